This design comes from an exercise in tuning for small area and a short achievable clock period on the open sky130 flow, not from production work. At most, simulation tests tie the RTL to the original design; equivalence was not proved. Runs are listed by start time; runs that overlapped did not see each other's results, and the first one shown may already differ from the original design. Some runs may be left out. An edit can pass the tests and still lose a function that they never use. Only the layout flow was run in runs 2, 5, 9 and 10; the RTL was not checked for function there. Power figures rest on the tool's default switching activity, not on a simulated workload.

--- flow/config.mk ---
export PLATFORM = sky130hd
export DESIGN_NAME = issue_unit
export DESIGN_NICKNAME = issue_unit
export VERILOG_FILES = /design/flow/design.v
export SDC_FILE = /design/flow/constraint.sdc
export NUM_CORES = 4
export LEC_CHECK = 0
export CAP_MARGIN = 20
export CORE_MARGIN = 2
export CORE_UTILIZATION = 40
export SLEW_MARGIN = 20
--- flow/constraint.sdc ---
create_clock -name core_clock -period 8.0 [get_ports {clk}]
set_input_delay 1.6000 -clock core_clock [delete_from_list [all_inputs] [get_ports {clk}]]
set_output_delay 1.6000 -clock core_clock [all_outputs]
set_load 0.01 [all_outputs]
--- flow/design.v ---
package cpu_pkg;
   localparam int TAG_W  = 6;
   localparam int DATA_W = 32;
   localparam logic [5:0] FN_ADD  = 6'h20;
   localparam logic [5:0] FN_ADDU = 6'h21;
   localparam logic [5:0] FN_SUB  = 6'h22;
   localparam logic [5:0] FN_AND  = 6'h24;
   localparam logic [5:0] FN_OR   = 6'h25;
   localparam logic [5:0] FN_XOR  = 6'h26;
   localparam logic [5:0] FN_NOR  = 6'h27;
   localparam logic [5:0] FN_SLT  = 6'h2A;
   localparam logic [5:0] FN_SLTU = 6'h2B;
   typedef struct packed {
      logic [TAG_W-1:0]  tag;
      logic [DATA_W-1:0] data;
      logic              valid;
   } cdb_t;
endpackage
module issue_mul_pipe #(
   parameter int MUL_LAT = 4,
   parameter int TAG_W   = 6,
   parameter int DATA_W  = 32
) (
   input  logic              clk,
   input  logic              reset,
   input  logic              in_valid,
   input  logic [TAG_W-1:0]  in_tag,
   input  logic [DATA_W-1:0] in_a,
   input  logic [DATA_W-1:0] in_b,
   output logic              near_v,
   output logic              final_v,
   output logic [TAG_W-1:0]  final_tag,
   output logic [DATA_W-1:0] final_data
);
   logic [MUL_LAT:1]  mv;
   logic [TAG_W-1:0]  tag_q  [1:MUL_LAT];
   logic [DATA_W-1:0] prod_q [2:MUL_LAT];
   logic [DATA_W-1:0] op_a;
   logic [DATA_W-1:0] op_b;
   always_ff @(posedge clk) begin
      if (!reset) begin
         mv <= '0;
      end else begin
         mv <= {mv[MUL_LAT-1:1], in_valid};
      end
   end
   always_ff @(posedge clk) begin
      if (!reset) begin
         op_a <= '0;
         op_b <= '0;
         for (int k = 1; k <= MUL_LAT; k++) tag_q[k] <= '0;
         for (int k = 2; k <= MUL_LAT; k++) prod_q[k] <= '0;
      end else begin
         op_a     <= in_a;
         op_b     <= in_b;
         tag_q[1] <= in_tag;
         for (int k = 2; k <= MUL_LAT; k++) tag_q[k] <= tag_q[k-1];
         prod_q[2] <= op_a * op_b;
         for (int k = 3; k <= MUL_LAT; k++) prod_q[k] <= prod_q[k-1];
      end
   end
   assign near_v     = mv[MUL_LAT-1];
   assign final_v    = mv[MUL_LAT];
   assign final_tag  = tag_q[MUL_LAT];
   assign final_data = prod_q[MUL_LAT];
endmodule
module issue_unit #(
   parameter int MUL_LAT = 4,
   parameter int TAG_W   = 6,
   parameter int DATA_W  = 32
) (
   input  logic              clk,
   input  logic              reset,
   input  logic [5:0]        issueint_opcode,
   input  logic [TAG_W-1:0]  issueint_rdtag,
   input  logic [DATA_W-1:0] issueint_rsdata,
   input  logic [DATA_W-1:0] issueint_rtdata,
   input  logic              issueint_ready,
   output logic              issueint_done,
   input  logic [TAG_W-1:0]  issuemul_rdtag,
   input  logic [DATA_W-1:0] issuemul_rsdata,
   input  logic [DATA_W-1:0] issuemul_rtdata,
   input  logic              issuemul_ready,
   output logic              issuemul_done,
   output logic [TAG_W-1:0]  cdb_tag,
   output logic [DATA_W-1:0] cdb_data,
   output logic              cdb_valid
);
   logic              near_v;
   logic              final_v;
   logic [TAG_W-1:0]  mul_tag;
   logic [DATA_W-1:0] mul_data;
   logic              int_accept;
   logic              mul_accept;
   logic [DATA_W-1:0] alu_result;
   logic              alu_v_r;
   logic [TAG_W-1:0]  alu_tag_r;
   logic [DATA_W-1:0] alu_data_r;
   function automatic logic [DATA_W-1:0] alu_eval(input logic [5:0] op,
                                                  input logic [DATA_W-1:0] a,
                                                  input logic [DATA_W-1:0] b);
      logic [DATA_W-1:0] r;
      r = '0;
      case (op)
         cpu_pkg::FN_ADD, cpu_pkg::FN_ADDU: r = a + b;
         cpu_pkg::FN_SUB:          r = a - b;
         cpu_pkg::FN_AND:          r = a & b;
         cpu_pkg::FN_OR:           r = a | b;
         cpu_pkg::FN_XOR:          r = a ^ b;
         cpu_pkg::FN_NOR:          r = ~(a | b);
         cpu_pkg::FN_SLT:          r = {{(DATA_W-1){1'b0}}, ($signed(a) < $signed(b))};
         cpu_pkg::FN_SLTU:         r = {{(DATA_W-1){1'b0}}, (a < b)};
         default:         r = '0;
      endcase
      alu_eval = r;
   endfunction
   issue_mul_pipe #(
      .MUL_LAT (MUL_LAT),
      .TAG_W   (TAG_W),
      .DATA_W  (DATA_W)
   ) u_mul (
      .clk        (clk),
      .reset      (reset),
      .in_valid   (mul_accept),
      .in_tag     (issuemul_rdtag),
      .in_a       (issuemul_rsdata),
      .in_b       (issuemul_rtdata),
      .near_v     (near_v),
      .final_v    (final_v),
      .final_tag  (mul_tag),
      .final_data (mul_data)
   );
   always_comb begin
      int_accept = 1'b0;
      mul_accept = 1'b0;
      if (reset) begin
         mul_accept = issuemul_ready;
         int_accept = issueint_ready & ~near_v;
      end else begin
         mul_accept = 1'b0;
         int_accept = 1'b0;
      end
   end
   assign issueint_done = int_accept;
   assign issuemul_done = mul_accept;
   always_comb begin
      alu_result = alu_eval(issueint_opcode, issueint_rsdata, issueint_rtdata);
   end
   always_ff @(posedge clk) begin
      if (!reset) begin
         alu_v_r    <= 1'b0;
         alu_tag_r  <= '0;
         alu_data_r <= '0;
      end else begin
         alu_v_r    <= int_accept;
         alu_tag_r  <= int_accept ? issueint_rdtag : '0;
         alu_data_r <= int_accept ? alu_result : '0;
      end
   end
   always_comb begin
      cdb_valid = 1'b0;
      cdb_tag   = '0;
      cdb_data  = '0;
      if (final_v) begin
         cdb_valid = 1'b1;
         cdb_tag   = mul_tag;
         cdb_data  = mul_data;
      end else if (alu_v_r) begin
         cdb_valid = 1'b1;
         cdb_tag   = alu_tag_r;
         cdb_data  = alu_data_r;
      end else begin
         cdb_valid = 1'b0;
         cdb_tag   = '0;
         cdb_data  = '0;
      end
   end
endmodule
--- flow/run.sh ---
#!/bin/bash
# synth_recipe.tcl (not shown) runs the flow's synth.tcl, then flattens the netlist and writes it again
# the make line also repeats each setting of config.mk as NAME=value (left out here)
make -C /OpenROAD-flow-scripts/flow DESIGN_CONFIG=/design/flow/config.mk WORK_HOME=/design/flow/orfs CLKGATE_MAP_FILE= SYNTH_SCRIPT=/design/flow/synth_recipe.tcl finish
==> summary.md, run 1 <==
| Metric | Value |
|---|---|
| Yosys warnings | `4` |
| Clock root buffer | `clkbuf_16` |
| Port bufs | `190` |
| Mapped cell area | `approximately 27,000 sq um` |
| Startpoint types | `flop` |
| Post-route setup TNS | `0 ns` |
| Initial core utilization | `roughly 40%` |
| Top cells by count, synth | `and2_1, inv_1, fa_1` |
| Period utilization | `92.9%` |
| Core area | `67,000 sq um` |
| Post-detail-place hpwl | `63,800 um` |
| Per-cell routed wire length | `20.2 um` |
| # rows | `95` |
| Clock tree buffer depth | `3` |
| Yosys top cell area share | `30.3%` |
| EDFF count, synth | `0` |
| Sequential area share after synthesis | `16.8%` |
| Max VDD drop | `0.193 mV` |
| Nets@finish | `3,894` |
| Mapped Cells | `roughly 3,000` |
| Max-slew headroom | `25.3%` |
| Final Hold Slack | `0.427 ns` |
| CP max FO | `24` |
| Setup Fix Bufs, Post-CTS | `0` |
| Synth Flop Type | `dfxtp_1` |
| Required @ worst endpoint | `8.47 ns` |
| Placed insts | `3,957` |
| Total CTS buffers | `29` |
| Async SR Flop Fraction | `0%` |
| Drt drc | `0` |
| # diodes | `0` |
| Status | `complete, no violations` |
| First-pass GRT wire length | `129,000 um` |
| Number of DRC markers in iteration 0 | `about 1,300` |
| Placed cell area | `29,800 sq um` |
| Total grt overflow | `0` |
| Fin area | `a little over 30,000 sq um` |
| Total Wirelength | `81,200 um` |
| Final Non-Filler Cells | `between 4,000 and 5,000` |
| Synthesis-to-finish area growth | `13.7%` |
| PostCTS Resize Cnt | `0` |
| Hold Crit Class | `reg -> reg` |
| Clock Skew | `~0.019 ns` |
| Clk sinks | `between 200 and 250` |
| Antenna viol nets, final | `0` |
| Synth area leaders | `fa_1, dfxtp_1, and2_1, ha_1, inv_1` |
| RSZ-0062 raised after global routing | `no` |
| F_max | `134 MHz` |
| Synth area leader | `fa_1` |
| Max Cap Violations | `0` |
| Die area | `69,800 sq um` |
| WS Path Type | `reg -> reg` |
| Final critical-path required period | `7.44 ns` |
| Largest net degree at the start of global routing | `104` |
| Avg Cell Area, Syn | `9.00 sq um` |
| Share of cells above drive strength 1 | `4.05%` |
| LEAKAGE | `14.1 nW` |
| Final Hold Fails | `0` |
| Worst-path clk slew | `0.07 ns` |
| Yosys cell types | `83` |
| Worst-Skew Late Latency | `0.60 ns` |
| Total Power | `5.81 mW` |
| Pwr/cell area | `189 nW/um^2` |
| Crit path DAT | `7.91 ns` |
| Die W | `264 um` |
| Vias per inst | `5.24` |
| Initial antenna violation count | `0` |
| Vias in the first global route | `~23,000` |
| Pins Over Slew Limit | `0` |
| I/O pin cnt | `between 150 and 200` |
| TritonCTS clock tree | `done` |
| Routed vias | `21,000` |
| RD Place Congestion | `0.915` |
| Pre-antenna DRT Iters | `7` |
| Final setup vio count | `0` |
| Hold buffer count at cts | `0` |
| FF+latch count, synth | `227` |
| Critical path capture point type | `flop` |
| Htree depth | `1` |
| Die Y | `around 260 um` |
| All-Layer GR Usage | `a little under a quarter` |
| Actual slew at the worst max-slew pin | `1.12 ns` |
## state kept, by name, indices dropped and copies added (netlist names)
| register | cells |
|---|---|
| u_mul.prod_q | 96 |
| alu_data_r | 32 |
| u_mul.op_a | 32 |
| u_mul.op_b | 32 |
| u_mul.tag_q | 24 |
| alu_tag_r | 6 |
| u_mul.mv | 4 |
| alu_v_r | 1 |
## worst paths after layout
path,slack (ns),depth (start not counted),endpoint,from
worst max-delay path,0.56,19,u_mul.prod_q[2][30],u_mul.op_b[8]
worst min-delay path,0.43,1,u_mul.prod_q[3][16],u_mul.prod_q[2][16]
worst max register to register,0.56,19,u_mul.prod_q[2][30],u_mul.op_b[8]
worst min register to register,0.43,1,u_mul.prod_q[3][16],u_mul.prod_q[2][16]
## where the power goes
| group | switching (mW) | internal [mW] | total, mW |
|---|---|---|---|
| logic | 1.77 | 1.36 | 3.13 |
| clock network | 0.567 | 0.750 | 1.32 |
| registers | 0.102 | 1.26 | 1.36 |
| total | 2.44 | 3.37 | 5.81 |
## worst max-delay path, stage by stage, from the launching register on
cell,delay [ns]
dfxtp_1,1.06
and2_1,0.28
fa_1,0.42
fa_1,0.55
inv_1,0.06
fa_1,0.50
fa_1,0.52
inv_1,0.06
fa_1,0.55
fa_1,0.43
fa_1,0.52
fa_1,0.44
ha_1,0.38
a21o_1,0.20
a21oi_1,0.32
o21bai_1,0.13
a21oi_1,0.30
nand3_1,0.13
or3_1,0.35
o311ai_0,0.09
## layout by cell type, fill, tap and decap left out, types with 38 or more instances in the layout
| master | synthesis | layout |
|---|---|---|
| clkdlybuf4s50_1 | 0 | 188 |
| xnor2_1 | 101 | 101 |
| a21oi_1 | 94 | 94 |
| buf_4 | 0 | 47 |
| dfxtp_1 | 227 | 227 |
| nor2_1 | 78 | 77 |
| fa_1 | 410 | 410 |
| o21ai_0 | 64 | 64 |
| nand2_1 | 280 | 280 |
| ha_1 | 219 | 219 |
| inv_1 | 483 | 483 |
| a22o_1 | 38 | 38 |
| and2_1 | 483 | 483 |
## layout make-up
type	count	area (sq um)
Clock buffer	38	800
Clock inverter	16	158
Fill cell	6505	36300
Inverter	484	1820
Multi-Input combinational cell	2137	20100
Sequential cell	227	4540
Tap cell	873	1090
Timing Repair Buffer	236	2240
## cell families after synthesis
group | after synthesis | share of synthesized area (%)
AOI/OAI and AO/OA | 393 | 10.2
xor gates and xnor gates | 117 | 3.79
adders and majority gates | 629 | 40.4
buffers and inverters | 644 | 8.95
DFF | 227 | 16.8
muxes | 6 | 0.222
and+or+nand+nor | 992 | 19.6
## through the flow
step                utilization [%]  setup slack [ns]
global placement               44.5             0.834
floorplan                         -              1.27
CTS                            45.9             0.669
global route                   45.9             0.285
detailed placement             44.5             0.706
finish                         45.9             0.565
## routing by layer
layer / global-route usage (%) / wire length (um) / vias to the layer above
met1: 29.2 / 33500 / 10500
met5: 0 / 0 / -
met4: 9.83 / 3720 / 0
met3: 2.71 / 4150 / 214
met2: 41.8 / 39800 / 716
li1: - / - / 9621
==> run 2: changes to the inputs <==
==> flow/design.v (replaced) <==
package cpu_pkg;
   localparam int TAG_W  = 6;
   localparam int DATA_W = 32;
   localparam logic [5:0] FN_ADD  = 6'h20;
   localparam logic [5:0] FN_ADDU = 6'h21;
   localparam logic [5:0] FN_SUB  = 6'h22;
   localparam logic [5:0] FN_AND  = 6'h24;
   localparam logic [5:0] FN_OR   = 6'h25;
   localparam logic [5:0] FN_XOR  = 6'h26;
   localparam logic [5:0] FN_NOR  = 6'h27;
   localparam logic [5:0] FN_SLT  = 6'h2A;
   localparam logic [5:0] FN_SLTU = 6'h2B;
   typedef struct packed {
      logic [TAG_W-1:0]  tag;
      logic [DATA_W-1:0] data;
      logic              valid;
   } cdb_t;
endpackage
module issue_mul_pipe #(
   parameter int MUL_LAT = 4,
   parameter int TAG_W   = 6,
   parameter int DATA_W  = 32
) (
   input  logic              clk,
   input  logic              reset,
   input  logic              in_valid,
   input  logic [TAG_W-1:0]  in_tag,
   input  logic [DATA_W-1:0] in_a,
   input  logic [DATA_W-1:0] in_b,
   output logic              near_v,
   output logic [TAG_W-1:0]  near_tag,
   output logic [DATA_W-1:0] near_data
);
   localparam int K = 16;
   logic [3:1]        mv;
   logic [TAG_W-1:0]  tag1_q, tag2_q, tag3_q;
   logic [31:0]       a_q, b_q;
   logic [K-1:0]      lo2_q;
   logic              c2_q;
   logic [31:K]       hx2_q, hy2_q;
   logic [31:0]       p3_q;
   logic [15:0]       bneg, bone, btwo;
   logic [31:0]       rx, ry;
   logic [K:0]        lo_sum;
   logic [31:K]       hi_sum;
   logic pp0_0;
   logic pp0_1;
   logic pp0_2;
   logic pp0_3;
   logic pp0_4;
   logic pp0_5;
   logic pp0_6;
   logic pp0_7;
   logic pp0_8;
   logic pp0_9;
   logic pp0_10;
   logic pp0_11;
   logic pp0_12;
   logic pp0_13;
   logic pp0_14;
   logic pp0_15;
   logic pp0_16;
   logic pp0_17;
   logic pp0_18;
   logic pp0_19;
   logic pp0_20;
   logic pp0_21;
   logic pp0_22;
   logic pp0_23;
   logic pp0_24;
   logic pp0_25;
   logic pp0_26;
   logic pp0_27;
   logic pp0_28;
   logic pp0_29;
   logic pp0_30;
   logic pp0_31;
   logic pp1_0;
   logic pp1_1;
   logic pp1_2;
   logic pp1_3;
   logic pp1_4;
   logic pp1_5;
   logic pp1_6;
   logic pp1_7;
   logic pp1_8;
   logic pp1_9;
   logic pp1_10;
   logic pp1_11;
   logic pp1_12;
   logic pp1_13;
   logic pp1_14;
   logic pp1_15;
   logic pp1_16;
   logic pp1_17;
   logic pp1_18;
   logic pp1_19;
   logic pp1_20;
   logic pp1_21;
   logic pp1_22;
   logic pp1_23;
   logic pp1_24;
   logic pp1_25;
   logic pp1_26;
   logic pp1_27;
   logic pp1_28;
   logic pp1_29;
   logic pp2_0;
   logic pp2_1;
   logic pp2_2;
   logic pp2_3;
   logic pp2_4;
   logic pp2_5;
   logic pp2_6;
   logic pp2_7;
   logic pp2_8;
   logic pp2_9;
   logic pp2_10;
   logic pp2_11;
   logic pp2_12;
   logic pp2_13;
   logic pp2_14;
   logic pp2_15;
   logic pp2_16;
   logic pp2_17;
   logic pp2_18;
   logic pp2_19;
   logic pp2_20;
   logic pp2_21;
   logic pp2_22;
   logic pp2_23;
   logic pp2_24;
   logic pp2_25;
   logic pp2_26;
   logic pp2_27;
   logic pp3_0;
   logic pp3_1;
   logic pp3_2;
   logic pp3_3;
   logic pp3_4;
   logic pp3_5;
   logic pp3_6;
   logic pp3_7;
   logic pp3_8;
   logic pp3_9;
   logic pp3_10;
   logic pp3_11;
   logic pp3_12;
   logic pp3_13;
   logic pp3_14;
   logic pp3_15;
   logic pp3_16;
   logic pp3_17;
   logic pp3_18;
   logic pp3_19;
   logic pp3_20;
   logic pp3_21;
   logic pp3_22;
   logic pp3_23;
   logic pp3_24;
   logic pp3_25;
   logic pp4_0;
   logic pp4_1;
   logic pp4_2;
   logic pp4_3;
   logic pp4_4;
   logic pp4_5;
   logic pp4_6;
   logic pp4_7;
   logic pp4_8;
   logic pp4_9;
   logic pp4_10;
   logic pp4_11;
   logic pp4_12;
   logic pp4_13;
   logic pp4_14;
   logic pp4_15;
   logic pp4_16;
   logic pp4_17;
   logic pp4_18;
   logic pp4_19;
   logic pp4_20;
   logic pp4_21;
   logic pp4_22;
   logic pp4_23;
   logic pp5_0;
   logic pp5_1;
   logic pp5_2;
   logic pp5_3;
   logic pp5_4;
   logic pp5_5;
   logic pp5_6;
   logic pp5_7;
   logic pp5_8;
   logic pp5_9;
   logic pp5_10;
   logic pp5_11;
   logic pp5_12;
   logic pp5_13;
   logic pp5_14;
   logic pp5_15;
   logic pp5_16;
   logic pp5_17;
   logic pp5_18;
   logic pp5_19;
   logic pp5_20;
   logic pp5_21;
   logic pp6_0;
   logic pp6_1;
   logic pp6_2;
   logic pp6_3;
   logic pp6_4;
   logic pp6_5;
   logic pp6_6;
   logic pp6_7;
   logic pp6_8;
   logic pp6_9;
   logic pp6_10;
   logic pp6_11;
   logic pp6_12;
   logic pp6_13;
   logic pp6_14;
   logic pp6_15;
   logic pp6_16;
   logic pp6_17;
   logic pp6_18;
   logic pp6_19;
   logic pp7_0;
   logic pp7_1;
   logic pp7_2;
   logic pp7_3;
   logic pp7_4;
   logic pp7_5;
   logic pp7_6;
   logic pp7_7;
   logic pp7_8;
   logic pp7_9;
   logic pp7_10;
   logic pp7_11;
   logic pp7_12;
   logic pp7_13;
   logic pp7_14;
   logic pp7_15;
   logic pp7_16;
   logic pp7_17;
   logic pp8_0;
   logic pp8_1;
   logic pp8_2;
   logic pp8_3;
   logic pp8_4;
   logic pp8_5;
   logic pp8_6;
   logic pp8_7;
   logic pp8_8;
   logic pp8_9;
   logic pp8_10;
   logic pp8_11;
   logic pp8_12;
   logic pp8_13;
   logic pp8_14;
   logic pp8_15;
   logic pp9_0;
   logic pp9_1;
   logic pp9_2;
   logic pp9_3;
   logic pp9_4;
   logic pp9_5;
   logic pp9_6;
   logic pp9_7;
   logic pp9_8;
   logic pp9_9;
   logic pp9_10;
   logic pp9_11;
   logic pp9_12;
   logic pp9_13;
   logic pp10_0;
   logic pp10_1;
   logic pp10_2;
   logic pp10_3;
   logic pp10_4;
   logic pp10_5;
   logic pp10_6;
   logic pp10_7;
   logic pp10_8;
   logic pp10_9;
   logic pp10_10;
   logic pp10_11;
   logic pp11_0;
   logic pp11_1;
   logic pp11_2;
   logic pp11_3;
   logic pp11_4;
   logic pp11_5;
   logic pp11_6;
   logic pp11_7;
   logic pp11_8;
   logic pp11_9;
   logic pp12_0;
   logic pp12_1;
   logic pp12_2;
   logic pp12_3;
   logic pp12_4;
   logic pp12_5;
   logic pp12_6;
   logic pp12_7;
   logic pp13_0;
   logic pp13_1;
   logic pp13_2;
   logic pp13_3;
   logic pp13_4;
   logic pp13_5;
   logic pp14_0;
   logic pp14_1;
   logic pp14_2;
   logic pp14_3;
   logic pp15_0;
   logic pp15_1;
   logic fs0;
   logic fc0;
   logic fs1;
   logic fc1;
   logic fs2;
   logic fc2;
   logic fs3;
   logic fc3;
   logic fs4;
   logic fc4;
   logic fs5;
   logic fc5;
   logic fs6;
   logic fc6;
   logic fs7;
   logic fc7;
   logic fs8;
   logic fc8;
   logic fs9;
   logic fc9;
   logic fs10;
   logic fc10;
   logic fs11;
   logic fc11;
   logic fs12;
   logic fc12;
   logic fs13;
   logic fc13;
   logic fs14;
   logic fc14;
   logic fs15;
   logic fc15;
   logic fs16;
   logic fc16;
   logic fs17;
   logic fc17;
   logic fs18;
   logic fc18;
   logic fs19;
   logic fc19;
   logic fs20;
   logic fc20;
   logic fs21;
   logic fc21;
   logic fs22;
   logic fc22;
   logic fs23;
   logic fc23;
   logic fs24;
   logic fc24;
   logic fs25;
   logic fc25;
   logic fs26;
   logic fc26;
   logic fs27;
   logic fc27;
   logic fs28;
   logic fc28;
   logic fs29;
   logic fc29;
   logic fs30;
   logic fc30;
   logic fs31;
   logic fc31;
   logic fs32;
   logic fc32;
   logic fs33;
   logic fc33;
   logic fs34;
   logic fc34;
   logic fs35;
   logic fc35;
   logic fs36;
   logic fc36;
   logic fs37;
   logic fc37;
   logic fs38;
   logic fc38;
   logic fs39;
   logic fc39;
   logic fs40;
   logic fc40;
   logic fs41;
   logic fc41;
   logic fs42;
   logic fc42;
   logic fs43;
   logic fc43;
   logic fs44;
   logic fc44;
   logic fs45;
   logic fc45;
   logic fs46;
   logic fc46;
   logic fs47;
   logic fc47;
   logic fs48;
   logic fc48;
   logic fs49;
   logic fc49;
   logic fs50;
   logic fc50;
   logic fs51;
   logic fc51;
   logic fs52;
   logic fc52;
   logic fs53;
   logic fc53;
   logic fs54;
   logic fc54;
   logic fs55;
   logic fc55;
   logic fs56;
   logic fc56;
   logic fs57;
   logic fc57;
   logic fs58;
   logic fc58;
   logic fs59;
   logic fc59;
   logic fs60;
   logic fc60;
   logic fs61;
   logic fc61;
   logic fs62;
   logic fc62;
   logic fs63;
   logic fc63;
   logic fs64;
   logic fc64;
   logic fs65;
   logic fc65;
   logic fs66;
   logic fc66;
   logic fs67;
   logic fc67;
   logic fs68;
   logic fc68;
   logic fs69;
   logic fc69;
   logic fs70;
   logic fc70;
   logic fs71;
   logic fc71;
   logic fs72;
   logic fc72;
   logic fs73;
   logic fc73;
   logic fs74;
   logic fc74;
   logic fs75;
   logic fc75;
   logic fs76;
   logic fc76;
   logic fs77;
   logic fc77;
   logic fs78;
   logic fc78;
   logic fs79;
   logic fc79;
   logic fs80;
   logic fc80;
   logic fs81;
   logic fc81;
   logic fs82;
   logic fc82;
   logic fs83;
   logic fc83;
   logic fs84;
   logic fc84;
   logic fs85;
   logic fc85;
   logic fs86;
   logic fc86;
   logic fs87;
   logic fc87;
   logic fs88;
   logic fc88;
   logic fs89;
   logic fc89;
   logic fs90;
   logic fc90;
   logic fs91;
   logic fc91;
   logic fs92;
   logic fc92;
   logic fs93;
   logic fc93;
   logic fs94;
   logic fc94;
   logic fs95;
   logic fc95;
   logic fs96;
   logic fc96;
   logic fs97;
   logic fc97;
   logic fs98;
   logic fc98;
   logic fs99;
   logic fc99;
   logic fs100;
   logic fc100;
   logic fs101;
   logic fc101;
   logic fs102;
   logic fc102;
   logic fs103;
   logic fc103;
   logic fs104;
   logic fc104;
   logic fs105;
   logic fc105;
   logic fs106;
   logic fc106;
   logic fs107;
   logic fc107;
   logic fs108;
   logic fc108;
   logic fs109;
   logic fc109;
   logic fs110;
   logic fc110;
   logic fs111;
   logic fc111;
   logic fs112;
   logic fc112;
   logic fs113;
   logic fc113;
   logic fs114;
   logic fc114;
   logic fs115;
   logic fc115;
   logic fs116;
   logic fc116;
   logic fs117;
   logic fc117;
   logic fs118;
   logic fc118;
   logic fs119;
   logic fc119;
   logic fs120;
   logic fc120;
   logic fs121;
   logic fc121;
   logic fs122;
   logic fc122;
   logic fs123;
   logic fc123;
   logic fs124;
   logic fc124;
   logic fs125;
   logic fc125;
   logic fs126;
   logic fc126;
   logic fs127;
   logic fc127;
   logic fs128;
   logic fc128;
   logic fs129;
   logic fc129;
   logic fs130;
   logic fc130;
   logic fs131;
   logic fc131;
   logic fs132;
   logic fc132;
   logic fs133;
   logic fc133;
   logic fs134;
   logic fc134;
   logic fs135;
   logic fc135;
   logic fs136;
   logic fc136;
   logic fs137;
   logic fc137;
   logic fs138;
   logic fc138;
   logic fs139;
   logic fc139;
   logic fs140;
   logic fc140;
   logic fs141;
   logic fc141;
   logic fs142;
   logic fc142;
   logic fs143;
   logic fc143;
   logic fs144;
   logic fc144;
   logic fs145;
   logic fc145;
   logic fs146;
   logic fc146;
   logic fs147;
   logic fc147;
   logic fs148;
   logic fc148;
   logic fs149;
   logic fc149;
   logic fs150;
   logic fc150;
   logic fs151;
   logic fc151;
   logic fs152;
   logic fc152;
   logic fs153;
   logic fc153;
   logic fs154;
   logic fc154;
   logic fs155;
   logic fc155;
   logic fs156;
   logic fc156;
   logic fs157;
   logic fc157;
   logic fs158;
   logic fc158;
   logic fs159;
   logic fc159;
   logic fs160;
   logic fc160;
   logic fs161;
   logic fc161;
   logic fs162;
   logic fc162;
   logic fs163;
   logic fc163;
   logic fs164;
   logic fc164;
   logic fs165;
   logic fc165;
   logic fs166;
   logic fc166;
   logic fs167;
   logic fc167;
   logic fs168;
   logic fc168;
   logic fs169;
   logic fc169;
   logic fs170;
   logic fc170;
   logic fs171;
   logic fc171;
   logic fs172;
   logic fc172;
   logic fs173;
   logic fc173;
   logic fs174;
   logic fc174;
   logic fs175;
   logic fc175;
   logic fs176;
   logic fc176;
   logic fs177;
   logic fc177;
   logic fs178;
   logic fc178;
   logic fs179;
   logic fc179;
   logic fs180;
   logic fc180;
   logic fs181;
   logic fc181;
   logic fs182;
   logic fc182;
   logic fs183;
   logic fc183;
   logic fs184;
   logic fc184;
   logic fs185;
   logic fc185;
   logic fs186;
   logic fc186;
   logic fs187;
   logic fc187;
   logic fs188;
   logic fc188;
   logic fs189;
   logic fc189;
   logic fs190;
   logic fc190;
   logic fs191;
   logic fc191;
   logic fs192;
   logic fc192;
   logic fs193;
   logic fc193;
   logic fs194;
   logic fc194;
   logic fs195;
   logic fc195;
   logic fs196;
   logic fc196;
   logic fs197;
   logic fc197;
   logic fs198;
   logic fc198;
   logic fs199;
   logic fc199;
   logic fs200;
   logic fc200;
   logic fs201;
   logic fc201;
   logic fs202;
   logic fc202;
   logic fs203;
   logic fc203;
   logic fs204;
   logic fc204;
   logic fs205;
   logic fc205;
   logic fs206;
   logic fc206;
   logic fs207;
   logic fc207;
   logic fs208;
   logic fc208;
   logic fs209;
   logic fc209;
   logic fs210;
   logic fc210;
   logic fs211;
   logic fc211;
   logic fs212;
   logic fc212;
   logic fs213;
   logic fc213;
   logic fs214;
   logic fc214;
   logic fs215;
   logic fc215;
   logic fs216;
   logic fc216;
   logic fs217;
   logic fc217;
   logic fs218;
   logic fc218;
   logic fs219;
   logic fc219;
   logic fs220;
   logic fc220;
   logic fs221;
   logic fc221;
   logic fs222;
   logic fc222;
   logic fs223;
   logic fc223;
   logic fs224;
   logic fc224;
   logic fs225;
   logic fs226;
   logic fs227;
   logic fs228;
   logic fs229;
   logic fs230;
   logic fs231;
   logic fs232;
   logic fs233;
   logic fs234;
   logic fs235;
   logic fs236;
   logic fs237;
   logic fs238;
   logic fs239;
   assign bneg[0] = b_q[1];
   assign bone[0] = b_q[0] ^ 1'b0;
   assign btwo[0] = (b_q[1] & ~b_q[0] & ~1'b0) | (~b_q[1] & b_q[0] & 1'b0);
   assign pp0_0 = (bone[0] & a_q[0]) ^ bneg[0];
   assign pp0_1 = ((bone[0] & a_q[1]) | (btwo[0] & a_q[0])) ^ bneg[0];
   assign pp0_2 = ((bone[0] & a_q[2]) | (btwo[0] & a_q[1])) ^ bneg[0];
   assign pp0_3 = ((bone[0] & a_q[3]) | (btwo[0] & a_q[2])) ^ bneg[0];
   assign pp0_4 = ((bone[0] & a_q[4]) | (btwo[0] & a_q[3])) ^ bneg[0];
   assign pp0_5 = ((bone[0] & a_q[5]) | (btwo[0] & a_q[4])) ^ bneg[0];
   assign pp0_6 = ((bone[0] & a_q[6]) | (btwo[0] & a_q[5])) ^ bneg[0];
   assign pp0_7 = ((bone[0] & a_q[7]) | (btwo[0] & a_q[6])) ^ bneg[0];
   assign pp0_8 = ((bone[0] & a_q[8]) | (btwo[0] & a_q[7])) ^ bneg[0];
   assign pp0_9 = ((bone[0] & a_q[9]) | (btwo[0] & a_q[8])) ^ bneg[0];
   assign pp0_10 = ((bone[0] & a_q[10]) | (btwo[0] & a_q[9])) ^ bneg[0];
   assign pp0_11 = ((bone[0] & a_q[11]) | (btwo[0] & a_q[10])) ^ bneg[0];
   assign pp0_12 = ((bone[0] & a_q[12]) | (btwo[0] & a_q[11])) ^ bneg[0];
   assign pp0_13 = ((bone[0] & a_q[13]) | (btwo[0] & a_q[12])) ^ bneg[0];
   assign pp0_14 = ((bone[0] & a_q[14]) | (btwo[0] & a_q[13])) ^ bneg[0];
   assign pp0_15 = ((bone[0] & a_q[15]) | (btwo[0] & a_q[14])) ^ bneg[0];
   assign pp0_16 = ((bone[0] & a_q[16]) | (btwo[0] & a_q[15])) ^ bneg[0];
   assign pp0_17 = ((bone[0] & a_q[17]) | (btwo[0] & a_q[16])) ^ bneg[0];
   assign pp0_18 = ((bone[0] & a_q[18]) | (btwo[0] & a_q[17])) ^ bneg[0];
   assign pp0_19 = ((bone[0] & a_q[19]) | (btwo[0] & a_q[18])) ^ bneg[0];
   assign pp0_20 = ((bone[0] & a_q[20]) | (btwo[0] & a_q[19])) ^ bneg[0];
   assign pp0_21 = ((bone[0] & a_q[21]) | (btwo[0] & a_q[20])) ^ bneg[0];
   assign pp0_22 = ((bone[0] & a_q[22]) | (btwo[0] & a_q[21])) ^ bneg[0];
   assign pp0_23 = ((bone[0] & a_q[23]) | (btwo[0] & a_q[22])) ^ bneg[0];
   assign pp0_24 = ((bone[0] & a_q[24]) | (btwo[0] & a_q[23])) ^ bneg[0];
   assign pp0_25 = ((bone[0] & a_q[25]) | (btwo[0] & a_q[24])) ^ bneg[0];
   assign pp0_26 = ((bone[0] & a_q[26]) | (btwo[0] & a_q[25])) ^ bneg[0];
   assign pp0_27 = ((bone[0] & a_q[27]) | (btwo[0] & a_q[26])) ^ bneg[0];
   assign pp0_28 = ((bone[0] & a_q[28]) | (btwo[0] & a_q[27])) ^ bneg[0];
   assign pp0_29 = ((bone[0] & a_q[29]) | (btwo[0] & a_q[28])) ^ bneg[0];
   assign pp0_30 = ((bone[0] & a_q[30]) | (btwo[0] & a_q[29])) ^ bneg[0];
   assign pp0_31 = ((bone[0] & a_q[31]) | (btwo[0] & a_q[30])) ^ bneg[0];
   assign bneg[1] = b_q[3];
   assign bone[1] = b_q[2] ^ b_q[1];
   assign btwo[1] = (b_q[3] & ~b_q[2] & ~b_q[1]) | (~b_q[3] & b_q[2] & b_q[1]);
   assign pp1_0 = (bone[1] & a_q[0]) ^ bneg[1];
   assign pp1_1 = ((bone[1] & a_q[1]) | (btwo[1] & a_q[0])) ^ bneg[1];
   assign pp1_2 = ((bone[1] & a_q[2]) | (btwo[1] & a_q[1])) ^ bneg[1];
   assign pp1_3 = ((bone[1] & a_q[3]) | (btwo[1] & a_q[2])) ^ bneg[1];
   assign pp1_4 = ((bone[1] & a_q[4]) | (btwo[1] & a_q[3])) ^ bneg[1];
   assign pp1_5 = ((bone[1] & a_q[5]) | (btwo[1] & a_q[4])) ^ bneg[1];
   assign pp1_6 = ((bone[1] & a_q[6]) | (btwo[1] & a_q[5])) ^ bneg[1];
   assign pp1_7 = ((bone[1] & a_q[7]) | (btwo[1] & a_q[6])) ^ bneg[1];
   assign pp1_8 = ((bone[1] & a_q[8]) | (btwo[1] & a_q[7])) ^ bneg[1];
   assign pp1_9 = ((bone[1] & a_q[9]) | (btwo[1] & a_q[8])) ^ bneg[1];
   assign pp1_10 = ((bone[1] & a_q[10]) | (btwo[1] & a_q[9])) ^ bneg[1];
   assign pp1_11 = ((bone[1] & a_q[11]) | (btwo[1] & a_q[10])) ^ bneg[1];
   assign pp1_12 = ((bone[1] & a_q[12]) | (btwo[1] & a_q[11])) ^ bneg[1];
   assign pp1_13 = ((bone[1] & a_q[13]) | (btwo[1] & a_q[12])) ^ bneg[1];
   assign pp1_14 = ((bone[1] & a_q[14]) | (btwo[1] & a_q[13])) ^ bneg[1];
   assign pp1_15 = ((bone[1] & a_q[15]) | (btwo[1] & a_q[14])) ^ bneg[1];
   assign pp1_16 = ((bone[1] & a_q[16]) | (btwo[1] & a_q[15])) ^ bneg[1];
   assign pp1_17 = ((bone[1] & a_q[17]) | (btwo[1] & a_q[16])) ^ bneg[1];
   assign pp1_18 = ((bone[1] & a_q[18]) | (btwo[1] & a_q[17])) ^ bneg[1];
   assign pp1_19 = ((bone[1] & a_q[19]) | (btwo[1] & a_q[18])) ^ bneg[1];
   assign pp1_20 = ((bone[1] & a_q[20]) | (btwo[1] & a_q[19])) ^ bneg[1];
   assign pp1_21 = ((bone[1] & a_q[21]) | (btwo[1] & a_q[20])) ^ bneg[1];
   assign pp1_22 = ((bone[1] & a_q[22]) | (btwo[1] & a_q[21])) ^ bneg[1];
   assign pp1_23 = ((bone[1] & a_q[23]) | (btwo[1] & a_q[22])) ^ bneg[1];
   assign pp1_24 = ((bone[1] & a_q[24]) | (btwo[1] & a_q[23])) ^ bneg[1];
   assign pp1_25 = ((bone[1] & a_q[25]) | (btwo[1] & a_q[24])) ^ bneg[1];
   assign pp1_26 = ((bone[1] & a_q[26]) | (btwo[1] & a_q[25])) ^ bneg[1];
   assign pp1_27 = ((bone[1] & a_q[27]) | (btwo[1] & a_q[26])) ^ bneg[1];
   assign pp1_28 = ((bone[1] & a_q[28]) | (btwo[1] & a_q[27])) ^ bneg[1];
   assign pp1_29 = ((bone[1] & a_q[29]) | (btwo[1] & a_q[28])) ^ bneg[1];
   assign bneg[2] = b_q[5];
   assign bone[2] = b_q[4] ^ b_q[3];
   assign btwo[2] = (b_q[5] & ~b_q[4] & ~b_q[3]) | (~b_q[5] & b_q[4] & b_q[3]);
   assign pp2_0 = (bone[2] & a_q[0]) ^ bneg[2];
   assign pp2_1 = ((bone[2] & a_q[1]) | (btwo[2] & a_q[0])) ^ bneg[2];
   assign pp2_2 = ((bone[2] & a_q[2]) | (btwo[2] & a_q[1])) ^ bneg[2];
   assign pp2_3 = ((bone[2] & a_q[3]) | (btwo[2] & a_q[2])) ^ bneg[2];
   assign pp2_4 = ((bone[2] & a_q[4]) | (btwo[2] & a_q[3])) ^ bneg[2];
   assign pp2_5 = ((bone[2] & a_q[5]) | (btwo[2] & a_q[4])) ^ bneg[2];
   assign pp2_6 = ((bone[2] & a_q[6]) | (btwo[2] & a_q[5])) ^ bneg[2];
   assign pp2_7 = ((bone[2] & a_q[7]) | (btwo[2] & a_q[6])) ^ bneg[2];
   assign pp2_8 = ((bone[2] & a_q[8]) | (btwo[2] & a_q[7])) ^ bneg[2];
   assign pp2_9 = ((bone[2] & a_q[9]) | (btwo[2] & a_q[8])) ^ bneg[2];
   assign pp2_10 = ((bone[2] & a_q[10]) | (btwo[2] & a_q[9])) ^ bneg[2];
   assign pp2_11 = ((bone[2] & a_q[11]) | (btwo[2] & a_q[10])) ^ bneg[2];
   assign pp2_12 = ((bone[2] & a_q[12]) | (btwo[2] & a_q[11])) ^ bneg[2];
   assign pp2_13 = ((bone[2] & a_q[13]) | (btwo[2] & a_q[12])) ^ bneg[2];
   assign pp2_14 = ((bone[2] & a_q[14]) | (btwo[2] & a_q[13])) ^ bneg[2];
   assign pp2_15 = ((bone[2] & a_q[15]) | (btwo[2] & a_q[14])) ^ bneg[2];
   assign pp2_16 = ((bone[2] & a_q[16]) | (btwo[2] & a_q[15])) ^ bneg[2];
   assign pp2_17 = ((bone[2] & a_q[17]) | (btwo[2] & a_q[16])) ^ bneg[2];
   assign pp2_18 = ((bone[2] & a_q[18]) | (btwo[2] & a_q[17])) ^ bneg[2];
   assign pp2_19 = ((bone[2] & a_q[19]) | (btwo[2] & a_q[18])) ^ bneg[2];
   assign pp2_20 = ((bone[2] & a_q[20]) | (btwo[2] & a_q[19])) ^ bneg[2];
   assign pp2_21 = ((bone[2] & a_q[21]) | (btwo[2] & a_q[20])) ^ bneg[2];
   assign pp2_22 = ((bone[2] & a_q[22]) | (btwo[2] & a_q[21])) ^ bneg[2];
   assign pp2_23 = ((bone[2] & a_q[23]) | (btwo[2] & a_q[22])) ^ bneg[2];
   assign pp2_24 = ((bone[2] & a_q[24]) | (btwo[2] & a_q[23])) ^ bneg[2];
   assign pp2_25 = ((bone[2] & a_q[25]) | (btwo[2] & a_q[24])) ^ bneg[2];
   assign pp2_26 = ((bone[2] & a_q[26]) | (btwo[2] & a_q[25])) ^ bneg[2];
   assign pp2_27 = ((bone[2] & a_q[27]) | (btwo[2] & a_q[26])) ^ bneg[2];
   assign bneg[3] = b_q[7];
   assign bone[3] = b_q[6] ^ b_q[5];
   assign btwo[3] = (b_q[7] & ~b_q[6] & ~b_q[5]) | (~b_q[7] & b_q[6] & b_q[5]);
   assign pp3_0 = (bone[3] & a_q[0]) ^ bneg[3];
   assign pp3_1 = ((bone[3] & a_q[1]) | (btwo[3] & a_q[0])) ^ bneg[3];
   assign pp3_2 = ((bone[3] & a_q[2]) | (btwo[3] & a_q[1])) ^ bneg[3];
   assign pp3_3 = ((bone[3] & a_q[3]) | (btwo[3] & a_q[2])) ^ bneg[3];
   assign pp3_4 = ((bone[3] & a_q[4]) | (btwo[3] & a_q[3])) ^ bneg[3];
   assign pp3_5 = ((bone[3] & a_q[5]) | (btwo[3] & a_q[4])) ^ bneg[3];
   assign pp3_6 = ((bone[3] & a_q[6]) | (btwo[3] & a_q[5])) ^ bneg[3];
   assign pp3_7 = ((bone[3] & a_q[7]) | (btwo[3] & a_q[6])) ^ bneg[3];
   assign pp3_8 = ((bone[3] & a_q[8]) | (btwo[3] & a_q[7])) ^ bneg[3];
   assign pp3_9 = ((bone[3] & a_q[9]) | (btwo[3] & a_q[8])) ^ bneg[3];
   assign pp3_10 = ((bone[3] & a_q[10]) | (btwo[3] & a_q[9])) ^ bneg[3];
   assign pp3_11 = ((bone[3] & a_q[11]) | (btwo[3] & a_q[10])) ^ bneg[3];
   assign pp3_12 = ((bone[3] & a_q[12]) | (btwo[3] & a_q[11])) ^ bneg[3];
   assign pp3_13 = ((bone[3] & a_q[13]) | (btwo[3] & a_q[12])) ^ bneg[3];
   assign pp3_14 = ((bone[3] & a_q[14]) | (btwo[3] & a_q[13])) ^ bneg[3];
   assign pp3_15 = ((bone[3] & a_q[15]) | (btwo[3] & a_q[14])) ^ bneg[3];
   assign pp3_16 = ((bone[3] & a_q[16]) | (btwo[3] & a_q[15])) ^ bneg[3];
   assign pp3_17 = ((bone[3] & a_q[17]) | (btwo[3] & a_q[16])) ^ bneg[3];
   assign pp3_18 = ((bone[3] & a_q[18]) | (btwo[3] & a_q[17])) ^ bneg[3];
   assign pp3_19 = ((bone[3] & a_q[19]) | (btwo[3] & a_q[18])) ^ bneg[3];
   assign pp3_20 = ((bone[3] & a_q[20]) | (btwo[3] & a_q[19])) ^ bneg[3];
   assign pp3_21 = ((bone[3] & a_q[21]) | (btwo[3] & a_q[20])) ^ bneg[3];
   assign pp3_22 = ((bone[3] & a_q[22]) | (btwo[3] & a_q[21])) ^ bneg[3];
   assign pp3_23 = ((bone[3] & a_q[23]) | (btwo[3] & a_q[22])) ^ bneg[3];
   assign pp3_24 = ((bone[3] & a_q[24]) | (btwo[3] & a_q[23])) ^ bneg[3];
   assign pp3_25 = ((bone[3] & a_q[25]) | (btwo[3] & a_q[24])) ^ bneg[3];
   assign bneg[4] = b_q[9];
   assign bone[4] = b_q[8] ^ b_q[7];
   assign btwo[4] = (b_q[9] & ~b_q[8] & ~b_q[7]) | (~b_q[9] & b_q[8] & b_q[7]);
   assign pp4_0 = (bone[4] & a_q[0]) ^ bneg[4];
   assign pp4_1 = ((bone[4] & a_q[1]) | (btwo[4] & a_q[0])) ^ bneg[4];
   assign pp4_2 = ((bone[4] & a_q[2]) | (btwo[4] & a_q[1])) ^ bneg[4];
   assign pp4_3 = ((bone[4] & a_q[3]) | (btwo[4] & a_q[2])) ^ bneg[4];
   assign pp4_4 = ((bone[4] & a_q[4]) | (btwo[4] & a_q[3])) ^ bneg[4];
   assign pp4_5 = ((bone[4] & a_q[5]) | (btwo[4] & a_q[4])) ^ bneg[4];
   assign pp4_6 = ((bone[4] & a_q[6]) | (btwo[4] & a_q[5])) ^ bneg[4];
   assign pp4_7 = ((bone[4] & a_q[7]) | (btwo[4] & a_q[6])) ^ bneg[4];
   assign pp4_8 = ((bone[4] & a_q[8]) | (btwo[4] & a_q[7])) ^ bneg[4];
   assign pp4_9 = ((bone[4] & a_q[9]) | (btwo[4] & a_q[8])) ^ bneg[4];
   assign pp4_10 = ((bone[4] & a_q[10]) | (btwo[4] & a_q[9])) ^ bneg[4];
   assign pp4_11 = ((bone[4] & a_q[11]) | (btwo[4] & a_q[10])) ^ bneg[4];
   assign pp4_12 = ((bone[4] & a_q[12]) | (btwo[4] & a_q[11])) ^ bneg[4];
   assign pp4_13 = ((bone[4] & a_q[13]) | (btwo[4] & a_q[12])) ^ bneg[4];
   assign pp4_14 = ((bone[4] & a_q[14]) | (btwo[4] & a_q[13])) ^ bneg[4];
   assign pp4_15 = ((bone[4] & a_q[15]) | (btwo[4] & a_q[14])) ^ bneg[4];
   assign pp4_16 = ((bone[4] & a_q[16]) | (btwo[4] & a_q[15])) ^ bneg[4];
   assign pp4_17 = ((bone[4] & a_q[17]) | (btwo[4] & a_q[16])) ^ bneg[4];
   assign pp4_18 = ((bone[4] & a_q[18]) | (btwo[4] & a_q[17])) ^ bneg[4];
   assign pp4_19 = ((bone[4] & a_q[19]) | (btwo[4] & a_q[18])) ^ bneg[4];
   assign pp4_20 = ((bone[4] & a_q[20]) | (btwo[4] & a_q[19])) ^ bneg[4];
   assign pp4_21 = ((bone[4] & a_q[21]) | (btwo[4] & a_q[20])) ^ bneg[4];
   assign pp4_22 = ((bone[4] & a_q[22]) | (btwo[4] & a_q[21])) ^ bneg[4];
   assign pp4_23 = ((bone[4] & a_q[23]) | (btwo[4] & a_q[22])) ^ bneg[4];
   assign bneg[5] = b_q[11];
   assign bone[5] = b_q[10] ^ b_q[9];
   assign btwo[5] = (b_q[11] & ~b_q[10] & ~b_q[9]) | (~b_q[11] & b_q[10] & b_q[9]);
   assign pp5_0 = (bone[5] & a_q[0]) ^ bneg[5];
   assign pp5_1 = ((bone[5] & a_q[1]) | (btwo[5] & a_q[0])) ^ bneg[5];
   assign pp5_2 = ((bone[5] & a_q[2]) | (btwo[5] & a_q[1])) ^ bneg[5];
   assign pp5_3 = ((bone[5] & a_q[3]) | (btwo[5] & a_q[2])) ^ bneg[5];
   assign pp5_4 = ((bone[5] & a_q[4]) | (btwo[5] & a_q[3])) ^ bneg[5];
   assign pp5_5 = ((bone[5] & a_q[5]) | (btwo[5] & a_q[4])) ^ bneg[5];
   assign pp5_6 = ((bone[5] & a_q[6]) | (btwo[5] & a_q[5])) ^ bneg[5];
   assign pp5_7 = ((bone[5] & a_q[7]) | (btwo[5] & a_q[6])) ^ bneg[5];
   assign pp5_8 = ((bone[5] & a_q[8]) | (btwo[5] & a_q[7])) ^ bneg[5];
   assign pp5_9 = ((bone[5] & a_q[9]) | (btwo[5] & a_q[8])) ^ bneg[5];
   assign pp5_10 = ((bone[5] & a_q[10]) | (btwo[5] & a_q[9])) ^ bneg[5];
   assign pp5_11 = ((bone[5] & a_q[11]) | (btwo[5] & a_q[10])) ^ bneg[5];
   assign pp5_12 = ((bone[5] & a_q[12]) | (btwo[5] & a_q[11])) ^ bneg[5];
   assign pp5_13 = ((bone[5] & a_q[13]) | (btwo[5] & a_q[12])) ^ bneg[5];
   assign pp5_14 = ((bone[5] & a_q[14]) | (btwo[5] & a_q[13])) ^ bneg[5];
   assign pp5_15 = ((bone[5] & a_q[15]) | (btwo[5] & a_q[14])) ^ bneg[5];
   assign pp5_16 = ((bone[5] & a_q[16]) | (btwo[5] & a_q[15])) ^ bneg[5];
   assign pp5_17 = ((bone[5] & a_q[17]) | (btwo[5] & a_q[16])) ^ bneg[5];
   assign pp5_18 = ((bone[5] & a_q[18]) | (btwo[5] & a_q[17])) ^ bneg[5];
   assign pp5_19 = ((bone[5] & a_q[19]) | (btwo[5] & a_q[18])) ^ bneg[5];
   assign pp5_20 = ((bone[5] & a_q[20]) | (btwo[5] & a_q[19])) ^ bneg[5];
   assign pp5_21 = ((bone[5] & a_q[21]) | (btwo[5] & a_q[20])) ^ bneg[5];
   assign bneg[6] = b_q[13];
   assign bone[6] = b_q[12] ^ b_q[11];
   assign btwo[6] = (b_q[13] & ~b_q[12] & ~b_q[11]) | (~b_q[13] & b_q[12] & b_q[11]);
   assign pp6_0 = (bone[6] & a_q[0]) ^ bneg[6];
   assign pp6_1 = ((bone[6] & a_q[1]) | (btwo[6] & a_q[0])) ^ bneg[6];
   assign pp6_2 = ((bone[6] & a_q[2]) | (btwo[6] & a_q[1])) ^ bneg[6];
   assign pp6_3 = ((bone[6] & a_q[3]) | (btwo[6] & a_q[2])) ^ bneg[6];
   assign pp6_4 = ((bone[6] & a_q[4]) | (btwo[6] & a_q[3])) ^ bneg[6];
   assign pp6_5 = ((bone[6] & a_q[5]) | (btwo[6] & a_q[4])) ^ bneg[6];
   assign pp6_6 = ((bone[6] & a_q[6]) | (btwo[6] & a_q[5])) ^ bneg[6];
   assign pp6_7 = ((bone[6] & a_q[7]) | (btwo[6] & a_q[6])) ^ bneg[6];
   assign pp6_8 = ((bone[6] & a_q[8]) | (btwo[6] & a_q[7])) ^ bneg[6];
   assign pp6_9 = ((bone[6] & a_q[9]) | (btwo[6] & a_q[8])) ^ bneg[6];
   assign pp6_10 = ((bone[6] & a_q[10]) | (btwo[6] & a_q[9])) ^ bneg[6];
   assign pp6_11 = ((bone[6] & a_q[11]) | (btwo[6] & a_q[10])) ^ bneg[6];
   assign pp6_12 = ((bone[6] & a_q[12]) | (btwo[6] & a_q[11])) ^ bneg[6];
   assign pp6_13 = ((bone[6] & a_q[13]) | (btwo[6] & a_q[12])) ^ bneg[6];
   assign pp6_14 = ((bone[6] & a_q[14]) | (btwo[6] & a_q[13])) ^ bneg[6];
   assign pp6_15 = ((bone[6] & a_q[15]) | (btwo[6] & a_q[14])) ^ bneg[6];
   assign pp6_16 = ((bone[6] & a_q[16]) | (btwo[6] & a_q[15])) ^ bneg[6];
   assign pp6_17 = ((bone[6] & a_q[17]) | (btwo[6] & a_q[16])) ^ bneg[6];
   assign pp6_18 = ((bone[6] & a_q[18]) | (btwo[6] & a_q[17])) ^ bneg[6];
   assign pp6_19 = ((bone[6] & a_q[19]) | (btwo[6] & a_q[18])) ^ bneg[6];
   assign bneg[7] = b_q[15];
   assign bone[7] = b_q[14] ^ b_q[13];
   assign btwo[7] = (b_q[15] & ~b_q[14] & ~b_q[13]) | (~b_q[15] & b_q[14] & b_q[13]);
   assign pp7_0 = (bone[7] & a_q[0]) ^ bneg[7];
   assign pp7_1 = ((bone[7] & a_q[1]) | (btwo[7] & a_q[0])) ^ bneg[7];
   assign pp7_2 = ((bone[7] & a_q[2]) | (btwo[7] & a_q[1])) ^ bneg[7];
   assign pp7_3 = ((bone[7] & a_q[3]) | (btwo[7] & a_q[2])) ^ bneg[7];
   assign pp7_4 = ((bone[7] & a_q[4]) | (btwo[7] & a_q[3])) ^ bneg[7];
   assign pp7_5 = ((bone[7] & a_q[5]) | (btwo[7] & a_q[4])) ^ bneg[7];
   assign pp7_6 = ((bone[7] & a_q[6]) | (btwo[7] & a_q[5])) ^ bneg[7];
   assign pp7_7 = ((bone[7] & a_q[7]) | (btwo[7] & a_q[6])) ^ bneg[7];
   assign pp7_8 = ((bone[7] & a_q[8]) | (btwo[7] & a_q[7])) ^ bneg[7];
   assign pp7_9 = ((bone[7] & a_q[9]) | (btwo[7] & a_q[8])) ^ bneg[7];
   assign pp7_10 = ((bone[7] & a_q[10]) | (btwo[7] & a_q[9])) ^ bneg[7];
   assign pp7_11 = ((bone[7] & a_q[11]) | (btwo[7] & a_q[10])) ^ bneg[7];
   assign pp7_12 = ((bone[7] & a_q[12]) | (btwo[7] & a_q[11])) ^ bneg[7];
   assign pp7_13 = ((bone[7] & a_q[13]) | (btwo[7] & a_q[12])) ^ bneg[7];
   assign pp7_14 = ((bone[7] & a_q[14]) | (btwo[7] & a_q[13])) ^ bneg[7];
   assign pp7_15 = ((bone[7] & a_q[15]) | (btwo[7] & a_q[14])) ^ bneg[7];
   assign pp7_16 = ((bone[7] & a_q[16]) | (btwo[7] & a_q[15])) ^ bneg[7];
   assign pp7_17 = ((bone[7] & a_q[17]) | (btwo[7] & a_q[16])) ^ bneg[7];
   assign bneg[8] = b_q[17];
   assign bone[8] = b_q[16] ^ b_q[15];
   assign btwo[8] = (b_q[17] & ~b_q[16] & ~b_q[15]) | (~b_q[17] & b_q[16] & b_q[15]);
   assign pp8_0 = (bone[8] & a_q[0]) ^ bneg[8];
   assign pp8_1 = ((bone[8] & a_q[1]) | (btwo[8] & a_q[0])) ^ bneg[8];
   assign pp8_2 = ((bone[8] & a_q[2]) | (btwo[8] & a_q[1])) ^ bneg[8];
   assign pp8_3 = ((bone[8] & a_q[3]) | (btwo[8] & a_q[2])) ^ bneg[8];
   assign pp8_4 = ((bone[8] & a_q[4]) | (btwo[8] & a_q[3])) ^ bneg[8];
   assign pp8_5 = ((bone[8] & a_q[5]) | (btwo[8] & a_q[4])) ^ bneg[8];
   assign pp8_6 = ((bone[8] & a_q[6]) | (btwo[8] & a_q[5])) ^ bneg[8];
   assign pp8_7 = ((bone[8] & a_q[7]) | (btwo[8] & a_q[6])) ^ bneg[8];
   assign pp8_8 = ((bone[8] & a_q[8]) | (btwo[8] & a_q[7])) ^ bneg[8];
   assign pp8_9 = ((bone[8] & a_q[9]) | (btwo[8] & a_q[8])) ^ bneg[8];
   assign pp8_10 = ((bone[8] & a_q[10]) | (btwo[8] & a_q[9])) ^ bneg[8];
   assign pp8_11 = ((bone[8] & a_q[11]) | (btwo[8] & a_q[10])) ^ bneg[8];
   assign pp8_12 = ((bone[8] & a_q[12]) | (btwo[8] & a_q[11])) ^ bneg[8];
   assign pp8_13 = ((bone[8] & a_q[13]) | (btwo[8] & a_q[12])) ^ bneg[8];
   assign pp8_14 = ((bone[8] & a_q[14]) | (btwo[8] & a_q[13])) ^ bneg[8];
   assign pp8_15 = ((bone[8] & a_q[15]) | (btwo[8] & a_q[14])) ^ bneg[8];
   assign bneg[9] = b_q[19];
   assign bone[9] = b_q[18] ^ b_q[17];
   assign btwo[9] = (b_q[19] & ~b_q[18] & ~b_q[17]) | (~b_q[19] & b_q[18] & b_q[17]);
   assign pp9_0 = (bone[9] & a_q[0]) ^ bneg[9];
   assign pp9_1 = ((bone[9] & a_q[1]) | (btwo[9] & a_q[0])) ^ bneg[9];
   assign pp9_2 = ((bone[9] & a_q[2]) | (btwo[9] & a_q[1])) ^ bneg[9];
   assign pp9_3 = ((bone[9] & a_q[3]) | (btwo[9] & a_q[2])) ^ bneg[9];
   assign pp9_4 = ((bone[9] & a_q[4]) | (btwo[9] & a_q[3])) ^ bneg[9];
   assign pp9_5 = ((bone[9] & a_q[5]) | (btwo[9] & a_q[4])) ^ bneg[9];
   assign pp9_6 = ((bone[9] & a_q[6]) | (btwo[9] & a_q[5])) ^ bneg[9];
   assign pp9_7 = ((bone[9] & a_q[7]) | (btwo[9] & a_q[6])) ^ bneg[9];
   assign pp9_8 = ((bone[9] & a_q[8]) | (btwo[9] & a_q[7])) ^ bneg[9];
   assign pp9_9 = ((bone[9] & a_q[9]) | (btwo[9] & a_q[8])) ^ bneg[9];
   assign pp9_10 = ((bone[9] & a_q[10]) | (btwo[9] & a_q[9])) ^ bneg[9];
   assign pp9_11 = ((bone[9] & a_q[11]) | (btwo[9] & a_q[10])) ^ bneg[9];
   assign pp9_12 = ((bone[9] & a_q[12]) | (btwo[9] & a_q[11])) ^ bneg[9];
   assign pp9_13 = ((bone[9] & a_q[13]) | (btwo[9] & a_q[12])) ^ bneg[9];
   assign bneg[10] = b_q[21];
   assign bone[10] = b_q[20] ^ b_q[19];
   assign btwo[10] = (b_q[21] & ~b_q[20] & ~b_q[19]) | (~b_q[21] & b_q[20] & b_q[19]);
   assign pp10_0 = (bone[10] & a_q[0]) ^ bneg[10];
   assign pp10_1 = ((bone[10] & a_q[1]) | (btwo[10] & a_q[0])) ^ bneg[10];
   assign pp10_2 = ((bone[10] & a_q[2]) | (btwo[10] & a_q[1])) ^ bneg[10];
   assign pp10_3 = ((bone[10] & a_q[3]) | (btwo[10] & a_q[2])) ^ bneg[10];
   assign pp10_4 = ((bone[10] & a_q[4]) | (btwo[10] & a_q[3])) ^ bneg[10];
   assign pp10_5 = ((bone[10] & a_q[5]) | (btwo[10] & a_q[4])) ^ bneg[10];
   assign pp10_6 = ((bone[10] & a_q[6]) | (btwo[10] & a_q[5])) ^ bneg[10];
   assign pp10_7 = ((bone[10] & a_q[7]) | (btwo[10] & a_q[6])) ^ bneg[10];
   assign pp10_8 = ((bone[10] & a_q[8]) | (btwo[10] & a_q[7])) ^ bneg[10];
   assign pp10_9 = ((bone[10] & a_q[9]) | (btwo[10] & a_q[8])) ^ bneg[10];
   assign pp10_10 = ((bone[10] & a_q[10]) | (btwo[10] & a_q[9])) ^ bneg[10];
   assign pp10_11 = ((bone[10] & a_q[11]) | (btwo[10] & a_q[10])) ^ bneg[10];
   assign bneg[11] = b_q[23];
   assign bone[11] = b_q[22] ^ b_q[21];
   assign btwo[11] = (b_q[23] & ~b_q[22] & ~b_q[21]) | (~b_q[23] & b_q[22] & b_q[21]);
   assign pp11_0 = (bone[11] & a_q[0]) ^ bneg[11];
   assign pp11_1 = ((bone[11] & a_q[1]) | (btwo[11] & a_q[0])) ^ bneg[11];
   assign pp11_2 = ((bone[11] & a_q[2]) | (btwo[11] & a_q[1])) ^ bneg[11];
   assign pp11_3 = ((bone[11] & a_q[3]) | (btwo[11] & a_q[2])) ^ bneg[11];
   assign pp11_4 = ((bone[11] & a_q[4]) | (btwo[11] & a_q[3])) ^ bneg[11];
   assign pp11_5 = ((bone[11] & a_q[5]) | (btwo[11] & a_q[4])) ^ bneg[11];
   assign pp11_6 = ((bone[11] & a_q[6]) | (btwo[11] & a_q[5])) ^ bneg[11];
   assign pp11_7 = ((bone[11] & a_q[7]) | (btwo[11] & a_q[6])) ^ bneg[11];
   assign pp11_8 = ((bone[11] & a_q[8]) | (btwo[11] & a_q[7])) ^ bneg[11];
   assign pp11_9 = ((bone[11] & a_q[9]) | (btwo[11] & a_q[8])) ^ bneg[11];
   assign bneg[12] = b_q[25];
   assign bone[12] = b_q[24] ^ b_q[23];
   assign btwo[12] = (b_q[25] & ~b_q[24] & ~b_q[23]) | (~b_q[25] & b_q[24] & b_q[23]);
   assign pp12_0 = (bone[12] & a_q[0]) ^ bneg[12];
   assign pp12_1 = ((bone[12] & a_q[1]) | (btwo[12] & a_q[0])) ^ bneg[12];
   assign pp12_2 = ((bone[12] & a_q[2]) | (btwo[12] & a_q[1])) ^ bneg[12];
   assign pp12_3 = ((bone[12] & a_q[3]) | (btwo[12] & a_q[2])) ^ bneg[12];
   assign pp12_4 = ((bone[12] & a_q[4]) | (btwo[12] & a_q[3])) ^ bneg[12];
   assign pp12_5 = ((bone[12] & a_q[5]) | (btwo[12] & a_q[4])) ^ bneg[12];
   assign pp12_6 = ((bone[12] & a_q[6]) | (btwo[12] & a_q[5])) ^ bneg[12];
   assign pp12_7 = ((bone[12] & a_q[7]) | (btwo[12] & a_q[6])) ^ bneg[12];
   assign bneg[13] = b_q[27];
   assign bone[13] = b_q[26] ^ b_q[25];
   assign btwo[13] = (b_q[27] & ~b_q[26] & ~b_q[25]) | (~b_q[27] & b_q[26] & b_q[25]);
   assign pp13_0 = (bone[13] & a_q[0]) ^ bneg[13];
   assign pp13_1 = ((bone[13] & a_q[1]) | (btwo[13] & a_q[0])) ^ bneg[13];
   assign pp13_2 = ((bone[13] & a_q[2]) | (btwo[13] & a_q[1])) ^ bneg[13];
   assign pp13_3 = ((bone[13] & a_q[3]) | (btwo[13] & a_q[2])) ^ bneg[13];
   assign pp13_4 = ((bone[13] & a_q[4]) | (btwo[13] & a_q[3])) ^ bneg[13];
   assign pp13_5 = ((bone[13] & a_q[5]) | (btwo[13] & a_q[4])) ^ bneg[13];
   assign bneg[14] = b_q[29];
   assign bone[14] = b_q[28] ^ b_q[27];
   assign btwo[14] = (b_q[29] & ~b_q[28] & ~b_q[27]) | (~b_q[29] & b_q[28] & b_q[27]);
   assign pp14_0 = (bone[14] & a_q[0]) ^ bneg[14];
   assign pp14_1 = ((bone[14] & a_q[1]) | (btwo[14] & a_q[0])) ^ bneg[14];
   assign pp14_2 = ((bone[14] & a_q[2]) | (btwo[14] & a_q[1])) ^ bneg[14];
   assign pp14_3 = ((bone[14] & a_q[3]) | (btwo[14] & a_q[2])) ^ bneg[14];
   assign bneg[15] = b_q[31];
   assign bone[15] = b_q[30] ^ b_q[29];
   assign btwo[15] = (b_q[31] & ~b_q[30] & ~b_q[29]) | (~b_q[31] & b_q[30] & b_q[29]);
   assign pp15_0 = (bone[15] & a_q[0]) ^ bneg[15];
   assign pp15_1 = ((bone[15] & a_q[1]) | (btwo[15] & a_q[0])) ^ bneg[15];
   assign fs0 = bneg[1] ^ pp0_2 ^ pp1_0;
   assign fc0 = (bneg[1] & pp0_2) | (bneg[1] & pp1_0) | (pp0_2 & pp1_0);
   assign fs1 = pp0_3 ^ pp1_1 ^ fc0;
   assign fc1 = (pp0_3 & pp1_1) | (pp0_3 & fc0) | (pp1_1 & fc0);
   assign fs2 = bneg[2] ^ pp0_4 ^ pp1_2;
   assign fc2 = (bneg[2] & pp0_4) | (bneg[2] & pp1_2) | (pp0_4 & pp1_2);
   assign fs3 = pp2_0 ^ fs2 ^ fc1;
   assign fc3 = (pp2_0 & fs2) | (pp2_0 & fc1) | (fs2 & fc1);
   assign fs4 = pp0_5 ^ pp1_3 ^ pp2_1;
   assign fc4 = (pp0_5 & pp1_3) | (pp0_5 & pp2_1) | (pp1_3 & pp2_1);
   assign fs5 = fc2 ^ fs4 ^ fc3;
   assign fc5 = (fc2 & fs4) | (fc2 & fc3) | (fs4 & fc3);
   assign fs6 = bneg[3] ^ pp0_6 ^ pp1_4;
   assign fc6 = (bneg[3] & pp0_6) | (bneg[3] & pp1_4) | (pp0_6 & pp1_4);
   assign fs7 = pp2_2 ^ pp3_0 ^ fc4;
   assign fc7 = (pp2_2 & pp3_0) | (pp2_2 & fc4) | (pp3_0 & fc4);
   assign fs8 = fs6 ^ fs7 ^ fc5;
   assign fc8 = (fs6 & fs7) | (fs6 & fc5) | (fs7 & fc5);
   assign fs9 = pp0_7 ^ pp1_5 ^ pp2_3;
   assign fc9 = (pp0_7 & pp1_5) | (pp0_7 & pp2_3) | (pp1_5 & pp2_3);
   assign fs10 = pp3_1 ^ fc6 ^ fs9;
   assign fc10 = (pp3_1 & fc6) | (pp3_1 & fs9) | (fc6 & fs9);
   assign fs11 = fc7 ^ fs10 ^ fc8;
   assign fc11 = (fc7 & fs10) | (fc7 & fc8) | (fs10 & fc8);
   assign fs12 = bneg[4] ^ pp0_8 ^ pp1_6;
   assign fc12 = (bneg[4] & pp0_8) | (bneg[4] & pp1_6) | (pp0_8 & pp1_6);
   assign fs13 = pp2_4 ^ pp3_2 ^ pp4_0;
   assign fc13 = (pp2_4 & pp3_2) | (pp2_4 & pp4_0) | (pp3_2 & pp4_0);
   assign fs14 = fc9 ^ fs12 ^ fs13;
   assign fc14 = (fc9 & fs12) | (fc9 & fs13) | (fs12 & fs13);
   assign fs15 = fc10 ^ fs14 ^ fc11;
   assign fc15 = (fc10 & fs14) | (fc10 & fc11) | (fs14 & fc11);
   assign fs16 = pp0_9 ^ pp1_7 ^ pp2_5;
   assign fc16 = (pp0_9 & pp1_7) | (pp0_9 & pp2_5) | (pp1_7 & pp2_5);
   assign fs17 = pp3_3 ^ pp4_1 ^ fc12;
   assign fc17 = (pp3_3 & pp4_1) | (pp3_3 & fc12) | (pp4_1 & fc12);
   assign fs18 = fc13 ^ fs16 ^ fc14;
   assign fc18 = (fc13 & fs16) | (fc13 & fc14) | (fs16 & fc14);
   assign fs19 = fs17 ^ fs18 ^ fc15;
   assign fc19 = (fs17 & fs18) | (fs17 & fc15) | (fs18 & fc15);
   assign fs20 = bneg[5] ^ pp0_10 ^ pp1_8;
   assign fc20 = (bneg[5] & pp0_10) | (bneg[5] & pp1_8) | (pp0_10 & pp1_8);
   assign fs21 = pp2_6 ^ pp3_4 ^ pp4_2;
   assign fc21 = (pp2_6 & pp3_4) | (pp2_6 & pp4_2) | (pp3_4 & pp4_2);
   assign fs22 = pp5_0 ^ fc16 ^ fs20;
   assign fc22 = (pp5_0 & fc16) | (pp5_0 & fs20) | (fc16 & fs20);
   assign fs23 = fs21 ^ fc17 ^ fs22;
   assign fc23 = (fs21 & fc17) | (fs21 & fs22) | (fc17 & fs22);
   assign fs24 = fc18 ^ fs23 ^ fc19;
   assign fc24 = (fc18 & fs23) | (fc18 & fc19) | (fs23 & fc19);
   assign fs25 = pp0_11 ^ pp1_9 ^ pp2_7;
   assign fc25 = (pp0_11 & pp1_9) | (pp0_11 & pp2_7) | (pp1_9 & pp2_7);
   assign fs26 = pp3_5 ^ pp4_3 ^ pp5_1;
   assign fc26 = (pp3_5 & pp4_3) | (pp3_5 & pp5_1) | (pp4_3 & pp5_1);
   assign fs27 = fc20 ^ fc21 ^ fs25;
   assign fc27 = (fc20 & fc21) | (fc20 & fs25) | (fc21 & fs25);
   assign fs28 = fs26 ^ fc22 ^ fs27;
   assign fc28 = (fs26 & fc22) | (fs26 & fs27) | (fc22 & fs27);
   assign fs29 = fc23 ^ fs28 ^ fc24;
   assign fc29 = (fc23 & fs28) | (fc23 & fc24) | (fs28 & fc24);
   assign fs30 = bneg[6] ^ pp0_12 ^ pp1_10;
   assign fc30 = (bneg[6] & pp0_12) | (bneg[6] & pp1_10) | (pp0_12 & pp1_10);
   assign fs31 = pp2_8 ^ pp3_6 ^ pp4_4;
   assign fc31 = (pp2_8 & pp3_6) | (pp2_8 & pp4_4) | (pp3_6 & pp4_4);
   assign fs32 = pp5_2 ^ pp6_0 ^ fc25;
   assign fc32 = (pp5_2 & pp6_0) | (pp5_2 & fc25) | (pp6_0 & fc25);
   assign fs33 = fc26 ^ fs30 ^ fs31;
   assign fc33 = (fc26 & fs30) | (fc26 & fs31) | (fs30 & fs31);
   assign fs34 = fc27 ^ fs32 ^ fs33;
   assign fc34 = (fc27 & fs32) | (fc27 & fs33) | (fs32 & fs33);
   assign fs35 = fc28 ^ fs34 ^ fc29;
   assign fc35 = (fc28 & fs34) | (fc28 & fc29) | (fs34 & fc29);
   assign fs36 = pp0_13 ^ pp1_11 ^ pp2_9;
   assign fc36 = (pp0_13 & pp1_11) | (pp0_13 & pp2_9) | (pp1_11 & pp2_9);
   assign fs37 = pp3_7 ^ pp4_5 ^ pp5_3;
   assign fc37 = (pp3_7 & pp4_5) | (pp3_7 & pp5_3) | (pp4_5 & pp5_3);
   assign fs38 = pp6_1 ^ fc30 ^ fc31;
   assign fc38 = (pp6_1 & fc30) | (pp6_1 & fc31) | (fc30 & fc31);
   assign fs39 = fs36 ^ fs37 ^ fc32;
   assign fc39 = (fs36 & fs37) | (fs36 & fc32) | (fs37 & fc32);
   assign fs40 = fc33 ^ fs38 ^ fs39;
   assign fc40 = (fc33 & fs38) | (fc33 & fs39) | (fs38 & fs39);
   assign fs41 = fc34 ^ fs40 ^ fc35;
   assign fc41 = (fc34 & fs40) | (fc34 & fc35) | (fs40 & fc35);
   assign fs42 = bneg[7] ^ pp0_14 ^ pp1_12;
   assign fc42 = (bneg[7] & pp0_14) | (bneg[7] & pp1_12) | (pp0_14 & pp1_12);
   assign fs43 = pp2_10 ^ pp3_8 ^ pp4_6;
   assign fc43 = (pp2_10 & pp3_8) | (pp2_10 & pp4_6) | (pp3_8 & pp4_6);
   assign fs44 = pp5_4 ^ pp6_2 ^ pp7_0;
   assign fc44 = (pp5_4 & pp6_2) | (pp5_4 & pp7_0) | (pp6_2 & pp7_0);
   assign fs45 = fc36 ^ fc37 ^ fs42;
   assign fc45 = (fc36 & fc37) | (fc36 & fs42) | (fc37 & fs42);
   assign fs46 = fs43 ^ fs44 ^ fc38;
   assign fc46 = (fs43 & fs44) | (fs43 & fc38) | (fs44 & fc38);
   assign fs47 = fs45 ^ fc39 ^ fs46;
   assign fc47 = (fs45 & fc39) | (fs45 & fs46) | (fc39 & fs46);
   assign fs48 = fc40 ^ fs47 ^ fc41;
   assign fc48 = (fc40 & fs47) | (fc40 & fc41) | (fs47 & fc41);
   assign fs49 = pp0_15 ^ pp1_13 ^ pp2_11;
   assign fc49 = (pp0_15 & pp1_13) | (pp0_15 & pp2_11) | (pp1_13 & pp2_11);
   assign fs50 = pp3_9 ^ pp4_7 ^ pp5_5;
   assign fc50 = (pp3_9 & pp4_7) | (pp3_9 & pp5_5) | (pp4_7 & pp5_5);
   assign fs51 = pp6_3 ^ pp7_1 ^ fc42;
   assign fc51 = (pp6_3 & pp7_1) | (pp6_3 & fc42) | (pp7_1 & fc42);
   assign fs52 = fc43 ^ fc44 ^ fs49;
   assign fc52 = (fc43 & fc44) | (fc43 & fs49) | (fc44 & fs49);
   assign fs53 = fs50 ^ fc45 ^ fs51;
   assign fc53 = (fs50 & fc45) | (fs50 & fs51) | (fc45 & fs51);
   assign fs54 = fs52 ^ fc46 ^ fs53;
   assign fc54 = (fs52 & fc46) | (fs52 & fs53) | (fc46 & fs53);
   assign fs55 = fc47 ^ fs54 ^ fc48;
   assign fc55 = (fc47 & fs54) | (fc47 & fc48) | (fs54 & fc48);
   assign fs56 = bneg[8] ^ pp0_16 ^ pp1_14;
   assign fc56 = (bneg[8] & pp0_16) | (bneg[8] & pp1_14) | (pp0_16 & pp1_14);
   assign fs57 = pp2_12 ^ pp3_10 ^ pp4_8;
   assign fc57 = (pp2_12 & pp3_10) | (pp2_12 & pp4_8) | (pp3_10 & pp4_8);
   assign fs58 = pp5_6 ^ pp6_4 ^ pp7_2;
   assign fc58 = (pp5_6 & pp6_4) | (pp5_6 & pp7_2) | (pp6_4 & pp7_2);
   assign fs59 = pp8_0 ^ fc49 ^ fc50;
   assign fc59 = (pp8_0 & fc49) | (pp8_0 & fc50) | (fc49 & fc50);
   assign fs60 = fs56 ^ fs57 ^ fs58;
   assign fc60 = (fs56 & fs57) | (fs56 & fs58) | (fs57 & fs58);
   assign fs61 = fc51 ^ fc52 ^ fs59;
   assign fc61 = (fc51 & fc52) | (fc51 & fs59) | (fc52 & fs59);
   assign fs62 = fs60 ^ fc53 ^ fs61;
   assign fc62 = (fs60 & fc53) | (fs60 & fs61) | (fc53 & fs61);
   assign fs63 = fc54 ^ fs62 ^ fc55;
   assign fc63 = (fc54 & fs62) | (fc54 & fc55) | (fs62 & fc55);
   assign fs64 = pp0_17 ^ pp1_15 ^ pp2_13;
   assign fc64 = (pp0_17 & pp1_15) | (pp0_17 & pp2_13) | (pp1_15 & pp2_13);
   assign fs65 = pp3_11 ^ pp4_9 ^ pp5_7;
   assign fc65 = (pp3_11 & pp4_9) | (pp3_11 & pp5_7) | (pp4_9 & pp5_7);
   assign fs66 = pp6_5 ^ pp7_3 ^ pp8_1;
   assign fc66 = (pp6_5 & pp7_3) | (pp6_5 & pp8_1) | (pp7_3 & pp8_1);
   assign fs67 = fc56 ^ fc57 ^ fc58;
   assign fc67 = (fc56 & fc57) | (fc56 & fc58) | (fc57 & fc58);
   assign fs68 = fs64 ^ fs65 ^ fs66;
   assign fc68 = (fs64 & fs65) | (fs64 & fs66) | (fs65 & fs66);
   assign fs69 = fc59 ^ fc60 ^ fs67;
   assign fc69 = (fc59 & fc60) | (fc59 & fs67) | (fc60 & fs67);
   assign fs70 = fs68 ^ fc61 ^ fs69;
   assign fc70 = (fs68 & fc61) | (fs68 & fs69) | (fc61 & fs69);
   assign fs71 = fc62 ^ fs70 ^ fc63;
   assign fc71 = (fc62 & fs70) | (fc62 & fc63) | (fs70 & fc63);
   assign fs72 = bneg[9] ^ pp0_18 ^ pp1_16;
   assign fc72 = (bneg[9] & pp0_18) | (bneg[9] & pp1_16) | (pp0_18 & pp1_16);
   assign fs73 = pp2_14 ^ pp3_12 ^ pp4_10;
   assign fc73 = (pp2_14 & pp3_12) | (pp2_14 & pp4_10) | (pp3_12 & pp4_10);
   assign fs74 = pp5_8 ^ pp6_6 ^ pp7_4;
   assign fc74 = (pp5_8 & pp6_6) | (pp5_8 & pp7_4) | (pp6_6 & pp7_4);
   assign fs75 = pp8_2 ^ pp9_0 ^ fc64;
   assign fc75 = (pp8_2 & pp9_0) | (pp8_2 & fc64) | (pp9_0 & fc64);
   assign fs76 = fc65 ^ fc66 ^ fs72;
   assign fc76 = (fc65 & fc66) | (fc65 & fs72) | (fc66 & fs72);
   assign fs77 = fs73 ^ fs74 ^ fc67;
   assign fc77 = (fs73 & fs74) | (fs73 & fc67) | (fs74 & fc67);
   assign fs78 = fc68 ^ fs75 ^ fs76;
   assign fc78 = (fc68 & fs75) | (fc68 & fs76) | (fs75 & fs76);
   assign fs79 = fc69 ^ fs77 ^ fs78;
   assign fc79 = (fc69 & fs77) | (fc69 & fs78) | (fs77 & fs78);
   assign fs80 = fc70 ^ fs79 ^ fc71;
   assign fc80 = (fc70 & fs79) | (fc70 & fc71) | (fs79 & fc71);
   assign fs81 = pp0_19 ^ pp1_17 ^ pp2_15;
   assign fc81 = (pp0_19 & pp1_17) | (pp0_19 & pp2_15) | (pp1_17 & pp2_15);
   assign fs82 = pp3_13 ^ pp4_11 ^ pp5_9;
   assign fc82 = (pp3_13 & pp4_11) | (pp3_13 & pp5_9) | (pp4_11 & pp5_9);
   assign fs83 = pp6_7 ^ pp7_5 ^ pp8_3;
   assign fc83 = (pp6_7 & pp7_5) | (pp6_7 & pp8_3) | (pp7_5 & pp8_3);
   assign fs84 = pp9_1 ^ fc72 ^ fc73;
   assign fc84 = (pp9_1 & fc72) | (pp9_1 & fc73) | (fc72 & fc73);
   assign fs85 = fc74 ^ fs81 ^ fs82;
   assign fc85 = (fc74 & fs81) | (fc74 & fs82) | (fs81 & fs82);
   assign fs86 = fs83 ^ fc75 ^ fc76;
   assign fc86 = (fs83 & fc75) | (fs83 & fc76) | (fc75 & fc76);
   assign fs87 = fs84 ^ fs85 ^ fc77;
   assign fc87 = (fs84 & fs85) | (fs84 & fc77) | (fs85 & fc77);
   assign fs88 = fc78 ^ fs86 ^ fs87;
   assign fc88 = (fc78 & fs86) | (fc78 & fs87) | (fs86 & fs87);
   assign fs89 = fc79 ^ fs88 ^ fc80;
   assign fc89 = (fc79 & fs88) | (fc79 & fc80) | (fs88 & fc80);
   assign fs90 = bneg[10] ^ pp0_20 ^ pp1_18;
   assign fc90 = (bneg[10] & pp0_20) | (bneg[10] & pp1_18) | (pp0_20 & pp1_18);
   assign fs91 = pp2_16 ^ pp3_14 ^ pp4_12;
   assign fc91 = (pp2_16 & pp3_14) | (pp2_16 & pp4_12) | (pp3_14 & pp4_12);
   assign fs92 = pp5_10 ^ pp6_8 ^ pp7_6;
   assign fc92 = (pp5_10 & pp6_8) | (pp5_10 & pp7_6) | (pp6_8 & pp7_6);
   assign fs93 = pp8_4 ^ pp9_2 ^ pp10_0;
   assign fc93 = (pp8_4 & pp9_2) | (pp8_4 & pp10_0) | (pp9_2 & pp10_0);
   assign fs94 = fc81 ^ fc82 ^ fc83;
   assign fc94 = (fc81 & fc82) | (fc81 & fc83) | (fc82 & fc83);
   assign fs95 = fs90 ^ fs91 ^ fs92;
   assign fc95 = (fs90 & fs91) | (fs90 & fs92) | (fs91 & fs92);
   assign fs96 = fs93 ^ fc84 ^ fc85;
   assign fc96 = (fs93 & fc84) | (fs93 & fc85) | (fc84 & fc85);
   assign fs97 = fs94 ^ fs95 ^ fc86;
   assign fc97 = (fs94 & fs95) | (fs94 & fc86) | (fs95 & fc86);
   assign fs98 = fs96 ^ fc87 ^ fs97;
   assign fc98 = (fs96 & fc87) | (fs96 & fs97) | (fc87 & fs97);
   assign fs99 = fc88 ^ fs98 ^ fc89;
   assign fc99 = (fc88 & fs98) | (fc88 & fc89) | (fs98 & fc89);
   assign fs100 = pp0_21 ^ pp1_19 ^ pp2_17;
   assign fc100 = (pp0_21 & pp1_19) | (pp0_21 & pp2_17) | (pp1_19 & pp2_17);
   assign fs101 = pp3_15 ^ pp4_13 ^ pp5_11;
   assign fc101 = (pp3_15 & pp4_13) | (pp3_15 & pp5_11) | (pp4_13 & pp5_11);
   assign fs102 = pp6_9 ^ pp7_7 ^ pp8_5;
   assign fc102 = (pp6_9 & pp7_7) | (pp6_9 & pp8_5) | (pp7_7 & pp8_5);
   assign fs103 = pp9_3 ^ pp10_1 ^ fc90;
   assign fc103 = (pp9_3 & pp10_1) | (pp9_3 & fc90) | (pp10_1 & fc90);
   assign fs104 = fc91 ^ fc92 ^ fc93;
   assign fc104 = (fc91 & fc92) | (fc91 & fc93) | (fc92 & fc93);
   assign fs105 = fs100 ^ fs101 ^ fs102;
   assign fc105 = (fs100 & fs101) | (fs100 & fs102) | (fs101 & fs102);
   assign fs106 = fc94 ^ fc95 ^ fs103;
   assign fc106 = (fc94 & fc95) | (fc94 & fs103) | (fc95 & fs103);
   assign fs107 = fs104 ^ fs105 ^ fc96;
   assign fc107 = (fs104 & fs105) | (fs104 & fc96) | (fs105 & fc96);
   assign fs108 = fs106 ^ fc97 ^ fs107;
   assign fc108 = (fs106 & fc97) | (fs106 & fs107) | (fc97 & fs107);
   assign fs109 = fc98 ^ fs108 ^ fc99;
   assign fc109 = (fc98 & fs108) | (fc98 & fc99) | (fs108 & fc99);
   assign fs110 = bneg[11] ^ pp0_22 ^ pp1_20;
   assign fc110 = (bneg[11] & pp0_22) | (bneg[11] & pp1_20) | (pp0_22 & pp1_20);
   assign fs111 = pp2_18 ^ pp3_16 ^ pp4_14;
   assign fc111 = (pp2_18 & pp3_16) | (pp2_18 & pp4_14) | (pp3_16 & pp4_14);
   assign fs112 = pp5_12 ^ pp6_10 ^ pp7_8;
   assign fc112 = (pp5_12 & pp6_10) | (pp5_12 & pp7_8) | (pp6_10 & pp7_8);
   assign fs113 = pp8_6 ^ pp9_4 ^ pp10_2;
   assign fc113 = (pp8_6 & pp9_4) | (pp8_6 & pp10_2) | (pp9_4 & pp10_2);
   assign fs114 = pp11_0 ^ fc100 ^ fc101;
   assign fc114 = (pp11_0 & fc100) | (pp11_0 & fc101) | (fc100 & fc101);
   assign fs115 = fc102 ^ fs110 ^ fs111;
   assign fc115 = (fc102 & fs110) | (fc102 & fs111) | (fs110 & fs111);
   assign fs116 = fs112 ^ fs113 ^ fc103;
   assign fc116 = (fs112 & fs113) | (fs112 & fc103) | (fs113 & fc103);
   assign fs117 = fc104 ^ fc105 ^ fs114;
   assign fc117 = (fc104 & fc105) | (fc104 & fs114) | (fc105 & fs114);
   assign fs118 = fs115 ^ fc106 ^ fs116;
   assign fc118 = (fs115 & fc106) | (fs115 & fs116) | (fc106 & fs116);
   assign fs119 = fs117 ^ fc107 ^ fs118;
   assign fc119 = (fs117 & fc107) | (fs117 & fs118) | (fc107 & fs118);
   assign fs120 = fc108 ^ fs119 ^ fc109;
   assign fc120 = (fc108 & fs119) | (fc108 & fc109) | (fs119 & fc109);
   assign fs121 = pp0_23 ^ pp1_21 ^ pp2_19;
   assign fc121 = (pp0_23 & pp1_21) | (pp0_23 & pp2_19) | (pp1_21 & pp2_19);
   assign fs122 = pp3_17 ^ pp4_15 ^ pp5_13;
   assign fc122 = (pp3_17 & pp4_15) | (pp3_17 & pp5_13) | (pp4_15 & pp5_13);
   assign fs123 = pp6_11 ^ pp7_9 ^ pp8_7;
   assign fc123 = (pp6_11 & pp7_9) | (pp6_11 & pp8_7) | (pp7_9 & pp8_7);
   assign fs124 = pp9_5 ^ pp10_3 ^ pp11_1;
   assign fc124 = (pp9_5 & pp10_3) | (pp9_5 & pp11_1) | (pp10_3 & pp11_1);
   assign fs125 = fc110 ^ fc111 ^ fc112;
   assign fc125 = (fc110 & fc111) | (fc110 & fc112) | (fc111 & fc112);
   assign fs126 = fc113 ^ fs121 ^ fs122;
   assign fc126 = (fc113 & fs121) | (fc113 & fs122) | (fs121 & fs122);
   assign fs127 = fs123 ^ fs124 ^ fc114;
   assign fc127 = (fs123 & fs124) | (fs123 & fc114) | (fs124 & fc114);
   assign fs128 = fc115 ^ fs125 ^ fs126;
   assign fc128 = (fc115 & fs125) | (fc115 & fs126) | (fs125 & fs126);
   assign fs129 = fc116 ^ fc117 ^ fs127;
   assign fc129 = (fc116 & fc117) | (fc116 & fs127) | (fc117 & fs127);
   assign fs130 = fs128 ^ fc118 ^ fs129;
   assign fc130 = (fs128 & fc118) | (fs128 & fs129) | (fc118 & fs129);
   assign fs131 = fc119 ^ fs130 ^ fc120;
   assign fc131 = (fc119 & fs130) | (fc119 & fc120) | (fs130 & fc120);
   assign fs132 = bneg[12] ^ pp0_24 ^ pp1_22;
   assign fc132 = (bneg[12] & pp0_24) | (bneg[12] & pp1_22) | (pp0_24 & pp1_22);
   assign fs133 = pp2_20 ^ pp3_18 ^ pp4_16;
   assign fc133 = (pp2_20 & pp3_18) | (pp2_20 & pp4_16) | (pp3_18 & pp4_16);
   assign fs134 = pp5_14 ^ pp6_12 ^ pp7_10;
   assign fc134 = (pp5_14 & pp6_12) | (pp5_14 & pp7_10) | (pp6_12 & pp7_10);
   assign fs135 = pp8_8 ^ pp9_6 ^ pp10_4;
   assign fc135 = (pp8_8 & pp9_6) | (pp8_8 & pp10_4) | (pp9_6 & pp10_4);
   assign fs136 = pp11_2 ^ pp12_0 ^ fc121;
   assign fc136 = (pp11_2 & pp12_0) | (pp11_2 & fc121) | (pp12_0 & fc121);
   assign fs137 = fc122 ^ fc123 ^ fc124;
   assign fc137 = (fc122 & fc123) | (fc122 & fc124) | (fc123 & fc124);
   assign fs138 = fs132 ^ fs133 ^ fs134;
   assign fc138 = (fs132 & fs133) | (fs132 & fs134) | (fs133 & fs134);
   assign fs139 = fs135 ^ fc125 ^ fc126;
   assign fc139 = (fs135 & fc125) | (fs135 & fc126) | (fc125 & fc126);
   assign fs140 = fs136 ^ fs137 ^ fs138;
   assign fc140 = (fs136 & fs137) | (fs136 & fs138) | (fs137 & fs138);
   assign fs141 = fc127 ^ fc128 ^ fs139;
   assign fc141 = (fc127 & fc128) | (fc127 & fs139) | (fc128 & fs139);
   assign fs142 = fs140 ^ fc129 ^ fs141;
   assign fc142 = (fs140 & fc129) | (fs140 & fs141) | (fc129 & fs141);
   assign fs143 = fc130 ^ fs142 ^ fc131;
   assign fc143 = (fc130 & fs142) | (fc130 & fc131) | (fs142 & fc131);
   assign fs144 = pp0_25 ^ pp1_23 ^ pp2_21;
   assign fc144 = (pp0_25 & pp1_23) | (pp0_25 & pp2_21) | (pp1_23 & pp2_21);
   assign fs145 = pp3_19 ^ pp4_17 ^ pp5_15;
   assign fc145 = (pp3_19 & pp4_17) | (pp3_19 & pp5_15) | (pp4_17 & pp5_15);
   assign fs146 = pp6_13 ^ pp7_11 ^ pp8_9;
   assign fc146 = (pp6_13 & pp7_11) | (pp6_13 & pp8_9) | (pp7_11 & pp8_9);
   assign fs147 = pp9_7 ^ pp10_5 ^ pp11_3;
   assign fc147 = (pp9_7 & pp10_5) | (pp9_7 & pp11_3) | (pp10_5 & pp11_3);
   assign fs148 = pp12_1 ^ fc132 ^ fc133;
   assign fc148 = (pp12_1 & fc132) | (pp12_1 & fc133) | (fc132 & fc133);
   assign fs149 = fc134 ^ fc135 ^ fs144;
   assign fc149 = (fc134 & fc135) | (fc134 & fs144) | (fc135 & fs144);
   assign fs150 = fs145 ^ fs146 ^ fs147;
   assign fc150 = (fs145 & fs146) | (fs145 & fs147) | (fs146 & fs147);
   assign fs151 = fc136 ^ fc137 ^ fc138;
   assign fc151 = (fc136 & fc137) | (fc136 & fc138) | (fc137 & fc138);
   assign fs152 = fs148 ^ fs149 ^ fs150;
   assign fc152 = (fs148 & fs149) | (fs148 & fs150) | (fs149 & fs150);
   assign fs153 = fc139 ^ fc140 ^ fs151;
   assign fc153 = (fc139 & fc140) | (fc139 & fs151) | (fc140 & fs151);
   assign fs154 = fs152 ^ fc141 ^ fs153;
   assign fc154 = (fs152 & fc141) | (fs152 & fs153) | (fc141 & fs153);
   assign fs155 = fc142 ^ fs154 ^ fc143;
   assign fc155 = (fc142 & fs154) | (fc142 & fc143) | (fs154 & fc143);
   assign fs156 = bneg[13] ^ pp0_26 ^ pp1_24;
   assign fc156 = (bneg[13] & pp0_26) | (bneg[13] & pp1_24) | (pp0_26 & pp1_24);
   assign fs157 = pp2_22 ^ pp3_20 ^ pp4_18;
   assign fc157 = (pp2_22 & pp3_20) | (pp2_22 & pp4_18) | (pp3_20 & pp4_18);
   assign fs158 = pp5_16 ^ pp6_14 ^ pp7_12;
   assign fc158 = (pp5_16 & pp6_14) | (pp5_16 & pp7_12) | (pp6_14 & pp7_12);
   assign fs159 = pp8_10 ^ pp9_8 ^ pp10_6;
   assign fc159 = (pp8_10 & pp9_8) | (pp8_10 & pp10_6) | (pp9_8 & pp10_6);
   assign fs160 = pp11_4 ^ pp12_2 ^ pp13_0;
   assign fc160 = (pp11_4 & pp12_2) | (pp11_4 & pp13_0) | (pp12_2 & pp13_0);
   assign fs161 = fc144 ^ fc145 ^ fc146;
   assign fc161 = (fc144 & fc145) | (fc144 & fc146) | (fc145 & fc146);
   assign fs162 = fc147 ^ fs156 ^ fs157;
   assign fc162 = (fc147 & fs156) | (fc147 & fs157) | (fs156 & fs157);
   assign fs163 = fs158 ^ fs159 ^ fs160;
   assign fc163 = (fs158 & fs159) | (fs158 & fs160) | (fs159 & fs160);
   assign fs164 = fc148 ^ fc149 ^ fc150;
   assign fc164 = (fc148 & fc149) | (fc148 & fc150) | (fc149 & fc150);
   assign fs165 = fs161 ^ fs162 ^ fs163;
   assign fc165 = (fs161 & fs162) | (fs161 & fs163) | (fs162 & fs163);
   assign fs166 = fc151 ^ fc152 ^ fs164;
   assign fc166 = (fc151 & fc152) | (fc151 & fs164) | (fc152 & fs164);
   assign fs167 = fs165 ^ fc153 ^ fs166;
   assign fc167 = (fs165 & fc153) | (fs165 & fs166) | (fc153 & fs166);
   assign fs168 = fc154 ^ fs167 ^ fc155;
   assign fc168 = (fc154 & fs167) | (fc154 & fc155) | (fs167 & fc155);
   assign fs169 = pp0_27 ^ pp1_25 ^ pp2_23;
   assign fc169 = (pp0_27 & pp1_25) | (pp0_27 & pp2_23) | (pp1_25 & pp2_23);
   assign fs170 = pp3_21 ^ pp4_19 ^ pp5_17;
   assign fc170 = (pp3_21 & pp4_19) | (pp3_21 & pp5_17) | (pp4_19 & pp5_17);
   assign fs171 = pp6_15 ^ pp7_13 ^ pp8_11;
   assign fc171 = (pp6_15 & pp7_13) | (pp6_15 & pp8_11) | (pp7_13 & pp8_11);
   assign fs172 = pp9_9 ^ pp10_7 ^ pp11_5;
   assign fc172 = (pp9_9 & pp10_7) | (pp9_9 & pp11_5) | (pp10_7 & pp11_5);
   assign fs173 = pp12_3 ^ pp13_1 ^ fc156;
   assign fc173 = (pp12_3 & pp13_1) | (pp12_3 & fc156) | (pp13_1 & fc156);
   assign fs174 = fc157 ^ fc158 ^ fc159;
   assign fc174 = (fc157 & fc158) | (fc157 & fc159) | (fc158 & fc159);
   assign fs175 = fc160 ^ fs169 ^ fs170;
   assign fc175 = (fc160 & fs169) | (fc160 & fs170) | (fs169 & fs170);
   assign fs176 = fs171 ^ fs172 ^ fc161;
   assign fc176 = (fs171 & fs172) | (fs171 & fc161) | (fs172 & fc161);
   assign fs177 = fc162 ^ fc163 ^ fs173;
   assign fc177 = (fc162 & fc163) | (fc162 & fs173) | (fc163 & fs173);
   assign fs178 = fs174 ^ fs175 ^ fc164;
   assign fc178 = (fs174 & fs175) | (fs174 & fc164) | (fs175 & fc164);
   assign fs179 = fs176 ^ fc165 ^ fs177;
   assign fc179 = (fs176 & fc165) | (fs176 & fs177) | (fc165 & fs177);
   assign fs180 = fc166 ^ fs178 ^ fs179;
   assign fc180 = (fc166 & fs178) | (fc166 & fs179) | (fs178 & fs179);
   assign fs181 = fc167 ^ fs180 ^ fc168;
   assign fc181 = (fc167 & fs180) | (fc167 & fc168) | (fs180 & fc168);
   assign fs182 = bneg[14] ^ pp0_28 ^ pp1_26;
   assign fc182 = (bneg[14] & pp0_28) | (bneg[14] & pp1_26) | (pp0_28 & pp1_26);
   assign fs183 = pp2_24 ^ pp3_22 ^ pp4_20;
   assign fc183 = (pp2_24 & pp3_22) | (pp2_24 & pp4_20) | (pp3_22 & pp4_20);
   assign fs184 = pp5_18 ^ pp6_16 ^ pp7_14;
   assign fc184 = (pp5_18 & pp6_16) | (pp5_18 & pp7_14) | (pp6_16 & pp7_14);
   assign fs185 = pp8_12 ^ pp9_10 ^ pp10_8;
   assign fc185 = (pp8_12 & pp9_10) | (pp8_12 & pp10_8) | (pp9_10 & pp10_8);
   assign fs186 = pp11_6 ^ pp12_4 ^ pp13_2;
   assign fc186 = (pp11_6 & pp12_4) | (pp11_6 & pp13_2) | (pp12_4 & pp13_2);
   assign fs187 = pp14_0 ^ fc169 ^ fc170;
   assign fc187 = (pp14_0 & fc169) | (pp14_0 & fc170) | (fc169 & fc170);
   assign fs188 = fc171 ^ fc172 ^ fs182;
   assign fc188 = (fc171 & fc172) | (fc171 & fs182) | (fc172 & fs182);
   assign fs189 = fs183 ^ fs184 ^ fs185;
   assign fc189 = (fs183 & fs184) | (fs183 & fs185) | (fs184 & fs185);
   assign fs190 = fs186 ^ fc173 ^ fc174;
   assign fc190 = (fs186 & fc173) | (fs186 & fc174) | (fc173 & fc174);
   assign fs191 = fc175 ^ fs187 ^ fs188;
   assign fc191 = (fc175 & fs187) | (fc175 & fs188) | (fs187 & fs188);
   assign fs192 = fs189 ^ fc176 ^ fc177;
   assign fc192 = (fs189 & fc176) | (fs189 & fc177) | (fc176 & fc177);
   assign fs193 = fs190 ^ fs191 ^ fc178;
   assign fc193 = (fs190 & fs191) | (fs190 & fc178) | (fs191 & fc178);
   assign fs194 = fc179 ^ fs192 ^ fs193;
   assign fc194 = (fc179 & fs192) | (fc179 & fs193) | (fs192 & fs193);
   assign fs195 = fc180 ^ fs194 ^ fc181;
   assign fc195 = (fc180 & fs194) | (fc180 & fc181) | (fs194 & fc181);
   assign fs196 = pp0_29 ^ pp1_27 ^ pp2_25;
   assign fc196 = (pp0_29 & pp1_27) | (pp0_29 & pp2_25) | (pp1_27 & pp2_25);
   assign fs197 = pp3_23 ^ pp4_21 ^ pp5_19;
   assign fc197 = (pp3_23 & pp4_21) | (pp3_23 & pp5_19) | (pp4_21 & pp5_19);
   assign fs198 = pp6_17 ^ pp7_15 ^ pp8_13;
   assign fc198 = (pp6_17 & pp7_15) | (pp6_17 & pp8_13) | (pp7_15 & pp8_13);
   assign fs199 = pp9_11 ^ pp10_9 ^ pp11_7;
   assign fc199 = (pp9_11 & pp10_9) | (pp9_11 & pp11_7) | (pp10_9 & pp11_7);
   assign fs200 = pp12_5 ^ pp13_3 ^ pp14_1;
   assign fc200 = (pp12_5 & pp13_3) | (pp12_5 & pp14_1) | (pp13_3 & pp14_1);
   assign fs201 = fc182 ^ fc183 ^ fc184;
   assign fc201 = (fc182 & fc183) | (fc182 & fc184) | (fc183 & fc184);
   assign fs202 = fc185 ^ fc186 ^ fs196;
   assign fc202 = (fc185 & fc186) | (fc185 & fs196) | (fc186 & fs196);
   assign fs203 = fs197 ^ fs198 ^ fs199;
   assign fc203 = (fs197 & fs198) | (fs197 & fs199) | (fs198 & fs199);
   assign fs204 = fs200 ^ fc187 ^ fc188;
   assign fc204 = (fs200 & fc187) | (fs200 & fc188) | (fc187 & fc188);
   assign fs205 = fc189 ^ fs201 ^ fs202;
   assign fc205 = (fc189 & fs201) | (fc189 & fs202) | (fs201 & fs202);
   assign fs206 = fs203 ^ fc190 ^ fc191;
   assign fc206 = (fs203 & fc190) | (fs203 & fc191) | (fc190 & fc191);
   assign fs207 = fs204 ^ fs205 ^ fc192;
   assign fc207 = (fs204 & fs205) | (fs204 & fc192) | (fs205 & fc192);
   assign fs208 = fs206 ^ fc193 ^ fs207;
   assign fc208 = (fs206 & fc193) | (fs206 & fs207) | (fc193 & fs207);
   assign fs209 = fc194 ^ fs208 ^ fc195;
   assign fc209 = (fc194 & fs208) | (fc194 & fc195) | (fs208 & fc195);
   assign fs210 = bneg[15] ^ pp0_30 ^ pp1_28;
   assign fc210 = (bneg[15] & pp0_30) | (bneg[15] & pp1_28) | (pp0_30 & pp1_28);
   assign fs211 = pp2_26 ^ pp3_24 ^ pp4_22;
   assign fc211 = (pp2_26 & pp3_24) | (pp2_26 & pp4_22) | (pp3_24 & pp4_22);
   assign fs212 = pp5_20 ^ pp6_18 ^ pp7_16;
   assign fc212 = (pp5_20 & pp6_18) | (pp5_20 & pp7_16) | (pp6_18 & pp7_16);
   assign fs213 = pp8_14 ^ pp9_12 ^ pp10_10;
   assign fc213 = (pp8_14 & pp9_12) | (pp8_14 & pp10_10) | (pp9_12 & pp10_10);
   assign fs214 = pp11_8 ^ pp12_6 ^ pp13_4;
   assign fc214 = (pp11_8 & pp12_6) | (pp11_8 & pp13_4) | (pp12_6 & pp13_4);
   assign fs215 = pp14_2 ^ pp15_0 ^ fc196;
   assign fc215 = (pp14_2 & pp15_0) | (pp14_2 & fc196) | (pp15_0 & fc196);
   assign fs216 = fc197 ^ fc198 ^ fc199;
   assign fc216 = (fc197 & fc198) | (fc197 & fc199) | (fc198 & fc199);
   assign fs217 = fc200 ^ fs210 ^ fs211;
   assign fc217 = (fc200 & fs210) | (fc200 & fs211) | (fs210 & fs211);
   assign fs218 = fs212 ^ fs213 ^ fs214;
   assign fc218 = (fs212 & fs213) | (fs212 & fs214) | (fs213 & fs214);
   assign fs219 = fc201 ^ fc202 ^ fc203;
   assign fc219 = (fc201 & fc202) | (fc201 & fc203) | (fc202 & fc203);
   assign fs220 = fs215 ^ fs216 ^ fs217;
   assign fc220 = (fs215 & fs216) | (fs215 & fs217) | (fs216 & fs217);
   assign fs221 = fs218 ^ fc204 ^ fc205;
   assign fc221 = (fs218 & fc204) | (fs218 & fc205) | (fc204 & fc205);
   assign fs222 = fs219 ^ fs220 ^ fc206;
   assign fc222 = (fs219 & fs220) | (fs219 & fc206) | (fs220 & fc206);
   assign fs223 = fs221 ^ fc207 ^ fs222;
   assign fc223 = (fs221 & fc207) | (fs221 & fs222) | (fc207 & fs222);
   assign fs224 = fc208 ^ fs223 ^ fc209;
   assign fc224 = (fc208 & fs223) | (fc208 & fc209) | (fs223 & fc209);
   assign fs225 = pp0_31 ^ pp1_29 ^ pp2_27;
   assign fs226 = pp3_25 ^ pp4_23 ^ pp5_21;
   assign fs227 = pp6_19 ^ pp7_17 ^ pp8_15;
   assign fs228 = pp9_13 ^ pp10_11 ^ pp11_9;
   assign fs229 = pp12_7 ^ pp13_5 ^ pp14_3;
   assign fs230 = pp15_1 ^ fc210 ^ fc211;
   assign fs231 = fc212 ^ fc213 ^ fc214;
   assign fs232 = fs225 ^ fs226 ^ fs227;
   assign fs233 = fs228 ^ fs229 ^ fc215;
   assign fs234 = fc216 ^ fc217 ^ fc218;
   assign fs235 = fs230 ^ fs231 ^ fs232;
   assign fs236 = fc219 ^ fs233 ^ fc220;
   assign fs237 = fs234 ^ fs235 ^ fc221;
   assign fs238 = fs236 ^ fc222 ^ fs237;
   assign fs239 = fc223 ^ fs238 ^ fc224;
   assign rx[0] = pp0_0;
   assign ry[0] = bneg[0];
   assign rx[1] = pp0_1;
   assign ry[1] = 1'b0;
   assign rx[2] = fs0;
   assign ry[2] = 1'b0;
   assign rx[3] = fs1;
   assign ry[3] = 1'b0;
   assign rx[4] = fs3;
   assign ry[4] = 1'b0;
   assign rx[5] = fs5;
   assign ry[5] = 1'b0;
   assign rx[6] = fs8;
   assign ry[6] = 1'b0;
   assign rx[7] = fs11;
   assign ry[7] = 1'b0;
   assign rx[8] = fs15;
   assign ry[8] = 1'b0;
   assign rx[9] = fs19;
   assign ry[9] = 1'b0;
   assign rx[10] = fs24;
   assign ry[10] = 1'b0;
   assign rx[11] = fs29;
   assign ry[11] = 1'b0;
   assign rx[12] = fs35;
   assign ry[12] = 1'b0;
   assign rx[13] = fs41;
   assign ry[13] = 1'b0;
   assign rx[14] = fs48;
   assign ry[14] = 1'b0;
   assign rx[15] = fs55;
   assign ry[15] = 1'b0;
   assign rx[16] = fs63;
   assign ry[16] = 1'b0;
   assign rx[17] = fs71;
   assign ry[17] = 1'b0;
   assign rx[18] = fs80;
   assign ry[18] = 1'b0;
   assign rx[19] = fs89;
   assign ry[19] = 1'b0;
   assign rx[20] = fs99;
   assign ry[20] = 1'b0;
   assign rx[21] = fs109;
   assign ry[21] = 1'b0;
   assign rx[22] = fs120;
   assign ry[22] = 1'b0;
   assign rx[23] = fs131;
   assign ry[23] = 1'b0;
   assign rx[24] = fs143;
   assign ry[24] = 1'b0;
   assign rx[25] = fs155;
   assign ry[25] = 1'b0;
   assign rx[26] = fs168;
   assign ry[26] = 1'b0;
   assign rx[27] = fs181;
   assign ry[27] = 1'b0;
   assign rx[28] = fs195;
   assign ry[28] = 1'b0;
   assign rx[29] = fs209;
   assign ry[29] = 1'b0;
   assign rx[30] = fs224;
   assign ry[30] = 1'b0;
   assign rx[31] = fs239;
   assign ry[31] = 1'b0;
   assign lo_sum = {1'b0, rx[K-1:0]} + {1'b0, ry[K-1:0]};
   assign hi_sum = hx2_q + hy2_q + {{(31-K){1'b0}}, c2_q};
   always_ff @(posedge clk) begin
      if (!reset) mv <= '0;
      else        mv <= {mv[2:1], in_valid};
   end
   always_ff @(posedge clk) begin
      a_q    <= in_a;
      b_q    <= in_b;
      tag1_q <= in_tag;
      lo2_q  <= lo_sum[K-1:0];
      c2_q   <= lo_sum[K];
      hx2_q  <= rx[31:K];
      hy2_q  <= ry[31:K];
      tag2_q <= tag1_q;
      p3_q   <= {hi_sum, lo2_q};
      tag3_q <= tag2_q;
   end
   assign near_v    = mv[3];
   assign near_tag  = tag3_q;
   assign near_data = p3_q;
endmodule
module issue_unit #(
   parameter int MUL_LAT = 4,
   parameter int TAG_W   = 6,
   parameter int DATA_W  = 32
) (
   input  logic              clk,
   input  logic              reset,
   input  logic [5:0]        issueint_opcode,
   input  logic [TAG_W-1:0]  issueint_rdtag,
   input  logic [DATA_W-1:0] issueint_rsdata,
   input  logic [DATA_W-1:0] issueint_rtdata,
   input  logic              issueint_ready,
   output logic              issueint_done,
   input  logic [TAG_W-1:0]  issuemul_rdtag,
   input  logic [DATA_W-1:0] issuemul_rsdata,
   input  logic [DATA_W-1:0] issuemul_rtdata,
   input  logic              issuemul_ready,
   output logic              issuemul_done,
   output logic [TAG_W-1:0]  cdb_tag,
   output logic [DATA_W-1:0] cdb_data,
   output logic              cdb_valid
);
   logic              near_v;
   logic [TAG_W-1:0]  near_tag;
   logic [DATA_W-1:0] near_data;
   logic [DATA_W-1:0] alu_result;
   logic              cdb_v_q;
   logic [TAG_W-1:0]  cdb_tag_q;
   logic [DATA_W-1:0] cdb_data_q;
   logic [5:0]        op;
   logic              is_sub, is_slt, is_sltu, is_add, is_logic;
   logic [DATA_W-1:0] a, b, bx, sum, logic_r;
   logic              cout, lt;
   assign op = issueint_opcode;
   assign a  = issueint_rsdata;
   assign b  = issueint_rtdata;
   assign is_add   = (op == cpu_pkg::FN_ADD) | (op == cpu_pkg::FN_ADDU) | (op == cpu_pkg::FN_SUB);
   assign is_sub   = (op == cpu_pkg::FN_SUB) | is_slt | is_sltu;
   assign is_slt   = (op == cpu_pkg::FN_SLT);
   assign is_sltu  = (op == cpu_pkg::FN_SLTU);
   assign is_logic = (op[5:2] == 4'b1001);
   assign bx = b ^ {DATA_W{is_sub}};
   assign {cout, sum} = {1'b0, a} + {1'b0, bx} + {{DATA_W{1'b0}}, is_sub};
   assign lt = is_sltu ? ~cout : ((a[DATA_W-1] ^ b[DATA_W-1]) ? a[DATA_W-1] : sum[DATA_W-1]);
   always_comb begin
      case (op[1:0])
         2'b00:   logic_r = a & b;
         2'b01:   logic_r = a | b;
         2'b10:   logic_r = a ^ b;
         default: logic_r = ~(a | b);
      endcase
   end
   always_comb begin
      alu_result = '0;
      if (is_add)   alu_result = sum;
      if (is_logic) alu_result = logic_r;
      if (is_slt | is_sltu) alu_result = {{(DATA_W-1){1'b0}}, lt};
   end
   issue_mul_pipe #(
      .MUL_LAT (MUL_LAT),
      .TAG_W   (TAG_W),
      .DATA_W  (DATA_W)
   ) u_mul (
      .clk       (clk),
      .reset     (reset),
      .in_valid  (issuemul_done),
      .in_tag    (issuemul_rdtag),
      .in_a      (issuemul_rsdata),
      .in_b      (issuemul_rtdata),
      .near_v    (near_v),
      .near_tag  (near_tag),
      .near_data (near_data)
   );
   assign issuemul_done = reset & issuemul_ready;
   assign issueint_done = reset & issueint_ready & ~near_v;
   always_ff @(posedge clk) begin
      if (!reset) cdb_v_q <= 1'b0;
      else        cdb_v_q <= near_v | issueint_ready;
   end
   always_ff @(posedge clk) begin
      cdb_tag_q  <= near_v ? near_tag  : issueint_rdtag;
      cdb_data_q <= near_v ? near_data : alu_result;
   end
   assign cdb_valid = cdb_v_q;
   assign cdb_tag   = cdb_tag_q;
   assign cdb_data  = cdb_data_q;
endmodule
==> summary.md, run 2 <==
| Metric | Value |
|---|---|
| Max Cap Violations | `0` |
| Core area | `60,600 sq um` |
| Mapped cell area | `24,600 sq um` |
| Period utilization | `133%` |
| Pwr/cell area | `321 nW/um^2` |
| Yosys cell types | `between 70 and 80` |
| Vias per inst | `roughly 5.8` |
| Worst reg2reg path depth | `52` |
| Setup Fix Bufs, Post-CTS | `0` |
| Max-slew headroom | `35.3%` |
| Number of DRC markers in iteration 0 | `about 2,200` |
| Nets@finish | `3,824` |
| I/O pin cnt | `191` |
| Most frequent cells in the layout | `nand2_1, a21oi_1, inv_1, buf_4, o21ai_0` |
| Most used cell, CP | `fa_2` |
| Antenna viol nets, final | `0` |
| Clk sinks | `189` |
| Hold Crit Class | `reg -> reg` |
| FF+latch count, synth | `between 150 and 200` |
| Violated Checks | `setup timing` |
| Critical path capture point type | `flop` |
| Status | `finished with violations` |
| Yosys top cell area share | `18.3%` |
| Mapped Cells | `3,216` |
| Clock Skew | `around 0.016 ns` |
| Per-cell routed wire length | `20.3 um` |
| Synth Flop Type | `dfxtp_1` |
| Post-layout util | `47.9%` |
| Synth area leader | `fa_1` |
| Reg2reg setup slack | `-2.67 ns` |
| Die Y | `around 250 um` |
| Reg2reg end | `u_mul.hx2_q[31]` |
| Initial antenna violation count | `1` |
| Synthesis-to-finish area growth | `18.0%` |
| Die W | `252 um` |
| Hold buffer count at cts | `0` |
| Worst r2r src | `u_mul.b_q[3]` |
| # rows | `90` |
| Final WS setup | `-2.67 ns` |
| Async SR Flop Fraction | `0%` |
| Sequential area share after synthesis | `15.4%` |
| Placed cell area | `28,300 sq um` |
| Post-detail-place hpwl | `65,000 um` |
| Hold Startpoint | `u_mul.lo2_q[10]` |
| Crit path DAT | `11.08 ns` |
| Total Wirelength | `about 84,000 um` |
| RD Place Congestion | `between 0.9 and 1` |
| EDFF count, synth | `0` |
| Final critical-path required period | `10.67 ns` |
| CP max FO | `10` |
| LEAKAGE | `11.8 nW` |
| Total grt overflow | `0` |
| Avg Cell Area, Syn | `7.64 sq um` |
| Pre-antenna DRT Iters | `5` |
| RSZ-0062 raised after global routing | `yes` |
| Die area | `63,400 sq um` |
| WS Path Type | `reg -> reg` |
| Count leader, synth | `nand2_1` |
| Fin area | `~29,000 sq um` |
| Total Power | `a little over 9 mW` |
| Worst-path clk slew | `about 0.090 ns` |
| Clock tree buffer depth | `2` |
| Largest net degree at the start of global routing | `91` |
| Final Hold Fails | `0` |
| Max VDD drop | `0.904 mV` |
| F_max | `about 94 MHz` |
| Top cells by count, synth | `nand2_1, clkbuf_1, inv_1` |
| Actual slew at the worst max-slew pin | `0.961 ns` |
| Post-place setup slack | `-2.87 ns` |
| All-Layer GR Usage | `26.5%` |
| Startpoint types | `flop` |
| Htree depth | `4` |
| Synth area leaders | `fa_1, dfxtp_1, nand2_1, a21oi_1, ha_1` |
| CP max stage cell | `fa_2` |
| Fillers | `roughly 6,000` |
| First-pass GRT wire length | `between 100,000 and 150,000 um` |
| TritonCTS clock tree | `done` |
| Clock root buffer | `clkbuf_16` |
| Worst-Skew Late Latency | `0.51 ns` |
| Initial core utilization | `40.5%` |
| Worst Hold End | `u_mul.p3_q[10]` |
| Post-route setup TNS | `-9.40 ns` |
| # diodes | `0` |
| Required @ worst endpoint | `8.41 ns` |
| Final setup vio count | `8` |
| Share of cells above drive strength 1 | `a little under an eighth` |
| Most common cell after layout, fill and taps aside | `nand2_1` |
| Routed vias | `23,900` |
| Total CTS buffers | `17` |
| Drt drc | `0` |
| Port bufs | `190` |
| Yosys warnings | `2` |
| Hold path depth | `0` |
| Slowest stage delay, CP | `~0.52 ns` |
| Pins Over Slew Limit | `0` |
| Vias in the first global route | `22,600` |
run 2: cell count changes in the layout (fill, tap and decap cells not counted), moves of 78 or more:
| cell | delta |
|---|---|
| a211oi_1 | +78 |
| a21oi_1 | +160 |
| a22oi_1 | +101 |
| and2_1 | -457 |
| buf_4 | +203 |
| fa_1 | -209 |
| ha_1 | -120 |
| inv_1 | -233 |
| maj3_1 | +87 |
| nand2_1 | +178 |
| o21ai_0 | +159 |
run 2: timing repair:
item,in CTS,in global routing
pin swaps,9,2
gates resized for setup,19,8
endpoints found under the hold margin,0,0
gates cloned,0,0
setup endpoints to repair,9,9
run 2: cell families after synthesis:
kind of cell	share of synthesized area (%)
multiplexers	1.86
flip-flops	15.4
XOR/XNOR	5.80
adder cells (fa/ha/maj)	26.9
AO/OA/AOI/OAI	25.7
buffers and inverters	9.30
AND/OR/NAND/NOR	15.1
run 2: area by class of cell:
type	instances	area, sq um	share of cell area, %
tap	782	978	3.37
clock inverter	14	181	0.626
inverter	265	995	3.43
multi-input combinational	2427	18600	64.3
timing repair buffer	450	3940	13.6
sequential	189	3820	13.2
clock buffer	18	439	1.51
run 2: critical path: cells and delay by family (launching register included):
kind | cells | cell delay, ns
XOR/XNOR | 8 | 1.34
adder cells (fa/ha/maj) | 27 | 7.60
flip-flops | 1 | 0.38
AO/OA/AOI/OAI | 2 | 0.30
buffers and inverters | 15 | 0.92
run 2: worst max-delay path by stage:
stage	startpoint	to	slack, ns	depth (start not counted)
2_1_floorplan	u_mul.b_q[3]	u_mul.hx2_q[31]	-2.67	55
3_3_place_gp	u_mul.b_q[2]	u_mul.hx2_q[31]	-2.87	52
3_5_place_dp	u_mul.b_q[2]	u_mul.hx2_q[31]	-2.87	52
4_1_cts	u_mul.b_q[2]	u_mul.hx2_q[31]	-2.71	52
5_1_grt	u_mul.b_q[2]	u_mul.hx2_q[31]	-3.21	53
6_report	u_mul.b_q[3]	u_mul.hx2_q[31]	-2.67	52
run 2: per-stage QoR:
step	cells	hold slack, ns
floorplan	3216	0.310
global placement	4113	0.311
detailed placement	4113	0.312
CTS	4145	0.320
global route	4145	0.329
finish	4145	0.316
run 2: report_power, final:
part           switching (mW)  internal, mW
Combinational            3.80          3.20
Clock                   0.491         0.437
Sequential              0.111          1.27
run 2: routing by layer:
layer  GRT usage, %  wire length (um)  share of wire [%]
met1           36.3             37000                 44
met2           41.8             37600                 45
met3           3.22              5910                7.0
met4           12.1              3710                4.4
met5              0                 0                  0
--- run 3: outline of the changes from run 2 ---
flow/design.v: 1740 -> 1511 lines; modules unchanged: 0
  issue_mul_pipe: edited, 1635 -> 1391 lines, shown in part
  mul_fa: new, 10 lines
  mul_ha: new, 9 lines
  issue_unit: edited, 87 -> 83 lines
==> module issue_mul_pipe, changes in run 3, first 93 of 1312 lines <==
@@ -13,15 +13,16 @@
    output logic [TAG_W-1:0]  near_tag,
    output logic [DATA_W-1:0] near_data
 );
-   localparam int K = 16;
+   localparam int K = 14;
    logic [3:1]        mv;
    logic [TAG_W-1:0]  tag1_q, tag2_q, tag3_q;
-   logic [31:0]       a_q, b_q;
+   logic [31:0]       a_q;
+   logic [15:0]       bneg, bone, btwo;    
+   logic [15:0]       eneg, eone, etwo;
    logic [K-1:0]      lo2_q;
    logic              c2_q;
    logic [31:K]       hx2_q, hy2_q;
    logic [31:0]       p3_q;
-   logic [15:0]       bneg, bone, btwo;
    logic [31:0]       rx, ry;
    logic [K:0]        lo_sum;
    logic [31:K]       hi_sum;
@@ -297,30 +298,46 @@
    logic pp14_3;
    logic pp15_0;
    logic pp15_1;
+   logic hs0;
+   logic hc0;
+   logic hs1;
+   logic hc1;
    logic fs0;
    logic fc0;
+   logic hs2;
+   logic hc2;
    logic fs1;
    logic fc1;
+   logic hs3;
+   logic hc3;
    logic fs2;
    logic fc2;
    logic fs3;
    logic fc3;
+   logic hs4;
+   logic hc4;
    logic fs4;
    logic fc4;
    logic fs5;
    logic fc5;
+   logic hs5;
+   logic hc5;
    logic fs6;
    logic fc6;
    logic fs7;
    logic fc7;
    logic fs8;
    logic fc8;
+   logic hs6;
+   logic hc6;
    logic fs9;
    logic fc9;
    logic fs10;
    logic fc10;
    logic fs11;
    logic fc11;
+   logic hs7;
+   logic hc7;
    logic fs12;
    logic fc12;
    logic fs13;
@@ -329,6 +346,8 @@
    logic fc14;
    logic fs15;
    logic fc15;
+   logic hs8;
+   logic hc8;
    logic fs16;
    logic fc16;
    logic fs17;
@@ -337,6 +356,8 @@
    logic fc18;
    logic fs19;
    logic fc19;
+   logic hs9;
+   logic hc9;
    logic fs20;
    logic fc20;
    logic fs21;
@@ -347,6 +368,8 @@
    logic fc23;
    logic fs24;
    logic fc24;
+   logic hs10;
+   logic hc10;
    logic fs25;
    logic fc25;
==> module mul_fa as of run 3 <==
module mul_fa (
   input  logic a,
   input  logic b,
   input  logic c,
   output logic s,
   output logic co
);
   assign s  = a ^ b ^ c;
   assign co = (a & b) | (a & c) | (b & c);
endmodule
==> module mul_ha as of run 3 <==
module mul_ha (
   input  logic a,
   input  logic b,
   output logic s,
   output logic c
);
   assign s = a ^ b;
   assign c = a & b;
endmodule
==> module issue_unit, changes in run 3 <==
@@ -28,20 +28,18 @@
    logic [TAG_W-1:0]  cdb_tag_q;
    logic [DATA_W-1:0] cdb_data_q;
    logic [5:0]        op;
-   logic              is_sub, is_slt, is_sltu, is_add, is_logic;
+   logic              sel_add, sel_logic, sel_cmp;
    logic [DATA_W-1:0] a, b, bx, sum, logic_r;
    logic              cout, lt;
    assign op = issueint_opcode;
    assign a  = issueint_rsdata;
    assign b  = issueint_rtdata;
-   assign is_add   = (op == cpu_pkg::FN_ADD) | (op == cpu_pkg::FN_ADDU) | (op == cpu_pkg::FN_SUB);
-   assign is_sub   = (op == cpu_pkg::FN_SUB) | is_slt | is_sltu;
-   assign is_slt   = (op == cpu_pkg::FN_SLT);
-   assign is_sltu  = (op == cpu_pkg::FN_SLTU);
-   assign is_logic = (op[5:2] == 4'b1001);
-   assign bx = b ^ {DATA_W{is_sub}};
-   assign {cout, sum} = {1'b0, a} + {1'b0, bx} + {{DATA_W{1'b0}}, is_sub};
-   assign lt = is_sltu ? ~cout : ((a[DATA_W-1] ^ b[DATA_W-1]) ? a[DATA_W-1] : sum[DATA_W-1]);
+   assign sel_add   = (op[5:2] == 4'b1000) & ~(op[1] & op[0]);    
+   assign sel_logic = (op[5:2] == 4'b1001);                       
+   assign sel_cmp   = (op[5:1] == 5'b10101);                      
+   assign bx = b ^ {DATA_W{op[1]}};
+   assign {cout, sum} = {1'b0, a} + {1'b0, bx} + {{DATA_W{1'b0}}, op[1]};
+   assign lt = op[0] ? ~cout : ((a[DATA_W-1] ^ b[DATA_W-1]) ? a[DATA_W-1] : sum[DATA_W-1]);
    always_comb begin
       case (op[1:0])
          2'b00:   logic_r = a & b;
@@ -51,10 +49,8 @@
       endcase
    end
    always_comb begin
-      alu_result = '0;
-      if (is_add)   alu_result = sum;
-      if (is_logic) alu_result = logic_r;
-      if (is_slt | is_sltu) alu_result = {{(DATA_W-1){1'b0}}, lt};
+      alu_result = ({DATA_W{sel_add}} & sum) | ({DATA_W{sel_logic}} & logic_r);
+      alu_result[0] = alu_result[0] | (sel_cmp & lt);
    end
    issue_mul_pipe #(
       .MUL_LAT (MUL_LAT),
--- a/flow/config.mk
+++ b/flow/config.mk
@@ -5,7 +5,10 @@
 export SDC_FILE = /design/flow/constraint.sdc
 export NUM_CORES = 4
 export LEC_CHECK = 0
+export ABC_CLOCK_PERIOD_IN_PS = 4000
 export CAP_MARGIN = 20
 export CORE_MARGIN = 2
 export CORE_UTILIZATION = 40
+export SETUP_SLACK_MARGIN = 4.0
 export SLEW_MARGIN = 20
+export SYNTH_HIERARCHICAL = 1
==> summary.md, run 3 <==
| Metric | Value |
|---|---|
| Register share of total power | `17.4%` |
| F_max | `248 MHz` |
| Nets@finish | `about 2,800` |
| Complex-gate fraction of the synthesized area | `18.5%` |
| Yosys warnings | `8` |
| Routed vias | `17,300` |
| Hold buffer count at cts | `0` |
| Required @ worst endpoint | `8.47 ns` |
| TritonCTS clock tree | `done` |
| Die Y | `232 um` |
| Max-slew headroom | `20.1%` |
| Pins Over Slew Limit | `0` |
| EDFF count, synth | `0` |
| CP max FO | `12` |
| Avg Cell Area, Syn | `slightly below 10 sq um` |
| CP max stage cell | `fa_1` |
| Number of DRC markers in iteration 0 | `~1,800` |
| Vias in the first global route | `17,500` |
| Post-synthesis adder-cell area fraction | `29.9%` |
| Clock root buffer | `clkbuf_16` |
| Clock Skew | `roughly 0.019 ns` |
| Comb power frac | `69.7%` |
| Simple-gate area share of the yosys netlist | `6.12%` |
| RD Place Congestion | `0.911` |
| Max VDD drop | `0.478 mV` |
| Largest net degree at the start of global routing | `70` |
| Most frequent cells in the layout | `xnor2_1, a22oi_1, fa_1` |
| Final setup vio count | `0` |
| Internal | `5.43 mW` |
| Final Non-Filler Cells | `2,930` |
| Core area | `51,300 sq um` |
| Clock power share | `12.9%` |
| Synth area leader | `dfxtp_1` |
| Final Hold Slack | `between 0.3 and 0.4 ns` |
| Clk sinks | `roughly 220` |
| Top cells by count, synth | `xnor2_1, a22oi_1, dfxtp_1` |
| # diodes | `0` |
| All-Layer GR Usage | `24.9%` |
| Mux share of post-synthesis cell area | `2.16%` |
| Initial antenna violation count | `1` |
| Post-route setup TNS | `0 ns` |
| Drt drc | `0` |
| Most common cell after layout, fill and taps aside | `xnor2_1` |
| Synth Flop Type | `dfxtp_1` |
| Period utilization | `50.4%` |
| Yosys cell types | `67` |
| Async SR Flop Fraction | `0%` |
| Htree depth | `1` |
| Post-synthesis xor/xnor area fraction | `16.8%` |
| Reg2reg setup slack | `3.97 ns` |
| Net Switching | `4.16 mW` |
| Post-layout util | `roughly 51%` |
| Share of cells above drive strength 1 | `14.2%` |
| WS Path Type | `reg -> reg` |
| Total Wirelength | `a little over 70,000 um` |
| FF+latch count, synth | `223` |
| # rows | `83` |
| Hold Crit Class | `reg -> reg` |
| First-pass GRT wire length | `about 100,000 um` |
| Biggest regs | `cdb_data_q: 32 flops, u_mul.a_q: 32 flops, u_mul.p3_q: 32 flops` |
| Startpoint types | `flop` |
| Clock tree buffer depth | `3` |
| Die W | `232 um` |
| Max Cap Violations | `0` |
| I/O pin cnt | `191` |
| Actual slew at the worst max-slew pin | `1.20 ns` |
| Slowest stage delay, CP | `0.57 ns` |
| CP Cell Sequence | `buf_12 -> a22oi_2 -> xnor2_1 -> fa_2 -> fa_2 -> fa_2 -> fa_1 -> fa_1 -> fa_1 -> ha_4` |
| Count leader, synth | `xnor2_1` |
| Antenna viol nets, final | `0` |
| Mapped Cells | `2,100` |
| Synth area leaders | `dfxtp_1, fa_1, xnor2_1, a22oi_1, ha_1` |
| Worst-path clk slew | `around 0.06 ns` |
| Crit path DAT | `4.50 ns` |
| Placed insts | `between 2,000 and 3,000` |
| Total Power | `9.59 mW` |
| Post-detail-place hpwl | `45,000 um` |
| Mapped cell area | `20,700 sq um` |
| Final critical-path required period | `4.03 ns` |
| RSZ-0062 raised after global routing | `yes` |
| Sequential area share after synthesis | `~22%` |
| Synthesis-to-finish area growth | `25.3%` |
| Critical path capture point type | `flop` |
| Total grt overflow | `0` |
| Total CTS buffers | `27` |
| Port bufs | `190` |
| Status | `complete, no violations` |
| Fillers | `4,616` |
| Yosys top cell area share | `21.5%` |
| Vias per inst | `~5.9` |
| Sw Ratio | `43.4%` |
| Per-cell routed wire length | `24.0 um` |
| LEAKAGE | `~10 nW` |
| Final Hold Fails | `0` |
| Pwr/cell area | `369 nW/um^2` |
| Largest family of logic cells by synthesized area | `adder cells` |
| Initial core utilization | `between 40% and 50%` |
| Die area | `53,600 sq um` |
| Pre-antenna DRT Iters | `6` |
| Worst-Skew Late Latency | `0.58 ns` |
[run 3: changes by cell type in the layout (fill, tap and decap cells not counted), sizes merged, moves of 87 or more]
cell   before  now
buf       262   69
nand2     459   98
inv       271   94
a22oi     123  278
maj3       87    0
nor2      127   38
o21ai     230  101
a21oi     254   59
xnor2     107  332
[run 3: stage by stage]
stage                     instance area, sq um  setup WS (ns)
after floorplan                          20900           3.66
after global placement                   23200           2.71
after detailed placement                 23200           2.69
after CTS                                25000           3.99
after global routing                     26000           3.92
final                                    26000           3.97
[run 3: path summary, 6_finish.rpt]
kind,start,endpoint,depth (start not counted)
worst max-delay path,u_mul.bone[3],u_mul.hy2_q[29],10
worst min-delay path,u_mul.lo2_q[13],u_mul.p3_q[13],0
worst max register to register,u_mul.bone[3],u_mul.hy2_q[29],10
worst min register to register,u_mul.lo2_q[13],u_mul.p3_q[13],0
[run 3: per-module statistics from Yosys (local to each module, per instance), excerpt]
module	area, sq um	cells
issue_unit	5590	718
mul_fa	20.0	1
mul_ha	12.5	1
[run 3: area by class of cell]
| cell class | instances | area (sq um) | area share [%] |
|---|---|---|---|
| Sequential cell | 223 | 4600 | 17.7 |
| Tap cell | 680 | 851 | 3.28 |
| Timing Repair Buffer | 279 | 3480 | 13.4 |
| Inverter | 89 | 334 | 1.29 |
| Multi-Input combinational cell | 1612 | 15800 | 60.9 |
| Clock inverter | 12 | 146 | 0.564 |
| Clock buffer | 35 | 746 | 2.87 |
[run 3: per-layer routing]
layer / up-vias / global-route usage (%) / wire, um
met2: 1018 / 41.9 / 32600
met1: 8498 / 31.2 / 27600
met5: - / 0 / 31
met3: 292 / 3.84 / 6220
met4: 2 / 11.9 / 4040
li1: 7527 / - / -
[run 3: power by group through the flow]
stage	clock, mW	sequential [mW]	combinational, mW
finish	1.24	1.67	6.68
global placement	0	1.67	5.68
global route	1.32	1.69	7.30
CTS	1.27	1.66	6.07
floorplan	0	1.60	3.97
detailed placement	0	1.68	5.79
[run 3: worst max-delay path, delay by kind of cell, from the launching register on]
family                   cells  cell delay [ns]
buffers and inverters        1             0.17
XOR/XNOR                     1             0.35
adder cells (fa/ha/maj)      7             2.89
AO/OA/AOI/OAI                1             0.10
flip-flops                   1             0.40
[run 3: logic make-up after synthesis]
family                   count (synthesis)
multiplexers                            43
AND/OR/NAND/NOR                        253
flip-flops                             223
AO/OA/AOI/OAI                          550
XOR/XNOR                               398
adder cells (fa/ha/maj)                368
buffers and inverters                  265
[run 3: timing repair]
| action | in CTS | in global routing |
|---|---|---|
| gates resized for setup | 169 | 131 |
| gates cloned | 11 | 12 |
| setup endpoints to repair | 52 | 26 |
| setup buffers | 9 | 12 |
| pin swaps | 15 | 47 |
==> run 4: changes to the inputs <==
--- a/flow/config.mk
+++ b/flow/config.mk
@@ -5,10 +5,8 @@
 export SDC_FILE = /design/flow/constraint.sdc
 export NUM_CORES = 4
 export LEC_CHECK = 0
-export ABC_CLOCK_PERIOD_IN_PS = 4000
 export CAP_MARGIN = 20
 export CORE_MARGIN = 2
 export CORE_UTILIZATION = 40
-export SETUP_SLACK_MARGIN = 4.0
 export SLEW_MARGIN = 20
 export SYNTH_HIERARCHICAL = 1
==> summary.md, run 4 <==
| Metric | Value |
|---|---|
| Sequential area share after synthesis | `21.5%` |
| Max Cap Violations | `0` |
| Core area | `51,300 sq um` |
| Most frequent cells in the layout | `xnor2_1, a22oi_1, dfxtp_1` |
| Pins Over Slew Limit | `0` |
| Per-cell routed wire length | `22.0 um` |
| RSZ-0062 raised after global routing | `no` |
| I/O pin cnt | `191` |
| Die area | `53,600 sq um` |
| Comb power frac | `between 60% and 70%` |
| WS Path Type | `in -> reg` |
| Avg Cell Area, Syn | `9.87 sq um` |
| Mapped cell area | `20,700 sq um` |
| Register share of total power | `19.1%` |
| Max VDD drop | `0.273 mV` |
| Clk sinks | `223` |
| TritonCTS clock tree | `done` |
| Most common cell after layout, fill and taps aside | `xnor2_1` |
| Post-place setup slack | `2.52 ns` |
| Setup Fix Bufs, Post-CTS | `0` |
| Actual slew at the worst max-slew pin | `1.19 ns` |
| Reg2reg setup slack | `3.22 ns` |
| Port bufs | `190` |
| Hold Crit Class | `reg -> reg` |
| Largest net degree at the start of global routing | `70` |
| Net Switching | `3.77 mW` |
| Final critical-path required period | `between 4 and 5 ns` |
| FF+latch count, synth | `223` |
| Max-slew headroom | `between 20% and 30%` |
| Worst Hold End | `u_mul.p3_q[12]` |
| Biggest regs | `cdb_data_q: 32 flops, u_mul.a_q: 32 flops, u_mul.p3_q: 32 flops` |
| Vias per inst | `5.72` |
| Number of DRC markers in iteration 0 | `1,508` |
| Yosys cell types | `67` |
| Final Hold Fails | `0` |
| Clock root buffer | `clkbuf_16` |
| Reg2reg end | `u_mul.hy2_q[31]` |
| Hold path depth | `0` |
| All-Layer GR Usage | `23.4%` |
| Worst-path clk slew | `0.06 ns` |
| Yosys warnings | `8` |
| Post-layout util | `between 40 and 50%` |
| Clock Skew | `0.0133 ns` |
| Die Y | `232 um` |
| Nets@finish | `2,699` |
| Count leader, synth | `xnor2_1` |
| Pwr/cell area | `364 nW/um^2` |
| # diodes | `0` |
| Period utilization | `61.0%` |
| PostCTS Resize Cnt | `0` |
| Initial antenna violation count | `0` |
| RD Place Congestion | `0.906` |
| Worst reg2reg path depth | `9` |
| Clock tree buffer depth | `3` |
| Synth area leader | `dfxtp_1` |
| EDFF count, synth | `0` |
| Startpoint types | `input port` |
| Hold Startpoint | `u_mul.lo2_q[12]` |
| Worst-Skew Late Latency | `0.57 ns` |
| Critical path capture point type | `flop` |
| Synth Flop Type | `dfxtp_1` |
| Required @ worst endpoint | `around 8.5 ns` |
| Drt drc | `0` |
| Routed vias | `16,400` |
| Hold buffer count at cts | `0` |
| Yosys top cell area share | `21.5%` |
| Die W | `232 um` |
| Final WS setup | `3.12 ns` |
| Internal | `~5 mW` |
| Synth area leaders | `dfxtp_1, fa_1, xnor2_1, a22oi_1, ha_1` |
| Initial core utilization | `40.4%` |
| Worst r2r src | `u_mul.a_q[10]` |
| Post-route setup TNS | `0 ns` |
| Share of cells above drive strength 1 | `5.69%` |
| F_max | `205 MHz` |
| CP max FO | `52` |
| Async SR Flop Fraction | `0%` |
| # rows | `83` |
| Sw Ratio | `between 40% and 50%` |
| Antenna viol nets, final | `0` |
| Post-detail-place hpwl | `~44,000 um` |
| Htree depth | `1` |
| Mapped Cells | `2,100` |
| Crit path DAT | `5.36 ns` |
| Pre-antenna DRT Iters | `6` |
| Clock power share | `14.7%` |
| Total CTS buffers | `27` |
| Top cells by count, synth | `xnor2_1, a22oi_1, dfxtp_1` |
| Vias in the first global route | `~17,000` |
| CP startpoint | `issueint_opcode[1]` |
| LEAKAGE | `9.38 nW` |
| Total grt overflow | `0` |
| Final setup vio count | `0` |
| Synthesis-to-finish area growth | `16.0%` |
| First-pass GRT wire length | `98,300 um` |
| Total Wirelength | `63,400 um` |
| Status | `complete, no violations` |
[run 4: through the flow]
step	area, sq um	total power, mW	instances	hold slack [ns]
3_5_place_dp	23100	7.42	2832	0.312
6_report	24000	8.74	2878	0.316
4_1_cts	24000	8.78	2878	0.316
2_1_floorplan	20700	5.56	2100	0.310
5_1_grt	24000	9.63	2878	0.325
3_3_place_gp	23100	7.30	2832	0.310
[run 4: how the worst max path moves through the flow]
stage	depth (start not counted)	slack, ns	endpoint
floorplan	14	2.94	cdb_data_q[30]
global placement	12	2.62	cdb_data_q[30]
detailed placement	12	2.52	cdb_data_q[30]
CTS	12	3.12	cdb_data_q[30]
global route	12	2.86	cdb_data_q[0]
finish	12	3.12	cdb_data_q[30]
[run 4: critical path: stages]
cell and delay, ns:
buf_4 0.62, buf_4 0.75, xor2_1 0.15, ha_1 0.37
a21oi_1 0.23, o21ai_1 0.18, or2_2 0.34, and3_1 0.20
a21o_4 0.20, o21ai_2 0.16, mux2_4 0.32, a221oi_2 0.23
[run 4: cell type report]
class / instances / area, sq um
repair buffers: 228 / 2180
well taps: 680 / 851
clock inverters: 16 / 219
clock buffers: 30 / 717
flip-flops and latches: 223 / 4470
inverters: 89 / 334
multi-input cells: 1612 / 15300
fillers: 4931 / 27300
[run 4: kinds of logic (layout without fill, tap and decap cells)]
family,after synthesis,count (layout),share of synthesized area (%)
AND/OR/NAND/NOR,253,253,6.12
buffers and inverters,265,363,4.87
XOR/XNOR,398,398,16.8
multiplexers,43,43,2.16
AO/OA/AOI/OAI,550,550,18.5
adder cells (fa/ha/maj),368,368,29.9
flip-flops,223,223,21.5
[run 4: modules after synthesis (local to each module, per instance), excerpt]
module	cell area, sq um	times used
mul_fa	20.0	210
mul_ha	12.5	30
issue_unit	5590	1
[run 4: power by group through the flow]
stage          Sequential [mW]  Clock [mW]  Combinational [mW]
2_1_floorplan             1.60           0                3.95
6_report                  1.67        1.28                5.78
3_3_place_gp              1.69           0                5.61
4_1_cts                   1.67        1.32                5.78
5_1_grt                   1.69        1.37                6.57
3_5_place_dp              1.69           0                5.73
[run 4: per-layer routing]
| metal | vias to the layer above | track usage, % | part of all wire, % |
|---|---|---|---|
| li1 | 7400 | - | - |
| met1 | 8075 | 29.5 | 41 |
| met2 | 791 | 40.0 | 48 |
| met3 | 182 | 3.95 | 7.6 |
| met4 | 0 | 9.07 | 3.9 |
| met5 | - | 0 | 0 |
==> run 5: changes to the inputs <==
--- a/flow/design.v
+++ b/flow/design.v
@@ -1466,7 +1466,29 @@
    assign sel_logic = (op[5:2] == 4'b1001);                       
    assign sel_cmp   = (op[5:1] == 5'b10101);                      
    assign bx = b ^ {DATA_W{op[1]}};
-   assign {cout, sum} = {1'b0, a} + {1'b0, bx} + {{DATA_W{1'b0}}, op[1]};
+   logic [DATA_W-1:0] pg_g [0:5];
+   logic [DATA_W-1:0] pg_p [0:5];
+   logic [DATA_W:0]   carry;
+   always_comb begin
+      pg_g[0] = a & bx;
+      pg_p[0] = a ^ bx;
+      pg_g[0][0] = (a[0] & bx[0]) | ((a[0] ^ bx[0]) & op[1]);
+      for (int l = 0; l < 5; l++) begin
+         for (int i = 0; i < DATA_W; i++) begin
+            if (i & (1 << l)) begin
+               pg_g[l+1][i] = pg_g[l][i] | (pg_p[l][i] & pg_g[l][((i >> l) << l) - 1]);
+               pg_p[l+1][i] = pg_p[l][i] & pg_p[l][((i >> l) << l) - 1];
+            end else begin
+               pg_g[l+1][i] = pg_g[l][i];
+               pg_p[l+1][i] = pg_p[l][i];
+            end
+         end
+      end
+      carry[0] = op[1];
+      for (int i = 0; i < DATA_W; i++) carry[i+1] = pg_g[5][i];
+   end
+   assign sum  = pg_p[0] ^ carry[DATA_W-1:0];
+   assign cout = carry[DATA_W];
    assign lt = op[0] ? ~cout : ((a[DATA_W-1] ^ b[DATA_W-1]) ? a[DATA_W-1] : sum[DATA_W-1]);
    always_comb begin
       case (op[1:0])
--- a/flow/config.mk
+++ b/flow/config.mk
@@ -5,8 +5,10 @@
 export SDC_FILE = /design/flow/constraint.sdc
 export NUM_CORES = 4
 export LEC_CHECK = 0
+export ABC_CLOCK_PERIOD_IN_PS = 4000
 export CAP_MARGIN = 20
 export CORE_MARGIN = 2
 export CORE_UTILIZATION = 40
+export SETUP_SLACK_MARGIN = 4.3
 export SLEW_MARGIN = 20
 export SYNTH_HIERARCHICAL = 1
==> summary.md, run 5 <==
| Metric | Value |
|---|---|
| Synthesis-to-finish area growth | `31.1%` |
| Total grt overflow | `0` |
| Worst-Skew Late Latency | `0.57 ns` |
| Total Power | `between 9 and 10 mW` |
| Multi-input combinational cell area | `16,100 sq um` |
| DR WL met2 | `around 30,000 um` |
| Total Wirelength | `roughly 66,000 um` |
| Pins Over Slew Limit | `0` |
| Period utilization | `49.8%` |
| Sequential area share after synthesis | `between 20 and 25%` |
| Final Hold Slack | `0.321 ns` |
| Max Cap Violations | `0` |
| Hold buffer count at cts | `0` |
| Reg2reg setup slack | `4.02 ns` |
| Total CTS buffers | `26` |
| Worst reg2reg path depth | `13` |
| Die area | `52,800 sq um` |
| Most common cell after layout, fill and taps aside | `xnor2_1` |
| Largest net degree at the start of global routing | `84` |
| Share of cells above drive strength 1 | `between 20% and 30%` |
| Die Y | `between 200 and 250 um` |
| DRT met1 WL | `between 20,000 and 30,000 um` |
| Fillers | `4,350` |
| Routed vias | `16,700` |
| Vias in the first global route | `16,800` |
| Synth Flop Type | `dfxtp_1` |
| Worst-path clk slew | `about 0.060 ns` |
| # diodes | `0` |
| Vias per inst | `5.70` |
| Max VDD drop | `0.282 mV` |
| Critical path capture point type | `flop` |
| Synth area leader | `dfxtp_1` |
| Per-cell routed wire length | `~23 um` |
| WS Path Type | `reg -> reg` |
| Status | `complete, no violations` |
| Yosys warnings | `10` |
| Top cells by count, synth | `xnor2_1, a22oi_1, dfxtp_1` |
| Antenna viol nets, final | `0` |
| Final Non-Filler Cells | `2,935` |
| Hold Crit Class | `reg -> reg` |
| Final WS setup | `4.02 ns` |
| Clock tree buffer depth | `3` |
| Required @ worst endpoint | `8.41 ns` |
| Clock Skew | `between 0.02 and 0.03 ns` |
| Reg2reg end | `u_mul.lo2_q[13]` |
| Initial core utilization | `40.5%` |
| Crit path DAT | `4.39 ns` |
| Post-place setup slack | `between 3 and 4 ns` |
| TritonCTS clock tree | `done` |
| Clock root buffer | `clkbuf_16` |
| LEAKAGE | `approximately 11 nW` |
| Startpoint types | `flop` |
| Final setup vio count | `0` |
| Pwr/cell area | `353 nW/um^2` |
| CP startpoint | `u_mul.bone[1]` |
| RD Place Congestion | `0.883` |
| FF/Latch Area | `4620 sq um` |
| Mapped Cells | `2,064` |
| Final critical-path required period | `3.98 ns` |
| Avg Cell Area, Syn | `9.88 sq um` |
| Number of DRC markers in iteration 0 | `1,768` |
| Die W | `230 um` |
| WL met3 | `just under 6000 um` |
| Max layer used | `met4` |
| Htree depth | `1` |
| First-pass GRT wire length | `a little under 100,000 um` |
| Port bufs | `190` |
| Placed insts | `~2,800` |
| Most frequent cells in the layout | `xnor2_1, a22oi_1, dfxtp_1` |
| CP max FO | `7` |
| Clk sinks | `223` |
| Yosys top cell area share | `between 20% and 30%` |
| FF+latch count, synth | `223` |
| Biggest regs | `cdb_data_q: 32 flops, u_mul.a_q: 32 flops, u_mul.p3_q: 32 flops` |
| Final Hold Fails | `0` |
| All-Layer GR Usage | `24.0%` |
| F_max | `between 200 and 300 MHz` |
| Worst Setup EP | `u_mul.lo2_q[13]` |
| EDFF count, synth | `0` |
| I/O pin cnt | `around 190` |
| Post-route setup TNS | `0 ns` |
| Drt drc | `0` |
| Actual slew at the worst max-slew pin | `1.06 ns` |
| Count leader, synth | `xnor2_1` |
| Mapped cell area | `around 20,000 sq um` |
| Worst r2r src | `u_mul.bone[1]` |
| Yosys cell types | `70` |
| Async SR Flop Fraction | `0%` |
| Initial antenna violation count | `0` |
| Max-slew headroom | `just under 30%` |
| Core area | `between 50,000 and 60,000 sq um` |
| RSZ-0062 raised after global routing | `yes` |
| Post-detail-place hpwl | `41,200 um` |
| Pre-antenna DRT Iters | `6` |
| Synth area leaders | `dfxtp_1, fa_1, xnor2_1, a22oi_1, ha_1` |
| # rows | `a little over 80` |
| Nets@finish | `around 2,800` |
==> run 5: cell types whose count changed after synthesis, moves of 7 or more <==
cell,delta
inv_1,+35
a22oi_1,-8
a211oi_1,+8
nand2_1,-17
nor3_1,-7
clkbuf_1,-13
and3_1,-8
a21o_1,-8
buf_2,+11
buf_1,-8
nor2_1,+19
xnor2_1,-37
==> run 5: worst min path at each step <==
stage	start	to	slack, ns	cells past startpoint
after floorplan	u_mul.lo2_q[0]	u_mul.p3_q[0]	0.31	0
after global placement	u_mul.tag1_q[5]	u_mul.tag2_q[5]	0.31	0
after detailed placement	u_mul.lo2_q[6]	u_mul.p3_q[6]	0.31	0
after CTS	u_mul.tag1_q[4]	u_mul.tag2_q[4]	0.33	0
after global routing	u_mul.tag2_q[0]	u_mul.tag3_q[0]	0.33	0
final	u_mul.tag2_q[0]	u_mul.tag3_q[0]	0.32	0
==> run 5: kinds of logic after synthesis <==
family,after synthesis,synth area share (%)
adders and majority gates,371,30.8
buffers and inverters,293,5.60
AOI/OAI and AO/OA,541,18.4
DFF,223,21.9
and+or+nand+nor,229,5.46
muxes,48,2.42
xor gates and xnor gates,359,15.4
==> run 5: metal layers <==
layer	vias up	GRT usage, %
met1	8259	31.9
met5	-	0
met3	168	4.34
met2	835	38.7
met4	0	9.46
li1	7471	-
==> run 5: repair_timing <==
action / in CTS / in global routing
gates resized for setup: 265 / 197
cloned: 14 / 6
setup buffers: 39 / 41
pin swaps: 66 / 101
endpoints found under the setup margin: 65 / 50
==> run 5: layout make-up <==
class	instances	share of cell area, %
clock buffer	31	2.70
clock inverter	15	0.847
multi-input combinational	1548	60.2
timing repair buffer	322	14.0
inverter	124	1.74
sequential	223	17.3
tap	672	3.15
==> run 5: critical path, stage by stage (launching register included) <==
cell and delay, ns:
dfxtp_4 0.38, bufbuf_16 0.29, a22oi_2 0.21, xnor2_2 0.16
fa_2 0.48, fa_2 0.37, fa_1 0.57, ha_4 0.22
ha_4 0.29, o21a_1 0.14, a21oi_2 0.08, a21o_1 0.18
a221oi_2 0.30, o2111ai_2 0.16
==> run 5: report_power, final <==
part	leakage [nW]	internal [mW]	total (mW)	switching, mW
combinational	8.20	3.10	6.43	3.33
clock	0.455	0.804	1.31	0.508
sequential	1.88	1.51	1.69	0.173
==> run 5: per-stage QoR <==
| stage | cell area (sq um) | util (%) |
|---|---|---|
| 2_1_floorplan | 21100 | - |
| 3_3_place_gp | 23000 | 45.7 |
| 3_5_place_dp | 23000 | 45.7 |
| 4_1_cts | 25500 | 50.7 |
| 5_1_grt | 26700 | 53.2 |
| 6_report | 26700 | 53.2 |
==> run 5: Yosys stat by module, one instance, submodules excluded, excerpt <==
module,flip-flops and latches,cells inside,times used,area (sq um)
issue_unit,39,661,1,5110
mul_ha,0,1,30,12.5
mul_fa,0,1,210,20.0
==> run 6: changes to the inputs <==
--- a/flow/design.v
+++ b/flow/design.v
@@ -31,7 +31,8 @@
    output logic [TAG_W-1:0]  near_tag,
    output logic [DATA_W-1:0] near_data
 );
-   localparam int K = 14;
+   localparam int K = 10;
+   localparam int M = 20;
    logic [3:1]        mv;
    logic [TAG_W-1:0]  tag1_q, tag2_q, tag3_q;
    logic [31:0]       a_q;
@@ -40,8 +41,9 @@
    logic [K-1:0]      lo2_q;
    logic              c2_q;
    logic [31:K]       hx2_q, hy2_q;
+   logic [31:M]       hz2_q;
    logic [31:0]       p3_q;
-   logic [31:0]       rx, ry;
+   logic [31:0]       rx, ry, rz;
    logic [K:0]        lo_sum;
    logic [31:K]       hi_sum;
    logic pp0_0;
@@ -514,8 +516,6 @@
    logic fc79;
    logic fs80;
    logic fc80;
-   logic hs18;
-   logic hc18;
    logic fs81;
    logic fc81;
    logic fs82;
@@ -532,10 +532,10 @@
    logic fc87;
    logic fs88;
    logic fc88;
+   logic hs18;
+   logic hc18;
    logic fs89;
    logic fc89;
-   logic hs19;
-   logic hc19;
    logic fs90;
    logic fc90;
    logic fs91;
@@ -552,12 +552,12 @@
    logic fc96;
    logic fs97;
    logic fc97;
+   logic hs19;
+   logic hc19;
    logic fs98;
    logic fc98;
    logic fs99;
    logic fc99;
-   logic hs20;
-   logic hc20;
    logic fs100;
    logic fc100;
    logic fs101;
@@ -572,14 +572,14 @@
    logic fc105;
    logic fs106;
    logic fc106;
+   logic hs20;
+   logic hc20;
    logic fs107;
    logic fc107;
    logic fs108;
    logic fc108;
    logic fs109;
    logic fc109;
-   logic hs21;
-   logic hc21;
    logic fs110;
    logic fc110;
    logic fs111;
@@ -594,6 +594,8 @@
    logic fc115;
    logic fs116;
    logic fc116;
+   logic hs21;
+   logic hc21;
    logic fs117;
    logic fc117;
    logic fs118;
@@ -602,8 +604,6 @@
    logic fc119;
    logic fs120;
    logic fc120;
-   logic hs22;
-   logic hc22;
    logic fs121;
    logic fc121;
    logic fs122;
@@ -616,6 +616,8 @@
    logic fc125;
    logic fs126;
    logic fc126;
+   logic hs22;
+   logic hc22;
    logic fs127;
    logic fc127;
    logic fs128;
@@ -626,8 +628,6 @@
    logic fc130;
    logic fs131;
    logic fc131;
-   logic hs23;
-   logic hc23;
    logic fs132;
    logic fc132;
    logic fs133;
@@ -640,6 +640,8 @@
    logic fc136;
    logic fs137;
    logic fc137;
+   logic hs23;
+   logic hc23;
    logic fs138;
    logic fc138;
    logic fs139;
@@ -652,8 +654,6 @@
    logic fc142;
    logic fs143;
    logic fc143;
-   logic hs24;
-   logic hc24;
    logic fs144;
    logic fc144;
    logic fs145;
@@ -664,6 +664,8 @@
    logic fc147;
    logic fs148;
    logic fc148;
+   logic hs24;
+   logic hc24;
    logic fs149;
    logic fc149;
    logic fs150;
@@ -678,8 +680,6 @@
    logic fc154;
    logic fs155;
    logic fc155;
-   logic hs25;
-   logic hc25;
    logic fs156;
    logic fc156;
    logic fs157;
@@ -690,6 +690,8 @@
    logic fc159;
    logic fs160;
    logic fc160;
+   logic hs25;
+   logic hc25;
    logic fs161;
    logic fc161;
    logic fs162;
@@ -706,8 +708,6 @@
    logic fc167;
    logic fs168;
    logic fc168;
-   logic hs26;
-   logic hc26;
    logic fs169;
    logic fc169;
    logic fs170;
@@ -716,6 +716,8 @@
    logic fc171;
    logic fs172;
    logic fc172;
+   logic hs26;
+   logic hc26;
    logic fs173;
    logic fc173;
    logic fs174;
@@ -734,8 +736,6 @@
    logic fc180;
    logic fs181;
    logic fc181;
-   logic hs27;
-   logic hc27;
    logic fs182;
    logic fc182;
    logic fs183;
@@ -744,6 +744,8 @@
    logic fc184;
    logic fs185;
    logic fc185;
+   logic hs27;
+   logic hc27;
    logic fs186;
    logic fc186;
    logic fs187;
@@ -764,38 +766,14 @@
    logic fc194;
    logic fs195;
    logic fc195;
-   logic hs28;
-   logic hc28;
    logic fs196;
    logic fc196;
    logic fs197;
    logic fc197;
    logic fs198;
    logic fc198;
-   logic fs199;
-   logic fc199;
-   logic fs200;
-   logic fc200;
-   logic fs201;
-   logic fc201;
-   logic fs202;
-   logic fc202;
-   logic fs203;
-   logic fc203;
-   logic fs204;
-   logic fc204;
-   logic fs205;
-   logic fc205;
-   logic fs206;
-   logic fc206;
-   logic fs207;
-   logic fc207;
-   logic fs208;
-   logic fc208;
-   logic fs209;
-   logic fc209;
-   logic hs29;
-   logic hc29;
+   logic hs28;
+   logic hc28;
    assign pp0_0 = (bone[0] & a_q[0]) ^ bneg[0];
    assign pp0_1 = ((bone[0] & a_q[1]) | (btwo[0] & a_q[0])) ^ bneg[0];
    assign pp0_2 = ((bone[0] & a_q[2]) | (btwo[0] & a_q[1])) ^ bneg[0];
@@ -1167,7 +1145,6 @@
    mul_fa u_fa78 (.a(fs75), .b(fc67), .c(fc68), .s(fs78), .co(fc78));
    mul_fa u_fa79 (.a(fs76), .b(fs77), .c(fc69), .s(fs79), .co(fc79));
    mul_fa u_fa80 (.a(fs78), .b(fc70), .c(fs79), .s(fs80), .co(fc80));
-   mul_ha u_ha18 (.a(fc71), .b(fs80), .s(hs18), .c(hc18));
    mul_fa u_fa81 (.a(pp0_21), .b(pp1_19), .c(pp2_17), .s(fs81), .co(fc81));
    mul_fa u_fa82 (.a(pp3_15), .b(pp4_13), .c(pp5_11), .s(fs82), .co(fc82));
    mul_fa u_fa83 (.a(pp6_9), .b(pp7_7), .c(pp8_5), .s(fs83), .co(fc83));
@@ -1176,202 +1153,223 @@
    mul_fa u_fa86 (.a(fs81), .b(fs82), .c(fs83), .s(fs86), .co(fc86));
    mul_fa u_fa87 (.a(fc76), .b(fc77), .c(fs84), .s(fs87), .co(fc87));
    mul_fa u_fa88 (.a(fs85), .b(fs86), .c(fc78), .s(fs88), .co(fc88));
-   mul_fa u_fa89 (.a(fs87), .b(fc79), .c(fs88), .s(fs89), .co(fc89));
-   mul_ha u_ha19 (.a(fc80), .b(fs89), .s(hs19), .c(hc19));
-   mul_fa u_fa90 (.a(bneg[11]), .b(pp0_22), .c(pp1_20), .s(fs90), .co(fc90));
-   mul_fa u_fa91 (.a(pp2_18), .b(pp3_16), .c(pp4_14), .s(fs91), .co(fc91));
-   mul_fa u_fa92 (.a(pp5_12), .b(pp6_10), .c(pp7_8), .s(fs92), .co(fc92));
-   mul_fa u_fa93 (.a(pp8_6), .b(pp9_4), .c(pp10_2), .s(fs93), .co(fc93));
-   mul_fa u_fa94 (.a(pp11_0), .b(fc81), .c(fc82), .s(fs94), .co(fc94));
-   mul_fa u_fa95 (.a(fc83), .b(fs90), .c(fs91), .s(fs95), .co(fc95));
-   mul_fa u_fa96 (.a(fs92), .b(fs93), .c(fc84), .s(fs96), .co(fc96));
-   mul_fa u_fa97 (.a(fc85), .b(fc86), .c(fs94), .s(fs97), .co(fc97));
-   mul_fa u_fa98 (.a(fs95), .b(fc87), .c(fs96), .s(fs98), .co(fc98));
-   mul_fa u_fa99 (.a(fs97), .b(fc88), .c(fs98), .s(fs99), .co(fc99));
-   mul_ha u_ha20 (.a(fc89), .b(fs99), .s(hs20), .c(hc20));
-   mul_fa u_fa100 (.a(pp0_23), .b(pp1_21), .c(pp2_19), .s(fs100), .co(fc100));
-   mul_fa u_fa101 (.a(pp3_17), .b(pp4_15), .c(pp5_13), .s(fs101), .co(fc101));
-   mul_fa u_fa102 (.a(pp6_11), .b(pp7_9), .c(pp8_7), .s(fs102), .co(fc102));
-   mul_fa u_fa103 (.a(pp9_5), .b(pp10_3), .c(pp11_1), .s(fs103), .co(fc103));
-   mul_fa u_fa104 (.a(fc90), .b(fc91), .c(fc92), .s(fs104), .co(fc104));
-   mul_fa u_fa105 (.a(fc93), .b(fs100), .c(fs101), .s(fs105), .co(fc105));
-   mul_fa u_fa106 (.a(fs102), .b(fs103), .c(fc94), .s(fs106), .co(fc106));
-   mul_fa u_fa107 (.a(fc95), .b(fs104), .c(fs105), .s(fs107), .co(fc107));
-   mul_fa u_fa108 (.a(fc96), .b(fc97), .c(fs106), .s(fs108), .co(fc108));
-   mul_fa u_fa109 (.a(fs107), .b(fc98), .c(fs108), .s(fs109), .co(fc109));
-   mul_ha u_ha21 (.a(fc99), .b(fs109), .s(hs21), .c(hc21));
-   mul_fa u_fa110 (.a(bneg[12]), .b(pp0_24), .c(pp1_22), .s(fs110), .co(fc110));
-   mul_fa u_fa111 (.a(pp2_20), .b(pp3_18), .c(pp4_16), .s(fs111), .co(fc111));
-   mul_fa u_fa112 (.a(pp5_14), .b(pp6_12), .c(pp7_10), .s(fs112), .co(fc112));
-   mul_fa u_fa113 (.a(pp8_8), .b(pp9_6), .c(pp10_4), .s(fs113), .co(fc113));
-   mul_fa u_fa114 (.a(pp11_2), .b(pp12_0), .c(fc100), .s(fs114), .co(fc114));
-   mul_fa u_fa115 (.a(fc101), .b(fc102), .c(fc103), .s(fs115), .co(fc115));
-   mul_fa u_fa116 (.a(fs110), .b(fs111), .c(fs112), .s(fs116), .co(fc116));
-   mul_fa u_fa117 (.a(fs113), .b(fc104), .c(fc105), .s(fs117), .co(fc117));
-   mul_fa u_fa118 (.a(fs114), .b(fs115), .c(fs116), .s(fs118), .co(fc118));
-   mul_fa u_fa119 (.a(fc106), .b(fc107), .c(fs117), .s(fs119), .co(fc119));
-   mul_fa u_fa120 (.a(fs118), .b(fc108), .c(fs119), .s(fs120), .co(fc120));
-   mul_ha u_ha22 (.a(fc109), .b(fs120), .s(hs22), .c(hc22));
-   mul_fa u_fa121 (.a(pp0_25), .b(pp1_23), .c(pp2_21), .s(fs121), .co(fc121));
-   mul_fa u_fa122 (.a(pp3_19), .b(pp4_17), .c(pp5_15), .s(fs122), .co(fc122));
-   mul_fa u_fa123 (.a(pp6_13), .b(pp7_11), .c(pp8_9), .s(fs123), .co(fc123));
-   mul_fa u_fa124 (.a(pp9_7), .b(pp10_5), .c(pp11_3), .s(fs124), .co(fc124));
-   mul_fa u_fa125 (.a(pp12_1), .b(fc110), .c(fc111), .s(fs125), .co(fc125));
-   mul_fa u_fa126 (.a(fc112), .b(fc113), .c(fs121), .s(fs126), .co(fc126));
-   mul_fa u_fa127 (.a(fs122), .b(fs123), .c(fs124), .s(fs127), .co(fc127));
-   mul_fa u_fa128 (.a(fc114), .b(fc115), .c(fc116), .s(fs128), .co(fc128));
-   mul_fa u_fa129 (.a(fs125), .b(fs126), .c(fs127), .s(fs129), .co(fc129));
-   mul_fa u_fa130 (.a(fc117), .b(fc118), .c(fs128), .s(fs130), .co(fc130));
-   mul_fa u_fa131 (.a(fs129), .b(fc119), .c(fs130), .s(fs131), .co(fc131));
-   mul_ha u_ha23 (.a(fc120), .b(fs131), .s(hs23), .c(hc23));
-   mul_fa u_fa132 (.a(bneg[13]), .b(pp0_26), .c(pp1_24), .s(fs132), .co(fc132));
-   mul_fa u_fa133 (.a(pp2_22), .b(pp3_20), .c(pp4_18), .s(fs133), .co(fc133));
-   mul_fa u_fa134 (.a(pp5_16), .b(pp6_14), .c(pp7_12), .s(fs134), .co(fc134));
-   mul_fa u_fa135 (.a(pp8_10), .b(pp9_8), .c(pp10_6), .s(fs135), .co(fc135));
-   mul_fa u_fa136 (.a(pp11_4), .b(pp12_2), .c(pp13_0), .s(fs136), .co(fc136));
-   mul_fa u_fa137 (.a(fc121), .b(fc122), .c(fc123), .s(fs137), .co(fc137));
-   mul_fa u_fa138 (.a(fc124), .b(fs132), .c(fs133), .s(fs138), .co(fc138));
-   mul_fa u_fa139 (.a(fs134), .b(fs135), .c(fs136), .s(fs139), .co(fc139));
-   mul_fa u_fa140 (.a(fc125), .b(fc126), .c(fc127), .s(fs140), .co(fc140));
-   mul_fa u_fa141 (.a(fs137), .b(fs138), .c(fs139), .s(fs141), .co(fc141));
-   mul_fa u_fa142 (.a(fc128), .b(fc129), .c(fs140), .s(fs142), .co(fc142));
-   mul_fa u_fa143 (.a(fs141), .b(fc130), .c(fs142), .s(fs143), .co(fc143));
-   mul_ha u_ha24 (.a(fc131), .b(fs143), .s(hs24), .c(hc24));
-   mul_fa u_fa144 (.a(pp0_27), .b(pp1_25), .c(pp2_23), .s(fs144), .co(fc144));
-   mul_fa u_fa145 (.a(pp3_21), .b(pp4_19), .c(pp5_17), .s(fs145), .co(fc145));
-   mul_fa u_fa146 (.a(pp6_15), .b(pp7_13), .c(pp8_11), .s(fs146), .co(fc146));
-   mul_fa u_fa147 (.a(pp9_9), .b(pp10_7), .c(pp11_5), .s(fs147), .co(fc147));
-   mul_fa u_fa148 (.a(pp12_3), .b(pp13_1), .c(fc132), .s(fs148), .co(fc148));
-   mul_fa u_fa149 (.a(fc133), .b(fc134), .c(fc135), .s(fs149), .co(fc149));
-   mul_fa u_fa150 (.a(fc136), .b(fs144), .c(fs145), .s(fs150), .co(fc150));
-   mul_fa u_fa151 (.a(fs146), .b(fs147), .c(fc137), .s(fs151), .co(fc151));
-   mul_fa u_fa152 (.a(fc138), .b(fc139), .c(fs148), .s(fs152), .co(fc152));
-   mul_fa u_fa153 (.a(fs149), .b(fs150), .c(fc140), .s(fs153), .co(fc153));
-   mul_fa u_fa154 (.a(fs151), .b(fc141), .c(fs152), .s(fs154), .co(fc154));
-   mul_fa u_fa155 (.a(fc142), .b(fs153), .c(fs154), .s(fs155), .co(fc155));
-   mul_ha u_ha25 (.a(fc143), .b(fs155), .s(hs25), .c(hc25));
-   mul_fa u_fa156 (.a(bneg[14]), .b(pp0_28), .c(pp1_26), .s(fs156), .co(fc156));
-   mul_fa u_fa157 (.a(pp2_24), .b(pp3_22), .c(pp4_20), .s(fs157), .co(fc157));
-   mul_fa u_fa158 (.a(pp5_18), .b(pp6_16), .c(pp7_14), .s(fs158), .co(fc158));
-   mul_fa u_fa159 (.a(pp8_12), .b(pp9_10), .c(pp10_8), .s(fs159), .co(fc159));
-   mul_fa u_fa160 (.a(pp11_6), .b(pp12_4), .c(pp13_2), .s(fs160), .co(fc160));
-   mul_fa u_fa161 (.a(pp14_0), .b(fc144), .c(fc145), .s(fs161), .co(fc161));
-   mul_fa u_fa162 (.a(fc146), .b(fc147), .c(fs156), .s(fs162), .co(fc162));
-   mul_fa u_fa163 (.a(fs157), .b(fs158), .c(fs159), .s(fs163), .co(fc163));
-   mul_fa u_fa164 (.a(fs160), .b(fc148), .c(fc149), .s(fs164), .co(fc164));
-   mul_fa u_fa165 (.a(fc150), .b(fs161), .c(fs162), .s(fs165), .co(fc165));
-   mul_fa u_fa166 (.a(fs163), .b(fc151), .c(fc152), .s(fs166), .co(fc166));
-   mul_fa u_fa167 (.a(fs164), .b(fs165), .c(fc153), .s(fs167), .co(fc167));
-   mul_fa u_fa168 (.a(fc154), .b(fs166), .c(fs167), .s(fs168), .co(fc168));
-   mul_ha u_ha26 (.a(fc155), .b(hc25), .s(hs26), .c(hc26));
-   mul_fa u_fa169 (.a(pp0_29), .b(pp1_27), .c(pp2_25), .s(fs169), .co(fc169));
-   mul_fa u_fa170 (.a(pp3_23), .b(pp4_21), .c(pp5_19), .s(fs170), .co(fc170));
-   mul_fa u_fa171 (.a(pp6_17), .b(pp7_15), .c(pp8_13), .s(fs171), .co(fc171));
-   mul_fa u_fa172 (.a(pp9_11), .b(pp10_9), .c(pp11_7), .s(fs172), .co(fc172));
-   mul_fa u_fa173 (.a(pp12_5), .b(pp13_3), .c(pp14_1), .s(fs173), .co(fc173));
-   mul_fa u_fa174 (.a(fc156), .b(fc157), .c(fc158), .s(fs174), .co(fc174));
-   mul_fa u_fa175 (.a(fc159), .b(fc160), .c(fs169), .s(fs175), .co(fc175));
-   mul_fa u_fa176 (.a(fs170), .b(fs171), .c(fs172), .s(fs176), .co(fc176));
-   mul_fa u_fa177 (.a(fs173), .b(fc161), .c(fc162), .s(fs177), .co(fc177));
-   mul_fa u_fa178 (.a(fc163), .b(fs174), .c(fs175), .s(fs178), .co(fc178));
-   mul_fa u_fa179 (.a(fs176), .b(fc164), .c(fc165), .s(fs179), .co(fc179));
-   mul_fa u_fa180 (.a(fs177), .b(fs178), .c(fc166), .s(fs180), .co(fc180));
-   mul_fa u_fa181 (.a(fs179), .b(fc167), .c(fs180), .s(fs181), .co(fc181));
-   mul_ha u_ha27 (.a(fc168), .b(fs181), .s(hs27), .c(hc27));
-   mul_fa u_fa182 (.a(bneg[15]), .b(pp0_30), .c(pp1_28), .s(fs182), .co(fc182));
-   mul_fa u_fa183 (.a(pp2_26), .b(pp3_24), .c(pp4_22), .s(fs183), .co(fc183));
-   mul_fa u_fa184 (.a(pp5_20), .b(pp6_18), .c(pp7_16), .s(fs184), .co(fc184));
-   mul_fa u_fa185 (.a(pp8_14), .b(pp9_12), .c(pp10_10), .s(fs185), .co(fc185));
-   mul_fa u_fa186 (.a(pp11_8), .b(pp12_6), .c(pp13_4), .s(fs186), .co(fc186));
-   mul_fa u_fa187 (.a(pp14_2), .b(pp15_0), .c(fc169), .s(fs187), .co(fc187));
-   mul_fa u_fa188 (.a(fc170), .b(fc171), .c(fc172), .s(fs188), .co(fc188));
-   mul_fa u_fa189 (.a(fc173), .b(fs182), .c(fs183), .s(fs189), .co(fc189));
-   mul_fa u_fa190 (.a(fs184), .b(fs185), .c(fs186), .s(fs190), .co(fc190));
-   mul_fa u_fa191 (.a(fc174), .b(fc175), .c(fc176), .s(fs191), .co(fc191));
-   mul_fa u_fa192 (.a(fs187), .b(fs188), .c(fs189), .s(fs192), .co(fc192));
-   mul_fa u_fa193 (.a(fs190), .b(fc177), .c(fc178), .s(fs193), .co(fc193));
-   mul_fa u_fa194 (.a(fs191), .b(fs192), .c(fc179), .s(fs194), .co(fc194));
-   mul_fa u_fa195 (.a(fs193), .b(fc180), .c(fs194), .s(fs195), .co(fc195));
-   mul_ha u_ha28 (.a(fc181), .b(fs195), .s(hs28), .c(hc28));
-   mul_fa u_fa196 (.a(pp0_31), .b(pp1_29), .c(pp2_27), .s(fs196), .co(fc196));
-   mul_fa u_fa197 (.a(pp3_25), .b(pp4_23), .c(pp5_21), .s(fs197), .co(fc197));
-   mul_fa u_fa198 (.a(pp6_19), .b(pp7_17), .c(pp8_15), .s(fs198), .co(fc198));
-   mul_fa u_fa199 (.a(pp9_13), .b(pp10_11), .c(pp11_9), .s(fs199), .co(fc199));
-   mul_fa u_fa200 (.a(pp12_7), .b(pp13_5), .c(pp14_3), .s(fs200), .co(fc200));
-   mul_fa u_fa201 (.a(pp15_1), .b(fc182), .c(fc183), .s(fs201), .co(fc201));
-   mul_fa u_fa202 (.a(fc184), .b(fc185), .c(fc186), .s(fs202), .co(fc202));
-   mul_fa u_fa203 (.a(fs196), .b(fs197), .c(fs198), .s(fs203), .co(fc203));
-   mul_fa u_fa204 (.a(fs199), .b(fs200), .c(fc187), .s(fs204), .co(fc204));
-   mul_fa u_fa205 (.a(fc188), .b(fc189), .c(fc190), .s(fs205), .co(fc205));
-   mul_fa u_fa206 (.a(fs201), .b(fs202), .c(fs203), .s(fs206), .co(fc206));
-   mul_fa u_fa207 (.a(fc191), .b(fs204), .c(fc192), .s(fs207), .co(fc207));
-   mul_fa u_fa208 (.a(fs205), .b(fs206), .c(fc193), .s(fs208), .co(fc208));
-   mul_fa u_fa209 (.a(fs207), .b(fc194), .c(fs208), .s(fs209), .co(fc209));
-   mul_ha u_ha29 (.a(fc195), .b(fs209), .s(hs29), .c(hc29));
+   mul_ha u_ha18 (.a(fs87), .b(fc79), .s(hs18), .c(hc18));
+   mul_fa u_fa89 (.a(bneg[11]), .b(pp0_22), .c(pp1_20), .s(fs89), .co(fc89));
+   mul_fa u_fa90 (.a(pp2_18), .b(pp3_16), .c(pp4_14), .s(fs90), .co(fc90));
+   mul_fa u_fa91 (.a(pp5_12), .b(pp6_10), .c(pp7_8), .s(fs91), .co(fc91));
+   mul_fa u_fa92 (.a(pp8_6), .b(pp9_4), .c(pp10_2), .s(fs92), .co(fc92));
+   mul_fa u_fa93 (.a(pp11_0), .b(fc81), .c(fc82), .s(fs93), .co(fc93));
+   mul_fa u_fa94 (.a(fc83), .b(fs89), .c(fs90), .s(fs94), .co(fc94));
+   mul_fa u_fa95 (.a(fs91), .b(fs92), .c(fc84), .s(fs95), .co(fc95));
+   mul_fa u_fa96 (.a(fc85), .b(fc86), .c(fs93), .s(fs96), .co(fc96));
+   mul_fa u_fa97 (.a(fs94), .b(fc87), .c(fs95), .s(fs97), .co(fc97));
+   mul_ha u_ha19 (.a(fs96), .b(fc88), .s(hs19), .c(hc19));
+   mul_fa u_fa98 (.a(pp0_23), .b(pp1_21), .c(pp2_19), .s(fs98), .co(fc98));
+   mul_fa u_fa99 (.a(pp3_17), .b(pp4_15), .c(pp5_13), .s(fs99), .co(fc99));
+   mul_fa u_fa100 (.a(pp6_11), .b(pp7_9), .c(pp8_7), .s(fs100), .co(fc100));
+   mul_fa u_fa101 (.a(pp9_5), .b(pp10_3), .c(pp11_1), .s(fs101), .co(fc101));
+   mul_fa u_fa102 (.a(fc89), .b(fc90), .c(fc91), .s(fs102), .co(fc102));
+   mul_fa u_fa103 (.a(fc92), .b(fs98), .c(fs99), .s(fs103), .co(fc103));
+   mul_fa u_fa104 (.a(fs100), .b(fs101), .c(fc93), .s(fs104), .co(fc104));
+   mul_fa u_fa105 (.a(fc94), .b(fs102), .c(fs103), .s(fs105), .co(fc105));
+   mul_fa u_fa106 (.a(fc95), .b(fc96), .c(fs104), .s(fs106), .co(fc106));
+   mul_ha u_ha20 (.a(fs105), .b(fc97), .s(hs20), .c(hc20));
+   mul_fa u_fa107 (.a(bneg[12]), .b(pp0_24), .c(pp1_22), .s(fs107), .co(fc107));
+   mul_fa u_fa108 (.a(pp2_20), .b(pp3_18), .c(pp4_16), .s(fs108), .co(fc108));
+   mul_fa u_fa109 (.a(pp5_14), .b(pp6_12), .c(pp7_10), .s(fs109), .co(fc109));
+   mul_fa u_fa110 (.a(pp8_8), .b(pp9_6), .c(pp10_4), .s(fs110), .co(fc110));
+   mul_fa u_fa111 (.a(pp11_2), .b(pp12_0), .c(fc98), .s(fs111), .co(fc111));
+   mul_fa u_fa112 (.a(fc99), .b(fc100), .c(fc101), .s(fs112), .co(fc112));
+   mul_fa u_fa113 (.a(fs107), .b(fs108), .c(fs109), .s(fs113), .co(fc113));
+   mul_fa u_fa114 (.a(fs110), .b(fc102), .c(fc103), .s(fs114), .co(fc114));
+   mul_fa u_fa115 (.a(fs111), .b(fs112), .c(fs113), .s(fs115), .co(fc115));
+   mul_fa u_fa116 (.a(fc104), .b(fc105), .c(fs114), .s(fs116), .co(fc116));
+   mul_ha u_ha21 (.a(fs115), .b(fc106), .s(hs21), .c(hc21));
+   mul_fa u_fa117 (.a(pp0_25), .b(pp1_23), .c(pp2_21), .s(fs117), .co(fc117));
+   mul_fa u_fa118 (.a(pp3_19), .b(pp4_17), .c(pp5_15), .s(fs118), .co(fc118));
+   mul_fa u_fa119 (.a(pp6_13), .b(pp7_11), .c(pp8_9), .s(fs119), .co(fc119));
+   mul_fa u_fa120 (.a(pp9_7), .b(pp10_5), .c(pp11_3), .s(fs120), .co(fc120));
+   mul_fa u_fa121 (.a(pp12_1), .b(fc107), .c(fc108), .s(fs121), .co(fc121));
+   mul_fa u_fa122 (.a(fc109), .b(fc110), .c(fs117), .s(fs122), .co(fc122));
+   mul_fa u_fa123 (.a(fs118), .b(fs119), .c(fs120), .s(fs123), .co(fc123));
+   mul_fa u_fa124 (.a(fc111), .b(fc112), .c(fc113), .s(fs124), .co(fc124));
+   mul_fa u_fa125 (.a(fs121), .b(fs122), .c(fs123), .s(fs125), .co(fc125));
+   mul_fa u_fa126 (.a(fc114), .b(fc115), .c(fs124), .s(fs126), .co(fc126));
+   mul_ha u_ha22 (.a(fs125), .b(fc116), .s(hs22), .c(hc22));
+   mul_fa u_fa127 (.a(bneg[13]), .b(pp0_26), .c(pp1_24), .s(fs127), .co(fc127));
+   mul_fa u_fa128 (.a(pp2_22), .b(pp3_20), .c(pp4_18), .s(fs128), .co(fc128));
+   mul_fa u_fa129 (.a(pp5_16), .b(pp6_14), .c(pp7_12), .s(fs129), .co(fc129));
+   mul_fa u_fa130 (.a(pp8_10), .b(pp9_8), .c(pp10_6), .s(fs130), .co(fc130));
+   mul_fa u_fa131 (.a(pp11_4), .b(pp12_2), .c(pp13_0), .s(fs131), .co(fc131));
+   mul_fa u_fa132 (.a(fc117), .b(fc118), .c(fc119), .s(fs132), .co(fc132));
+   mul_fa u_fa133 (.a(fc120), .b(fs127), .c(fs128), .s(fs133), .co(fc133));
+   mul_fa u_fa134 (.a(fs129), .b(fs130), .c(fs131), .s(fs134), .co(fc134));
+   mul_fa u_fa135 (.a(fc121), .b(fc122), .c(fc123), .s(fs135), .co(fc135));
+   mul_fa u_fa136 (.a(fs132), .b(fs133), .c(fs134), .s(fs136), .co(fc136));
+   mul_fa u_fa137 (.a(fc124), .b(fc125), .c(fs135), .s(fs137), .co(fc137));
+   mul_ha u_ha23 (.a(fs136), .b(fc126), .s(hs23), .c(hc23));
+   mul_fa u_fa138 (.a(pp0_27), .b(pp1_25), .c(pp2_23), .s(fs138), .co(fc138));
+   mul_fa u_fa139 (.a(pp3_21), .b(pp4_19), .c(pp5_17), .s(fs139), .co(fc139));
+   mul_fa u_fa140 (.a(pp6_15), .b(pp7_13), .c(pp8_11), .s(fs140), .co(fc140));
+   mul_fa u_fa141 (.a(pp9_9), .b(pp10_7), .c(pp11_5), .s(fs141), .co(fc141));
+   mul_fa u_fa142 (.a(pp12_3), .b(pp13_1), .c(fc127), .s(fs142), .co(fc142));
+   mul_fa u_fa143 (.a(fc128), .b(fc129), .c(fc130), .s(fs143), .co(fc143));
+   mul_fa u_fa144 (.a(fc131), .b(fs138), .c(fs139), .s(fs144), .co(fc144));
+   mul_fa u_fa145 (.a(fs140), .b(fs141), .c(fc132), .s(fs145), .co(fc145));
+   mul_fa u_fa146 (.a(fc133), .b(fc134), .c(fs142), .s(fs146), .co(fc146));
+   mul_fa u_fa147 (.a(fs143), .b(fs144), .c(fc135), .s(fs147), .co(fc147));
+   mul_fa u_fa148 (.a(fs145), .b(fc136), .c(fs146), .s(fs148), .co(fc148));
+   mul_ha u_ha24 (.a(fc137), .b(fs147), .s(hs24), .c(hc24));
+   mul_fa u_fa149 (.a(bneg[14]), .b(pp0_28), .c(pp1_26), .s(fs149), .co(fc149));
+   mul_fa u_fa150 (.a(pp2_24), .b(pp3_22), .c(pp4_20), .s(fs150), .co(fc150));
+   mul_fa u_fa151 (.a(pp5_18), .b(pp6_16), .c(pp7_14), .s(fs151), .co(fc151));
+   mul_fa u_fa152 (.a(pp8_12), .b(pp9_10), .c(pp10_8), .s(fs152), .co(fc152));
+   mul_fa u_fa153 (.a(pp11_6), .b(pp12_4), .c(pp13_2), .s(fs153), .co(fc153));
+   mul_fa u_fa154 (.a(pp14_0), .b(fc138), .c(fc139), .s(fs154), .co(fc154));
+   mul_fa u_fa155 (.a(fc140), .b(fc141), .c(fs149), .s(fs155), .co(fc155));
+   mul_fa u_fa156 (.a(fs150), .b(fs151), .c(fs152), .s(fs156), .co(fc156));
+   mul_fa u_fa157 (.a(fs153), .b(fc142), .c(fc143), .s(fs157), .co(fc157));
+   mul_fa u_fa158 (.a(fc144), .b(fs154), .c(fs155), .s(fs158), .co(fc158));
+   mul_fa u_fa159 (.a(fs156), .b(fc145), .c(fc146), .s(fs159), .co(fc159));
+   mul_fa u_fa160 (.a(fs157), .b(fs158), .c(fc147), .s(fs160), .co(fc160));
+   mul_ha u_ha25 (.a(fc148), .b(fs159), .s(hs25), .c(hc25));
+   mul_fa u_fa161 (.a(pp0_29), .b(pp1_27), .c(pp2_25), .s(fs161), .co(fc161));
+   mul_fa u_fa162 (.a(pp3_23), .b(pp4_21), .c(pp5_19), .s(fs162), .co(fc162));
+   mul_fa u_fa163 (.a(pp6_17), .b(pp7_15), .c(pp8_13), .s(fs163), .co(fc163));
+   mul_fa u_fa164 (.a(pp9_11), .b(pp10_9), .c(pp11_7), .s(fs164), .co(fc164));
+   mul_fa u_fa165 (.a(pp12_5), .b(pp13_3), .c(pp14_1), .s(fs165), .co(fc165));
+   mul_fa u_fa166 (.a(fc149), .b(fc150), .c(fc151), .s(fs166), .co(fc166));
+   mul_fa u_fa167 (.a(fc152), .b(fc153), .c(fs161), .s(fs167), .co(fc167));
+   mul_fa u_fa168 (.a(fs162), .b(fs163), .c(fs164), .s(fs168), .co(fc168));
+   mul_fa u_fa169 (.a(fs165), .b(fc154), .c(fc155), .s(fs169), .co(fc169));
+   mul_fa u_fa170 (.a(fc156), .b(fs166), .c(fs167), .s(fs170), .co(fc170));
+   mul_fa u_fa171 (.a(fs168), .b(fc157), .c(fc158), .s(fs171), .co(fc171));
+   mul_fa u_fa172 (.a(fs169), .b(fs170), .c(fc159), .s(fs172), .co(fc172));
+   mul_ha u_ha26 (.a(fs171), .b(hc25), .s(hs26), .c(hc26));
+   mul_fa u_fa173 (.a(bneg[15]), .b(pp0_30), .c(pp1_28), .s(fs173), .co(fc173));
+   mul_fa u_fa174 (.a(pp2_26), .b(pp3_24), .c(pp4_22), .s(fs174), .co(fc174));
+   mul_fa u_fa175 (.a(pp5_20), .b(pp6_18), .c(pp7_16), .s(fs175), .co(fc175));
+   mul_fa u_fa176 (.a(pp8_14), .b(pp9_12), .c(pp10_10), .s(fs176), .co(fc176));
+   mul_fa u_fa177 (.a(pp11_8), .b(pp12_6), .c(pp13_4), .s(fs177), .co(fc177));
+   mul_fa u_fa178 (.a(pp14_2), .b(pp15_0), .c(fc161), .s(fs178), .co(fc178));
+   mul_fa u_fa179 (.a(fc162), .b(fc163), .c(fc164), .s(fs179), .co(fc179));
+   mul_fa u_fa180 (.a(fc165), .b(fs173), .c(fs174), .s(fs180), .co(fc180));
+   mul_fa u_fa181 (.a(fs175), .b(fs176), .c(fs177), .s(fs181), .co(fc181));
+   mul_fa u_fa182 (.a(fc166), .b(fc167), .c(fc168), .s(fs182), .co(fc182));
+   mul_fa u_fa183 (.a(fs178), .b(fs179), .c(fs180), .s(fs183), .co(fc183));
+   mul_fa u_fa184 (.a(fs181), .b(fc169), .c(fc170), .s(fs184), .co(fc184));
+   mul_fa u_fa185 (.a(fs182), .b(fs183), .c(fc171), .s(fs185), .co(fc185));
+   mul_ha u_ha27 (.a(fs184), .b(fc172), .s(hs27), .c(hc27));
+   mul_fa u_fa186 (.a(pp0_31), .b(pp1_29), .c(pp2_27), .s(fs186), .co(fc186));
+   mul_fa u_fa187 (.a(pp3_25), .b(pp4_23), .c(pp5_21), .s(fs187), .co(fc187));
+   mul_fa u_fa188 (.a(pp6_19), .b(pp7_17), .c(pp8_15), .s(fs188), .co(fc188));
+   mul_fa u_fa189 (.a(pp9_13), .b(pp10_11), .c(pp11_9), .s(fs189), .co(fc189));
+   mul_fa u_fa190 (.a(pp12_7), .b(pp13_5), .c(pp14_3), .s(fs190), .co(fc190));
+   mul_fa u_fa191 (.a(pp15_1), .b(fc173), .c(fc174), .s(fs191), .co(fc191));
+   mul_fa u_fa192 (.a(fc175), .b(fc176), .c(fc177), .s(fs192), .co(fc192));
+   mul_fa u_fa193 (.a(fs186), .b(fs187), .c(fs188), .s(fs193), .co(fc193));
+   mul_fa u_fa194 (.a(fs189), .b(fs190), .c(fc178), .s(fs194), .co(fc194));
+   mul_fa u_fa195 (.a(fc179), .b(fc180), .c(fc181), .s(fs195), .co(fc195));
+   mul_fa u_fa196 (.a(fs191), .b(fs192), .c(fs193), .s(fs196), .co(fc196));
+   mul_fa u_fa197 (.a(fc182), .b(fs194), .c(fc183), .s(fs197), .co(fc197));
+   mul_fa u_fa198 (.a(fs195), .b(fs196), .c(fc184), .s(fs198), .co(fc198));
+   mul_ha u_ha28 (.a(fs197), .b(fc185), .s(hs28), .c(hc28));
    assign rx[0] = pp0_0;
    assign ry[0] = bneg[0];
+   assign rz[0] = 1'b0;
    assign rx[1] = pp0_1;
    assign ry[1] = 1'b0;
+   assign rz[1] = 1'b0;
    assign rx[2] = pp1_0;
    assign ry[2] = hs0;
+   assign rz[2] = 1'b0;
    assign rx[3] = hc0;
    assign ry[3] = hs1;
+   assign rz[3] = 1'b0;
    assign rx[4] = fs0;
    assign ry[4] = hs2;
+   assign rz[4] = 1'b0;
    assign rx[5] = fs1;
    assign ry[5] = hs3;
+   assign rz[5] = 1'b0;
    assign rx[6] = fs3;
    assign ry[6] = hs4;
+   assign rz[6] = 1'b0;
    assign rx[7] = fs5;
    assign ry[7] = hs5;
+   assign rz[7] = 1'b0;
    assign rx[8] = hc5;
    assign ry[8] = hs6;
+   assign rz[8] = 1'b0;
    assign rx[9] = fs11;
    assign ry[9] = hs7;
+   assign rz[9] = 1'b0;
    assign rx[10] = fs15;
    assign ry[10] = hs8;
+   assign rz[10] = 1'b0;
    assign rx[11] = hc8;
    assign ry[11] = hs9;
+   assign rz[11] = 1'b0;
    assign rx[12] = hc9;
    assign ry[12] = hs10;
+   assign rz[12] = 1'b0;
    assign rx[13] = fs29;
    assign ry[13] = hs11;
+   assign rz[13] = 1'b0;
    assign rx[14] = hc11;
    assign ry[14] = hs12;
+   assign rz[14] = 1'b0;
    assign rx[15] = hc12;
    assign ry[15] = hs13;
+   assign rz[15] = 1'b0;
    assign rx[16] = hc13;
    assign ry[16] = hs14;
+   assign rz[16] = 1'b0;
    assign rx[17] = hc14;
    assign ry[17] = hs15;
+   assign rz[17] = 1'b0;
    assign rx[18] = hc15;
    assign ry[18] = hs16;
+   assign rz[18] = 1'b0;
    assign rx[19] = fs71;
    assign ry[19] = hs17;
-   assign rx[20] = hc17;
-   assign ry[20] = hs18;
-   assign rx[21] = hc18;
-   assign ry[21] = hs19;
-   assign rx[22] = hc19;
-   assign ry[22] = hs20;
-   assign rx[23] = hc20;
-   assign ry[23] = hs21;
-   assign rx[24] = hc21;
-   assign ry[24] = hs22;
-   assign rx[25] = hc22;
-   assign ry[25] = hs23;
-   assign rx[26] = hc23;
-   assign ry[26] = hs24;
-   assign rx[27] = hc24;
-   assign ry[27] = hs25;
-   assign rx[28] = fs168;
-   assign ry[28] = hs26;
-   assign rx[29] = hc26;
-   assign ry[29] = hs27;
-   assign rx[30] = hc27;
-   assign ry[30] = hs28;
-   assign rx[31] = hc28;
-   assign ry[31] = hs29;
+   assign rz[19] = 1'b0;
+   assign rx[20] = fc71;
+   assign ry[20] = hc17;
+   assign rz[20] = fs80;
+   assign rx[21] = fs88;
+   assign ry[21] = fc80;
+   assign rz[21] = hs18;
+   assign rx[22] = fs97;
+   assign ry[22] = hc18;
+   assign rz[22] = hs19;
+   assign rx[23] = fs106;
+   assign ry[23] = hc19;
+   assign rz[23] = hs20;
+   assign rx[24] = fs116;
+   assign ry[24] = hc20;
+   assign rz[24] = hs21;
+   assign rx[25] = fs126;
+   assign ry[25] = hc21;
+   assign rz[25] = hs22;
+   assign rx[26] = fs137;
+   assign ry[26] = hc22;
+   assign rz[26] = hs23;
+   assign rx[27] = fs148;
+   assign ry[27] = hc23;
+   assign rz[27] = hs24;
+   assign rx[28] = hc24;
+   assign ry[28] = fs160;
+   assign rz[28] = hs25;
+   assign rx[29] = fc160;
+   assign ry[29] = fs172;
+   assign rz[29] = hs26;
+   assign rx[30] = hc26;
+   assign ry[30] = fs185;
+   assign rz[30] = hs27;
+   assign rx[31] = fs198;
+   assign ry[31] = hc27;
+   assign rz[31] = hs28;
    always_comb begin
       for (int i = 0; i < 16; i++) begin
          logic b2, b1, b0;
@@ -1384,7 +1382,7 @@
       end
    end
    assign lo_sum = {1'b0, rx[K-1:0]} + {1'b0, ry[K-1:0]};
-   assign hi_sum = hx2_q + hy2_q + {{(31-K){1'b0}}, c2_q};
+   assign hi_sum = hx2_q + hy2_q + {{(31-K){1'b0}}, c2_q} + {hz2_q, {(M-K){1'b0}}};
    always_ff @(posedge clk) begin
       if (!reset) mv <= '0;
       else        mv <= {mv[2:1], in_valid};
@@ -1399,6 +1397,7 @@
       c2_q   <= lo_sum[K];
       hx2_q  <= rx[31:K];
       hy2_q  <= ry[31:K];
+      hz2_q  <= rz[31:M];
       tag2_q <= tag1_q;
       p3_q   <= {hi_sum, lo2_q};
       tag3_q <= tag2_q;
==> flow/flow/run.sh (new file) <==
#!/bin/bash
set -euo pipefail
export BUFFER_PORTS_ARGS="-buffer_cell sky130_fd_sc_hd__buf_1"
bash standard.sh > standard.log 2>&1
==> flow/standard.sh (new file) <==
#!/bin/bash
# synth_recipe.tcl (not shown) runs the flow's synth.tcl, then flattens the netlist and writes it again
# the make line also repeats each setting of config.mk as NAME=value (left out here)
make -C /OpenROAD-flow-scripts/flow DESIGN_CONFIG=/design/flow/config.mk WORK_HOME=/design/flow/orfs CLKGATE_MAP_FILE= SYNTH_SCRIPT=/design/flow/synth_recipe.tcl "${@:-finish}"
removed: flow/run.sh
==> summary.md, run 6 <==
| Metric | Value |
|---|---|
| Required @ worst endpoint | `between 6 and 7 ns` |
| Most common cell after layout, fill and taps aside | `xnor2_1` |
| F_max | `275 MHz` |
| Initial core utilization | `40.2%` |
| CP Cell Sequence | `buf_2 -> nand2_1 -> nor2_1 -> buf_1` |
| Pwr/cell area | `342 nW/um^2` |
| TritonCTS clock tree | `done` |
| Final critical-path required period | `3.63 ns` |
| Pins Over Slew Limit | `0` |
| Mapped cell area | `20,500 sq um` |
| Final Hold Fails | `0` |
| WS Path Type | `in -> out` |
| Startpoint types | `input port` |
| Clock root buffer | `clkbuf_16` |
| Synthesis-to-finish area growth | `13.2%` |
| CP max stage cell | `buf_1` |
| Slowest stage delay, CP | `0.16 ns` |
| Htree depth | `1` |
| Die area | `53,200 sq um` |
| Clock Skew | `0.0126 ns` |
| Largest family of logic cells by synthesized area | `adder cells` |
| Worst-Skew Late Latency | `just under 0.6 ns` |
| Status | `complete, no violations` |
| Number of DRC markers in iteration 0 | `around 1,400` |
| Synth area leader | `dfxtp_1` |
| Yosys top cell area share | `around a quarter` |
| RD Place Congestion | `0.889` |
| M3 GR Usage | `slightly below 4%` |
| Placed cell area | `21,800 sq um` |
| LEAKAGE | `9.29 nW` |
| Synth area leaders | `dfxtp_1, fa_1, xnor2_1, a22oi_1, ha_1` |
| Fillers | `4,848` |
| Avg Cell Area, Syn | `10.0 sq um` |
| Hold Crit Class | `reg -> reg` |
| I/O pin cnt | `191` |
| Simple-gate area share of the yosys netlist | `just under 5%` |
| Worst-path clk slew | `0.06 ns` |
| Most frequent cells in the layout | `xnor2_1, a22oi_1, fa_1` |
| Port bufs | `190` |
| Buf/Inv on CP | `2` |
| CP max FO | `6` |
| Per-cell routed wire length | `20.4 um` |
| Nets@finish | `approximately 2,700` |
| Total CTS buffers | `28` |
| Worst r2r src | `u_mul.a_q[16]` |
| Final Non-Filler Cells | `2,855` |
| # diodes | `0` |
| Total grt overflow | `0` |
| Die W | `~230 um` |
| Largest net degree at the start of global routing | `between 80 and 90` |
| Async SR Flop Fraction | `0%` |
| Placed insts | `between 2,000 and 3,000` |
| Top cells by count, synth | `xnor2_1, a22oi_1, dfxtp_1` |
| # rows | `slightly above 80` |
| Routed vias | `15,800` |
| Post-synthesis adder-cell area fraction | `a little under a third` |
| Clock tree buffer depth | `3` |
| Total Wirelength | `58,400 um` |
| Yosys cell types | `a little over 60` |
| Pre-antenna DRT Iters | `6` |
| Clk sinks | `239` |
| Count leader, synth | `xnor2_1` |
| Complex-gate fraction of the synthesized area | `around 17%` |
| Crit path DAT | `~2.0 ns` |
| Met2 usage | `35.0%` |
| M1 GR Usage | `between 20% and 30%` |
| Post-route setup TNS | `0 ns` |
| Die Y | `231 um` |
| GR peak layer | `met2` |
| Max-slew headroom | `31.5%` |
| All-Layer GR Usage | `between 20% and 30%` |
| Crit path max-delay family | `buffers and inverters` |
| Post-synthesis xor/xnor area fraction | `15.8%` |
| Initial antenna violation count | `0` |
| Drt drc | `0` |
| Final setup vio count | `0` |
| Fin area | `23,300 sq um` |
| Biggest regs | `cdb_data_q: 32 flops, u_mul.a_q: 32 flops, u_mul.p3_q: 32 flops` |
| Core area | `51,100 sq um` |
| Max VDD drop | `0.201 mV` |
| Actual slew at the worst max-slew pin | `approximately 1.0 ns` |
| Mux share of post-synthesis cell area | `2.34%` |
| RSZ-0062 raised after global routing | `yes` |
| Hold Startpoint | `u_mul.tag1_q[5]` |
| Max Cap Violations | `0` |
| Vias in the first global route | `around 16,000` |
| Vias per inst | `about 5.5` |
| Mapped Cells | `slightly above 2,000` |
| Antenna viol nets, final | `0` |
| Sequential area share after synthesis | `a little under a quarter` |
| Share of cells above drive strength 1 | `8.46%` |
| First-pass GRT wire length | `90,700 um` |
| Critical path capture point type | `primary output` |
| Post-detail-place hpwl | `40,200 um` |
| Period utilization | `45.4%` |
| FF+latch count, synth | `239` |
| CP startpoint | `reset` |
| EDFF count, synth | `0` |
| Synth Flop Type | `dfxtp_1` |
| Yosys warnings | `10` |
-- run 6: final cells by class --
cell class	instances	area [sq um]	share of cell area, %
clock buffers	36	771	3.31
well taps	680	851	3.66
inverters	117	439	1.89
clock inverters	16	173	0.742
repair buffers	245	1390	5.98
multi-input cells	1522	14800	63.7
flip-flops and latches	239	4830	20.8
-- run 6: per-stage QoR --
stage               setup WS [ns]  util (%)  total power, mW  hold WS [ns]
global route                 4.27      45.5             8.72         0.330
detailed placement           2.90      42.7             6.65         0.312
CTS                          4.28      44.9             7.99         0.327
floorplan                    3.71         -             5.16         0.310
finish                       4.37      45.5             7.97         0.323
global placement             2.96      42.7             6.53         0.310
-- run 6: routing by layer --
metal / wire length, um / vias to the layer above
li1: - / 7198
met3: 4900 / 132
met2: 26800 / 767
met4: 1910 / 0
met5: 0 / -
met1: 24800 / 7689
-- run 6: timing repair --
action | CTS | global route
pin swaps | 3 | 21
gates resized for setup | 31 | 54
endpoints found under the setup margin | 50 | 16
setup buffers | 2 | 10
hold buffers | 0 | 0
cloned | 3 | 4
-- run 6: worst paths after layout --
check                                       end  slack, ns  cells past startpoint
worst max-delay path              issueint_done       4.37                      4
worst min-delay path            u_mul.tag2_q[5]       0.32                      0
worst max register to register  u_mul.hz2_q[30]       4.40                      8
worst min register to register  u_mul.tag2_q[5]       0.32                      0
-- run 6: cell families (layout without fill, tap and decap cells) --
logic type	after synthesis	in the layout
AO/OA/AOI/OAI	518	518
adder cells (fa/ha/maj)	379	379
flip-flops	239	239
AND/OR/NAND/NOR	208	208
XOR/XNOR	370	370
multiplexers	47	47
buffers and inverters	285	414
-- run 6: modules after synthesis (local to each module, per instance), a selection --
| module | cells inside | cell area, sq um | copies in the design | flops+latches |
|---|---|---|---|---|
| issue_unit | 661 | 5110 | 1 | 39 |
| mul_fa | 1 | 20.0 | 199 | 0 |
| mul_ha | 1 | 12.5 | 29 | 0 |
-- run 6: report_power, final --
group	leakage [nW]	switching, mW	internal, mW
registers	2.01	0.169	1.61
clock network	0.455	0.550	0.729
logic	6.83	2.72	2.20
==> run 7: changes to the inputs <==
--- a/flow/config.mk
+++ b/flow/config.mk
@@ -9,6 +9,7 @@
 export CAP_MARGIN = 20
 export CORE_MARGIN = 2
 export CORE_UTILIZATION = 40
+export CTS_BUF_LIST = sky130_fd_sc_hd__clkbuf_4 sky130_fd_sc_hd__clkbuf_8
 export SETUP_SLACK_MARGIN = 4.3
 export SLEW_MARGIN = 20
 export SYNTH_HIERARCHICAL = 1
==> summary.md, run 7 <==
| Metric | Value |
|---|---|
| Status | `complete, no violations` |
| RSZ-0062 raised after global routing | `yes` |
| Hold path depth | `0` |
| Placed insts | `~2,800` |
| Synth area leader | `dfxtp_1` |
| Core area | `51,100 sq um` |
| Mapped cell area | `20,500 sq um` |
| Worst-path clk slew | `0.07 ns` |
| Biggest regs | `cdb_data_q: 32 flops, u_mul.a_q: 32 flops, u_mul.p3_q: 32 flops` |
| Reg2reg end | `u_mul.hz2_q[31]` |
| Initial antenna violation count | `0` |
| Vias in the first global route | `between 15,000 and 20,000` |
| Drt drc | `0` |
| Final setup vio count | `0` |
| Fin area | `23,400 sq um` |
| Total Wirelength | `between 50,000 and 60,000 um` |
| Crit path DAT | `4.12 ns` |
| Synthesis-to-finish area growth | `13.7%` |
| Hold Startpoint | `u_mul.tag2_q[0]` |
| I/O pin cnt | `191` |
| Avg Cell Area, Syn | `~10 sq um` |
| Clock tree buffer depth | `3` |
| RD Place Congestion | `0.889` |
| Worst reg2reg path depth | `8` |
| Port bufs | `190` |
| Count leader, synth | `xnor2_1` |
| Most common cell after layout, fill and taps aside | `xnor2_1` |
| Startpoint types | `input port` |
| Total grt overflow | `0` |
| Clock root buffer | `clkbuf_8` |
| Per-cell routed wire length | `20.2 um` |
| TritonCTS clock tree | `done` |
| Htree depth | `2` |
| Max Cap Violations | `0` |
| Post-place setup slack | `2.90 ns` |
| Comb power frac | `60.7%` |
| Fillers | `4,849` |
| Yosys warnings | `10` |
| Max-slew headroom | `roughly a third` |
| Final Hold Slack | `0.322 ns` |
| All-Layer GR Usage | `21.6%` |
| WS Path Type | `in -> reg` |
| Antenna viol nets, final | `0` |
| Pins Over Slew Limit | `0` |
| Final Non-Filler Cells | `about 2,900` |
| Most frequent cells in the layout | `xnor2_1, a22oi_1, fa_1, dfxtp_1, buf_1` |
| Pre-antenna DRT Iters | `6` |
| Async SR Flop Fraction | `0%` |
| Clock power share | `17.3%` |
| Die area | `53,200 sq um` |
| Reg2reg setup slack | `4.43 ns` |
| Top cells by count, synth | `xnor2_1, a22oi_1, dfxtp_1` |
| Routed vias | `roughly 16,000` |
| Total CTS buffers | `44` |
| Initial core utilization | `40.2%` |
| Synth Flop Type | `dfxtp_1` |
| F_max | `274 MHz` |
| Yosys top cell area share | `approximately a quarter` |
| # rows | `83` |
| Post-route setup TNS | `0 ns` |
| Required @ worst endpoint | `8.47 ns` |
| Register share of total power | `21.9%` |
| Placed cell area | `21,800 sq um` |
| Actual slew at the worst max-slew pin | `between 1 and 1.5 ns` |
| Final WS setup | `4.35 ns` |
| Yosys cell types | `61` |
| EDFF count, synth | `0` |
| Largest net degree at the start of global routing | `84` |
| Worst-Skew Late Latency | `0.63 ns` |
| Worst r2r src | `u_mul.bneg[0]` |
| Clk sinks | `239` |
| Mapped Cells | `2,046` |
| Die Y | `231 um` |
| Number of DRC markers in iteration 0 | `1,328` |
| Vias per inst | `between 5 and 6` |
| Nets@finish | `2,696` |
| Share of cells above drive strength 1 | `9.68%` |
| Sequential area share after synthesis | `23.3%` |
| FF+latch count, synth | `239` |
| Die W | `~230 um` |
| Post-detail-place hpwl | `40,200 um` |
| Final critical-path required period | `3.65 ns` |
| Worst Hold End | `u_mul.tag3_q[0]` |
| Critical path capture point type | `flop` |
| # diodes | `0` |
| Net Switching | `3.44 mW` |
| Sw Ratio | `42.4%` |
| First-pass GRT wire length | `90,500 um` |
| Final Hold Fails | `0` |
| Clock Skew | `0.0275 ns` |
| Period utilization | `roughly 46%` |
| CP max FO | `4` |
| Internal | `about 4.7 mW` |
| Synth area leaders | `dfxtp_1, fa_1, xnor2_1, a22oi_1, ha_1` |
| LEAKAGE | `9.37 nW` |
| Hold Crit Class | `reg -> reg` |
| Max VDD drop | `0.198 mV` |
| Pwr/cell area | `~350 nW/um^2` |
## run 7: cell types whose count changed in the layout (fill, tap and decap cells not counted), sizes merged
| cell | change |
|---|---|
| clkbuf | +28 |
| bufinv | +5 |
| clkinvlp | -3 |
| inv | -3 |
| buf | -2 |
| bufbuf | -1 |
| clkinv | +1 |
## run 7: worst max-delay path by stage
| stage | startpoint | endpoint | slack, ns |
|---|---|---|---|
| 5_1_grt | issueint_opcode[1] | cdb_data_q[28] | 4.28 |
| 4_1_cts | issueint_opcode[1] | cdb_data_q[30] | 4.26 |
| 3_3_place_gp | issueint_opcode[1] | cdb_data_q[30] | 2.96 |
| 2_1_floorplan | issueint_opcode[1] | cdb_data_q[15] | 3.71 |
| 3_5_place_dp | issueint_opcode[1] | cdb_data_q[30] | 2.90 |
| 6_report | issueint_rtdata[0] | cdb_data_q[21] | 4.35 |
## run 7: cell type report
| class | instances | area (sq um) | share of cell area, % |
|---|---|---|---|
| multi-input combinational | 1522 | 14800 | 63.3 |
| clock inverter | 16 | 263 | 1.12 |
| sequential | 239 | 4840 | 20.7 |
| tap | 680 | 851 | 3.64 |
| inverter | 117 | 439 | 1.88 |
| clock buffer | 63 | 811 | 3.47 |
| timing repair buffer | 243 | 1360 | 5.83 |
## run 7: timing repair
item,CTS,global route
gates resized for setup,30,58
endpoints found under the hold margin,0,0
endpoints found under the setup margin,47,16
pin swaps,0,15
gates cloned,1,4
setup buffers,0,12
hold buffers,0,0
## run 7: Yosys stat by module (local to each module, per instance), a selection
module      copies in the design  cell area (sq um)  flops+latches  cells inside
issue_unit                     1               5110             39           661
mul_fa                       199               20.0              0             1
mul_ha                        29               12.5              0             1
## run 7: cells by family (layout without fill, tap and decap cells)
| logic type | count (synthesis) | after routing | share of synthesized area (%) |
|---|---|---|---|
| AOI/OAI and AO/OA | 518 | 518 | 17.4 |
| DFF | 239 | 239 | 23.3 |
| and+or+nand+nor | 208 | 208 | 4.87 |
| xor gates and xnor gates | 370 | 370 | 15.8 |
| muxes | 47 | 47 | 2.34 |
| buffers and inverters | 285 | 439 | 5.29 |
| adders and majority gates | 379 | 379 | 31.0 |
## run 7: worst max-delay path, stage by stage
cell,delay (ns)
clkbuf_2,0.13
mux2_2,0.38
fa_2,0.37
a211oi_2,0.26
o211ai_1,0.16
nand4_1,0.23
a21oi_4,0.13
or4_2,0.55
a32oi_1,0.22
o21ai_1,0.09
## run 7: through the flow
| stage | utilization, % | power, mW |
|---|---|---|
| after floorplan | - | 5.16 |
| after global placement | 42.7 | 6.53 |
| after detailed placement | 42.7 | 6.65 |
| after CTS | 45.0 | 8.13 |
| after global routing | 45.7 | 8.85 |
| final | 45.7 | 8.10 |
## run 7: power by group through the flow
stage | sequential [mW] | combinational (mW) | clock (mW)
after floorplan | 1.72 | 3.44 | 0
after global placement | 1.79 | 4.74 | 0
after detailed placement | 1.80 | 4.85 | 0
after CTS | 1.77 | 4.90 | 1.46
after global routing | 1.80 | 5.54 | 1.50
final | 1.78 | 4.91 | 1.40
## run 7: routing by layer
metal  wire length (um)  track usage (%)  vias up
li1                   -                -     7239
met1              24500             28.3     7768
met2              26800             34.8      758
met3               4800             4.47      148
met4               2110             8.55        0
met5                  0                0        -
==> run 8: changes to the inputs <==
--- a/flow/design.v
+++ b/flow/design.v
@@ -47,6 +47,7 @@
    logic [K:0]        lo_sum;
    logic [31:K]       hi_sum;
    logic pp0_0;
+   logic nx0;
    logic pp0_1;
    logic pp0_2;
    logic pp0_3;
@@ -79,6 +80,7 @@
    logic pp0_30;
    logic pp0_31;
    logic pp1_0;
+   logic nx1;
    logic pp1_1;
    logic pp1_2;
    logic pp1_3;
@@ -109,6 +111,7 @@
    logic pp1_28;
    logic pp1_29;
    logic pp2_0;
+   logic nx2;
    logic pp2_1;
    logic pp2_2;
    logic pp2_3;
@@ -137,6 +140,7 @@
    logic pp2_26;
    logic pp2_27;
    logic pp3_0;
+   logic nx3;
    logic pp3_1;
    logic pp3_2;
    logic pp3_3;
@@ -163,6 +167,7 @@
    logic pp3_24;
    logic pp3_25;
    logic pp4_0;
+   logic nx4;
    logic pp4_1;
    logic pp4_2;
    logic pp4_3;
@@ -187,6 +192,7 @@
    logic pp4_22;
    logic pp4_23;
    logic pp5_0;
+   logic nx5;
    logic pp5_1;
    logic pp5_2;
    logic pp5_3;
@@ -209,6 +215,7 @@
    logic pp5_20;
    logic pp5_21;
    logic pp6_0;
+   logic nx6;
    logic pp6_1;
    logic pp6_2;
    logic pp6_3;
@@ -229,6 +236,7 @@
    logic pp6_18;
    logic pp6_19;
    logic pp7_0;
+   logic nx7;
    logic pp7_1;
    logic pp7_2;
    logic pp7_3;
@@ -247,6 +255,7 @@
    logic pp7_16;
    logic pp7_17;
    logic pp8_0;
+   logic nx8;
    logic pp8_1;
    logic pp8_2;
    logic pp8_3;
@@ -263,6 +272,7 @@
    logic pp8_14;
    logic pp8_15;
    logic pp9_0;
+   logic nx9;
    logic pp9_1;
    logic pp9_2;
    logic pp9_3;
@@ -277,6 +287,7 @@
    logic pp9_12;
    logic pp9_13;
    logic pp10_0;
+   logic nx10;
    logic pp10_1;
    logic pp10_2;
    logic pp10_3;
@@ -289,6 +300,7 @@
    logic pp10_10;
    logic pp10_11;
    logic pp11_0;
+   logic nx11;
    logic pp11_1;
    logic pp11_2;
    logic pp11_3;
@@ -299,6 +311,7 @@
    logic pp11_8;
    logic pp11_9;
    logic pp12_0;
+   logic nx12;
    logic pp12_1;
    logic pp12_2;
    logic pp12_3;
@@ -307,57 +320,52 @@
    logic pp12_6;
    logic pp12_7;
    logic pp13_0;
+   logic nx13;
    logic pp13_1;
    logic pp13_2;
    logic pp13_3;
    logic pp13_4;
    logic pp13_5;
    logic pp14_0;
+   logic nx14;
    logic pp14_1;
    logic pp14_2;
    logic pp14_3;
    logic pp15_0;
+   logic nx15;
    logic pp15_1;
    logic hs0;
    logic hc0;
-   logic hs1;
-   logic hc1;
    logic fs0;
    logic fc0;
-   logic hs2;
-   logic hc2;
    logic fs1;
    logic fc1;
-   logic hs3;
-   logic hc3;
+   logic hs1;
+   logic hc1;
    logic fs2;
    logic fc2;
    logic fs3;
    logic fc3;
-   logic hs4;
-   logic hc4;
    logic fs4;
    logic fc4;
    logic fs5;
    logic fc5;
-   logic hs5;
-   logic hc5;
+   logic hs2;
+   logic hc2;
    logic fs6;
    logic fc6;
    logic fs7;
    logic fc7;
    logic fs8;
    logic fc8;
-   logic hs6;
-   logic hc6;
    logic fs9;
    logic fc9;
    logic fs10;
    logic fc10;
    logic fs11;
    logic fc11;
-   logic hs7;
-   logic hc7;
+   logic hs3;
+   logic hc3;
    logic fs12;
    logic fc12;
    logic fs13;
@@ -366,8 +374,6 @@
    logic fc14;
    logic fs15;
    logic fc15;
-   logic hs8;
-   logic hc8;
    logic fs16;
    logic fc16;
    logic fs17;
@@ -376,8 +382,8 @@
    logic fc18;
    logic fs19;
    logic fc19;
-   logic hs9;
-   logic hc9;
+   logic hs4;
+   logic hc4;
    logic fs20;
    logic fc20;
    logic fs21;
@@ -388,8 +394,6 @@
    logic fc23;
    logic fs24;
    logic fc24;
-   logic hs10;
-   logic hc10;
    logic fs25;
    logic fc25;
    logic fs26;
@@ -400,8 +404,8 @@
    logic fc28;
    logic fs29;
    logic fc29;
-   logic hs11;
-   logic hc11;
+   logic hs5;
+   logic hc5;
    logic fs30;
    logic fc30;
    logic fs31;
@@ -414,8 +418,6 @@
    logic fc34;
    logic fs35;
    logic fc35;
-   logic hs12;
-   logic hc12;
    logic fs36;
    logic fc36;
    logic fs37;
@@ -428,8 +430,8 @@
    logic fc40;
    logic fs41;
    logic fc41;
-   logic hs13;
-   logic hc13;
+   logic hs6;
+   logic hc6;
    logic fs42;
    logic fc42;
    logic fs43;
@@ -444,8 +446,6 @@
    logic fc47;
    logic fs48;
    logic fc48;
-   logic hs14;
-   logic hc14;
    logic fs49;
    logic fc49;
    logic fs50;
@@ -460,8 +460,8 @@
    logic fc54;
    logic fs55;
    logic fc55;
-   logic hs15;
-   logic hc15;
+   logic hs7;
+   logic hc7;
    logic fs56;
    logic fc56;
    logic fs57;
@@ -478,8 +478,6 @@
    logic fc62;
    logic fs63;
    logic fc63;
-   logic hs16;
-   logic hc16;
    logic fs64;
    logic fc64;
    logic fs65;
@@ -496,8 +494,8 @@
    logic fc70;
    logic fs71;
    logic fc71;
-   logic hs17;
-   logic hc17;
+   logic hs8;
+   logic hc8;
    logic fs72;
    logic fc72;
    logic fs73;
@@ -514,6 +512,8 @@
    logic fc78;
    logic fs79;
    logic fc79;
+   logic hs9;
+   logic hc9;
    logic fs80;
    logic fc80;
    logic fs81;
@@ -532,8 +532,6 @@
    logic fc87;
    logic fs88;
    logic fc88;
-   logic hs18;
-   logic hc18;
    logic fs89;
    logic fc89;
    logic fs90;
@@ -552,8 +550,6 @@
    logic fc96;
    logic fs97;
    logic fc97;
-   logic hs19;
-   logic hc19;
    logic fs98;
    logic fc98;
    logic fs99;
@@ -572,8 +568,8 @@
    logic fc105;
    logic fs106;
    logic fc106;
-   logic hs20;
-   logic hc20;
+   logic hs10;
+   logic hc10;
    logic fs107;
    logic fc107;
    logic fs108;
@@ -594,8 +590,6 @@
    logic fc115;
    logic fs116;
    logic fc116;
-   logic hs21;
-   logic hc21;
    logic fs117;
    logic fc117;
    logic fs118;
@@ -616,8 +610,8 @@
    logic fc125;
    logic fs126;
    logic fc126;
-   logic hs22;
-   logic hc22;
+   logic hs11;
+   logic hc11;
    logic fs127;
    logic fc127;
    logic fs128;
@@ -640,8 +634,6 @@
    logic fc136;
    logic fs137;
    logic fc137;
-   logic hs23;
-   logic hc23;
    logic fs138;
    logic fc138;
    logic fs139;
@@ -664,8 +656,8 @@
    logic fc147;
    logic fs148;
    logic fc148;
-   logic hs24;
-   logic hc24;
+   logic hs12;
+   logic hc12;
    logic fs149;
    logic fc149;
    logic fs150;
@@ -690,8 +682,6 @@
    logic fc159;
    logic fs160;
    logic fc160;
-   logic hs25;
-   logic hc25;
    logic fs161;
    logic fc161;
    logic fs162;
@@ -716,8 +706,8 @@
    logic fc171;
    logic fs172;
    logic fc172;
-   logic hs26;
-   logic hc26;
+   logic hs13;
+   logic hc13;
    logic fs173;
    logic fc173;
    logic fs174;
@@ -744,8 +734,6 @@
    logic fc184;
    logic fs185;
    logic fc185;
-   logic hs27;
-   logic hc27;
    logic fs186;
    logic fc186;
    logic fs187;
@@ -772,9 +760,10 @@
    logic fc197;
    logic fs198;
    logic fc198;
-   logic hs28;
-   logic hc28;
-   assign pp0_0 = (bone[0] & a_q[0]) ^ bneg[0];
+   logic hs14;
+   logic hc14;
+   assign pp0_0 = bone[0] & a_q[0];
+   assign nx0 = bneg[0] & ~pp0_0;
    assign pp0_1 = ((bone[0] & a_q[1]) | (btwo[0] & a_q[0])) ^ bneg[0];
    assign pp0_2 = ((bone[0] & a_q[2]) | (btwo[0] & a_q[1])) ^ bneg[0];
    assign pp0_3 = ((bone[0] & a_q[3]) | (btwo[0] & a_q[2])) ^ bneg[0];
@@ -806,7 +795,8 @@
    assign pp0_29 = ((bone[0] & a_q[29]) | (btwo[0] & a_q[28])) ^ bneg[0];
    assign pp0_30 = ((bone[0] & a_q[30]) | (btwo[0] & a_q[29])) ^ bneg[0];
    assign pp0_31 = ((bone[0] & a_q[31]) | (btwo[0] & a_q[30])) ^ bneg[0];
-   assign pp1_0 = (bone[1] & a_q[0]) ^ bneg[1];
+   assign pp1_0 = bone[1] & a_q[0];
+   assign nx1 = bneg[1] & ~pp1_0;
    assign pp1_1 = ((bone[1] & a_q[1]) | (btwo[1] & a_q[0])) ^ bneg[1];
    assign pp1_2 = ((bone[1] & a_q[2]) | (btwo[1] & a_q[1])) ^ bneg[1];
    assign pp1_3 = ((bone[1] & a_q[3]) | (btwo[1] & a_q[2])) ^ bneg[1];
@@ -836,7 +826,8 @@
    assign pp1_27 = ((bone[1] & a_q[27]) | (btwo[1] & a_q[26])) ^ bneg[1];
    assign pp1_28 = ((bone[1] & a_q[28]) | (btwo[1] & a_q[27])) ^ bneg[1];
    assign pp1_29 = ((bone[1] & a_q[29]) | (btwo[1] & a_q[28])) ^ bneg[1];
-   assign pp2_0 = (bone[2] & a_q[0]) ^ bneg[2];
+   assign pp2_0 = bone[2] & a_q[0];
+   assign nx2 = bneg[2] & ~pp2_0;
    assign pp2_1 = ((bone[2] & a_q[1]) | (btwo[2] & a_q[0])) ^ bneg[2];
    assign pp2_2 = ((bone[2] & a_q[2]) | (btwo[2] & a_q[1])) ^ bneg[2];
    assign pp2_3 = ((bone[2] & a_q[3]) | (btwo[2] & a_q[2])) ^ bneg[2];
@@ -864,7 +855,8 @@
    assign pp2_25 = ((bone[2] & a_q[25]) | (btwo[2] & a_q[24])) ^ bneg[2];
    assign pp2_26 = ((bone[2] & a_q[26]) | (btwo[2] & a_q[25])) ^ bneg[2];
    assign pp2_27 = ((bone[2] & a_q[27]) | (btwo[2] & a_q[26])) ^ bneg[2];
-   assign pp3_0 = (bone[3] & a_q[0]) ^ bneg[3];
+   assign pp3_0 = bone[3] & a_q[0];
+   assign nx3 = bneg[3] & ~pp3_0;
    assign pp3_1 = ((bone[3] & a_q[1]) | (btwo[3] & a_q[0])) ^ bneg[3];
    assign pp3_2 = ((bone[3] & a_q[2]) | (btwo[3] & a_q[1])) ^ bneg[3];
    assign pp3_3 = ((bone[3] & a_q[3]) | (btwo[3] & a_q[2])) ^ bneg[3];
@@ -890,7 +882,8 @@
    assign pp3_23 = ((bone[3] & a_q[23]) | (btwo[3] & a_q[22])) ^ bneg[3];
    assign pp3_24 = ((bone[3] & a_q[24]) | (btwo[3] & a_q[23])) ^ bneg[3];
    assign pp3_25 = ((bone[3] & a_q[25]) | (btwo[3] & a_q[24])) ^ bneg[3];
-   assign pp4_0 = (bone[4] & a_q[0]) ^ bneg[4];
+   assign pp4_0 = bone[4] & a_q[0];
+   assign nx4 = bneg[4] & ~pp4_0;
    assign pp4_1 = ((bone[4] & a_q[1]) | (btwo[4] & a_q[0])) ^ bneg[4];
    assign pp4_2 = ((bone[4] & a_q[2]) | (btwo[4] & a_q[1])) ^ bneg[4];
    assign pp4_3 = ((bone[4] & a_q[3]) | (btwo[4] & a_q[2])) ^ bneg[4];
@@ -914,7 +907,8 @@
    assign pp4_21 = ((bone[4] & a_q[21]) | (btwo[4] & a_q[20])) ^ bneg[4];
    assign pp4_22 = ((bone[4] & a_q[22]) | (btwo[4] & a_q[21])) ^ bneg[4];
    assign pp4_23 = ((bone[4] & a_q[23]) | (btwo[4] & a_q[22])) ^ bneg[4];
-   assign pp5_0 = (bone[5] & a_q[0]) ^ bneg[5];
+   assign pp5_0 = bone[5] & a_q[0];
+   assign nx5 = bneg[5] & ~pp5_0;
    assign pp5_1 = ((bone[5] & a_q[1]) | (btwo[5] & a_q[0])) ^ bneg[5];
    assign pp5_2 = ((bone[5] & a_q[2]) | (btwo[5] & a_q[1])) ^ bneg[5];
    assign pp5_3 = ((bone[5] & a_q[3]) | (btwo[5] & a_q[2])) ^ bneg[5];
@@ -936,7 +930,8 @@
    assign pp5_19 = ((bone[5] & a_q[19]) | (btwo[5] & a_q[18])) ^ bneg[5];
    assign pp5_20 = ((bone[5] & a_q[20]) | (btwo[5] & a_q[19])) ^ bneg[5];
    assign pp5_21 = ((bone[5] & a_q[21]) | (btwo[5] & a_q[20])) ^ bneg[5];
-   assign pp6_0 = (bone[6] & a_q[0]) ^ bneg[6];
+   assign pp6_0 = bone[6] & a_q[0];
+   assign nx6 = bneg[6] & ~pp6_0;
    assign pp6_1 = ((bone[6] & a_q[1]) | (btwo[6] & a_q[0])) ^ bneg[6];
    assign pp6_2 = ((bone[6] & a_q[2]) | (btwo[6] & a_q[1])) ^ bneg[6];
    assign pp6_3 = ((bone[6] & a_q[3]) | (btwo[6] & a_q[2])) ^ bneg[6];
@@ -956,7 +951,8 @@
    assign pp6_17 = ((bone[6] & a_q[17]) | (btwo[6] & a_q[16])) ^ bneg[6];
    assign pp6_18 = ((bone[6] & a_q[18]) | (btwo[6] & a_q[17])) ^ bneg[6];
    assign pp6_19 = ((bone[6] & a_q[19]) | (btwo[6] & a_q[18])) ^ bneg[6];
-   assign pp7_0 = (bone[7] & a_q[0]) ^ bneg[7];
+   assign pp7_0 = bone[7] & a_q[0];
+   assign nx7 = bneg[7] & ~pp7_0;
    assign pp7_1 = ((bone[7] & a_q[1]) | (btwo[7] & a_q[0])) ^ bneg[7];
    assign pp7_2 = ((bone[7] & a_q[2]) | (btwo[7] & a_q[1])) ^ bneg[7];
    assign pp7_3 = ((bone[7] & a_q[3]) | (btwo[7] & a_q[2])) ^ bneg[7];
@@ -974,7 +970,8 @@
    assign pp7_15 = ((bone[7] & a_q[15]) | (btwo[7] & a_q[14])) ^ bneg[7];
    assign pp7_16 = ((bone[7] & a_q[16]) | (btwo[7] & a_q[15])) ^ bneg[7];
    assign pp7_17 = ((bone[7] & a_q[17]) | (btwo[7] & a_q[16])) ^ bneg[7];
-   assign pp8_0 = (bone[8] & a_q[0]) ^ bneg[8];
+   assign pp8_0 = bone[8] & a_q[0];
+   assign nx8 = bneg[8] & ~pp8_0;
    assign pp8_1 = ((bone[8] & a_q[1]) | (btwo[8] & a_q[0])) ^ bneg[8];
    assign pp8_2 = ((bone[8] & a_q[2]) | (btwo[8] & a_q[1])) ^ bneg[8];
    assign pp8_3 = ((bone[8] & a_q[3]) | (btwo[8] & a_q[2])) ^ bneg[8];
@@ -990,7 +987,8 @@
    assign pp8_13 = ((bone[8] & a_q[13]) | (btwo[8] & a_q[12])) ^ bneg[8];
    assign pp8_14 = ((bone[8] & a_q[14]) | (btwo[8] & a_q[13])) ^ bneg[8];
    assign pp8_15 = ((bone[8] & a_q[15]) | (btwo[8] & a_q[14])) ^ bneg[8];
-   assign pp9_0 = (bone[9] & a_q[0]) ^ bneg[9];
+   assign pp9_0 = bone[9] & a_q[0];
+   assign nx9 = bneg[9] & ~pp9_0;
    assign pp9_1 = ((bone[9] & a_q[1]) | (btwo[9] & a_q[0])) ^ bneg[9];
    assign pp9_2 = ((bone[9] & a_q[2]) | (btwo[9] & a_q[1])) ^ bneg[9];
    assign pp9_3 = ((bone[9] & a_q[3]) | (btwo[9] & a_q[2])) ^ bneg[9];
@@ -1004,7 +1002,8 @@
    assign pp9_11 = ((bone[9] & a_q[11]) | (btwo[9] & a_q[10])) ^ bneg[9];
    assign pp9_12 = ((bone[9] & a_q[12]) | (btwo[9] & a_q[11])) ^ bneg[9];
    assign pp9_13 = ((bone[9] & a_q[13]) | (btwo[9] & a_q[12])) ^ bneg[9];
-   assign pp10_0 = (bone[10] & a_q[0]) ^ bneg[10];
+   assign pp10_0 = bone[10] & a_q[0];
+   assign nx10 = bneg[10] & ~pp10_0;
    assign pp10_1 = ((bone[10] & a_q[1]) | (btwo[10] & a_q[0])) ^ bneg[10];
    assign pp10_2 = ((bone[10] & a_q[2]) | (btwo[10] & a_q[1])) ^ bneg[10];
    assign pp10_3 = ((bone[10] & a_q[3]) | (btwo[10] & a_q[2])) ^ bneg[10];
@@ -1016,7 +1015,8 @@
    assign pp10_9 = ((bone[10] & a_q[9]) | (btwo[10] & a_q[8])) ^ bneg[10];
    assign pp10_10 = ((bone[10] & a_q[10]) | (btwo[10] & a_q[9])) ^ bneg[10];
    assign pp10_11 = ((bone[10] & a_q[11]) | (btwo[10] & a_q[10])) ^ bneg[10];
-   assign pp11_0 = (bone[11] & a_q[0]) ^ bneg[11];
+   assign pp11_0 = bone[11] & a_q[0];
+   assign nx11 = bneg[11] & ~pp11_0;
    assign pp11_1 = ((bone[11] & a_q[1]) | (btwo[11] & a_q[0])) ^ bneg[11];
    assign pp11_2 = ((bone[11] & a_q[2]) | (btwo[11] & a_q[1])) ^ bneg[11];
    assign pp11_3 = ((bone[11] & a_q[3]) | (btwo[11] & a_q[2])) ^ bneg[11];
@@ -1026,7 +1026,8 @@
    assign pp11_7 = ((bone[11] & a_q[7]) | (btwo[11] & a_q[6])) ^ bneg[11];
    assign pp11_8 = ((bone[11] & a_q[8]) | (btwo[11] & a_q[7])) ^ bneg[11];
    assign pp11_9 = ((bone[11] & a_q[9]) | (btwo[11] & a_q[8])) ^ bneg[11];
-   assign pp12_0 = (bone[12] & a_q[0]) ^ bneg[12];
+   assign pp12_0 = bone[12] & a_q[0];
+   assign nx12 = bneg[12] & ~pp12_0;
    assign pp12_1 = ((bone[12] & a_q[1]) | (btwo[12] & a_q[0])) ^ bneg[12];
    assign pp12_2 = ((bone[12] & a_q[2]) | (btwo[12] & a_q[1])) ^ bneg[12];
    assign pp12_3 = ((bone[12] & a_q[3]) | (btwo[12] & a_q[2])) ^ bneg[12];
@@ -1034,342 +1035,331 @@
    assign pp12_5 = ((bone[12] & a_q[5]) | (btwo[12] & a_q[4])) ^ bneg[12];
    assign pp12_6 = ((bone[12] & a_q[6]) | (btwo[12] & a_q[5])) ^ bneg[12];
    assign pp12_7 = ((bone[12] & a_q[7]) | (btwo[12] & a_q[6])) ^ bneg[12];
-   assign pp13_0 = (bone[13] & a_q[0]) ^ bneg[13];
+   assign pp13_0 = bone[13] & a_q[0];
+   assign nx13 = bneg[13] & ~pp13_0;
    assign pp13_1 = ((bone[13] & a_q[1]) | (btwo[13] & a_q[0])) ^ bneg[13];
    assign pp13_2 = ((bone[13] & a_q[2]) | (btwo[13] & a_q[1])) ^ bneg[13];
    assign pp13_3 = ((bone[13] & a_q[3]) | (btwo[13] & a_q[2])) ^ bneg[13];
    assign pp13_4 = ((bone[13] & a_q[4]) | (btwo[13] & a_q[3])) ^ bneg[13];
    assign pp13_5 = ((bone[13] & a_q[5]) | (btwo[13] & a_q[4])) ^ bneg[13];
-   assign pp14_0 = (bone[14] & a_q[0]) ^ bneg[14];
+   assign pp14_0 = bone[14] & a_q[0];
+   assign nx14 = bneg[14] & ~pp14_0;
    assign pp14_1 = ((bone[14] & a_q[1]) | (btwo[14] & a_q[0])) ^ bneg[14];
    assign pp14_2 = ((bone[14] & a_q[2]) | (btwo[14] & a_q[1])) ^ bneg[14];
    assign pp14_3 = ((bone[14] & a_q[3]) | (btwo[14] & a_q[2])) ^ bneg[14];
-   assign pp15_0 = (bone[15] & a_q[0]) ^ bneg[15];
+   assign pp15_0 = bone[15] & a_q[0];
+   assign nx15 = bneg[15] & ~pp15_0;
    assign pp15_1 = ((bone[15] & a_q[1]) | (btwo[15] & a_q[0])) ^ bneg[15];
-   mul_ha u_ha0 (.a(bneg[1]), .b(pp0_2), .s(hs0), .c(hc0));
-   mul_ha u_ha1 (.a(pp0_3), .b(pp1_1), .s(hs1), .c(hc1));
-   mul_fa u_fa0 (.a(bneg[2]), .b(pp0_4), .c(pp1_2), .s(fs0), .co(fc0));
-   mul_ha u_ha2 (.a(pp2_0), .b(hc1), .s(hs2), .c(hc2));
-   mul_fa u_fa1 (.a(pp0_5), .b(pp1_3), .c(pp2_1), .s(fs1), .co(fc1));
-   mul_ha u_ha3 (.a(fc0), .b(hc2), .s(hs3), .c(hc3));
-   mul_fa u_fa2 (.a(bneg[3]), .b(pp0_6), .c(pp1_4), .s(fs2), .co(fc2));
-   mul_fa u_fa3 (.a(pp2_2), .b(pp3_0), .c(fc1), .s(fs3), .co(fc3));
-   mul_ha u_ha4 (.a(fs2), .b(hc3), .s(hs4), .c(hc4));
+   mul_ha u_ha0 (.a(pp0_3), .b(nx1), .s(hs0), .c(hc0));
+   mul_fa u_fa0 (.a(pp0_4), .b(pp1_2), .c(pp2_0), .s(fs0), .co(fc0));
+   mul_fa u_fa1 (.a(pp0_5), .b(pp1_3), .c(nx2), .s(fs1), .co(fc1));
+   mul_ha u_ha1 (.a(pp2_1), .b(fc0), .s(hs1), .c(hc1));
+   mul_fa u_fa2 (.a(pp0_6), .b(pp1_4), .c(pp2_2), .s(fs2), .co(fc2));
+   mul_fa u_fa3 (.a(pp3_0), .b(fc1), .c(fs2), .s(fs3), .co(fc3));
    mul_fa u_fa4 (.a(pp0_7), .b(pp1_5), .c(pp2_3), .s(fs4), .co(fc4));
-   mul_fa u_fa5 (.a(pp3_1), .b(fc2), .c(fs4), .s(fs5), .co(fc5));
-   mul_ha u_ha5 (.a(fc3), .b(hc4), .s(hs5), .c(hc5));
-   mul_fa u_fa6 (.a(bneg[4]), .b(pp0_8), .c(pp1_6), .s(fs6), .co(fc6));
-   mul_fa u_fa7 (.a(pp2_4), .b(pp3_2), .c(pp4_0), .s(fs7), .co(fc7));
-   mul_fa u_fa8 (.a(fc4), .b(fs6), .c(fs7), .s(fs8), .co(fc8));
-   mul_ha u_ha6 (.a(fc5), .b(fs8), .s(hs6), .c(hc6));
+   mul_fa u_fa5 (.a(nx3), .b(pp3_1), .c(fc2), .s(fs5), .co(fc5));
+   mul_ha u_ha2 (.a(fs4), .b(fc3), .s(hs2), .c(hc2));
+   mul_fa u_fa6 (.a(pp0_8), .b(pp1_6), .c(pp2_4), .s(fs6), .co(fc6));
+   mul_fa u_fa7 (.a(pp3_2), .b(pp4_0), .c(fc4), .s(fs7), .co(fc7));
+   mul_fa u_fa8 (.a(fs6), .b(fc5), .c(fs7), .s(fs8), .co(fc8));
    mul_fa u_fa9 (.a(pp0_9), .b(pp1_7), .c(pp2_5), .s(fs9), .co(fc9));
-   mul_fa u_fa10 (.a(pp3_3), .b(pp4_1), .c(fc6), .s(fs10), .co(fc10));
-   mul_fa u_fa11 (.a(fc7), .b(fs9), .c(fc8), .s(fs11), .co(fc11));
-   mul_ha u_ha7 (.a(fs10), .b(hc6), .s(hs7), .c(hc7));
-   mul_fa u_fa12 (.a(bneg[5]), .b(pp0_10), .c(pp1_8), .s(fs12), .co(fc12));
-   mul_fa u_fa13 (.a(pp2_6), .b(pp3_4), .c(pp4_2), .s(fs13), .co(fc13));
-   mul_fa u_fa14 (.a(pp5_0), .b(fc9), .c(fs12), .s(fs14), .co(fc14));
-   mul_fa u_fa15 (.a(fs13), .b(fc10), .c(fs14), .s(fs15), .co(fc15));
-   mul_ha u_ha8 (.a(fc11), .b(hc7), .s(hs8), .c(hc8));
+   mul_fa u_fa10 (.a(pp3_3), .b(nx4), .c(pp4_1), .s(fs10), .co(fc10));
+   mul_fa u_fa11 (.a(fc6), .b(fs9), .c(fs10), .s(fs11), .co(fc11));
+   mul_ha u_ha3 (.a(fc7), .b(fs11), .s(hs3), .c(hc3));
+   mul_fa u_fa12 (.a(pp0_10), .b(pp1_8), .c(pp2_6), .s(fs12), .co(fc12));
+   mul_fa u_fa13 (.a(pp3_4), .b(pp4_2), .c(pp5_0), .s(fs13), .co(fc13));
+   mul_fa u_fa14 (.a(fc9), .b(fc10), .c(fs12), .s(fs14), .co(fc14));
+   mul_fa u_fa15 (.a(fs13), .b(fc11), .c(fs14), .s(fs15), .co(fc15));
    mul_fa u_fa16 (.a(pp0_11), .b(pp1_9), .c(pp2_7), .s(fs16), .co(fc16));
-   mul_fa u_fa17 (.a(pp3_5), .b(pp4_3), .c(pp5_1), .s(fs17), .co(fc17));
-   mul_fa u_fa18 (.a(fc12), .b(fc13), .c(fs16), .s(fs18), .co(fc18));
-   mul_fa u_fa19 (.a(fs17), .b(fc14), .c(fs18), .s(fs19), .co(fc19));
-   mul_ha u_ha9 (.a(fc15), .b(fs19), .s(hs9), .c(hc9));
-   mul_fa u_fa20 (.a(bneg[6]), .b(pp0_12), .c(pp1_10), .s(fs20), .co(fc20));
-   mul_fa u_fa21 (.a(pp2_8), .b(pp3_6), .c(pp4_4), .s(fs21), .co(fc21));
-   mul_fa u_fa22 (.a(pp5_2), .b(pp6_0), .c(fc16), .s(fs22), .co(fc22));
-   mul_fa u_fa23 (.a(fc17), .b(fs20), .c(fs21), .s(fs23), .co(fc23));
-   mul_fa u_fa24 (.a(fc18), .b(fs22), .c(fs23), .s(fs24), .co(fc24));
-   mul_ha u_ha10 (.a(fc19), .b(fs24), .s(hs10), .c(hc10));
+   mul_fa u_fa17 (.a(pp3_5), .b(pp4_3), .c(nx5), .s(fs17), .co(fc17));
+   mul_fa u_fa18 (.a(pp5_1), .b(fc12), .c(fc13), .s(fs18), .co(fc18));
+   mul_fa u_fa19 (.a(fs16), .b(fs17), .c(fc14), .s(fs19), .co(fc19));
+   mul_ha u_ha4 (.a(fs18), .b(fc15), .s(hs4), .c(hc4));
+   mul_fa u_fa20 (.a(pp0_12), .b(pp1_10), .c(pp2_8), .s(fs20), .co(fc20));
+   mul_fa u_fa21 (.a(pp3_6), .b(pp4_4), .c(pp5_2), .s(fs21), .co(fc21));
+   mul_fa u_fa22 (.a(pp6_0), .b(fc16), .c(fc17), .s(fs22), .co(fc22));
+   mul_fa u_fa23 (.a(fs20), .b(fs21), .c(fc18), .s(fs23), .co(fc23));
+   mul_fa u_fa24 (.a(fs22), .b(fc19), .c(fs23), .s(fs24), .co(fc24));
    mul_fa u_fa25 (.a(pp0_13), .b(pp1_11), .c(pp2_9), .s(fs25), .co(fc25));
    mul_fa u_fa26 (.a(pp3_7), .b(pp4_5), .c(pp5_3), .s(fs26), .co(fc26));
-   mul_fa u_fa27 (.a(pp6_1), .b(fc20), .c(fc21), .s(fs27), .co(fc27));
-   mul_fa u_fa28 (.a(fs25), .b(fs26), .c(fc22), .s(fs28), .co(fc28));
-   mul_fa u_fa29 (.a(fc23), .b(fs27), .c(fs28), .s(fs29), .co(fc29));
-   mul_ha u_ha11 (.a(fc24), .b(hc10), .s(hs11), .c(hc11));
-   mul_fa u_fa30 (.a(bneg[7]), .b(pp0_14), .c(pp1_12), .s(fs30), .co(fc30));
-   mul_fa u_fa31 (.a(pp2_10), .b(pp3_8), .c(pp4_6), .s(fs31), .co(fc31));
-   mul_fa u_fa32 (.a(pp5_4), .b(pp6_2), .c(pp7_0), .s(fs32), .co(fc32));
-   mul_fa u_fa33 (.a(fc25), .b(fc26), .c(fs30), .s(fs33), .co(fc33));
-   mul_fa u_fa34 (.a(fs31), .b(fs32), .c(fc27), .s(fs34), .co(fc34));
-   mul_fa u_fa35 (.a(fs33), .b(fc28), .c(fs34), .s(fs35), .co(fc35));
-   mul_ha u_ha12 (.a(fc29), .b(fs35), .s(hs12), .c(hc12));
+   mul_fa u_fa27 (.a(nx6), .b(pp6_1), .c(fc20), .s(fs27), .co(fc27));
+   mul_fa u_fa28 (.a(fc21), .b(fs25), .c(fs26), .s(fs28), .co(fc28));
+   mul_fa u_fa29 (.a(fc22), .b(fs27), .c(fs28), .s(fs29), .co(fc29));
+   mul_ha u_ha5 (.a(fc23), .b(fs29), .s(hs5), .c(hc5));
+   mul_fa u_fa30 (.a(pp0_14), .b(pp1_12), .c(pp2_10), .s(fs30), .co(fc30));
+   mul_fa u_fa31 (.a(pp3_8), .b(pp4_6), .c(pp5_4), .s(fs31), .co(fc31));
+   mul_fa u_fa32 (.a(pp6_2), .b(pp7_0), .c(fc25), .s(fs32), .co(fc32));
+   mul_fa u_fa33 (.a(fc26), .b(fs30), .c(fs31), .s(fs33), .co(fc33));
+   mul_fa u_fa34 (.a(fc27), .b(fc28), .c(fs32), .s(fs34), .co(fc34));
+   mul_fa u_fa35 (.a(fs33), .b(fc29), .c(fs34), .s(fs35), .co(fc35));
    mul_fa u_fa36 (.a(pp0_15), .b(pp1_13), .c(pp2_11), .s(fs36), .co(fc36));
    mul_fa u_fa37 (.a(pp3_9), .b(pp4_7), .c(pp5_5), .s(fs37), .co(fc37));
-   mul_fa u_fa38 (.a(pp6_3), .b(pp7_1), .c(fc30), .s(fs38), .co(fc38));
-   mul_fa u_fa39 (.a(fc31), .b(fc32), .c(fs36), .s(fs39), .co(fc39));
-   mul_fa u_fa40 (.a(fs37), .b(fc33), .c(fs38), .s(fs40), .co(fc40));
-   mul_fa u_fa41 (.a(fs39), .b(fc34), .c(fs40), .s(fs41), .co(fc41));
-   mul_ha u_ha13 (.a(fc35), .b(fs41), .s(hs13), .c(hc13));
-   mul_fa u_fa42 (.a(bneg[8]), .b(pp0_16), .c(pp1_14), .s(fs42), .co(fc42));
-   mul_fa u_fa43 (.a(pp2_12), .b(pp3_10), .c(pp4_8), .s(fs43), .co(fc43));
-   mul_fa u_fa44 (.a(pp5_6), .b(pp6_4), .c(pp7_2), .s(fs44), .co(fc44));
-   mul_fa u_fa45 (.a(pp8_0), .b(fc36), .c(fc37), .s(fs45), .co(fc45));
+   mul_fa u_fa38 (.a(pp6_3), .b(nx7), .c(pp7_1), .s(fs38), .co(fc38));
+   mul_fa u_fa39 (.a(fc30), .b(fc31), .c(fs36), .s(fs39), .co(fc39));
+   mul_fa u_fa40 (.a(fs37), .b(fs38), .c(fc32), .s(fs40), .co(fc40));
+   mul_fa u_fa41 (.a(fc33), .b(fs39), .c(fc34), .s(fs41), .co(fc41));
+   mul_ha u_ha6 (.a(fs40), .b(fc35), .s(hs6), .c(hc6));
+   mul_fa u_fa42 (.a(pp0_16), .b(pp1_14), .c(pp2_12), .s(fs42), .co(fc42));
+   mul_fa u_fa43 (.a(pp3_10), .b(pp4_8), .c(pp5_6), .s(fs43), .co(fc43));
+   mul_fa u_fa44 (.a(pp6_4), .b(pp7_2), .c(pp8_0), .s(fs44), .co(fc44));
+   mul_fa u_fa45 (.a(fc36), .b(fc37), .c(fc38), .s(fs45), .co(fc45));
    mul_fa u_fa46 (.a(fs42), .b(fs43), .c(fs44), .s(fs46), .co(fc46));
-   mul_fa u_fa47 (.a(fc38), .b(fc39), .c(fs45), .s(fs47), .co(fc47));
-   mul_fa u_fa48 (.a(fs46), .b(fc40), .c(fs47), .s(fs48), .co(fc48));
-   mul_ha u_ha14 (.a(fc41), .b(fs48), .s(hs14), .c(hc14));
+   mul_fa u_fa47 (.a(fc39), .b(fs45), .c(fs46), .s(fs47), .co(fc47));
+   mul_fa u_fa48 (.a(fc40), .b(fs47), .c(fc41), .s(fs48), .co(fc48));
    mul_fa u_fa49 (.a(pp0_17), .b(pp1_15), .c(pp2_13), .s(fs49), .co(fc49));
    mul_fa u_fa50 (.a(pp3_11), .b(pp4_9), .c(pp5_7), .s(fs50), .co(fc50));
-   mul_fa u_fa51 (.a(pp6_5), .b(pp7_3), .c(pp8_1), .s(fs51), .co(fc51));
-   mul_fa u_fa52 (.a(fc42), .b(fc43), .c(fc44), .s(fs52), .co(fc52));
-   mul_fa u_fa53 (.a(fs49), .b(fs50), .c(fs51), .s(fs53), .co(fc53));
-   mul_fa u_fa54 (.a(fc45), .b(fc46), .c(fs52), .s(fs54), .co(fc54));
-   mul_fa u_fa55 (.a(fs53), .b(fc47), .c(fs54), .s(fs55), .co(fc55));
-   mul_ha u_ha15 (.a(fc48), .b(fs55), .s(hs15), .c(hc15));
-   mul_fa u_fa56 (.a(bneg[9]), .b(pp0_18), .c(pp1_16), .s(fs56), .co(fc56));
-   mul_fa u_fa57 (.a(pp2_14), .b(pp3_12), .c(pp4_10), .s(fs57), .co(fc57));
-   mul_fa u_fa58 (.a(pp5_8), .b(pp6_6), .c(pp7_4), .s(fs58), .co(fc58));
-   mul_fa u_fa59 (.a(pp8_2), .b(pp9_0), .c(fc49), .s(fs59), .co(fc59));
-   mul_fa u_fa60 (.a(fc50), .b(fc51), .c(fs56), .s(fs60), .co(fc60));
-   mul_fa u_fa61 (.a(fs57), .b(fs58), .c(fc52), .s(fs61), .co(fc61));
-   mul_fa u_fa62 (.a(fc53), .b(fs59), .c(fs60), .s(fs62), .co(fc62));
-   mul_fa u_fa63 (.a(fc54), .b(fs61), .c(fs62), .s(fs63), .co(fc63));
-   mul_ha u_ha16 (.a(fc55), .b(fs63), .s(hs16), .c(hc16));
+   mul_fa u_fa51 (.a(pp6_5), .b(pp7_3), .c(nx8), .s(fs51), .co(fc51));
+   mul_fa u_fa52 (.a(pp8_1), .b(fc42), .c(fc43), .s(fs52), .co(fc52));
+   mul_fa u_fa53 (.a(fc44), .b(fs49), .c(fs50), .s(fs53), .co(fc53));
+   mul_fa u_fa54 (.a(fs51), .b(fc45), .c(fc46), .s(fs54), .co(fc54));
+   mul_fa u_fa55 (.a(fs52), .b(fs53), .c(fc47), .s(fs55), .co(fc55));
+   mul_ha u_ha7 (.a(fs54), .b(fs55), .s(hs7), .c(hc7));
+   mul_fa u_fa56 (.a(pp0_18), .b(pp1_16), .c(pp2_14), .s(fs56), .co(fc56));
+   mul_fa u_fa57 (.a(pp3_12), .b(pp4_10), .c(pp5_8), .s(fs57), .co(fc57));
+   mul_fa u_fa58 (.a(pp6_6), .b(pp7_4), .c(pp8_2), .s(fs58), .co(fc58));
+   mul_fa u_fa59 (.a(pp9_0), .b(fc49), .c(fc50), .s(fs59), .co(fc59));
+   mul_fa u_fa60 (.a(fc51), .b(fs56), .c(fs57), .s(fs60), .co(fc60));
+   mul_fa u_fa61 (.a(fs58), .b(fc52), .c(fc53), .s(fs61), .co(fc61));
+   mul_fa u_fa62 (.a(fs59), .b(fs60), .c(fc54), .s(fs62), .co(fc62));
+   mul_fa u_fa63 (.a(fs61), .b(fc55), .c(fs62), .s(fs63), .co(fc63));
    mul_fa u_fa64 (.a(pp0_19), .b(pp1_17), .c(pp2_15), .s(fs64), .co(fc64));
    mul_fa u_fa65 (.a(pp3_13), .b(pp4_11), .c(pp5_9), .s(fs65), .co(fc65));
    mul_fa u_fa66 (.a(pp6_7), .b(pp7_5), .c(pp8_3), .s(fs66), .co(fc66));
-   mul_fa u_fa67 (.a(pp9_1), .b(fc56), .c(fc57), .s(fs67), .co(fc67));
-   mul_fa u_fa68 (.a(fc58), .b(fs64), .c(fs65), .s(fs68), .co(fc68));
-   mul_fa u_fa69 (.a(fs66), .b(fc59), .c(fc60), .s(fs69), .co(fc69));
-   mul_fa u_fa70 (.a(fs67), .b(fs68), .c(fc61), .s(fs70), .co(fc70));
-   mul_fa u_fa71 (.a(fc62), .b(fs69), .c(fs70), .s(fs71), .co(fc71));
-   mul_ha u_ha17 (.a(fc63), .b(hc16), .s(hs17), .c(hc17));
-   mul_fa u_fa72 (.a(bneg[10]), .b(pp0_20), .c(pp1_18), .s(fs72), .co(fc72));
-   mul_fa u_fa73 (.a(pp2_16), .b(pp3_14), .c(pp4_12), .s(fs73), .co(fc73));
-   mul_fa u_fa74 (.a(pp5_10), .b(pp6_8), .c(pp7_6), .s(fs74), .co(fc74));
-   mul_fa u_fa75 (.a(pp8_4), .b(pp9_2), .c(pp10_0), .s(fs75), .co(fc75));
-   mul_fa u_fa76 (.a(fc64), .b(fc65), .c(fc66), .s(fs76), .co(fc76));
-   mul_fa u_fa77 (.a(fs72), .b(fs73), .c(fs74), .s(fs77), .co(fc77));
-   mul_fa u_fa78 (.a(fs75), .b(fc67), .c(fc68), .s(fs78), .co(fc78));
-   mul_fa u_fa79 (.a(fs76), .b(fs77), .c(fc69), .s(fs79), .co(fc79));
-   mul_fa u_fa80 (.a(fs78), .b(fc70), .c(fs79), .s(fs80), .co(fc80));
-   mul_fa u_fa81 (.a(pp0_21), .b(pp1_19), .c(pp2_17), .s(fs81), .co(fc81));
-   mul_fa u_fa82 (.a(pp3_15), .b(pp4_13), .c(pp5_11), .s(fs82), .co(fc82));
-   mul_fa u_fa83 (.a(pp6_9), .b(pp7_7), .c(pp8_5), .s(fs83), .co(fc83));
-   mul_fa u_fa84 (.a(pp9_3), .b(pp10_1), .c(fc72), .s(fs84), .co(fc84));
-   mul_fa u_fa85 (.a(fc73), .b(fc74), .c(fc75), .s(fs85), .co(fc85));
-   mul_fa u_fa86 (.a(fs81), .b(fs82), .c(fs83), .s(fs86), .co(fc86));
-   mul_fa u_fa87 (.a(fc76), .b(fc77), .c(fs84), .s(fs87), .co(fc87));
-   mul_fa u_fa88 (.a(fs85), .b(fs86), .c(fc78), .s(fs88), .co(fc88));
-   mul_ha u_ha18 (.a(fs87), .b(fc79), .s(hs18), .c(hc18));
-   mul_fa u_fa89 (.a(bneg[11]), .b(pp0_22), .c(pp1_20), .s(fs89), .co(fc89));
-   mul_fa u_fa90 (.a(pp2_18), .b(pp3_16), .c(pp4_14), .s(fs90), .co(fc90));
-   mul_fa u_fa91 (.a(pp5_12), .b(pp6_10), .c(pp7_8), .s(fs91), .co(fc91));
-   mul_fa u_fa92 (.a(pp8_6), .b(pp9_4), .c(pp10_2), .s(fs92), .co(fc92));
-   mul_fa u_fa93 (.a(pp11_0), .b(fc81), .c(fc82), .s(fs93), .co(fc93));
+   mul_fa u_fa67 (.a(nx9), .b(pp9_1), .c(fc56), .s(fs67), .co(fc67));
+   mul_fa u_fa68 (.a(fc57), .b(fc58), .c(fs64), .s(fs68), .co(fc68));
+   mul_fa u_fa69 (.a(fs65), .b(fs66), .c(fc59), .s(fs69), .co(fc69));
+   mul_fa u_fa70 (.a(fc60), .b(fs67), .c(fs68), .s(fs70), .co(fc70));
+   mul_fa u_fa71 (.a(fc61), .b(fs69), .c(fs70), .s(fs71), .co(fc71));
+   mul_ha u_ha8 (.a(fc62), .b(fs71), .s(hs8), .c(hc8));
+   mul_fa u_fa72 (.a(pp0_20), .b(pp1_18), .c(pp2_16), .s(fs72), .co(fc72));
+   mul_fa u_fa73 (.a(pp3_14), .b(pp4_12), .c(pp5_10), .s(fs73), .co(fc73));
+   mul_fa u_fa74 (.a(pp6_8), .b(pp7_6), .c(pp8_4), .s(fs74), .co(fc74));
+   mul_fa u_fa75 (.a(pp9_2), .b(pp10_0), .c(fc64), .s(fs75), .co(fc75));
+   mul_fa u_fa76 (.a(fc65), .b(fc66), .c(fs72), .s(fs76), .co(fc76));
+   mul_fa u_fa77 (.a(fs73), .b(fs74), .c(fc67), .s(fs77), .co(fc77));
+   mul_fa u_fa78 (.a(fc68), .b(fs75), .c(fs76), .s(fs78), .co(fc78));
+   mul_fa u_fa79 (.a(fc69), .b(fs77), .c(fc70), .s(fs79), .co(fc79));
+   mul_ha u_ha9 (.a(fs78), .b(fc71), .s(hs9), .c(hc9));
+   mul_fa u_fa80 (.a(pp0_21), .b(pp1_19), .c(pp2_17), .s(fs80), .co(fc80));
+   mul_fa u_fa81 (.a(pp3_15), .b(pp4_13), .c(pp5_11), .s(fs81), .co(fc81));
+   mul_fa u_fa82 (.a(pp6_9), .b(pp7_7), .c(pp8_5), .s(fs82), .co(fc82));
+   mul_fa u_fa83 (.a(pp9_3), .b(nx10), .c(pp10_1), .s(fs83), .co(fc83));
+   mul_fa u_fa84 (.a(fc72), .b(fc73), .c(fc74), .s(fs84), .co(fc84));
+   mul_fa u_fa85 (.a(fs80), .b(fs81), .c(fs82), .s(fs85), .co(fc85));
+   mul_fa u_fa86 (.a(fs83), .b(fc75), .c(fc76), .s(fs86), .co(fc86));
+   mul_fa u_fa87 (.a(fs84), .b(fs85), .c(fc77), .s(fs87), .co(fc87));
+   mul_fa u_fa88 (.a(fc78), .b(fs86), .c(fs87), .s(fs88), .co(fc88));
+   mul_fa u_fa89 (.a(pp0_22), .b(pp1_20), .c(pp2_18), .s(fs89), .co(fc89));
+   mul_fa u_fa90 (.a(pp3_16), .b(pp4_14), .c(pp5_12), .s(fs90), .co(fc90));
+   mul_fa u_fa91 (.a(pp6_10), .b(pp7_8), .c(pp8_6), .s(fs91), .co(fc91));
+   mul_fa u_fa92 (.a(pp9_4), .b(pp10_2), .c(pp11_0), .s(fs92), .co(fc92));
+   mul_fa u_fa93 (.a(fc80), .b(fc81), .c(fc82), .s(fs93), .co(fc93));
    mul_fa u_fa94 (.a(fc83), .b(fs89), .c(fs90), .s(fs94), .co(fc94));
    mul_fa u_fa95 (.a(fs91), .b(fs92), .c(fc84), .s(fs95), .co(fc95));
-   mul_fa u_fa96 (.a(fc85), .b(fc86), .c(fs93), .s(fs96), .co(fc96));
-   mul_fa u_fa97 (.a(fs94), .b(fc87), .c(fs95), .s(fs97), .co(fc97));
-   mul_ha u_ha19 (.a(fs96), .b(fc88), .s(hs19), .c(hc19));
+   mul_fa u_fa96 (.a(fc85), .b(fs93), .c(fs94), .s(fs96), .co(fc96));
+   mul_fa u_fa97 (.a(fc86), .b(fs95), .c(fs96), .s(fs97), .co(fc97));
    mul_fa u_fa98 (.a(pp0_23), .b(pp1_21), .c(pp2_19), .s(fs98), .co(fc98));
    mul_fa u_fa99 (.a(pp3_17), .b(pp4_15), .c(pp5_13), .s(fs99), .co(fc99));
    mul_fa u_fa100 (.a(pp6_11), .b(pp7_9), .c(pp8_7), .s(fs100), .co(fc100));
-   mul_fa u_fa101 (.a(pp9_5), .b(pp10_3), .c(pp11_1), .s(fs101), .co(fc101));
-   mul_fa u_fa102 (.a(fc89), .b(fc90), .c(fc91), .s(fs102), .co(fc102));
-   mul_fa u_fa103 (.a(fc92), .b(fs98), .c(fs99), .s(fs103), .co(fc103));
-   mul_fa u_fa104 (.a(fs100), .b(fs101), .c(fc93), .s(fs104), .co(fc104));
-   mul_fa u_fa105 (.a(fc94), .b(fs102), .c(fs103), .s(fs105), .co(fc105));
-   mul_fa u_fa106 (.a(fc95), .b(fc96), .c(fs104), .s(fs106), .co(fc106));
-   mul_ha u_ha20 (.a(fs105), .b(fc97), .s(hs20), .c(hc20));
-   mul_fa u_fa107 (.a(bneg[12]), .b(pp0_24), .c(pp1_22), .s(fs107), .co(fc107));
-   mul_fa u_fa108 (.a(pp2_20), .b(pp3_18), .c(pp4_16), .s(fs108), .co(fc108));
-   mul_fa u_fa109 (.a(pp5_14), .b(pp6_12), .c(pp7_10), .s(fs109), .co(fc109));
-   mul_fa u_fa110 (.a(pp8_8), .b(pp9_6), .c(pp10_4), .s(fs110), .co(fc110));
-   mul_fa u_fa111 (.a(pp11_2), .b(pp12_0), .c(fc98), .s(fs111), .co(fc111));
-   mul_fa u_fa112 (.a(fc99), .b(fc100), .c(fc101), .s(fs112), .co(fc112));
-   mul_fa u_fa113 (.a(fs107), .b(fs108), .c(fs109), .s(fs113), .co(fc113));
-   mul_fa u_fa114 (.a(fs110), .b(fc102), .c(fc103), .s(fs114), .co(fc114));
+   mul_fa u_fa101 (.a(pp9_5), .b(pp10_3), .c(nx11), .s(fs101), .co(fc101));
+   mul_fa u_fa102 (.a(pp11_1), .b(fc89), .c(fc90), .s(fs102), .co(fc102));
+   mul_fa u_fa103 (.a(fc91), .b(fc92), .c(fs98), .s(fs103), .co(fc103));
+   mul_fa u_fa104 (.a(fs99), .b(fs100), .c(fs101), .s(fs104), .co(fc104));
+   mul_fa u_fa105 (.a(fc93), .b(fc94), .c(fs102), .s(fs105), .co(fc105));
+   mul_fa u_fa106 (.a(fs103), .b(fs104), .c(fc95), .s(fs106), .co(fc106));
+   mul_ha u_ha10 (.a(fc96), .b(fs105), .s(hs10), .c(hc10));
+   mul_fa u_fa107 (.a(pp0_24), .b(pp1_22), .c(pp2_20), .s(fs107), .co(fc107));
+   mul_fa u_fa108 (.a(pp3_18), .b(pp4_16), .c(pp5_14), .s(fs108), .co(fc108));
+   mul_fa u_fa109 (.a(pp6_12), .b(pp7_10), .c(pp8_8), .s(fs109), .co(fc109));
+   mul_fa u_fa110 (.a(pp9_6), .b(pp10_4), .c(pp11_2), .s(fs110), .co(fc110));
+   mul_fa u_fa111 (.a(pp12_0), .b(fc98), .c(fc99), .s(fs111), .co(fc111));
+   mul_fa u_fa112 (.a(fc100), .b(fc101), .c(fs107), .s(fs112), .co(fc112));
+   mul_fa u_fa113 (.a(fs108), .b(fs109), .c(fs110), .s(fs113), .co(fc113));
+   mul_fa u_fa114 (.a(fc102), .b(fc103), .c(fc104), .s(fs114), .co(fc114));
    mul_fa u_fa115 (.a(fs111), .b(fs112), .c(fs113), .s(fs115), .co(fc115));
-   mul_fa u_fa116 (.a(fc104), .b(fc105), .c(fs114), .s(fs116), .co(fc116));
-   mul_ha u_ha21 (.a(fs115), .b(fc106), .s(hs21), .c(hc21));
+   mul_fa u_fa116 (.a(fc105), .b(fs114), .c(fs115), .s(fs116), .co(fc116));
    mul_fa u_fa117 (.a(pp0_25), .b(pp1_23), .c(pp2_21), .s(fs117), .co(fc117));
    mul_fa u_fa118 (.a(pp3_19), .b(pp4_17), .c(pp5_15), .s(fs118), .co(fc118));
    mul_fa u_fa119 (.a(pp6_13), .b(pp7_11), .c(pp8_9), .s(fs119), .co(fc119));
    mul_fa u_fa120 (.a(pp9_7), .b(pp10_5), .c(pp11_3), .s(fs120), .co(fc120));
-   mul_fa u_fa121 (.a(pp12_1), .b(fc107), .c(fc108), .s(fs121), .co(fc121));
-   mul_fa u_fa122 (.a(fc109), .b(fc110), .c(fs117), .s(fs122), .co(fc122));
-   mul_fa u_fa123 (.a(fs118), .b(fs119), .c(fs120), .s(fs123), .co(fc123));
-   mul_fa u_fa124 (.a(fc111), .b(fc112), .c(fc113), .s(fs124), .co(fc124));
-   mul_fa u_fa125 (.a(fs121), .b(fs122), .c(fs123), .s(fs125), .co(fc125));
-   mul_fa u_fa126 (.a(fc114), .b(fc115), .c(fs124), .s(fs126), .co(fc126));
-   mul_ha u_ha22 (.a(fs125), .b(fc116), .s(hs22), .c(hc22));
-   mul_fa u_fa127 (.a(bneg[13]), .b(pp0_26), .c(pp1_24), .s(fs127), .co(fc127));
-   mul_fa u_fa128 (.a(pp2_22), .b(pp3_20), .c(pp4_18), .s(fs128), .co(fc128));
-   mul_fa u_fa129 (.a(pp5_16), .b(pp6_14), .c(pp7_12), .s(fs129), .co(fc129));
-   mul_fa u_fa130 (.a(pp8_10), .b(pp9_8), .c(pp10_6), .s(fs130), .co(fc130));
-   mul_fa u_fa131 (.a(pp11_4), .b(pp12_2), .c(pp13_0), .s(fs131), .co(fc131));
-   mul_fa u_fa132 (.a(fc117), .b(fc118), .c(fc119), .s(fs132), .co(fc132));
-   mul_fa u_fa133 (.a(fc120), .b(fs127), .c(fs128), .s(fs133), .co(fc133));
-   mul_fa u_fa134 (.a(fs129), .b(fs130), .c(fs131), .s(fs134), .co(fc134));
-   mul_fa u_fa135 (.a(fc121), .b(fc122), .c(fc123), .s(fs135), .co(fc135));
-   mul_fa u_fa136 (.a(fs132), .b(fs133), .c(fs134), .s(fs136), .co(fc136));
-   mul_fa u_fa137 (.a(fc124), .b(fc125), .c(fs135), .s(fs137), .co(fc137));
-   mul_ha u_ha23 (.a(fs136), .b(fc126), .s(hs23), .c(hc23));
+   mul_fa u_fa121 (.a(nx12), .b(pp12_1), .c(fc107), .s(fs121), .co(fc121));
+   mul_fa u_fa122 (.a(fc108), .b(fc109), .c(fc110), .s(fs122), .co(fc122));
+   mul_fa u_fa123 (.a(fs117), .b(fs118), .c(fs119), .s(fs123), .co(fc123));
+   mul_fa u_fa124 (.a(fs120), .b(fc111), .c(fc112), .s(fs124), .co(fc124));
+   mul_fa u_fa125 (.a(fc113), .b(fs121), .c(fs122), .s(fs125), .co(fc125));
+   mul_fa u_fa126 (.a(fs123), .b(fc114), .c(fc115), .s(fs126), .co(fc126));
+   mul_ha u_ha11 (.a(fs124), .b(fs125), .s(hs11), .c(hc11));
+   mul_fa u_fa127 (.a(pp0_26), .b(pp1_24), .c(pp2_22), .s(fs127), .co(fc127));
+   mul_fa u_fa128 (.a(pp3_20), .b(pp4_18), .c(pp5_16), .s(fs128), .co(fc128));
+   mul_fa u_fa129 (.a(pp6_14), .b(pp7_12), .c(pp8_10), .s(fs129), .co(fc129));
+   mul_fa u_fa130 (.a(pp9_8), .b(pp10_6), .c(pp11_4), .s(fs130), .co(fc130));
+   mul_fa u_fa131 (.a(pp12_2), .b(pp13_0), .c(fc117), .s(fs131), .co(fc131));
+   mul_fa u_fa132 (.a(fc118), .b(fc119), .c(fc120), .s(fs132), .co(fc132));
+   mul_fa u_fa133 (.a(fs127), .b(fs128), .c(fs129), .s(fs133), .co(fc133));
+   mul_fa u_fa134 (.a(fs130), .b(fc121), .c(fc122), .s(fs134), .co(fc134));
+   mul_fa u_fa135 (.a(fc123), .b(fs131), .c(fs132), .s(fs135), .co(fc135));
+   mul_fa u_fa136 (.a(fs133), .b(fc124), .c(fc125), .s(fs136), .co(fc136));
+   mul_fa u_fa137 (.a(fs134), .b(fs135), .c(hc11), .s(fs137), .co(fc137));
    mul_fa u_fa138 (.a(pp0_27), .b(pp1_25), .c(pp2_23), .s(fs138), .co(fc138));
    mul_fa u_fa139 (.a(pp3_21), .b(pp4_19), .c(pp5_17), .s(fs139), .co(fc139));
    mul_fa u_fa140 (.a(pp6_15), .b(pp7_13), .c(pp8_11), .s(fs140), .co(fc140));
    mul_fa u_fa141 (.a(pp9_9), .b(pp10_7), .c(pp11_5), .s(fs141), .co(fc141));
-   mul_fa u_fa142 (.a(pp12_3), .b(pp13_1), .c(fc127), .s(fs142), .co(fc142));
-   mul_fa u_fa143 (.a(fc128), .b(fc129), .c(fc130), .s(fs143), .co(fc143));
-   mul_fa u_fa144 (.a(fc131), .b(fs138), .c(fs139), .s(fs144), .co(fc144));
-   mul_fa u_fa145 (.a(fs140), .b(fs141), .c(fc132), .s(fs145), .co(fc145));
-   mul_fa u_fa146 (.a(fc133), .b(fc134), .c(fs142), .s(fs146), .co(fc146));
-   mul_fa u_fa147 (.a(fs143), .b(fs144), .c(fc135), .s(fs147), .co(fc147));
-   mul_fa u_fa148 (.a(fs145), .b(fc136), .c(fs146), .s(fs148), .co(fc148));
-   mul_ha u_ha24 (.a(fc137), .b(fs147), .s(hs24), .c(hc24));
-   mul_fa u_fa149 (.a(bneg[14]), .b(pp0_28), .c(pp1_26), .s(fs149), .co(fc149));
-   mul_fa u_fa150 (.a(pp2_24), .b(pp3_22), .c(pp4_20), .s(fs150), .co(fc150));
-   mul_fa u_fa151 (.a(pp5_18), .b(pp6_16), .c(pp7_14), .s(fs151), .co(fc151));
-   mul_fa u_fa152 (.a(pp8_12), .b(pp9_10), .c(pp10_8), .s(fs152), .co(fc152));
-   mul_fa u_fa153 (.a(pp11_6), .b(pp12_4), .c(pp13_2), .s(fs153), .co(fc153));
-   mul_fa u_fa154 (.a(pp14_0), .b(fc138), .c(fc139), .s(fs154), .co(fc154));
-   mul_fa u_fa155 (.a(fc140), .b(fc141), .c(fs149), .s(fs155), .co(fc155));
+   mul_fa u_fa142 (.a(pp12_3), .b(nx13), .c(pp13_1), .s(fs142), .co(fc142));
+   mul_fa u_fa143 (.a(fc127), .b(fc128), .c(fc129), .s(fs143), .co(fc143));
+   mul_fa u_fa144 (.a(fc130), .b(fs138), .c(fs139), .s(fs144), .co(fc144));
+   mul_fa u_fa145 (.a(fs140), .b(fs141), .c(fs142), .s(fs145), .co(fc145));
+   mul_fa u_fa146 (.a(fc131), .b(fc132), .c(fc133), .s(fs146), .co(fc146));
+   mul_fa u_fa147 (.a(fs143), .b(fs144), .c(fs145), .s(fs147), .co(fc147));
+   mul_fa u_fa148 (.a(fc134), .b(fc135), .c(fs146), .s(fs148), .co(fc148));
+   mul_ha u_ha12 (.a(fs147), .b(fc136), .s(hs12), .c(hc12));
+   mul_fa u_fa149 (.a(pp0_28), .b(pp1_26), .c(pp2_24), .s(fs149), .co(fc149));
+   mul_fa u_fa150 (.a(pp3_22), .b(pp4_20), .c(pp5_18), .s(fs150), .co(fc150));
+   mul_fa u_fa151 (.a(pp6_16), .b(pp7_14), .c(pp8_12), .s(fs151), .co(fc151));
+   mul_fa u_fa152 (.a(pp9_10), .b(pp10_8), .c(pp11_6), .s(fs152), .co(fc152));
+   mul_fa u_fa153 (.a(pp12_4), .b(pp13_2), .c(pp14_0), .s(fs153), .co(fc153));
+   mul_fa u_fa154 (.a(fc138), .b(fc139), .c(fc140), .s(fs154), .co(fc154));
+   mul_fa u_fa155 (.a(fc141), .b(fc142), .c(fs149), .s(fs155), .co(fc155));
    mul_fa u_fa156 (.a(fs150), .b(fs151), .c(fs152), .s(fs156), .co(fc156));
-   mul_fa u_fa157 (.a(fs153), .b(fc142), .c(fc143), .s(fs157), .co(fc157));
-   mul_fa u_fa158 (.a(fc144), .b(fs154), .c(fs155), .s(fs158), .co(fc158));
-   mul_fa u_fa159 (.a(fs156), .b(fc145), .c(fc146), .s(fs159), .co(fc159));
-   mul_fa u_fa160 (.a(fs157), .b(fs158), .c(fc147), .s(fs160), .co(fc160));
-   mul_ha u_ha25 (.a(fc148), .b(fs159), .s(hs25), .c(hc25));
+   mul_fa u_fa157 (.a(fs153), .b(fc143), .c(fc144), .s(fs157), .co(fc157));
+   mul_fa u_fa158 (.a(fc145), .b(fs154), .c(fs155), .s(fs158), .co(fc158));
+   mul_fa u_fa159 (.a(fs156), .b(fc146), .c(fc147), .s(fs159), .co(fc159));
+   mul_fa u_fa160 (.a(fs157), .b(fs158), .c(fc148), .s(fs160), .co(fc160));
    mul_fa u_fa161 (.a(pp0_29), .b(pp1_27), .c(pp2_25), .s(fs161), .co(fc161));
    mul_fa u_fa162 (.a(pp3_23), .b(pp4_21), .c(pp5_19), .s(fs162), .co(fc162));
    mul_fa u_fa163 (.a(pp6_17), .b(pp7_15), .c(pp8_13), .s(fs163), .co(fc163));
    mul_fa u_fa164 (.a(pp9_11), .b(pp10_9), .c(pp11_7), .s(fs164), .co(fc164));
-   mul_fa u_fa165 (.a(pp12_5), .b(pp13_3), .c(pp14_1), .s(fs165), .co(fc165));
-   mul_fa u_fa166 (.a(fc149), .b(fc150), .c(fc151), .s(fs166), .co(fc166));
-   mul_fa u_fa167 (.a(fc152), .b(fc153), .c(fs161), .s(fs167), .co(fc167));
-   mul_fa u_fa168 (.a(fs162), .b(fs163), .c(fs164), .s(fs168), .co(fc168));
-   mul_fa u_fa169 (.a(fs165), .b(fc154), .c(fc155), .s(fs169), .co(fc169));
-   mul_fa u_fa170 (.a(fc156), .b(fs166), .c(fs167), .s(fs170), .co(fc170));
-   mul_fa u_fa171 (.a(fs168), .b(fc157), .c(fc158), .s(fs171), .co(fc171));
-   mul_fa u_fa172 (.a(fs169), .b(fs170), .c(fc159), .s(fs172), .co(fc172));
-   mul_ha u_ha26 (.a(fs171), .b(hc25), .s(hs26), .c(hc26));
-   mul_fa u_fa173 (.a(bneg[15]), .b(pp0_30), .c(pp1_28), .s(fs173), .co(fc173));
-   mul_fa u_fa174 (.a(pp2_26), .b(pp3_24), .c(pp4_22), .s(fs174), .co(fc174));
-   mul_fa u_fa175 (.a(pp5_20), .b(pp6_18), .c(pp7_16), .s(fs175), .co(fc175));
-   mul_fa u_fa176 (.a(pp8_14), .b(pp9_12), .c(pp10_10), .s(fs176), .co(fc176));
-   mul_fa u_fa177 (.a(pp11_8), .b(pp12_6), .c(pp13_4), .s(fs177), .co(fc177));
-   mul_fa u_fa178 (.a(pp14_2), .b(pp15_0), .c(fc161), .s(fs178), .co(fc178));
-   mul_fa u_fa179 (.a(fc162), .b(fc163), .c(fc164), .s(fs179), .co(fc179));
-   mul_fa u_fa180 (.a(fc165), .b(fs173), .c(fs174), .s(fs180), .co(fc180));
-   mul_fa u_fa181 (.a(fs175), .b(fs176), .c(fs177), .s(fs181), .co(fc181));
-   mul_fa u_fa182 (.a(fc166), .b(fc167), .c(fc168), .s(fs182), .co(fc182));
-   mul_fa u_fa183 (.a(fs178), .b(fs179), .c(fs180), .s(fs183), .co(fc183));
-   mul_fa u_fa184 (.a(fs181), .b(fc169), .c(fc170), .s(fs184), .co(fc184));
-   mul_fa u_fa185 (.a(fs182), .b(fs183), .c(fc171), .s(fs185), .co(fc185));
-   mul_ha u_ha27 (.a(fs184), .b(fc172), .s(hs27), .c(hc27));
+   mul_fa u_fa165 (.a(pp12_5), .b(pp13_3), .c(nx14), .s(fs165), .co(fc165));
+   mul_fa u_fa166 (.a(pp14_1), .b(fc149), .c(fc150), .s(fs166), .co(fc166));
+   mul_fa u_fa167 (.a(fc151), .b(fc152), .c(fc153), .s(fs167), .co(fc167));
+   mul_fa u_fa168 (.a(fs161), .b(fs162), .c(fs163), .s(fs168), .co(fc168));
+   mul_fa u_fa169 (.a(fs164), .b(fs165), .c(fc154), .s(fs169), .co(fc169));
+   mul_fa u_fa170 (.a(fc155), .b(fc156), .c(fs166), .s(fs170), .co(fc170));
+   mul_fa u_fa171 (.a(fs167), .b(fs168), .c(fc157), .s(fs171), .co(fc171));
+   mul_fa u_fa172 (.a(fs169), .b(fc158), .c(fs170), .s(fs172), .co(fc172));
+   mul_ha u_ha13 (.a(fc159), .b(fs171), .s(hs13), .c(hc13));
+   mul_fa u_fa173 (.a(pp0_30), .b(pp1_28), .c(pp2_26), .s(fs173), .co(fc173));
+   mul_fa u_fa174 (.a(pp3_24), .b(pp4_22), .c(pp5_20), .s(fs174), .co(fc174));
+   mul_fa u_fa175 (.a(pp6_18), .b(pp7_16), .c(pp8_14), .s(fs175), .co(fc175));
+   mul_fa u_fa176 (.a(pp9_12), .b(pp10_10), .c(pp11_8), .s(fs176), .co(fc176));
+   mul_fa u_fa177 (.a(pp12_6), .b(pp13_4), .c(pp14_2), .s(fs177), .co(fc177));
+   mul_fa u_fa178 (.a(pp15_0), .b(fc161), .c(fc162), .s(fs178), .co(fc178));
+   mul_fa u_fa179 (.a(fc163), .b(fc164), .c(fc165), .s(fs179), .co(fc179));
+   mul_fa u_fa180 (.a(fs173), .b(fs174), .c(fs175), .s(fs180), .co(fc180));
+   mul_fa u_fa181 (.a(fs176), .b(fs177), .c(fc166), .s(fs181), .co(fc181));
+   mul_fa u_fa182 (.a(fc167), .b(fc168), .c(fs178), .s(fs182), .co(fc182));
+   mul_fa u_fa183 (.a(fs179), .b(fs180), .c(fc169), .s(fs183), .co(fc183));
+   mul_fa u_fa184 (.a(fc170), .b(fs181), .c(fs182), .s(fs184), .co(fc184));
+   mul_fa u_fa185 (.a(fc171), .b(fs183), .c(fc172), .s(fs185), .co(fc185));
    mul_fa u_fa186 (.a(pp0_31), .b(pp1_29), .c(pp2_27), .s(fs186), .co(fc186));
    mul_fa u_fa187 (.a(pp3_25), .b(pp4_23), .c(pp5_21), .s(fs187), .co(fc187));
    mul_fa u_fa188 (.a(pp6_19), .b(pp7_17), .c(pp8_15), .s(fs188), .co(fc188));
    mul_fa u_fa189 (.a(pp9_13), .b(pp10_11), .c(pp11_9), .s(fs189), .co(fc189));
    mul_fa u_fa190 (.a(pp12_7), .b(pp13_5), .c(pp14_3), .s(fs190), .co(fc190));
-   mul_fa u_fa191 (.a(pp15_1), .b(fc173), .c(fc174), .s(fs191), .co(fc191));
-   mul_fa u_fa192 (.a(fc175), .b(fc176), .c(fc177), .s(fs192), .co(fc192));
-   mul_fa u_fa193 (.a(fs186), .b(fs187), .c(fs188), .s(fs193), .co(fc193));
-   mul_fa u_fa194 (.a(fs189), .b(fs190), .c(fc178), .s(fs194), .co(fc194));
-   mul_fa u_fa195 (.a(fc179), .b(fc180), .c(fc181), .s(fs195), .co(fc195));
+   mul_fa u_fa191 (.a(nx15), .b(pp15_1), .c(fc173), .s(fs191), .co(fc191));
+   mul_fa u_fa192 (.a(fc174), .b(fc175), .c(fc176), .s(fs192), .co(fc192));
+   mul_fa u_fa193 (.a(fc177), .b(fs186), .c(fs187), .s(fs193), .co(fc193));
+   mul_fa u_fa194 (.a(fs188), .b(fs189), .c(fs190), .s(fs194), .co(fc194));
+   mul_fa u_fa195 (.a(fc178), .b(fc179), .c(fc180), .s(fs195), .co(fc195));
    mul_fa u_fa196 (.a(fs191), .b(fs192), .c(fs193), .s(fs196), .co(fc196));
-   mul_fa u_fa197 (.a(fc182), .b(fs194), .c(fc183), .s(fs197), .co(fc197));
-   mul_fa u_fa198 (.a(fs195), .b(fs196), .c(fc184), .s(fs198), .co(fc198));
-   mul_ha u_ha28 (.a(fs197), .b(fc185), .s(hs28), .c(hc28));
+   mul_fa u_fa197 (.a(fs194), .b(fc181), .c(fc182), .s(fs197), .co(fc197));
+   mul_fa u_fa198 (.a(fs195), .b(fs196), .c(fc183), .s(fs198), .co(fc198));
+   mul_ha u_ha14 (.a(fc184), .b(fs197), .s(hs14), .c(hc14));
    assign rx[0] = pp0_0;
-   assign ry[0] = bneg[0];
+   assign ry[0] = 1'b0;
    assign rz[0] = 1'b0;
-   assign rx[1] = pp0_1;
-   assign ry[1] = 1'b0;
+   assign rx[1] = nx0;
+   assign ry[1] = pp0_1;
    assign rz[1] = 1'b0;
-   assign rx[2] = pp1_0;
-   assign ry[2] = hs0;
+   assign rx[2] = pp0_2;
+   assign ry[2] = pp1_0;
    assign rz[2] = 1'b0;
-   assign rx[3] = hc0;
-   assign ry[3] = hs1;
+   assign rx[3] = pp1_1;
+   assign ry[3] = hs0;
    assign rz[3] = 1'b0;
-   assign rx[4] = fs0;
-   assign ry[4] = hs2;
+   assign rx[4] = hc0;
+   assign ry[4] = fs0;
    assign rz[4] = 1'b0;
    assign rx[5] = fs1;
-   assign ry[5] = hs3;
+   assign ry[5] = hs1;
    assign rz[5] = 1'b0;
-   assign rx[6] = fs3;
-   assign ry[6] = hs4;
+   assign rx[6] = hc1;
+   assign ry[6] = fs3;
    assign rz[6] = 1'b0;
    assign rx[7] = fs5;
-   assign ry[7] = hs5;
+   assign ry[7] = hs2;
    assign rz[7] = 1'b0;
-   assign rx[8] = hc5;
-   assign ry[8] = hs6;
+   assign rx[8] = hc2;
+   assign ry[8] = fs8;
    assign rz[8] = 1'b0;
-   assign rx[9] = fs11;
-   assign ry[9] = hs7;
+   assign rx[9] = fc8;
+   assign ry[9] = hs3;
    assign rz[9] = 1'b0;
-   assign rx[10] = fs15;
-   assign ry[10] = hs8;
+   assign rx[10] = hc3;
+   assign ry[10] = fs15;
    assign rz[10] = 1'b0;
-   assign rx[11] = hc8;
-   assign ry[11] = hs9;
+   assign rx[11] = fs19;
+   assign ry[11] = hs4;
    assign rz[11] = 1'b0;
-   assign rx[12] = hc9;
-   assign ry[12] = hs10;
+   assign rx[12] = hc4;
+   assign ry[12] = fs24;
    assign rz[12] = 1'b0;
-   assign rx[13] = fs29;
-   assign ry[13] = hs11;
+   assign rx[13] = fc24;
+   assign ry[13] = hs5;
    assign rz[13] = 1'b0;
-   assign rx[14] = hc11;
-   assign ry[14] = hs12;
+   assign rx[14] = hc5;
+   assign ry[14] = fs35;
    assign rz[14] = 1'b0;
-   assign rx[15] = hc12;
-   assign ry[15] = hs13;
+   assign rx[15] = fs41;
+   assign ry[15] = hs6;
    assign rz[15] = 1'b0;
-   assign rx[16] = hc13;
-   assign ry[16] = hs14;
+   assign rx[16] = hc6;
+   assign ry[16] = fs48;
    assign rz[16] = 1'b0;
-   assign rx[17] = hc14;
-   assign ry[17] = hs15;
+   assign rx[17] = fc48;
+   assign ry[17] = hs7;
    assign rz[17] = 1'b0;
-   assign rx[18] = hc15;
-   assign ry[18] = hs16;
+   assign rx[18] = hc7;
+   assign ry[18] = fs63;
    assign rz[18] = 1'b0;
-   assign rx[19] = fs71;
-   assign ry[19] = hs17;
+   assign rx[19] = fc63;
+   assign ry[19] = hs8;
    assign rz[19] = 1'b0;
-   assign rx[20] = fc71;
-   assign ry[20] = hc17;
-   assign rz[20] = fs80;
-   assign rx[21] = fs88;
-   assign ry[21] = fc80;
-   assign rz[21] = hs18;
-   assign rx[22] = fs97;
-   assign ry[22] = hc18;
-   assign rz[22] = hs19;
+   assign rx[20] = fs79;
+   assign ry[20] = hc8;
+   assign rz[20] = hs9;
+   assign rx[21] = fc79;
+   assign ry[21] = hc9;
+   assign rz[21] = fs88;
+   assign rx[22] = fc87;
+   assign ry[22] = fc88;
+   assign rz[22] = fs97;
    assign rx[23] = fs106;
-   assign ry[23] = hc19;
-   assign rz[23] = hs20;
-   assign rx[24] = fs116;
-   assign ry[24] = hc20;
-   assign rz[24] = hs21;
-   assign rx[25] = fs126;
-   assign ry[25] = hc21;
-   assign rz[25] = hs22;
-   assign rx[26] = fs137;
-   assign ry[26] = hc22;
-   assign rz[26] = hs23;
+   assign ry[23] = fc97;
+   assign rz[23] = hs10;
+   assign rx[24] = hc10;
+   assign ry[24] = fc106;
+   assign rz[24] = fs116;
+   assign rx[25] = fc116;
+   assign ry[25] = fs126;
+   assign rz[25] = hs11;
+   assign rx[26] = fc126;
+   assign ry[26] = fs136;
+   assign rz[26] = fs137;
    assign rx[27] = fs148;
-   assign ry[27] = hc23;
-   assign rz[27] = hs24;
-   assign rx[28] = hc24;
-   assign ry[28] = fs160;
-   assign rz[28] = hs25;
-   assign rx[29] = fc160;
-   assign ry[29] = fs172;
-   assign rz[29] = hs26;
-   assign rx[30] = hc26;
-   assign ry[30] = fs185;
-   assign rz[30] = hs27;
+   assign ry[27] = fc137;
+   assign rz[27] = hs12;
+   assign rx[28] = fs159;
+   assign ry[28] = hc12;
+   assign rz[28] = fs160;
+   assign rx[29] = fs172;
+   assign ry[29] = fc160;
+   assign rz[29] = hs13;
+   assign rx[30] = fs184;
+   assign ry[30] = hc13;
+   assign rz[30] = fs185;
    assign rx[31] = fs198;
-   assign ry[31] = hc27;
-   assign rz[31] = hs28;
+   assign ry[31] = fc185;
+   assign rz[31] = hs14;
    always_comb begin
       for (int i = 0; i < 16; i++) begin
          logic b2, b1, b0;
--- a/flow/config.mk
+++ b/flow/config.mk
@@ -9,7 +9,6 @@
 export CAP_MARGIN = 20
 export CORE_MARGIN = 2
 export CORE_UTILIZATION = 40
-export CTS_BUF_LIST = sky130_fd_sc_hd__clkbuf_4 sky130_fd_sc_hd__clkbuf_8
 export SETUP_SLACK_MARGIN = 4.3
 export SLEW_MARGIN = 20
 export SYNTH_HIERARCHICAL = 1
==> summary.md, run 8 <==
| Metric | Value |
|---|---|
| Htree depth | `1` |
| TritonCTS clock tree | `done` |
| Synthesis-to-finish area growth | `12.3%` |
| Synth area leaders | `dfxtp_1, fa_1, xnor2_1, a22oi_1, ha_1` |
| F_max | `275 MHz` |
| Worst-Skew Late Latency | `0.59 ns` |
| RD Place Congestion | `0.906` |
| Share of cells above drive strength 1 | `8.13%` |
| Antenna viol nets, final | `0` |
| Port bufs | `190` |
| Actual slew at the worst max-slew pin | `approximately 1 ns` |
| Worst-path clk slew | `0.06 ns` |
| Sequential area share after synthesis | `23.7%` |
| Reg2reg setup slack | `4.39 ns` |
| Max VDD drop | `0.224 mV` |
| Routed vias | `15,400` |
| Largest net degree at the start of global routing | `84` |
| RSZ-0062 raised after global routing | `yes` |
| Mapped Cells | `approximately 2,000` |
| Hold Startpoint | `u_mul.lo2_q[2]` |
| Avg Cell Area, Syn | `10.1 sq um` |
| Initial antenna violation count | `0` |
| Startpoint types | `input port` |
| WS Path Type | `in -> out` |
| EDFF count, synth | `0` |
| Yosys cell types | `55` |
| Nets@finish | `2,610` |
| Total Power | `7.54 mW` |
| Pwr/cell area | `333 nW/um^2` |
| Max Cap Violations | `0` |
| Synth Flop Type | `dfxtp_1` |
| Count leader, synth | `xnor2_1` |
| Hold Crit Class | `reg -> reg` |
| Final setup vio count | `0` |
| Die W | `approximately 230 um` |
| Vias in the first global route | `15,900` |
| Pre-antenna DRT Iters | `6` |
| Mapped cell area | `20,200 sq um` |
| Critical path capture point type | `primary output` |
| Worst r2r src | `u_mul.btwo[5]` |
| Die area | `~52,000 sq um` |
| # diodes | `0` |
| Max-slew headroom | `31.9%` |
| Total grt overflow | `0` |
| Number of DRC markers in iteration 0 | `1,434` |
| Top cells by count, synth | `xnor2_1, a22oi_1, dfxtp_1` |
| Worst Hold End | `u_mul.p3_q[2]` |
| Clock tree buffer depth | `3` |
| Period utilization | `45.4%` |
| Drt drc | `0` |
| Met2 usage | `34.2%` |
| Fillers | `4,753` |
| Vias per inst | `around 5.5` |
| # rows | `82` |
| I/O pin cnt | `191` |
| Synth area leader | `dfxtp_1` |
| Status | `complete, no violations` |
| Clock root buffer | `clkbuf_16` |
| Total CTS buffers | `29` |
| All-Layer GR Usage | `21.2%` |
| Most frequent cells in the layout | `xnor2_1, a22oi_1, fa_1` |
| Post-route setup TNS | `0 ns` |
| Die Y | `around 230 um` |
| M1 GR Usage | `approximately 28%` |
| Most common cell after layout, fill and taps aside | `xnor2_1` |
| Post-detail-place hpwl | `40,100 um` |
| LEAKAGE | `9.01 nW` |
| Initial core utilization | `40.4%` |
| Async SR Flop Fraction | `0%` |
| Reg2reg end | `u_mul.hz2_q[28]` |
| Crit path DAT | `2.03 ns` |
| Pins Over Slew Limit | `0` |
| Final Hold Fails | `0` |
| CP max FO | `6` |
| Biggest regs | `cdb_data_q: 32 flops, u_mul.a_q: 32 flops, u_mul.p3_q: 32 flops` |
| Total Wirelength | `around 57,000 um` |
| Yosys top cell area share | `23.7%` |
| First-pass GRT wire length | `roughly 90,000 um` |
| Yosys warnings | `10` |
| Clock Skew | `0.0218 ns` |
| Clk sinks | `239` |
| FF+latch count, synth | `approximately 240` |
| Required @ worst endpoint | `6.40 ns` |
| Per-cell routed wire length | `20.3 um` |
| Final critical-path required period | `between 3 and 4 ns` |
| Worst reg2reg path depth | `7` |
| Hold path depth | `0` |
| GR peak layer | `met2` |
| Core area | `between 40,000 and 50,000 sq um` |
| M3 GR Usage | `approximately 4.4%` |
-- run 8: how the worst max path moves through the flow --
stage               depth (start not counted)                from             end
finish                                      4               reset   issueint_done
global route                               12  issueint_opcode[1]  cdb_data_q[16]
CTS                                        13  issueint_opcode[1]  cdb_data_q[30]
detailed placement                         13  issueint_opcode[1]  cdb_data_q[30]
global placement                           13  issueint_opcode[1]  cdb_data_q[30]
floorplan                                  15  issueint_opcode[1]  cdb_data_q[15]
-- run 8: metal layers --
| layer | share of wire [%] | up-vias | wire length [um] |
|---|---|---|---|
| li1 | - | 6986 | - |
| met1 | 43 | 7531 | 24200 |
| met2 | 46 | 705 | 26000 |
| met3 | 8.3 | 135 | 4670 |
| met4 | 3.0 | 0 | 1720 |
| met5 | 0 | - | 0 |
-- run 8: critical path, stage by stage --
cell	delay, ns
buf_2	0.12
nand2_1	0.06
nor2_1	0.09
buf_1	0.17
-- run 8: repair_timing --
action	4_1_cts	5_1_grt
pin swaps	0	17
setup buffers	1	8
hold buffers	0	0
cloned	2	2
gates resized for setup	27	29
setup endpoints to repair	44	21
-- run 8: final cells by class --
class | count | area (sq um) | share of cell area [%]
flip-flops and latches | 239 | 4830 | 21.3
clock buffers | 36 | 782 | 3.45
repair buffers | 231 | 1160 | 5.10
clock inverters | 15 | 160 | 0.707
multi-input cells | 1472 | 14400 | 63.7
inverters | 122 | 458 | 2.02
well taps | 672 | 841 | 3.71
-- run 8: modules after synthesis, one instance, submodules excluded, a selection --
module | times used | flops+latches | cells | area (sq um)
mul_fa | 199 | 0 | 1 | 20.0
mul_ha | 15 | 0 | 1 | 12.5
issue_unit | 1 | 39 | 661 | 5110
-- run 8: report_power, final --
part / internal [mW] / switching [mW] / leakage (nW) / total, mW
registers: 1.60 / 0.195 / 2.01 / 1.80
clock network: 0.760 / 0.532 / 0.463 / 1.29
logic: 2.05 / 2.41 / 6.54 / 4.45
total: 4.41 / 3.13 / 9.01 / 7.54
-- run 8: kinds of logic after synthesis --
| group | share of synthesized area [%] |
|---|---|
| flops | 23.7 |
| mux | 2.33 |
| compound gates | 17.3 |
| simple gates | 5.24 |
| buf+inv | 5.35 |
| fa+ha+maj | 30.7 |
| xor+xnor | 15.3 |
-- run 8: through the flow --
step	utilization [%]	std cells	instance area [sq um]	hold slack [ns]	worst slack, ns
floorplan	-	1996	20300	0.310	3.71
global placement	42.8	2723	21400	0.310	2.97
detailed placement	42.8	2723	21400	0.312	2.93
CTS	45.0	2777	22500	0.323	4.27
global route	45.4	2787	22700	0.327	4.26
finish	45.4	2787	22700	0.324	4.37
==> run 9: changes to the inputs <==
--- a/flow/design.v
+++ b/flow/design.v
@@ -1372,7 +1372,76 @@
       end
    end
    assign lo_sum = {1'b0, rx[K-1:0]} + {1'b0, ry[K-1:0]};
-   assign hi_sum = hx2_q + hy2_q + {{(31-K){1'b0}}, c2_q} + {hz2_q, {(M-K){1'b0}}};
+   logic [31:K]       hu, hv;
+   assign hu[10] = hx2_q[10];
+   assign hv[10] = hy2_q[10];
+   assign hu[11] = hx2_q[11];
+   assign hv[11] = hy2_q[11];
+   assign hu[12] = hx2_q[12];
+   assign hv[12] = hy2_q[12];
+   assign hu[13] = hx2_q[13];
+   assign hv[13] = hy2_q[13];
+   assign hu[14] = hx2_q[14];
+   assign hv[14] = hy2_q[14];
+   assign hu[15] = hx2_q[15];
+   assign hv[15] = hy2_q[15];
+   assign hu[16] = hx2_q[16];
+   assign hv[16] = hy2_q[16];
+   assign hu[17] = hx2_q[17];
+   assign hv[17] = hy2_q[17];
+   assign hu[18] = hx2_q[18];
+   assign hv[18] = hy2_q[18];
+   assign hu[19] = hx2_q[19];
+   assign hv[19] = hy2_q[19];
+   logic bs20, bc20;
+   mul_fa u_bfa20 (.a(hx2_q[20]), .b(hy2_q[20]), .c(hz2_q[20]), .s(bs20), .co(bc20));
+   assign hu[20] = bs20;
+   assign hv[20] = 1'b0;
+   logic bs21, bc21;
+   mul_fa u_bfa21 (.a(hx2_q[21]), .b(hy2_q[21]), .c(hz2_q[21]), .s(bs21), .co(bc21));
+   assign hu[21] = bs21;
+   assign hv[21] = bc20;
+   logic bs22, bc22;
+   mul_fa u_bfa22 (.a(hx2_q[22]), .b(hy2_q[22]), .c(hz2_q[22]), .s(bs22), .co(bc22));
+   assign hu[22] = bs22;
+   assign hv[22] = bc21;
+   logic bs23, bc23;
+   mul_fa u_bfa23 (.a(hx2_q[23]), .b(hy2_q[23]), .c(hz2_q[23]), .s(bs23), .co(bc23));
+   assign hu[23] = bs23;
+   assign hv[23] = bc22;
+   logic bs24, bc24;
+   mul_fa u_bfa24 (.a(hx2_q[24]), .b(hy2_q[24]), .c(hz2_q[24]), .s(bs24), .co(bc24));
+   assign hu[24] = bs24;
+   assign hv[24] = bc23;
+   logic bs25, bc25;
+   mul_fa u_bfa25 (.a(hx2_q[25]), .b(hy2_q[25]), .c(hz2_q[25]), .s(bs25), .co(bc25));
+   assign hu[25] = bs25;
+   assign hv[25] = bc24;
+   logic bs26, bc26;
+   mul_fa u_bfa26 (.a(hx2_q[26]), .b(hy2_q[26]), .c(hz2_q[26]), .s(bs26), .co(bc26));
+   assign hu[26] = bs26;
+   assign hv[26] = bc25;
+   logic bs27, bc27;
+   mul_fa u_bfa27 (.a(hx2_q[27]), .b(hy2_q[27]), .c(hz2_q[27]), .s(bs27), .co(bc27));
+   assign hu[27] = bs27;
+   assign hv[27] = bc26;
+   logic bs28, bc28;
+   mul_fa u_bfa28 (.a(hx2_q[28]), .b(hy2_q[28]), .c(hz2_q[28]), .s(bs28), .co(bc28));
+   assign hu[28] = bs28;
+   assign hv[28] = bc27;
+   logic bs29, bc29;
+   mul_fa u_bfa29 (.a(hx2_q[29]), .b(hy2_q[29]), .c(hz2_q[29]), .s(bs29), .co(bc29));
+   assign hu[29] = bs29;
+   assign hv[29] = bc28;
+   logic bs30, bc30;
+   mul_fa u_bfa30 (.a(hx2_q[30]), .b(hy2_q[30]), .c(hz2_q[30]), .s(bs30), .co(bc30));
+   assign hu[30] = bs30;
+   assign hv[30] = bc29;
+   logic bs31, bc31;
+   mul_fa u_bfa31 (.a(hx2_q[31]), .b(hy2_q[31]), .c(hz2_q[31]), .s(bs31), .co(bc31));
+   assign hu[31] = bs31;
+   assign hv[31] = bc30;
+   issue_mul_bk #(.W(32 - K)) u_hi (.a(hu), .b(hv), .cin(c2_q), .s(hi_sum));
    always_ff @(posedge clk) begin
       if (!reset) mv <= '0;
       else        mv <= {mv[2:1], in_valid};
@@ -1406,6 +1475,36 @@
    assign s  = a ^ b ^ c;
    assign co = (a & b) | (a & c) | (b & c);
 endmodule
+module issue_mul_bk #(
+   parameter int W = 22
+) (
+   input  logic [W-1:0] a,
+   input  logic [W-1:0] b,
+   input  logic         cin,
+   output logic [W-1:0] s
+);
+   logic [W-1:0] p, g, gg, pp;
+   always_comb begin
+      p  = a ^ b;
+      g  = a & b;
+      gg = g;
+      pp = p;
+      gg[0] = g[0] | (p[0] & cin);
+      for (int d = 1; d < W; d = d * 2) begin
+         for (int i = 2 * d - 1; i < W; i += 2 * d) begin
+            gg[i] = gg[i] | (pp[i] & gg[i-d]);
+            pp[i] = pp[i] & pp[i-d];
+         end
+      end
+      for (int d = 1 << ($clog2(W) - 1); d >= 1; d = d / 2) begin
+         for (int i = 3 * d - 1; i < W; i += 2 * d) begin
+            gg[i] = gg[i] | (pp[i] & gg[i-d]);
+            pp[i] = pp[i] & pp[i-d];
+         end
+      end
+      s = p ^ {gg[W-2:0], cin};
+   end
+endmodule
 module mul_ha (
    input  logic a,
    input  logic b,
@@ -1478,7 +1577,7 @@
    end
    assign sum  = pg_p[0] ^ carry[DATA_W-1:0];
    assign cout = carry[DATA_W];
-   assign lt = op[0] ? ~cout : ((a[DATA_W-1] ^ b[DATA_W-1]) ? a[DATA_W-1] : sum[DATA_W-1]);
+   assign lt = ~cout ^ (~op[0] & (a[DATA_W-1] ^ b[DATA_W-1]));
    always_comb begin
       case (op[1:0])
          2'b00:   logic_r = a & b;
--- a/flow/config.mk
+++ b/flow/config.mk
@@ -9,6 +9,6 @@
 export CAP_MARGIN = 20
 export CORE_MARGIN = 2
 export CORE_UTILIZATION = 40
-export SETUP_SLACK_MARGIN = 4.3
+export SETUP_SLACK_MARGIN = 4.45
 export SLEW_MARGIN = 20
 export SYNTH_HIERARCHICAL = 1
==> summary.md, run 9 <==
| Metric | Value |
|---|---|
| Status | `complete, no violations` |
| Number of DRC markers in iteration 0 | `1,467` |
| Actual slew at the worst max-slew pin | `1.05 ns` |
| Max Cap Violations | `0` |
| Synth area leader | `dfxtp_1` |
| Initial core utilization | `40.4%` |
| Nets@finish | `2,625` |
| Final Hold Fails | `0` |
| Max VDD drop | `0.180 mV` |
| Pre-antenna DRT Iters | `6` |
| Avg Cell Area, Syn | `~10 sq um` |
| Largest net degree at the start of global routing | `83` |
| Worst r2r src | `u_mul.bneg[3]` |
| Initial antenna violation count | `0` |
| Synth area leaders | `dfxtp_1, fa_1, xnor2_1, a22oi_1, ha_1` |
| Die area | `52,300 sq um` |
| Count leader, synth | `xnor2_1` |
| Reg2reg setup slack | `4.52 ns` |
| Max-slew headroom | `29.9%` |
| Clock Skew | `0.0256 ns` |
| Biggest regs | `cdb_data_q: 32 flops, u_mul.a_q: 32 flops, u_mul.p3_q: 32 flops` |
| Post-route setup TNS | `0 ns` |
| Async SR Flop Fraction | `0%` |
| Pwr/cell area | `319 nW/um^2` |
| Total CTS buffers | `29` |
| Top cells by count, synth | `xnor2_1, a22oi_1, dfxtp_1` |
| CP max stage cell | `fa_1` |
| Die Y | `229 um` |
| Share of cells above drive strength 1 | `10.3%` |
| Worst-Skew Late Latency | `around 0.6 ns` |
| Clock root buffer | `clkbuf_16` |
| Levels on crit path | `14` |
| Antenna viol nets, final | `0` |
| Hold Startpoint | `u_mul.tag2_q[3]` |
| Synthesis-to-finish area growth | `14.9%` |
| FF+latch count, synth | `about 240` |
| Hold Crit Class | `reg -> reg` |
| Mapped Cells | `1,984` |
| Worst-path clk slew | `0.06 ns` |
| Yosys top cell area share | `23.7%` |
| Clk sinks | `about 240` |
| Total grt overflow | `0` |
| Die W | `229 um` |
| # rows | `just over 80` |
| Yosys cell types | `58` |
| RD Place Congestion | `between 0.8 and 0.9` |
| Sequential area share after synthesis | `23.7%` |
| First-pass GRT wire length | `90,200 um` |
| Synth Flop Type | `dfxtp_1` |
| M1 GR Usage | `~28%` |
| Routed vias | `15,700` |
| Required @ worst endpoint | `8.42 ns` |
| EDFF count, synth | `0` |
| Drt drc | `0` |
| Period utilization | `46.2%` |
| Htree depth | `1` |
| Total Wirelength | `between 50,000 and 60,000 um` |
| TritonCTS clock tree | `done` |
| Worst reg2reg path depth | `7` |
| Post-detail-place hpwl | `between 40,000 and 50,000 um` |
| Mapped cell area | `20,200 sq um` |
| Worst Setup EP | `cdb_data_q[16]` |
| I/O pin cnt | `191` |
| Yosys warnings | `11` |
| CP max FO | `7` |
| Final Hold Slack | `0.321 ns` |
| CP Cell Sequence | `clkbuf_16 -> buf_12 -> xor2_4 -> ha_4 -> a211oi_2 -> o21a_1 -> o21a_4 -> o21ai_4 -> buf_6 -> inv_1 -> fa_1 -> inv_1 -> a221oi_2 -> a21oi_1` |
| M3 GR Usage | `3.78%` |
| Buf/Inv on CP | `5` |
| Met2 usage | `36.9%` |
| F_max | `270 MHz` |
| Vias in the first global route | `16,300` |
| Final critical-path required period | `3.70 ns` |
| Crit path DAT | `just over 4 ns` |
| Core area | `50,000 sq um` |
| Slowest stage delay, CP | `around 0.47 ns` |
| Placed insts | `2,710` |
| # diodes | `0` |
| Reg2reg end | `u_mul.hz2_q[28]` |
| Clock tree buffer depth | `3` |
| Pins Over Slew Limit | `0` |
| Most used cell, CP | `inv_1` |
| GR peak layer | `met2` |
| Critical path capture point type | `flop` |
| Post-layout util | `46.4%` |
| Most frequent cells in the layout | `xnor2_1, a22oi_1, fa_1` |
| CP startpoint | `issueint_opcode[1]` |
| RSZ-0062 raised after global routing | `yes` |
| WS Path Type | `in -> reg` |
| Crit path max-delay family | `compound AO/OA/AOI/OAI gates` |
| Total Power | `7.41 mW` |
| Port bufs | `190` |
| Final setup vio count | `0` |
| Most common cell after layout, fill and taps aside | `xnor2_1` |
| Final Non-Filler Cells | `2,803` |
| Per-cell routed wire length | `21.2 um` |
| LEAKAGE | `about 9.2 nW` |
| Vias per inst | `5.60` |
| All-Layer GR Usage | `21.8%` |
| Startpoint types | `input port` |
-- run 9: cell count changes after synthesis, sizes merged, moves of 5 or more --
cell,change
buf,+34
clkbuf,-32
fa,+11
ha,-11
a21oi,-10
inv,+10
xnor2,-8
a211oi,-7
a2111oi,+5
nor3,+5
xor2,-5
-- run 9: repair_timing --
action | CTS | global route
resized for setup | 63 | 53
cloned | 4 | 1
hold buffers | 0 | 0
setup buffers | 12 | 24
setup endpoints to repair | 73 | 26
pin swaps | 16 | 33
-- run 9: modules after synthesis (local to each module, per instance), a selection --
module,copies in the design,cell area (sq um)
mul_fa,211,20.0
mul_ha,15,12.5
issue_unit,1,5060
-- run 9: report_power, final --
group | total (mW) | internal, mW | switching, mW | leakage, nW
Combinational | 4.14 | 1.92 | 2.22 | 6.67
Sequential | 1.83 | 1.60 | 0.225 | 2.01
Clock | 1.44 | 0.888 | 0.551 | 0.504
Total | 7.41 | 4.41 | 3.00 | 9.19
-- run 9: cell type report --
cell class | count | area [sq um]
Clock buffer | 33 | 771
Clock inverter | 19 | 280
Fill cell | 4694 | 26800
Inverter | 132 | 495
Multi-Input combinational cell | 1449 | 14400
Sequential cell | 239 | 4880
Tap cell | 672 | 841
Timing Repair Buffer | 259 | 1520
-- run 9: cells by family after synthesis --
| logic type | count (synthesis) | synth area share, % |
|---|---|---|
| DFF | 239 | 23.7 |
| AOI/OAI and AO/OA | 489 | 16.9 |
| buffers and inverters | 297 | 5.95 |
| adders and majority gates | 365 | 31.1 |
| and+or+nand+nor | 211 | 5.37 |
| other | 1 | 0.0186 |
| xor gates and xnor gates | 340 | 14.7 |
| muxes | 42 | 2.13 |
-- run 9: worst min-delay path by stage --
stage                      end  slack, ns  cells after the start
6_report       u_mul.tag3_q[3]       0.32                      0
5_1_grt        u_mul.tag2_q[0]       0.33                      0
4_1_cts        u_mul.tag3_q[3]       0.33                      0
3_5_place_dp     u_mul.p3_q[9]       0.31                      0
3_3_place_gp   u_mul.tag3_q[3]       0.31                      0
2_1_floorplan    u_mul.p3_q[0]       0.31                      0
-- run 9: per-layer routing --
metal / up-vias / part of all wire, %
met4: 0 / 4.0
met2: 788 / 48
met5: - / 0
met3: 176 / 7.7
li1: 6985 / -
met1: 7746 / 41
-- run 9: through the flow --
step | cell area, sq um | setup WS, ns
after floorplan | 20300 | 3.65
after CTS | 22700 | 4.36
after global placement | 21300 | 2.81
final | 23200 | 4.30
after detailed placement | 21300 | 2.70
after global routing | 23200 | 4.27
==> run 10: changes to the inputs <==
--- a/flow/design.v
+++ b/flow/design.v
@@ -1578,16 +1578,16 @@
    assign sum  = pg_p[0] ^ carry[DATA_W-1:0];
    assign cout = carry[DATA_W];
    assign lt = ~cout ^ (~op[0] & (a[DATA_W-1] ^ b[DATA_W-1]));
+   issue_logic #(.W(DATA_W)) u_logic (
+      .p  (pg_p[0]),
+      .g  (pg_g[0]),
+      .bx (bx),
+      .op (op[1:0]),
+      .sel(sel_logic),
+      .r  (logic_r)
+   );
    always_comb begin
-      case (op[1:0])
-         2'b00:   logic_r = a & b;
-         2'b01:   logic_r = a | b;
-         2'b10:   logic_r = a ^ b;
-         default: logic_r = ~(a | b);
-      endcase
-   end
-   always_comb begin
-      alu_result = ({DATA_W{sel_add}} & sum) | ({DATA_W{sel_logic}} & logic_r);
+      alu_result = ({DATA_W{sel_add}} & sum) | logic_r;
       alu_result[0] = alu_result[0] | (sel_cmp & lt);
    end
    issue_mul_pipe #(
@@ -1619,3 +1619,20 @@
    assign cdb_tag   = cdb_tag_q;
    assign cdb_data  = cdb_data_q;
 endmodule
+module issue_logic #(
+   parameter int W = 32
+) (
+   input  logic [W-1:0] p,
+   input  logic [W-1:0] g,
+   input  logic [W-1:0] bx,
+   input  logic [1:0]   op,
+   input  logic         sel,
+   output logic [W-1:0] r
+);
+   logic s_g, s_p, s_np, s_pb;
+   assign s_g  = sel & ~op[1];             
+   assign s_p  = sel & ~op[1] & op[0];     
+   assign s_np = sel & op[1] & ~op[0];     
+   assign s_pb = sel & op[1] & op[0];      
+   assign r = ({W{s_g}} & g) | ({W{s_p}} & p) | ({W{s_np}} & ~p) | ({W{s_pb}} & p & bx);
+endmodule
==> summary.md, run 10 <==
| Metric | Value |
|---|---|
| EDFF count, synth | `0` |
| Final setup vio count | `0` |
| Share of cells above drive strength 1 | `13.5%` |
| Nets@finish | `2,399` |
| WL met3 | `4390 um` |
| Max-slew headroom | `56.6%` |
| CP max stage cell | `and3_4` |
| Clk sinks | `approximately 240` |
| Pwr/cell area | `between 300 and 400 nW/um^2` |
| Core area | `47,700 sq um` |
| Synth Flop Type | `dfxtp_1` |
| Levels on crit path | `3` |
| Htree depth | `1` |
| Clock Skew | `approximately 0.031 ns` |
| DRT met1 WL | `approximately 24,000 um` |
| Worst-path clk slew | `~0.050 ns` |
| Post-detail-place hpwl | `roughly 38,000 um` |
| Total Wirelength | `57,000 um` |
| Period utilization | `about 45%` |
| RSZ-0062 raised after global routing | `yes` |
| Port bufs | `190` |
| TritonCTS clock tree | `done` |
| Buf/Inv on CP | `2` |
| Top cells by count, synth | `xnor2_1, a22oi_1, dfxtp_1` |
| Async SR Flop Fraction | `0%` |
| Hold path depth | `0` |
| Yosys top cell area share | `24.8%` |
| DR WL met2 | `26,700 um` |
| Mapped cell area | `just under 20,000 sq um` |
| FF+latch count, synth | `between 200 and 250` |
| Total grt overflow | `0` |
| Vias per inst | `5.78` |
| I/O pin cnt | `191` |
| Post-layout util | `46.8%` |
| Number of DRC markers in iteration 0 | `1,232` |
| Initial core utilization | `40.5%` |
| Required @ worst endpoint | `between 6 and 7 ns` |
| Final critical-path required period | `3.57 ns` |
| Status | `complete, no violations` |
| Initial antenna violation count | `0` |
| Post-route setup TNS | `0 ns` |
| LEAKAGE | `8.10 nW` |
| Crit path DAT | `just under 2 ns` |
| Reg2reg setup slack | `4.54 ns` |
| Post-synthesis xor/xnor area fraction | `15.3%` |
| Drt drc | `0` |
| Pins Over Slew Limit | `0` |
| Die Y | `224 um` |
| Synthesis-to-finish area growth | `15.6%` |
| Startpoint types | `input port` |
| Worst-Skew Late Latency | `0.59 ns` |
| # rows | `80` |
| CP max FO | `3` |
| Max Cap Violations | `0` |
| Count leader, synth | `xnor2_1` |
| Post-synthesis adder-cell area fraction | `28.5%` |
| Synth area leader | `dfxtp_1` |
| F_max | `280 MHz` |
| Clock root buffer | `clkbuf_16` |
| RD Place Congestion | `0.871` |
| Die W | `224 um` |
| Yosys warnings | `13` |
| Biggest regs | `cdb_data_q: 32 flops, u_mul.a_q: 32 flops, u_mul.p3_q: 32 flops` |
| Avg Cell Area, Syn | `roughly 11 sq um` |
| Complex-gate fraction of the synthesized area | `18.3%` |
| Actual slew at the worst max-slew pin | `between 0.6 and 0.7 ns` |
| Most frequent cells in the layout | `xnor2_1, a22oi_1, fa_1` |
| # diodes | `0` |
| Pre-antenna DRT Iters | `6` |
| Max VDD drop | `0.196 mV` |
| Mux share of post-synthesis cell area | `1.31%` |
| Simple-gate area share of the yosys netlist | `7.00%` |
| Hold Crit Class | `reg -> reg` |
| Final Hold Fails | `0` |
| First-pass GRT wire length | `87,100 um` |
| Vias in the first global route | `15,400` |
| Slowest stage delay, CP | `0.17 ns` |
| Mapped Cells | `~1,800` |
| Fillers | `4,415` |
| Clock tree buffer depth | `3` |
| Largest net degree at the start of global routing | `68` |
| Sequential area share after synthesis | `24.8%` |
| Die area | `50,100 sq um` |
| Max layer used | `met4` |
| Total CTS buffers | `29` |
| Yosys cell types | `71` |
| Synth area leaders | `dfxtp_1, fa_1, xnor2_1, a22oi_1, ha_1` |
| Antenna viol nets, final | `0` |
| CP Cell Sequence | `buf_8 -> and3_4 -> buf_6` |
| Routed vias | `14,900` |
| Critical path capture point type | `primary output` |
| Largest family of logic cells by synthesized area | `adder cells` |
| All-Layer GR Usage | `22.2%` |
| Crit path max-delay family | `buffers and inverters` |
| Per-cell routed wire length | `22.1 um` |
| Worst reg2reg path depth | `8` |
| Most common cell after layout, fill and taps aside | `xnor2_1` |
| WS Path Type | `in -> out` |
run 10: modules after synthesis, one instance, submodules excluded, a selection:
module,flip-flops and latches,copies in the design,cells inside,cell area [sq um]
mul_ha,0,15,1,12.5
issue_unit,39,1,359,3120
mul_fa,0,211,1,20.0
run 10: metrics by stage:
step	power (mW)	cells	hold WS (ns)	area (sq um)	worst slack, ns
after global placement	5.82	2508	0.311	20400	2.89
after detailed placement	5.95	2508	0.312	20400	2.77
final	7.39	2582	0.324	22300	4.43
after global routing	8.06	2582	0.330	22300	4.37
after CTS	7.41	2572	0.325	21800	4.43
after floorplan	4.71	1833	0.310	19400	4.00
run 10: power breakdown:
group	switching [mW]	internal, mW	leakage (nW)	total (mW)
combinational	2.28	1.93	5.60	4.21
sequential	0.200	1.60	2.01	1.80
clock	0.533	0.847	0.490	1.38
run 10: final cells by class:
| cell class | count | area, sq um | area share [%] |
|---|---|---|---|
| multi-input combinational | 1390 | 14100 | 63.1 |
| sequential | 239 | 4860 | 21.8 |
| timing repair buffer | 246 | 1460 | 6.54 |
| clock buffer | 38 | 820 | 3.67 |
| tap | 615 | 769 | 3.45 |
| clock inverter | 13 | 185 | 0.829 |
| inverter | 41 | 154 | 0.689 |
run 10: routing by layer:
metal,GRT usage [%],vias to the layer above
li1,-,6582
met1,28.6,7377
met2,37.3,777
met3,3.74,177
met4,8.26,0
met5,0,-
run 10: logic make-up after synthesis:
kind of cell    after synthesis
compound gates              481
xor+xnor                    338
fa+ha+maj                   302
simple gates                243
flops                       239
buf+inv                     204
mux                          24
other cells                   1
run 10: worst paths after layout:
kind	start	to
setup / recovery	reset	issueint_done
hold / removal	u_mul.tag2_q[0]	u_mul.tag3_q[0]
setup reg to reg	u_mul.btwo[3]	u_mul.hz2_q[28]
hold reg to reg	u_mul.tag2_q[0]	u_mul.tag3_q[0]
run 10: worst reg2reg max path: cells and delay by family (launching register included):
family,cells,cell delay [ns]
adder cells (fa/ha/maj),5,2.35
buffers and inverters,1,0.35
flip-flops,1,0.30
XOR/XNOR,1,0.18
AO/OA/AOI/OAI,1,0.16
run 10: what timing repair did:
| item | in CTS | in global routing |
|---|---|---|
| endpoints found under the setup margin | 69 | 34 |
| pin swaps | 19 | 24 |
| setup buffers | 11 | 7 |
| cloned | 2 | 3 |
| hold buffers | 0 | 0 |
| resized for setup | 87 | 77 |
==> run 11: changes to the inputs <==
--- a/flow/design.v
+++ b/flow/design.v
@@ -1441,7 +1441,7 @@
    mul_fa u_bfa31 (.a(hx2_q[31]), .b(hy2_q[31]), .c(hz2_q[31]), .s(bs31), .co(bc31));
    assign hu[31] = bs31;
    assign hv[31] = bc30;
-   issue_mul_bk #(.W(32 - K)) u_hi (.a(hu), .b(hv), .cin(c2_q), .s(hi_sum));
+   issue_mul_bk #(.W(32 - K), .TOP(16)) u_hi (.a(hu), .b(hv), .cin(c2_q), .s(hi_sum));
    always_ff @(posedge clk) begin
       if (!reset) mv <= '0;
       else        mv <= {mv[2:1], in_valid};
@@ -1476,7 +1476,8 @@
    assign co = (a & b) | (a & c) | (b & c);
 endmodule
 module issue_mul_bk #(
-   parameter int W = 22
+   parameter int W   = 22,
+   parameter int TOP = 16     
 ) (
    input  logic [W-1:0] a,
    input  logic [W-1:0] b,
@@ -1496,7 +1497,7 @@
             pp[i] = pp[i] & pp[i-d];
          end
       end
-      for (int d = 1 << ($clog2(W) - 1); d >= 1; d = d / 2) begin
+      for (int d = TOP; d >= 1; d = d / 2) begin
          for (int i = 3 * d - 1; i < W; i += 2 * d) begin
             gg[i] = gg[i] | (pp[i] & gg[i-d]);
             pp[i] = pp[i] & pp[i-d];
==> summary.md, run 11 <==
| Metric | Value |
|---|---|
| Vias in the first global route | `15,700` |
| RD Place Congestion | `slightly below 0.9` |
| All-Layer GR Usage | `22.3%` |
| Clock root buffer | `clkbuf_16` |
| Final critical-path required period | `3.67 ns` |
| WS Path Type | `in -> reg` |
| # diodes | `0` |
| Largest family of logic cells by synthesized area | `adder cells` |
| LEAKAGE | `between 8 and 9 nW` |
| Final Hold Slack | `0.323 ns` |
| Clock Skew | `0.0275 ns` |
| Worst-Skew Late Latency | `0.58 ns` |
| Total grt overflow | `0` |
| Pwr/cell area | `330 nW/um^2` |
| Worst reg2reg path depth | `7` |
| Port bufs | `190` |
| Reg2reg end | `u_mul.hz2_q[30]` |
| Antenna viol nets, final | `0` |
| Largest net degree at the start of global routing | `slightly below 70` |
| Final Non-Filler Cells | `2,595` |
| Final setup vio count | `0` |
| Levels on crit path | `12` |
| Mux share of post-synthesis cell area | `about 1.3%` |
| Multi-input combinational cell area | `14,000 sq um` |
| Async SR Flop Fraction | `0%` |
| Die W | `about 220 um` |
| Drt drc | `0` |
| CP max FO | `8` |
| EDFF count, synth | `0` |
| Status | `complete, no violations` |
| Buf/Inv on CP | `2` |
| Worst r2r src | `u_mul.bone[8]` |
| Pins Over Slew Limit | `0` |
| Yosys cell types | `69` |
| Synthesis-to-finish area growth | `15.0%` |
| Crit path max-delay family | `compound AO/OA/AOI/OAI gates` |
| Fillers | `4,519` |
| Synth Flop Type | `dfxtp_1` |
| Avg Cell Area, Syn | `10.5 sq um` |
| FF+latch count, synth | `239` |
| Synth area leaders | `dfxtp_1, fa_1, xnor2_1, a22oi_1, ha_1` |
| Count leader, synth | `xnor2_1` |
| Sequential area share after synthesis | `24.8%` |
| Nets@finish | `around 2,400` |
| Vias per inst | `5.78` |
| Routed vias | `15,000` |
| Share of cells above drive strength 1 | `13.2%` |
| Most frequent cells in the layout | `xnor2_1, a22oi_1, fa_1` |
| Placed insts | `2,512` |
| Clk sinks | `239` |
| Per-cell routed wire length | `22.0 um` |
| Biggest regs | `cdb_data_q: 32 flops, u_mul.a_q: 32 flops, u_mul.p3_q: 32 flops` |
| Pre-antenna DRT Iters | `6` |
| Post-synthesis xor/xnor area fraction | `15.3%` |
| Startpoint types | `input port` |
| Period utilization | `45.9%` |
| Total Power | `between 7 and 8 mW` |
| Slowest stage delay, CP | `~0.43 ns` |
| F_max | `272 MHz` |
| Required @ worst endpoint | `8.43 ns` |
| Htree depth | `1` |
| Complex-gate fraction of the synthesized area | `18.3%` |
| Post-detail-place hpwl | `approximately 38,000 um` |
| Die area | `50,100 sq um` |
| Final Hold Fails | `0` |
| Total CTS buffers | `29` |
| Yosys top cell area share | `24.8%` |
| Most common cell after layout, fill and taps aside | `xnor2_1` |
| Simple-gate area share of the yosys netlist | `between 7 and 8%` |
| Post-route setup TNS | `0 ns` |
| Initial core utilization | `40.5%` |
| RSZ-0062 raised after global routing | `yes` |
| Core area | `47,700 sq um` |
| Most used cell, CP | `buf_16` |
| Max Cap Violations | `0` |
| Mapped cell area | `19,300 sq um` |
| Critical path capture point type | `flop` |
| # rows | `80` |
| Number of DRC markers in iteration 0 | `1,574` |
| Actual slew at the worst max-slew pin | `0.901 ns` |
| Top cells by count, synth | `xnor2_1, a22oi_1, dfxtp_1` |
| CP max stage cell | `fa_2` |
| Crit path DAT | `4.11 ns` |
| Worst Setup EP | `cdb_data_q[18]` |
| TritonCTS clock tree | `done` |
| Total Wirelength | `~57,000 um` |
| Max-slew headroom | `40.0%` |
| CP Cell Sequence | `buf_16 -> buf_16 -> mux2_4 -> fa_2 -> a211oi_4 -> nor3_4 -> o21ai_4 -> a21boi_2 -> o21a_1 -> or3_1 -> a31oi_1 -> o21ai_1` |
| Mapped Cells | `1,834` |
| First-pass GRT wire length | `a little under 90,000 um` |
| Max VDD drop | `0.160 mV` |
| I/O pin cnt | `between 150 and 200` |
| Hold Crit Class | `reg -> reg` |
| Reg2reg setup slack | `between 4 and 5 ns` |
| Synth area leader | `dfxtp_1` |
| CP startpoint | `issueint_opcode[1]` |
| Die Y | `224 um` |
| Initial antenna violation count | `0` |
| Yosys warnings | `13` |
| FF/Latch Area | `4860 sq um` |
| Clock tree buffer depth | `3` |
| Post-synthesis adder-cell area fraction | `28.5%` |
| Worst-path clk slew | `0.06 ns` |
run 11: changes by cell type in the layout (fill, tap and decap cells not counted), moves of 6 or more:
cell    before  now
buf_4       25   36
ha_1        53   59
ha_4        13    6
xor2_1      46   55
xor2_2      14    5
run 11: power by group:
| group | switching (mW) | total (mW) | internal, mW |
|---|---|---|---|
| logic | 2.31 | 4.25 | 1.94 |
| clock network | 0.536 | 1.30 | 0.763 |
| registers | 0.195 | 1.80 | 1.60 |
| total | 3.04 | 7.34 | 4.30 |
run 11: modules after synthesis (local to each module, per instance), excerpt:
module,area [sq um],flip-flops and latches
issue_unit,3120,39
mul_fa,20.0,0
mul_ha,12.5,0
run 11: worst min-delay path by stage:
stage | to | cells past startpoint | startpoint
after floorplan | u_mul.p3_q[0] | 0 | u_mul.lo2_q[0]
after global routing | u_mul.tag3_q[1] | 0 | u_mul.tag2_q[1]
after detailed placement | u_mul.p3_q[2] | 0 | u_mul.lo2_q[2]
after CTS | u_mul.tag3_q[0] | 0 | u_mul.tag2_q[0]
after global placement | u_mul.tag3_q[0] | 0 | u_mul.tag2_q[0]
final | u_mul.tag2_q[5] | 0 | u_mul.tag1_q[5]
run 11: stage by stage:
step                      utilization (%)  worst slack, ns  area [sq um]
after global placement               42.7             2.77         20400
after CTS                            45.6             4.40         21800
final                                46.5             4.33         22200
after floorplan                         -             4.00         19500
after global routing                 46.5             4.20         22200
after detailed placement             42.7             2.63         20400
run 11: per-layer routing:
layer	routed length [um]	global-route usage [%]	up-vias
met3	4440	3.71	129
li1	-	-	6613
met4	1630	7.66	0
met5	0	0	-
met1	23600	29.1	7509
met2	27300	37.6	747
run 11: worst reg2reg max path, cell delays in order, from the launching register on:
cell and delay, ns:
dfxtp_2 0.60, a22oi_1 0.20, xnor2_1 0.21, fa_1 0.49, fa_1 0.47, fa_1 0.46, fa_1 0.43, fa_1 0.49
run 11: final cells by class:
| class | instances | share of cell area [%] |
|---|---|---|
| clock inverter | 13 | 0.625 |
| tap | 615 | 3.46 |
| clock buffer | 36 | 3.56 |
| multi-input combinational | 1392 | 62.8 |
| sequential | 239 | 21.9 |
| timing repair buffer | 259 | 7.01 |
| inverter | 41 | 0.693 |
run 11: repair_timing:
| item | 4_1_cts | 5_1_grt |
|---|---|---|
| pin swaps | 14 | 20 |
| cloned | 3 | 0 |
| gates resized for setup | 66 | 86 |
| endpoints found under the setup margin | 70 | 37 |
| hold buffers | 0 | 0 |
| setup buffers | 17 | 14 |
run 11: cells by family after synthesis:
kind of cell             Yosys count
AO/OA/AOI/OAI                    482
XOR/XNOR                         338
adder cells (fa/ha/maj)          302
AND/OR/NAND/NOR                  244
flip-flops                       239
buffers and inverters            204
multiplexers                      24
other                              1
==> run 12: changes to the inputs <==
--- a/flow/config.mk
+++ b/flow/config.mk
@@ -9,6 +9,8 @@
 export CAP_MARGIN = 20
 export CORE_MARGIN = 2
 export CORE_UTILIZATION = 40
+export CTS_CLUSTER_DIAMETER = 120
+export CTS_CLUSTER_SIZE = 22
 export SETUP_SLACK_MARGIN = 4.45
 export SLEW_MARGIN = 20
 export SYNTH_HIERARCHICAL = 1
==> summary.md, run 12 <==
| Metric | Value |
|---|---|
| Status | `complete, no violations` |
| F_max | `267 MHz` |
| RSZ-0062 raised after global routing | `yes` |
| Core area | `47,700 sq um` |
| Synth Flop Type | `dfxtp_1` |
| Avg Cell Area, Syn | `10.5 sq um` |
| Yosys cell types | `slightly below 70` |
| Fillers | `4,519` |
| Worst Setup EP | `cdb_data_q[0]` |
| Mapped Cells | `1,834` |
| Most common cell after layout, fill and taps aside | `xnor2_1` |
| Hold Crit Class | `reg -> reg` |
| # diodes | `0` |
| Per-cell routed wire length | `22.0 um` |
| Pwr/cell area | `313 nW/um^2` |
| Synthesis-to-finish area growth | `13.3%` |
| Biggest regs | `cdb_data_q: 32 flops, u_mul.a_q: 32 flops, u_mul.p3_q: 32 flops` |
| Die W | `224 um` |
| Drt drc | `0` |
| Largest net degree at the start of global routing | `between 60 and 70` |
| CP startpoint | `issueint_opcode[1]` |
| Multi-input combinational cell area | `roughly 14,000 sq um` |
| Initial antenna violation count | `0` |
| Worst reg2reg path depth | `7` |
| Period utilization | `46.7%` |
| LEAKAGE | `approximately 8 nW` |
| Yosys top cell area share | `24.8%` |
| Top cells by count, synth | `xnor2_1, a22oi_1, dfxtp_1` |
| FF+latch count, synth | `around 240` |
| Final Hold Fails | `0` |
| Count leader, synth | `xnor2_1` |
| Async SR Flop Fraction | `0%` |
| Worst-Skew Late Latency | `between 0.5 and 0.6 ns` |
| TritonCTS clock tree | `done` |
| FF/Latch Area | `just under 5000 sq um` |
| Startpoint types | `input port` |
| All-Layer GR Usage | `~22%` |
| Worst r2r src | `u_mul.a_q[16]` |
| Most frequent cells in the layout | `xnor2_1, a22oi_1, fa_1` |
| # rows | `80` |
| Final setup vio count | `0` |
| Crit path DAT | `4.13 ns` |
| Post-route setup TNS | `0 ns` |
| Clock root buffer | `clkbuf_16` |
| Final critical-path required period | `around 3.7 ns` |
| Final Non-Filler Cells | `about 2,600` |
| Reg2reg setup slack | `4.53 ns` |
| Vias per inst | `5.83` |
| Sequential area share after synthesis | `approximately 25%` |
| Hold buffer count at cts | `0` |
| Share of cells above drive strength 1 | `around an eighth` |
| Post-detail-place hpwl | `37,800 um` |
| RD Place Congestion | `0.878` |
| Clock Skew | `~0.026 ns` |
| Die Y | `roughly 220 um` |
| Synth area leader | `dfxtp_1` |
| Required @ worst endpoint | `around 8.4 ns` |
| Max-slew headroom | `39.8%` |
| Pins Over Slew Limit | `0` |
| Vias in the first global route | `15,600` |
| Mapped cell area | `between 15,000 and 20,000 sq um` |
| Total Wirelength | `56,600 um` |
| First-pass GRT wire length | `87,600 um` |
| Die area | `between 50,000 and 60,000 sq um` |
| Max Cap Violations | `0` |
| Max VDD drop | `0.168 mV` |
| EDFF count, synth | `0` |
| Routed vias | `approximately 15,000` |
| Actual slew at the worst max-slew pin | `between 0.9 and 1 ns` |
| WS Path Type | `in -> reg` |
| Nets@finish | `2,404` |
| Critical path capture point type | `flop` |
| I/O pin cnt | `191` |
| Reg2reg end | `u_mul.hz2_q[28]` |
| Pre-antenna DRT Iters | `6` |
| Clk sinks | `around 240` |
| Total CTS buffers | `15` |
| Total grt overflow | `0` |
| Synth area leaders | `dfxtp_1, fa_1, xnor2_1, a22oi_1, ha_1` |
| Worst-path clk slew | `0.09 ns` |
| Initial core utilization | `40.5%` |
| Htree depth | `1` |
| Port bufs | `between 150 and 200` |
| Number of DRC markers in iteration 0 | `1,585` |
| Yosys warnings | `13` |
| Antenna viol nets, final | `0` |
| Clock tree buffer depth | `3` |
| Placed insts | `2,512` |
| CP max FO | `7` |
## run 12: final cells by class
cell class | instances | share of cell area, %
Clock buffer | 15 | 1.71
Sequential cell | 239 | 22.2
Inverter | 41 | 0.703
Timing Repair Buffer | 263 | 7.42
Tap cell | 615 | 3.51
Clock inverter | 4 | 0.211
Multi-Input combinational cell | 1392 | 64.3
## run 12: repair_timing
action,in CTS,in global routing
endpoints found under the setup margin,70,37
gates resized for setup,98,72
gates cloned,4,0
setup buffers,22,12
pin swaps,24,35
## run 12: logic make-up (layout without fill, tap and decap cells)
kind of cell,after synthesis,count (layout),synth area share [%]
and+or+nand+nor,244,244,7.03
xor gates and xnor gates,338,338,15.3
buffers and inverters,204,323,4.81
AOI/OAI and AO/OA,482,482,18.3
adders and majority gates,302,302,28.5
muxes,24,24,1.31
other,1,2,0.0194
DFF,239,239,24.8
## run 12: critical path, stage by stage
cell and delay, ns:
buf_16 0.13, buf_16 0.15, xor2_2 0.21, ha_4 0.33, nand4_1 0.23, nor3_4 0.37, o21ai_4 0.12, buf_6 0.14
a211oi_4 0.23, nor2_2 0.09, o221ai_2 0.22, mux2i_1 0.22, a21oi_1 0.08
## run 12: per-module statistics from Yosys, one instance, submodules excluded, excerpt
| module | cells inside | flip-flops and latches | cell area (sq um) |
|---|---|---|---|
| mul_fa | 1 | 0 | 20.0 |
| issue_unit | 359 | 39 | 3120 |
| mul_ha | 1 | 0 | 12.5 |
## run 12: through the flow
stage / instance area, sq um / util [%] / power, mW / hold slack (ns) / setup WS [ns]
finish: 21900 / 45.9 / 6.85 / 0.322 / 4.26
global route: 21900 / 45.9 / 7.50 / 0.322 / 4.19
global placement: 20400 / 42.7 / 5.86 / 0.310 / 2.77
CTS: 21500 / 45.1 / 6.86 / 0.326 / 4.30
detailed placement: 20400 / 42.7 / 5.98 / 0.313 / 2.63
floorplan: 19500 / - / 4.71 / 0.310 / 4.00
## run 12: worst min-delay path by stage
stage / from / end / slack [ns] / cells after the start
6_report: u_mul.tag1_q[3] / u_mul.tag2_q[3] / 0.32 / 0
5_1_grt: u_mul.tag1_q[3] / u_mul.tag2_q[3] / 0.32 / 0
4_1_cts: u_mul.lo2_q[4] / u_mul.p3_q[4] / 0.33 / 0
3_5_place_dp: u_mul.lo2_q[2] / u_mul.p3_q[2] / 0.31 / 0
3_3_place_gp: u_mul.tag2_q[0] / u_mul.tag3_q[0] / 0.31 / 0
2_1_floorplan: u_mul.lo2_q[0] / u_mul.p3_q[0] / 0.31 / 0
## run 12: power breakdown
part / leakage (nW) / switching (mW) / total [mW] / internal (mW)
sequential: 2.01 / 0.195 / 1.79 / 1.60
clock: 0.207 / 0.437 / 0.786 / 0.349
combinational: 5.72 / 2.32 / 4.27 / 1.95
total: 7.93 / 2.95 / 6.85 / 3.90
## run 12: layer usage
| layer | wire (um) | up-vias | GRT usage (%) |
|---|---|---|---|
| met4 | 1720 | 0 | 7.81 |
| met5 | 0 | - | 0 |
| met1 | 23400 | 7482 | 29.0 |
| li1 | - | 6568 | - |
| met2 | 27100 | 805 | 37.6 |
| met3 | 4380 | 131 | 3.58 |
==> run 13: changes to the inputs <==
--- a/flow/config.mk
+++ b/flow/config.mk
@@ -8,9 +8,7 @@
 export ABC_CLOCK_PERIOD_IN_PS = 4000
 export CAP_MARGIN = 20
 export CORE_MARGIN = 2
-export CORE_UTILIZATION = 40
-export CTS_CLUSTER_DIAMETER = 120
-export CTS_CLUSTER_SIZE = 22
+export CORE_UTILIZATION = 55
 export SETUP_SLACK_MARGIN = 4.45
 export SLEW_MARGIN = 20
 export SYNTH_HIERARCHICAL = 1
==> summary.md, run 13 <==
| Metric | Value |
|---|---|
| Most common cell after layout, fill and taps aside | `xnor2_1` |
| Slowest stage delay, CP | `between 0.15 and 0.2 ns` |
| Drt drc | `0` |
| Clock power share | `17.6%` |
| Largest family of logic cells by synthesized area | `adder cells` |
| Hold path depth | `0` |
| Pins Over Slew Limit | `0` |
| Simple-gate area share of the yosys netlist | `7.03%` |
| Mapped Cells | `between 1,500 and 2,000` |
| Clock root buffer | `clkbuf_16` |
| Initial core utilization | `55.9%` |
| Post-route setup TNS | `0 ns` |
| Async SR Flop Fraction | `0%` |
| Post-layout util | `roughly 64%` |
| Htree depth | `1` |
| Largest net degree at the start of global routing | `62` |
| LEAKAGE | `8.10 nW` |
| CP startpoint | `reset` |
| Hold buffer count at cts | `0` |
| Total Wirelength | `54,600 um` |
| Internal | `between 4 and 5 mW` |
| CP max stage cell | `and3_4` |
| CP max FO | `4` |
| Hold Crit Class | `reg -> reg` |
| Share of cells above drive strength 1 | `13.9%` |
| CP Cell Sequence | `buf_8 -> and3_4 -> buf_6` |
| Antenna viol nets, final | `0` |
| Pre-antenna DRT Iters | `6` |
| Avg Cell Area, Syn | `10.5 sq um` |
| Placed insts | `2,352` |
| Synthesis-to-finish area growth | `14.6%` |
| Post-detail-place hpwl | `36,000 um` |
| Final setup vio count | `0` |
| Worst Setup EP | `issueint_done` |
| Post-synthesis adder-cell area fraction | `28.5%` |
| Reg2reg end | `u_mul.hz2_q[30]` |
| # rows | `68` |
| Comb power frac | `57.9%` |
| EDFF count, synth | `0` |
| Synth area leader | `dfxtp_1` |
| Max Cap Violations | `0` |
| I/O pin cnt | `between 150 and 200` |
| TritonCTS clock tree | `done` |
| Biggest regs | `cdb_data_q: 32 flops, u_mul.a_q: 32 flops, u_mul.p3_q: 32 flops` |
| WS Path Type | `in -> out` |
| Die area | `36,600 sq um` |
| Register share of total power | `~25%` |
| Actual slew at the worst max-slew pin | `0.754 ns` |
| Fillers | `approximately 2,900` |
| Multi-input combinational cell area | `14,200 sq um` |
| Period utilization | `around 45%` |
| Die W | `191 um` |
| First-pass GRT wire length | `84,600 um` |
| Total Power | `7.34 mW` |
| Max VDD drop | `0.240 mV` |
| Final critical-path required period | `between 3 and 4 ns` |
| Status | `complete, no violations` |
| Most frequent cells in the layout | `xnor2_1, a22oi_1, fa_1` |
| Startpoint types | `input port` |
| Total grt overflow | `0` |
| Clk sinks | `239` |
| Final Hold Fails | `0` |
| Complex-gate fraction of the synthesized area | `18.3%` |
| Initial antenna violation count | `0` |
| Critical path capture point type | `primary output` |
| Per-cell routed wire length | `22.4 um` |
| Post-synthesis xor/xnor area fraction | `around 15%` |
| Nets@finish | `2,411` |
| Yosys warnings | `13` |
| Number of DRC markers in iteration 0 | `1,158` |
| Clock Skew | `about 0.011 ns` |
| Worst r2r src | `u_mul.btwo[5]` |
| Worst-Skew Late Latency | `0.57 ns` |
| Pwr/cell area | `332 nW/um^2` |
| Port bufs | `190` |
| Sequential area share after synthesis | `24.8%` |
| Top cells by count, synth | `xnor2_1, a22oi_1, dfxtp_1` |
| Vias in the first global route | `about 16,000` |
| FF+latch count, synth | `approximately 240` |
| Synth Flop Type | `dfxtp_1` |
| Final Hold Slack | `0.322 ns` |
| RSZ-0062 raised after global routing | `yes` |
| Routed vias | `14,800` |
| # diodes | `0` |
| Worst-path clk slew | `about 0.060 ns` |
| Yosys top cell area share | `24.8%` |
| Reg2reg setup slack | `around 4.5 ns` |
| Die Y | `~190 um` |
| Final Non-Filler Cells | `2,434` |
| Crit path DAT | `about 2 ns` |
| Synth area leaders | `dfxtp_1, fa_1, xnor2_1, a22oi_1, ha_1` |
| Required @ worst endpoint | `6.40 ns` |
| Core area | `34,500 sq um` |
| Total CTS buffers | `28` |
| Clock tree buffer depth | `3` |
| Count leader, synth | `xnor2_1` |
| FF/Latch Area | `4850 sq um` |
| RD Place Congestion | `0.879` |
| Sw Ratio | `41.2%` |
| F_max | `around 280 MHz` |
| Vias per inst | `6.10` |
| All-Layer GR Usage | `between 20 and 30%` |
| Net Switching | `3.02 mW` |
| Max-slew headroom | `about half` |
| Mapped cell area | `around 19,000 sq um` |
| Mux share of post-synthesis cell area | `1.31%` |
| Worst reg2reg path depth | `8` |
| Yosys cell types | `69` |
==> run 13: repair_timing <==
item | CTS | global route
gates cloned | 2 | 2
pin swaps | 23 | 29
setup buffers | 12 | 16
gates resized for setup | 90 | 74
endpoints found under the setup margin | 58 | 35
==> run 13: layout make-up <==
class / count / area share, %
multi-input combinational: 1392 / 64.0
clock inverter: 12 / 0.718
sequential: 239 / 21.9
inverter: 41 / 0.712
timing repair buffer: 257 / 6.62
clock buffer: 38 / 3.51
tap: 455 / 2.57
==> run 13: worst min path at each step <==
stage	start	to	slack (ns)
after floorplan	u_mul.lo2_q[0]	u_mul.p3_q[0]	0.31
after global placement	u_mul.tag2_q[4]	u_mul.tag3_q[4]	0.31
after detailed placement	u_mul.lo2_q[1]	u_mul.p3_q[1]	0.31
after CTS	u_mul.lo2_q[7]	u_mul.p3_q[7]	0.32
after global routing	u_mul.tag2_q[2]	u_mul.tag3_q[2]	0.33
final	u_mul.lo2_q[7]	u_mul.p3_q[7]	0.32
==> run 13: logic make-up (layout without fill, tap and decap cells) <==
kind of cell | Yosys count | in the layout
other | 1 | 2
adder cells (fa/ha/maj) | 302 | 302
AO/OA/AOI/OAI | 482 | 482
buffers and inverters | 204 | 348
AND/OR/NAND/NOR | 244 | 244
XOR/XNOR | 338 | 338
multiplexers | 24 | 24
flip-flops | 239 | 239
==> run 13: power by group through the flow <==
stage / combinational (mW) / sequential (mW) / clock (mW)
2_1_floorplan: 2.99 / 1.73 / 0
3_3_place_gp: 4.06 / 1.82 / 0
3_5_place_dp: 4.14 / 1.82 / 0
4_1_cts: 4.22 / 1.80 / 1.33
5_1_grt: 4.79 / 1.83 / 1.38
6_report: 4.25 / 1.80 / 1.29
==> run 13: per-module statistics from Yosys (local to each module, per instance), excerpt <==
module,flops+latches,cells
mul_ha,0,1
mul_fa,0,1
issue_unit,39,359
==> run 13: worst max-delay path: cells and delay by family <==
family	cells	cell delay [ns]
AND/OR/NAND/NOR	1	0.17
buffers and inverters	2	0.21
==> run 13: through the flow <==
step,cell area [sq um],setup WS [ns]
floorplan,19500,4.00
global placement,20200,3.14
detailed placement,20200,3.06
CTS,21600,4.40
global route,22100,4.39
finish,22100,4.42
==> run 13: routing by layer <==
metal	part of all wire (%)	GRT usage [%]	up-vias	wire (um)
met2	49	50.6	699	26600
met5	0	0	-	0
met4	4.0	13.5	0	2160
li1	-	-	6610	-
met3	7.1	3.78	151	3870
met1	40	38.0	7384	22000
==> run 14: changes to the inputs <==
--- a/flow/config.mk
+++ b/flow/config.mk
@@ -8,7 +8,8 @@
 export ABC_CLOCK_PERIOD_IN_PS = 4000
 export CAP_MARGIN = 20
 export CORE_MARGIN = 2
-export CORE_UTILIZATION = 55
+export CORE_UTILIZATION = 40
+export PLACE_DENSITY = 0.7
 export SETUP_SLACK_MARGIN = 4.45
 export SLEW_MARGIN = 20
 export SYNTH_HIERARCHICAL = 1
==> summary.md, run 14 <==
| Metric | Value |
|---|---|
| LEAKAGE | `7.91 nW` |
| Internal | `roughly 4.3 mW` |
| Worst reg2reg path depth | `6` |
| Simple-gate area share of the yosys netlist | `under 10%` |
| Initial antenna violation count | `0` |
| Clock root buffer | `clkbuf_16` |
| Biggest regs | `cdb_data_q: 32 flops, u_mul.a_q: 32 flops, u_mul.p3_q: 32 flops` |
| Critical path capture point type | `primary output` |
| Max VDD drop | `0.187 mV` |
| Hold Startpoint | `u_mul.lo2_q[7]` |
| Hold buffer count at cts | `0` |
| Reg2reg end | `u_mul.hz2_q[30]` |
| Pwr/cell area | `339 nW/um^2` |
| Period utilization | `roughly 45%` |
| Synthesis-to-finish area growth | `12.5%` |
| CP max FO | `2` |
| Synth area leader | `dfxtp_1` |
| Fillers | `4,407` |
| Hold Crit Class | `reg -> reg` |
| Placed cell area | `20,300 sq um` |
| Most common cell after layout, fill and taps aside | `xnor2_1` |
| CP Cell Sequence | `buf_1 -> and3_4 -> buf_6` |
| Post-layout util | `45.5%` |
| Fin area | `21,700 sq um` |
| Die area | `50,100 sq um` |
| Die Y | `approximately 220 um` |
| FF+latch count, synth | `239` |
| All-Layer GR Usage | `roughly 21%` |
| Vias per inst | `5.81` |
| Comb power frac | `between 50% and 60%` |
| Yosys top cell area share | `24.8%` |
| Worst-Skew Late Latency | `approximately 0.57 ns` |
| Total CTS buffers | `28` |
| TritonCTS clock tree | `done` |
| Post-route setup TNS | `0 ns` |
| EDFF count, synth | `0` |
| Actual slew at the worst max-slew pin | `approximately 0.89 ns` |
| Pre-antenna DRT Iters | `7` |
| Drt drc | `0` |
| RSZ-0062 raised after global routing | `yes` |
| Async SR Flop Fraction | `0%` |
| CP max stage cell | `and3_4` |
| Synth Flop Type | `dfxtp_1` |
| Yosys cell types | `69` |
| Status | `complete, no violations` |
| Crit path DAT | `2.00 ns` |
| RD Place Congestion | `0.894` |
| Post-detail-place hpwl | `36,900 um` |
| Post-synthesis xor/xnor area fraction | `15.3%` |
| I/O pin cnt | `~190` |
| Net Switching | `3.04 mW` |
| Largest net degree at the start of global routing | `between 60 and 70` |
| Final Non-Filler Cells | `~2,600` |
| Worst-path clk slew | `0.06 ns` |
| Register share of total power | `24.7%` |
| Final Hold Fails | `0` |
| Antenna viol nets, final | `0` |
| Clock Skew | `~0.016 ns` |
| Post-synthesis adder-cell area fraction | `28.5%` |
| Mux share of post-synthesis cell area | `1.31%` |
| Sequential area share after synthesis | `24.8%` |
| Nets@finish | `between 2,000 and 2,500` |
| Top cells by count, synth | `xnor2_1, a22oi_1, dfxtp_1` |
| Slowest stage delay, CP | `0.19 ns` |
| F_max | `278 MHz` |
| Share of cells above drive strength 1 | `11.5%` |
| Mapped cell area | `19,300 sq um` |
| Clock power share | `18.6%` |
| Avg Cell Area, Syn | `10.5 sq um` |
| Synth area leaders | `dfxtp_1, fa_1, xnor2_1, a22oi_1, ha_1` |
| Clk sinks | `239` |
| Clock tree buffer depth | `3` |
| Worst r2r src | `u_mul.bneg[10]` |
| Core area | `47,700 sq um` |
| Worst Hold End | `u_mul.p3_q[7]` |
| Count leader, synth | `xnor2_1` |
| Startpoint types | `input port` |
| Sw Ratio | `around two fifths` |
| Hold path depth | `0` |
| # rows | `80` |
| Final setup vio count | `0` |
| Routed vias | `14,900` |
| Port bufs | `190` |
| Reg2reg setup slack | `4.53 ns` |
| Mapped Cells | `~1,800` |
| Max-slew headroom | `between 40% and 50%` |
| Per-cell routed wire length | `21.2 um` |
| First-pass GRT wire length | `85,600 um` |
| Final critical-path required period | `3.60 ns` |
| Initial core utilization | `about two fifths` |
| Die W | `224 um` |
| Complex-gate fraction of the synthesized area | `18.3%` |
| Total grt overflow | `0` |
| Number of DRC markers in iteration 0 | `around 1,500` |
| Total Wirelength | `54,500 um` |
| Yosys warnings | `13` |
| # diodes | `0` |
| Max Cap Violations | `0` |
| WS Path Type | `in -> out` |
| Pins Over Slew Limit | `0` |
| Vias in the first global route | `15,700` |
| Htree depth | `1` |
| Placed insts | `2,505` |
| Required @ worst endpoint | `6.40 ns` |
| Largest family of logic cells by synthesized area | `adder cells` |
| Most frequent cells in the layout | `xnor2_1, a22oi_1, fa_1` |
run 14: area by class of cell:
cell class | instances | area, sq um | share of cell area, %
Sequential cell | 239 | 4880 | 22.4
Inverter | 41 | 154 | 0.708
Clock inverter | 19 | 264 | 1.21
Timing Repair Buffer | 229 | 1160 | 5.35
Multi-Input combinational cell | 1392 | 13800 | 63.4
Tap cell | 615 | 769 | 3.54
Clock buffer | 32 | 736 | 3.39
run 14: logic make-up (layout without fill, tap and decap cells):
| group | Yosys count | after routing |
|---|---|---|
| AOI/OAI and AO/OA | 482 | 482 |
| xor gates and xnor gates | 338 | 338 |
| buffers and inverters | 204 | 321 |
| other | 1 | 2 |
| adders and majority gates | 302 | 302 |
| DFF | 239 | 239 |
| muxes | 24 | 24 |
| and+or+nand+nor | 244 | 244 |
run 14: worst max-delay path, delay by kind of cell:
family | cells | cell delay [ns]
buf+inv | 2 | 0.20
simple gates | 1 | 0.19
run 14: worst max-delay path by stage:
stage,start,to,cells after the start
finish,issueint_ready,issueint_done,3
global route,issueint_opcode[1],cdb_data_q[18],11
CTS,issueint_ready,issueint_done,3
detailed placement,issueint_opcode[1],cdb_data_q[0],11
global placement,issueint_opcode[1],cdb_data_q[0],11
floorplan,issueint_opcode[1],cdb_data_q[9],12
run 14: modules after synthesis, one instance, submodules excluded, a selection:
module      cells inside  area [sq um]  flip-flops and latches
mul_ha                 1          12.5                       0
issue_unit           359          3120                      39
mul_fa                 1          20.0                       0
run 14: power groups by stage:
| stage | clock, mW | combinational (mW) | sequential (mW) |
|---|---|---|---|
| finish | 1.37 | 4.18 | 1.82 |
| global route | 1.45 | 4.74 | 1.85 |
| CTS | 1.41 | 4.18 | 1.82 |
| detailed placement | 0 | 4.14 | 1.84 |
| global placement | 0 | 4.03 | 1.83 |
| floorplan | 0 | 2.99 | 1.73 |
run 14: layer usage:
| layer | up-vias | share of wire (%) | track usage (%) |
|---|---|---|---|
| li1 | 6558 | - | - |
| met1 | 7346 | 41 | 27.6 |
| met2 | 865 | 47 | 35.6 |
| met3 | 140 | 9.0 | 4.16 |
| met4 | 0 | 3.5 | 8.54 |
| met5 | - | 0 | 0 |
run 14: per-stage QoR:
step                hold slack, ns  setup slack [ns]  total power, mW
floorplan                    0.310              4.00             4.71
global placement             0.310              3.13             5.85
detailed placement           0.312              3.03             5.99
CTS                          0.326              4.42             7.41
global route                 0.329              4.36             8.04
finish                       0.326              4.40             7.37
run 14: what timing repair did:
action | CTS | global route
endpoints found under the setup margin | 74 | 29
gates resized for setup | 52 | 51
setup buffers | 5 | 3
pin swaps | 9 | 8
endpoints found under the hold margin | 0 | 0
gates cloned | 3 | 0
==> run 15: changes to the inputs <==
--- a/flow/config.mk
+++ b/flow/config.mk
@@ -9,7 +9,7 @@
 export CAP_MARGIN = 20
 export CORE_MARGIN = 2
 export CORE_UTILIZATION = 40
-export PLACE_DENSITY = 0.7
+export PLACE_DENSITY = 0.85
 export SETUP_SLACK_MARGIN = 4.45
 export SLEW_MARGIN = 20
 export SYNTH_HIERARCHICAL = 1
==> summary.md, run 15 <==
| Metric | Value |
|---|---|
| Status | `complete, no violations` |
| Initial core utilization | `40.5%` |
| Number of DRC markers in iteration 0 | `about 2,100` |
| Complex-gate fraction of the synthesized area | `18.3%` |
| DRT met1 WL | `around 22,000 um` |
| TritonCTS clock tree | `done` |
| Sequential area share after synthesis | `24.8%` |
| Pins Over Slew Limit | `0` |
| Fillers | `4,188` |
| Required @ worst endpoint | `6.40 ns` |
| Vias in the first global route | `16,000` |
| Per-cell routed wire length | `22.1 um` |
| Post-synthesis adder-cell area fraction | `between 20 and 30%` |
| Mapped cell area | `19,300 sq um` |
| F_max | `279 MHz` |
| Worst-Skew Late Latency | `roughly 0.58 ns` |
| Count leader, synth | `xnor2_1` |
| RD Place Congestion | `0.938` |
| Die W | `224 um` |
| Most frequent cells in the layout | `xnor2_1, a22oi_1, fa_1` |
| Most common cell after layout, fill and taps aside | `xnor2_1` |
| Post-route setup TNS | `0 ns` |
| Crit path DAT | `1.98 ns` |
| Yosys cell types | `69` |
| Total grt overflow | `0` |
| WS Path Type | `in -> out` |
| Biggest regs | `cdb_data_q: 32 flops, u_mul.a_q: 32 flops, u_mul.p3_q: 32 flops` |
| Period utilization | `44.7%` |
| Port bufs | `190` |
| CP max FO | `2` |
| RSZ-0062 raised after global routing | `yes` |
| Actual slew at the worst max-slew pin | `0.854 ns` |
| Total CTS buffers | `28` |
| Synth Flop Type | `dfxtp_1` |
| Synthesis-to-finish area growth | `16.5%` |
| Hold Crit Class | `reg -> reg` |
| Clock tree buffer depth | `3` |
| I/O pin cnt | `around 190` |
| Routed vias | `15,700` |
| Max layer used | `met4` |
| Drt drc | `0` |
| # diodes | `0` |
| All-Layer GR Usage | `21.4%` |
| Critical path capture point type | `primary output` |
| Die Y | `224 um` |
| Final setup vio count | `0` |
| Clock Skew | `0.0376 ns` |
| Pre-antenna DRT Iters | `9` |
| Synth area leader | `dfxtp_1` |
| Initial antenna violation count | `1` |
| Post-synthesis xor/xnor area fraction | `15.3%` |
| Max Cap Violations | `0` |
| Mapped Cells | `1,834` |
| Simple-gate area share of the yosys netlist | `between 7 and 8%` |
| WL met3 | `6150 um` |
| Final Hold Slack | `0.324 ns` |
| Clk sinks | `between 200 and 250` |
| Startpoint types | `input port` |
| Share of cells above drive strength 1 | `14.8%` |
| Mux share of post-synthesis cell area | `1.31%` |
| FF+latch count, synth | `about 240` |
| Post-detail-place hpwl | `37,300 um` |
| # rows | `80` |
| Pwr/cell area | `approximately 330 nW/um^2` |
| DR WL met2 | `roughly 27,000 um` |
| Die area | `around 50,000 sq um` |
| EDFF count, synth | `0` |
| Worst-path clk slew | `0.06 ns` |
| Vias per inst | `just over 6` |
| Nets@finish | `2,400` |
| Synth area leaders | `dfxtp_1, fa_1, xnor2_1, a22oi_1, ha_1` |
| Clock root buffer | `clkbuf_16` |
| Top cells by count, synth | `xnor2_1, a22oi_1, dfxtp_1` |
| Avg Cell Area, Syn | `10.5 sq um` |
| Largest net degree at the start of global routing | `66` |
| Yosys warnings | `13` |
| Antenna viol nets, final | `0` |
| Yosys top cell area share | `24.8%` |
| Total Power | `7.53 mW` |
| Htree depth | `1` |
| Max VDD drop | `0.229 mV` |
| Max-slew headroom | `43.0%` |
| Core area | `47,700 sq um` |
| Final Hold Fails | `0` |
| LEAKAGE | `8.10 nW` |
| First-pass GRT wire length | `85,300 um` |
| Largest family of logic cells by synthesized area | `adder cells` |
| Async SR Flop Fraction | `0%` |
| Final critical-path required period | `3.58 ns` |
| Total Wirelength | `57,000 um` |
==> run 15: through the flow <==
stage	cells	instance area, sq um	worst slack (ns)	utilization (%)
floorplan	1835	19500	4.00	-
global placement	2503	20300	3.00	42.5
detailed placement	2503	20300	2.85	42.5
CTS	2562	21700	4.42	45.4
global route	2584	22500	4.33	47.2
finish	2584	22500	4.42	47.2
==> run 15: layout make-up <==
cell class                      instances  area (sq um)  area share [%]
Clock buffer                           31           753            3.35
Clock inverter                         20           185           0.822
Inverter                               41           154           0.684
Multi-Input combinational cell       1392         14300            63.5
Sequential cell                       239          4890            21.7
Tap cell                              615           769            3.42
Timing Repair Buffer                  246          1470            6.51
==> run 15: kinds of logic (layout without fill, tap and decap cells) <==
| family | count (synthesis) | in the layout |
|---|---|---|
| compound gates | 482 | 482 |
| xor+xnor | 338 | 338 |
| fa+ha+maj | 302 | 302 |
| buf+inv | 204 | 338 |
| flops | 239 | 239 |
| mux | 24 | 24 |
| other cells | 1 | 2 |
| simple gates | 244 | 244 |
==> run 15: timing repair <==
item,CTS,global route
endpoints found under the setup margin,71,39
hold buffers,0,0
gates cloned,1,3
gates resized for setup,91,118
pin swaps,12,30
setup buffers,7,18
endpoints found under the hold margin,0,0
==> run 15: worst paths after layout <==
| path | slack (ns) | depth (start not counted) | end | from |
|---|---|---|---|---|
| worst max register to register | 4.52 | 6 | u_mul.hz2_q[30] | u_mul.bneg[10] |
| worst min-delay path | 0.32 | 0 | u_mul.p3_q[7] | u_mul.lo2_q[7] |
| worst max-delay path | 4.42 | 3 | issueint_done | issueint_ready |
| worst min register to register | 0.32 | 0 | u_mul.p3_q[7] | u_mul.lo2_q[7] |
==> run 15: layer usage <==
metal,up-vias,track usage (%)
met3,248,4.72
met4,0,8.82
met2,1214,35.6
li1,6585,-
met1,7640,27.0
met5,-,0
==> run 15: Yosys stat by module, one instance, submodules excluded, excerpt <==
module      times used  flip-flops and latches  cell area [sq um]  cells
mul_ha              15                       0               12.5      1
mul_fa             211                       0               20.0      1
issue_unit           1                      39               3120    359
==> run 15: worst max-delay path, cell delays in order <==
cell and delay, ns:
clkbuf_2 0.09, and3_4 0.17, buf_6 0.11
==> run 15: power by group <==
part / switching, mW / internal, mW
Clock: 0.578 / 0.727
Combinational: 2.41 / 1.98
Sequential: 0.223 / 1.60
==> run 16: changes to the inputs <==
--- a/flow/config.mk
+++ b/flow/config.mk
@@ -9,7 +9,9 @@
 export CAP_MARGIN = 20
 export CORE_MARGIN = 2
 export CORE_UTILIZATION = 40
-export PLACE_DENSITY = 0.85
+export CTS_CLUSTER_DIAMETER = 120
+export CTS_CLUSTER_SIZE = 22
+export PLACE_DENSITY = 0.7
 export SETUP_SLACK_MARGIN = 4.45
 export SLEW_MARGIN = 20
 export SYNTH_HIERARCHICAL = 1
==> summary.md, run 16 <==
| Metric | Value |
|---|---|
| Status | `complete, no violations` |
| Mapped cell area | `just under 20,000 sq um` |
| Total grt overflow | `0` |
| Yosys top cell area share | `24.8%` |
| CP max stage cell | `fa_2` |
| Internal | `roughly 3.8 mW` |
| Hold Crit Class | `reg -> reg` |
| Drt drc | `0` |
| Core area | `~48,000 sq um` |
| Die W | `between 200 and 250 um` |
| Htree depth | `1` |
| Clk sinks | `roughly 240` |
| Synth area leaders | `dfxtp_1, fa_1, xnor2_1, a22oi_1, ha_1` |
| Period utilization | `between 40 and 50%` |
| Max-slew headroom | `41.5%` |
| Final Hold Fails | `0` |
| Crit path max-delay family | `compound AO/OA/AOI/OAI gates` |
| Vias per inst | `5.86` |
| Worst-Skew Late Latency | `just over 0.5 ns` |
| Final critical-path required period | `3.68 ns` |
| Post-detail-place hpwl | `36,900 um` |
| Synthesis-to-finish area growth | `10.1%` |
| Yosys cell types | `69` |
| Clock Skew | `~0.025 ns` |
| # diodes | `0` |
| Per-cell routed wire length | `21.3 um` |
| RD Place Congestion | `0.894` |
| Net Switching | `2.89 mW` |
| I/O pin cnt | `roughly 190` |
| WS Path Type | `in -> reg` |
| Worst-path clk slew | `approximately 0.09 ns` |
| Register share of total power | `27.0%` |
| Placed insts | `2,505` |
| Pre-antenna DRT Iters | `8` |
| Routed vias | `14,900` |
| Mapped Cells | `around 1,800` |
| TritonCTS clock tree | `done` |
| Antenna viol nets, final | `0` |
| Max VDD drop | `0.181 mV` |
| First-pass GRT wire length | `84,600 um` |
| Die Y | `224 um` |
| Clock power share | `11.0%` |
| Synth area leader | `dfxtp_1` |
| Slowest stage delay, CP | `0.42 ns` |
| Total Wirelength | `about 54,000 um` |
| CP Cell Sequence | `clkbuf_16 -> mux2_4 -> fa_2 -> a211oi_4 -> buf_4 -> o21ai_4 -> a21oi_2 -> o21bai_2 -> fa_2 -> xor2_1 -> a21oi_1 -> o21ai_1` |
| Count leader, synth | `xnor2_1` |
| Initial core utilization | `40.5%` |
| F_max | `271 MHz` |
| Die area | `50,100 sq um` |
| Most used cell, CP | `fa_2` |
| Clock root buffer | `clkbuf_16` |
| Largest net degree at the start of global routing | `67` |
| Pins Over Slew Limit | `0` |
| FF+latch count, synth | `239` |
| Critical path capture point type | `flop` |
| Post-route setup TNS | `0 ns` |
| Share of cells above drive strength 1 | `11.0%` |
| Hold buffer count at cts | `0` |
| Vias in the first global route | `15,600` |
| All-Layer GR Usage | `21.2%` |
| Actual slew at the worst max-slew pin | `0.878 ns` |
| Sequential area share after synthesis | `24.8%` |
| Avg Cell Area, Syn | `10.5 sq um` |
| Port bufs | `190` |
| Yosys warnings | `13` |
| Final Non-Filler Cells | `around 2,500` |
| Final setup vio count | `0` |
| RSZ-0062 raised after global routing | `yes` |
| Buf/Inv on CP | `2` |
| Comb power frac | `62.0%` |
| Startpoint types | `input port` |
| Number of DRC markers in iteration 0 | `1,495` |
| Initial antenna violation count | `0` |
| Fillers | `between 4,000 and 5,000` |
| Sw Ratio | `between 40% and 50%` |
| Clock tree buffer depth | `3` |
| Crit path DAT | `between 4 and 5 ns` |
| Top cells by count, synth | `xnor2_1, a22oi_1, dfxtp_1` |
| Required @ worst endpoint | `8.38 ns` |
| Async SR Flop Fraction | `0%` |
| Final Hold Slack | `0.332 ns` |
| # rows | `80` |
| Synth Flop Type | `dfxtp_1` |
| Most frequent cells in the layout | `xnor2_1, a22oi_1, fa_1` |
| LEAKAGE | `7.65 nW` |
| EDFF count, synth | `0` |
| Max Cap Violations | `0` |
| Most common cell after layout, fill and taps aside | `xnor2_1` |
| Pwr/cell area | `between 300 and 400 nW/um^2` |
| Total CTS buffers | `14` |
| Biggest regs | `cdb_data_q: 32 flops, u_mul.a_q: 32 flops, u_mul.p3_q: 32 flops` |
| CP max FO | `5` |
| Nets@finish | `2,372` |
run 16: cell type report:
| cell class | count | area (sq um) | area share (%) |
|---|---|---|---|
| clock buffer | 17 | 393 | 1.85 |
| tap | 615 | 769 | 3.62 |
| timing repair buffer | 232 | 1210 | 5.69 |
| multi-input combinational | 1392 | 13900 | 65.2 |
| inverter | 41 | 154 | 0.723 |
| sequential | 239 | 4880 | 22.9 |
run 16: modules after synthesis, one instance, submodules excluded, a selection:
module	cells	area [sq um]	times used	flops+latches
issue_unit	359	3120	1	39
mul_fa	1	20.0	211	0
mul_ha	1	12.5	15	0
run 16: what timing repair did:
action / in CTS / in global routing
setup buffers: 6 / 4
pin swaps: 11 / 19
setup endpoints to repair: 76 / 36
hold endpoints to repair: 0 / 0
gates resized for setup: 57 / 74
cloned: 4 / 0
run 16: final timing paths:
| check | slack (ns) | start | to | cells past startpoint |
|---|---|---|---|---|
| worst min register to register | 0.33 | u_mul.tag2_q[0] | u_mul.tag3_q[0] | 0 |
| worst max register to register | 4.52 | u_mul.a_q[24] | u_mul.hz2_q[28] | 7 |
| worst max-delay path | 4.32 | issueint_opcode[1] | cdb_data_q[9] | 12 |
| worst min-delay path | 0.33 | u_mul.tag2_q[0] | u_mul.tag3_q[0] | 0 |
run 16: layer usage:
| layer | wire length [um] | up-vias | track usage (%) |
|---|---|---|---|
| met3 | 4610 | 155 | 3.83 |
| li1 | - | 6501 | - |
| met1 | 22300 | 7353 | 27.6 |
| met4 | 1840 | 0 | 7.85 |
| met2 | 25200 | 845 | 35.3 |
| met5 | 0 | - | 0 |
run 16: cell families (layout without fill, tap and decap cells):
family                     count (synthesis)  in the layout  share of synthesized area (%)
AOI/OAI and AO/OA                        482            482                           18.3
buffers and inverters                    204            290                           4.81
other                                      1              2                         0.0194
adders and majority gates                302            302                           28.5
muxes                                     24             24                           1.31
DFF                                      239            239                           24.8
and+or+nand+nor                          244            244                           7.03
xor gates and xnor gates                 338            338                           15.3
run 16: stage by stage:
step           area [sq um]  total power, mW  utilization, %  setup slack [ns]
6_report              21300             6.73            44.6              4.32
4_1_cts               21000             6.77            43.9              4.42
5_1_grt               21300             7.40            44.6              4.29
3_5_place_dp          20300             5.99            42.6              3.03
3_3_place_gp          20300             5.85            42.6              3.13
2_1_floorplan         19500             4.71               -              4.00
run 16: power by group through the flow:
stage | Sequential, mW | Combinational [mW] | Clock, mW
after floorplan | 1.73 | 2.99 | 0
after global placement | 1.83 | 4.03 | 0
after detailed placement | 1.84 | 4.14 | 0
after CTS | 1.81 | 4.18 | 0.776
after global routing | 1.84 | 4.75 | 0.810
final | 1.82 | 4.17 | 0.738
run 16: worst register-to-register path, cell delays in order, from the launching register on:
cell,delay (ns)
dfxtp_1,0.63
a22oi_1,0.19
xnor2_1,0.18
fa_1,0.55
fa_1,0.47
fa_1,0.47
fa_1,0.44
fa_1,0.44
==> run 17: changes to the inputs <==
--- a/flow/config.mk
+++ b/flow/config.mk
@@ -9,9 +9,7 @@
 export CAP_MARGIN = 20
 export CORE_MARGIN = 2
 export CORE_UTILIZATION = 40
-export CTS_CLUSTER_DIAMETER = 120
-export CTS_CLUSTER_SIZE = 22
 export PLACE_DENSITY = 0.7
-export SETUP_SLACK_MARGIN = 4.45
+export SETUP_SLACK_MARGIN = 4.6
 export SLEW_MARGIN = 20
 export SYNTH_HIERARCHICAL = 1
==> summary.md, run 17 <==
| Metric | Value |
|---|---|
| F_max | `279 MHz` |
| Biggest regs | `cdb_data_q: 32 flops, u_mul.a_q: 32 flops, u_mul.p3_q: 32 flops` |
| Post-layout util | `48.7%` |
| WS Path Type | `in -> out` |
| Synth area leaders | `dfxtp_1, fa_1, xnor2_1, a22oi_1, ha_1` |
| Sequential area share after synthesis | `24.8%` |
| Per-cell routed wire length | `23.4 um` |
| Synth area leader | `dfxtp_1` |
| Net Switching | `3.20 mW` |
| Routed vias | `15,700` |
| Worst Setup EP | `issueint_done` |
| Post-route setup TNS | `0 ns` |
| Top cells by count, synth | `xnor2_1, a22oi_1, dfxtp_1` |
| Clock Skew | `0.0436 ns` |
| Vias in the first global route | `16,100` |
| Status | `complete, no violations` |
| EDFF count, synth | `0` |
| Mapped cell area | `19,300 sq um` |
| Die area | `50,100 sq um` |
| Sw Ratio | `41.8%` |
| Placed cell area | `slightly above 20,000 sq um` |
| Yosys cell types | `69` |
| First-pass GRT wire length | `between 80,000 and 90,000 um` |
| FF/Latch Area | `4930 sq um` |
| Max Cap Violations | `0` |
| Async SR Flop Fraction | `0%` |
| Required @ worst endpoint | `6.40 ns` |
| Worst r2r src | `u_mul.a_q[15]` |
| Period utilization | `44.7%` |
| Reg2reg end | `u_mul.hy2_q[18]` |
| Most frequent cells in the layout | `xnor2_1, a22oi_1, fa_1` |
| Multi-input combinational cell area | `14,200 sq um` |
| Total Wirelength | `61,600 um` |
| Clock power share | `17.6%` |
| Critical path capture point type | `primary output` |
| Fin area | `around 23,000 sq um` |
| Total CTS buffers | `28` |
| Count leader, synth | `xnor2_1` |
| Pwr/cell area | `329 nW/um^2` |
| Vias per inst | `5.98` |
| Most common cell after layout, fill and taps aside | `xnor2_1` |
| Final setup vio count | `0` |
| Synth Flop Type | `dfxtp_1` |
| Port bufs | `190` |
| Post-detail-place hpwl | `37,300 um` |
| Synthesis-to-finish area growth | `20.3%` |
| Clk sinks | `239` |
| # diodes | `0` |
| Core area | `between 40,000 and 50,000 sq um` |
| # rows | `80` |
| Startpoint types | `input port` |
| Avg Cell Area, Syn | `10.5 sq um` |
| Htree depth | `1` |
| Fillers | `4,242` |
| Initial antenna violation count | `1` |
| Mapped Cells | `1,834` |
| Max-slew headroom | `41.0%` |
| Number of DRC markers in iteration 0 | `around 2,000` |
| Drt drc | `0` |
| Actual slew at the worst max-slew pin | `between 0.8 and 0.9 ns` |
| All-Layer GR Usage | `a little over a fifth` |
| Largest net degree at the start of global routing | `67` |
| Initial core utilization | `40.5%` |
| I/O pin cnt | `191` |
| FF+latch count, synth | `approximately 240` |
| Crit path DAT | `just under 2 ns` |
| Post-place setup slack | `3.02 ns` |
| Pre-antenna DRT Iters | `7` |
| Hold buffer count at cts | `0` |
| Comb power frac | `58.8%` |
| CP startpoint | `reset` |
| Antenna viol nets, final | `0` |
| Final Hold Fails | `0` |
| Worst-Skew Late Latency | `roughly 0.6 ns` |
| LEAKAGE | `8.50 nW` |
| Die Y | `224 um` |
| Reg2reg setup slack | `4.60 ns` |
| Register share of total power | `23.5%` |
| Worst reg2reg path depth | `8` |
| Yosys top cell area share | `about a quarter` |
| Internal | `4.45 mW` |
| Pins Over Slew Limit | `0` |
| Share of cells above drive strength 1 | `17.6%` |
| Nets@finish | `~2,400` |
| Final critical-path required period | `3.58 ns` |
| RD Place Congestion | `between 0.8 and 0.9` |
| Total grt overflow | `0` |
| Final WS setup | `4.42 ns` |
| Clock tree buffer depth | `3` |
| Max VDD drop | `0.190 mV` |
| Yosys warnings | `13` |
| TritonCTS clock tree | `done` |
| RSZ-0062 raised after global routing | `yes` |
| Worst-path clk slew | `approximately 0.06 ns` |
| Hold Crit Class | `reg -> reg` |
| CP max FO | `3` |
| Die W | `224 um` |
| Clock root buffer | `clkbuf_16` |
run 17: cell count changes in the layout (fill, tap and decap cells not counted), moves of 7 or more:
cell | previous run | this run
xor2_1 | 55 | 48
dfxtp_4 | 19 | 34
dfxtp_1 | 203 | 189
a22oi_1 | 256 | 247
buf_12 | 2 | 24
buf_4 | 19 | 48
ha_4 | 2 | 13
a22oi_2 | 0 | 9
clkbuf_16 | 16 | 41
run 17: logic make-up after synthesis:
kind of cell               count (synthesis)  synth area share, %
other                                      1               0.0194
muxes                                     24                 1.31
adders and majority gates                302                 28.5
buffers and inverters                    204                 4.81
and+or+nand+nor                          244                 7.03
AOI/OAI and AO/OA                        482                 18.3
xor gates and xnor gates                 338                 15.3
DFF                                      239                 24.8
run 17: how the worst min path moves through the flow:
stage / from / end / depth (start not counted)
finish: u_mul.tag1_q[2] / u_mul.tag2_q[2] / 0
global route: u_mul.tag1_q[0] / u_mul.tag2_q[0] / 0
CTS: u_mul.lo2_q[6] / u_mul.p3_q[6] / 0
detailed placement: u_mul.lo2_q[6] / u_mul.p3_q[6] / 0
global placement: u_mul.lo2_q[5] / u_mul.p3_q[5] / 0
floorplan: u_mul.lo2_q[0] / u_mul.p3_q[0] / 0
run 17: stage by stage:
step | total power, mW | cells | hold slack (ns)
floorplan | 4.71 | 1835 | 0.310
global placement | 5.85 | 2507 | 0.310
detailed placement | 6.02 | 2507 | 0.313
CTS | 7.46 | 2586 | 0.324
global route | 8.26 | 2631 | 0.332
finish | 7.65 | 2631 | 0.324
run 17: worst max-delay path, cell delays in order:
cell	delay [ns]
buf_8	0.10
and3_4	0.17
buf_6	0.11
run 17: timing repair:
item | CTS | global route
setup buffers | 23 | 33
cloned | 4 | 12
endpoints found under the setup margin | 83 | 35
gates resized for setup | 132 | 122
pin swaps | 25 | 40
run 17: power by group through the flow:
stage               Combinational (mW)  Sequential [mW]  Clock (mW)
floorplan                         2.99             1.73           0
global placement                  4.03             1.82           0
detailed placement                4.19             1.83           0
CTS                               4.27             1.80        1.38
global route                      5.00             1.83        1.43
finish                            4.50             1.80        1.35
run 17: per-layer routing:
layer	vias up	global-route usage (%)	wire length, um
met5	-	0.293	0
met4	0	8.84	3700
met3	283	4.45	6730
met2	1104	36.3	27600
met1	7661	27.7	23600
li1	6680	-	-
run 17: Yosys stat by module, one instance, submodules excluded, excerpt:
module / cell area, sq um / flip-flops and latches / times used
mul_ha: 12.5 / 0 / 15
mul_fa: 20.0 / 0 / 211
issue_unit: 3120 / 39 / 1
run 17: area by class of cell:
type                    instances  area share, %
repair buffers                292           9.33
flip-flops and latches        239           21.2
clock buffers                  37           3.33
multi-input cells            1392           61.3
inverters                      41          0.662
clock inverters                15          0.861
well taps                     615           3.31
==> run 18: changes to the inputs <==
--- a/flow/config.mk
+++ b/flow/config.mk
@@ -10,6 +10,6 @@
 export CORE_MARGIN = 2
 export CORE_UTILIZATION = 40
 export PLACE_DENSITY = 0.7
-export SETUP_SLACK_MARGIN = 4.6
+export SETUP_SLACK_MARGIN = 4.3
 export SLEW_MARGIN = 20
 export SYNTH_HIERARCHICAL = 1
==> summary.md, run 18 <==
| Metric | Value |
|---|---|
| Clk sinks | `239` |
| Crit path DAT | `2.05 ns` |
| Total Power | `7.35 mW` |
| Max Cap Violations | `0` |
| Routed vias | `14,800` |
| Clock Skew | `0.0173 ns` |
| Port bufs | `190` |
| Avg Cell Area, Syn | `around 11 sq um` |
| Die area | `50,100 sq um` |
| Pre-antenna DRT Iters | `6` |
| First-pass GRT wire length | `between 80,000 and 90,000 um` |
| LEAKAGE | `7.82 nW` |
| Clock root buffer | `clkbuf_16` |
| Required @ worst endpoint | `6.40 ns` |
| Vias in the first global route | `~16,000` |
| Biggest regs | `cdb_data_q: 32 flops, u_mul.a_q: 32 flops, u_mul.p3_q: 32 flops` |
| Worst-path clk slew | `approximately 0.060 ns` |
| Placed insts | `~2,500` |
| Sequential area share after synthesis | `24.8%` |
| Die Y | `224 um` |
| Top cells by count, synth | `xnor2_1, a22oi_1, dfxtp_1` |
| Synth area leaders | `dfxtp_1, fa_1, xnor2_1, a22oi_1, ha_1` |
| Number of DRC markers in iteration 0 | `1,538` |
| Final critical-path required period | `between 3 and 4 ns` |
| Final Non-Filler Cells | `2,556` |
| Total grt overflow | `0` |
| I/O pin cnt | `191` |
| Synth Flop Type | `dfxtp_1` |
| Pwr/cell area | `343 nW/um^2` |
| Async SR Flop Fraction | `0%` |
| Hold Crit Class | `reg -> reg` |
| Max VDD drop | `0.220 mV` |
| Share of cells above drive strength 1 | `roughly a tenth` |
| Clock tree buffer depth | `3` |
| Post-route setup TNS | `0 ns` |
| M3 GR Usage | `4.03%` |
| Setup Fix Bufs, Post-CTS | `0` |
| Post-detail-place hpwl | `36,800 um` |
| Period utilization | `about 46%` |
| Yosys cell types | `69` |
| RD Place Congestion | `0.887` |
| Vias per inst | `5.81` |
| Actual slew at the worst max-slew pin | `0.923 ns` |
| Status | `complete, no violations` |
| Post-place setup slack | `2.98 ns` |
| Worst-Skew Late Latency | `0.59 ns` |
| Nets@finish | `2,376` |
| All-Layer GR Usage | `21.4%` |
| Die W | `224 um` |
| Startpoint types | `input port` |
| Synth area leader | `dfxtp_1` |
| Yosys top cell area share | `24.8%` |
| # rows | `80` |
| TritonCTS clock tree | `done` |
| Yosys warnings | `13` |
| Initial antenna violation count | `0` |
| Final WS setup | `4.35 ns` |
| Most frequent cells in the layout | `xnor2_1, a22oi_1, fa_1` |
| Core area | `~48,000 sq um` |
| RSZ-0062 raised after global routing | `yes` |
| Final Hold Slack | `0.316 ns` |
| Synthesis-to-finish area growth | `11.0%` |
| Total CTS buffers | `28` |
| EDFF count, synth | `0` |
| WS Path Type | `in -> out` |
| Per-cell routed wire length | `21.3 um` |
| Total Wirelength | `54,500 um` |
| Final setup vio count | `0` |
| Critical path capture point type | `primary output` |
| # diodes | `0` |
| M1 GR Usage | `28.0%` |
| GR peak layer | `met2` |
| Largest net degree at the start of global routing | `a little under 70` |
| Htree depth | `1` |
| Antenna viol nets, final | `0` |
| Initial core utilization | `roughly two fifths` |
| FF+latch count, synth | `239` |
| Most common cell after layout, fill and taps aside | `xnor2_1` |
| Count leader, synth | `xnor2_1` |
| Pins Over Slew Limit | `0` |
| Mapped Cells | `roughly 1,800` |
| Met2 usage | `35.1%` |
| Final Hold Fails | `0` |
| CP max FO | `6` |
| Mapped cell area | `19,300 sq um` |
| Max-slew headroom | `38.5%` |
| Drt drc | `0` |
| F_max | `between 200 and 300 MHz` |
-- run 18: cell types whose count changed in the layout (fill, tap and decap cells not counted), sizes merged --
cell    change
clkinv      +1
clkbuf     -20
inv         -2
buf        -54
-- run 18: path summary, 6_finish.rpt --
path	startpoint	slack (ns)	end	cells after the start
max	reset	4.35	issuemul_done	3
min	u_mul.lo2_q[0]	0.32	u_mul.p3_q[0]	0
max reg2reg	u_mul.a_q[18]	4.35	u_mul.hz2_q[28]	7
min reg2reg	u_mul.lo2_q[0]	0.32	u_mul.p3_q[0]	0
-- run 18: per-module statistics from Yosys (local to each module, per instance), a selection --
module | times used | cells
issue_unit | 1 | 359
mul_fa | 211 | 1
mul_ha | 15 | 1
-- run 18: kinds of logic after synthesis --
| kind of cell | Yosys count | synth area share [%] |
|---|---|---|
| xor+xnor | 338 | 15.3 |
| mux | 24 | 1.31 |
| flops | 239 | 24.8 |
| fa+ha+maj | 302 | 28.5 |
| buf+inv | 204 | 4.81 |
| compound gates | 482 | 18.3 |
| simple gates | 244 | 7.03 |
| other cells | 1 | 0.0194 |
-- run 18: final cells by class --
cell class                 count  area, sq um
fill                        4461        26300
multi-input combinational   1392        13800
sequential                   239         4820
timing repair buffer         222          996
tap                          615          769
clock buffer                  33          749
clock inverter                14          201
inverter                      41          154
-- run 18: worst max-delay path, cell delays in order --
cell and delay (ns):
buf_2 0.13, and2_1 0.17, buf_1 0.16
-- run 18: per-stage QoR --
step                      area, sq um  util (%)
after CTS                       21400      44.8
after global routing            21400      44.9
after detailed placement        20300      42.6
after global placement          20300      42.6
after floorplan                 19500         -
final                           21400      44.9
-- run 18: where the power goes --
part           internal [mW]  switching (mW)  total, mW  leakage, nW
logic                   1.89            2.31       4.21         5.35
registers               1.60           0.209       1.81         2.01
clock network          0.795           0.536       1.33        0.469
total                   4.29            3.06       7.35         7.82
-- run 18: timing repair --
action | in CTS | in global routing
resized for setup | 25 | 18
hold endpoints to repair | 0 | 0
gates cloned | 1 | 1
hold buffers | 0 | 0
pin swaps | 1 | 5
endpoints found under the setup margin | 56 | 20
-- run 18: layer usage --
layer	vias to the layer above	share of wire, %	routed length (um)
met2	860	46	25200
met3	161	8.6	4700
met4	0	3.4	1870
li1	6546	-	-
met5	-	0	0
met1	7271	42	22700
==> run 19: changes to the inputs <==
--- a/flow/config.mk
+++ b/flow/config.mk
@@ -8,8 +8,8 @@
 export ABC_CLOCK_PERIOD_IN_PS = 4000
 export CAP_MARGIN = 20
 export CORE_MARGIN = 2
-export CORE_UTILIZATION = 40
+export CORE_UTILIZATION = 50
 export PLACE_DENSITY = 0.7
-export SETUP_SLACK_MARGIN = 4.3
+export SETUP_SLACK_MARGIN = 4.45
 export SLEW_MARGIN = 20
 export SYNTH_HIERARCHICAL = 1
==> summary.md, run 19 <==
| Metric | Value |
|---|---|
| Share of cells above drive strength 1 | `about an eighth` |
| F_max | `274 MHz` |
| Final critical-path required period | `3.65 ns` |
| Post-route setup TNS | `0 ns` |
| Most common cell after layout, fill and taps aside | `xnor2_1` |
| Htree depth | `1` |
| FF+latch count, synth | `239` |
| Comb power frac | `57.8%` |
| Net Switching | `3.05 mW` |
| Worst-Skew Late Latency | `0.58 ns` |
| Internal | `between 4 and 5 mW` |
| Complex-gate fraction of the synthesized area | `18.3%` |
| Max VDD drop | `0.189 mV` |
| Per-cell routed wire length | `22.3 um` |
| Period utilization | `45.6%` |
| Die W | `roughly 200 um` |
| Yosys top cell area share | `24.8%` |
| TritonCTS clock tree | `done` |
| Post-detail-place hpwl | `36,300 um` |
| Worst-path clk slew | `0.07 ns` |
| Initial antenna violation count | `0` |
| Die area | `40,200 sq um` |
| Reg2reg setup slack | `roughly 4.5 ns` |
| Final setup vio count | `0` |
| CP max FO | `7` |
| Post-layout util | `57.8%` |
| Total Power | `7.35 mW` |
| Async SR Flop Fraction | `0%` |
| Pwr/cell area | `332 nW/um^2` |
| Most frequent cells in the layout | `xnor2_1, a22oi_1, fa_1` |
| Die Y | `201 um` |
| RD Place Congestion | `~0.93` |
| Vias per inst | `6.17` |
| RSZ-0062 raised after global routing | `yes` |
| Mux share of post-synthesis cell area | `1.31%` |
| Synth Flop Type | `dfxtp_1` |
| Final Hold Slack | `roughly 0.32 ns` |
| Biggest regs | `cdb_data_q: 32 flops, u_mul.a_q: 32 flops, u_mul.p3_q: 32 flops` |
| Pre-antenna DRT Iters | `6` |
| Pins Over Slew Limit | `0` |
| Simple-gate area share of the yosys netlist | `7.03%` |
| Port bufs | `190` |
| Clock tree buffer depth | `3` |
| Top cells by count, synth | `xnor2_1, a22oi_1, dfxtp_1` |
| Clk sinks | `239` |
| Actual slew at the worst max-slew pin | `0.755 ns` |
| Critical path capture point type | `flop` |
| WS Path Type | `in -> reg` |
| Total CTS buffers | `28` |
| Register share of total power | `24.4%` |
| Crit path DAT | `4.08 ns` |
| Fillers | `3,229` |
| All-Layer GR Usage | `26.9%` |
| Clock Skew | `0.0268 ns` |
| Post-synthesis xor/xnor area fraction | `15.3%` |
| Largest family of logic cells by synthesized area | `adder cells` |
| # diodes | `0` |
| Post-synthesis adder-cell area fraction | `28.5%` |
| Mapped cell area | `19,300 sq um` |
| Worst reg2reg path depth | `7` |
| Count leader, synth | `xnor2_1` |
| Synthesis-to-finish area growth | `14.8%` |
| Mapped Cells | `~1,800` |
| Initial core utilization | `50.4%` |
| Drt drc | `0` |
| Synth area leader | `dfxtp_1` |
| Clock power share | `17.8%` |
| Clock root buffer | `clkbuf_16` |
| Hold path depth | `0` |
| Max Cap Violations | `0` |
| Hold Startpoint | `u_mul.lo2_q[7]` |
| Startpoint types | `input port` |
| Worst r2r src | `u_mul.bone[10]` |
| Avg Cell Area, Syn | `10.5 sq um` |
| Antenna viol nets, final | `0` |
| Required @ worst endpoint | `roughly 8.4 ns` |
| Yosys warnings | `13` |
| Largest net degree at the start of global routing | `68` |
| Number of DRC markers in iteration 0 | `between 1,000 and 1,500` |
| Vias in the first global route | `between 15,000 and 20,000` |
| Core area | `38,400 sq um` |
| Sequential area share after synthesis | `24.8%` |
| Total grt overflow | `0` |
| EDFF count, synth | `0` |
| Routed vias | `15,400` |
| First-pass GRT wire length | `approximately 87,000 um` |
| Reg2reg end | `u_mul.hz2_q[30]` |
| Max-slew headroom | `between 40% and 50%` |
| Status | `complete, no violations` |
| Synth area leaders | `dfxtp_1, fa_1, xnor2_1, a22oi_1, ha_1` |
| Nets@finish | `about 2,400` |
| I/O pin cnt | `191` |
| Yosys cell types | `69` |
| Total Wirelength | `55,400 um` |
| Hold Crit Class | `reg -> reg` |
| LEAKAGE | `8.10 nW` |
| Sw Ratio | `41.5%` |
| Final Hold Fails | `0` |
| Hold buffer count at cts | `0` |
| # rows | `72` |
| Worst Hold End | `u_mul.p3_q[7]` |
## run 19: cell count changes in the layout (fill, tap and decap cells not counted), moves of 4 or more
cell,change
xor2_2,+4
xor2_1,-6
ha_4,+14
clkinv_4,+5
o21ai_0,-4
dfxtp_4,+5
buf_12,+6
buf_8,+5
buf_6,+14
ha_1,-15
buf_16,+4
## run 19: worst max path at each step
stage / from / to / slack, ns / cells after the start
floorplan: issueint_opcode[1] / cdb_data_q[9] / 4.00 / 12
global placement: issueint_opcode[1] / cdb_data_q[0] / 3.03 / 12
detailed placement: issueint_opcode[1] / cdb_data_q[0] / 2.86 / 12
CTS: issueint_opcode[1] / cdb_data_q[0] / 4.41 / 11
global route: issueint_opcode[1] / cdb_data_q[31] / 4.31 / 14
finish: issueint_opcode[1] / cdb_data_q[18] / 4.35 / 12
## run 19: metal layers
metal | part of all wire, % | vias to the layer above | global-route usage, % | wire, um
li1 | - | 6597 | - | -
met1 | 39 | 7512 | 34.3 | 21500
met2 | 47 | 1035 | 44.8 | 26100
met3 | 10 | 215 | 5.28 | 5550
met4 | 4.0 | 0 | 11.5 | 2240
met5 | 0 | - | 0 | 0
## run 19: power by group through the flow
stage | clock network (mW) | logic (mW) | registers (mW)
after detailed placement | 0 | 4.14 | 1.81
after CTS | 1.34 | 4.19 | 1.79
final | 1.31 | 4.25 | 1.79
after global routing | 1.39 | 4.77 | 1.82
after floorplan | 0 | 2.99 | 1.73
after global placement | 0 | 3.95 | 1.80
## run 19: logic make-up (layout without fill, tap and decap cells)
| family | count (synthesis) | in the layout |
|---|---|---|
| buffers and inverters | 204 | 341 |
| muxes | 24 | 24 |
| other | 1 | 2 |
| and+or+nand+nor | 244 | 244 |
| adders and majority gates | 302 | 302 |
| xor gates and xnor gates | 338 | 338 |
| AOI/OAI and AO/OA | 482 | 482 |
| DFF | 239 | 239 |
## run 19: per-stage QoR
step / setup slack [ns] / std cells / instance area [sq um]
2_1_floorplan: 4.00 / 1835 / 19500
3_3_place_gp: 3.03 / 2416 / 20300
3_5_place_dp: 2.86 / 2418 / 20300
4_1_cts: 4.41 / 2482 / 21700
5_1_grt: 4.31 / 2490 / 22200
6_report: 4.35 / 2490 / 22200
## run 19: cell type report
cell class | instances | area, sq um | area share [%]
multi-input combinational | 1392 | 14100 | 63.5
timing repair buffer | 248 | 1500 | 6.75
clock inverter | 16 | 163 | 0.734
clock buffer | 36 | 792 | 3.57
tap | 518 | 648 | 2.92
sequential | 239 | 4840 | 21.8
inverter | 41 | 154 | 0.694
## run 19: critical path, cell delays in order
cell and delay [ns]:
buf_16 0.13, buf_16 0.15, mux2_4 0.29, fa_2 0.38, a211oi_4 0.32, nor3_4 0.10, o21ai_4 0.26, a21boi_1 0.11
o21a_1 0.21, or3_1 0.30, a31oi_1 0.16, o21ai_1 0.07
## run 19: what timing repair did
item	in CTS	in global routing
gates cloned	4	0
setup buffers	8	8
setup endpoints to repair	63	36
endpoints found under the hold margin	0	0
resized for setup	60	93
pin swaps	8	15
## run 19: Yosys stat by module, one instance, submodules excluded, a selection
module / flops+latches / area (sq um)
mul_ha: 0 / 12.5
issue_unit: 39 / 3120
mul_fa: 0 / 20.0
==> run 20: changes to the inputs <==
--- a/flow/design.v
+++ b/flow/design.v
@@ -1635,5 +1635,5 @@
    assign s_p  = sel & ~op[1] & op[0];     
    assign s_np = sel & op[1] & ~op[0];     
    assign s_pb = sel & op[1] & op[0];      
-   assign r = ({W{s_g}} & g) | ({W{s_p}} & p) | ({W{s_np}} & ~p) | ({W{s_pb}} & p & bx);
+   assign r = ({W{s_g}} & g) | (p & ({W{s_p}} | ({W{s_pb}} & bx))) | ({W{s_np}} & ~p);
 endmodule
--- a/flow/config.mk
+++ b/flow/config.mk
@@ -8,7 +8,7 @@
 export ABC_CLOCK_PERIOD_IN_PS = 4000
 export CAP_MARGIN = 20
 export CORE_MARGIN = 2
-export CORE_UTILIZATION = 50
+export CORE_UTILIZATION = 40
 export PLACE_DENSITY = 0.7
 export SETUP_SLACK_MARGIN = 4.45
 export SLEW_MARGIN = 20
==> summary.md, run 20 <==
| Metric | Value |
|---|---|
| Max Cap Violations | `0` |
| I/O pin cnt | `191` |
| Final WS setup | `4.41 ns` |
| Routed vias | `around 15,000` |
| Register share of total power | `between 20% and 30%` |
| RSZ-0062 raised after global routing | `yes` |
| Max VDD drop | `0.173 mV` |
| Status | `complete, no violations` |
| Required @ worst endpoint | `6.40 ns` |
| Avg Cell Area, Syn | `10.5 sq um` |
| Port bufs | `190` |
| Core area | `~48,000 sq um` |
| Met2 usage | `35.7%` |
| Synth Flop Type | `dfxtp_1` |
| Actual slew at the worst max-slew pin | `0.722 ns` |
| Nets@finish | `2,386` |
| M3 GR Usage | `under 10%` |
| Yosys warnings | `13` |
| Final setup vio count | `0` |
| Vias in the first global route | `15,500` |
| Clock tree buffer depth | `3` |
| CP max stage cell | `and3_4` |
| First-pass GRT wire length | `84,700 um` |
| Die area | `49,700 sq um` |
| Clock power share | `between 15 and 20%` |
| Per-cell routed wire length | `between 20 and 25 um` |
| EDFF count, synth | `0` |
| Top cells by count, synth | `xnor2_1, a22oi_1, dfxtp_1` |
| Crit path DAT | `between 1.5 and 2 ns` |
| Period utilization | `around 45%` |
| CP Cell Sequence | `buf_8 -> and3_4 -> buf_6` |
| Internal | `4.27 mW` |
| Mapped Cells | `1,834` |
| M1 GR Usage | `27.6%` |
| Sequential area share after synthesis | `24.9%` |
| Number of DRC markers in iteration 0 | `1,461` |
| Htree depth | `1` |
| LEAKAGE | `7.92 nW` |
| TritonCTS clock tree | `done` |
| Yosys top cell area share | `about 25%` |
| Synth area leaders | `dfxtp_1, fa_1, xnor2_1, a22oi_1, ha_1` |
| Sw Ratio | `41.6%` |
| Initial antenna violation count | `1` |
| # diodes | `0` |
| Net Switching | `around 3 mW` |
| WS Path Type | `in -> out` |
| Worst-Skew Late Latency | `between 0.5 and 0.6 ns` |
| Slowest stage delay, CP | `0.17 ns` |
| Total CTS buffers | `29` |
| Clock Skew | `0.0141 ns` |
| Final Hold Fails | `0` |
| # rows | `80` |
| Synthesis-to-finish area growth | `12.9%` |
| Vias per inst | `5.80` |
| Final critical-path required period | `~3.6 ns` |
| Pins Over Slew Limit | `0` |
| Antenna viol nets, final | `0` |
| Async SR Flop Fraction | `0%` |
| Pwr/cell area | `approximately 340 nW/um^2` |
| All-Layer GR Usage | `a little over a fifth` |
| Max-slew headroom | `51.7%` |
| Share of cells above drive strength 1 | `10.1%` |
| Worst-path clk slew | `0.05 ns` |
| Hold Startpoint | `u_mul.lo2_q[0]` |
| Yosys cell types | `67` |
| CP max FO | `4` |
| Die Y | `about 220 um` |
| Final Non-Filler Cells | `2,571` |
| Drt drc | `0` |
| Synth area leader | `dfxtp_1` |
| Reg2reg end | `u_mul.hz2_q[30]` |
| Post-route setup TNS | `0 ns` |
| Biggest regs | `cdb_data_q: 32 flops, u_mul.a_q: 32 flops, u_mul.p3_q: 32 flops` |
| Total grt overflow | `0` |
| RD Place Congestion | `0.905` |
| Most common cell after layout, fill and taps aside | `xnor2_1` |
| Most frequent cells in the layout | `xnor2_1, a22oi_1, fa_1` |
| Hold Crit Class | `reg -> reg` |
| Pre-antenna DRT Iters | `6` |
| Mapped cell area | `19,200 sq um` |
| Clock root buffer | `clkbuf_16` |
| Reg2reg setup slack | `4.50 ns` |
| Largest net degree at the start of global routing | `68` |
| GR peak layer | `met2` |
| Initial core utilization | `40.3%` |
| Total Wirelength | `about 54,000 um` |
| Worst Hold End | `u_mul.p3_q[0]` |
| Final Hold Slack | `about 0.32 ns` |
| Die W | `223 um` |
| Post-place setup slack | `about 3.1 ns` |
| Post-detail-place hpwl | `36,900 um` |
| Startpoint types | `input port` |
| Total Power | `7.31 mW` |
| Worst reg2reg path depth | `7` |
| Comb power frac | `57.1%` |
| Placed insts | `2,506` |
| FF+latch count, synth | `239` |
| Critical path capture point type | `primary output` |
| Worst r2r src | `u_mul.btwo[8]` |
| Hold path depth | `0` |
| F_max | `about 280 MHz` |
| Clk sinks | `239` |
| Count leader, synth | `xnor2_1` |
==> run 20: layer usage <==
layer	wire length, um	vias to the layer above
met2	25300	905
met1	21900	7286
li1	-	6566
met3	5220	165
met4	2000	2
met5	11	-
==> run 20: cells by family (layout without fill, tap and decap cells) <==
| group | Yosys count | in the layout | share of synthesized area (%) |
|---|---|---|---|
| muxes | 24 | 24 | 1.32 |
| AOI/OAI and AO/OA | 482 | 482 | 17.8 |
| other | 1 | 2 | 0.0196 |
| adders and majority gates | 302 | 302 | 28.7 |
| and+or+nand+nor | 244 | 244 | 7.08 |
| DFF | 239 | 239 | 24.9 |
| xor gates and xnor gates | 338 | 338 | 15.4 |
| buffers and inverters | 204 | 325 | 4.71 |
==> run 20: through the flow <==
step | area (sq um) | utilization, %
floorplan | 19300 | -
global placement | 20200 | 42.5
detailed placement | 20200 | 42.5
CTS | 21400 | 45.0
global route | 21700 | 45.6
finish | 21700 | 45.6
==> run 20: layout make-up <==
type,instances,area [sq um]
clock inverter,17,175
inverter,41,154
multi-input combinational,1392,13700
clock buffer,36,802
tap,615,769
fill,4389,25900
sequential,239,4880
timing repair buffer,231,1230
==> run 20: worst max path at each step <==
| stage | cells past startpoint | slack [ns] | endpoint | startpoint |
|---|---|---|---|---|
| 6_report | 3 | 4.41 | issueint_done | reset |
| 5_1_grt | 11 | 4.39 | cdb_data_q[18] | issueint_opcode[1] |
| 4_1_cts | 3 | 4.42 | issueint_done | issueint_ready |
| 3_5_place_dp | 11 | 3.07 | cdb_data_q[18] | issueint_opcode[1] |
| 3_3_place_gp | 11 | 3.17 | cdb_data_q[18] | issueint_opcode[1] |
| 2_1_floorplan | 12 | 4.00 | cdb_data_q[9] | issueint_opcode[1] |
==> run 20: what timing repair did <==
action	4_1_cts	5_1_grt
hold buffers	0	0
pin swaps	5	7
resized for setup	56	63
gates cloned	2	1
setup buffers	4	5
setup endpoints to repair	73	23
==> run 20: modules after synthesis (local to each module, per instance), excerpt <==
module	times used	cells inside	flops+latches
issue_unit	1	359	39
mul_fa	211	1	0
mul_ha	15	1	0
==> run 20: critical path, delay by kind of cell <==
kind                   cells  cell delay (ns)
AND/OR/NAND/NOR            1             0.17
buffers and inverters      2             0.21
==> run 20: power groups by stage <==
stage               clock (mW)  combinational [mW]  sequential, mW
CTS                       1.36                4.19            1.81
global placement             0                4.00            1.82
finish                    1.32                4.17            1.81
detailed placement           0                4.15            1.83
global route              1.41                4.74            1.84
floorplan                    0                2.97            1.73
==> run 21: changes to the inputs <==
--- a/flow/config.mk
+++ b/flow/config.mk
@@ -9,6 +9,8 @@
 export CAP_MARGIN = 20
 export CORE_MARGIN = 2
 export CORE_UTILIZATION = 40
+export CTS_CLUSTER_DIAMETER = 120
+export CTS_CLUSTER_SIZE = 22
 export PLACE_DENSITY = 0.7
 export SETUP_SLACK_MARGIN = 4.45
 export SLEW_MARGIN = 20
==> summary.md, run 21 <==
| Metric | Value |
|---|---|
| Port bufs | `190` |
| Slowest stage delay, CP | `0.38 ns` |
| LEAKAGE | `7.68 nW` |
| Post-route setup TNS | `0 ns` |
| Period utilization | `45.7%` |
| CP Cell Sequence | `clkbuf_8 -> xor2_1 -> ha_1 -> o211ai_1 -> nor3_4 -> o21ai_2 -> buf_6 -> a21oi_2 -> nand2_1 -> a31oi_1 -> mux2_2 -> nand2_1` |
| Hold buffer count at cts | `0` |
| Startpoint types | `input port` |
| Fin area | `21,200 sq um` |
| Worst-path clk slew | `0.09 ns` |
| Post-detail-place hpwl | `36,900 um` |
| F_max | `274 MHz` |
| Per-cell routed wire length | `around 21 um` |
| All-Layer GR Usage | `21.3%` |
| Nets@finish | `2,378` |
| Worst reg2reg path depth | `7` |
| Clock Skew | `~0.023 ns` |
| # diodes | `0` |
| Vias in the first global route | `15,300` |
| Biggest regs | `cdb_data_q: 32 flops, u_mul.a_q: 32 flops, u_mul.p3_q: 32 flops` |
| Initial antenna violation count | `0` |
| First-pass GRT wire length | `84,300 um` |
| Vias per inst | `5.85` |
| CP max FO | `8` |
| Avg Cell Area, Syn | `around 10 sq um` |
| Sequential area share after synthesis | `24.9%` |
| Max VDD drop | `0.172 mV` |
| Number of DRC markers in iteration 0 | `1,658` |
| Pwr/cell area | `318 nW/um^2` |
| Final critical-path required period | `3.66 ns` |
| Required @ worst endpoint | `8.44 ns` |
| Top cells by count, synth | `xnor2_1, a22oi_1, dfxtp_1` |
| Mapped cell area | `19,200 sq um` |
| Share of cells above drive strength 1 | `9.50%` |
| Crit path DAT | `4.10 ns` |
| Async SR Flop Fraction | `0%` |
| Core area | `47,500 sq um` |
| Critical path capture point type | `flop` |
| Placed cell area | `about 20,000 sq um` |
| Final Hold Fails | `0` |
| Clk sinks | `239` |
| Die area | `49,700 sq um` |
| Actual slew at the worst max-slew pin | `0.715 ns` |
| Yosys top cell area share | `about a quarter` |
| FF/Latch Area | `4880 sq um` |
| Synth area leaders | `dfxtp_1, fa_1, xnor2_1, a22oi_1, ha_1` |
| I/O pin cnt | `roughly 190` |
| Most frequent cells in the layout | `xnor2_1, a22oi_1, fa_1` |
| Yosys cell types | `67` |
| Fillers | `~4,400` |
| Total CTS buffers | `14` |
| Most used cell, CP | `nand2_1` |
| Pre-antenna DRT Iters | `9` |
| Mapped Cells | `1,834` |
| Synth area leader | `dfxtp_1` |
| Placed insts | `2,506` |
| Total Power | `~6.7 mW` |
| TritonCTS clock tree | `done` |
| Synthesis-to-finish area growth | `10.7%` |
| Htree depth | `1` |
| Clock tree buffer depth | `3` |
| Antenna viol nets, final | `0` |
| Max-slew headroom | `52.3%` |
| CP max stage cell | `ha_1` |
| Yosys warnings | `13` |
| Total Wirelength | `54,200 um` |
| Final Non-Filler Cells | `2,541` |
| Status | `complete, no violations` |
| Hold path depth | `0` |
| Initial core utilization | `40.3%` |
| Most common cell after layout, fill and taps aside | `xnor2_1` |
| Pins Over Slew Limit | `0` |
| Worst-Skew Late Latency | `~0.5 ns` |
| Hold Crit Class | `reg -> reg` |
| Count leader, synth | `xnor2_1` |
| RD Place Congestion | `0.905` |
| Total grt overflow | `0` |
| Clock root buffer | `clkbuf_16` |
| Die W | `223 um` |
| Multi-input combinational cell area | `13,700 sq um` |
| Die Y | `223 um` |
| FF+latch count, synth | `239` |
| EDFF count, synth | `0` |
| Synth Flop Type | `dfxtp_1` |
| Final setup vio count | `0` |
| Max Cap Violations | `0` |
| Largest net degree at the start of global routing | `just under 70` |
| RSZ-0062 raised after global routing | `yes` |
| # rows | `80` |
| Drt drc | `0` |
| WS Path Type | `in -> reg` |
| Routed vias | `14,900` |
==> run 21: worst max-delay path, delay by kind of cell <==
kind	cells	cell delay, ns
buf+inv	2	0.33
simple gates	3	0.42
fa+ha+maj	1	0.38
xor+xnor	1	0.21
compound gates	4	0.79
mux	1	0.35
==> run 21: area by class of cell <==
class,instances,area share [%]
well taps,615,3.62
multi-input cells,1392,64.8
clock buffers,15,1.77
flip-flops and latches,239,23.0
inverters,41,0.725
clock inverters,1,0.0236
repair buffers,238,6.12
==> run 21: timing repair <==
| action | CTS | global route |
|---|---|---|
| pin swaps | 16 | 9 |
| cloned | 3 | 1 |
| endpoints found under the setup margin | 74 | 28 |
| setup buffers | 11 | 4 |
| resized for setup | 67 | 74 |
| endpoints found under the hold margin | 0 | 0 |
==> run 21: path summary, 6_finish.rpt <==
check | slack, ns | start | end
max | 4.34 | issueint_opcode[1] | cdb_data_q[26]
min | 0.33 | u_mul.tag2_q[1] | u_mul.tag3_q[1]
max reg2reg | 4.49 | u_mul.btwo[8] | u_mul.hz2_q[30]
min reg2reg | 0.33 | u_mul.tag2_q[1] | u_mul.tag3_q[1]
==> run 21: kinds of logic (layout without fill, tap and decap cells) <==
group	after synthesis	in the layout	share of synthesized area (%)
flip-flops	239	239	24.9
other	1	2	0.0196
multiplexers	24	24	1.32
XOR/XNOR	338	338	15.4
AND/OR/NAND/NOR	244	244	7.08
AO/OA/AOI/OAI	482	482	17.8
buffers and inverters	204	295	4.71
adder cells (fa/ha/maj)	302	302	28.7
==> run 21: Yosys stat by module (local to each module, per instance), a selection <==
| module | flops+latches | cells inside |
|---|---|---|
| mul_ha | 0 | 1 |
| issue_unit | 39 | 359 |
| mul_fa | 0 | 1 |
==> run 21: routing by layer <==
metal  wire [um]  global-route usage (%)  vias to the layer above
met3        5020                    3.35                      147
li1            -                       -                     6536
met4        1710                    7.47                        0
met5           0                       0                        -
met1       22000                    28.2                     7258
met2       25400                    35.4                      917
==> run 21: through the flow <==
stage	utilization, %	hold slack, ns	setup slack (ns)
after floorplan	-	0.310	4.00
after global placement	42.5	0.311	3.17
after detailed placement	42.5	0.312	3.07
after CTS	43.9	0.330	4.42
after global routing	44.7	0.337	4.28
final	44.7	0.331	4.34
==> run 21: power breakdown <==
group          total [mW]  switching (mW)  internal [mW]
clock network       0.736           0.399          0.337
logic                4.20            2.29           1.90
registers            1.81           0.210           1.60

static timing again, ports no longer ideal:
The flow's constraints put no driver on any port. The routed layouts listed below were extracted and timed again, unchanged, in two steps.
Step 1 assumes that a clkbuf_16 drives the clock port and a buf_2 every other input.
Step 2 adds t to the input delays and takes it off the output delays; t is the mean of the earliest and latest rising clock arrival at the registers after step 1. Input paths then give back, and output paths get back, about the clock's delay inside the block.
Slacks: no drivers / after step 1 / after step 2; pairs: no drivers / after step 1.
| run | shift t [ns] | setup slack, ns | latest minus earliest clock arrival (ns) | slew at the worst register clock pin (ns) |
|---|---|---|---|---|
| run 1 | 0.649 | 0.565 / 0.565 / 0.565 | 0.020 / 0.021 | 0.07 / 0.07 |
| run 2 | 0.566 | -2.670 / -2.670 / -2.670 | 0.017 / 0.017 | 0.09 / 0.09 |
| run 3 | 0.629 | 3.969 / 3.969 / 3.437 | 0.019 / 0.019 | 0.07 / 0.07 |
| run 4 | 0.621 | 3.118 / 3.150 / 2.528 | 0.019 / 0.019 | 0.07 / 0.07 |
| run 5 | 0.615 | 4.018 / 4.018 / 3.558 | 0.029 / 0.029 | 0.07 / 0.07 |
| run 6 | 0.639 | 4.369 / 4.321 / 3.683 | 0.019 / 0.019 | 0.07 / 0.07 |
| run 7 | 0.674 | 4.353 / 4.345 / 3.672 | 0.029 / 0.029 | 0.07 / 0.07 |
| run 8 | 0.629 | 4.366 / 4.307 / 3.678 | 0.029 / 0.030 | 0.06 / 0.06 |
| run 9 | 0.629 | 4.302 / 4.259 / 3.629 | 0.027 / 0.027 | 0.07 / 0.07 |
| run 10 | 0.625 | 4.425 / 4.360 / 3.735 | 0.032 / 0.032 | 0.06 / 0.06 |
| run 11 | 0.615 | 4.328 / 4.248 / 3.632 | 0.027 / 0.027 | 0.07 / 0.07 |
| run 12 | 0.564 | 4.260 / 4.206 / 3.643 | 0.027 / 0.027 | 0.11 / 0.11 |
| run 13 | 0.615 | 4.422 / 4.378 / 3.794 | 0.014 / 0.014 | 0.06 / 0.06 |
| run 14 | 0.622 | 4.400 / 4.347 / 3.725 | 0.018 / 0.018 | 0.07 / 0.07 |
| run 15 | 0.618 | 4.422 / 4.307 / 3.689 | 0.040 / 0.040 | 0.08 / 0.08 |
| run 16 | 0.547 | 4.316 / 4.216 / 3.669 | 0.026 / 0.026 | 0.10 / 0.10 |
| run 17 | 0.633 | 4.421 / 4.375 / 3.759 | 0.045 / 0.045 | 0.07 / 0.07 |
| run 18 | 0.642 | 4.345 / 4.322 / 3.726 | 0.017 / 0.018 | 0.07 / 0.07 |
| run 19 | 0.618 | 4.352 / 4.326 / 3.708 | 0.028 / 0.028 | 0.07 / 0.07 |
| run 20 | 0.619 | 4.412 / 4.359 / 3.739 | 0.015 / 0.015 | 0.07 / 0.07 |
| run 21 | 0.550 | 4.344 / 4.186 / 3.635 | 0.028 / 0.027 | 0.10 / 0.10 |
For run 15, which loses most, drivers alone change the setup slack by -0.115 ns; drivers and shift together by -0.733 ns.
